This design comes from an exercise in tuning for small area, a short achievable clock period and few clock cycles per item on the open sky130 flow, not from production work.
Where RTL was checked, it was by simulation tests only, not by an equivalence proof against the original.
The runs stand in the order in which they began. Some may have run side by side, so a run need not build on the results above it, and the first need not be the original design.
Some runs may be left out. An edit can pass the tests and still lose a function that they never use.
For runs 2 to 5, 9 to 14, 17, 20 to 23, 30 and 31, only the layout was checked, not whether the RTL still works.
Power and IR drop assume default switching activity.

==> flow/design.v <==
`timescale 1ns/100ps
module classifier
(
   input  logic        clk,
   input  logic        local_rst,
   output logic        addr_valid,
   input  logic        addr_ready,
   output logic [20:0] addr,
   input  logic        din_valid,
   output logic        din_ready,
   input  logic [41:0] din,
   input  logic        stddev_valid,
   output logic        stddev_ready,
   input  logic [15:0] stddev,
   output logic        result_valid,
   input  logic        result_ready,
   output logic        result
);
   logic [5:0]         ic;
   logic [5:0]         dc;
   logic signed [20:0] acc;
   logic               xa;
   logic               xb;
   logic               sd_seen;
   logic               clear;
   logic               x_new;
   logic               pass0;
   logic               pass1;
   logic               pass2;
   logic               at8;
   logic               at20;
   logic               at32;
   logic               ic_stop;
   function automatic logic [20:0] addr_rom(input logic [4:0] k);
      case (k)
         5'd0: addr_rom = {7'd0, 7'd0, 7'd0};
         5'd1: addr_rom = {7'd8, 7'd8, 7'd0};
         5'd2: addr_rom = {7'd72, 7'd36, 7'd0};
         5'd3: addr_rom = {7'd80, 7'd44, 7'd0};
         5'd4: addr_rom = {7'd0, 7'd0, 7'd0};
         5'd5: addr_rom = {7'd8, 7'd4, 7'd0};
         5'd6: addr_rom = {7'd72, 7'd72, 7'd0};
         5'd7: addr_rom = {7'd80, 7'd76, 7'd0};
         5'd8: addr_rom = {7'd0, 7'd18, 7'd0};
         5'd9: addr_rom = {7'd8, 7'd26, 7'd0};
         5'd10: addr_rom = {7'd54, 7'd36, 7'd0};
         5'd11: addr_rom = {7'd62, 7'd44, 7'd0};
         5'd12: addr_rom = {7'd0, 7'd2, 7'd0};
         5'd13: addr_rom = {7'd6, 7'd4, 7'd0};
         5'd14: addr_rom = {7'd72, 7'd74, 7'd0};
         5'd15: addr_rom = {7'd78, 7'd76, 7'd0};
         5'd16: addr_rom = {7'd0, 7'd0, 7'd40};
         5'd17: addr_rom = {7'd8, 7'd4, 7'd44};
         5'd18: addr_rom = {7'd72, 7'd36, 7'd76};
         5'd19: addr_rom = {7'd80, 7'd40, 7'd80};
         5'd20: addr_rom = {7'd20, 7'd30, 7'd0};
         5'd21: addr_rom = {7'd24, 7'd32, 7'd0};
         5'd22: addr_rom = {7'd56, 7'd48, 7'd0};
         5'd23: addr_rom = {7'd60, 7'd50, 7'd0};
         5'd24: addr_rom = {7'd36, 7'd36, 7'd0};
         5'd25: addr_rom = {7'd44, 7'd44, 7'd0};
         5'd26: addr_rom = {7'd72, 7'd54, 7'd0};
         5'd27: addr_rom = {7'd80, 7'd62, 7'd0};
         5'd28: addr_rom = {7'd4, 7'd4, 7'd0};
         5'd29: addr_rom = {7'd8, 7'd6, 7'd0};
         5'd30: addr_rom = {7'd76, 7'd76, 7'd0};
         5'd31: addr_rom = {7'd80, 7'd78, 7'd0};
         default: addr_rom = '0;
      endcase
   endfunction
   assign addr = addr_rom(ic[4:0]);
   assign x_new = ~acc[20];
   assign pass0 = xb | x_new;                                            
   assign pass1 = (xb & ~(xa & x_new)) | ~(xa | xb | x_new);             
   assign pass2 = x_new | (xa & ~xb);                                    
   assign at8  = (ic == 6'd8)  & (dc == 6'd8);
   assign at20 = (ic == 6'd20) & (dc == 6'd20);
   assign at32 = dc[5];
   assign ic_stop    = (ic == 6'd8) | (ic == 6'd20) | ic[5];
   assign addr_valid = ~ic_stop | (at8 & pass0) | (at20 & pass1);
   assign result_valid = (at8 & ~pass0) | (at20 & ~pass1) | at32;
   assign result       = at32 & pass2;
   assign stddev_ready = result_valid;
   assign din_ready    = sd_seen;
   assign clear        = result_valid & result_ready;
   logic [2:0]  f;
   logic [1:0]  c;
   logic        neg;
   logic        first;
   logic [20:0] tp;
   logic [20:0] tq;
   logic [20:0] tr;
   logic [20:0] ta;
   logic [20:0] tb;
   logic [20:0] tacc;
   logic [2:0]  tk;
   logic [20:0] p;
   logic [20:0] q;
   logic [20:0] r;
   logic [20:0] sa;
   logic [20:0] sb;
   logic        na;
   logic        nb;
   logic        ua;
   logic        ub;
   logic [20:0] acc_next;
   assign f     = dc[4:2];
   assign c     = dc[1:0];
   assign neg   = c[0] ^ c[1];           
   assign first = (c == 2'd0);
   assign p = {7'd0, din[41:28]};
   assign q = {6'd0, din[27:14], 1'b0};
   always_comb begin
      case (f)
         3'd2, 3'd3, 3'd5: r = {7'd0, din[27:14]};
         3'd4:             r = {6'd0, din[13:0], 1'b0};
         default:          r = '0;
      endcase
   end
   always_comb begin
      case (f)
         3'd0:    begin sa = {3'd0, stddev, 2'd0}; na = 1'b1; ua = 1'b1; sb = {4'd0, stddev, 1'b0}; nb = 1'b1; ub = 1'b0; end
         3'd1:    begin sa = {4'd0, stddev, 1'b0}; na = 1'b1; ua = 1'b1; sb = {5'd0, stddev};       nb = 1'b1; ub = 1'b1; end
         3'd2:    begin sa = {4'd0, stddev, 1'b0}; na = 1'b0; ua = 1'b1; sb = {5'd0, stddev};       nb = 1'b0; ub = 1'b0; end
         3'd3:    begin sa = {3'd0, stddev, 2'd0}; na = 1'b1; ua = 1'b1; sb = {5'd0, stddev};       nb = 1'b1; ub = 1'b1; end
         3'd4:    begin sa = {4'd0, stddev, 1'b0}; na = 1'b1; ua = 1'b1; sb = {5'd0, stddev};       nb = 1'b1; ub = 1'b0; end
         3'd5:    begin sa = {4'd0, stddev, 1'b0}; na = 1'b0; ua = 1'b1; sb = {5'd0, stddev};       nb = 1'b0; ub = 1'b1; end
         3'd6:    begin sa = {4'd0, stddev, 1'b0}; na = 1'b1; ua = 1'b0; sb = {5'd0, stddev};       nb = 1'b1; ub = 1'b1; end
         default: begin sa = {3'd0, stddev, 2'd0}; na = 1'b1; ua = 1'b1; sb = {4'd0, stddev, 1'b0}; nb = 1'b1; ub = 1'b1; end
      endcase
   end
   assign tp   = neg ? p : ~p;
   assign tq   = neg ? ~q : q;
   assign tr   = neg ? ~r : r;
   assign ta   = (first & ua) ? (na ? ~sa : sa) : '0;
   assign tb   = (first & ub) ? (nb ? ~sb : sb) : '0;
   assign tacc = first ? '0 : acc;
   assign tk   = (neg ? 3'd2 : 3'd1) + {2'd0, first & ua & na} + {2'd0, first & ub & nb};
   assign acc_next = tacc + tp + tq + tr + ta + tb + {18'd0, tk};
   always_ff @(posedge clk) begin
      if (local_rst || clear) begin
         ic      <= '0;
         dc      <= '0;
         sd_seen <= 1'b0;
      end else begin
         if (stddev_valid) begin
            sd_seen <= 1'b1;
         end
         if (addr_valid && addr_ready) begin
            ic <= ic + 6'd1;
         end
         if (din_valid && din_ready) begin
            dc <= dc + 6'd1;
         end
      end
   end
   always_ff @(posedge clk) begin
      if (din_valid && din_ready) begin
         acc <= acc_next;
         if (first) begin
            xa <= xb;
            xb <= x_new;
         end
      end
   end
endmodule
==> flow/run.sh <==
#!/bin/bash
# synth_recipe.tcl (not shown) runs the flow's synth.tcl, then flattens the netlist and writes it again
# the make line also repeats each setting of config.mk as NAME=value (left out here)
make -C /OpenROAD-flow-scripts/flow DESIGN_CONFIG=/design/flow/config.mk WORK_HOME=/design/flow/orfs CLKGATE_MAP_FILE= SYNTH_SCRIPT=/design/flow/synth_recipe.tcl finish
==> flow/config.mk <==
export PLATFORM = sky130hd
export DESIGN_NAME = classifier
export DESIGN_NICKNAME = classifier
export VERILOG_FILES = /design/flow/design.v
export SDC_FILE = /design/flow/constraint.sdc
export NUM_CORES = 4
export LEC_CHECK = 0
export CAP_MARGIN = 20
export CORE_MARGIN = 2
export CORE_UTILIZATION = 40
export SLEW_MARGIN = 20
==> flow/constraint.sdc <==
create_clock -name core_clock -period 9.0 [get_ports {clk}]
set_input_delay 1.8000 -clock core_clock [delete_from_list [all_inputs] [get_ports {clk}]]
set_output_delay 1.8000 -clock core_clock [all_outputs]
set_load 0.01 [all_outputs]
==> reports/qor.txt, run 1 <==
Minimum clock period after layout - 7030 ps
Most frequent cells in the layout - inv_1 (109), clkdlybuf4s50_1 (85), nand2_1 (78), xnor2_1 (66), a21oi_1 (63)
Max H-tree Level - 2
Status - finished clean
Global-route wire length before repair - 29.6 mm
Layout Cells excl Fill - 1162
Drt drc - 0
DRT iter0 DRCs - 279
Worst R2R Setup Slack - 2710 ps
Hold buffers post-CTS - 0
Largest net degree at the start of global routing - 61
Synth area leaders - fa_1 (16%), edfxtp_1 (9.4%), dfxtp_1 (8.2%), xnor2_1 (7.8%), ha_1 (7.0%)
Worst vdd ir - 0.0837 mV
Top_reg_cell synth - dfxtp_1
Sequential cell area fraction in the yosys report - 17.5%
Worst path cell trace - clkdlybuf4s50_1 -> xnor2_1 -> nand2_1 -> o21ai_0 -> nand2_1 -> fa_1 -> fa_1 -> fa_1 -> fa_1 -> fa_1 -> nor2b_1 -> o21ai_0 -> o21ai_1 -> a41oi_1 -> a211o_1 -> a31oi_1 -> nor4_1 -> a311o_1
Yosys warnings - 1
Die width - 140 um
Die Ht - 140 um
CTS buffer count - 5
Post-CTS Setup Repair Bufs - 0
Clk sink count - 53
Max-cap violations - 0
R2R Path Start - dc[2]
Worst Tran Pin Value - 963 ps
Synthesized-area fraction occupied by adder cells - 22.9%
Pleak - 3.59 nW
Cts repair resizes - 0
Setup violators final - 0
Cells after DPL - 1154
Commonest non-fill, non-tap cell in the layout - inv_1
Clock Latency Late Sink - 310 ps
Initial Util - 40.9%
Simple logic cell fraction of the synthesized area - 18.3%
CTS tree - done
Clk buf depth - 2
I/O pin total - 90
Clock skew - 5.17 ps
Mapped cell area - 0.00737 sq mm
CP endpoint kind - flip-flop
XOR/XNOR Fraction of Synth Area - 9.02%
CP max stage cell - clkdlybuf4s50_1
Detail Route Antenna Nets - 0
Top cell type's share of synthesized area - 15.8%
Initial antenna violation count - 0
Via count - 6038
Core area - 0.0180 sq mm
CP most frequent cell - fa_1
Crit-path max FO - 6
Worst Hold Class - reg -> reg
All-Layer GR Usage - 18.5%
Final GP Congestion - 0.823
Setup TNS - 0 ps
Cells after Synth - 887
RSZ-0062 raised after global routing - false
Number of fill cells in the layout - 1780
Reg2reg path depth - 16
Largest family of logic cells by synthesized area - adder cells
R2R Path End - acc[20]
Largest area contributor in the netlist - fa_1
Hold Path End - sd_seen
PortBufs - 85
Yosys cell types - 82
Post-synth EDFFs - 23
Largest delay contributor family on the critical path - adder cells
Total Power - 0.00158 W
Min-Delay Path Depth - 2
Layout Nets - 1095
Gr ovfl total - 0
Num rows - 49
Max stage delay on crit path - 600 ps
PnR worst setup slack - 1970 ps
Syn avg cell area - 8.31 sq um
WS Path Type - in -> reg
Vias in the first global route - 5923
Vias per cell - 5.20
Min-delay src - sd_seen
Diode count - 0
Layout area overhead - 15.2%
Post-synthesis mux area share - 5.06%
Multi-input logic area - 0.00539 sq mm
Share of layout cells above drive strength 1 - 6.97%
Clk pin slew, worst setup/hold paths - 70 ps
CP Buf/Inv Count - 1
Register area - 0.00129 sq mm
Slew Limit Fails - 0
Required @ worst endpoint - 9060 ps
Final period util - 78.1%
Drt pass-1 iters - 6
Max frequency - 142 MHz
Final instance area - 0.00849 sq mm
Drt wl/cell - 15.0 um
Compound-Gate Fraction of Synth Area - 17.7%
Placed cell area - 0.00832 sq mm
Root Buffer - clkbuf_16
CP Launch Type - input port
#FFs+latches synth - 53
Power Dens Cells - 186 mW/mm^2
HPWL after DPL - 13.2 mm
Total Routed Length - 17.4 mm
Slew headroom - 35.7%
Ys async rst share - 0%
WP data arrival - 7090 ps
Worst slack, placed - 1630 ps
Count of final hold-check violations - 0
Full die area - 0.0195 sq mm
metal layers:
metal  vias up  global-route usage, %  wire (um)
li1       3050                      -          -
met5         -                      0          0
met4         0                   5.32        327
met3        16                   2.06        646
met1      2850                   26.2       8420
met2       122                   30.0       8020
registers in the layout, summed over array words and instances (netlist names):
name	cells
sd_seen	1
ic	6
acc	21
xa	1
xb	1
addr	17
dc	6
worst max-delay path by stage:
| stage | start | endpoint | slack (ps) | depth (start not counted) |
|---|---|---|---|---|
| 3_5_place_dp | stddev[0] | acc[20] | 1630 | 18 |
| 2_1_floorplan | stddev[0] | acc[20] | 2680 | 17 |
| 4_1_cts | stddev[0] | acc[20] | 1970 | 18 |
| 5_1_grt | stddev[0] | acc[20] | 1590 | 18 |
| 6_report | stddev[0] | acc[20] | 1970 | 18 |
| 3_3_place_gp | stddev[0] | acc[20] | 1700 | 18 |
report_power, final:
group	leakage (nW)	total (W)	internal (W)	switching, W
registers	0.456	0.000357	0.000345	0.0000115
logic	3.06	0.00100	0.000456	0.000547
clock network	0.0830	0.000219	0.000122	0.0000965
total	3.59	0.00158	0.000924	0.000655
kinds of logic after synthesis:
group / count (synthesis)
adders and majority gates: 100
xor gates and xnor gates: 75
and+or+nand+nor: 260
AOI/OAI and AO/OA: 191
buffers and inverters: 174
DFF: 53
muxes: 33
other: 1
worst reg2reg max path, delay by kind of cell, from the launching register on:
family	cells	cell delay [ps]
fa+ha+maj	5	2470
buf+inv	1	600
compound gates	6	1600
flops	1	670
simple gates	4	710
synth_stat cells (4+ instances only):
library cell,count
inv_1,109
nand2_1,78
xnor2_1,66
a21oi_1,63
nor2_1,61
fa_1,58
clkbuf_1,43
ha_1,41
nor2b_1,35
dfxtp_1,30
o21ai_0,28
edfxtp_1,23
and3_1,19
mux2i_1,17
a22oi_1,14
mux2_2,14
a21o_1,13
o211ai_1,12
a211o_1,10
nand3_1,10
and2_1,8
nand2b_1,8
xor2_1,8
nor3_1,7
nor3b_1,7
a31oi_1,6
buf_1,6
buf_4,6
inv_2,4
nand4_1,4
o2111ai_1,4
layout make-up:
class / count / share of cell area, %
Clock buffer: 6 / 1.77
Clock inverter: 2 / 0.206
Inverter: 114 / 5.10
Multi-Input combinational cell: 663 / 63.4
Sequential cell: 53 / 15.2
Tap cell: 229 / 3.37
Timing Repair Buffer: 95 / 10.9
metrics by stage:
step | hold slack [ps] | util, %
CTS | 509 | 47.1
finish | 501 | 47.1
global placement | 496 | 46.2
floorplan | 486 | -
detailed placement | 491 | 46.2
global route | 544 | 47.1
Testbench counts, summed over its fixed seeds: cycles 82,658, windows 4,800.
==> run 2: changes to the inputs <==
--- a/flow/design.v
+++ b/flow/design.v
@@ -88,54 +88,84 @@
    logic        neg;
    logic        first;
-   logic [20:0] tp;
-   logic [20:0] tq;
-   logic [20:0] tr;
-   logic [20:0] ta;
-   logic [20:0] tb;
-   logic [20:0] tacc;
-   logic [2:0]  tk;
-   logic [20:0] p;
-   logic [20:0] q;
-   logic [20:0] r;
-   logic [20:0] sa;
-   logic [20:0] sb;
-   logic        na;
-   logic        nb;
-   logic        ua;
-   logic        ub;
+   logic [13:0] d0;
+   logic [13:0] d1;
+   logic [13:0] d2;
+   logic [13:0] tp;
+   logic [14:0] tq;
+   logic [14:0] tr;
+   logic [20:0] tm;
+   logic [17:0] tb;
+   logic [20:0] kc;
    logic [20:0] acc_next;
+   always_comb begin
+      case (dc[4:0])
+         5'd0: kc = 21'b110111100000000000101;
+         5'd1: kc = 21'b111111000000000000010;
+         5'd2: kc = 21'b111111000000000000010;
+         5'd3: kc = 21'b111111100000000000001;
+         5'd4: kc = 21'b111001100000000000100;
+         5'd5: kc = 21'b111111000000000000010;
+         5'd6: kc = 21'b111111000000000000010;
+         5'd7: kc = 21'b111111100000000000001;
+         5'd8: kc = 21'b111111100000000000001;
+         5'd9: kc = 21'b111110100000000000011;
+         5'd10: kc = 21'b111110100000000000011;
+         5'd11: kc = 21'b111111100000000000001;
+         5'd12: kc = 21'b110101100000000000110;
+         5'd13: kc = 21'b111110100000000000011;
+         5'd14: kc = 21'b111110100000000000011;
+         5'd15: kc = 21'b111111100000000000001;
+         5'd16: kc = 21'b111011100000000000011;
+         5'd17: kc = 21'b111110000000000000100;
+         5'd18: kc = 21'b111110000000000000100;
+         5'd19: kc = 21'b111111100000000000001;
+         5'd20: kc = 21'b111111100000000000001;
+         5'd21: kc = 21'b111110100000000000011;
+         5'd22: kc = 21'b111110100000000000011;
+         5'd23: kc = 21'b111111100000000000001;
+         5'd24: kc = 21'b111101100000000000010;
+         5'd25: kc = 21'b111111000000000000010;
+         5'd26: kc = 21'b111111000000000000010;
+         5'd27: kc = 21'b111111100000000000001;
+         5'd28: kc = 21'b110011100000000000111;
+         5'd29: kc = 21'b111111000000000000010;
+         5'd30: kc = 21'b111111000000000000010;
+         5'd31: kc = 21'b111111100000000000001;
+         default: kc = '0;
+      endcase
+   end
    assign f     = dc[4:2];
    assign c     = dc[1:0];
    assign neg   = c[0] ^ c[1];           
    assign first = (c == 2'd0);
-   assign p = {7'd0, din[41:28]};
-   assign q = {6'd0, din[27:14], 1'b0};
+   assign d0    = din[41:28];
+   assign d1    = din[27:14];
+   assign d2    = din[13:0];
+   assign tp = neg ? d0 : ~d0;
+   assign tq = {neg ? ~d1 : d1, 1'b0};
    always_comb begin
       case (f)
-         3'd2, 3'd3, 3'd5: r = {7'd0, din[27:14]};
-         3'd4:             r = {6'd0, din[13:0], 1'b0};
-         default:          r = '0;
+         3'd2, 3'd3, 3'd5: tr = {1'b0, neg ? ~d1 : d1};
+         3'd4:             tr = {neg ? ~d2 : d2, 1'b0};
+         default:          tr = '0;
+      endcase
+      if (first) begin
+         case (f)
+            3'd0, 3'd3, 3'd7: tm = {3'd0, ~stddev, 2'd0};
+            3'd1, 3'd4:       tm = {4'd0, ~stddev, 1'd0};
+            3'd2, 3'd5:       tm = {4'd0, stddev, 1'd0};
+            default:          tm = '0;
+         endcase
+      end else begin
+         tm = acc;
+      end
+      case (f)
+         3'd1, 3'd3, 3'd6: tb = first ? {2'd0, ~stddev} : '0;
+         3'd5:             tb = first ? {2'd0, stddev} : '0;
+         3'd7:             tb = first ? {1'd0, ~stddev, 1'b0} : '0;
+         default:          tb = '0;
       endcase
    end
-   always_comb begin
-      case (f)
-         3'd0:    begin sa = {3'd0, stddev, 2'd0}; na = 1'b1; ua = 1'b1; sb = {4'd0, stddev, 1'b0}; nb = 1'b1; ub = 1'b0; end
-         3'd1:    begin sa = {4'd0, stddev, 1'b0}; na = 1'b1; ua = 1'b1; sb = {5'd0, stddev};       nb = 1'b1; ub = 1'b1; end
-         3'd2:    begin sa = {4'd0, stddev, 1'b0}; na = 1'b0; ua = 1'b1; sb = {5'd0, stddev};       nb = 1'b0; ub = 1'b0; end
-         3'd3:    begin sa = {3'd0, stddev, 2'd0}; na = 1'b1; ua = 1'b1; sb = {5'd0, stddev};       nb = 1'b1; ub = 1'b1; end
-         3'd4:    begin sa = {4'd0, stddev, 1'b0}; na = 1'b1; ua = 1'b1; sb = {5'd0, stddev};       nb = 1'b1; ub = 1'b0; end
-         3'd5:    begin sa = {4'd0, stddev, 1'b0}; na = 1'b0; ua = 1'b1; sb = {5'd0, stddev};       nb = 1'b0; ub = 1'b1; end
-         3'd6:    begin sa = {4'd0, stddev, 1'b0}; na = 1'b1; ua = 1'b0; sb = {5'd0, stddev};       nb = 1'b1; ub = 1'b1; end
-         default: begin sa = {3'd0, stddev, 2'd0}; na = 1'b1; ua = 1'b1; sb = {4'd0, stddev, 1'b0}; nb = 1'b1; ub = 1'b1; end
-      endcase
-   end
-   assign tp   = neg ? p : ~p;
-   assign tq   = neg ? ~q : q;
-   assign tr   = neg ? ~r : r;
-   assign ta   = (first & ua) ? (na ? ~sa : sa) : '0;
-   assign tb   = (first & ub) ? (nb ? ~sb : sb) : '0;
-   assign tacc = first ? '0 : acc;
-   assign tk   = (neg ? 3'd2 : 3'd1) + {2'd0, first & ua & na} + {2'd0, first & ub & nb};
-   assign acc_next = tacc + tp + tq + tr + ta + tb + {18'd0, tk};
+   assign acc_next = tm + tp + tq + tr + tb + kc;
    always_ff @(posedge clk) begin
       if (local_rst || clear) begin
--- a/flow/config.mk
+++ b/flow/config.mk
@@ -6,6 +6,8 @@
 export NUM_CORES = 4
 export LEC_CHECK = 0
+export ABC_AREA = 1
 export CAP_MARGIN = 20
 export CORE_MARGIN = 2
 export CORE_UTILIZATION = 40
+export SETUP_SLACK_MARGIN = 3
 export SLEW_MARGIN = 20
==> reports/qor.txt, run 2 <==
Max stage delay on crit path - 570 ps (-30 ps)
Cells after Synth - 916 (+3.3%)
Die Ht - 134 um (-3.9%)
Sequential Power Share - 25.5% (+2.9 points)
Full die area - 0.0180 sq mm (-7.6%)
Core area - 0.0166 sq mm (-8.0%)
WP data arrival - 5850 ps (-1240 ps)
Most frequent cells in the layout - inv_1 (167), nand2_1 (132), clkdlybuf4s50_1 (85), nand3_1 (75), nor2_1 (72)
PortBufs - 85 (unchanged)
Crit-path max FO - 4 (-2)
Drt pass-1 iters - 5 (-1)
Syn avg cell area - 7.41 sq um (-11%)
Diode count - 0 (unchanged)
Largest reg by FF count - acc
Mapped cell area - 0.00679 sq mm (-7.8%)
Yosys cell types - 45 (-45%)
WL met2 - 7.37 mm (-8.1%)
Slew Limit Fails - 0 (unchanged)
Top_reg_cell synth - dfxtp_1
CTS tree - done
Sw power - 0.000607 W (-7.3%)
Worst Tran Pin Value - 1050 ps (+84.3 ps)
Synth area leaders - ha_1 (13%), dfxtp_1 (11%), fa_1 (11%), edfxtp_1 (10%), inv_1 (9.2%)
Multi-input logic area - 0.00456 sq mm (-15%)
Register area - 0.00145 sq mm (+12%)
Fin Hold WS - 491 ps (-9.84 ps)
WS Path Type - in -> reg
Max-cap violations - 0 (unchanged)
Final period util - 63.9% (-14 points)
Count of final hold-check violations - 0 (unchanged)
Vias per cell - 5.07 (-2.4%)
Power Dens Cells - 183 mW/mm^2 (-1.8%)
Final GP Congestion - 0.843 (+2.5%)
CP max stage cell - clkdlybuf4s50_1
Drt drc - 0 (unchanged)
Comb pwr share - 51.5% (-12 points)
Detail Route Antenna Nets - 0 (unchanged)
CP Launch Type - input port
Via count - 6157 (+2.0%)
RSZ-0062 raised after global routing - true
All-Layer GR Usage - 19.8% (+1.3 points)
Layout Nets - 1157 (+5.7%)
Layout Cells excl Fill - 1214 (+4.5%)
Initial antenna violation count - 0 (unchanged)
Required @ worst endpoint - 9090 ps (+30 ps)
Pleak - 3.81 nW (+6.0%)
Ys async rst share - 0% (unchanged)
Largest net degree at the start of global routing - 53 (-13%)
Setup violators final - 0 (unchanged)
Worst setup path startpoint - stddev[1]
Top Metal Used - met4
Clock Latency Late Sink - 340 ps (+30 ps)
CTS buffer count - 9 (+4)
Root Buffer - clkbuf_16
Top cells by count, synth - inv_1 (167), nand2_1 (132), nand3_1 (75)
DRT met1 WL - 8.60 mm (+2.1%)
Total Routed Length - 17.3 mm (-0.44%)
Worst path cell trace - clkdlybuf4s50_1 -> inv_1 -> nand2_1 -> o21ai_0 -> a21oi_1 -> a21oi_1 -> fa_1 -> fa_1 -> inv_1 -> fa_1 -> inv_1 -> ha_1 -> fa_1 -> a21oi_2 -> o21ai_1 -> nand3_1 -> nand2_1 -> xor2_1
Clk pin slew, worst setup/hold paths - 60 ps (about the same)
Minimum clock period after layout - 5750 ps (-1280 ps)
HPWL after DPL - 13.7 mm (+3.4%)
Max frequency - 174 MHz (+22%)
Layout area overhead - 19.6%
Share of layout cells above drive strength 1 - 6.74% (-0.23 points)
Internal power - 0.000876 W (-5.2%)
Drt wl/cell - 14.3 um (-4.7%)
Clock skew - 9.11 ps (+3.94 ps)
CP endpoint kind - flip-flop
DRT iter0 DRCs - 462 (+66%)
Top cell type's share of synthesized area - 12.5% (-3.2 points)
Number of fill cells in the layout - 1679 (-5.7%)
Largest area contributor in the netlist - ha_1
Slew headroom - 29.8% (-5.9 points)
I/O pin total - 90 (unchanged)
Clk sink count - 61 (+15%)
Flip-flop count of the largest register after layout - 21 (unchanged)
#FFs+latches synth - 61 (+15%)
Gr ovfl total - 0 (unchanged)
Worst Hold Class - reg -> reg
Min-delay src - xb
Global-route wire length before repair - 28.6 mm (-3.4%)
Max H-tree Level - 3 (+1)
Top-count cell post-synth - inv_1
Clk buf depth - 2 (unchanged)
R2R Path Start - dc[4]
Die width - 134 um (-3.9%)
Placed cell area - 0.00781 sq mm (-6.1%)
Sequential cell area fraction in the yosys report - 21.4% (+3.9 points)
Setup TNS - 0 ps (unchanged)
Status - finished clean
Cells after DPL - 1198 (+3.8%)
Vias in the first global route - 5849 (-1.2%)
Switching share of power - 40.9% (-0.55 points)
Finished Core Util - 49.0% (+1.9 points)
Clock power frac - 23.0% (+9.1 points)
Num rows - 47 (-4.1%)
Final instance area - 0.00812 sq mm (-4.3%)
Met3 WL - 1.16 mm (+80%)
Commonest non-fill, non-tap cell in the layout - inv_1
Post-synth EDFFs - 23 (unchanged)
CP most frequent cell - fa_1
Worst vdd ir - 0.0964 mV (+15%)
Yosys warnings - 1 (unchanged)
Initial Util - 40.9% (+0.067 points)
run 2: changes by cell type after synthesis, moves of 14 or more:
cell,change
and3_1,-19
nand2_1,+54
mux2i_1,-17
mux2_2,-14
nor2b_1,-35
a22oi_1,-14
inv_1,+58
clkbuf_1,-23
xnor2_1,-49
nand3_1,+65
xor2_1,+16
o21ai_0,+31
ha_1,+27
fa_1,-22
run 2: repair_timing:
item,in CTS,in global routing
setup endpoints to repair,0,8
hold buffers,0,0
setup buffers,0,0
gates resized for setup,0,11
run 2: critical path: cells and delay by family:
| family | cells | cell delay, ps |
|---|---|---|
| simple gates | 3 | 230 |
| compound gates | 5 | 670 |
| buf+inv | 4 | 760 |
| fa+ha+maj | 5 | 2250 |
| xor+xnor | 1 | 140 |
run 2: cell families after synthesis:
family	share of synthesized area (%)
xor gates and xnor gates	5.29
and+or+nand+nor	23.9
buffers and inverters	12.0
AOI/OAI and AO/OA	14.3
DFF	21.4
adders and majority gates	23.1
other	0.0552
run 2: routing by layer:
layer | track usage [%] | up-vias
met4 | 5.91 | 0
li1 | - | 3153
met3 | 3.40 | 17
met2 | 29.4 | 165
met1 | 29.3 | 2822
met5 | 0 | -
run 2: layout make-up:
type	instances	share of cell area, %
clock buffer	11	3.13
multi-input combinational	653	56.1
clock inverter	5	0.477
sequential	61	17.9
tap	220	3.39
inverter	173	7.99
timing repair buffer	91	11.0
run 2: final timing paths:
kind / endpoint / slack (ps) / cells after the start
worst max-delay path: acc[18] / 3250 / 18
worst min-delay path: xa / 490 / 0
worst max register to register: acc[17] / 3560 / 19
worst min register to register: xa / 490 / 0
run 2: stage by stage:
stage	setup slack (ps)	total power (W)
after floorplan	3480	0.000935
after global placement	2760	0.00113
after detailed placement	2680	0.00113
after CTS	3040	0.00148
after global routing	2970	0.00162
final	3250	0.00148
run 2: power by group through the flow:
stage	Sequential [W]	Combinational [W]	Clock (W)
3_3_place_gp	0.000383	0.000746	0
3_5_place_dp	0.000384	0.000747	0
2_1_floorplan	0.000382	0.000552	0
4_1_cts	0.000378	0.000752	0.000348
5_1_grt	0.000381	0.000878	0.000356
6_report	0.000378	0.000764	0.000341
==> run 3: changes to the inputs <==
--- a/flow/config.mk
+++ b/flow/config.mk
@@ -10,4 +10,3 @@
 export CORE_MARGIN = 2
 export CORE_UTILIZATION = 40
-export SETUP_SLACK_MARGIN = 3
 export SLEW_MARGIN = 20
==> reports/qor.txt, run 3 <==
Total Routed Length - 17.3 mm (about the same)
CP max stage cell - fa_1
Synth area leaders - ha_1 (13%), dfxtp_1 (11%), fa_1 (11%), edfxtp_1 (10%), inv_1 (9.2%)
Count of final hold-check violations - 0 (unchanged)
R2R Path Start - dc[4]
Final period util - 66.3% (+2.4 points)
PortBufs - 85 (unchanged)
Worst R2R Setup Slack - 3390 ps (-170 ps)
Worst path cell trace - clkdlybuf4s50_1 -> inv_1 -> o311ai_0 -> fa_1 -> fa_1 -> inv_1 -> fa_1 -> inv_1 -> ha_1 -> nand3_1 -> nand3_1 -> a21oi_1 -> o21ai_0 -> a21oi_1 -> o21ai_0 -> xor2_1
Slew Limit Fails - 0 (unchanged)
Pleak - 3.80 nW (-0.17%)
Layout area overhead - 19.4%
Share of layout cells above drive strength 1 - 6.24% (-0.50 points)
Die width - 134 um (unchanged)
Ys async rst share - 0% (unchanged)
CP Buf/Inv Count - 4 (unchanged)
DRT iter0 DRCs - 418 (-9.5%)
Mapped cell area - 0.00679 sq mm (unchanged)
Minimum clock period after layout - 5960 ps (+213 ps)
XOR/XNOR Fraction of Synth Area - 5.29% (unchanged)
Setup TNS - 0 ps (unchanged)
Top cell type's share of synthesized area - 12.5% (unchanged)
HPWL after DPL - 13.7 mm (unchanged)
RSZ-0062 raised after global routing - false
Cts repair resizes - 0 (unchanged)
CP endpoint kind - flip-flop
Largest delay contributor family on the critical path - adder cells
CTS tree - done
Setup violators final - 0 (unchanged)
Final GP Congestion - 0.843 (unchanged)
CP Launch Type - input port
Num rows - 47 (unchanged)
Register area - 0.00145 sq mm (unchanged)
Hold buffers post-CTS - 0 (unchanged)
All-Layer GR Usage - 19.8% (unchanged)
Largest reg by FF count - acc
Required @ worst endpoint - 9080 ps (about the same)
Finished Core Util - 48.9% (-0.11 points)
Worst slack, placed - 2680 ps (unchanged)
#FFs+latches synth - 61 (unchanged)
Simple logic cell fraction of the synthesized area - 23.9% (unchanged)
Final instance area - 0.00811 sq mm (-0.23%)
Min-Delay Path Depth - 0 (unchanged)
Worst Tran Pin Value - 1020 ps (-26.9 ps)
Worst Hold Class - reg -> reg
Placed cell area - 0.00781 sq mm (unchanged)
Post-synthesis mux area share - 0% (unchanged)
Top cells by count, synth - inv_1 (167), nand2_1 (132), nand3_1 (75)
Max stage delay on crit path - 530 ps (-40 ps)
Drt drc - 0 (unchanged)
Die Ht - 134 um (unchanged)
Critical path destination - acc[17]
Layout Nets - 1157 (unchanged)
Root Buffer - clkbuf_16
Syn avg cell area - 7.41 sq um (unchanged)
Drt pass-1 iters - 7 (+2)
Initial antenna violation count - 0 (unchanged)
Max-cap violations - 0 (unchanged)
Diode count - 0 (unchanged)
Initial Util - 40.9% (unchanged)
Max frequency - 168 MHz (-3.6%)
Clk buf depth - 2 (unchanged)
Critical Path Stages - 16 (-2)
Reg2reg path depth - 19 (unchanged)
Vias per cell - 5.09 (+0.28%)
Vias in the first global route - 5849 (unchanged)
Yosys cell types - 45 (unchanged)
Drt wl/cell - 14.3 um (about the same)
Power Dens Cells - 181 mW/mm^2 (-0.97%)
Post-CTS Setup Repair Bufs - 0 (unchanged)
Commonest non-fill, non-tap cell in the layout - inv_1
Core area - 0.0166 sq mm (unchanged)
Clock Latency Late Sink - 340 ps (about the same)
Clock skew - 10.2 ps (+1.13 ps)
Slew headroom - 31.6% (+1.8 points)
Multi-input logic area - 0.00454 sq mm (-0.41%)
Yosys warnings - 1 (unchanged)
I/O pin total - 90 (unchanged)
Number of fill cells in the layout - 1684 (+0.30%)
CTS buffer count - 9 (unchanged)
Via count - 6174 (+0.28%)
Most frequent cells in the layout - inv_1 (167), nand2_1 (132), clkdlybuf4s50_1 (85), nand3_1 (75), nor2_1 (72)
Worst vdd ir - 0.0964 mV (about the same)
Full die area - 0.0180 sq mm (unchanged)
Max H-tree Level - 3 (unchanged)
Largest net degree at the start of global routing - 53 (unchanged)
Sequential cell area fraction in the yosys report - 21.4% (unchanged)
Compound-Gate Fraction of Synth Area - 14.3% (unchanged)
Clk sink count - 61 (unchanged)
R2R Path End - acc[17]
Gr ovfl total - 0 (unchanged)
Synthesized-area fraction occupied by adder cells - 23.1% (unchanged)
Global-route wire length before repair - 28.6 mm (unchanged)
Detail Route Antenna Nets - 0 (unchanged)
Cells after Synth - 916 (unchanged)
Crit-path max FO - 5 (+1)
Post-synth EDFFs - 23 (unchanged)
Worst setup path startpoint - stddev[2]
Flip-flop count of the largest register after layout - 21 (unchanged)
Largest family of logic cells by synthesized area - simple AND/OR/NAND/NOR gates
PnR worst setup slack - 3040 ps (-213 ps)
Top-count cell post-synth - inv_1
Top_reg_cell synth - dfxtp_1
Largest area contributor in the netlist - ha_1
WS Path Type - in -> reg
Status - finished clean
Clk pin slew, worst setup/hold paths - 60 ps (about the same)
WP data arrival - 6050 ps (+200 ps)
-- run 3: per-layer routing --
| metal | vias up | track usage (%) | share of wire (%) |
|---|---|---|---|
| met4 | 0 | 5.91 | 1.4 |
| met2 | 181 | 29.4 | 42 |
| li1 | 3156 | - | - |
| met1 | 2812 | 29.3 | 50 |
| met5 | - | 0 | 0 |
| met3 | 25 | 3.40 | 6.3 |
-- run 3: worst reg2reg max path, delay by kind of cell, from the launching register on --
kind | cells | cell delay, ps
AO/OA/AOI/OAI | 6 | 1240
XOR/XNOR | 1 | 150
adder cells (fa/ha/maj) | 4 | 1730
buffers and inverters | 4 | 730
flip-flops | 1 | 390
AND/OR/NAND/NOR | 4 | 1140
-- run 3: cells by family after synthesis --
| group | after synthesis |
|---|---|
| and+or+nand+nor | 341 |
| adders and majority gates | 104 |
| xor gates and xnor gates | 41 |
| DFF | 61 |
| buffers and inverters | 205 |
| AOI/OAI and AO/OA | 163 |
| other | 1 |
-- run 3: worst min-delay path by stage --
| stage | endpoint | from |
|---|---|---|
| floorplan | xa | xb |
| global placement | xa | xb |
| detailed placement | xa | xb |
| CTS | xa | xb |
| global route | xa | xb |
| finish | xa | xb |
-- run 3: area by class of cell --
type                       instances  area share (%)
clock buffer                      11            3.13
clock inverter                     5           0.479
inverter                         173            8.01
multi-input combinational        653            56.0
sequential                        61            17.9
tap                              220            3.40
timing repair buffer              91            11.1
-- run 3: stage by stage --
step / std cells / total power (W) / hold slack, ps
4_1_cts: 1214 / 0.00148 / 489
2_1_floorplan: 919 / 0.000935 / 444
3_5_place_dp: 1198 / 0.00113 / 476
6_report: 1214 / 0.00147 / 491
5_1_grt: 1214 / 0.00160 / 507
3_3_place_gp: 1198 / 0.00113 / 469
-- run 3: power by group --
part	switching [W]	internal, W
sequential	0.0000146	0.000363
clock	0.000135	0.000205
combinational	0.000445	0.000302
total	0.000595	0.000871
==> run 4: changes to the inputs <==
--- a/flow/design.v
+++ b/flow/design.v
@@ -86,86 +86,50 @@
    logic [2:0]  f;
    logic [1:0]  c;
-   logic        neg;
    logic        first;
    logic [13:0] d0;
    logic [13:0] d1;
    logic [13:0] d2;
-   logic [13:0] tp;
    logic [14:0] tq;
    logic [14:0] tr;
    logic [20:0] tm;
-   logic [17:0] tb;
-   logic [20:0] kc;
+   logic [1:0]  kc;
+   logic [20:0] tbx;
    logic [20:0] acc_next;
-   always_comb begin
-      case (dc[4:0])
-         5'd0: kc = 21'b110111100000000000101;
-         5'd1: kc = 21'b111111000000000000010;
-         5'd2: kc = 21'b111111000000000000010;
-         5'd3: kc = 21'b111111100000000000001;
-         5'd4: kc = 21'b111001100000000000100;
-         5'd5: kc = 21'b111111000000000000010;
-         5'd6: kc = 21'b111111000000000000010;
-         5'd7: kc = 21'b111111100000000000001;
-         5'd8: kc = 21'b111111100000000000001;
-         5'd9: kc = 21'b111110100000000000011;
-         5'd10: kc = 21'b111110100000000000011;
-         5'd11: kc = 21'b111111100000000000001;
-         5'd12: kc = 21'b110101100000000000110;
-         5'd13: kc = 21'b111110100000000000011;
-         5'd14: kc = 21'b111110100000000000011;
-         5'd15: kc = 21'b111111100000000000001;
-         5'd16: kc = 21'b111011100000000000011;
-         5'd17: kc = 21'b111110000000000000100;
-         5'd18: kc = 21'b111110000000000000100;
-         5'd19: kc = 21'b111111100000000000001;
-         5'd20: kc = 21'b111111100000000000001;
-         5'd21: kc = 21'b111110100000000000011;
-         5'd22: kc = 21'b111110100000000000011;
-         5'd23: kc = 21'b111111100000000000001;
-         5'd24: kc = 21'b111101100000000000010;
-         5'd25: kc = 21'b111111000000000000010;
-         5'd26: kc = 21'b111111000000000000010;
-         5'd27: kc = 21'b111111100000000000001;
-         5'd28: kc = 21'b110011100000000000111;
-         5'd29: kc = 21'b111111000000000000010;
-         5'd30: kc = 21'b111111000000000000010;
-         5'd31: kc = 21'b111111100000000000001;
-         default: kc = '0;
-      endcase
-   end
    assign f     = dc[4:2];
    assign c     = dc[1:0];
-   assign neg   = c[0] ^ c[1];           
    assign first = (c == 2'd0);
    assign d0    = din[41:28];
    assign d1    = din[27:14];
    assign d2    = din[13:0];
-   assign tp = neg ? d0 : ~d0;
-   assign tq = {neg ? ~d1 : d1, 1'b0};
+   assign tq = {d1, 1'b0};
    always_comb begin
       case (f)
-         3'd2, 3'd3, 3'd5: tr = {1'b0, neg ? ~d1 : d1};
-         3'd4:             tr = {neg ? ~d2 : d2, 1'b0};
+         3'd2, 3'd3, 3'd5: tr = {1'b0, d1};
+         3'd4:             tr = {d2, 1'b0};
          default:          tr = '0;
       endcase
       if (first) begin
          case (f)
-            3'd0, 3'd3, 3'd7: tm = {3'd0, ~stddev, 2'd0};
-            3'd1, 3'd4:       tm = {4'd0, ~stddev, 1'd0};
+            3'd0, 3'd3, 3'd7: tm = ~{3'd0, stddev, 2'd0};
+            3'd1, 3'd4:       tm = ~{4'd0, stddev, 1'd0};
             3'd2, 3'd5:       tm = {4'd0, stddev, 1'd0};
             default:          tm = '0;
          endcase
       end else begin
-         tm = acc;
+         tm = acc ^ {21{c[0]}};
       end
       case (f)
-         3'd1, 3'd3, 3'd6: tb = first ? {2'd0, ~stddev} : '0;
-         3'd5:             tb = first ? {2'd0, stddev} : '0;
-         3'd7:             tb = first ? {1'd0, ~stddev, 1'b0} : '0;
-         default:          tb = '0;
+         3'd1, 3'd3, 3'd7: kc = first ? 2'd2 : 2'd0;
+         3'd0, 3'd4, 3'd6: kc = first ? 2'd1 : 2'd0;
+         default:          kc = 2'd0;
+      endcase
+      case (f)
+         3'd1, 3'd3, 3'd6: tbx = first ? ~{5'd0, stddev} : '0;
+         3'd5:             tbx = first ? {5'd0, stddev} : '0;
+         3'd7:             tbx = first ? ~{4'd0, stddev, 1'b0} : '0;
+         default:          tbx = '0;
       endcase
    end
-   assign acc_next = tm + tp + tq + tr + tb + kc;
+   assign acc_next = tm + {7'd0, ~d0} + tq + tr + tbx + kc;
    always_ff @(posedge clk) begin
       if (local_rst || clear) begin
==> flow/flow/run.sh (new file) <==
#!/bin/bash
# Standard layout, with the smallest buffer on the ports.
set -euo pipefail
export BUFFER_PORTS_ARGS="-buffer_cell sky130_fd_sc_hd__buf_1"
bash standard.sh finish > standard_finish.log 2>&1
==> flow/standard.sh (new file) <==
#!/bin/bash
# synth_recipe.tcl (not shown) runs the flow's synth.tcl, then flattens the netlist and writes it again
# the make line also repeats each setting of config.mk as NAME=value (left out here)
make -C /OpenROAD-flow-scripts/flow DESIGN_CONFIG=/design/flow/config.mk WORK_HOME=/design/flow/orfs CLKGATE_MAP_FILE= SYNTH_SCRIPT=/design/flow/synth_recipe.tcl "${@:-finish}"
removed: flow/run.sh
==> reports/qor.txt, run 4 <==
Status - finished clean
Num rows - 44 (-6.4%)
Detail Route Antenna Nets - 0 (unchanged)
Vias in the first global route - 5189 (-11%)
Largest area contributor in the netlist - fa_1
Cts repair resizes - 0 (unchanged)
Final GP Congestion - 0.883 (+4.6%)
R2R Path Start - dc[0]
Min-delay src - xb
Top cell type's share of synthesized area - 15.1% (+2.6 points)
Clk pin slew, worst setup/hold paths - 80 ps (+20 ps)
Finished Core Util - 45.2% (-3.7 points)
Root Buffer - clkbuf_16
Drt wl/cell - 15.2 um (+6.3%)
Drt drc - 0 (unchanged)
Clock skew - 9.05 ps (-1.20 ps)
DRT iter0 DRCs - 398 (-4.8%)
Fin Hold WS - 461 ps (-30.3 ps)
Reg2reg path depth - 20 (+1)
WP data arrival - 6010 ps (-40 ps)
Layout Nets - 989 (-15%)
Layout area overhead - 10.2%
Clock Latency Late Sink - 310 ps (-30 ps)
Ys async rst share - 0% (unchanged)
Power Dens Cells - 157 mW/mm^2 (-13%)
Post-CTS Setup Repair Bufs - 0 (unchanged)
PortBufs - 85 (unchanged)
Setup violators final - 0 (unchanged)
Die Ht - 126 um (-6.1%)
Final period util - 66.1% (-0.15 points)
Drt pass-1 iters - 4 (-3)
Clk sink count - 53 (-13%)
Clk buf depth - 2 (unchanged)
Worst Tran Pin Value - 909 ps (-112 ps)
Crit-path max FO - 34 (+29)
CP Launch Type - flip-flop
Largest reg by FF count - acc
Initial Util - 41.0% (+0.058 points)
R2R Path End - acc[17]
Hold Path End - xa
Core area - 0.0145 sq mm (-12%)
Global-route wire length before repair - 25.9 mm (-9.6%)
Sequential cell area fraction in the yosys report - 21.7% (+0.29 points)
Synth area leaders - fa_1 (15%), edfxtp_1 (12%), dfxtp_1 (10%), ha_1 (9.2%), inv_1 (8.4%)
#FFs+latches synth - 53 (-13%)
Diode count - 0 (unchanged)
I/O pin total - 90 (unchanged)
Worst Hold Class - reg -> reg
WS Path Type - reg -> reg
Yosys warnings - 1 (unchanged)
Min-Delay Path Depth - 0 (unchanged)
RSZ-0062 raised after global routing - false
CTS buffer count - 5 (-4)
Slew headroom - 39.4% (+7.7 points)
Minimum clock period after layout - 5950 ps (-13.4 ps)
Die width - 126 um (-6.1%)
Worst R2R Setup Slack - 3050 ps (-340 ps)
Vias per cell - 5.19 (+2.1%)
Share of layout cells above drive strength 1 - 6.81% (+0.57 points)
CTS tree - done
Commonest non-fill, non-tap cell in the layout - inv_1
Count of final hold-check violations - 0 (unchanged)
Post-synth EDFFs - 23 (unchanged)
Top_reg_cell synth - dfxtp_1
Setup TNS - 0 ps (unchanged)
Most frequent cells in the layout - inv_1 (133), nand2_1 (100), buf_1 (85), a21oi_1 (61), nand3_1 (58)
Syn avg cell area - 7.81 sq um (+5.4%)
Worst vdd ir - 0.0999 mV (+3.6%)
Yosys cell types - 50 (+11%)
Via count - 5301 (-14%)
Cells after Synth - 763 (-17%)
All-Layer GR Usage - 19.9% (+0.15 points)
HPWL after DPL - 12.3 mm (-10%)
Initial antenna violation count - 0 (unchanged)
Top-count cell post-synth - inv_1
Slew Limit Fails - 0 (unchanged)
CP endpoint kind - flip-flop
Hold buffers post-CTS - 0 (unchanged)
Total Routed Length - 15.5 mm (-11%)
Max H-tree Level - 2 (-1)
Pleak - 2.97 nW (-22%)
Max frequency - 168 MHz (+0.23%)
Top cells by count, synth - inv_1 (133), nand2_1 (100), a21oi_1 (61)
Full die area - 0.0159 sq mm (-12%)
Required @ worst endpoint - 9060 ps (-20 ps)
Flip-flop count of the largest register after layout - 21 (unchanged)
Max-cap violations - 0 (unchanged)
Mapped cell area - 0.00596 sq mm (-12%)
Gr ovfl total - 0 (unchanged)
Largest net degree at the start of global routing - 35 (-34%)
-- run 4: cell types whose count changed after synthesis, moves of 10 or more --
| cell | before | now |
|---|---|---|
| ha_1 | 68 | 44 |
| nor2_1 | 72 | 44 |
| nand3_1 | 75 | 58 |
| o221ai_1 | 1 | 18 |
| o311ai_0 | 13 | 0 |
| nor3_1 | 14 | 4 |
| inv_1 | 167 | 133 |
| nand2_1 | 132 | 100 |
-- run 4: worst max-delay path, cell delays in order (launching register included) --
cell	delay (ps)
dfxtp_1	300
buf_4	240
inv_1	200
ha_1	600
nand2_1	220
nor2_1	650
inv_1	260
o21ai_0	220
a31oi_1	80
fa_1	450
inv_1	80
fa_1	420
ha_1	270
fa_1	500
nand3_1	90
nand2_1	80
a21oi_1	270
o21ai_0	230
a21oi_1	250
o21ai_0	130
xor2_1	160
-- run 4: power by group --
part / leakage [nW] / internal [W] / switching [W]
sequential: 0.454 / 0.000302 / 0.0000116
combinational: 2.43 / 0.000182 / 0.000314
clock: 0.0824 / 0.000121 / 0.0000998
-- run 4: kinds of logic after synthesis --
logic type / count (synthesis) / share of synthesized area (%)
and+or+nand+nor: 248 / 20.4
other: 1 / 0.0629
DFF: 53 / 21.7
AOI/OAI and AO/OA: 165 / 16.5
buffers and inverters: 172 / 11.9
adders and majority gates: 89 / 24.4
xor gates and xnor gates: 35 / 5.14
-- run 4: metrics by stage --
stage	instance area (sq um)	setup slack (ps)	total power, W	cells
5_1_grt	6570	2560	0.00111	1021
3_3_place_gp	6410	3100	0.000811	1013
2_1_floorplan	5970	3550	0.000680	766
6_report	6570	3050	0.00103	1021
3_5_place_dp	6410	3000	0.000809	1013
4_1_cts	6570	3050	0.00103	1021
-- run 4: cell type report --
cell class / instances / area (sq um)
clock inverters: 2 / 13.8
flip-flops and latches: 53 / 1290
well taps: 184 / 230
inverters: 144 / 548
multi-input cells: 541 / 3970
fillers: 1492 / 7960
clock buffers: 6 / 150
repair buffers: 91 / 364
-- run 4: per-layer routing --
| layer | vias up | global-route usage (%) | share of wire, % |
|---|---|---|---|
| met2 | 146 | 32.9 | 46 |
| met1 | 2473 | 28.3 | 48 |
| met5 | - | 0 | 0 |
| li1 | 2664 | - | - |
| met3 | 18 | 2.38 | 4.5 |
| met4 | 0 | 4.14 | 1.4 |
-- run 4: worst max path at each step --
stage	from	endpoint	slack [ps]	cells past startpoint
2_1_floorplan	stddev[0]	acc[17]	3550	15
3_3_place_gp	stddev[8]	acc[17]	3100	18
3_5_place_dp	stddev[0]	acc[17]	3000	17
4_1_cts	dc[0]	acc[17]	3050	20
5_1_grt	dc[0]	acc[17]	2560	20
6_report	dc[0]	acc[17]	3050	20
==> run 5: changes to the inputs <==
==> flow/run.sh (new file) <==
#!/bin/bash
# synth_recipe.tcl (not shown) runs the flow's synth.tcl, then flattens the netlist and writes it again
# the make line also repeats each setting of config.mk as NAME=value (left out here)
make -C /OpenROAD-flow-scripts/flow DESIGN_CONFIG=/design/flow/config.mk WORK_HOME=/design/flow/orfs CLKGATE_MAP_FILE= SYNTH_SCRIPT=/design/flow/synth_recipe.tcl finish
removed: flow/flow/run.sh
removed: flow/standard.sh
==> reports/qor.txt, run 5 <==
Clk pin slew, worst setup/hold paths - 70 ps (about the same)
WS Path Type - reg -> reg
Clk buf depth - 2 (unchanged)
Setup violators final - 0 (unchanged)
Min-delay src - xb
Die width - 126 um (unchanged)
Synth area leaders - fa_1 (15%), edfxtp_1 (12%), dfxtp_1 (10%), ha_1 (9.2%), inv_1 (8.4%)
Top cells by count, synth - inv_1 (133), nand2_1 (100), a21oi_1 (61)
RSZ-0062 raised after global routing - false
Post-synth EDFFs - 23 (unchanged)
Cts repair resizes - 0 (unchanged)
Cells after Synth - 763 (unchanged)
Diode count - 0 (unchanged)
Syn avg cell area - 7.81 sq um (unchanged)
Max-cap violations - 0 (unchanged)
Ys async rst share - 0% (unchanged)
Post-CTS Setup Repair Bufs - 0 (unchanged)
Worst Hold Class - reg -> reg
PortBufs - 85 (unchanged)
Worst R2R Setup Slack - 2930 ps (-120 ps)
Drt drc - 0 (unchanged)
Clock Latency Late Sink - 310 ps (about the same)
Full die area - 0.0159 sq mm (unchanged)
Vias per cell - 5.28 (+1.6%)
Top cell type's share of synthesized area - 15.1% (unchanged)
Largest net degree at the start of global routing - 35 (unchanged)
All-Layer GR Usage - 20.7% (+0.76 points)
Clk sink count - 53 (unchanged)
CP endpoint kind - flip-flop
Root Buffer - clkbuf_16
Via count - 5387 (+1.6%)
#FFs+latches synth - 53 (unchanged)
Cells after DPL - 1012 (-0.099%)
Slew Limit Fails - 0 (unchanged)
Initial Util - 41.0% (unchanged)
Worst vdd ir - 0.0727 mV (-27%)
Top_reg_cell synth - dfxtp_1
Commonest non-fill, non-tap cell in the layout - inv_1
Required @ worst endpoint - 9060 ps (about the same)
Pleak - 3.18 nW (+7.1%)
Setup TNS - 0 ps (unchanged)
R2R Path End - acc[17]
Min-Delay Path Depth - 0 (unchanged)
HPWL after DPL - 12.7 mm (+3.6%)
Clock skew - 3.98 ps (-5.07 ps)
Total Power - 0.00104 W (+0.81%)
Max H-tree Level - 2 (unchanged)
Power Dens Cells - 147 mW/mm^2 (-6.6%)
CTS buffer count - 5 (unchanged)
Hold buffers post-CTS - 0 (unchanged)
Global-route wire length before repair - 26.5 mm (+2.5%)
Layout Cells excl Fill - 1021 (unchanged)
Slew headroom - 37.0% (-2.4 points)
Yosys cell types - 50 (unchanged)
Num rows - 44 (unchanged)
CTS tree - done
Die Ht - 126 um (unchanged)
DRT iter0 DRCs - 410 (+3.0%)
Vias in the first global route - 5447 (+5.0%)
Minimum clock period after layout - 6070 ps (+115 ps)
Layout area overhead - 19.0%
Drt pass-1 iters - 5 (+1)
Worst Tran Pin Value - 942 ps (+33.2 ps)
Layout Nets - 989 (unchanged)
Most frequent cells in the layout - inv_1 (132), nand2_1 (100), clkdlybuf4s50_1 (85), a21oi_1 (61), nand3_1 (58)
Share of layout cells above drive strength 1 - 6.81% (unchanged)
Flip-flop count of the largest register after layout - 21 (unchanged)
Count of final hold-check violations - 0 (unchanged)
Detail Route Antenna Nets - 0 (unchanged)
R2R Path Start - dc[0]
I/O pin total - 90 (unchanged)
Status - finished clean
Hold Path End - xa
Final period util - 67.4% (+1.3 points)
Sequential cell area fraction in the yosys report - 21.7% (unchanged)
Total Routed Length - 16.2 mm (+4.4%)
Crit-path max FO - 34 (unchanged)
Yosys warnings - 1 (unchanged)
Core area - 0.0145 sq mm (unchanged)
Gr ovfl total - 0 (unchanged)
Mapped cell area - 0.00596 sq mm (unchanged)
Largest reg by FF count - acc
Reg2reg path depth - 21 (+5.0%)
CP Launch Type - flip-flop
Initial antenna violation count - 0 (unchanged)
Top-count cell post-synth - inv_1
Largest area contributor in the netlist - fa_1
Drt wl/cell - 15.8 um (+4.4%)
Max frequency - 165 MHz (-1.9%)
Number of fill cells in the layout - 1462 (-2.0%)
Final GP Congestion - 0.911 (+3.2%)
WP data arrival - 6120 ps (+110 ps)
## run 5: logic make-up after synthesis
kind of cell,count (synthesis),synth area share (%)
adder cells (fa/ha/maj),89,24.4
buffers and inverters,172,11.9
XOR/XNOR,35,5.14
AND/OR/NAND/NOR,248,20.4
flip-flops,53,21.7
other,1,0.0629
AO/OA/AOI/OAI,165,16.5
## run 5: how the worst max path moves through the flow
| stage | start | end | slack [ps] | cells after the start |
|---|---|---|---|---|
| 2_1_floorplan | stddev[0] | acc[17] | 3550 | 15 |
| 3_3_place_gp | stddev[2] | acc[14] | 2740 | 18 |
| 3_5_place_dp | stddev[0] | acc[17] | 2690 | 17 |
| 4_1_cts | dc[0] | acc[17] | 2950 | 21 |
| 5_1_grt | dc[0] | acc[17] | 2400 | 21 |
| 6_report | dc[0] | acc[17] | 2930 | 21 |
## run 5: area by class of cell
type | instances | area (sq um) | share of cell area, %
clock inverters | 3 | 20.0 | 0.282
flip-flops and latches | 53 | 1290 | 18.2
inverters | 144 | 548 | 7.73
well taps | 184 | 230 | 3.25
repair buffers | 91 | 903 | 12.7
clock buffers | 5 | 125 | 1.76
multi-input cells | 541 | 3970 | 56.0
## run 5: metal layers
metal	wire length (um)	up-vias	track usage [%]	share of wire (%)
met1	7480	2521	27.4	46
met2	7600	177	35.7	47
met3	776	26	2.72	4.8
li1	-	2663	-	-
met4	313	0	5.37	1.9
met5	0	-	0	0
## run 5: metrics by stage
step / setup slack [ps] / utilization, % / instance area (sq um) / hold WS (ps)
2_1_floorplan: 3550 / - / 5970 / 426
6_report: 2930 / 48.8 / 7090 / 450
3_3_place_gp: 2740 / 47.7 / 6930 / 436
4_1_cts: 2950 / 48.7 / 7080 / 451
5_1_grt: 2400 / 48.8 / 7090 / 456
3_5_place_dp: 2690 / 47.7 / 6930 / 433
## run 5: where the power goes
group	internal, W	total, W	switching, W
Sequential	0.000302	0.000313	0.0000111
Combinational	0.000206	0.000519	0.000313
Clock	0.000104	0.000207	0.000102
## run 5: worst max-delay path, cell delays in order (launching register included)
cell     delay (ps)
dfxtp_1         300
buf_4           260
inv_1           230
ha_1            200
buf_4           350
nand2_1         150
nor2_1          750
inv_1           320
o21ai_0         250
a31oi_1         100
fa_1            450
inv_1            80
fa_1            420
ha_1            280
fa_1            510
nand3_1         100
nand2_1          80
a21oi_1         240
o21ai_0         220
a21oi_1         240
o21ai_0         120
xor2_1          160
==> run 6: changes to the inputs <==
==> flow/design.v (replaced) <==
`timescale 1ns/100ps
module classifier
(
   input  logic        clk,
   input  logic        local_rst,
   output logic        addr_valid,
   input  logic        addr_ready,
   output logic [20:0] addr,
   input  logic        din_valid,
   output logic        din_ready,
   input  logic [41:0] din,
   input  logic        stddev_valid,
   output logic        stddev_ready,
   input  logic [15:0] stddev,
   output logic        result_valid,
   input  logic        result_ready,
   output logic        result
);
   logic [5:0]  ic;
   logic [5:0]  dc;
   logic [20:0] s;
   logic [20:0] c;
   logic        xa;
   logic        xb;
   logic        sd_seen;
   logic        clear;
   logic [20:0] acc;
   logic        x_new;
   logic        pass0;
   logic        pass1;
   logic        pass2;
   logic        at8;
   logic        at20;
   logic        at32;
   logic        ic_stop;
   localparam logic [31:0] ADDR_B0 = 32'h00000000;
   localparam logic [31:0] ADDR_B1 = 32'h00000000;
   localparam logic [31:0] ADDR_B2 = 32'h00060000;
   localparam logic [31:0] ADDR_B3 = 32'h00070000;
   localparam logic [31:0] ADDR_B4 = 32'h00080000;
   localparam logic [31:0] ADDR_B5 = 32'h00030000;
   localparam logic [31:0] ADDR_B6 = 32'h000c0000;
   localparam logic [31:0] ADDR_B7 = 32'h00000000;
   localparam logic [31:0] ADDR_B8 = 32'hac905300;
   localparam logic [31:0] ADDR_B9 = 32'hff16acac;
   localparam logic [31:0] ADDR_B10 = 32'hca18caca;
   localparam logic [31:0] ADDR_B11 = 32'h0cd00300;
   localparam logic [31:0] ADDR_B12 = 32'h0fec0c0c;
   localparam logic [31:0] ADDR_B13 = 32'hc000c0c0;
   localparam logic [31:0] ADDR_B14 = 32'h00000000;
   localparam logic [31:0] ADDR_B15 = 32'h0000ac00;
   localparam logic [31:0] ADDR_B16 = 32'h5390ac00;
   localparam logic [31:0] ADDR_B17 = 32'h66e6ca66;
   localparam logic [31:0] ADDR_B18 = 32'h88f80c88;
   localparam logic [31:0] ADDR_B19 = 32'h03c00c00;
   localparam logic [31:0] ADDR_B20 = 32'hcc0cc0cc;
   assign addr[0] = ADDR_B0[ic[4:0]];
   assign addr[1] = ADDR_B1[ic[4:0]];
   assign addr[2] = ADDR_B2[ic[4:0]];
   assign addr[3] = ADDR_B3[ic[4:0]];
   assign addr[4] = ADDR_B4[ic[4:0]];
   assign addr[5] = ADDR_B5[ic[4:0]];
   assign addr[6] = ADDR_B6[ic[4:0]];
   assign addr[7] = ADDR_B7[ic[4:0]];
   assign addr[8] = ADDR_B8[ic[4:0]];
   assign addr[9] = ADDR_B9[ic[4:0]];
   assign addr[10] = ADDR_B10[ic[4:0]];
   assign addr[11] = ADDR_B11[ic[4:0]];
   assign addr[12] = ADDR_B12[ic[4:0]];
   assign addr[13] = ADDR_B13[ic[4:0]];
   assign addr[14] = ADDR_B14[ic[4:0]];
   assign addr[15] = ADDR_B15[ic[4:0]];
   assign addr[16] = ADDR_B16[ic[4:0]];
   assign addr[17] = ADDR_B17[ic[4:0]];
   assign addr[18] = ADDR_B18[ic[4:0]];
   assign addr[19] = ADDR_B19[ic[4:0]];
   assign addr[20] = ADDR_B20[ic[4:0]];
   assign acc   = s + c;
   assign x_new = ~acc[20];
   assign pass0 = xb | x_new;                                            
   assign pass1 = (xb & ~(xa & x_new)) | ~(xa | xb | x_new);             
   assign pass2 = x_new | (xa & ~xb);                                    
   assign at8  = (ic == 6'd8)  & (dc == 6'd8);
   assign at20 = (ic == 6'd20) & (dc == 6'd20);
   assign at32 = dc[5];
   assign ic_stop    = (ic == 6'd8) | (ic == 6'd20) | ic[5];
   assign addr_valid = ~ic_stop | (at8 & pass0) | (at20 & pass1);
   assign result_valid = (at8 & ~pass0) | (at20 & ~pass1) | at32;
   assign result       = at32 & pass2;
   assign stddev_ready = result_valid;
   assign din_ready    = sd_seen;
   assign clear        = result_valid & result_ready;
   logic [2:0]  f;
   logic [1:0]  cn;
   logic        first;
   logic [13:0] d0;
   logic [13:0] d1;
   logic [13:0] d2;
   logic [20:0] b0;
   logic [20:0] b1;
   logic [20:0] b2;
   logic [20:0] a0;
   logic [20:0] a1;
   logic [1:0]  kc;
   logic        k0;
   logic        k1;
   logic [20:0] s1;
   logic [20:0] c1;
   logic [20:0] s2;
   logic [20:0] c2;
   logic [20:0] s_next;
   logic [20:0] c_next;
   assign f     = dc[4:2];
   assign cn    = dc[1:0];
   assign first = (cn == 2'd0);
   assign d0    = din[41:28];
   assign d1    = din[27:14];
   assign d2    = din[13:0];
   assign b0 = {7'd0, ~d0};
   assign b1 = {6'd0, d1, 1'b0};
   always_comb begin
      case (f)
         3'd2, 3'd3, 3'd5: b2 = {7'd0, d1};
         3'd4:             b2 = {6'd0, d2, 1'b0};
         default:          b2 = '0;
      endcase
      if (first) begin
         case (f)
            3'd0, 3'd3, 3'd7: a0 = ~{3'd0, stddev, 2'd0};
            3'd1, 3'd4:       a0 = ~{4'd0, stddev, 1'd0};
            3'd2, 3'd5:       a0 = {4'd0, stddev, 1'd0};
            default:          a0 = '0;
         endcase
         case (f)
            3'd1, 3'd3, 3'd6: a1 = ~{5'd0, stddev};
            3'd5:             a1 = {5'd0, stddev};
            3'd7:             a1 = ~{4'd0, stddev, 1'b0};
            default:          a1 = '0;
         endcase
      end else begin
         a0 = s ^ {21{cn[0]}};
         a1 = c ^ {21{cn[0]}};
      end
      case (f)
         3'd1, 3'd3, 3'd7: kc = 2'd2;
         3'd0, 3'd4, 3'd6: kc = 2'd1;
         default:          kc = 2'd0;
      endcase
   end
   assign k0 = first ? (kc != 2'd0) : cn[0];
   assign k1 = first & kc[1];
   assign s1 = b0 ^ b1 ^ b2;
   assign c1 = {((b0[19:0] & b1[19:0]) | (b0[19:0] & b2[19:0]) | (b1[19:0] & b2[19:0])), k0};
   assign s2 = a0 ^ a1 ^ s1;
   assign c2 = {((a0[19:0] & a1[19:0]) | (a0[19:0] & s1[19:0]) | (a1[19:0] & s1[19:0])), k1};
   assign s_next = s2 ^ c2 ^ c1;
   assign c_next = {((s2[19:0] & c2[19:0]) | (s2[19:0] & c1[19:0]) | (c2[19:0] & c1[19:0])), 1'b0};
   always_ff @(posedge clk) begin
      if (local_rst || clear) begin
         ic      <= '0;
         dc      <= '0;
         sd_seen <= 1'b0;
      end else begin
         if (stddev_valid) begin
            sd_seen <= 1'b1;
         end
         if (addr_valid && addr_ready) begin
            ic <= ic + 6'd1;
         end
         if (din_valid && din_ready) begin
            dc <= dc + 6'd1;
         end
      end
   end
   always_ff @(posedge clk) begin
      if (din_valid && din_ready) begin
         s <= s_next;
         c <= c_next;
         if (first) begin
            xa <= xb;
            xb <= x_new;
         end
      end
   end
endmodule
==> flow/flow/run.sh (new file) <==
#!/bin/bash
# Standard layout, with the smallest buffer on the ports.
set -euo pipefail
export BUFFER_PORTS_ARGS="-buffer_cell sky130_fd_sc_hd__buf_1"
bash standard.sh finish > standard_finish.log 2>&1
==> flow/standard.sh (new file) <==
#!/bin/bash
# synth_recipe.tcl (not shown) runs the flow's synth.tcl, then flattens the netlist and writes it again
# the make line also repeats each setting of config.mk as NAME=value (left out here)
make -C /OpenROAD-flow-scripts/flow DESIGN_CONFIG=/design/flow/config.mk WORK_HOME=/design/flow/orfs CLKGATE_MAP_FILE= SYNTH_SCRIPT=/design/flow/synth_recipe.tcl "${@:-finish}"
--- a/flow/config.mk
+++ b/flow/config.mk
@@ -10,3 +10,4 @@
 export CORE_MARGIN = 2
 export CORE_UTILIZATION = 40
+export SETUP_SLACK_MARGIN = 5
 export SLEW_MARGIN = 20
removed: flow/run.sh
==> reports/qor.txt, run 6 <==
Largest net degree at the start of global routing - 45 (+29%)
Sequential cell area fraction in the yosys report - 28.1% (+6.5 points)
Required @ worst endpoint - 7200 ps (-1860 ps)
Flip-flop count of the largest register after layout - 21 (unchanged)
Power Dens Cells - 122 mW/mm^2 (-17%)
Final period util - 44.8% (-23 points)
Slew Limit Fails - 0 (unchanged)
CTS buffer count - 5 (unchanged)
Drt pass-1 iters - 5 (unchanged)
Mapped cell area - 0.00552 sq mm (-7.4%)
Die width - 121 um (-3.7%)
HPWL after DPL - 9.99 mm (-21%)
CP endpoint kind - output pin
Worst vdd ir - 0.0730 mV (+0.41%)
WP data arrival - 2240 ps (-3880 ps)
Comb pwr share - 34.2% (-16 points)
Sequential Power Share - 41.2% (+11 points)
Post-synth EDFFs - 43 (+87%)
Final GP Congestion - 0.907 (-0.44%)
Clk sink count - 56 (+5.7%)
Most frequent cells in the layout - inv_1 (101), nand2_1 (91), buf_1 (81), nor2_1 (53), fa_1 (44)
Clk pin slew, worst setup/hold paths - 70 ps (about the same)
Setup TNS - 0 ps (unchanged)
Internal power - 0.000536 W (-13%)
Worst Tran Pin Value - 701 ps (-241 ps)
Ys async rst share - 0% (unchanged)
Worst Hold Class - reg -> reg
Drt wl/cell - 15.1 um (-4.5%)
Diode count - 0 (unchanged)
Vias per cell - 5.19 (-1.6%)
Clk buf depth - 2 (unchanged)
Count of final hold-check violations - 0 (unchanged)
Commonest non-fill, non-tap cell in the layout - inv_1
Clock Latency Late Sink - 310 ps (about the same)
Worst R2R Setup Slack - 5080 ps (+2150 ps)
Worst slack, placed - 5030 ps (+2340 ps)
Layout area overhead - 20.6%
Via count - 4896 (-9.1%)
Root Buffer - clkbuf_16
Switching share of power - 34.1% (-6.9 points)
Vias in the first global route - 4686 (-14%)
Share of layout cells above drive strength 1 - 15.3% (+8.4 points)
Num rows - 42 (-4.5%)
Sw power - 0.000277 W (-35%)
Layout Nets - 911 (-7.9%)
WS Path Type - reg -> out
Status - finished clean
Max frequency - 248 MHz (+50%)
Largest reg by FF count - s
CTS tree - done
Clock skew - 8.17 ps (+4.19 ps)
Pleak - 2.78 nW (-12%)
Synth area leaders - edfxtp_1 (23%), fa_1 (16%), ha_1 (8.4%), inv_1 (6.9%), nand2_1 (6.9%)
All-Layer GR Usage - 19.9% (-0.77 points)
#FFs+latches synth - 56 (+5.7%)
Crit-path max FO - 3 (-91%)
Setup violators final - 0 (unchanged)
Initial antenna violation count - 0 (unchanged)
Top cells by count, synth - inv_1 (102), nand2_1 (102), nor2_1 (59)
RSZ-0062 raised after global routing - true
I/O pin total - 90 (unchanged)
Yosys warnings - 1 (unchanged)
Minimum clock period after layout - 4040 ps (-2030 ps)
Drt drc - 0 (unchanged)
Total Routed Length - 14.3 mm (-12%)
Initial Util - 41.3% (+0.33 points)
Cells after Synth - 656 (-14%)
Yosys cell types - 43 (-14%)
Top_reg_cell synth - edfxtp_1
Gr ovfl total - 0 (unchanged)
Detail Route Antenna Nets - 0 (unchanged)
Global-route wire length before repair - 23.0 mm (-13%)
Core area - 0.0133 sq mm (-8.2%)
Full die area - 0.0147 sq mm (-7.2%)
DRT iter0 DRCs - 335 (-18%)
Top cell type's share of synthesized area - 23.4% (+8.3 points)
Slew headroom - 53.2% (+16 points)
Syn avg cell area - 8.41 sq um (+7.7%)
Max H-tree Level - 2 (unchanged)
Largest area contributor in the netlist - edfxtp_1
Max-cap violations - 0 (unchanged)
PnR worst setup slack - 4960 ps (+2030 ps)
Hold buffers post-CTS - 0 (unchanged)
Die Ht - 121 um (-3.7%)
Clock power frac - 24.6% (+4.7 points)
CP Launch Type - flip-flop
PortBufs - 85 (unchanged)
==> run 6: cell count changes after synthesis, sizes merged, moves of 8 or more <==
cell,before,now
o21ai,55,39
edfxtp,23,43
dfxtp,30,13
a21oi,62,44
a22oi,5,13
nor2,52,69
o22ai,3,16
xor2,22,6
nand3,65,17
o31ai,10,0
inv,142,107
==> run 6: power by group through the flow <==
stage | logic [W] | registers (W) | clock network [W]
4_1_cts | 0.000261 | 0.000334 | 0.000208
5_1_grt | 0.000325 | 0.000337 | 0.000217
6_report | 0.000278 | 0.000335 | 0.000200
2_1_floorplan | 0.000178 | 0.000336 | 0
3_5_place_dp | 0.000248 | 0.000341 | 0
3_3_place_gp | 0.000236 | 0.000340 | 0
==> run 6: kinds of logic (layout without fill, tap and decap cells) <==
family                     count (synthesis)  after routing  share of synthesized area (%)
other                                      1              4                         0.0680
and+or+nand+nor                          205            206                           16.1
adders and majority gates                 81             81                           24.4
AOI/OAI and AO/OA                        150            150                           17.1
xor gates and xnor gates                  26             26                           4.13
buffers and inverters                    137            244                           10.2
DFF                                       56             56                           28.1
==> run 6: final cells by class <==
type / count / area (sq um)
fillers: 1308 / 6700
multi-input cells: 467 / 3630
flip-flops and latches: 56 / 1550
repair buffers: 128 / 707
inverters: 108 / 405
well taps: 176 / 220
clock buffers: 6 / 129
clock inverters: 2 / 11.3
==> run 6: repair_timing <==
| action | 4_1_cts | 5_1_grt |
|---|---|---|
| gates cloned | 0 | 1 |
| pin swaps | 15 | 22 |
| endpoints found under the setup margin | 4 | 35 |
| resized for setup | 19 | 41 |
| setup buffers | 25 | 14 |
==> run 6: final timing paths <==
check        start            to  depth (start not counted)
max           s[5]  stddev_ready                         13
min             xb            xa                          0
max reg2reg   s[5]         ic[2]                         31
min reg2reg     xb            xa                          0
==> run 6: critical path: stages, from the launching register on <==
cell and delay (ps):
edfxtp_1 390, ha_1 330, nand2_1 70, nand2_1 60, nand2_1 70, nand2_1 50
nand2_1 80, nand2_2 80, nand2_2 70, nand4_1 190, and2_4 240, nand3_4 60
nand3_4 90, buf_6 130
==> run 6: per-stage QoR <==
| stage | cells | hold slack, ps | util [%] | instance area, sq um | total power, W |
|---|---|---|---|---|---|
| detailed placement | 895 | 450 | 44.5 | 5940 | 0.000588 |
| global placement | 895 | 439 | 44.5 | 5940 | 0.000576 |
| global route | 943 | 485 | 49.8 | 6650 | 0.000879 |
| CTS | 928 | 468 | 47.5 | 6340 | 0.000803 |
| finish | 943 | 470 | 49.8 | 6650 | 0.000814 |
| floorplan | 659 | 426 | - | 5530 | 0.000514 |
==> run 6: per-layer routing <==
layer | wire [um] | vias up | track usage (%)
li1 | - | 2409 | -
met1 | 6330 | 2304 | 27.1
met2 | 6900 | 162 | 32.8
met3 | 756 | 21 | 3.43
met4 | 267 | 0 | 5.53
met5 | 0 | - | 0
Testbench counts for the RTL of run 6, summed over its fixed seeds: cycles 82,658, windows 4,800.
==> run 7: changes to the inputs <==
--- a/flow/config.mk
+++ b/flow/config.mk
@@ -10,4 +10,3 @@
 export CORE_MARGIN = 2
 export CORE_UTILIZATION = 40
-export SETUP_SLACK_MARGIN = 5
 export SLEW_MARGIN = 20
==> reports/qor.txt, run 7 <==
Drt pass-1 iters - 5 (unchanged)
Layout area overhead - 10.3%
Layout Nets - 871 (-4.4%)
Clock skew - 6.68 ps (-1.48 ps)
CP endpoint kind - output pin
Largest area contributor in the netlist - edfxtp_1
Top_reg_cell synth - edfxtp_1
CP Launch Type - flip-flop
Synthesized-area fraction occupied by adder cells - 24.4% (unchanged)
Largest family of logic cells by synthesized area - adder cells
#FFs+latches synth - 56 (unchanged)
Max frequency - 239 MHz (-3.4%)
Largest reg by FF count - s
WS Path Type - reg -> out
Vias per cell - 5.21 (+0.31%)
Worst Hold Class - reg -> reg
PortBufs - 85 (unchanged)
Core area - 0.0133 sq mm (unchanged)
Num rows - 42 (unchanged)
Synth area leaders - edfxtp_1 (23%), fa_1 (16%), ha_1 (8.4%), inv_1 (6.9%), nand2_1 (6.9%)
Post-synthesis mux area share - 0% (unchanged)
Mapped cell area - 0.00552 sq mm (unchanged)
Post-synth EDFFs - 43 (unchanged)
Initial antenna violation count - 0 (unchanged)
Most frequent cells in the layout - inv_1 (102), nand2_1 (102), buf_1 (85), nor2_1 (58), fa_1 (44)
Setup TNS - 0 ps (unchanged)
Drt drc - 0 (unchanged)
Required @ worst endpoint - 7200 ps (about the same)
XOR/XNOR Fraction of Synth Area - 4.13% (unchanged)
Layout Cells excl Fill - 903 (-4.2%)
Drt wl/cell - 14.7 um (-3.0%)
Vias in the first global route - 4527 (-3.4%)
Root Buffer - clkbuf_16
CTS buffer count - 5 (unchanged)
Sequential cell area fraction in the yosys report - 28.1% (unchanged)
CTS tree - done
Status - finished clean
Full die area - 0.0147 sq mm (unchanged)
Count of final hold-check violations - 0 (unchanged)
Total Routed Length - 13.2 mm (-7.2%)
Setup violators final - 0 (unchanged)
WP data arrival - 2380 ps (+140 ps)
Initial Util - 41.3% (unchanged)
Max H-tree Level - 2 (unchanged)
Via count - 4703 (-3.9%)
I/O pin total - 90 (unchanged)
Pleak - 2.53 nW (-9.2%)
DRT iter0 DRCs - 307 (-8.4%)
Crit-path max FO - 8 (+5)
Clk sink count - 56 (unchanged)
Flip-flop count of the largest register after layout - 21 (unchanged)
Worst Tran Pin Value - 957 ps (+257 ps)
Cells after DPL - 895 (unchanged)
Simple logic cell fraction of the synthesized area - 16.1% (unchanged)
Detail Route Antenna Nets - 0 (unchanged)
Diode count - 0 (unchanged)
Worst vdd ir - 0.0730 mV (about the same)
Global-route wire length before repair - 22.3 mm (-2.8%)
Slew Limit Fails - 0 (unchanged)
RSZ-0062 raised after global routing - false
Hold buffers post-CTS - 0 (unchanged)
Clk buf depth - 2 (unchanged)
Worst R2R Setup Slack - 5080 ps (about the same)
Share of layout cells above drive strength 1 - 5.50% (-9.8 points)
Final period util - 46.4% (+1.6 points)
HPWL after DPL - 9.99 mm (unchanged)
Die Ht - 121 um (unchanged)
Ys async rst share - 0% (unchanged)
Yosys cell types - 43 (unchanged)
Power Dens Cells - 128 mW/mm^2 (+5.0%)
Yosys warnings - 1 (unchanged)
Compound-Gate Fraction of Synth Area - 17.1% (unchanged)
Top cell type's share of synthesized area - 23.4% (unchanged)
Clk pin slew, worst setup/hold paths - 70 ps (about the same)
Max-cap violations - 0 (unchanged)
Final GP Congestion - 0.907 (unchanged)
Gr ovfl total - 0 (unchanged)
Largest net degree at the start of global routing - 45 (unchanged)
Cts repair resizes - 0 (-19)
Number of fill cells in the layout - 1362 (+4.1%)
Top cells by count, synth - inv_1 (102), nand2_1 (102), nor2_1 (59)
Slew headroom - 35.9% (-17 points)
Minimum clock period after layout - 4180 ps (+142 ps)
Cells after Synth - 656 (unchanged)
Post-CTS Setup Repair Bufs - 0 (-100%)
Die width - 121 um (unchanged)
Syn avg cell area - 8.41 sq um (unchanged)
All-Layer GR Usage - 19.4% (-0.54 points)
Clock Latency Late Sink - 310 ps (about the same)
[run 7: cell counts after synthesis]
Identical to the previous run, type by type.
[run 7: final cells by class]
class	instances	area, sq um	share of cell area (%)
Inverter	108	405	6.66
Tap cell	176	220	3.62
Multi-Input combinational cell	466	3420	56.2
Clock inverter	2	11.3	0.185
Sequential cell	56	1550	25.5
Timing Repair Buffer	89	349	5.74
Clock buffer	6	129	2.12
[run 7: path summary, 6_finish.rpt]
check	start	endpoint	depth (start not counted)
worst max-delay path	c[15]	addr_valid	13
worst min-delay path	xb	xa	0
worst max register to register	dc[0]	s[4]	9
worst min register to register	xb	xa	0
[run 7: routing by layer]
metal	vias to the layer above	GRT usage, %	wire length [um]
met5	-	0	0
met4	0	5.46	233
met3	18	3.57	809
met2	152	31.3	6230
met1	2198	26.7	5960
li1	2335	-	-
[run 7: power breakdown]
group	switching, W	total, W	internal [W]
sequential	0.0000160	0.000335	0.000319
combinational	0.000150	0.000246	0.0000959
clock	0.0000970	0.000200	0.000103
total	0.000263	0.000781	0.000518
[run 7: kinds of logic (layout without fill, tap and decap cells)]
kind of cell / Yosys count / in the layout
buf+inv: 137 / 205
compound gates: 150 / 150
other cells: 1 / 4
fa+ha+maj: 81 / 81
xor+xnor: 26 / 26
flops: 56 / 56
simple gates: 205 / 205
[run 7: worst max-delay path, cell delays in order (launching register included)]
cell and delay [ps]:
edfxtp_1 430, ha_1 340, nand2_1 90, inv_1 40, nand2_1 50, nand2_1 60
a21oi_1 230, nand3_1 110, nand2_1 110, nand3_1 120, nand2_1 80, nand2_1 60
nand2_2 160, buf_1 190
[run 7: metrics by stage]
stage                     hold WS [ps]  util (%)  worst slack [ps]  power [W]  cell area, sq um
after floorplan                    426         -              5330   0.000514              5530
after global placement             439      44.5              5020   0.000576              5940
after detailed placement           450      44.5              5030   0.000588              5940
after CTS                          468      45.6              4810   0.000793              6080
after global routing               485      45.6              4550   0.000849              6080
final                              460      45.6              4820   0.000781              6080
==> run 8: changes to the inputs <==
==> flow/run.sh (new file) <==
#!/bin/bash
# synth_recipe.tcl (not shown) runs the flow's synth.tcl, then flattens the netlist and writes it again
# the make line also repeats each setting of config.mk as NAME=value (left out here)
make -C /OpenROAD-flow-scripts/flow DESIGN_CONFIG=/design/flow/config.mk WORK_HOME=/design/flow/orfs CLKGATE_MAP_FILE= SYNTH_SCRIPT=/design/flow/synth_recipe.tcl finish
removed: flow/flow/run.sh
removed: flow/standard.sh
==> reports/qor.txt, run 8 <==
CP Launch Type - flip-flop
R2R Path Start - dc[0]
Largest net degree at the start of global routing - 45 (unchanged)
Global-route wire length before repair - 22.6 mm (+1.1%)
Top cell type's share of synthesized area - 23.4% (unchanged)
Post-CTS Setup Repair Bufs - 0 (unchanged)
Clock skew - 10.9 ps (+4.20 ps)
Worst vdd ir - 0.0801 mV (+9.7%)
Max H-tree Level - 2 (unchanged)
Max stage delay on crit path - 560 ps (+130 ps)
Total Routed Length - 13.8 mm (+4.3%)
Slew headroom - 31.2% (-4.8 points)
Post-synthesis mux area share - 0% (unchanged)
DRT met1 WL - 6.23 mm (+4.5%)
Hold Path End - xa
Flip-flop count of the largest register after layout - 21 (unchanged)
Crit-path max FO - 8 (unchanged)
Vias per cell - 5.22 (+0.14%)
Min-Delay Path Depth - 0 (unchanged)
Yosys cell types - 43 (unchanged)
Number of fill cells in the layout - 1295 (-4.9%)
Worst path cell trace - ha_1 -> nand2_1 -> nand2_1 -> nand2_1 -> nand2_1 -> a21oi_1 -> nand3_1 -> nand2_1 -> nand3_1 -> nand2_1 -> nand2_1 -> nand2_2 -> clkdlybuf4s50_1
Setup TNS - 0 ps (unchanged)
Die Ht - 121 um (unchanged)
Min-delay src - xb
Cts repair resizes - 0 (unchanged)
I/O pin total - 90 (unchanged)
XOR/XNOR Fraction of Synth Area - 4.13% (unchanged)
Worst Tran Pin Value - 1030 ps (+71.4 ps)
Top Metal Used - met4
HPWL after DPL - 10.6 mm (+5.7%)
Worst R2R Setup Slack - 4940 ps (-140 ps)
CP Buf/Inv Count - 1 (-1)
Initial antenna violation count - 0 (unchanged)
Compound-Gate Fraction of Synth Area - 17.1% (unchanged)
Vias in the first global route - 4624 (+2.1%)
Layout Nets - 872 (+0.11%)
Minimum clock period after layout - 4460 ps (+282 ps)
Clk buf depth - 2 (unchanged)
Via count - 4715 (+0.26%)
All-Layer GR Usage - 19.4% (about the same)
Core area - 0.0133 sq mm (unchanged)
Drt drc - 0 (unchanged)
Final period util - 49.6% (+3.1 points)
Met3 WL - 681 um (-16%)
Max-cap violations - 0 (unchanged)
Clk sink count - 56 (unchanged)
Reg2reg path depth - 9 (unchanged)
Final GP Congestion - 0.871 (-3.9%)
RSZ-0062 raised after global routing - false
Worst Hold Class - reg -> reg
Largest area contributor in the netlist - edfxtp_1
Slew Limit Fails - 0 (unchanged)
Syn avg cell area - 8.41 sq um (unchanged)
Hold buffers post-CTS - 0 (unchanged)
Simple logic cell fraction of the synthesized area - 16.1% (unchanged)
Layout area overhead - 21.1%
Most frequent cells in the layout - inv_1 (102), nand2_1 (102), clkdlybuf4s50_1 (85), nor2_1 (59), fa_1 (44)
Drt wl/cell - 15.3 um (+4.2%)
Clock Latency Late Sink - 300 ps (about the same)
Pleak - 2.78 nW (+9.9%)
Max frequency - 224 MHz (-6.3%)
Drt pass-1 iters - 5 (unchanged)
Full die area - 0.0147 sq mm (unchanged)
WP data arrival - 2660 ps (+280 ps)
Root Buffer - clkbuf_16
R2R Path End - s[8]
Total Power - 0.000838 W (+7.2%)
CTS buffer count - 5 (unchanged)
WL met2 - 6.65 mm (+6.8%)
Share of layout cells above drive strength 1 - 5.49% (-0.0076 points)
Power Dens Cells - 125 mW/mm^2 (-2.3%)
Post-synth EDFFs - 43 (unchanged)
Cells after Synth - 656 (unchanged)
Largest reg by FF count - s
Initial Util - 41.3% (unchanged)
Detail Route Antenna Nets - 0 (unchanged)
Gr ovfl total - 0 (unchanged)
Count of final hold-check violations - 0 (unchanged)
Largest delay contributor family on the critical path - simple AND/OR/NAND/NOR gates
WS Path Type - reg -> out
Status - finished clean
Mapped cell area - 0.00552 sq mm (unchanged)
Die width - 121 um (unchanged)
Ys async rst share - 0% (unchanged)
DRT iter0 DRCs - 410 (+34%)
Setup violators final - 0 (unchanged)
Sequential cell area fraction in the yosys report - 28.1% (unchanged)
CP most frequent cell - nand2_1
Synth area leaders - edfxtp_1 (23%), fa_1 (16%), ha_1 (8.4%), inv_1 (6.9%), nand2_1 (6.9%)
Top_reg_cell synth - edfxtp_1
Diode count - 0 (unchanged)
Yosys warnings - 1 (unchanged)
#FFs+latches synth - 56 (unchanged)
Synthesized-area fraction occupied by adder cells - 24.4% (unchanged)
Clk pin slew, worst setup/hold paths - 80 ps (about the same)
PortBufs - 85 (unchanged)
Top cells by count, synth - inv_1 (102), nand2_1 (102), nor2_1 (59)
CP max stage cell - clkdlybuf4s50_1
Required @ worst endpoint - 7200 ps (about the same)
CP endpoint kind - output pin
CTS tree - done
Largest family of logic cells by synthesized area - adder cells
Num rows - 42 (unchanged)
run 8: logic make-up (layout without fill, tap and decap cells):
group | Yosys count | after routing
other | 1 | 4
and+or+nand+nor | 205 | 205
AOI/OAI and AO/OA | 150 | 150
DFF | 56 | 56
buffers and inverters | 137 | 206
adders and majority gates | 81 | 81
xor gates and xnor gates | 26 | 26
run 8: layout make-up:
| class | count | area, sq um | area share (%) |
|---|---|---|---|
| clock buffers | 8 | 179 | 2.68 |
| repair buffers | 90 | 908 | 13.6 |
| inverters | 108 | 405 | 6.07 |
| flip-flops and latches | 56 | 1550 | 23.2 |
| multi-input cells | 466 | 3420 | 51.1 |
| well taps | 176 | 220 | 3.30 |
run 8: worst register-to-register path: cells and delay by family, from the launching register on:
family	cells	cell delay [ps]
buffers and inverters	3	740
AND/OR/NAND/NOR	1	880
adder cells (fa/ha/maj)	3	1450
flip-flops	1	330
AO/OA/AOI/OAI	2	400
run 8: report_power, final:
part | switching [W] | leakage, nW | internal (W)
Combinational | 0.000150 | 2.19 | 0.000119
Sequential | 0.0000167 | 0.508 | 0.000319
Clock | 0.0000952 | 0.0874 | 0.000138
Total | 0.000262 | 2.78 | 0.000576
run 8: worst max path at each step:
stage,end,startpoint,slack (ps),depth (start not counted)
after floorplan,s[2],din[1],5330,5
final,addr_valid,c[13],4540,13
after global placement,s[7],stddev[5],4800,8
after detailed placement,s[12],din[26],4760,6
after global routing,addr_valid,c[13],4250,13
after CTS,addr_valid,c[14],4520,12
run 8: metrics by stage:
step | hold slack, ps | worst slack, ps | std cells | cell area, sq um | utilization [%]
after floorplan | 426 | 5330 | 659 | 5530 | -
final | 484 | 4540 | 904 | 6680 | 50.0
after detailed placement | 468 | 4760 | 896 | 6500 | 48.7
after global placement | 432 | 4800 | 895 | 6470 | 48.5
after CTS | 487 | 4520 | 904 | 6680 | 50.0
after global routing | 505 | 4250 | 904 | 6680 | 50.0
run 8: metal layers:
metal  up-vias  global-route usage [%]
met2       148                    33.1
li1       2328                       -
met4         0                    5.46
met1      2223                    25.8
met5         -                       0
met3        16                    2.58
==> run 9: changes to the inputs <==
--- a/flow/design.v
+++ b/flow/design.v
@@ -19,11 +19,11 @@
    logic [5:0]  ic;
    logic [5:0]  dc;
-   logic [20:0] s;
-   logic [20:0] c;
+   logic [19:0] s;
+   logic [19:0] c;
    logic        xa;
    logic        xb;
    logic        sd_seen;
    logic        clear;
-   logic [20:0] acc;
+   logic [19:0] acc;
    logic        x_new;
    logic        pass0;
@@ -77,5 +77,5 @@
    assign addr[20] = ADDR_B20[ic[4:0]];
    assign acc   = s + c;
-   assign x_new = ~acc[20];
+   assign x_new = ~acc[19];
    assign pass0 = xb | x_new;                                            
    assign pass1 = (xb & ~(xa & x_new)) | ~(xa | xb | x_new);             
@@ -97,18 +97,24 @@
    logic [13:0] d1;
    logic [13:0] d2;
-   logic [20:0] b0;
-   logic [20:0] b1;
-   logic [20:0] b2;
-   logic [20:0] a0;
-   logic [20:0] a1;
+   logic [19:0] b0;
+   logic [19:0] b1;
+   logic [19:0] b2;
+   logic [19:0] a0;
+   logic [19:0] a1;
    logic [1:0]  kc;
    logic        k0;
+   logic        sel0_4;
+   logic        sel0_2;
+   logic        sel1_1;
+   logic        sel1_2;
+   logic        pol0;
+   logic        pol1;
    logic        k1;
-   logic [20:0] s1;
-   logic [20:0] c1;
-   logic [20:0] s2;
-   logic [20:0] c2;
-   logic [20:0] s_next;
-   logic [20:0] c_next;
+   logic [19:0] s1;
+   logic [19:0] c1;
+   logic [19:0] s2;
+   logic [19:0] c2;
+   logic [19:0] s_next;
+   logic [19:0] c_next;
    assign f     = dc[4:2];
    assign cn    = dc[1:0];
@@ -117,29 +123,22 @@
    assign d1    = din[27:14];
    assign d2    = din[13:0];
-   assign b0 = {7'd0, ~d0};
-   assign b1 = {6'd0, d1, 1'b0};
+   assign b0 = {6'd0, ~d0};
+   assign b1 = {5'd0, d1, 1'b0};
    always_comb begin
       case (f)
-         3'd2, 3'd3, 3'd5: b2 = {7'd0, d1};
-         3'd4:             b2 = {6'd0, d2, 1'b0};
+         3'd2, 3'd3, 3'd5: b2 = {6'd0, d1};
+         3'd4:             b2 = {5'd0, d2, 1'b0};
          default:          b2 = '0;
       endcase
-      if (first) begin
-         case (f)
-            3'd0, 3'd3, 3'd7: a0 = ~{3'd0, stddev, 2'd0};
-            3'd1, 3'd4:       a0 = ~{4'd0, stddev, 1'd0};
-            3'd2, 3'd5:       a0 = {4'd0, stddev, 1'd0};
-            default:          a0 = '0;
-         endcase
-         case (f)
-            3'd1, 3'd3, 3'd6: a1 = ~{5'd0, stddev};
-            3'd5:             a1 = {5'd0, stddev};
-            3'd7:             a1 = ~{4'd0, stddev, 1'b0};
-            default:          a1 = '0;
-         endcase
-      end else begin
-         a0 = s ^ {21{cn[0]}};
-         a1 = c ^ {21{cn[0]}};
-      end
+      sel0_4 = first & (f == 3'd0 || f == 3'd3 || f == 3'd7);
+      sel0_2 = first & (f == 3'd1 || f == 3'd2 || f == 3'd4 || f == 3'd5);
+      sel1_1 = first & (f == 3'd1 || f == 3'd3 || f == 3'd5 || f == 3'd6);
+      sel1_2 = first & (f == 3'd7);
+      pol0   = first ? (f != 3'd2 && f != 3'd5 && f != 3'd6) : cn[0];
+      pol1   = first ? (f == 3'd1 || f == 3'd3 || f == 3'd6 || f == 3'd7) : cn[0];
+      a0 = (({20{sel0_4}} & {2'd0, stddev, 2'd0}) | ({20{sel0_2}} & {3'd0, stddev, 1'd0})
+            | ({20{~first}} & s)) ^ {20{pol0}};
+      a1 = (({20{sel1_1}} & {4'd0, stddev}) | ({20{sel1_2}} & {3'd0, stddev, 1'd0})
+            | ({20{~first}} & c)) ^ {20{pol1}};
       case (f)
          3'd1, 3'd3, 3'd7: kc = 2'd2;
@@ -151,9 +150,9 @@
    assign k1 = first & kc[1];
    assign s1 = b0 ^ b1 ^ b2;
-   assign c1 = {((b0[19:0] & b1[19:0]) | (b0[19:0] & b2[19:0]) | (b1[19:0] & b2[19:0])), k0};
+   assign c1 = {((b0[18:0] & b1[18:0]) | (b0[18:0] & b2[18:0]) | (b1[18:0] & b2[18:0])), k0};
    assign s2 = a0 ^ a1 ^ s1;
-   assign c2 = {((a0[19:0] & a1[19:0]) | (a0[19:0] & s1[19:0]) | (a1[19:0] & s1[19:0])), k1};
+   assign c2 = {((a0[18:0] & a1[18:0]) | (a0[18:0] & s1[18:0]) | (a1[18:0] & s1[18:0])), k1};
    assign s_next = s2 ^ c2 ^ c1;
-   assign c_next = {((s2[19:0] & c2[19:0]) | (s2[19:0] & c1[19:0]) | (c2[19:0] & c1[19:0])), 1'b0};
+   assign c_next = {((s2[18:0] & c2[18:0]) | (s2[18:0] & c1[18:0]) | (c2[18:0] & c1[18:0])), 1'b0};
    always_ff @(posedge clk) begin
       if (local_rst || clear) begin
==> flow/flow/run.sh (new file) <==
#!/bin/bash
# Standard layout, with the smallest buffer on the ports.
set -euo pipefail
export BUFFER_PORTS_ARGS="-buffer_cell sky130_fd_sc_hd__buf_1"
bash standard.sh finish > standard_finish.log 2>&1
==> flow/standard.sh (new file) <==
#!/bin/bash
# synth_recipe.tcl (not shown) runs the flow's synth.tcl, then flattens the netlist and writes it again
# the make line also repeats each setting of config.mk as NAME=value (left out here)
make -C /OpenROAD-flow-scripts/flow DESIGN_CONFIG=/design/flow/config.mk WORK_HOME=/design/flow/orfs CLKGATE_MAP_FILE= SYNTH_SCRIPT=/design/flow/synth_recipe.tcl "${@:-finish}"
removed: flow/run.sh
==> reports/qor.txt, run 9 <==
Status - finished clean
CP most frequent cell - inv_1
Compound-Gate Fraction of Synth Area - 11.8% (-5.3 points)
Die width - 120 um (-1.2%)
CTS tree - done
Mapped cell area - 0.00538 sq mm (-2.5%)
Clk pin slew, worst setup/hold paths - 70 ps (about the same)
Required @ worst endpoint - 7200 ps (about the same)
Flip-flop count of the largest register after layout - 20 (-4.8%)
Sequential Power Share - 40.1% (about the same)
Largest reg by FF count - s
Internal power - 0.000565 W (-1.9%)
Drt wl/cell - 13.6 um (-11%)
Top cell type's share of synthesized area - 22.9% (-0.51 points)
Cells after DPL - 855 (-4.6%)
PortBufs - 85 (unchanged)
Top_reg_cell synth - edfxtp_1
Layout area overhead - 10.8%
Detail Route Antenna Nets - 0 (unchanged)
Post-CTS Setup Repair Bufs - 0 (unchanged)
Final period util - 47.7% (-1.9 points)
Num rows - 42 (unchanged)
Layout Cells excl Fill - 863 (-4.5%)
Cells after Synth - 609 (-7.2%)
Setup TNS - 0 ps (unchanged)
Worst R2R Setup Slack - 4880 ps (-60 ps)
Largest net degree at the start of global routing - 48 (+6.7%)
Yosys cell types - 46 (+7.0%)
#FFs+latches synth - 54 (-3.6%)
Count of final hold-check violations - 0 (unchanged)
Clk sink count - 54 (-3.6%)
Sw power - 0.000291 W (+11%)
Slew Limit Fails - 0 (unchanged)
WP data arrival - 2490 ps (-170 ps)
Initial Util - 40.8% (-0.57 points)
Final GP Congestion - 0.880 (+0.96%)
Clock Latency Late Sink - 290 ps (about the same)
Gr ovfl total - 0 (unchanged)
Synthesized-area fraction occupied by adder cells - 24.5% (+0.17 points)
Synth area leaders - edfxtp_1 (23%), fa_1 (16%), nand2_1 (8.9%), ha_1 (8.1%), inv_1 (6.9%)
CP max stage cell - inv_2
CTS buffer count - 5 (unchanged)
Setup violators final - 0 (unchanged)
WS Path Type - reg -> out
I/O pin total - 90 (unchanged)
Drt pass-1 iters - 4 (-1)
Worst Tran Pin Value - 956 ps (-72.6 ps)
Post-synth EDFFs - 41 (-4.7%)
All-Layer GR Usage - 17.6% (-1.8 points)
XOR/XNOR Fraction of Synth Area - 7.49% (+3.4 points)
Vias per cell - 4.87 (-6.7%)
CP endpoint kind - output pin
Post-synthesis mux area share - 0% (unchanged)
Ys async rst share - 0% (unchanged)
Comb pwr share - 37.9% (+5.7 points)
Root Buffer - clkbuf_16
Hold buffers post-CTS - 0 (unchanged)
Sequential cell area fraction in the yosys report - 27.7% (-0.38 points)
Diode count - 0 (unchanged)
HPWL after DPL - 9.14 mm (-13%)
Cts repair resizes - 0 (unchanged)
Syn avg cell area - 8.83 sq um (+5.0%)
Die Ht - 120 um (-1.2%)
CP Launch Type - flip-flop
Simple logic cell fraction of the synthesized area - 18.1% (+2.0 points)
Largest family of logic cells by synthesized area - adder cells
Number of fill cells in the layout - 1328 (+2.5%)
Clock skew - 9.41 ps (-1.47 ps)
Max H-tree Level - 2 (unchanged)
Worst vdd ir - 0.0843 mV (+5.3%)
Total Routed Length - 11.7 mm (-15%)
Minimum clock period after layout - 4290 ps (-170 ps)
Commonest non-fill, non-tap cell in the layout - nand2_1
Full die area - 0.0144 sq mm (-2.5%)
Max stage delay on crit path - 710 ps (+150 ps)
Global-route wire length before repair - 20.4 mm (-9.6%)
Most frequent cells in the layout - nand2_1 (127), inv_1 (99), buf_1 (85), fa_1 (44), edfxtp_1 (41)
Slew headroom - 36.2% (+5.0 points)
Clk buf depth - 2 (unchanged)
Clock power frac - 22.1% (-5.7 points)
DRT iter0 DRCs - 302 (-26%)
Power Dens Cells - 144 mW/mm^2 (+15%)
Via count - 4201 (-11%)
Drt drc - 0 (unchanged)
Switching share of power - 34.0% (+2.8 points)
Worst path cell trace - inv_1 -> ha_1 -> inv_2 -> nor2_1 -> inv_1 -> nor3_2 -> a21oi_2 -> nand2_2 -> buf_1
Crit-path max FO - 47 (+39)
Max-cap violations - 0 (unchanged)
Layout Nets - 829 (-4.9%)
Top cells by count, synth - nand2_1 (127), inv_1 (99), fa_1 (44)
Pleak - 2.53 nW (-8.9%)
Largest area contributor in the netlist - edfxtp_1
RSZ-0062 raised after global routing - false
Worst Hold Class - reg -> reg
Core area - 0.0132 sq mm (-1.2%)
Vias in the first global route - 4215 (-8.8%)
Yosys warnings - 1 (unchanged)
Share of layout cells above drive strength 1 - 9.46% (+4.0 points)
Initial antenna violation count - 0 (unchanged)
Max frequency - 233 MHz (+4.0%)
Top-count cell post-synth - nand2_1
==> run 9: changes by cell type in the layout (fill, tap and decap cells not counted), moves of 15 or more <==
cell,before,now
nor2_1,59,33
o22ai_1,16,1
clkdlybuf4s50_1,85,0
o21ai_0,39,20
a21oi_1,40,10
xor2_1,6,27
nand2_1,102,127
buf_1,0,85
o221ai_1,22,1
==> run 9: final cells by class <==
cell class                 count  area, sq um  area share [%]
multi-input combinational    427         3350            56.2
clock buffer                   8          136            2.29
tap                          176          220            3.70
inverter                     109          412            6.91
sequential                    54         1490            25.0
timing repair buffer          89          349            5.86
==> run 9: cells by family after synthesis <==
family / count (synthesis)
AO/OA/AOI/OAI: 83
XOR/XNOR: 46
adder cells (fa/ha/maj): 79
buffers and inverters: 131
flip-flops: 54
other: 1
AND/OR/NAND/NOR: 215
==> run 9: critical path: cells and delay by family (launching register included) <==
family	cells	cell delay (ps)
buffers and inverters	4	1110
DFF	1	420
adders and majority gates	1	270
and+or+nand+nor	3	260
AOI/OAI and AO/OA	1	140
==> run 9: layer usage <==
layer / global-route usage [%] / up-vias / share of wire, %
met5: 0 / - / 0
met4: 4.04 / 0 / 1.2
met3: 3.28 / 16 / 6.5
met2: 29.3 / 143 / 48
met1: 23.7 / 1945 / 44
li1: - / 2097 / -
==> run 9: worst paths after layout <==
check        start         end  cells after the start
max          dc[0]  addr_valid                      9
min             xb          xa                      0
max reg2reg  dc[0]       s[14]                     13
min reg2reg     xb          xa                      0
==> run 9: through the flow <==
stage          hold WS [ps]  total power [W]  setup WS [ps]  utilization [%]  area [sq um]
2_1_floorplan           426         0.000590           5270                -          5390
3_3_place_gp            438         0.000656           5060             44.1          5820
6_report                460         0.000856           4710             45.2          5960
5_1_grt                 483         0.000937           4560             45.2          5960
4_1_cts                 470         0.000870           4700             45.2          5960
3_5_place_dp            454         0.000676           4910             44.1          5820
==> run 9: power by group through the flow <==
stage | Sequential (W) | Clock (W) | Combinational, W
3_5_place_dp | 0.000348 | 0 | 0.000328
4_1_cts | 0.000342 | 0.000196 | 0.000331
6_report | 0.000343 | 0.000189 | 0.000324
3_3_place_gp | 0.000348 | 0 | 0.000309
5_1_grt | 0.000345 | 0.000206 | 0.000386
2_1_floorplan | 0.000341 | 0 | 0.000249
==> run 10: changes to the inputs <==
--- a/flow/design.v
+++ b/flow/design.v
@@ -19,11 +19,11 @@
    logic [5:0]  ic;
    logic [5:0]  dc;
-   logic [19:0] s;
-   logic [19:0] c;
+   logic [20:0] s;
+   logic [20:0] c;
    logic        xa;
    logic        xb;
    logic        sd_seen;
    logic        clear;
-   logic [19:0] acc;
+   logic [20:0] acc;
    logic        x_new;
    logic        pass0;
@@ -77,5 +77,5 @@
    assign addr[20] = ADDR_B20[ic[4:0]];
    assign acc   = s + c;
-   assign x_new = ~acc[19];
+   assign x_new = ~acc[20];
    assign pass0 = xb | x_new;                                            
    assign pass1 = (xb & ~(xa & x_new)) | ~(xa | xb | x_new);             
@@ -97,9 +97,9 @@
    logic [13:0] d1;
    logic [13:0] d2;
-   logic [19:0] b0;
-   logic [19:0] b1;
-   logic [19:0] b2;
-   logic [19:0] a0;
-   logic [19:0] a1;
+   logic [20:0] b0;
+   logic [20:0] b1;
+   logic [20:0] b2;
+   logic [20:0] a0;
+   logic [20:0] a1;
    logic [1:0]  kc;
    logic        k0;
@@ -111,10 +111,10 @@
    logic        pol1;
    logic        k1;
-   logic [19:0] s1;
-   logic [19:0] c1;
-   logic [19:0] s2;
-   logic [19:0] c2;
-   logic [19:0] s_next;
-   logic [19:0] c_next;
+   logic [20:0] s1;
+   logic [20:0] c1;
+   logic [20:0] s2;
+   logic [20:0] c2;
+   logic [20:0] s_next;
+   logic [20:0] c_next;
    assign f     = dc[4:2];
    assign cn    = dc[1:0];
@@ -123,10 +123,10 @@
    assign d1    = din[27:14];
    assign d2    = din[13:0];
-   assign b0 = {6'd0, ~d0};
-   assign b1 = {5'd0, d1, 1'b0};
+   assign b0 = {7'd0, ~d0};
+   assign b1 = {6'd0, d1, 1'b0};
    always_comb begin
       case (f)
-         3'd2, 3'd3, 3'd5: b2 = {6'd0, d1};
-         3'd4:             b2 = {5'd0, d2, 1'b0};
+         3'd2, 3'd3, 3'd5: b2 = {7'd0, d1};
+         3'd4:             b2 = {6'd0, d2, 1'b0};
          default:          b2 = '0;
       endcase
@@ -137,8 +137,8 @@
       pol0   = first ? (f != 3'd2 && f != 3'd5 && f != 3'd6) : cn[0];
       pol1   = first ? (f == 3'd1 || f == 3'd3 || f == 3'd6 || f == 3'd7) : cn[0];
-      a0 = (({20{sel0_4}} & {2'd0, stddev, 2'd0}) | ({20{sel0_2}} & {3'd0, stddev, 1'd0})
-            | ({20{~first}} & s)) ^ {20{pol0}};
-      a1 = (({20{sel1_1}} & {4'd0, stddev}) | ({20{sel1_2}} & {3'd0, stddev, 1'd0})
-            | ({20{~first}} & c)) ^ {20{pol1}};
+      a0 = (({21{sel0_4}} & {3'd0, stddev, 2'd0}) | ({21{sel0_2}} & {4'd0, stddev, 1'd0})
+            | ({21{~first}} & s)) ^ {21{pol0}};
+      a1 = (({21{sel1_1}} & {5'd0, stddev}) | ({21{sel1_2}} & {4'd0, stddev, 1'd0})
+            | ({21{~first}} & c)) ^ {21{pol1}};
       case (f)
          3'd1, 3'd3, 3'd7: kc = 2'd2;
@@ -150,9 +150,9 @@
    assign k1 = first & kc[1];
    assign s1 = b0 ^ b1 ^ b2;
-   assign c1 = {((b0[18:0] & b1[18:0]) | (b0[18:0] & b2[18:0]) | (b1[18:0] & b2[18:0])), k0};
+   assign c1 = {((b0[19:0] & b1[19:0]) | (b0[19:0] & b2[19:0]) | (b1[19:0] & b2[19:0])), k0};
    assign s2 = a0 ^ a1 ^ s1;
-   assign c2 = {((a0[18:0] & a1[18:0]) | (a0[18:0] & s1[18:0]) | (a1[18:0] & s1[18:0])), k1};
+   assign c2 = {((a0[19:0] & a1[19:0]) | (a0[19:0] & s1[19:0]) | (a1[19:0] & s1[19:0])), k1};
    assign s_next = s2 ^ c2 ^ c1;
-   assign c_next = {((s2[18:0] & c2[18:0]) | (s2[18:0] & c1[18:0]) | (c2[18:0] & c1[18:0])), 1'b0};
+   assign c_next = {((s2[19:0] & c2[19:0]) | (s2[19:0] & c1[19:0]) | (c2[19:0] & c1[19:0])), 1'b0};
    always_ff @(posedge clk) begin
       if (local_rst || clear) begin
==> reports/qor.txt, run 10 <==
Total Routed Length - 12.0 mm (+2.4%)
Largest area contributor in the netlist - edfxtp_1
Initial Util - 40.7% (about the same)
R2R Path End - s[14]
Largest reg by FF count - s
Layout area overhead - 11.5%
Clk pin slew, worst setup/hold paths - 70 ps (about the same)
Slew headroom - 48.1% (+12 points)
Worst vdd ir - 0.0870 mV (+3.2%)
Setup TNS - 0 ps (unchanged)
Top cell type's share of synthesized area - 24.1% (+1.2 points)
Internal power - 0.000585 W (+3.7%)
Yosys warnings - 1 (unchanged)
Via count - 4250 (+1.2%)
Yosys cell types - 46 (unchanged)
Vias per cell - 4.97 (+2.1%)
Final period util - 48.5% (+0.78 points)
Mapped cell area - 0.00535 sq mm (-0.44%)
Cells after Synth - 601 (-1.3%)
Setup violators final - 0 (unchanged)
Max-cap violations - 0 (unchanged)
Post-synth EDFFs - 43 (+4.9%)
Ys async rst share - 0% (unchanged)
Crit-path max FO - 26 (-45%)
Clock power frac - 23.1% (+1.0 points)
Layout Cells excl Fill - 855 (-0.93%)
Flip-flop count of the largest register after layout - 21 (+5.0%)
Comb pwr share - 36.7% (-1.2 points)
Most frequent cells in the layout - nand2_1 (115), inv_1 (105), buf_1 (85), fa_1 (44), edfxtp_1 (43)
R2R Path Start - dc[0]
Initial antenna violation count - 0 (unchanged)
Largest net degree at the start of global routing - 44 (-8.3%)
Full die area - 0.0143 sq mm (-0.42%)
Core area - 0.0131 sq mm (-0.40%)
Power Dens Cells - 149 mW/mm^2 (+3.4%)
Reg2reg path depth - 12 (-1)
Syn avg cell area - 8.91 sq um (+0.88%)
#FFs+latches synth - 56 (+3.7%)
WS Path Type - reg -> out
Count of final hold-check violations - 0 (unchanged)
Die Ht - 120 um (-0.21%)
All-Layer GR Usage - 17.9% (+0.37 points)
Worst R2R Setup Slack - 4920 ps (+40 ps)
Max frequency - 229 MHz (-1.6%)
Gr ovfl total - 0 (unchanged)
Sequential cell area fraction in the yosys report - 29.0% (+1.2 points)
Share of layout cells above drive strength 1 - 6.92% (-2.5 points)
Post-CTS Setup Repair Bufs - 0 (unchanged)
CTS buffer count - 5 (unchanged)
Root Buffer - clkbuf_16
Drt pass-1 iters - 4 (unchanged)
WP data arrival - 2560 ps (+70 ps)
Slew Limit Fails - 0 (unchanged)
RSZ-0062 raised after global routing - false
Hold buffers post-CTS - 0 (unchanged)
Clk buf depth - 2 (unchanged)
CTS tree - done
Cts repair resizes - 0 (unchanged)
Clk sink count - 56 (+3.7%)
Required @ worst endpoint - 7200 ps (about the same)
Minimum clock period after layout - 4360 ps (+70.4 ps)
Total Power - 0.000887 W (+3.6%)
Fin Hold WS - 478 ps (+17.5 ps)
Max H-tree Level - 2 (unchanged)
Pleak - 2.53 nW (about the same)
I/O pin total - 90 (unchanged)
Num rows - 42 (unchanged)
Clock skew - 8.99 ps (-0.422 ps)
Worst Hold Class - reg -> reg
Detail Route Antenna Nets - 0 (unchanged)
Min-Delay Path Depth - 0 (unchanged)
Die width - 120 um (-0.21%)
Global-route wire length before repair - 20.9 mm (+2.5%)
Vias in the first global route - 4299 (+2.0%)
Number of fill cells in the layout - 1342 (+1.1%)
Final GP Congestion - 0.826 (-6.2%)
Diode count - 0 (unchanged)
Cells after DPL - 847 (-0.94%)
Commonest non-fill, non-tap cell in the layout - nand2_1
HPWL after DPL - 9.56 mm (+4.6%)
PortBufs - 85 (unchanged)
Synth area leaders - edfxtp_1 (24%), fa_1 (16%), ha_1 (8.9%), nand2_1 (8.1%), inv_1 (7.4%)
Drt wl/cell - 14.0 um (+3.3%)
Top cells by count, synth - nand2_1 (115), inv_1 (105), fa_1 (44)
Min-delay src - xb
DRT iter0 DRCs - 229 (-24%)
CP endpoint kind - output pin
Top_reg_cell synth - edfxtp_1
Layout Nets - 824 (-0.60%)
Clock Latency Late Sink - 300 ps (about the same)
Status - finished clean
Switching share of power - 34.0% (about the same)
Drt drc - 0 (unchanged)
Sequential Power Share - 40.1% (about the same)
Worst Tran Pin Value - 779 ps (-178 ps)
Hold Path End - xa
Sw power - 0.000302 W (+3.6%)
Top-count cell post-synth - nand2_1
CP Launch Type - flip-flop
## run 10: cell count changes after synthesis, sizes merged, moves of 3 or more
| cell | before | now |
|---|---|---|
| a21oi | 16 | 22 |
| ha | 35 | 38 |
| nand2 | 134 | 120 |
| nand3 | 23 | 16 |
| nor2 | 45 | 39 |
| nor3 | 8 | 4 |
| xnor2 | 19 | 24 |
## run 10: cells by family (layout without fill, tap and decap cells)
family          Yosys count  after routing  synth area share [%]
xor+xnor                 50             50                  8.18
flops                    56             56                  29.0
fa+ha+maj                82             82                  25.3
compound gates           93             93                  11.6
other cells               1              4                0.0701
simple gates            188            188                  15.6
buf+inv                 131            206                  10.2
## run 10: worst max-delay path by stage
stage / from / endpoint / slack (ps) / cells after the start
after floorplan: din[0] / s[1] / 5270 / 7
after detailed placement: dc[0] / s[14] / 4940 / 12
final: dc[0] / addr_valid / 4640 / 8
after global placement: dc[0] / s[14] / 5020 / 12
after global routing: dc[0] / addr_valid / 4400 / 8
after CTS: dc[0] / addr_valid / 4640 / 8
## run 10: stage by stage
stage	utilization, %	setup slack (ps)	cell area (sq um)
2_1_floorplan	-	5270	5360
3_3_place_gp	44.2	5020	5810
3_5_place_dp	44.3	4940	5820
4_1_cts	45.4	4640	5970
5_1_grt	45.4	4400	5970
6_report	45.4	4640	5970
## run 10: power groups by stage
| stage | logic [W] | clock network [W] | registers, W |
|---|---|---|---|
| after global routing | 0.000390 | 0.000217 | 0.000360 |
| after CTS | 0.000334 | 0.000208 | 0.000356 |
| after detailed placement | 0.000332 | 0 | 0.000362 |
| after global placement | 0.000312 | 0 | 0.000361 |
| final | 0.000326 | 0.000205 | 0.000356 |
| after floorplan | 0.000250 | 0 | 0.000353 |
## run 10: cell type report
cell class | count | area [sq um] | share of cell area [%]
clock buffers | 7 | 143 | 2.39
clock inverters | 1 | 6.26 | 0.105
inverters | 108 | 405 | 6.79
multi-input cells | 417 | 3280 | 55.0
flip-flops and latches | 56 | 1550 | 26.0
well taps | 176 | 220 | 3.69
repair buffers | 90 | 357 | 5.98
## run 10: worst max-delay path, cell delays in order (launching register included)
cell and delay, ps:
dfxtp_1 430, inv_1 110, ha_1 290, inv_1 560, buf_4 400, nor4_2 100, nand2_1 90, nand2_2 120
buf_1 160
## run 10: layer usage
metal  global-route usage (%)  routed length [um]  vias to the layer above
met3                     2.28                 597                       15
met5                        0                   0                        -
met2                     30.2                5810                      137
li1                         -                   -                     2085
met1                     24.7                5430                     2013
met4                     4.19                 173                        0
==> run 11: changes to the inputs <==
--- a/flow/design.v
+++ b/flow/design.v
@@ -18,12 +18,14 @@
 );
    logic [5:0]  ic;
-   logic [5:0]  dc;
-   logic [20:0] s;
-   logic [20:0] c;
+   logic [2:0]  fd;
+   logic [3:0]  cr;
+   logic        dall;
+   logic [19:0] s;
+   logic [19:0] c;
    logic        xa;
    logic        xb;
    logic        sd_seen;
    logic        clear;
-   logic [20:0] acc;
+   logic [19:0] acc;
    logic        x_new;
    logic        pass0;
@@ -77,11 +79,11 @@
    assign addr[20] = ADDR_B20[ic[4:0]];
    assign acc   = s + c;
-   assign x_new = ~acc[20];
+   assign x_new = ~acc[19];
    assign pass0 = xb | x_new;                                            
    assign pass1 = (xb & ~(xa & x_new)) | ~(xa | xb | x_new);             
    assign pass2 = x_new | (xa & ~xb);                                    
-   assign at8  = (ic == 6'd8)  & (dc == 6'd8);
-   assign at20 = (ic == 6'd20) & (dc == 6'd20);
-   assign at32 = dc[5];
+   assign at8  = (ic == 6'd8)  & (fd == 3'd2) & cr[0];
+   assign at20 = (ic == 6'd20) & (fd == 3'd5) & cr[0];
+   assign at32 = dall;
    assign ic_stop    = (ic == 6'd8) | (ic == 6'd20) | ic[5];
    assign addr_valid = ~ic_stop | (at8 & pass0) | (at20 & pass1);
@@ -92,14 +94,14 @@
    assign clear        = result_valid & result_ready;
    logic [2:0]  f;
-   logic [1:0]  cn;
+   logic        cn0;
    logic        first;
    logic [13:0] d0;
    logic [13:0] d1;
    logic [13:0] d2;
-   logic [20:0] b0;
-   logic [20:0] b1;
-   logic [20:0] b2;
-   logic [20:0] a0;
-   logic [20:0] a1;
+   logic [19:0] b0;
+   logic [19:0] b1;
+   logic [19:0] b2;
+   logic [19:0] a0;
+   logic [19:0] a1;
    logic [1:0]  kc;
    logic        k0;
@@ -111,22 +113,22 @@
    logic        pol1;
    logic        k1;
-   logic [20:0] s1;
-   logic [20:0] c1;
-   logic [20:0] s2;
-   logic [20:0] c2;
-   logic [20:0] s_next;
-   logic [20:0] c_next;
-   assign f     = dc[4:2];
-   assign cn    = dc[1:0];
-   assign first = (cn == 2'd0);
+   logic [19:0] s1;
+   logic [19:0] c1;
+   logic [19:0] s2;
+   logic [19:0] c2;
+   logic [19:0] s_next;
+   logic [19:0] c_next;
+   assign f     = fd;
+   assign first = cr[0];
+   assign cn0   = cr[1] | cr[3];
    assign d0    = din[41:28];
    assign d1    = din[27:14];
    assign d2    = din[13:0];
-   assign b0 = {7'd0, ~d0};
-   assign b1 = {6'd0, d1, 1'b0};
+   assign b0 = {6'd0, ~d0};
+   assign b1 = {5'd0, d1, 1'b0};
    always_comb begin
       case (f)
-         3'd2, 3'd3, 3'd5: b2 = {7'd0, d1};
-         3'd4:             b2 = {6'd0, d2, 1'b0};
+         3'd2, 3'd3, 3'd5: b2 = {6'd0, d1};
+         3'd4:             b2 = {5'd0, d2, 1'b0};
          default:          b2 = '0;
       endcase
@@ -135,10 +137,10 @@
       sel1_1 = first & (f == 3'd1 || f == 3'd3 || f == 3'd5 || f == 3'd6);
       sel1_2 = first & (f == 3'd7);
-      pol0   = first ? (f != 3'd2 && f != 3'd5 && f != 3'd6) : cn[0];
-      pol1   = first ? (f == 3'd1 || f == 3'd3 || f == 3'd6 || f == 3'd7) : cn[0];
-      a0 = (({21{sel0_4}} & {3'd0, stddev, 2'd0}) | ({21{sel0_2}} & {4'd0, stddev, 1'd0})
-            | ({21{~first}} & s)) ^ {21{pol0}};
-      a1 = (({21{sel1_1}} & {5'd0, stddev}) | ({21{sel1_2}} & {4'd0, stddev, 1'd0})
-            | ({21{~first}} & c)) ^ {21{pol1}};
+      pol0   = first ? (f != 3'd2 && f != 3'd5 && f != 3'd6) : cn0;
+      pol1   = first ? (f == 3'd1 || f == 3'd3 || f == 3'd6 || f == 3'd7) : cn0;
+      a0 = (({20{sel0_4}} & {2'd0, stddev, 2'd0}) | ({20{sel0_2}} & {3'd0, stddev, 1'd0})
+            | ({20{~first}} & s)) ^ {20{pol0}};
+      a1 = (({20{sel1_1}} & {4'd0, stddev}) | ({20{sel1_2}} & {3'd0, stddev, 1'd0})
+            | ({20{~first}} & c)) ^ {20{pol1}};
       case (f)
          3'd1, 3'd3, 3'd7: kc = 2'd2;
@@ -147,16 +149,18 @@
       endcase
    end
-   assign k0 = first ? (kc != 2'd0) : cn[0];
+   assign k0 = first ? (kc != 2'd0) : cn0;
    assign k1 = first & kc[1];
    assign s1 = b0 ^ b1 ^ b2;
-   assign c1 = {((b0[19:0] & b1[19:0]) | (b0[19:0] & b2[19:0]) | (b1[19:0] & b2[19:0])), k0};
+   assign c1 = {((b0[18:0] & b1[18:0]) | (b0[18:0] & b2[18:0]) | (b1[18:0] & b2[18:0])), k0};
    assign s2 = a0 ^ a1 ^ s1;
-   assign c2 = {((a0[19:0] & a1[19:0]) | (a0[19:0] & s1[19:0]) | (a1[19:0] & s1[19:0])), k1};
+   assign c2 = {((a0[18:0] & a1[18:0]) | (a0[18:0] & s1[18:0]) | (a1[18:0] & s1[18:0])), k1};
    assign s_next = s2 ^ c2 ^ c1;
-   assign c_next = {((s2[19:0] & c2[19:0]) | (s2[19:0] & c1[19:0]) | (c2[19:0] & c1[19:0])), 1'b0};
+   assign c_next = {((s2[18:0] & c2[18:0]) | (s2[18:0] & c1[18:0]) | (c2[18:0] & c1[18:0])), 1'b0};
    always_ff @(posedge clk) begin
       if (local_rst || clear) begin
          ic      <= '0;
-         dc      <= '0;
+         fd      <= '0;
+         cr      <= 4'b0001;
+         dall    <= 1'b0;
          sd_seen <= 1'b0;
       end else begin
@@ -168,5 +172,11 @@
          end
          if (din_valid && din_ready) begin
-            dc <= dc + 6'd1;
+            cr <= {cr[2:0], cr[3]};
+            if (cr[3]) begin
+               fd <= fd + 3'd1;
+               if (fd == 3'd7) begin
+                  dall <= 1'b1;
+               end
+            end
          end
       end
==> reports/qor.txt, run 11 <==
Pleak - 2.59 nW (+2.2%)
Post-CTS Setup Repair Bufs - 0 (unchanged)
Drt wl/cell - 13.9 um (-0.92%)
Detail Route Antenna Nets - 0 (unchanged)
Power Dens Cells - 135 mW/mm^2 (-9.4%)
WS Path Type - reg -> out
I/O pin total - 90 (unchanged)
Largest reg by FF count - s
Max frequency - 243 MHz (+6.0%)
CP Launch Type - flip-flop
Sequential cell area fraction in the yosys report - 28.8% (-0.19 points)
Top cell type's share of synthesized area - 23.1% (-0.98 points)
Layout Nets - 809 (-1.8%)
Ys async rst share - 0% (unchanged)
HPWL after DPL - 8.90 mm (-6.9%)
Syn avg cell area - 9.09 sq um (+2.1%)
Count of final hold-check violations - 0 (unchanged)
Share of layout cells above drive strength 1 - 6.20% (-0.72 points)
Yosys warnings - 1 (unchanged)
Clock Latency Late Sink - 290 ps (about the same)
Number of fill cells in the layout - 1362 (+1.5%)
Gr ovfl total - 0 (unchanged)
Register area - 0.00153 sq mm (-1.3%)
Top-count cell post-synth - nand2_1
XOR/XNOR Fraction of Synth Area - 7.25% (-0.94 points)
Vias in the first global route - 4213 (-2.0%)
Synthesized-area fraction occupied by adder cells - 26.2% (+0.87 points)
Global-route wire length before repair - 20.0 mm (-4.3%)
Status - finished clean
Clock skew - 7.97 ps (-1.02 ps)
Worst Hold Class - reg -> reg
Core area - 0.0131 sq mm (unchanged)
Top cells by count, synth - nand2_1 (105), inv_1 (103), fa_1 (44)
Largest family of logic cells by synthesized area - adder cells
Full die area - 0.0142 sq mm (-0.61%)
Setup violators final - 0 (unchanged)
Simple logic cell fraction of the synthesized area - 15.2% (-0.37 points)
Via count - 4152 (-2.3%)
Top_reg_cell synth - edfxtp_1
Die Ht - 119 um (-0.30%)
Post-synth EDFFs - 41 (-4.7%)
#FFs+latches synth - 56 (unchanged)
CP most frequent cell - nand2_1
All-Layer GR Usage - 17.3% (-0.61 points)
DRT iter0 DRCs - 255 (+11%)
Synth area leaders - edfxtp_1 (23%), fa_1 (17%), ha_1 (9.6%), nand2_1 (7.4%), inv_1 (7.3%)
Layout Cells excl Fill - 837 (-2.1%)
CP Buf/Inv Count - 1 (-3)
Worst vdd ir - 0.0955 mV (+9.8%)
Slew headroom - 47.5% (-0.63 points)
Clk buf depth - 2 (unchanged)
Yosys cell types - 43 (-6.5%)
Final GP Congestion - 0.864 (+4.6%)
Diode count - 0 (unchanged)
Slew Limit Fails - 0 (unchanged)
CP max stage cell - edfxtp_1
Drt drc - 0 (unchanged)
Final period util - 45.7% (-2.7 points)
RSZ-0062 raised after global routing - false
Cts repair resizes - 0 (unchanged)
CTS tree - done
PortBufs - 85 (unchanged)
Cells after Synth - 585 (-2.7%)
Worst Tran Pin Value - 787 ps (+8.39 ps)
Cells after DPL - 829 (-2.1%)
Largest net degree at the start of global routing - 47 (+6.8%)
Worst path cell trace - ha_1 -> a21o_1 -> nor2_1 -> nand2_1 -> nor2_1 -> nand2_1 -> nand2_2 -> nand3_2 -> nand2_1 -> nand2_1 -> nand2_2 -> buf_1
Initial antenna violation count - 0 (unchanged)
Largest delay contributor family on the critical path - simple AND/OR/NAND/NOR gates
Max-cap violations - 0 (unchanged)
Max H-tree Level - 2 (unchanged)
Vias per cell - 4.96 (-0.20%)
Crit-path max FO - 8 (-69%)
Post-synthesis mux area share - 0% (unchanged)
Total Routed Length - 11.6 mm (-3.0%)
Most frequent cells in the layout - nand2_1 (105), inv_1 (103), buf_1 (85), fa_1 (44)
Flip-flop count of the largest register after layout - 20 (-4.8%)
WP data arrival - 2310 ps (-250 ps)
Hold buffers post-CTS - 0 (unchanged)
CTS buffer count - 5 (unchanged)
Layout area overhead - 10.8%
Minimum clock period after layout - 4110 ps (-247 ps)
Commonest non-fill, non-tap cell in the layout - nand2_1
CP endpoint kind - output pin
Fin Hold WS - 458 ps (-19.7 ps)
Mapped cell area - 0.00532 sq mm (-0.63%)
Setup TNS - 0 ps (unchanged)
Root Buffer - clkbuf_16
Num rows - 42 (unchanged)
Drt pass-1 iters - 4 (unchanged)
Die width - 119 um (-0.30%)
Clk pin slew, worst setup/hold paths - 70 ps (about the same)
Compound-Gate Fraction of Synth Area - 12.2% (+0.64 points)
Max stage delay on crit path - 420 ps (-140 ps)
Initial Util - 40.5% (-0.26 points)
Clk sink count - 56 (unchanged)
Largest area contributor in the netlist - edfxtp_1
Multi-input logic area - 0.00326 sq mm (-0.76%)
Required @ worst endpoint - 7200 ps (about the same)
[run 11: cells by family after synthesis]
group                      count (synthesis)
AOI/OAI and AO/OA                         91
xor gates and xnor gates                  44
adders and majority gates                 85
buffers and inverters                    130
DFF                                       56
other                                      1
and+or+nand+nor                          178
[run 11: per-stage QoR]
| stage | cell area (sq um) | worst slack [ps] | power [W] | util, % |
|---|---|---|---|---|
| after floorplan | 5330 | 5280 | 0.000537 | - |
| after global placement | 5760 | 5110 | 0.000599 | 43.8 |
| after detailed placement | 5760 | 5080 | 0.000611 | 43.8 |
| after CTS | 5890 | 4860 | 0.000804 | 44.9 |
| after global routing | 5890 | 4610 | 0.000861 | 44.9 |
| final | 5890 | 4890 | 0.000794 | 44.9 |
[run 11: area by class of cell]
type	instances	area share [%]
clock buffers	7	2.25
clock inverters	1	0.0849
inverters	107	6.86
multi-input cells	402	55.3
flip-flops and latches	56	26.0
well taps	176	3.74
repair buffers	88	5.79
[run 11: metal layers]
layer | vias up | part of all wire (%) | GRT usage (%)
li1 | 2059 | - | -
met1 | 1979 | 45 | 22.7
met2 | 96 | 49 | 28.9
met3 | 18 | 3.6 | 2.35
met4 | 0 | 2.9 | 7.21
met5 | - | 0 | 0
[run 11: power by group]
| group | internal, W | total [W] | leakage (nW) | switching, W |
|---|---|---|---|---|
| registers | 0.000324 | 0.000339 | 0.505 | 0.0000155 |
| clock network | 0.000103 | 0.000192 | 0.0679 | 0.0000891 |
| logic | 0.000108 | 0.000262 | 2.02 | 0.000154 |
| total | 0.000535 | 0.000794 | 2.59 | 0.000259 |
[run 11: worst register-to-register path: stages (launching register included)]
cell and delay, ps:
dfxtp_1 440, inv_1 140, ha_1 260, nand2_1 200, nand3_1 540, a22oi_1 450, fa_1 460, inv_1 70
fa_1 430, fa_1 470
[run 11: final timing paths]
| check | startpoint | slack, ps | endpoint | depth (start not counted) |
|---|---|---|---|---|
| setup reg to reg | fd[0] | 5280 | s[4] | 9 |
| hold reg to reg | xb | 460 | xa | 0 |
| setup / recovery | c[18] | 4890 | addr_valid | 12 |
| hold / removal | xb | 460 | xa | 0 |
==> run 12: changes to the inputs <==
--- a/flow/config.mk
+++ b/flow/config.mk
@@ -10,3 +10,4 @@
 export CORE_MARGIN = 2
 export CORE_UTILIZATION = 40
+export CTS_BUF_LIST = sky130_fd_sc_hd__clkbuf_4 sky130_fd_sc_hd__clkbuf_8
 export SLEW_MARGIN = 20
==> reports/qor.txt, run 12 <==
CTS buffer count - 5 (unchanged)
CP Launch Type - flip-flop
Setup violators final - 0 (unchanged)
Most frequent cells in the layout - nand2_1 (105), inv_1 (103), buf_1 (85), fa_1 (44)
Required @ worst endpoint - 7200 ps (about the same)
Top cell type's share of synthesized area - 23.1% (unchanged)
Final instance area - 0.00585 sq mm (-0.83%)
Worst vdd ir - 0.0593 mV (-38%)
Multi-input logic area - 0.00326 sq mm (unchanged)
Synth area leaders - edfxtp_1 (23%), fa_1 (17%), ha_1 (9.6%), nand2_1 (7.4%), inv_1 (7.3%)
Drt wl/cell - 13.9 um (about the same)
Diode count - 0 (unchanged)
Register area - 0.00153 sq mm (unchanged)
Compound-Gate Fraction of Synth Area - 12.2% (unchanged)
Yosys cell types - 43 (unchanged)
Max H-tree Level - 2 (unchanged)
Worst Hold Class - reg -> reg
Vias in the first global route - 4212 (-0.024%)
Root Buffer - clkbuf_8
Placed cell area - 0.00576 sq mm (unchanged)
Top cells by count, synth - nand2_1 (105), inv_1 (103), fa_1 (44)
PnR worst setup slack - 4850 ps (-41.4 ps)
CTS tree - done
All-Layer GR Usage - 17.4% (+0.092 points)
Worst Tran Pin Value - 780 ps (-7.04 ps)
Initial antenna violation count - 0 (unchanged)
Crit-path max FO - 8 (unchanged)
Largest reg by FF count - s
Detail Route Antenna Nets - 0 (unchanged)
Vias per cell - 4.98 (+0.31%)
Sw power - 0.000252 W (-2.7%)
Global-route wire length before repair - 20.1 mm (+0.52%)
Layout Cells excl Fill - 837 (unchanged)
Top_reg_cell synth - edfxtp_1
Power Dens Cells - 127 mW/mm^2 (-5.4%)
Layout area overhead - 9.90%
Total Power - 0.000744 W (-6.2%)
DRT iter0 DRCs - 282 (+11%)
Slew headroom - 47.9% (+0.47 points)
Share of layout cells above drive strength 1 - 6.51% (+0.30 points)
Mapped cell area - 0.00532 sq mm (unchanged)
Post-synthesis mux area share - 0% (unchanged)
Internal power - 0.000493 W (-7.9%)
Max frequency - 241 MHz (-1.0%)
Clock skew - 8.11 ps (+0.135 ps)
Die Ht - 119 um (unchanged)
Number of fill cells in the layout - 1365 (+0.22%)
CP endpoint kind - output pin
Cells after DPL - 829 (unchanged)
Largest family of logic cells by synthesized area - adder cells
Die width - 119 um (unchanged)
Full die area - 0.0142 sq mm (unchanged)
Num rows - 42 (unchanged)
PortBufs - 85 (unchanged)
HPWL after DPL - 8.90 mm (unchanged)
Commonest non-fill, non-tap cell in the layout - nand2_1
Ys async rst share - 0% (unchanged)
Clock power frac - 19.3% (-4.9 points)
Max-cap violations - 0 (unchanged)
Cells after Synth - 585 (unchanged)
Count of final hold-check violations - 0 (unchanged)
Largest area contributor in the netlist - edfxtp_1
Yosys warnings - 1 (unchanged)
Total Routed Length - 11.7 mm (about the same)
Post-synth EDFFs - 41 (unchanged)
Largest net degree at the start of global routing - 47 (unchanged)
Hold buffers post-CTS - 0 (unchanged)
XOR/XNOR Fraction of Synth Area - 7.25% (unchanged)
Worst slack, placed - 5080 ps (unchanged)
I/O pin total - 90 (unchanged)
Clk buf depth - 2 (unchanged)
Drt pass-1 iters - 5 (+1)
Final period util - 46.2% (+0.46 points)
Final GP Congestion - 0.864 (unchanged)
Slew Limit Fails - 0 (unchanged)
Status - finished clean
Clk pin slew, worst setup/hold paths - 100 ps (+30 ps)
Clk sink count - 56 (unchanged)
Minimum clock period after layout - 4150 ps (+41.4 ps)
Flip-flop count of the largest register after layout - 20 (unchanged)
Synthesized-area fraction occupied by adder cells - 26.2% (unchanged)
Via count - 4165 (+0.31%)
Core area - 0.0131 sq mm (unchanged)
Sequential cell area fraction in the yosys report - 28.8% (unchanged)
WP data arrival - 2350 ps (+40 ps)
Setup TNS - 0 ps (unchanged)
Clock Latency Late Sink - 310 ps (+20 ps)
Sequential Power Share - 45.6% (+2.8 points)
#FFs+latches synth - 56 (unchanged)
Simple logic cell fraction of the synthesized area - 15.2% (unchanged)
Pleak - 2.57 nW (-0.73%)
Gr ovfl total - 0 (unchanged)
RSZ-0062 raised after global routing - false
Top-count cell post-synth - nand2_1
Switching share of power - 33.8% (+1.2 points)
Post-CTS Setup Repair Bufs - 0 (unchanged)
WS Path Type - reg -> out
Initial Util - 40.5% (unchanged)
Syn avg cell area - 9.09 sq um (unchanged)
Drt drc - 0 (unchanged)
Layout Nets - 809 (unchanged)
Comb pwr share - 35.1% (+2.1 points)
Cts repair resizes - 0 (unchanged)
-- run 12: cell types whose count changed in the layout (fill, tap and decap cells not counted) --
| cell | before | now |
|---|---|---|
| clkbuf_1 | 2 | 0 |
| clkbuf_16 | 5 | 0 |
| clkbuf_4 | 0 | 2 |
| clkbuf_8 | 0 | 5 |
-- run 12: critical path, cell delays in order, from the launching register on --
cell	delay, ps
edfxtp_1	430
ha_1	330
a21o_1	160
nor2_1	90
nand2_1	60
nor2_1	190
nand2_1	100
nand2_2	110
nand3_2	100
nand2_1	70
nand2_1	60
nand2_2	150
buf_1	180
-- run 12: kinds of logic after synthesis --
family | Yosys count
xor+xnor | 44
flops | 56
other cells | 1
compound gates | 91
simple gates | 178
buf+inv | 130
fa+ha+maj | 85
-- run 12: power by group through the flow --
stage               combinational, W  clock [W]  sequential (W)
global placement            0.000255          0        0.000344
detailed placement          0.000267          0        0.000345
floorplan                   0.000199          0        0.000338
finish                      0.000261   0.000144        0.000339
CTS                         0.000268   0.000148        0.000339
global route                0.000314   0.000159        0.000341
-- run 12: path summary, 6_finish.rpt --
kind / from / end / slack [ps] / cells after the start
hold / removal: xb / xa / 460 / 0
setup reg to reg: fd[0] / s[4] / 5270 / 9
hold reg to reg: xb / xa / 460 / 0
setup / recovery: c[18] / addr_valid / 4850 / 12
-- run 12: cell type report --
class                           count  share of cell area (%)
Tap cell                          176                    3.77
Clock buffer                        7                    1.43
Sequential cell                    56                    26.2
Timing Repair Buffer               88                    5.84
Clock inverter                      1                  0.0856
Multi-Input combinational cell    402                    55.8
Inverter                          107                    6.91
-- run 12: per-stage QoR --
stage                     utilization, %  hold WS, ps
final                               44.5          465
after global routing                44.5          473
after CTS                           44.5          468
after detailed placement            43.8          443
after global placement              43.8          439
after floorplan                        -          426
-- run 12: routing by layer --
layer	up-vias	part of all wire, %	track usage [%]
li1	2056	-	-
met1	1976	44	22.9
met2	110	48	29.1
met3	23	4.1	2.30
met4	0	3.3	7.13
met5	-	0	0
==> run 13: changes to the inputs <==
--- a/flow/design.v
+++ b/flow/design.v
@@ -29,4 +29,7 @@
    logic [19:0] acc;
    logic        x_new;
+   logic        x_q;
+   logic        tl_q;
+   logic        rdy;
    logic        pass0;
    logic        pass1;
@@ -80,13 +83,13 @@
    assign acc   = s + c;
    assign x_new = ~acc[19];
-   assign pass0 = xb | x_new;                                            
-   assign pass1 = (xb & ~(xa & x_new)) | ~(xa | xb | x_new);             
-   assign pass2 = x_new | (xa & ~xb);                                    
+   assign pass0 = xb | x_q;                                              
+   assign pass1 = (xb & ~(xa & x_q)) | ~(xa | xb | x_q);                 
+   assign pass2 = x_q | (xa & ~xb);                                      
    assign at8  = (ic == 6'd8)  & (fd == 3'd2) & cr[0];
    assign at20 = (ic == 6'd20) & (fd == 3'd5) & cr[0];
    assign at32 = dall;
    assign ic_stop    = (ic == 6'd8) | (ic == 6'd20) | ic[5];
-   assign addr_valid = ~ic_stop | (at8 & pass0) | (at20 & pass1);
-   assign result_valid = (at8 & ~pass0) | (at20 & ~pass1) | at32;
+   assign addr_valid = ~ic_stop | (rdy & ((at8 & pass0) | (at20 & pass1)));
+   assign result_valid = rdy & ((at8 & ~pass0) | (at20 & ~pass1) | at32);
    assign result       = at32 & pass2;
    assign stddev_ready = result_valid;
@@ -164,5 +167,7 @@
          dall    <= 1'b0;
          sd_seen <= 1'b0;
+         rdy     <= 1'b0;
       end else begin
+         rdy <= at8 | at20 | at32;
          if (stddev_valid) begin
             sd_seen <= 1'b1;
@@ -183,11 +188,13 @@
    end
    always_ff @(posedge clk) begin
+      x_q  <= x_new;
+      tl_q <= din_valid & din_ready & first;
       if (din_valid && din_ready) begin
          s <= s_next;
          c <= c_next;
-         if (first) begin
-            xa <= xb;
-            xb <= x_new;
-         end
+      end
+      if (tl_q) begin
+         xa <= xb;
+         xb <= x_q;
       end
    end
--- a/flow/config.mk
+++ b/flow/config.mk
@@ -10,4 +10,3 @@
 export CORE_MARGIN = 2
 export CORE_UTILIZATION = 40
-export CTS_BUF_LIST = sky130_fd_sc_hd__clkbuf_4 sky130_fd_sc_hd__clkbuf_8
 export SLEW_MARGIN = 20
==> reports/qor.txt, run 13 <==
Yosys warnings - 1 (unchanged)
All-Layer GR Usage - 18.6% (+1.2 points)
Initial Util - 40.7% (+0.18 points)
Clk pin slew, worst setup/hold paths - 50 ps (-50 ps)
Vias in the first global route - 4292 (+1.9%)
Synth area leaders - edfxtp_1 (23%), fa_1 (16%), ha_1 (9.4%), nand2_1 (8.1%), dfxtp_1 (6.7%)
Gr busiest metal - met2
Top cells by count, synth - nand2_1 (115), inv_1 (64), fa_1 (44)
Worst Hold Class - reg -> reg
CTS buffer count - 9 (+4)
Clk sink count - 59 (+5.4%)
Post-synth EDFFs - 41 (unchanged)
Final GP Congestion - 0.867 (+0.31%)
Setup violators final - 0 (unchanged)
Gr ovfl total - 0 (unchanged)
Worst Tran Pin Value - 892 ps (+112 ps)
HPWL after DPL - 9.25 mm (+3.9%)
CTS tree - done
Post-CTS Setup Repair Bufs - 0 (unchanged)
Clock skew - 4.16 ps (-3.95 ps)
Die width - 120 um (+0.21%)
Clk buf depth - 2 (unchanged)
Crit-path max FO - 21 (+13)
Sequential cell area fraction in the yosys report - 29.8% (+1.0 points)
Status - finished clean
Worst path cell trace - nand2_2 -> nor2_2 -> nand4_1 -> nand3_2 -> and2_1 -> buf_1
Max-cap violations - 0 (unchanged)
Largest area contributor in the netlist - edfxtp_1
Cts repair resizes - 0 (unchanged)
Syn avg cell area - 9.16 sq um (+0.79%)
Largest delay contributor family on the critical path - flip-flops
Full die area - 0.0143 sq mm (+0.43%)
CP Buf/Inv Count - 1 (unchanged)
Die Ht - 120 um (+0.21%)
Minimum clock period after layout - 3950 ps (-207 ps)
Count of final hold-check violations - 0 (unchanged)
Drt drc - 0 (unchanged)
Flip-flop count of the largest register after layout - 20 (unchanged)
Top-count cell post-synth - nand2_1
Largest reg by FF count - s
Ys async rst share - 0% (unchanged)
Via count - 4346 (+4.3%)
Detail Route Antenna Nets - 0 (unchanged)
Num rows - 42 (unchanged)
CP endpoint kind - output pin
Share of layout cells above drive strength 1 - 6.64% (+0.13 points)
Slew Limit Fails - 0 (unchanged)
Layout area overhead - 12.6%
WP data arrival - 2150 ps (-200 ps)
Multi-input logic area - 0.00331 sq mm (+1.6%)
CP max stage cell - dfxtp_1
RSZ-0062 raised after global routing - false
Layout Nets - 806 (-0.37%)
Max stage delay on crit path - 900 ps (+470 ps)
Cells after Synth - 583 (-0.34%)
Largest net degree at the start of global routing - 45 (-4.3%)
Yosys cell types - 41 (-4.7%)
Drt wl/cell - 15.1 um (+8.2%)
Setup TNS - 0 ps (unchanged)
Mapped cell area - 0.00534 sq mm (+0.45%)
Met3 Use GR - 2.90% (+0.60 points)
I/O pin total - 90 (unchanged)
Top_reg_cell synth - edfxtp_1
Worst vdd ir - 0.104 mV (+76%)
CP Launch Type - flip-flop
Most frequent cells in the layout - nand2_1 (115), buf_1 (85), inv_1 (64), fa_1 (44), edfxtp_1 (41)
Global-route wire length before repair - 21.0 mm (+4.4%)
Diode count - 0 (unchanged)
Total Routed Length - 12.6 mm (+8.5%)
Slew headroom - 40.5% (-7.5 points)
Commonest non-fill, non-tap cell in the layout - nand2_1
Initial antenna violation count - 0 (unchanged)
#FFs+latches synth - 59 (+5.4%)
Vias per cell - 5.18 (+4.1%)
Max frequency - 253 MHz (+5.2%)
Core area - 0.0131 sq mm (unchanged)
Register area - 0.00159 sq mm (+3.9%)
M1 GR Usage - 24.2% (+1.3 points)
WS Path Type - reg -> out
Fin Hold WS - 467 ps (+1.80 ps)
PortBufs - 85 (unchanged)
Max H-tree Level - 3 (+1)
Number of fill cells in the layout - 1302 (-4.6%)
Hold buffers post-CTS - 0 (unchanged)
DRT iter0 DRCs - 338 (+20%)
Drt pass-1 iters - 5 (unchanged)
Final period util - 43.9% (-2.3 points)
Clock Latency Late Sink - 340 ps (+30 ps)
Root Buffer - clkbuf_16
Power Dens Cells - 144 mW/mm^2 (+13%)
Top cell type's share of synthesized area - 23.0% (-0.10 points)
Required @ worst endpoint - 7200 ps (about the same)
GR Layer Usage met2 - 31.9% (+2.8 points)
Pleak - 2.64 nW (+2.6%)
## run 13: worst reg2reg max path, delay by kind of cell (launching register included)
| kind | cells | cell delay, ps |
|---|---|---|
| compound gates | 1 | 350 |
| fa+ha+maj | 4 | 1700 |
| simple gates | 2 | 440 |
| flops | 1 | 900 |
| buf+inv | 2 | 220 |
## run 13: final timing paths
path             endpoint  startpoint  slack [ps]  depth (start not counted)
max          stddev_ready       fd[2]        5050                          6
min                 ic[5]       ic[5]         470                          2
max reg2reg         s[10]       fd[2]        5130                          9
min reg2reg         ic[5]       ic[5]         470                          2
## run 13: logic make-up (layout without fill, tap and decap cells)
kind of cell | after synthesis | after routing | share of synthesized area [%]
AND/OR/NAND/NOR | 205 | 205 | 16.8
buffers and inverters | 96 | 173 | 8.45
flip-flops | 59 | 59 | 29.8
adder cells (fa/ha/maj) | 84 | 84 | 25.9
AO/OA/AOI/OAI | 93 | 93 | 11.7
other | 1 | 4 | 0.0702
XOR/XNOR | 45 | 45 | 7.38
## run 13: metal layers
metal | up-vias | share of wire (%)
met5 | - | 0
met4 | 0 | 1.5
met3 | 14 | 5.2
met2 | 152 | 48
met1 | 2078 | 45
li1 | 2102 | -
## run 13: cell type report
cell class | instances | area share, %
Timing Repair Buffer | 88 | 5.68
Inverter | 69 | 4.43
Tap cell | 176 | 3.66
Multi-Input combinational cell | 431 | 55.0
Clock buffer | 11 | 4.22
Sequential cell | 59 | 26.4
Clock inverter | 5 | 0.561
## run 13: through the flow
| stage | cells | total power [W] | utilization (%) | cell area, sq um | setup slack [ps] |
|---|---|---|---|---|---|
| after floorplan | 586 | 0.000481 | - | 5350 | 5410 |
| after global placement | 823 | 0.000528 | 43.6 | 5730 | 5190 |
| after detailed placement | 823 | 0.000538 | 43.6 | 5730 | 5160 |
| after CTS | 839 | 0.000874 | 45.8 | 6020 | 5040 |
| after global routing | 839 | 0.000915 | 45.8 | 6020 | 4870 |
| final | 839 | 0.000864 | 45.8 | 6020 | 5050 |
## run 13: power by group
group          switching [W]  total, W  leakage, nW  internal [W]
Clock               0.000129  0.000332        0.145      0.000203
Combinational       0.000113  0.000194         1.97     0.0000813
Sequential         0.0000128  0.000338        0.526      0.000325
==> run 14: changes to the inputs <==
--- a/flow/design.v
+++ b/flow/design.v
@@ -29,7 +29,4 @@
    logic [19:0] acc;
    logic        x_new;
-   logic        x_q;
-   logic        tl_q;
-   logic        rdy;
    logic        pass0;
    logic        pass1;
@@ -83,13 +80,13 @@
    assign acc   = s + c;
    assign x_new = ~acc[19];
-   assign pass0 = xb | x_q;                                              
-   assign pass1 = (xb & ~(xa & x_q)) | ~(xa | xb | x_q);                 
-   assign pass2 = x_q | (xa & ~xb);                                      
+   assign pass0 = xb | x_new;                                            
+   assign pass1 = (xb & ~(xa & x_new)) | ~(xa | xb | x_new);             
+   assign pass2 = x_new | (xa & ~xb);                                    
    assign at8  = (ic == 6'd8)  & (fd == 3'd2) & cr[0];
    assign at20 = (ic == 6'd20) & (fd == 3'd5) & cr[0];
    assign at32 = dall;
    assign ic_stop    = (ic == 6'd8) | (ic == 6'd20) | ic[5];
-   assign addr_valid = ~ic_stop | (rdy & ((at8 & pass0) | (at20 & pass1)));
-   assign result_valid = rdy & ((at8 & ~pass0) | (at20 & ~pass1) | at32);
+   assign addr_valid = ~ic_stop | (at8 & pass0) | (at20 & pass1);
+   assign result_valid = (at8 & ~pass0) | (at20 & ~pass1) | at32;
    assign result       = at32 & pass2;
    assign stddev_ready = result_valid;
@@ -167,7 +164,5 @@
          dall    <= 1'b0;
          sd_seen <= 1'b0;
-         rdy     <= 1'b0;
       end else begin
-         rdy <= at8 | at20 | at32;
          if (stddev_valid) begin
             sd_seen <= 1'b1;
@@ -188,13 +183,11 @@
    end
    always_ff @(posedge clk) begin
-      x_q  <= x_new;
-      tl_q <= din_valid & din_ready & first;
       if (din_valid && din_ready) begin
          s <= s_next;
          c <= c_next;
-      end
-      if (tl_q) begin
-         xa <= xb;
-         xb <= x_q;
+         if (first) begin
+            xa <= xb;
+            xb <= x_new;
+         end
       end
    end
--- a/flow/config.mk
+++ b/flow/config.mk
@@ -10,3 +10,4 @@
 export CORE_MARGIN = 2
 export CORE_UTILIZATION = 40
+export SETUP_SLACK_MARGIN = 5
 export SLEW_MARGIN = 20
==> reports/qor.txt, run 14 <==
Crit-path max FO - 4 (-81%)
Top_reg_cell synth - edfxtp_1
Final GP Congestion - 0.864 (-0.31%)
WP data arrival - 2130 ps (-20 ps)
Detail Route Antenna Nets - 0 (unchanged)
Most frequent cells in the layout - inv_1 (103), nand2_1 (101), buf_1 (83), fa_1 (44), edfxtp_1 (41)
Largest delay contributor family on the critical path - simple AND/OR/NAND/NOR gates
Initial antenna violation count - 0 (unchanged)
Max-cap violations - 0 (unchanged)
Worst Hold Class - reg -> reg
CTS buffer count - 5 (-4)
Final period util - 43.7% (-0.17 points)
Max H-tree Level - 2 (-1)
Flip-flop count of the largest register after layout - 20 (unchanged)
Clk sink count - 56 (-5.1%)
Clock skew - 7.43 ps (+3.27 ps)
Drt wl/cell - 14.0 um (-7.2%)
Total Power - 0.000802 W (-7.3%)
Critical path destination - addr_valid
Core area - 0.0131 sq mm (unchanged)
Pleak - 2.64 nW (about the same)
CP endpoint kind - output pin
Layout area overhead - 13.3%
Fin Hold WS - 458 ps (-9.12 ps)
Cells after Synth - 585 (+0.34%)
DRT iter0 DRCs - 258 (-24%)
Clk buf depth - 2 (unchanged)
Drt drc - 0 (unchanged)
All-Layer GR Usage - 17.4% (-1.2 points)
Vias per cell - 4.98 (-3.9%)
Top cells by count, synth - nand2_1 (105), inv_1 (103), fa_1 (44)
Worst setup path startpoint - c[6]
Setup TNS - 0 ps (unchanged)
R2R Path End - s[4]
I/O pin total - 90 (unchanged)
Clock Latency Late Sink - 290 ps (-50 ps)
CP Launch Type - flip-flop
R2R Path Start - fd[0]
Slew headroom - 46.6% (+6.1 points)
CP Buf/Inv Count - 2 (+1)
Syn avg cell area - 9.09 sq um (-0.79%)
Setup violators final - 0 (unchanged)
Top-count cell post-synth - nand2_1
Minimum clock period after layout - 3930 ps (-15.6 ps)
Gr ovfl total - 0 (unchanged)
Clk pin slew, worst setup/hold paths - 70 ps (+20 ps)
Worst vdd ir - 0.0949 mV (-9.1%)
Yosys cell types - 43 (+4.9%)
Top cell type's share of synthesized area - 23.1% (+0.10 points)
Worst R2R Setup Slack - 5290 ps (+160 ps)
Reg2reg path depth - 9 (unchanged)
Mapped cell area - 0.00532 sq mm (-0.44%)
Share of layout cells above drive strength 1 - 9.01% (+2.4 points)
Global-route wire length before repair - 20.1 mm (-4.3%)
Largest net degree at the start of global routing - 47 (+4.4%)
Count of final hold-check violations - 0 (unchanged)
Num rows - 42 (unchanged)
Root Buffer - clkbuf_16
Largest area contributor in the netlist - edfxtp_1
Die Ht - 119 um (-0.21%)
RSZ-0062 raised after global routing - true
Hold buffers post-CTS - 0 (unchanged)
#FFs+latches synth - 56 (-5.1%)
Diode count - 0 (unchanged)
HPWL after DPL - 8.90 mm (-3.8%)
Max stage delay on crit path - 410 ps (-490 ps)
CP most frequent cell - nand2_1
Vias in the first global route - 4230 (-1.4%)
Slew Limit Fails - 0 (unchanged)
Via count - 4193 (-3.5%)
Post-synth EDFFs - 41 (unchanged)
Initial Util - 40.5% (-0.18 points)
Critical Path Stages - 14 (+8)
Power Dens Cells - 133 mW/mm^2 (-7.4%)
CP max stage cell - edfxtp_1
Synth area leaders - edfxtp_1 (23%), fa_1 (17%), ha_1 (9.6%), nand2_1 (7.4%), inv_1 (7.3%)
Yosys warnings - 1 (unchanged)
Worst Tran Pin Value - 800 ps (-92.2 ps)
Required @ worst endpoint - 7200 ps (about the same)
Drt pass-1 iters - 5 (unchanged)
PortBufs - 85 (unchanged)
Total Routed Length - 11.8 mm (-6.9%)
Sequential cell area fraction in the yosys report - 28.8% (-1.0 points)
Full die area - 0.0142 sq mm (-0.43%)
Status - finished clean
Largest reg by FF count - s
Ys async rst share - 0% (unchanged)
Max frequency - 254 MHz (+0.40%)
Layout Nets - 814 (+0.99%)
Worst path cell trace - ha_1 -> nand2_1 -> inv_1 -> nand2_1 -> nand2_1 -> nand2_1 -> nand2_1 -> nand2_1 -> nand2_2 -> nand2_4 -> nand3_2 -> a21oi_2 -> nand2_4 -> buf_6
WS Path Type - reg -> out
Die width - 119 um (-0.21%)
CTS tree - done
Commonest non-fill, non-tap cell in the layout - inv_1
==> run 14: layout make-up <==
type	count	area [sq um]
fill	1348	7110
multi-input combinational	402	3340
sequential	56	1530
inverter	107	404
timing repair buffer	93	394
tap	176	220
clock buffer	7	133
clock inverter	1	5.00
==> run 14: logic make-up after synthesis <==
family,synth area share (%)
AND/OR/NAND/NOR,15.2
buffers and inverters,10.2
AO/OA/AOI/OAI,12.2
adder cells (fa/ha/maj),26.2
flip-flops,28.8
XOR/XNOR,7.25
other,0.0705
==> run 14: worst register-to-register path: stages (launching register included) <==
cell and delay, ps:
dfxtp_1 440, inv_1 140, ha_1 260, nand2_1 200
nand3_1 540, a22oi_1 440, fa_1 460, inv_1 70
fa_1 430, fa_1 470
==> run 14: worst min-delay path by stage <==
stage	cells past startpoint	to	startpoint
floorplan	0	xa	xb
global placement	0	xa	xb
detailed placement	0	xa	xb
CTS	0	xa	xb
global route	0	xa	xb
finish	0	xa	xb
==> run 14: timing repair <==
action	4_1_cts	5_1_grt
setup buffers	1	4
hold endpoints to repair	0	0
setup endpoints to repair	1	5
resized for setup	5	17
pin swaps	6	6
==> run 14: routing by layer <==
layer	part of all wire (%)	wire length [um]	vias to the layer above	track usage (%)
met4	2.8	333	0	7.21
li1	-	-	2069	-
met2	49	5780	117	29.1
met3	4.2	491	18	2.35
met5	0	0	-	0
met1	44	5170	1989	22.8
==> run 14: where the power goes <==
part	switching, W	total [W]	leakage (nW)	internal (W)
Clock	0.0000882	0.000191	0.0679	0.000103
Combinational	0.000158	0.000270	2.06	0.000112
Sequential	0.0000162	0.000340	0.506	0.000324
Total	0.000262	0.000802	2.64	0.000539
==> run 14: stage by stage <==
stage	setup slack, ps	cells	area [sq um]	util, %
after floorplan	5280	588	5330	-
after global placement	5110	829	5760	43.8
after detailed placement	5080	829	5760	43.8
after CTS	5000	838	5920	45.0
after global routing	4940	842	6030	45.9
final	5070	842	6030	45.9
==> run 15: changes to the inputs <==
--- a/flow/design.v
+++ b/flow/design.v
@@ -27,5 +27,4 @@
    logic        sd_seen;
    logic        clear;
-   logic [19:0] acc;
    logic        x_new;
    logic        pass0;
@@ -78,6 +77,79 @@
    assign addr[19] = ADDR_B19[ic[4:0]];
    assign addr[20] = ADDR_B20[ic[4:0]];
-   assign acc   = s + c;
-   assign x_new = ~acc[19];
+   logic [18:0] g;
+   logic [18:0] t;
+   logic        pg0_0;
+   logic        pg0_1;
+   logic        pg0_2;
+   logic        pg0_3;
+   logic        pg0_4;
+   logic        pg0_5;
+   logic        pg0_6;
+   logic        pg0_7;
+   logic        pg0_8;
+   logic        pg1_0;
+   logic        pg1_1;
+   logic        pg1_2;
+   logic        pg1_3;
+   logic        pg1_4;
+   logic        pg2_0;
+   logic        pg2_1;
+   logic        pg3_0;
+   logic        pg4_0;
+   logic        pt0_0;
+   logic        pt0_1;
+   logic        pt0_2;
+   logic        pt0_3;
+   logic        pt0_4;
+   logic        pt0_5;
+   logic        pt0_6;
+   logic        pt0_7;
+   logic        pt0_8;
+   logic        pt1_0;
+   logic        pt1_1;
+   logic        pt1_2;
+   logic        pt1_3;
+   logic        pt1_4;
+   logic        pt2_0;
+   logic        pt2_1;
+   logic        pt3_0;
+   assign g = s[18:0] & c[18:0];
+   assign t = s[18:0] | c[18:0];
+   assign pg0_0 = g[1] | (t[1] & g[0]);
+   assign pt0_0 = t[1] & t[0];
+   assign pg0_1 = g[3] | (t[3] & g[2]);
+   assign pt0_1 = t[3] & t[2];
+   assign pg0_2 = g[5] | (t[5] & g[4]);
+   assign pt0_2 = t[5] & t[4];
+   assign pg0_3 = g[7] | (t[7] & g[6]);
+   assign pt0_3 = t[7] & t[6];
+   assign pg0_4 = g[9] | (t[9] & g[8]);
+   assign pt0_4 = t[9] & t[8];
+   assign pg0_5 = g[11] | (t[11] & g[10]);
+   assign pt0_5 = t[11] & t[10];
+   assign pg0_6 = g[13] | (t[13] & g[12]);
+   assign pt0_6 = t[13] & t[12];
+   assign pg0_7 = g[15] | (t[15] & g[14]);
+   assign pt0_7 = t[15] & t[14];
+   assign pg0_8 = g[17] | (t[17] & g[16]);
+   assign pt0_8 = t[17] & t[16];
+   assign pg1_0 = pg0_1 | (pt0_1 & pg0_0);
+   assign pt1_0 = pt0_1 & pt0_0;
+   assign pg1_1 = pg0_3 | (pt0_3 & pg0_2);
+   assign pt1_1 = pt0_3 & pt0_2;
+   assign pg1_2 = pg0_5 | (pt0_5 & pg0_4);
+   assign pt1_2 = pt0_5 & pt0_4;
+   assign pg1_3 = pg0_7 | (pt0_7 & pg0_6);
+   assign pt1_3 = pt0_7 & pt0_6;
+   assign pg1_4 = g[18] | (t[18] & pg0_8);
+   assign pt1_4 = t[18] & pt0_8;
+   assign pg2_0 = pg1_1 | (pt1_1 & pg1_0);
+   assign pt2_0 = pt1_1 & pt1_0;
+   assign pg2_1 = pg1_3 | (pt1_3 & pg1_2);
+   assign pt2_1 = pt1_3 & pt1_2;
+   assign pg3_0 = pg2_1 | (pt2_1 & pg2_0);
+   assign pt3_0 = pt2_1 & pt2_0;
+   assign pg4_0 = pg1_4 | (pt1_4 & pg3_0);
+   assign x_new = ~(s[19] ^ c[19] ^ pg4_0);
    assign pass0 = xb | x_new;                                            
    assign pass1 = (xb & ~(xa & x_new)) | ~(xa | xb | x_new);             
--- a/flow/config.mk
+++ b/flow/config.mk
@@ -10,4 +10,3 @@
 export CORE_MARGIN = 2
 export CORE_UTILIZATION = 40
-export SETUP_SLACK_MARGIN = 5
 export SLEW_MARGIN = 20
==> reports/qor.txt, run 15 <==
Required @ worst endpoint - 7200 ps (about the same)
Vias per cell - 4.94 (-0.72%)
Min-delay src - xb
Sequential cell area fraction in the yosys report - 29.0% (+0.20 points)
Worst Hold Class - reg -> reg
Yosys cell types - 41 (-4.7%)
Flip-flop count of the largest register after layout - 20 (unchanged)
Global-route wire length before repair - 20.4 mm (+1.6%)
I/O pin total - 90 (unchanged)
Max stage delay on crit path - 770 ps (+360 ps)
Die width - 119 um (-0.34%)
Initial antenna violation count - 0 (unchanged)
Gr ovfl total - 0 (unchanged)
Drt drc - 0 (unchanged)
Minimum clock period after layout - 4190 ps (+262 ps)
Worst slack, placed - 4800 ps (-279 ps)
Core area - 0.0128 sq mm (-2.8%)
Yosys warnings - 1 (unchanged)
Most frequent cells in the layout - nand2_1 (125), inv_1 (122), buf_1 (85), fa_1 (44), edfxtp_1 (41)
Die Ht - 119 um (-0.34%)
Status - finished clean
Clock skew - 10.6 ps (+3.16 ps)
Commonest non-fill, non-tap cell in the layout - nand2_1
Layout Nets - 831 (+2.1%)
CP max stage cell - dfxtp_1
R2R Path End - s[1]
Largest family of logic cells by synthesized area - adder cells
Top_reg_cell synth - edfxtp_1
PortBufs - 85 (unchanged)
Cells after Synth - 623 (+6.5%)
Worst path cell trace - inv_1 -> buf_4 -> nor2_2 -> nand4_1 -> nand3_2 -> buf_1
Final GP Congestion - 0.932 (+7.8%)
Detail Route Antenna Nets - 0 (unchanged)
Fin Hold WS - 470 ps (+12.1 ps)
XOR/XNOR Fraction of Synth Area - 6.97% (-0.28 points)
PnR worst setup slack - 4810 ps (-262 ps)
Largest net degree at the start of global routing - 42 (-11%)
Via count - 4316 (+2.9%)
Post-CTS Setup Repair Bufs - 0 (-1)
Clk pin slew, worst setup/hold paths - 80 ps (about the same)
Hold buffers post-CTS - 0 (unchanged)
Drt pass-1 iters - 4 (-1)
Full die area - 0.0141 sq mm (-0.69%)
Setup TNS - 0 ps (unchanged)
Initial Util - 41.3% (+0.86 points)
Share of layout cells above drive strength 1 - 6.70% (-2.3 points)
Clk buf depth - 2 (unchanged)
Largest delay contributor family on the critical path - buffers and inverters
CP Launch Type - flip-flop
Largest reg by FF count - s
CTS buffer count - 5 (unchanged)
Synthesized-area fraction occupied by adder cells - 22.1% (-4.1 points)
Setup violators final - 0 (unchanged)
Power Dens Cells - 135 mW/mm^2 (+1.7%)
Worst Tran Pin Value - 686 ps (-114 ps)
Vias in the first global route - 4264 (+0.80%)
CTS tree - done
Clk sink count - 56 (unchanged)
CP Buf/Inv Count - 3 (+1)
RSZ-0062 raised after global routing - false
Slew Limit Fails - 0 (unchanged)
Top cells by count, synth - nand2_1 (126), inv_1 (122), fa_1 (44)
Synth area leaders - edfxtp_1 (23%), fa_1 (17%), nand2_1 (9.0%), inv_1 (8.7%), dfxtp_1 (5.7%)
DRT iter0 DRCs - 293 (+14%)
Worst vdd ir - 0.0787 mV (-17%)
Layout area overhead - 11.5%
WS Path Type - reg -> out
Top-count cell post-synth - nand2_1
Post-synth EDFFs - 41 (unchanged)
Top cell type's share of synthesized area - 23.3% (+0.16 points)
Ys async rst share - 0% (unchanged)
Worst R2R Setup Slack - 5040 ps (-250 ps)
HPWL after DPL - 9.56 mm (+7.4%)
Total Routed Length - 12.2 mm (+3.7%)
Mapped cell area - 0.00528 sq mm (-0.71%)
Cts repair resizes - 0 (-5)
Max frequency - 238 MHz (-6.2%)
#FFs+latches synth - 56 (unchanged)
R2R Path Start - cr[0]
Count of final hold-check violations - 0 (unchanged)
Largest area contributor in the netlist - edfxtp_1
Compound-Gate Fraction of Synth Area - 12.6% (+0.35 points)
All-Layer GR Usage - 17.8% (+0.38 points)
Reg2reg path depth - 10 (+1)
Finished Core Util - 46.1% (+0.20 points)
Root Buffer - clkbuf_16
Drt wl/cell - 14.0 um (about the same)
Max-cap violations - 0 (unchanged)
Simple logic cell fraction of the synthesized area - 18.1% (+2.8 points)
Min-Delay Path Depth - 0 (unchanged)
Crit-path max FO - 21 (+17)
Clock Latency Late Sink - 300 ps (about the same)
Diode count - 0 (unchanged)
Slew headroom - 54.2% (+7.6 points)
WP data arrival - 2390 ps (+260 ps)
Pleak - 2.65 nW (+0.71%)
Post-synthesis mux area share - 0% (unchanged)
Final period util - 46.6% (+2.9 points)
Max H-tree Level - 2 (unchanged)
Syn avg cell area - 8.48 sq um (-6.8%)
CP endpoint kind - output pin
Num rows - 41 (-2.4%)
Hold Path End - xa
==> run 15: metal layers <==
metal	global-route usage [%]	up-vias	share of wire [%]
met5	0	-	0
met4	3.72	0	1.4
met3	2.54	10	4.1
met2	30.5	102	48
met1	23.9	2064	46
li1	-	2140	-
==> run 15: worst reg2reg max path, delay by kind of cell, from the launching register on <==
kind	cells	cell delay, ps
buffers and inverters	5	1120
adder cells (fa/ha/maj)	2	970
flip-flops	1	770
AO/OA/AOI/OAI	2	750
XOR/XNOR	1	120
==> run 15: how the worst max path moves through the flow <==
stage,slack (ps),endpoint,startpoint,depth (start not counted)
after global routing,4530,stddev_ready,cr[0],6
after floorplan,5270,s[1],din[14],7
final,4810,stddev_ready,cr[0],6
after detailed placement,4800,s[1],cr[0],9
after global placement,4920,s[1],cr[0],9
after CTS,4810,result_valid,cr[0],6
==> run 15: where the power goes <==
group / total, W / switching (W) / leakage [nW] / internal [W]
Combinational: 0.000249 / 0.000148 / 2.08 / 0.000101
Clock: 0.000205 / 0.0000990 / 0.0708 / 0.000106
Sequential: 0.000343 / 0.0000190 / 0.505 / 0.000324
==> run 15: cell type report <==
class                           instances  area, sq um
Inverter                              126          475
Multi-Input combinational cell        423         3170
Clock buffer                            5          125
Timing Repair Buffer                   88          342
Tap cell                              172          215
Clock inverter                          3         25.0
Sequential cell                        56         1530
Fill cell                            1309         6890
==> run 15: cell families (layout without fill, tap and decap cells) <==
logic type	count (synthesis)	in the layout
other cells	1	4
fa+ha+maj	67	67
compound gates	96	96
xor+xnor	42	42
buf+inv	147	222
flops	56	56
simple gates	214	214
==> run 15: metrics by stage <==
stage / cells / power (W) / cell area (sq um)
after floorplan: 626 / 0.000528 / 5290
after global placement: 865 / 0.000585 / 5730
after detailed placement: 865 / 0.000602 / 5730
after CTS: 873 / 0.000806 / 5880
after global routing: 873 / 0.000855 / 5890
final: 873 / 0.000796 / 5890
Testbench counts for the RTL of run 15, summed over its fixed seeds: cycles 82,658, windows 4,800.
==> run 16: changes to the inputs <==
--- a/flow/config.mk
+++ b/flow/config.mk
@@ -10,3 +10,4 @@
 export CORE_MARGIN = 2
 export CORE_UTILIZATION = 40
+export SETUP_SLACK_MARGIN = 5
 export SLEW_MARGIN = 20
==> reports/qor.txt, run 16 <==
Clk pin slew, worst setup/hold paths - 80 ps (about the same)
Syn avg cell area - 8.48 sq um (unchanged)
Setup TNS - 0 ps (unchanged)
Initial Util - 41.3% (unchanged)
RSZ-0062 raised after global routing - true
Status - finished clean
Setup violators final - 0 (unchanged)
Global-route wire length before repair - 20.4 mm (unchanged)
Diode count - 0 (unchanged)
Max frequency - 259 MHz (+8.7%)
Vias per cell - 4.98 (+0.72%)
Yosys cell types - 41 (unchanged)
WS Path Type - reg -> out
PortBufs - 85 (unchanged)
WL met2 - 5.94 mm (+0.61%)
WP data arrival - 2060 ps (-330 ps)
Worst path cell trace - nor2_1 -> nor2_1 -> nand3_1 -> nand2_1 -> inv_1 -> nand2_1 -> nand2_1 -> nand2_1 -> nand2_2 -> nand2_1 -> nand2_2 -> nand3_2 -> nand2_1 -> nand2_1 -> nand2_4 -> clkbuf_2
Number of fill cells in the layout - 1305 (-0.31%)
Clk buf depth - 2 (unchanged)
Yosys warnings - 1 (unchanged)
Mapped cell area - 0.00528 sq mm (unchanged)
Reg2reg path depth - 13 (+3)
Count of final hold-check violations - 0 (unchanged)
Final GP Congestion - 0.932 (unchanged)
DRT iter0 DRCs - 273 (-6.8%)
Clock skew - 13.3 ps (+2.66 ps)
Root Buffer - clkbuf_16
Sequential cell area fraction in the yosys report - 29.0% (unchanged)
Max H-tree Level - 2 (unchanged)
Core area - 0.0128 sq mm (unchanged)
CP Launch Type - flip-flop
Worst Tran Pin Value - 653 ps (-33.4 ps)
Detail Route Antenna Nets - 0 (unchanged)
Initial antenna violation count - 0 (unchanged)
Via count - 4372 (+1.3%)
Cells after DPL - 865 (unchanged)
Hold buffers post-CTS - 0 (unchanged)
Crit-path max FO - 4 (-81%)
Post-synth EDFFs - 41 (unchanged)
Top_reg_cell synth - edfxtp_1
Min-Delay Path Depth - 0 (unchanged)
DRT met1 WL - 5.71 mm (+1.4%)
Required @ worst endpoint - 7200 ps (about the same)
Vias in the first global route - 4259 (-0.12%)
Slew headroom - 56.3% (+2.1 points)
Minimum clock period after layout - 3860 ps (-335 ps)
CP most frequent cell - nand2_1
Final period util - 42.9% (-3.7 points)
Power Dens Cells - 134 mW/mm^2 (-0.68%)
CTS tree - done
Drt drc - 0 (unchanged)
Worst vdd ir - 0.0783 mV (-0.60%)
Largest reg by FF count - s
Max-cap violations - 0 (unchanged)
Worst Hold Class - reg -> reg
Layout Cells excl Fill - 878 (+0.57%)
Die width - 119 um (unchanged)
Top cells by count, synth - nand2_1 (126), inv_1 (122), fa_1 (44)
#FFs+latches synth - 56 (unchanged)
Met3 WL - 485 um (-2.8%)
Top-count cell post-synth - nand2_1
Drt pass-1 iters - 5 (+1)
Drt wl/cell - 14.0 um (+0.45%)
Top cell type's share of synthesized area - 23.3% (unchanged)
Pleak - 2.68 nW (+0.86%)
Total Power - 0.000801 W (+0.61%)
Cells after Synth - 623 (unchanged)
Die Ht - 119 um (unchanged)
Slew Limit Fails - 0 (unchanged)
Total Routed Length - 12.3 mm (+1.0%)
Num rows - 41 (unchanged)
Layout area overhead - 12.9%
Flip-flop count of the largest register after layout - 20 (unchanged)
Layout Nets - 836 (+0.60%)
CTS buffer count - 5 (unchanged)
Ys async rst share - 0% (unchanged)
Largest area contributor in the netlist - edfxtp_1
Gr ovfl total - 0 (unchanged)
Fin Hold WS - 469 ps (-0.311 ps)
Synth area leaders - edfxtp_1 (23%), fa_1 (17%), nand2_1 (9.0%), inv_1 (8.7%), dfxtp_1 (5.7%)
CP max stage cell - edfxtp_1
Most frequent cells in the layout - nand2_1 (124), inv_1 (121), buf_1 (84), fa_1 (44), edfxtp_1 (41)
All-Layer GR Usage - 17.8% (unchanged)
Clock Latency Late Sink - 300 ps (about the same)
Max stage delay on crit path - 430 ps (-340 ps)
CP endpoint kind - output pin
I/O pin total - 90 (unchanged)
Full die area - 0.0141 sq mm (unchanged)
Largest net degree at the start of global routing - 42 (unchanged)
Top Metal Used - met4
Share of layout cells above drive strength 1 - 8.78% (+2.1 points)
HPWL after DPL - 9.56 mm (unchanged)
Clk sink count - 56 (unchanged)
Commonest non-fill, non-tap cell in the layout - nand2_1
run 16: changes by cell type in the layout (fill, tap and decap cells not counted), sizes merged:
cell | before | now
buf | 88 | 92
clkbuf | 5 | 6
clkinvlp | 1 | 2
inv | 128 | 127
run 16: cell families (layout without fill, tap and decap cells):
kind of cell	after synthesis	after routing	synth area share (%)
xor gates and xnor gates	42	42	6.97
DFF	56	56	29.0
other	1	4	0.0710
buffers and inverters	147	227	11.2
and+or+nand+nor	214	214	18.1
AOI/OAI and AO/OA	96	96	12.6
adders and majority gates	67	67	22.1
run 16: stage by stage:
stage          setup slack [ps]  instance area [sq um]  util, %
3_5_place_dp               4800                   5730     44.9
5_1_grt                    4980                   5960     46.7
3_3_place_gp               4920                   5730     44.9
4_1_cts                    5000                   5890     46.1
2_1_floorplan              5270                   5290        -
6_report                   5140                   5960     46.7
run 16: worst max-delay path: cells and delay by family (launching register included):
family                 cells  cell delay (ps)
and+or+nand+nor           14             1170
DFF                        1              430
buffers and inverters      2              170
run 16: what timing repair did:
item,in CTS,in global routing
gates resized for setup,3,9
pin swaps,0,6
hold endpoints to repair,0,0
setup buffers,0,5
setup endpoints to repair,32,4
run 16: layout make-up:
class | instances | area (sq um) | share of cell area (%)
Clock buffer | 5 | 125 | 2.10
Clock inverter | 3 | 25.0 | 0.420
Inverter | 126 | 479 | 8.04
Multi-Input combinational cell | 423 | 3200 | 53.7
Sequential cell | 56 | 1540 | 25.8
Tap cell | 172 | 215 | 3.61
Timing Repair Buffer | 93 | 380 | 6.38
run 16: layer usage:
layer / global-route usage (%) / vias up
met5: 0 / -
met1: 24.0 / 2107
met3: 2.49 / 10
met2: 30.7 / 104
li1: - / 2151
met4: 3.42 / 0
run 16: power by group:
part	switching, W	internal, W
Sequential	0.0000193	0.000324
Combinational	0.000151	0.000103
Clock	0.0000985	0.000106
Total	0.000268	0.000532
run 16: path summary, 6_finish.rpt:
check | from | to | slack (ps)
setup / recovery | s[7] | addr_valid | 5140
hold / removal | xb | xa | 470
setup reg to reg | fd[0] | s[1] | 5260
hold reg to reg | xb | xa | 470
==> run 17: changes to the inputs <==
--- a/flow/design.v
+++ b/flow/design.v
@@ -21,4 +21,6 @@
    logic [3:0]  cr;
    logic        dall;
+   logic        d8;
+   logic        d20;
    logic [19:0] s;
    logic [19:0] c;
@@ -155,6 +157,6 @@
    assign pass1 = (xb & ~(xa & x_new)) | ~(xa | xb | x_new);             
    assign pass2 = x_new | (xa & ~xb);                                    
-   assign at8  = (ic == 6'd8)  & (fd == 3'd2) & cr[0];
-   assign at20 = (ic == 6'd20) & (fd == 3'd5) & cr[0];
+   assign at8  = (ic == 6'd8)  & d8;
+   assign at20 = (ic == 6'd20) & d20;
    assign at32 = dall;
    assign ic_stop    = (ic == 6'd8) | (ic == 6'd20) | ic[5];
@@ -235,4 +237,6 @@
          cr      <= 4'b0001;
          dall    <= 1'b0;
+         d8      <= 1'b0;
+         d20     <= 1'b0;
          sd_seen <= 1'b0;
       end else begin
@@ -244,5 +248,7 @@
          end
          if (din_valid && din_ready) begin
-            cr <= {cr[2:0], cr[3]};
+            cr  <= {cr[2:0], cr[3]};
+            d8  <= (fd == 3'd1) & cr[3];
+            d20 <= (fd == 3'd4) & cr[3];
             if (cr[3]) begin
                fd <= fd + 3'd1;
==> reports/qor.txt, run 17 <==
Max-cap violations - 0 (unchanged)
Largest reg by FF count - s
Post-synth EDFFs - 41 (unchanged)
Worst Hold Class - reg -> reg
WP data arrival - 2110 ps (+50 ps)
I/O pin total - 90 (unchanged)
Die width - 119 um (+0.49%)
HPWL after DPL - 9.45 mm (-1.2%)
Yosys cell types - 44 (+7.3%)
Vias in the first global route - 4423 (+3.9%)
RSZ-0062 raised after global routing - true
Vias per cell - 5.00 (+0.34%)
Worst Tran Pin Value - 734 ps (+81.4 ps)
Max frequency - 256 MHz (-1.4%)
CTS tree - done
Final instance area - 0.00617 sq mm (+3.4%)
R2R Path Start - fd[2]
CP endpoint kind - output pin
PortBufs - 85 (unchanged)
Root Buffer - clkbuf_16
Reg2reg path depth - 9 (-4)
Worst vdd ir - 0.0937 mV (+20%)
Clk pin slew, worst setup/hold paths - 50 ps (-30 ps)
Register area - 0.00157 sq mm (+2.4%)
Initial antenna violation count - 0 (unchanged)
Largest family of logic cells by synthesized area - adder cells
Syn avg cell area - 8.66 sq um (+2.2%)
Drt drc - 0 (unchanged)
Layout Cells excl Fill - 884 (+0.68%)
Simple logic cell fraction of the synthesized area - 17.4% (-0.72 points)
CP Launch Type - flip-flop
Number of fill cells in the layout - 1327 (+1.7%)
WS Path Type - reg -> out
Compound-Gate Fraction of Synth Area - 13.1% (+0.53 points)
Diode count - 0 (unchanged)
Max H-tree Level - 3 (+1)
Min-Delay Path Depth - 0 (unchanged)
Ys async rst share - 0% (unchanged)
Worst setup path startpoint - c[15]
Setup TNS - 0 ps (unchanged)
Layout Nets - 834 (-0.24%)
Slew Limit Fails - 0 (unchanged)
Slew headroom - 50.9% (-5.4 points)
Die Ht - 119 um (+0.49%)
Clock Latency Late Sink - 340 ps (+40 ps)
Top cell type's share of synthesized area - 23.1% (-0.24 points)
Required @ worst endpoint - 7200 ps (about the same)
Multi-input logic area - 0.00324 sq mm (+1.1%)
Total Routed Length - 12.8 mm (+3.4%)
Yosys warnings - 1 (unchanged)
Post-synthesis mux area share - 0% (unchanged)
Clk buf depth - 2 (unchanged)
XOR/XNOR Fraction of Synth Area - 7.22% (+0.26 points)
Gr ovfl total - 0 (unchanged)
Clk sink count - 58 (+3.6%)
Minimum clock period after layout - 3910 ps (+54.9 ps)
Via count - 4417 (+1.0%)
Most frequent cells in the layout - inv_1 (117), nand2_1 (111), buf_1 (84), fa_1 (44), edfxtp_1 (41)
Core area - 0.0131 sq mm (+2.9%)
Crit-path max FO - 4 (unchanged)
Initial Util - 40.6% (-0.74 points)
Setup violators final - 0 (unchanged)
Final period util - 43.5% (+0.61 points)
Largest area contributor in the netlist - edfxtp_1
Top cells by count, synth - inv_1 (118), nand2_1 (114), fa_1 (44)
Flip-flop count of the largest register after layout - 20 (unchanged)
Cells after DPL - 861 (-0.46%)
Power Dens Cells - 152 mW/mm^2 (+13%)
Placed cell area - 0.00579 sq mm (+1.0%)
Top-count cell post-synth - inv_1
Drt pass-1 iters - 7 (+2)
Largest net degree at the start of global routing - 42 (unchanged)
Commonest non-fill, non-tap cell in the layout - inv_1
Num rows - 42 (+2.4%)
Share of layout cells above drive strength 1 - 9.89% (+1.1 points)
Clock skew - 6.57 ps (-6.68 ps)
Cells after Synth - 616 (-1.1%)
Detail Route Antenna Nets - 0 (unchanged)
Count of final hold-check violations - 0 (unchanged)
Final GP Congestion - 0.872 (-6.4%)
Top_reg_cell synth - edfxtp_1
Global-route wire length before repair - 21.1 mm (+3.2%)
DRT iter0 DRCs - 360 (+32%)
Full die area - 0.0143 sq mm (+0.99%)
Mapped cell area - 0.00534 sq mm (+1.0%)
All-Layer GR Usage - 18.7% (+0.94 points)
Status - finished clean
Drt wl/cell - 14.4 um (+2.7%)
Sequential cell area fraction in the yosys report - 29.5% (+0.46 points)
Synthesized-area fraction occupied by adder cells - 21.9% (-0.22 points)
#FFs+latches synth - 58 (+3.6%)
Layout area overhead - 15.6%
Pleak - 2.75 nW (+2.6%)
Min-delay src - xb
Synth area leaders - edfxtp_1 (23%), fa_1 (17%), inv_1 (8.3%), nand2_1 (8.0%), xor2_1 (6.4%)
CTS buffer count - 9 (+4)
-- run 17: per-layer routing --
| metal | vias up | GRT usage [%] | wire length [um] |
|---|---|---|---|
| met3 | 21 | 3.04 | 621 |
| met2 | 125 | 30.5 | 6030 |
| li1 | 2159 | - | - |
| met4 | 0 | 6.84 | 259 |
| met5 | - | 0 | 0 |
| met1 | 2112 | 25.3 | 5850 |
-- run 17: cell families after synthesis --
group,Yosys count
xor gates and xnor gates,44
DFF,58
buffers and inverters,145
AOI/OAI and AO/OA,98
adders and majority gates,67
and+or+nand+nor,203
other,1
-- run 17: per-stage QoR --
step,worst slack (ps),power [W],hold slack [ps],util [%]
6_report,5090,0.000938,458,46.9
5_1_grt,4960,0.00100,479,46.9
4_1_cts,5000,0.000936,459,46.3
3_5_place_dp,4940,0.000615,451,44.1
3_3_place_gp,5080,0.000597,441,44.1
2_1_floorplan,5280,0.000541,426,-
-- run 17: timing repair --
action	4_1_cts	5_1_grt
setup endpoints to repair	7	30
cloned	1	0
hold endpoints to repair	0	0
pin swaps	0	7
setup buffers	1	5
hold buffers	0	0
gates resized for setup	2	14
-- run 17: power by group --
group / total (W) / switching, W / internal, W
Clock: 0.000322 / 0.000120 / 0.000202
Combinational: 0.000264 / 0.000157 / 0.000106
Sequential: 0.000353 / 0.0000194 / 0.000334
-- run 17: worst paths after layout --
path	endpoint	slack [ps]
hold / removal	xa	460
setup reg to reg	s[2]	5330
hold reg to reg	xa	460
setup / recovery	addr_valid	5090
-- run 17: worst max-delay path: stages (launching register included) --
cell and delay (ps):
edfxtp_1 420, nor2_2 170, nor2_1 50, a21oi_1 140
nand2_1 80, a21oi_2 110, nand2_2 90, nand2_4 100
nand2_4 50, nand2_4 100, nand3_2 70, a21oi_2 150
nand2_2 100, buf_6 130
-- run 17: layout make-up --
| cell class | instances | share of cell area (%) |
|---|---|---|
| multi-input cells | 416 | 52.5 |
| flip-flops and latches | 58 | 25.5 |
| inverters | 123 | 7.55 |
| repair buffers | 94 | 6.39 |
| clock buffers | 16 | 4.40 |
| well taps | 176 | 3.57 |
| repair inverters | 1 | 0.0812 |
==> run 18: changes to the inputs <==
--- a/flow/design.v
+++ b/flow/design.v
@@ -21,6 +21,4 @@
    logic [3:0]  cr;
    logic        dall;
-   logic        d8;
-   logic        d20;
    logic [19:0] s;
    logic [19:0] c;
@@ -157,6 +155,6 @@
    assign pass1 = (xb & ~(xa & x_new)) | ~(xa | xb | x_new);             
    assign pass2 = x_new | (xa & ~xb);                                    
-   assign at8  = (ic == 6'd8)  & d8;
-   assign at20 = (ic == 6'd20) & d20;
+   assign at8  = (ic == 6'd8)  & (fd == 3'd2) & cr[0];
+   assign at20 = (ic == 6'd20) & (fd == 3'd5) & cr[0];
    assign at32 = dall;
    assign ic_stop    = (ic == 6'd8) | (ic == 6'd20) | ic[5];
@@ -237,6 +235,4 @@
          cr      <= 4'b0001;
          dall    <= 1'b0;
-         d8      <= 1'b0;
-         d20     <= 1'b0;
          sd_seen <= 1'b0;
       end else begin
@@ -248,7 +244,5 @@
          end
          if (din_valid && din_ready) begin
-            cr  <= {cr[2:0], cr[3]};
-            d8  <= (fd == 3'd1) & cr[3];
-            d20 <= (fd == 3'd4) & cr[3];
+            cr <= {cr[2:0], cr[3]};
             if (cr[3]) begin
                fd <= fd + 3'd1;
--- a/flow/config.mk
+++ b/flow/config.mk
@@ -9,5 +9,5 @@
 export CAP_MARGIN = 20
 export CORE_MARGIN = 2
-export CORE_UTILIZATION = 40
+export CORE_UTILIZATION = 60
 export SETUP_SLACK_MARGIN = 5
 export SLEW_MARGIN = 20
==> reports/qor.txt, run 18 <==
CTS tree - done
Crit-path max FO - 4 (unchanged)
Layout area overhead - 11.5%
Final instance area - 0.00589 sq mm (-4.5%)
Minimum clock period after layout - 3950 ps (+36.1 ps)
Placed cell area - 0.00564 sq mm (-2.7%)
Worst Tran Pin Value - 818 ps (+84.2 ps)
Detail Route Antenna Nets - 0 (unchanged)
Die Ht - 97.8 um (-18%)
Mapped cell area - 0.00528 sq mm (-1.0%)
CTS buffer count - 5 (-4)
Total Power - 0.000764 W (-19%)
Setup violators final - 0 (unchanged)
Count of final hold-check violations - 0 (unchanged)
Layout Nets - 839 (+0.60%)
Required @ worst endpoint - 7200 ps (about the same)
Clk sink count - 56 (-3.4%)
Max stage delay on crit path - 460 ps (+40 ps)
Commonest non-fill, non-tap cell in the layout - nand2_1
Max frequency - 253 MHz (-0.91%)
Max H-tree Level - 2 (-1)
Root Buffer - clkbuf_8
Diode count - 0 (unchanged)
Largest net degree at the start of global routing - 23 (-45%)
Cells after Synth - 623 (+1.1%)
Num rows - 34 (-19%)
Die width - 97.8 um (-18%)
CP endpoint kind - output pin
Multi-input logic area - 0.00321 sq mm (-0.73%)
Worst slack, placed - 4680 ps (-256 ps)
Largest area contributor in the netlist - edfxtp_1
Top-count cell post-synth - nand2_1
Gr ovfl total - 0 (unchanged)
Synth area leaders - edfxtp_1 (23%), fa_1 (17%), nand2_1 (9.0%), inv_1 (8.7%), dfxtp_1 (5.7%)
Register area - 0.00154 sq mm (-2.5%)
Clk buf depth - 2 (unchanged)
Worst vdd ir - 0.0707 mV (-25%)
Initial Util - 61.2% (+21 points)
Syn avg cell area - 8.48 sq um (-2.1%)
RSZ-0062 raised after global routing - true
All-Layer GR Usage - 26.9% (+8.2 points)
Slew Limit Fails - 0 (unchanged)
Post-synth EDFFs - 41 (unchanged)
Clock skew - 9.95 ps (+3.38 ps)
Pleak - 2.69 nW (-2.2%)
Total Routed Length - 12.5 mm (-2.1%)
Global-route wire length before repair - 20.9 mm (-0.69%)
Top cells by count, synth - nand2_1 (126), inv_1 (122), fa_1 (44)
Clk pin slew, worst setup/hold paths - 110 ps (+60 ps)
Sequential cell area fraction in the yosys report - 29.0% (-0.46 points)
PortBufs - 85 (unchanged)
Vias per cell - 5.47 (+9.4%)
CP Launch Type - flip-flop
Reg2reg path depth - 7 (-2)
Top cell type's share of synthesized area - 23.3% (+0.24 points)
WS Path Type - reg -> out
DRT iter0 DRCs - 259 (-28%)
Worst path cell trace - nor2_2 -> nor2_1 -> a21oi_1 -> nand2_1 -> a21oi_2 -> nand2_2 -> nand2_2 -> nand2_2 -> nand2_4 -> nand3_2 -> nand3_2 -> nand3_2 -> buf_6
Setup TNS - 0 ps (unchanged)
Number of fill cells in the layout - 746 (-44%)
Finished Core Util - 68.2% (+21 points)
Power Dens Cells - 130 mW/mm^2 (-15%)
WP data arrival - 2150 ps (+40 ps)
Final period util - 43.9% (+0.40 points)
Drt wl/cell - 15.3 um (+6.0%)
Clock Latency Late Sink - 320 ps (-20 ps)
Drt drc - 0 (unchanged)
I/O pin total - 90 (unchanged)
Full die area - 0.00957 sq mm (-33%)
CP max stage cell - edfxtp_1
Vias in the first global route - 4472 (+1.1%)
Share of layout cells above drive strength 1 - 10.0% (+0.13 points)
Most frequent cells in the layout - nand2_1 (122), inv_1 (121), buf_1 (82), fa_1 (44), edfxtp_1 (41)
Status - finished clean
Worst Hold Class - reg -> reg
Max-cap violations - 0 (unchanged)
Ys async rst share - 0% (unchanged)
Via count - 4467 (+1.1%)
Final GP Congestion - 0.896 (+2.9%)
Min-Delay Path Depth - 0 (unchanged)
Hold buffers post-CTS - 0 (unchanged)
Flip-flop count of the largest register after layout - 20 (unchanged)
Largest reg by FF count - s
Slew headroom - 45.4% (-5.5 points)
Drt pass-1 iters - 5 (-2)
Core area - 0.00864 sq mm (-34%)
Initial antenna violation count - 0 (unchanged)
Yosys warnings - 1 (unchanged)
Yosys cell types - 41 (-6.8%)
PnR worst setup slack - 5050 ps (-36.1 ps)
Top_reg_cell synth - edfxtp_1
#FFs+latches synth - 56 (-3.4%)
HPWL after DPL - 9.30 mm (-1.6%)
run 18: cell count changes after synthesis, sizes merged, moves of 2 or more:
cell,change
nand2,+10
o221ai,-6
xor2,-5
inv,+4
a21oi,+3
xnor2,+3
a22oi,-2
and2,-2
dfxtp,-2
o211ai,+2
run 18: stage by stage:
step / hold slack [ps] / cells
floorplan: 426 / 626
global placement: 440 / 799
detailed placement: 447 / 799
CTS: 474 / 813
global route: 494 / 817
finish: 471 / 817
run 18: cell type report:
| type | count | share of cell area, % |
|---|---|---|
| clock buffers | 5 | 1.17 |
| flip-flops and latches | 56 | 26.1 |
| inverters | 126 | 8.14 |
| repair inverters | 1 | 0.0850 |
| clock inverters | 3 | 0.382 |
| repair buffers | 95 | 7.33 |
| multi-input cells | 423 | 54.5 |
| well taps | 108 | 2.29 |
run 18: final timing paths:
check / from / to / slack, ps
worst max-delay path: s[15] / stddev_ready / 5050
worst max register to register: cr[0] / s[9] / 5340
worst min-delay path: xb / xa / 470
worst min register to register: xb / xa / 470
run 18: logic make-up (layout without fill, tap and decap cells):
kind of cell | Yosys count | in the layout | share of synthesized area, %
xor gates and xnor gates | 42 | 42 | 6.97
DFF | 56 | 56 | 29.0
and+or+nand+nor | 214 | 214 | 18.1
adders and majority gates | 67 | 67 | 22.1
other | 1 | 4 | 0.0710
buffers and inverters | 147 | 230 | 11.2
AOI/OAI and AO/OA | 96 | 96 | 12.6
run 18: power breakdown:
group / internal (W) / switching (W) / total [W]
registers: 0.000324 / 0.0000200 / 0.000344
clock network: 0.0000562 / 0.0000916 / 0.000148
logic: 0.000111 / 0.000161 / 0.000272
run 18: critical path: cells and delay by family (launching register included):
kind                   cells  cell delay (ps)
buffers and inverters      1              140
AOI/OAI and AO/OA          2              270
and+or+nand+nor           10              950
DFF                        1              460
run 18: what timing repair did:
action / CTS / global route
setup endpoints to repair: 35 / 4
pin swaps: 5 / 10
setup buffers: 5 / 2
resized for setup: 6 / 18
gates cloned: 1 / 0
run 18: metal layers:
metal / wire length (um) / GRT usage [%]
met2: 5930 / 45.2
met4: 208 / 6.41
met5: 0 / 0
met1: 5510 / 37.7
met3: 848 / 3.15
Testbench counts for the RTL of run 18, summed over its fixed seeds: cycles 82,658, windows 4,800.
==> run 19: changes to the inputs <==
--- a/flow/config.mk
+++ b/flow/config.mk
@@ -7,7 +7,7 @@
 export LEC_CHECK = 0
 export ABC_AREA = 1
-export CAP_MARGIN = 20
+export CAP_MARGIN = 0
 export CORE_MARGIN = 2
-export CORE_UTILIZATION = 60
+export CORE_UTILIZATION = 40
 export SETUP_SLACK_MARGIN = 5
-export SLEW_MARGIN = 20
+export SLEW_MARGIN = 0
==> reports/qor.txt, run 19 <==
Initial Util - 41.3% (-20 points)
All-Layer GR Usage - 17.8% (-9.1 points)
Share of layout cells above drive strength 1 - 8.36% (-1.7 points)
Count of final hold-check violations - 0 (unchanged)
Largest net degree at the start of global routing - 42 (+83%)
Comb pwr share - 31.6% (-4.0 points)
Max H-tree Level - 2 (unchanged)
HPWL after DPL - 9.56 mm (+2.8%)
Most frequent cells in the layout - nand2_1 (124), inv_1 (121), buf_1 (84), fa_1 (44), edfxtp_1 (41)
WS Path Type - reg -> out
Internal power - 0.000532 W (+8.3%)
Yosys cell types - 41 (unchanged)
Diode count - 0 (unchanged)
Gr ovfl total - 0 (unchanged)
DRT iter0 DRCs - 298 (+15%)
Commonest non-fill, non-tap cell in the layout - nand2_1
Switching share of power - 33.5% (-2.1 points)
Synth area leaders - edfxtp_1 (23%), fa_1 (17%), nand2_1 (9.0%), inv_1 (8.7%), dfxtp_1 (5.7%)
Clk pin slew, worst setup/hold paths - 80 ps (-30 ps)
Core area - 0.0128 sq mm (+48%)
Final GP Congestion - 0.932 (+3.9%)
Root Buffer - clkbuf_16
Power Dens Cells - 135 mW/mm^2 (+3.7%)
CP Launch Type - flip-flop
Status - finished clean
Clock power frac - 25.6% (+6.3 points)
Finished Core Util - 46.6% (-22 points)
Worst Tran Pin Value - 649 ps (-169 ps)
Largest reg by FF count - s
Final period util - 42.9% (-1.0 points)
Post-synth EDFFs - 41 (unchanged)
Clock Latency Late Sink - 300 ps (-20 ps)
Die width - 119 um (+22%)
Worst vdd ir - 0.0791 mV (+12%)
Global-route wire length before repair - 20.4 mm (-2.4%)
Top_reg_cell synth - edfxtp_1
Detail Route Antenna Nets - 0 (unchanged)
Cells after Synth - 623 (unchanged)
Max-cap violations - 0 (unchanged)
WP data arrival - 2060 ps (-90 ps)
Flip-flop count of the largest register after layout - 20 (unchanged)
CTS tree - done
Pleak - 2.68 nW (-0.37%)
Top cell type's share of synthesized area - 23.3% (unchanged)
Slew headroom - 56.6% (+11 points)
Drt wl/cell - 14.1 um (-8.1%)
Hold buffers post-CTS - 0 (unchanged)
CP endpoint kind - output pin
Syn avg cell area - 8.48 sq um (unchanged)
Clock skew - 13.4 ps (+3.45 ps)
RSZ-0062 raised after global routing - true
Yosys warnings - 1 (unchanged)
Layout area overhead - 12.7%
Total Routed Length - 12.3 mm (-1.2%)
Drt drc - 0 (unchanged)
Max stage delay on crit path - 460 ps (about the same)
Via count - 4362 (-2.4%)
Crit-path max FO - 4 (unchanged)
Drt pass-1 iters - 4 (-1)
Fin Hold WS - 469 ps (-1.94 ps)
Max frequency - 259 MHz (+2.4%)
Full die area - 0.0141 sq mm (+48%)
Top-count cell post-synth - nand2_1
Sequential Power Share - 42.8% (-2.2 points)
Worst path cell trace - nor2_1 -> nor2_2 -> nand3_1 -> nand2_1 -> a21oi_1 -> nand2_1 -> nand2_2 -> nand2_1 -> nand2_2 -> nand3_1 -> a21oi_2 -> nand2_4 -> clkbuf_2
Vias per cell - 4.97 (-9.1%)
Required @ worst endpoint - 7200 ps (about the same)
Slew Limit Fails - 0 (unchanged)
Layout Nets - 836 (-0.36%)
CTS buffer count - 5 (unchanged)
Initial antenna violation count - 0 (unchanged)
Die Ht - 119 um (+22%)
Largest area contributor in the netlist - edfxtp_1
#FFs+latches synth - 56 (unchanged)
Minimum clock period after layout - 3860 ps (-91.7 ps)
Number of fill cells in the layout - 1306 (+75%)
Ys async rst share - 0% (unchanged)
Clk buf depth - 2 (unchanged)
Mapped cell area - 0.00528 sq mm (unchanged)
Setup TNS - 0 ps (unchanged)
Worst Hold Class - reg -> reg
Clk sink count - 56 (unchanged)
Sw power - 0.000268 W (-1.5%)
CP max stage cell - edfxtp_1
Num rows - 41 (+21%)
Setup violators final - 0 (unchanged)
Sequential cell area fraction in the yosys report - 29.0% (unchanged)
I/O pin total - 90 (unchanged)
CP most frequent cell - nand2_1
Total Power - 0.000801 W (+4.8%)
Vias in the first global route - 4259 (-4.8%)
Top cells by count, synth - nand2_1 (126), inv_1 (122), fa_1 (44)
PortBufs - 85 (unchanged)
run 19: cell count changes in the layout (fill, tap and decap cells not counted), moves of 3 or more:
cell / previous run / this run
clkbuf_16: 0 / 5
clkbuf_8: 5 / 0
buf_6: 3 / 0
nor2_1: 37 / 40
run 19: per-layer routing:
metal | part of all wire (%) | global-route usage, % | up-vias | wire length (um)
li1 | - | - | 2150 | -
met5 | 0 | 0 | - | 0
met2 | 48 | 30.7 | 117 | 5890
met3 | 4.3 | 2.49 | 10 | 529
met4 | 1.7 | 3.42 | 0 | 206
met1 | 46 | 24.0 | 2085 | 5710
run 19: final timing paths:
| kind | from | to | slack [ps] | depth (start not counted) |
|---|---|---|---|---|
| setup reg to reg | fd[0] | s[1] | 5270 | 13 |
| hold / removal | xb | xa | 470 | 0 |
| setup / recovery | s[11] | addr_valid | 5140 | 13 |
| hold reg to reg | xb | xa | 470 | 0 |
run 19: cell type report:
cell class                 count  area (sq um)  area share (%)
sequential                    56          1540            25.8
timing repair buffer          93           380            6.39
tap                          172           215            3.62
clock inverter                 3          25.0           0.420
multi-input combinational    423          3190            53.6
inverter                     126           479            8.05
clock buffer                   5           125            2.10
run 19: cells by family after synthesis:
group / after synthesis / share of synthesized area [%]
flip-flops: 56 / 29.0
AND/OR/NAND/NOR: 214 / 18.1
XOR/XNOR: 42 / 6.97
other: 1 / 0.0710
buffers and inverters: 147 / 11.2
adder cells (fa/ha/maj): 67 / 22.1
AO/OA/AOI/OAI: 96 / 12.6
run 19: stage by stage:
| step | worst slack [ps] | instance area, sq um | instances |
|---|---|---|---|
| 2_1_floorplan | 5270 | 5290 | 626 |
| 3_3_place_gp | 4920 | 5730 | 865 |
| 3_5_place_dp | 4800 | 5730 | 865 |
| 4_1_cts | 5000 | 5890 | 873 |
| 5_1_grt | 4930 | 5950 | 878 |
| 6_report | 5140 | 5950 | 878 |
run 19: what timing repair did:
item                       in CTS  in global routing
setup endpoints to repair      32                 19
gates resized for setup         3                  7
pin swaps                       0                  3
setup buffers                   0                  5
run 19: worst max-delay path, delay by kind of cell, from the launching register on:
family                 cells  cell delay [ps]
and+or+nand+nor           10              850
DFF                        1              460
AOI/OAI and AO/OA          2              310
buffers and inverters      1              120
run 19: power groups by stage:
| stage | Combinational [W] | Clock (W) | Sequential, W |
|---|---|---|---|
| finish | 0.000253 | 0.000205 | 0.000343 |
| global route | 0.000295 | 0.000217 | 0.000346 |
| CTS | 0.000255 | 0.000208 | 0.000343 |
| detailed placement | 0.000254 | 0 | 0.000348 |
| global placement | 0.000237 | 0 | 0.000348 |
| floorplan | 0.000188 | 0 | 0.000340 |
==> run 20: changes to the inputs <==
--- a/flow/design.v
+++ b/flow/design.v
@@ -21,6 +21,6 @@
    logic [3:0]  cr;
    logic        dall;
-   logic [19:0] s;
-   logic [19:0] c;
+   logic [19:0] sr;
+   logic [19:0] cr_;
    logic        xa;
    logic        xb;
@@ -114,6 +114,6 @@
    logic        pt2_1;
    logic        pt3_0;
-   assign g = s[18:0] & c[18:0];
-   assign t = s[18:0] | c[18:0];
+   assign g = ~(sr[18:0] | cr_[18:0]);
+   assign t = ~(sr[18:0] & cr_[18:0]);
    assign pg0_0 = g[1] | (t[1] & g[0]);
    assign pt0_0 = t[1] & t[0];
@@ -151,5 +151,5 @@
    assign pt3_0 = pt2_1 & pt2_0;
    assign pg4_0 = pg1_4 | (pt1_4 & pg3_0);
-   assign x_new = ~(s[19] ^ c[19] ^ pg4_0);
+   assign x_new = ~(sr[19] ^ cr_[19] ^ pg4_0);
    assign pass0 = xb | x_new;                                            
    assign pass1 = (xb & ~(xa & x_new)) | ~(xa | xb | x_new);             
@@ -197,11 +197,11 @@
    assign d1    = din[27:14];
    assign d2    = din[13:0];
-   assign b0 = {6'd0, ~d0};
-   assign b1 = {5'd0, d1, 1'b0};
+   assign b0 = {6'h3f, d0};
+   assign b1 = {5'h1f, ~d1, 1'b1};
    always_comb begin
       case (f)
-         3'd2, 3'd3, 3'd5: b2 = {6'd0, d1};
-         3'd4:             b2 = {5'd0, d2, 1'b0};
-         default:          b2 = '0;
+         3'd2, 3'd3, 3'd5: b2 = ~{6'd0, d1};
+         3'd4:             b2 = ~{5'd0, d2, 1'b0};
+         default:          b2 = '1;
       endcase
       sel0_4 = first & (f == 3'd0 || f == 3'd3 || f == 3'd7);
@@ -212,7 +212,7 @@
       pol1   = first ? (f == 3'd1 || f == 3'd3 || f == 3'd6 || f == 3'd7) : cn0;
       a0 = (({20{sel0_4}} & {2'd0, stddev, 2'd0}) | ({20{sel0_2}} & {3'd0, stddev, 1'd0})
-            | ({20{~first}} & s)) ^ {20{pol0}};
+            | ({20{~first}} & ~sr)) ^ {20{~pol0}};
       a1 = (({20{sel1_1}} & {4'd0, stddev}) | ({20{sel1_2}} & {3'd0, stddev, 1'd0})
-            | ({20{~first}} & c)) ^ {20{pol1}};
+            | ({20{~first}} & ~cr_)) ^ {20{~pol1}};
       case (f)
          3'd1, 3'd3, 3'd7: kc = 2'd2;
@@ -224,9 +224,9 @@
    assign k1 = first & kc[1];
    assign s1 = b0 ^ b1 ^ b2;
-   assign c1 = {((b0[18:0] & b1[18:0]) | (b0[18:0] & b2[18:0]) | (b1[18:0] & b2[18:0])), k0};
+   assign c1 = {((b0[18:0] & b1[18:0]) | (b0[18:0] & b2[18:0]) | (b1[18:0] & b2[18:0])), ~k0};
    assign s2 = a0 ^ a1 ^ s1;
-   assign c2 = {((a0[18:0] & a1[18:0]) | (a0[18:0] & s1[18:0]) | (a1[18:0] & s1[18:0])), k1};
+   assign c2 = {((a0[18:0] & a1[18:0]) | (a0[18:0] & s1[18:0]) | (a1[18:0] & s1[18:0])), ~k1};
    assign s_next = s2 ^ c2 ^ c1;
-   assign c_next = {((s2[18:0] & c2[18:0]) | (s2[18:0] & c1[18:0]) | (c2[18:0] & c1[18:0])), 1'b0};
+   assign c_next = {((s2[18:0] & c2[18:0]) | (s2[18:0] & c1[18:0]) | (c2[18:0] & c1[18:0])), 1'b1};
    always_ff @(posedge clk) begin
       if (local_rst || clear) begin
@@ -256,6 +256,6 @@
    always_ff @(posedge clk) begin
       if (din_valid && din_ready) begin
-         s <= s_next;
-         c <= c_next;
+         sr  <= s_next;
+         cr_ <= c_next;
          if (first) begin
             xa <= xb;
--- a/flow/config.mk
+++ b/flow/config.mk
@@ -7,7 +7,8 @@
 export LEC_CHECK = 0
 export ABC_AREA = 1
-export CAP_MARGIN = 0
+export CAP_MARGIN = 20
 export CORE_MARGIN = 2
 export CORE_UTILIZATION = 40
+export CTS_BUF_LIST = sky130_fd_sc_hd__clkbuf_4 sky130_fd_sc_hd__clkbuf_8
 export SETUP_SLACK_MARGIN = 5
-export SLEW_MARGIN = 0
+export SLEW_MARGIN = 20
==> reports/qor.txt, run 20 <==
Status - finished clean
Via count - 4282 (-1.8%)
Top Metal Used - met4
Die Ht - 118 um (-0.76%)
Clk buf depth - 2 (unchanged)
Layout area overhead - 11.6%
CP Buf/Inv Count - 1 (unchanged)
CP Launch Type - flip-flop
Initial antenna violation count - 0 (unchanged)
Cells after Synth - 582 (-6.6%)
I/O pin total - 90 (unchanged)
Cells after DPL - 822 (-5.0%)
Clk sink count - 56 (unchanged)
Synth area leaders - edfxtp_1 (24%), fa_1 (17%), nand2_1 (7.2%), dfxtp_1 (5.8%), ha_1 (5.8%)
Met3 WL - 566 um (+7.0%)
Count of final hold-check violations - 0 (unchanged)
Max H-tree Level - 2 (unchanged)
Clock skew - 17.7 ps (+4.35 ps)
Pleak - 2.21 nW (-17%)
Worst slack, placed - 4990 ps (+186 ps)
Initial Util - 41.0% (-0.32 points)
Slew Limit Fails - 0 (unchanged)
Root Buffer - clkbuf_8
Required @ worst endpoint - 7200 ps (about the same)
Top cell type's share of synthesized area - 23.7% (+0.37 points)
Worst Tran Pin Value - 678 ps (+28.8 ps)
Multi-input logic area - 0.00326 sq mm (+2.3%)
Top_reg_cell synth - edfxtp_1
Most frequent cells in the layout - nand2_1 (98), buf_1 (83), inv_1 (76), fa_1 (44), nor2_1 (42)
Worst vdd ir - 0.0713 mV (-9.9%)
Clock Latency Late Sink - 320 ps (+20 ps)
Detail Route Antenna Nets - 0 (unchanged)
Number of fill cells in the layout - 1292 (-1.1%)
#FFs+latches synth - 56 (unchanged)
Worst path cell trace - or2_1 -> nand3_1 -> nand2_1 -> nand2_1 -> nand2_1 -> nand2_1 -> nand2_2 -> nand3_2 -> nand3_4 -> nand2_1 -> nand2_1 -> nand2_4 -> buf_1
Sequential cell area fraction in the yosys report - 29.5% (+0.46 points)
WS Path Type - reg -> out
Max-cap violations - 0 (unchanged)
WL met2 - 6.33 mm (+7.4%)
PnR worst setup slack - 5060 ps (-82.3 ps)
DRT iter0 DRCs - 270 (-9.4%)
Final GP Congestion - 0.841 (-9.7%)
Crit-path max FO - 8 (+4)
RSZ-0062 raised after global routing - true
Share of layout cells above drive strength 1 - 10.4% (+2.1 points)
Top-count cell post-synth - nand2_1
Hold buffers post-CTS - 0 (unchanged)
Gr ovfl total - 0 (unchanged)
Global-route wire length before repair - 20.8 mm (+1.6%)
Setup TNS - 0 ps (unchanged)
Num rows - 41 (unchanged)
Drt drc - 0 (unchanged)
DRT met1 WL - 5.69 mm (-0.30%)
Top cells by count, synth - nand2_1 (100), inv_1 (78), fa_1 (44)
WP data arrival - 2140 ps (+80 ps)
Max frequency - 254 MHz (-2.1%)
Yosys warnings - 1 (unchanged)
Minimum clock period after layout - 3940 ps (+82.3 ps)
CP most frequent cell - nand2_1
Largest net degree at the start of global routing - 46 (+9.5%)
CP max stage cell - edfxtp_1
Flip-flop count of the largest register after layout - 20 (unchanged)
Clk pin slew, worst setup/hold paths - 120 ps (+40 ps)
Vias in the first global route - 4169 (-2.1%)
Core area - 0.0127 sq mm (-0.80%)
Worst Hold Class - reg -> reg
Largest delay contributor family on the critical path - simple AND/OR/NAND/NOR gates
CTS buffer count - 5 (unchanged)
Ys async rst share - 0% (unchanged)
Largest reg by FF count - sr
Power Dens Cells - 131 mW/mm^2 (-2.7%)
CTS tree - done
Die width - 118 um (-0.76%)
Drt wl/cell - 15.3 um (+8.7%)
Mapped cell area - 0.00520 sq mm (-1.6%)
Drt pass-1 iters - 5 (+1)
Layout Cells excl Fill - 834 (-5.0%)
Layout Nets - 792 (-5.3%)
Post-synth EDFFs - 41 (unchanged)
Total Routed Length - 12.7 mm (+3.2%)
Syn avg cell area - 8.93 sq um (+5.4%)
CP endpoint kind - output pin
Final period util - 43.8% (+0.91 points)
Vias per cell - 5.13 (+3.3%)
Finished Core Util - 45.8% (-0.79 points)
Max stage delay on crit path - 450 ps (about the same)
Register area - 0.00154 sq mm (about the same)
Yosys cell types - 42 (+2.4%)
Commonest non-fill, non-tap cell in the layout - nand2_1
Largest area contributor in the netlist - edfxtp_1
Slew headroom - 54.3% (-2.2 points)
HPWL after DPL - 9.47 mm (-0.96%)
PortBufs - 85 (unchanged)
Setup violators final - 0 (unchanged)
Full die area - 0.0139 sq mm (-1.5%)
All-Layer GR Usage - 18.5% (+0.76 points)
## run 20: power by group
part           total, W  internal (W)  switching [W]  leakage (nW)
Combinational  0.000266      0.000111       0.000154          1.68
Sequential     0.000344      0.000325      0.0000187         0.493
Clock          0.000150     0.0000588      0.0000911        0.0448
Total          0.000759      0.000496       0.000264          2.21
## run 20: worst reg2reg max path, cell delays in order (launching register included)
cell      delay [ps]
dfxtp_1          420
inv_1            120
ha_1             230
nand2_1          110
inv_1             90
nor3_2           320
nand2_2          330
o21ai_0          150
o21bai_1         140
fa_1             470
fa_1             560
fa_1             400
## run 20: final timing paths
check,from,slack [ps],cells past startpoint,to
setup / recovery,sr[2],5060,13,addr_valid
hold / removal,xb,470,0,xa
setup reg to reg,fd[1],5440,11,sr[13]
hold reg to reg,xb,470,0,xa
## run 20: per-stage QoR
| stage | hold WS, ps | area, sq um | power (W) |
|---|---|---|---|
| after global routing | 493 | 5800 | 0.000819 |
| after floorplan | 426 | 5210 | 0.000540 |
| after CTS | 475 | 5750 | 0.000768 |
| after detailed placement | 455 | 5650 | 0.000617 |
| final | 466 | 5800 | 0.000759 |
| after global placement | 438 | 5650 | 0.000604 |
## run 20: routing by layer
metal / up-vias / global-route usage [%]
met2: 114 / 32.5
met3: 13 / 2.71
met4: 0 / 3.61
met5: - / 0
met1: 2078 / 24.4
li1: 2077 / -
## run 20: cells by family (layout without fill, tap and decap cells)
family                     count (synthesis)  after routing  synth area share, %
and+or+nand+nor                          197            197                 17.6
other                                      1              5               0.0721
AOI/OAI and AO/OA                        107            107                 13.8
DFF                                       56             56                 29.5
adders and majority gates                 68             68                 22.7
xor gates and xnor gates                  44             44                 7.41
buffers and inverters                    109            185                 8.98
## run 20: area by class of cell
type / instances / area share [%]
timing repair buffer: 92 / 6.45
inverter: 85 / 5.50
clock inverter: 2 / 0.280
multi-input combinational: 420 / 56.2
tap: 172 / 3.71
clock buffer: 6 / 1.31
sequential: 56 / 26.5
antenna: 1 / 0.0431
## run 20: what timing repair did
| item | 4_1_cts | 5_1_grt |
|---|---|---|
| hold endpoints to repair | 0 | 0 |
| pin swaps | 0 | 0 |
| cloned | 0 | 0 |
| gates resized for setup | 4 | 10 |
| endpoints found under the setup margin | 16 | 30 |
| setup buffers | 0 | 3 |
==> run 21: changes to the inputs <==
--- a/flow/config.mk
+++ b/flow/config.mk
@@ -10,5 +10,4 @@
 export CORE_MARGIN = 2
 export CORE_UTILIZATION = 40
-export CTS_BUF_LIST = sky130_fd_sc_hd__clkbuf_4 sky130_fd_sc_hd__clkbuf_8
 export SETUP_SLACK_MARGIN = 5
 export SLEW_MARGIN = 20
==> reports/qor.txt, run 21 <==
Root Buffer - clkbuf_16
Mapped cell area - 0.00520 sq mm (unchanged)
Share of layout cells above drive strength 1 - 11.9% (+1.5 points)
Largest reg by FF count - sr
Cells after Synth - 582 (unchanged)
CTS buffer count - 5 (unchanged)
Largest area contributor in the netlist - edfxtp_1
Required @ worst endpoint - 7200 ps (about the same)
Status - finished clean
Slew Limit Fails - 0 (unchanged)
WS Path Type - reg -> out
Hold buffers post-CTS - 0 (unchanged)
Setup TNS - 0 ps (unchanged)
Num rows - 41 (unchanged)
CTS tree - done
Max frequency - 259 MHz (+2.1%)
Top cells by count, synth - nand2_1 (100), inv_1 (78), fa_1 (44)
Gr ovfl total - 0 (unchanged)
Core area - 0.0127 sq mm (unchanged)
Global-route wire length before repair - 20.8 mm (+0.30%)
Clk sink count - 56 (unchanged)
Yosys warnings - 1 (unchanged)
PortBufs - 85 (unchanged)
Synth area leaders - edfxtp_1 (24%), fa_1 (17%), nand2_1 (7.2%), dfxtp_1 (5.8%), ha_1 (5.8%)
Clock skew - 11.1 ps (-6.61 ps)
Final period util - 42.9% (-0.91 points)
Total Routed Length - 12.8 mm (+0.70%)
Commonest non-fill, non-tap cell in the layout - nand2_1
Via count - 4307 (+0.58%)
RSZ-0062 raised after global routing - true
Initial Util - 41.0% (unchanged)
Drt drc - 0 (unchanged)
Max H-tree Level - 2 (unchanged)
Count of final hold-check violations - 0 (unchanged)
Worst Hold Class - reg -> reg
Detail Route Antenna Nets - 0 (unchanged)
DRT iter0 DRCs - 263 (-2.6%)
Finished Core Util - 47.0% (+1.1 points)
CP most frequent cell - inv_1
Final GP Congestion - 0.841 (unchanged)
I/O pin total - 90 (unchanged)
Die width - 118 um (unchanged)
Full die area - 0.0139 sq mm (unchanged)
Crit-path max FO - 8 (unchanged)
Yosys cell types - 42 (unchanged)
CP max stage cell - dfxtp_1
Number of fill cells in the layout - 1278 (-1.1%)
Worst Tran Pin Value - 669 ps (-9.12 ps)
Vias in the first global route - 4165 (-0.096%)
CP Launch Type - flip-flop
Slew headroom - 55.3% (+0.98 points)
Layout Nets - 802 (+1.3%)
Drt pass-1 iters - 4 (-1)
Die Ht - 118 um (unchanged)
Clk pin slew, worst setup/hold paths - 80 ps (-40 ps)
Top cell type's share of synthesized area - 23.7% (unchanged)
Syn avg cell area - 8.93 sq um (unchanged)
Pleak - 2.28 nW (+3.1%)
Ys async rst share - 0% (unchanged)
Largest net degree at the start of global routing - 46 (unchanged)
Worst R2R Setup Slack - 5420 ps (-20 ps)
Clock Latency Late Sink - 300 ps (-20 ps)
Clk buf depth - 2 (unchanged)
Multi-input logic area - 0.00328 sq mm (+0.61%)
Initial antenna violation count - 0 (unchanged)
All-Layer GR Usage - 18.5% (about the same)
Layout area overhead - 14.4%
Flip-flop count of the largest register after layout - 20 (unchanged)
Most frequent cells in the layout - nand2_1 (95), buf_1 (83), inv_1 (77), fa_1 (44), nor2_1 (42)
HPWL after DPL - 9.47 mm (unchanged)
Top-count cell post-synth - nand2_1
Power Dens Cells - 137 mW/mm^2 (+4.9%)
Post-synth EDFFs - 41 (unchanged)
#FFs+latches synth - 56 (unchanged)
Worst path cell trace - inv_1 -> ha_1 -> inv_1 -> nor4_4 -> nand2_1 -> nor2_2 -> nand4_1 -> nand3_2 -> buf_1
Sequential cell area fraction in the yosys report - 29.5% (unchanged)
Register area - 0.00154 sq mm (-0.16%)
Vias per cell - 5.10 (-0.61%)
Worst vdd ir - 0.0840 mV (+18%)
Drt wl/cell - 15.2 um (-0.49%)
WP data arrival - 2060 ps (-80 ps)
CP endpoint kind - output pin
Max stage delay on crit path - 380 ps (-70 ps)
Top_reg_cell synth - edfxtp_1
Max-cap violations - 0 (unchanged)
Minimum clock period after layout - 3860 ps (-82.1 ps)
Setup violators final - 0 (unchanged)
run 21: cell counts after synthesis:
Identical to the previous run, type by type.
run 21: kinds of logic (layout without fill, tap and decap cells):
| logic type | count (synthesis) | count (layout) | synth area share [%] |
|---|---|---|---|
| simple gates | 197 | 197 | 17.6 |
| compound gates | 107 | 107 | 13.8 |
| xor+xnor | 44 | 44 | 7.41 |
| flops | 56 | 56 | 29.5 |
| fa+ha+maj | 68 | 68 | 22.7 |
| other cells | 1 | 5 | 0.0721 |
| buf+inv | 109 | 195 | 8.98 |
run 21: path summary, 6_finish.rpt:
path | startpoint | to | cells past startpoint
worst max-delay path | ic[1] | result_valid | 9
worst max register to register | fd[1] | sr[13] | 11
worst min register to register | xb | xa | 0
worst min-delay path | xb | xa | 0
run 21: metrics by stage:
stage          instances  instance area (sq um)  setup WS (ps)  power [W]  hold WS (ps)
6_report             844                   5950           5140   0.000817           459
5_1_grt              843                   5950           4980   0.000876           484
4_1_cts              830                   5800           5030   0.000819           466
3_5_place_dp         822                   5650           4990   0.000617           455
3_3_place_gp         822                   5650           5050   0.000604           438
2_1_floorplan        585                   5210           5280   0.000540           426
run 21: critical path: cells and delay by family, from the launching register on:
kind                     cells  cell delay [ps]
AND/OR/NAND/NOR              5              710
flip-flops                   1              380
buffers and inverters        3              470
adder cells (fa/ha/maj)      1              200
run 21: what timing repair did:
item | CTS | global route
gates resized for setup | 4 | 14
pin swaps | 0 | 8
endpoints found under the setup margin | 16 | 29
setup buffers | 0 | 13
run 21: per-layer routing:
layer	global-route usage [%]	part of all wire, %	vias to the layer above
li1	-	-	2095
met1	24.7	44	2091
met2	32.4	51	117
met3	3.00	5.0	4
met4	2.71	0.62	0
met5	0	0	-
run 21: final cells by class:
cell class	instances	area share, %
flip-flops and latches	56	25.8
diodes	1	0.0421
inverters	85	5.36
multi-input cells	420	55.2
clock inverters	2	0.273
repair buffers	102	7.55
clock buffers	6	2.17
well taps	172	3.62
run 21: power by group:
part	internal (W)	switching [W]	leakage (nW)	total, W
clock	0.000104	0.0000969	0.0671	0.000201
sequential	0.000326	0.0000188	0.492	0.000344
combinational	0.000115	0.000156	1.72	0.000271
==> run 22: changes to the inputs <==
--- a/flow/design.v
+++ b/flow/design.v
@@ -168,4 +168,5 @@
    logic        cn0;
    logic        first;
+   logic        fire;
    logic [13:0] d0;
    logic [13:0] d1;
@@ -192,15 +193,16 @@
    logic [19:0] c_next;
    assign f     = fd;
-   assign first = cr[0];
-   assign cn0   = cr[1] | cr[3];
+   assign fire  = din_valid & din_ready;
+   assign first = cr[0] & fire;
+   assign cn0   = (cr[1] | cr[3]) & fire;
    assign d0    = din[41:28];
    assign d1    = din[27:14];
    assign d2    = din[13:0];
-   assign b0 = {6'h3f, d0};
-   assign b1 = {5'h1f, ~d1, 1'b1};
+   assign b0 = {6'h3f, d0 | {14{~fire}}};
+   assign b1 = {5'h1f, ~(d1 & {14{fire}}), 1'b1};
    always_comb begin
       case (f)
-         3'd2, 3'd3, 3'd5: b2 = ~{6'd0, d1};
-         3'd4:             b2 = ~{5'd0, d2, 1'b0};
+         3'd2, 3'd3, 3'd5: b2 = ~{6'd0, d1 & {14{fire}}};
+         3'd4:             b2 = ~{5'd0, d2 & {14{fire}}, 1'b0};
          default:          b2 = '1;
       endcase
@@ -255,11 +257,9 @@
    end
    always_ff @(posedge clk) begin
-      if (din_valid && din_ready) begin
-         sr  <= s_next;
-         cr_ <= c_next;
-         if (first) begin
-            xa <= xb;
-            xb <= x_new;
-         end
+      sr  <= s_next;
+      cr_ <= c_next;
+      if (first) begin
+         xa <= xb;
+         xb <= x_new;
       end
    end
==> reports/qor.txt, run 22 <==
Worst vdd ir - 0.103 mV (+22%)
Core area - 0.0122 sq mm (-4.0%)
Full die area - 0.0135 sq mm (-3.1%)
Via count - 4587 (+6.5%)
Drt drc - 0 (unchanged)
Synth area leaders - dfxtp_1 (21%), fa_1 (18%), nand2_1 (8.3%), inv_1 (7.1%), xor2_1 (6.6%)
Sequential cell area fraction in the yosys report - 22.7% (-6.8 points)
Total Routed Length - 13.4 mm (+4.7%)
Clock Latency Late Sink - 290 ps (about the same)
Worst Tran Pin Value - 669 ps (+0.220 ps)
CP Launch Type - input port
Internal power - 0.000638 W (+17%)
RSZ-0062 raised after global routing - false
Sequential Power Share - 37.1% (-5.1 points)
Syn avg cell area - 7.91 sq um (-11%)
Mapped cell area - 0.00503 sq mm (-3.2%)
Switching share of power - 38.8% (+5.5 points)
Fin Hold WS - 456 ps (-3.13 ps)
Status - finished clean
Sw power - 0.000403 W (+49%)
CTS tree - done
Initial antenna violation count - 0 (unchanged)
Power Dens Cells - 173 mW/mm^2 (+26%)
Root Buffer - clkbuf_16
Diode count - 0 (-1)
Global-route wire length before repair - 21.9 mm (+5.0%)
Minimum clock period after layout - 3900 ps (+39.5 ps)
Largest reg by FF count - sr
Drt pass-1 iters - 7 (+3)
Num rows - 40 (-2.4%)
WS Path Type - in -> reg
WP data arrival - 4070 ps (+2010 ps)
Die Ht - 116 um (-1.6%)
CP Buf/Inv Count - 4 (+1)
Count of final hold-check violations - 0 (unchanged)
CP max stage cell - fa_1
Clk sink count - 56 (unchanged)
Most frequent cells in the layout - nand2_1 (106), inv_1 (89), buf_1 (83), dfxtp_1 (52), nor2_1 (46)
Drt wl/cell - 14.9 um (-1.8%)
Final instance area - 0.00603 sq mm (+1.4%)
Final GP Congestion - 0.909 (+8.1%)
Top cell type's share of synthesized area - 21.5% (-2.2 points)
Clk pin slew, worst setup/hold paths - 80 ps (about the same)
Worst Hold Class - reg -> reg
All-Layer GR Usage - 20.7% (+2.1 points)
Worst path cell trace - buf_6 -> nand2_8 -> nor2_4 -> inv_2 -> nand2_2 -> inv_2 -> a31oi_4 -> buf_8 -> xor2_1 -> fa_1 -> fa_1
Final period util - 43.3% (+0.44 points)
Largest delay contributor family on the critical path - adder cells
Die width - 116 um (-1.6%)
I/O pin total - 90 (unchanged)
Top-count cell post-synth - nand2_1
CTS buffer count - 5 (unchanged)
Clock skew - 6.46 ps (-4.69 ps)
Multi-input logic area - 0.00358 sq mm (+9.2%)
Top cells by count, synth - nand2_1 (111), inv_1 (95), dfxtp_1 (54)
Max stage delay on crit path - 480 ps (+100 ps)
PortBufs - 85 (unchanged)
Yosys warnings - 1 (unchanged)
Largest net degree at the start of global routing - 29 (-37%)
DRT iter0 DRCs - 287 (+9.1%)
Max-cap violations - 0 (unchanged)
Register area - 0.00114 sq mm (-26%)
Comb pwr share - 43.3% (+10 points)
Cells after Synth - 636 (+9.3%)
#FFs+latches synth - 56 (unchanged)
Ys async rst share - 0% (unchanged)
Max frequency - 257 MHz (-1.0%)
Pleak - 2.58 nW (+13%)
CP endpoint kind - flip-flop
Top_reg_cell synth - dfxtp_1
Layout area overhead - 19.9%
Layout Nets - 861 (+7.4%)
Commonest non-fill, non-tap cell in the layout - nand2_1
Slew Limit Fails - 0 (unchanged)
Placed cell area - 0.00545 sq mm (-3.6%)
Gr ovfl total - 0 (unchanged)
Required @ worst endpoint - 9170 ps (+1970 ps)
Yosys cell types - 44 (+4.8%)
Setup TNS - 0 ps (unchanged)
HPWL after DPL - 9.48 mm (+0.10%)
Post-synth EDFFs - 2 (-95%)
Vias in the first global route - 4436 (+6.5%)
Largest area contributor in the netlist - dfxtp_1
Detail Route Antenna Nets - 0 (unchanged)
Slew headroom - 55.3% (about the same)
Setup violators final - 0 (unchanged)
Clk buf depth - 2 (unchanged)
Crit-path max FO - 9 (+1)
Share of layout cells above drive strength 1 - 16.7% (+4.7 points)
Initial Util - 41.4% (+0.33 points)
Max H-tree Level - 2 (unchanged)
Clock power frac - 19.7% (-4.9 points)
Number of fill cells in the layout - 1228 (-3.9%)
Flip-flop count of the largest register after layout - 20 (unchanged)
Vias per cell - 5.10 (-0.13%)
-- run 22: cell count changes after synthesis, sizes merged, moves of 12 or more --
cell	delta
a22oi	+13
dfxtp	+39
edfxtp	-39
inv	+20
nand2	+12
nand3	+14
xnor2	-14
xor2	+14
-- run 22: layout make-up --
class | count | share of cell area [%]
clock buffer | 6 | 2.30
tap | 168 | 3.49
multi-input combinational | 457 | 59.4
inverter | 106 | 6.87
clock inverter | 2 | 0.228
sequential | 56 | 19.0
timing repair buffer | 105 | 8.73
-- run 22: final timing paths --
path,from,end,slack (ps),depth (start not counted)
worst max-delay path,din_valid,sr[1],5100,11
worst min register to register,xb,xa,460,0
worst max register to register,fd[2],sr[1],5190,10
worst min-delay path,xb,xa,460,0
-- run 22: metal layers --
metal / track usage [%] / vias up / routed length [um]
met1: 27.0 / 2151 / 5830
met5: 0 / - / 0
met3: 2.39 / 30 / 665
li1: - / 2228 / -
met4: 5.95 / 0 / 391
met2: 36.3 / 178 / 6550
-- run 22: what timing repair did --
action / CTS / global route
pin swaps: 5 / 6
resized for setup: 33 / 23
setup endpoints to repair: 40 / 36
hold buffers: 0 / 0
cloned: 3 / 0
setup buffers: 16 / 3
-- run 22: power by group through the flow --
stage | Clock, W | Sequential, W | Combinational, W
finish | 0.000205 | 0.000386 | 0.000451
floorplan | 0 | 0.000367 | 0.000337
global route | 0.000219 | 0.000393 | 0.000528
detailed placement | 0 | 0.000386 | 0.000424
CTS | 0.000209 | 0.000383 | 0.000452
global placement | 0 | 0.000386 | 0.000407
-- run 22: cells by family after synthesis --
kind of cell,share of synthesized area [%]
simple gates,21.8
xor+xnor,7.66
compound gates,14.1
fa+ha+maj,23.0
flops,22.7
buf+inv,10.7
other cells,0.0746
-- run 22: worst register-to-register path, stage by stage (launching register included) --
cell	delay, ps
dfxtp_1	440
inv_1	170
ha_1	250
inv_1	160
nand3_2	460
nand2_4	430
a22oi_1	150
fa_1	560
inv_1	60
fa_1	580
fa_1	430
-- run 22: stage by stage --
step / utilization (%) / cells / total power [W] / setup slack, ps
after floorplan: - / 639 / 0.000704 / 4980
after global placement: 44.8 / 870 / 0.000793 / 3220
after detailed placement: 44.8 / 870 / 0.000810 / 3090
after CTS: 48.7 / 897 / 0.00104 / 5000
after global routing: 49.6 / 900 / 0.00114 / 5000
final: 49.6 / 900 / 0.00104 / 5100
==> run 23: changes to the inputs <==
--- a/flow/design.v
+++ b/flow/design.v
@@ -17,5 +17,7 @@
    output logic        result
 );
-   logic [5:0]  ic;
+   logic [2:0]  fi;
+   logic [3:0]  ci;
+   logic        iall;
    logic [2:0]  fd;
    logic [3:0]  cr;
@@ -35,46 +37,10 @@
    logic        at32;
    logic        ic_stop;
-   localparam logic [31:0] ADDR_B0 = 32'h00000000;
-   localparam logic [31:0] ADDR_B1 = 32'h00000000;
-   localparam logic [31:0] ADDR_B2 = 32'h00060000;
-   localparam logic [31:0] ADDR_B3 = 32'h00070000;
-   localparam logic [31:0] ADDR_B4 = 32'h00080000;
-   localparam logic [31:0] ADDR_B5 = 32'h00030000;
-   localparam logic [31:0] ADDR_B6 = 32'h000c0000;
-   localparam logic [31:0] ADDR_B7 = 32'h00000000;
-   localparam logic [31:0] ADDR_B8 = 32'hac905300;
-   localparam logic [31:0] ADDR_B9 = 32'hff16acac;
-   localparam logic [31:0] ADDR_B10 = 32'hca18caca;
-   localparam logic [31:0] ADDR_B11 = 32'h0cd00300;
-   localparam logic [31:0] ADDR_B12 = 32'h0fec0c0c;
-   localparam logic [31:0] ADDR_B13 = 32'hc000c0c0;
-   localparam logic [31:0] ADDR_B14 = 32'h00000000;
-   localparam logic [31:0] ADDR_B15 = 32'h0000ac00;
-   localparam logic [31:0] ADDR_B16 = 32'h5390ac00;
-   localparam logic [31:0] ADDR_B17 = 32'h66e6ca66;
-   localparam logic [31:0] ADDR_B18 = 32'h88f80c88;
-   localparam logic [31:0] ADDR_B19 = 32'h03c00c00;
-   localparam logic [31:0] ADDR_B20 = 32'hcc0cc0cc;
-   assign addr[0] = ADDR_B0[ic[4:0]];
-   assign addr[1] = ADDR_B1[ic[4:0]];
-   assign addr[2] = ADDR_B2[ic[4:0]];
-   assign addr[3] = ADDR_B3[ic[4:0]];
-   assign addr[4] = ADDR_B4[ic[4:0]];
-   assign addr[5] = ADDR_B5[ic[4:0]];
-   assign addr[6] = ADDR_B6[ic[4:0]];
-   assign addr[7] = ADDR_B7[ic[4:0]];
-   assign addr[8] = ADDR_B8[ic[4:0]];
-   assign addr[9] = ADDR_B9[ic[4:0]];
-   assign addr[10] = ADDR_B10[ic[4:0]];
-   assign addr[11] = ADDR_B11[ic[4:0]];
-   assign addr[12] = ADDR_B12[ic[4:0]];
-   assign addr[13] = ADDR_B13[ic[4:0]];
-   assign addr[14] = ADDR_B14[ic[4:0]];
-   assign addr[15] = ADDR_B15[ic[4:0]];
-   assign addr[16] = ADDR_B16[ic[4:0]];
-   assign addr[17] = ADDR_B17[ic[4:0]];
-   assign addr[18] = ADDR_B18[ic[4:0]];
-   assign addr[19] = ADDR_B19[ic[4:0]];
-   assign addr[20] = ADDR_B20[ic[4:0]];
+   localparam logic [167:0] ADDR_C0 = 168'h08100244800a1e0000028000800024000000000000;
+   localparam logic [167:0] ADDR_C1 = 168'h101802c5800c20002022c0c1000834004040020400;
+   localparam logic [167:0] ADDR_C2 = 168'h99300486c01c30012124c912803648024480121200;
+   localparam logic [167:0] ADDR_C3 = 168'ha1380507c01e3201414509d3003e580284c0141600;
+   assign addr = ({21{ci[0]}} & ADDR_C0[21*fi +: 21]) | ({21{ci[1]}} & ADDR_C1[21*fi +: 21])
+               | ({21{ci[2]}} & ADDR_C2[21*fi +: 21]) | ({21{ci[3]}} & ADDR_C3[21*fi +: 21]);
    logic [18:0] g;
    logic [18:0] t;
@@ -155,8 +121,8 @@
    assign pass1 = (xb & ~(xa & x_new)) | ~(xa | xb | x_new);             
    assign pass2 = x_new | (xa & ~xb);                                    
-   assign at8  = (ic == 6'd8)  & (fd == 3'd2) & cr[0];
-   assign at20 = (ic == 6'd20) & (fd == 3'd5) & cr[0];
+   assign at8  = (fi == 3'd2) & ci[0] & (fd == 3'd2) & cr[0];
+   assign at20 = (fi == 3'd5) & ci[0] & (fd == 3'd5) & cr[0];
    assign at32 = dall;
-   assign ic_stop    = (ic == 6'd8) | (ic == 6'd20) | ic[5];
+   assign ic_stop    = ((fi == 3'd2 || fi == 3'd5) & ci[0]) | iall;
    assign addr_valid = ~ic_stop | (at8 & pass0) | (at20 & pass1);
    assign result_valid = (at8 & ~pass0) | (at20 & ~pass1) | at32;
@@ -168,5 +134,4 @@
    logic        cn0;
    logic        first;
-   logic        fire;
    logic [13:0] d0;
    logic [13:0] d1;
@@ -193,16 +158,15 @@
    logic [19:0] c_next;
    assign f     = fd;
-   assign fire  = din_valid & din_ready;
-   assign first = cr[0] & fire;
-   assign cn0   = (cr[1] | cr[3]) & fire;
+   assign first = cr[0];
+   assign cn0   = cr[1] | cr[3];
    assign d0    = din[41:28];
    assign d1    = din[27:14];
    assign d2    = din[13:0];
-   assign b0 = {6'h3f, d0 | {14{~fire}}};
-   assign b1 = {5'h1f, ~(d1 & {14{fire}}), 1'b1};
+   assign b0 = {6'h3f, d0};
+   assign b1 = {5'h1f, ~d1, 1'b1};
    always_comb begin
       case (f)
-         3'd2, 3'd3, 3'd5: b2 = ~{6'd0, d1 & {14{fire}}};
-         3'd4:             b2 = ~{5'd0, d2 & {14{fire}}, 1'b0};
+         3'd2, 3'd3, 3'd5: b2 = ~{6'd0, d1};
+         3'd4:             b2 = ~{5'd0, d2, 1'b0};
          default:          b2 = '1;
       endcase
@@ -225,13 +189,25 @@
    assign k0 = first ? (kc != 2'd0) : cn0;
    assign k1 = first & kc[1];
-   assign s1 = b0 ^ b1 ^ b2;
-   assign c1 = {((b0[18:0] & b1[18:0]) | (b0[18:0] & b2[18:0]) | (b1[18:0] & b2[18:0])), ~k0};
-   assign s2 = a0 ^ a1 ^ s1;
-   assign c2 = {((a0[18:0] & a1[18:0]) | (a0[18:0] & s1[18:0]) | (a1[18:0] & s1[18:0])), ~k1};
-   assign s_next = s2 ^ c2 ^ c1;
-   assign c_next = {((s2[18:0] & c2[18:0]) | (s2[18:0] & c1[18:0]) | (c2[18:0] & c1[18:0])), 1'b1};
+   logic [14:0] y1;
+   logic [14:0] y2;
+   logic [15:0] y3;
+   logic [19:0] hy2;
+   logic [19:0] hy3;
+   csa3 #(.W(15)) u_csa1 (.a(b0[14:0]), .b(b1[14:0]), .c(b2[14:0]), .s(s1[14:0]), .y(y1));
+   assign s1[19:15] = '1;
+   assign c1 = {4'hf, y1, ~k0};
+   csa3 #(.W(15)) u_csa2 (.a(a0[14:0]), .b(a1[14:0]), .c(s1[14:0]), .s(s2[14:0]), .y(y2));
+   assign s2[19:15]  = ~(a0[19:15] ^ a1[19:15]);
+   assign hy2        = {a0[19:15] | a1[19:15], y2};
+   assign c2 = {hy2[18:0], ~k1};
+   csa3 #(.W(16)) u_csa3 (.a(s2[15:0]), .b(c2[15:0]), .c(c1[15:0]), .s(s_next[15:0]), .y(y3));
+   assign s_next[19:16] = ~(s2[19:16] ^ c2[19:16]);
+   assign hy3           = {s2[19:16] | c2[19:16], y3};
+   assign c_next = {hy3[18:0], 1'b1};
    always_ff @(posedge clk) begin
       if (local_rst || clear) begin
-         ic      <= '0;
+         fi      <= '0;
+         ci      <= 4'b0001;
+         iall    <= 1'b0;
          fd      <= '0;
          cr      <= 4'b0001;
@@ -243,5 +219,11 @@
          end
          if (addr_valid && addr_ready) begin
-            ic <= ic + 6'd1;
+            ci <= {ci[2:0], ci[3]};
+            if (ci[3]) begin
+               fi <= fi + 3'd1;
+               if (fi == 3'd7) begin
+                  iall <= 1'b1;
+               end
+            end
          end
          if (din_valid && din_ready) begin
@@ -257,10 +239,23 @@
    end
    always_ff @(posedge clk) begin
-      sr  <= s_next;
-      cr_ <= c_next;
-      if (first) begin
-         xa <= xb;
-         xb <= x_new;
+      if (din_valid && din_ready) begin
+         sr  <= s_next;
+         cr_ <= c_next;
+         if (first) begin
+            xa <= xb;
+            xb <= x_new;
+         end
       end
    end
 endmodule
+module csa3 #(parameter int W = 20)
+(
+   input  logic [W-1:0] a,
+   input  logic [W-1:0] b,
+   input  logic [W-1:0] c,
+   output logic [W-1:0] s,
+   output logic [W-1:0] y
+);
+   assign s = a ^ b ^ c;
+   assign y = (a & b) | (a & c) | (b & c);
+endmodule
--- a/flow/config.mk
+++ b/flow/config.mk
@@ -12,2 +12,3 @@
 export SETUP_SLACK_MARGIN = 5
 export SLEW_MARGIN = 20
+export SYNTH_HIERARCHICAL = 1
==> reports/qor.txt, run 23 <==
Final GP Congestion - 0.886 (-2.5%)
Initial antenna violation count - 0 (unchanged)
Ys async rst share - 0% (unchanged)
Crit-path max FO - 10 (+1)
Multi-input logic area - 0.00329 sq mm (-8.2%)
Drt pass-1 iters - 5 (-2)
Slew headroom - 53.6% (-1.7 points)
Clk sink count - 58 (+3.6%)
CTS buffer count - 9 (+4)
Diode count - 0 (unchanged)
CP endpoint kind - output pin
WS Path Type - reg -> out
R2R Path Start - fd[0]
Vias per cell - 5.10 (about the same)
HPWL after DPL - 9.66 mm (+1.9%)
Max H-tree Level - 3 (+1)
Max frequency - 252 MHz (-2.0%)
Power Dens Cells - 162 mW/mm^2 (-6.1%)
Clock power frac - 36.0% (+16 points)
Top cells by count, synth - nand2_1 (130), inv_1 (77), nor2_1 (49)
Via count - 4359 (-5.0%)
Sw power - 0.000304 W (-25%)
Share of layout cells above drive strength 1 - 7.61% (-9.1 points)
Switching share of power - 31.1% (-7.7 points)
Register area - 0.00157 sq mm (+38%)
Core area - 0.0127 sq mm (+4.6%)
Count of final hold-check violations - 0 (unchanged)
Top_reg_cell synth - edfxtp_1
PortBufs - 85 (unchanged)
CP max stage cell - edfxtp_1
CTS tree - done
Initial Util - 41.3% (about the same)
WP data arrival - 2180 ps (-1890 ps)
Yosys warnings - 7 (+6)
Sequential Power Share - 36.2% (-0.9 points)
Yosys cell types - 38 (-14%)
Largest net degree at the start of global routing - 49 (+69%)
Required @ worst endpoint - 7200 ps (-1970 ps)
Worst path cell trace - or2_1 -> nand3_1 -> nand2_1 -> nand2_1 -> nand2_1 -> nand2_1 -> nand2_2 -> nand3_2 -> nand3_1 -> a21oi_1 -> nand2_4 -> buf_1
Clk pin slew, worst setup/hold paths - 50 ps (-30 ps)
Setup TNS - 0 ps (unchanged)
Mapped cell area - 0.00526 sq mm (+4.5%)
Synth area leaders - edfxtp_1 (23%), fa_1 (18%), nand2_1 (9.3%), dfxtp_1 (6.5%), inv_1 (5.5%)
Layout Cells excl Fill - 855 (-5.0%)
Post-synth EDFFs - 41 (+39)
Vias in the first global route - 4376 (-1.4%)
Number of fill cells in the layout - 1252 (+2.0%)
RSZ-0062 raised after global routing - true
Comb pwr share - 27.8% (-15 points)
Clk buf depth - 2 (unchanged)
Layout area overhead - 14.9%
Num rows - 41 (+2.5%)
Detail Route Antenna Nets - 0 (unchanged)
Status - finished clean
Die Ht - 119 um (+2.2%)
Reg2reg path depth - 11 (+1)
Flip-flop count of the largest register after layout - 20 (unchanged)
Gr ovfl total - 0 (unchanged)
Syn avg cell area - 8.75 sq um (+11%)
Top cell type's share of synthesized area - 23.4% (+1.9 points)
Max-cap violations - 0 (unchanged)
Largest area contributor in the netlist - edfxtp_1
CP Launch Type - flip-flop
Hold buffers post-CTS - 0 (unchanged)
Global-route wire length before repair - 21.3 mm (-2.8%)
Cells after Synth - 601 (-5.5%)
DRT iter0 DRCs - 267 (-7.0%)
Pleak - 2.39 nW (-7.5%)
Setup violators final - 0 (unchanged)
Worst vdd ir - 0.0904 mV (-12%)
R2R Path End - sr[13]
I/O pin total - 90 (unchanged)
Worst R2R Setup Slack - 5250 ps (+60 ps)
Hold Path End - iall
Min-Delay Path Depth - 2 (+2)
Most frequent cells in the layout - nand2_1 (128), buf_1 (85), inv_1 (76), nor2_1 (49), fa_1 (46)
Worst Hold Class - reg -> reg
Drt drc - 0 (unchanged)
Layout Nets - 810 (-5.9%)
Internal power - 0.000676 W (+6.0%)
Slew Limit Fails - 0 (unchanged)
Sequential cell area fraction in the yosys report - 29.9% (+7.2 points)
Clock Latency Late Sink - 340 ps (+50 ps)
Min-delay src - iall
Full die area - 0.0141 sq mm (+4.4%)
Drt wl/cell - 15.3 um (+2.7%)
Minimum clock period after layout - 3980 ps (+78.0 ps)
Cells after DPL - 839 (-3.6%)
Largest reg by FF count - sr
Worst Tran Pin Value - 694 ps (+24.9 ps)
Max stage delay on crit path - 430 ps (-50 ps)
All-Layer GR Usage - 19.0% (-1.6 points)
#FFs+latches synth - 58 (+3.6%)
Final period util - 44.2% (+0.87 points)
Clock skew - 9.22 ps (+2.76 ps)
Top-count cell post-synth - nand2_1
Root Buffer - clkbuf_16
Die width - 119 um (+2.2%)
Total Routed Length - 13.1 mm (-2.4%)
CP most frequent cell - nand2_1
Commonest non-fill, non-tap cell in the layout - nand2_1
## run 23: cell count changes in the layout (fill, tap and decap cells not counted), sizes merged, moves of 15 or more
cell    previous run  this run
o211ai             3        18
nand2            120       135
edfxtp             2        41
xor2              38        23
inv              104        79
dfxtp             54        17
## run 23: per-stage QoR
step | worst slack, ps | utilization [%] | area [sq um] | hold WS [ps] | power, W
2_1_floorplan | 5330 | - | 5270 | 426 | 0.000551
3_3_place_gp | 5070 | 44.9 | 5710 | 436 | 0.000618
3_5_place_dp | 5020 | 44.9 | 5710 | 441 | 0.000635
4_1_cts | 5020 | 47.3 | 6020 | 450 | 0.000993
5_1_grt | 4900 | 47.5 | 6040 | 484 | 0.00104
6_report | 5020 | 47.5 | 6040 | 451 | 0.000980
## run 23: cells by family after synthesis
group	Yosys count	synth area share (%)
xor+xnor	43	7.16
fa+ha+maj	68	22.8
buf+inv	107	8.33
simple gates	229	18.8
other cells	2	0.143
compound gates	94	12.9
flops	58	29.9
## run 23: how the worst max path moves through the flow
stage	cells after the start	slack, ps	endpoint	start
2_1_floorplan	6	5330	sr[11]	din[25]
3_3_place_gp	7	5070	sr[13]	din[27]
3_5_place_dp	7	5020	sr[13]	din[27]
4_1_cts	7	5020	addr_valid	fi[2]
5_1_grt	13	4900	addr_valid	cr_[15]
6_report	12	5020	addr_valid	cr_[3]
## run 23: worst max-delay path: cells and delay by family, from the launching register on
kind,cells,cell delay (ps)
AND/OR/NAND/NOR,10,1030
buffers and inverters,1,160
flip-flops,1,430
AO/OA/AOI/OAI,1,220
## run 23: power groups by stage
| stage | sequential, W | combinational [W] | clock, W |
|---|---|---|---|
| final | 0.000355 | 0.000273 | 0.000352 |
| after global routing | 0.000358 | 0.000317 | 0.000370 |
| after CTS | 0.000355 | 0.000279 | 0.000360 |
| after detailed placement | 0.000359 | 0.000276 | 0 |
| after global placement | 0.000359 | 0.000259 | 0 |
| after floorplan | 0.000352 | 0.000199 | 0 |
## run 23: area by class of cell
class	instances	area share (%)
Clock buffer	13	4.85
Clock inverter	3	0.269
Inverter	79	4.91
Multi-Input combinational cell	440	54.4
Sequential cell	58	26.0
Tap cell	172	3.56
Timing Repair Buffer	90	5.96
## run 23: layer usage
metal	global-route usage [%]	up-vias	routed length, um
li1	-	2140	-
met4	6.40	0	168
met5	0	-	0
met1	25.2	2084	5990
met2	30.9	119	6340
met3	4.20	16	610
## run 23: timing repair
item                                    in CTS  in global routing
resized for setup                            1                  7
pin swaps                                    0                  0
endpoints found under the setup margin       1                 11
setup buffers                                0                  0
==> run 24: changes to the inputs <==
--- a/flow/design.v
+++ b/flow/design.v
@@ -17,7 +17,5 @@
    output logic        result
 );
-   logic [2:0]  fi;
-   logic [3:0]  ci;
-   logic        iall;
+   logic [5:0]  ic;
    logic [2:0]  fd;
    logic [3:0]  cr;
@@ -37,10 +35,46 @@
    logic        at32;
    logic        ic_stop;
-   localparam logic [167:0] ADDR_C0 = 168'h08100244800a1e0000028000800024000000000000;
-   localparam logic [167:0] ADDR_C1 = 168'h101802c5800c20002022c0c1000834004040020400;
-   localparam logic [167:0] ADDR_C2 = 168'h99300486c01c30012124c912803648024480121200;
-   localparam logic [167:0] ADDR_C3 = 168'ha1380507c01e3201414509d3003e580284c0141600;
-   assign addr = ({21{ci[0]}} & ADDR_C0[21*fi +: 21]) | ({21{ci[1]}} & ADDR_C1[21*fi +: 21])
-               | ({21{ci[2]}} & ADDR_C2[21*fi +: 21]) | ({21{ci[3]}} & ADDR_C3[21*fi +: 21]);
+   localparam logic [31:0] ADDR_B0 = 32'h00000000;
+   localparam logic [31:0] ADDR_B1 = 32'h00000000;
+   localparam logic [31:0] ADDR_B2 = 32'h00060000;
+   localparam logic [31:0] ADDR_B3 = 32'h00070000;
+   localparam logic [31:0] ADDR_B4 = 32'h00080000;
+   localparam logic [31:0] ADDR_B5 = 32'h00030000;
+   localparam logic [31:0] ADDR_B6 = 32'h000c0000;
+   localparam logic [31:0] ADDR_B7 = 32'h00000000;
+   localparam logic [31:0] ADDR_B8 = 32'hac905300;
+   localparam logic [31:0] ADDR_B9 = 32'hff16acac;
+   localparam logic [31:0] ADDR_B10 = 32'hca18caca;
+   localparam logic [31:0] ADDR_B11 = 32'h0cd00300;
+   localparam logic [31:0] ADDR_B12 = 32'h0fec0c0c;
+   localparam logic [31:0] ADDR_B13 = 32'hc000c0c0;
+   localparam logic [31:0] ADDR_B14 = 32'h00000000;
+   localparam logic [31:0] ADDR_B15 = 32'h0000ac00;
+   localparam logic [31:0] ADDR_B16 = 32'h5390ac00;
+   localparam logic [31:0] ADDR_B17 = 32'h66e6ca66;
+   localparam logic [31:0] ADDR_B18 = 32'h88f80c88;
+   localparam logic [31:0] ADDR_B19 = 32'h03c00c00;
+   localparam logic [31:0] ADDR_B20 = 32'hcc0cc0cc;
+   assign addr[0] = ADDR_B0[ic[4:0]];
+   assign addr[1] = ADDR_B1[ic[4:0]];
+   assign addr[2] = ADDR_B2[ic[4:0]];
+   assign addr[3] = ADDR_B3[ic[4:0]];
+   assign addr[4] = ADDR_B4[ic[4:0]];
+   assign addr[5] = ADDR_B5[ic[4:0]];
+   assign addr[6] = ADDR_B6[ic[4:0]];
+   assign addr[7] = ADDR_B7[ic[4:0]];
+   assign addr[8] = ADDR_B8[ic[4:0]];
+   assign addr[9] = ADDR_B9[ic[4:0]];
+   assign addr[10] = ADDR_B10[ic[4:0]];
+   assign addr[11] = ADDR_B11[ic[4:0]];
+   assign addr[12] = ADDR_B12[ic[4:0]];
+   assign addr[13] = ADDR_B13[ic[4:0]];
+   assign addr[14] = ADDR_B14[ic[4:0]];
+   assign addr[15] = ADDR_B15[ic[4:0]];
+   assign addr[16] = ADDR_B16[ic[4:0]];
+   assign addr[17] = ADDR_B17[ic[4:0]];
+   assign addr[18] = ADDR_B18[ic[4:0]];
+   assign addr[19] = ADDR_B19[ic[4:0]];
+   assign addr[20] = ADDR_B20[ic[4:0]];
    logic [18:0] g;
    logic [18:0] t;
@@ -121,8 +155,8 @@
    assign pass1 = (xb & ~(xa & x_new)) | ~(xa | xb | x_new);             
    assign pass2 = x_new | (xa & ~xb);                                    
-   assign at8  = (fi == 3'd2) & ci[0] & (fd == 3'd2) & cr[0];
-   assign at20 = (fi == 3'd5) & ci[0] & (fd == 3'd5) & cr[0];
+   assign at8  = (ic == 6'd8)  & (fd == 3'd2) & cr[0];
+   assign at20 = (ic == 6'd20) & (fd == 3'd5) & cr[0];
    assign at32 = dall;
-   assign ic_stop    = ((fi == 3'd2 || fi == 3'd5) & ci[0]) | iall;
+   assign ic_stop    = (ic == 6'd8) | (ic == 6'd20) | ic[5];
    assign addr_valid = ~ic_stop | (at8 & pass0) | (at20 & pass1);
    assign result_valid = (at8 & ~pass0) | (at20 & ~pass1) | at32;
@@ -207,7 +241,5 @@
    always_ff @(posedge clk) begin
       if (local_rst || clear) begin
-         fi      <= '0;
-         ci      <= 4'b0001;
-         iall    <= 1'b0;
+         ic      <= '0;
          fd      <= '0;
          cr      <= 4'b0001;
@@ -219,11 +251,5 @@
          end
          if (addr_valid && addr_ready) begin
-            ci <= {ci[2:0], ci[3]};
-            if (ci[3]) begin
-               fi <= fi + 3'd1;
-               if (fi == 3'd7) begin
-                  iall <= 1'b1;
-               end
-            end
+            ic <= ic + 6'd1;
          end
          if (din_valid && din_ready) begin
==> reports/qor.txt, run 24 <==
Worst Hold Class - reg -> reg
Yosys cell types - 41 (+7.9%)
DRT met1 WL - 5.48 mm (-8.5%)
Vias in the first global route - 4289 (-2.0%)
HPWL after DPL - 8.92 mm (-7.6%)
PnR worst setup slack - 5140 ps (+117 ps)
Final GP Congestion - 0.864 (-2.5%)
Initial Util - 41.1% (-0.24 points)
Cells after Synth - 574 (-4.5%)
Slew Limit Fails - 0 (unchanged)
Clock Latency Late Sink - 300 ps (-40 ps)
Layout Nets - 780 (-3.7%)
Largest family of logic cells by synthesized area - adder cells
WL met2 - 5.92 mm (-6.7%)
Vias per cell - 5.15 (+1.0%)
Top Metal Used - met4
CTS buffer count - 5 (-4)
Post-synth EDFFs - 41 (unchanged)
Top cell type's share of synthesized area - 23.7% (+0.33 points)
Post-synthesis mux area share - 0% (unchanged)
Top_reg_cell synth - edfxtp_1
Clk sink count - 56 (-3.4%)
Max frequency - 259 MHz (+3.0%)
Share of layout cells above drive strength 1 - 8.00% (+0.39 points)
Max H-tree Level - 2 (-1)
Slew headroom - 47.5% (-6.1 points)
CP endpoint kind - output pin
Most frequent cells in the layout - nand2_1 (95), buf_1 (85), inv_1 (73), fa_1 (46), nor2_1 (44)
Minimum clock period after layout - 3860 ps (-117 ps)
WS Path Type - reg -> out
I/O pin total - 90 (unchanged)
Initial antenna violation count - 0 (unchanged)
Layout area overhead - 12.4%
Top-count cell post-synth - nand2_1
Met3 WL - 632 um (+3.6%)
DRT iter0 DRCs - 225 (-16%)
Largest net degree at the start of global routing - 40 (-18%)
Setup TNS - 0 ps (unchanged)
Required @ worst endpoint - 7200 ps (about the same)
Pleak - 2.20 nW (-7.9%)
Top cells by count, synth - nand2_1 (96), inv_1 (73), fa_1 (46)
Clock skew - 6.81 ps (-2.41 ps)
Final period util - 42.9% (-1.3 points)
Die Ht - 118 um (-0.67%)
Yosys warnings - 7 (unchanged)
Clk buf depth - 2 (unchanged)
Via count - 4233 (-2.9%)
CTS tree - done
Drt pass-1 iters - 5 (unchanged)
Syn avg cell area - 9.03 sq um (+3.3%)
Gr ovfl total - 0 (unchanged)
Clk pin slew, worst setup/hold paths - 70 ps (+20 ps)
Flip-flop count of the largest register after layout - 20 (unchanged)
CP Launch Type - flip-flop
Mapped cell area - 0.00518 sq mm (-1.4%)
#FFs+latches synth - 56 (-3.4%)
Status - finished clean
Worst slack, placed - 4640 ps (-384 ps)
Synthesized-area fraction occupied by adder cells - 22.8% (+0.077 points)
Crit-path max FO - 8 (-2)
Power Dens Cells - 142 mW/mm^2 (-12%)
Core area - 0.0126 sq mm (-0.81%)
All-Layer GR Usage - 18.4% (-0.67 points)
Drt drc - 0 (unchanged)
Simple logic cell fraction of the synthesized area - 18.7% (-0.099 points)
Worst Tran Pin Value - 786 ps (+91.9 ps)
Detail Route Antenna Nets - 0 (unchanged)
Setup violators final - 0 (unchanged)
Synth area leaders - edfxtp_1 (24%), fa_1 (18%), nand2_1 (6.9%), dfxtp_1 (5.8%), inv_1 (5.3%)
Compound-Gate Fraction of Synth Area - 13.0% (+0.13 points)
Drt wl/cell - 14.9 um (-2.8%)
RSZ-0062 raised after global routing - true
Num rows - 41 (unchanged)
Root Buffer - clkbuf_16
Full die area - 0.0139 sq mm (-1.3%)
Worst vdd ir - 0.0721 mV (-20%)
WP data arrival - 2060 ps (-120 ps)
Ys async rst share - 0% (unchanged)
Diode count - 0 (unchanged)
Commonest non-fill, non-tap cell in the layout - nand2_1
Largest reg by FF count - sr
Largest area contributor in the netlist - edfxtp_1
PortBufs - 85 (unchanged)
Count of final hold-check violations - 0 (unchanged)
Max-cap violations - 0 (unchanged)
XOR/XNOR Fraction of Synth Area - 7.43% (+0.27 points)
Total Routed Length - 12.2 mm (-6.6%)
Sequential cell area fraction in the yosys report - 29.5% (-0.35 points)
Die width - 118 um (-0.67%)
Global-route wire length before repair - 20.8 mm (-2.3%)
Hold buffers post-CTS - 0 (unchanged)
-- run 24: repair_timing --
action / 4_1_cts / 5_1_grt
endpoints found under the setup margin: 31 / 30
setup buffers: 1 / 0
gates resized for setup: 4 / 5
-- run 24: stage by stage --
stage	cells	utilization, %	cell area (sq um)	hold WS, ps	power, W
floorplan	578	-	5200	426	0.000553
global placement	813	44.7	5640	453	0.000618
detailed placement	813	44.7	5640	456	0.000633
CTS	822	46.0	5810	469	0.000836
global route	822	46.2	5830	487	0.000889
finish	822	46.2	5830	468	0.000827
-- run 24: worst paths after layout --
kind | slack [ps] | from | depth (start not counted) | end
max | 5140 | sr[7] | 14 | addr_valid
min | 470 | xb | 0 | xa
max reg2reg | 5230 | fd[0] | 8 | sr[3]
min reg2reg | 470 | xb | 0 | xa
-- run 24: power breakdown --
group | switching [W] | total [W] | internal, W
sequential | 0.0000211 | 0.000347 | 0.000326
clock | 0.0000932 | 0.000197 | 0.000104
combinational | 0.000161 | 0.000282 | 0.000122
-- run 24: cell families after synthesis --
logic type / after synthesis
AND/OR/NAND/NOR: 209
buffers and inverters: 104
AO/OA/AOI/OAI: 92
adder cells (fa/ha/maj): 67
flip-flops: 56
XOR/XNOR: 44
other: 2
-- run 24: layout make-up --
cell class,instances,area [sq um]
inverters,77,289
repair buffers,91,384
flip-flops and latches,56,1540
well taps,172,215
multi-input cells,418,3260
fillers,1275,6790
clock buffers,8,136
-- run 24: layer usage --
metal | vias up | GRT usage, %
met5 | - | 0
met3 | 15 | 3.29
met4 | 0 | 4.44
li1 | 2057 | -
met2 | 113 | 31.1
met1 | 2048 | 24.5
-- run 24: worst max-delay path: stages, from the launching register on --
cell	delay, ps
edfxtp_1	440
nand2_1	130
nand3_1	80
nor2_1	110
nor2_1	50
nand2_1	60
nand2_1	60
nand2_2	90
nand2_4	60
nand3_2	110
nand3_2	110
nand2_1	70
nand2_1	80
nand2_4	130
buf_1	160
Testbench counts for the RTL of run 24, summed over its fixed seeds: cycles 82,658, windows 4,800.
==> run 25: changes to the inputs <==
==> flow/flow/run.sh (replaced) <==
#!/bin/bash
# Standard layout, with the smallest buffer on the ports and a repair that aims
# at 5.4 ns of setup slack.
set -euo pipefail
export BUFFER_PORTS_ARGS="-buffer_cell sky130_fd_sc_hd__buf_1"
export SETUP_SLACK_MARGIN=5.4
bash standard.sh finish > standard_finish.log 2>&1
--- a/flow/config.mk
+++ b/flow/config.mk
@@ -10,5 +10,4 @@
 export CORE_MARGIN = 2
 export CORE_UTILIZATION = 40
-export SETUP_SLACK_MARGIN = 5
 export SLEW_MARGIN = 20
 export SYNTH_HIERARCHICAL = 1
==> reports/qor.txt, run 25 <==
Fin Hold WS - 459 ps (-8.98 ps)
Final GP Congestion - 0.861 (-0.27%)
All-Layer GR Usage - 19.3% (+0.91 points)
Die width - 118 um (unchanged)
Top Metal Used - met4
Setup violators final - 0 (unchanged)
Cells after DPL - 813 (unchanged)
Setup TNS - 0 ps (unchanged)
Layout Nets - 800 (+2.6%)
Status - finished clean
Worst path cell trace - or2_1 -> nand3_1 -> nand2_1 -> nand2_2 -> nand2_2 -> nand2_2 -> nand2_4 -> nand3_4 -> nand3_2 -> a21oi_2 -> nand2_4 -> buf_6
CP most frequent cell - nand2_2
Core area - 0.0126 sq mm (unchanged)
CP Launch Type - flip-flop
Worst Tran Pin Value - 680 ps (-106 ps)
Pleak - 2.39 nW (+9.0%)
HPWL after DPL - 9.20 mm (+3.1%)
Total Routed Length - 12.9 mm (+5.2%)
Drt wl/cell - 15.3 um (+2.7%)
Detail Route Antenna Nets - 0 (unchanged)
Minimum clock period after layout - 3750 ps (-107 ps)
Gr ovfl total - 0 (unchanged)
Register area - 0.00155 sq mm (+0.32%)
Share of layout cells above drive strength 1 - 19.0% (+11 points)
Layout Cells excl Fill - 842 (+2.4%)
Top cell type's share of synthesized area - 23.7% (unchanged)
Die Ht - 118 um (unchanged)
Via count - 4366 (+3.1%)
Count of final hold-check violations - 0 (unchanged)
WL met2 - 6.36 mm (+7.5%)
Clk pin slew, worst setup/hold paths - 80 ps (about the same)
Drt drc - 0 (unchanged)
Met3 WL - 766 um (+21%)
Max stage delay on crit path - 420 ps (-20 ps)
Max frequency - 267 MHz (+2.9%)
Num rows - 41 (unchanged)
Number of fill cells in the layout - 1237 (-3.0%)
I/O pin total - 90 (unchanged)
Synthesized-area fraction occupied by adder cells - 22.8% (unchanged)
CTS tree - done
Crit-path max FO - 4 (-4)
Clk buf depth - 2 (unchanged)
Top_reg_cell synth - edfxtp_1
CP endpoint kind - output pin
Flip-flop count of the largest register after layout - 20 (unchanged)
Global-route wire length before repair - 21.5 mm (+3.6%)
Post-synth EDFFs - 41 (unchanged)
Diode count - 0 (unchanged)
RSZ-0062 raised after global routing - true
Vias in the first global route - 4402 (+2.6%)
Clk sink count - 56 (unchanged)
#FFs+latches synth - 56 (unchanged)
Vias per cell - 5.19 (+0.69%)
Layout area overhead - 20.4%
Root Buffer - clkbuf_16
Max-cap violations - 0 (unchanged)
Multi-input logic area - 0.00337 sq mm (+3.2%)
Commonest non-fill, non-tap cell in the layout - nand2_1
Cells after Synth - 574 (unchanged)
DRT iter0 DRCs - 243 (+8.0%)
Clock skew - 8.75 ps (+1.94 ps)
WS Path Type - reg -> out
WP data arrival - 1950 ps (-110 ps)
Initial antenna violation count - 0 (unchanged)
CTS buffer count - 5 (unchanged)
Max H-tree Level - 2 (unchanged)
DRT met1 WL - 5.54 mm (+1.0%)
Top-count cell post-synth - nand2_1
Yosys cell types - 41 (unchanged)
CP max stage cell - edfxtp_1
Initial Util - 41.1% (unchanged)
Top cells by count, synth - nand2_1 (96), inv_1 (73), fa_1 (46)
Final instance area - 0.00624 sq mm (+7.1%)
Yosys warnings - 7 (unchanged)
Compound-Gate Fraction of Synth Area - 13.0% (unchanged)
Sequential cell area fraction in the yosys report - 29.5% (unchanged)
Required @ worst endpoint - 7200 ps (about the same)
Most frequent cells in the layout - nand2_1 (87), buf_1 (68), inv_1 (57), fa_1 (46)
Drt pass-1 iters - 5 (unchanged)
Min-Delay Path Depth - 0 (unchanged)
Mapped cell area - 0.00518 sq mm (unchanged)
Full die area - 0.0139 sq mm (unchanged)
Reg2reg path depth - 12 (+4)
Hold buffers post-CTS - 0 (unchanged)
Largest family of logic cells by synthesized area - adder cells
Simple logic cell fraction of the synthesized area - 18.7% (unchanged)
Worst vdd ir - 0.0741 mV (+2.7%)
Syn avg cell area - 9.03 sq um (unchanged)
Power Dens Cells - 136 mW/mm^2 (-4.1%)
Slew headroom - 54.6% (+7.1 points)
Placed cell area - 0.00573 sq mm (+1.6%)
Clock Latency Late Sink - 310 ps (about the same)
Finished Core Util - 49.5% (+3.3 points)
Ys async rst share - 0% (unchanged)
Worst Hold Class - reg -> reg
PortBufs - 85 (unchanged)
XOR/XNOR Fraction of Synth Area - 7.43% (unchanged)
Post-synthesis mux area share - 0% (unchanged)
Largest net degree at the start of global routing - 42 (+5.0%)
Largest area contributor in the netlist - edfxtp_1
Synth area leaders - edfxtp_1 (24%), fa_1 (18%), nand2_1 (6.9%), dfxtp_1 (5.8%), inv_1 (5.3%)
Slew Limit Fails - 0 (unchanged)
Final period util - 41.7% (-1.2 points)
Largest reg by FF count - sr
## run 25: changes by cell type in the layout (fill, tap and decap cells not counted), moves of 7 or more
| cell | previous run | this run |
|---|---|---|
| buf_2 | 0 | 12 |
| inv_1 | 73 | 57 |
| buf_1 | 85 | 68 |
| buf_4 | 5 | 26 |
| inv_8 | 0 | 12 |
| nand2_1 | 95 | 87 |
| nand2_2 | 2 | 9 |
## run 25: metrics by stage
stage	power, W	worst slack (ps)
finish	0.000850	5250
global route	0.000914	5110
global placement	0.000617	4810
detailed placement	0.000634	4740
CTS	0.000850	5220
floorplan	0.000550	5320
## run 25: repair_timing
action / 4_1_cts / 5_1_grt
endpoints found under the setup margin: 44 / 39
cloned: 0 / 0
setup buffers: 4 / 17
hold endpoints to repair: 0 / 0
resized for setup: 42 / 22
pin swaps: 17 / 37
## run 25: per-layer routing
layer | vias to the layer above | global-route usage [%]
met5 | - | 0
met4 | 0 | 6.55
met3 | 16 | 3.59
met2 | 147 | 32.4
met1 | 2096 | 25.0
li1 | 2107 | -
## run 25: critical path, delay by kind of cell, from the launching register on
family,cells,cell delay [ps]
compound gates,1,180
buf+inv,1,120
flops,1,420
simple gates,10,930
## run 25: cell type report
class                   instances  share of cell area (%)
multi-input cells             418                    53.9
flip-flops and latches         56                    24.8
repair buffers                111                    9.24
inverters                      77                    6.21
well taps                     172                    3.45
clock buffers                   6                    2.23
clock inverters                 2                   0.160
## run 25: worst paths after layout
path	end	startpoint	slack (ps)
max	addr_valid	cr_[2]	5250
max reg2reg	sr[7]	fd[0]	5660
min reg2reg	xa	xb	460
min	xa	xb	460
## run 25: logic make-up after synthesis
| kind of cell | count (synthesis) |
|---|---|
| buffers and inverters | 104 |
| AND/OR/NAND/NOR | 209 |
| AO/OA/AOI/OAI | 92 |
| other | 2 |
| flip-flops | 56 |
| XOR/XNOR | 44 |
| adder cells (fa/ha/maj) | 67 |
## run 25: where the power goes
part           leakage [nW]  switching (W)  total (W)  internal, W
registers             0.494      0.0000226   0.000349     0.000326
logic                  1.82       0.000165   0.000293     0.000128
clock network        0.0766      0.0000971   0.000207     0.000110
total                  2.39       0.000284   0.000850     0.000565
==> run 26: changes to the inputs <==
==> flow/flow/run.sh (replaced) <==
#!/bin/bash
# Standard layout, with the smallest buffer on the ports.
set -euo pipefail
export BUFFER_PORTS_ARGS="-buffer_cell sky130_fd_sc_hd__buf_1"
bash standard.sh finish > standard_finish.log 2>&1
--- a/flow/config.mk
+++ b/flow/config.mk
@@ -10,4 +10,5 @@
 export CORE_MARGIN = 2
 export CORE_UTILIZATION = 40
+export SETUP_SLACK_MARGIN = 4.8
 export SLEW_MARGIN = 20
 export SYNTH_HIERARCHICAL = 1
==> reports/qor.txt, run 26 <==
Worst slack, placed - 4640 ps (-103 ps)
Layout area overhead - 12.1%
Slew Limit Fails - 0 (unchanged)
Flip-flop count of the largest register after layout - 20 (unchanged)
Clk sink count - 56 (unchanged)
Clock skew - 7.15 ps (-1.60 ps)
Top-count cell post-synth - nand2_1
All-Layer GR Usage - 18.2% (-1.1 points)
Worst setup path startpoint - ic[1]
Worst R2R Setup Slack - 5140 ps (-520 ps)
I/O pin total - 90 (unchanged)
CP Launch Type - flip-flop
Clk pin slew, worst setup/hold paths - 70 ps (about the same)
WS Path Type - reg -> out
Hold Path End - xa
Via count - 4216 (-3.4%)
Drt drc - 0 (unchanged)
Top cell type's share of synthesized area - 23.7% (unchanged)
Drt wl/cell - 14.9 um (-2.5%)
Worst Tran Pin Value - 779 ps (+99.2 ps)
Sw power - 0.000275 W (-3.3%)
R2R Path End - sr[3]
Pleak - 2.19 nW (-8.4%)
Detail Route Antenna Nets - 0 (unchanged)
HPWL after DPL - 8.92 mm (-3.0%)
Clock Latency Late Sink - 300 ps (about the same)
Initial antenna violation count - 0 (unchanged)
Global-route wire length before repair - 20.6 mm (-4.4%)
Final period util - 43.4% (+1.7 points)
Simple logic cell fraction of the synthesized area - 18.7% (unchanged)
CP endpoint kind - output pin
Setup TNS - 0 ps (unchanged)
#FFs+latches synth - 56 (unchanged)
Setup violators final - 0 (unchanged)
Cells after Synth - 574 (unchanged)
Post-synth EDFFs - 41 (unchanged)
Compound-Gate Fraction of Synth Area - 13.0% (unchanged)
PortBufs - 85 (unchanged)
Diode count - 0 (unchanged)
Top_reg_cell synth - edfxtp_1
Post-synthesis mux area share - 0% (unchanged)
Die Ht - 118 um (unchanged)
Minimum clock period after layout - 3910 ps (+154 ps)
R2R Path Start - fd[0]
Vias per cell - 5.13 (-1.1%)
Yosys warnings - 7 (unchanged)
Sequential cell area fraction in the yosys report - 29.5% (unchanged)
Max H-tree Level - 2 (unchanged)
Synthesized-area fraction occupied by adder cells - 22.8% (unchanged)
Yosys cell types - 41 (unchanged)
Initial Util - 41.1% (unchanged)
Switching share of power - 33.3% (-0.20 points)
Final GP Congestion - 0.864 (+0.27%)
Total Routed Length - 12.3 mm (-4.8%)
Largest net degree at the start of global routing - 59 (+40%)
Sequential Power Share - 42.1% (+1.0 points)
Commonest non-fill, non-tap cell in the layout - nand2_1
Root Buffer - clkbuf_16
Core area - 0.0126 sq mm (unchanged)
Gr ovfl total - 0 (unchanged)
Largest family of logic cells by synthesized area - adder cells
XOR/XNOR Fraction of Synth Area - 7.43% (unchanged)
Slew headroom - 47.9% (-6.6 points)
Clock power frac - 24.0% (-0.4 points)
Most frequent cells in the layout - nand2_1 (95), buf_1 (85), inv_1 (73), fa_1 (46), nor2_1 (44)
DRT iter0 DRCs - 217 (-11%)
Vias in the first global route - 4262 (-3.2%)
Syn avg cell area - 9.03 sq um (unchanged)
RSZ-0062 raised after global routing - false
Status - finished clean
Max-cap violations - 0 (unchanged)
PnR worst setup slack - 5090 ps (-154 ps)
Top cells by count, synth - nand2_1 (96), inv_1 (73), fa_1 (46)
Largest area contributor in the netlist - edfxtp_1
Crit-path max FO - 7 (+3)
Reg2reg path depth - 12 (unchanged)
Power Dens Cells - 142 mW/mm^2 (+4.5%)
Die width - 118 um (unchanged)
CTS buffer count - 5 (unchanged)
Internal power - 0.000552 W (-2.4%)
CTS tree - done
Drt pass-1 iters - 5 (unchanged)
Max frequency - 256 MHz (-3.9%)
Ys async rst share - 0% (unchanged)
Synth area leaders - edfxtp_1 (24%), fa_1 (18%), nand2_1 (6.9%), dfxtp_1 (5.8%), inv_1 (5.3%)
Required @ worst endpoint - 7200 ps (about the same)
Clk buf depth - 2 (unchanged)
Mapped cell area - 0.00518 sq mm (unchanged)
Share of layout cells above drive strength 1 - 7.69% (-11 points)
WP data arrival - 2110 ps (+160 ps)
Min-Delay Path Depth - 0 (unchanged)
Worst Hold Class - reg -> reg
Largest reg by FF count - sr
Comb pwr share - 34.0% (-0.5 points)
Layout Nets - 780 (-2.5%)
Min-delay src - xb
Worst vdd ir - 0.0729 mV (-1.5%)
Full die area - 0.0139 sq mm (unchanged)
Num rows - 41 (unchanged)
Count of final hold-check violations - 0 (unchanged)
## run 26: changes by cell type in the layout (fill, tap and decap cells not counted), sizes merged
cell and delta:
clkinv -2, clkbuf +1, inv +2, buf -19
clkinvlp -2
## run 26: logic make-up (layout without fill, tap and decap cells)
kind of cell,Yosys count,count (layout)
compound gates,92,92
xor+xnor,44,44
fa+ha+maj,67,67
buf+inv,104,176
flops,56,56
other cells,2,6
simple gates,209,209
## run 26: power groups by stage
stage / clock, W / combinational (W) / sequential, W
3_3_place_gp: 0 / 0.000263 / 0.000355
3_5_place_dp: 0 / 0.000279 / 0.000354
6_report: 0.000198 / 0.000281 / 0.000348
5_1_grt: 0.000212 / 0.000326 / 0.000351
2_1_floorplan: 0 / 0.000209 / 0.000344
4_1_cts: 0.000201 / 0.000284 / 0.000349
## run 26: worst max path at each step
stage	endpoint	cells after the start	slack (ps)
after floorplan	sr[13]	6	5320
after global placement	sr[3]	12	4810
after detailed placement	sr[3]	12	4640
after CTS	sr[3]	12	4900
after global routing	addr_valid	14	4870
final	addr[16]	7	5090
## run 26: layer usage
metal	track usage, %	vias to the layer above	routed length (um)	part of all wire, %
li1	-	2058	-	-
met1	24.1	2017	5420	44
met2	31.0	127	5980	49
met3	3.34	14	700	5.7
met4	4.07	0	176	1.4
met5	0	-	0	0
## run 26: repair_timing
item / 4_1_cts / 5_1_grt
hold buffers: 0 / 0
gates cloned: 0 / 0
endpoints found under the setup margin: 30 / 30
setup buffers: 0 / 1
resized for setup: 2 / 2
## run 26: layout make-up
class	instances	area [sq um]
inverter	77	289
timing repair buffer	91	384
fill	1281	6810
sequential	56	1540
clock buffer	8	136
multi-input combinational	418	3250
tap	172	215
## run 26: critical path, stage by stage (launching register included)
cell     delay (ps)
dfxtp_1         490
inv_1           210
ha_1            360
nor3_1          270
inv_1            80
a21oi_1         140
or2_2           120
buf_1           140
## run 26: metrics by stage
| stage | utilization (%) | std cells | power, W | hold slack (ps) | cell area [sq um] |
|---|---|---|---|---|---|
| final | 46.0 | 822 | 0.000827 | 468 | 5810 |
| after CTS | 45.8 | 821 | 0.000834 | 469 | 5780 |
| after floorplan | - | 578 | 0.000553 | 426 | 5200 |
| after global placement | 44.7 | 813 | 0.000618 | 453 | 5640 |
| after detailed placement | 44.7 | 813 | 0.000633 | 456 | 5640 |
| after global routing | 46.0 | 822 | 0.000889 | 487 | 5810 |
==> run 27: changes to the inputs <==
--- a/flow/config.mk
+++ b/flow/config.mk
@@ -10,5 +10,6 @@
 export CORE_MARGIN = 2
 export CORE_UTILIZATION = 40
-export SETUP_SLACK_MARGIN = 4.8
+export CTS_BUF_LIST = sky130_fd_sc_hd__clkbuf_8
+export SETUP_SLACK_MARGIN = 5
 export SLEW_MARGIN = 20
 export SYNTH_HIERARCHICAL = 1
==> reports/qor.txt, run 27 <==
CTS buffer count - 5 (unchanged)
Global-route wire length before repair - 20.7 mm (+0.64%)
Largest reg by FF count - sr
Total Routed Length - 12.2 mm (-0.76%)
Gr ovfl total - 0 (unchanged)
Most frequent cells in the layout - nand2_1 (95), buf_1 (84), inv_1 (76), fa_1 (46), nor2_1 (44)
Full die area - 0.0139 sq mm (unchanged)
Flip-flop count of the largest register after layout - 20 (unchanged)
CTS tree - done
Met3 Use GR - 2.91% (-0.44 points)
Yosys warnings - 7 (unchanged)
Setup TNS - 0 ps (unchanged)
Syn avg cell area - 9.03 sq um (unchanged)
Top cells by count, synth - nand2_1 (96), inv_1 (73), fa_1 (46)
Max frequency - 259 MHz (+1.0%)
Diode count - 0 (unchanged)
GR Layer Usage met2 - 31.0% (-0.073 points)
Worst Tran Pin Value - 787 ps (+7.90 ps)
Worst vdd ir - 0.0567 mV (-22%)
HPWL after DPL - 8.92 mm (unchanged)
Layout area overhead - 11.3%
Cells after Synth - 574 (unchanged)
All-Layer GR Usage - 18.2% (+0.031 points)
Initial Util - 41.1% (unchanged)
Largest area contributor in the netlist - edfxtp_1
Clk sink count - 56 (unchanged)
Initial antenna violation count - 0 (unchanged)
Min-Delay Path Depth - 2 (+2)
Cells after DPL - 813 (unchanged)
Top-count cell post-synth - nand2_1
Clk buf depth - 2 (unchanged)
#FFs+latches synth - 56 (unchanged)
Post-synthesis mux area share - 0% (unchanged)
Core area - 0.0126 sq mm (unchanged)
Num rows - 41 (unchanged)
WS Path Type - reg -> out
Max-cap violations - 0 (unchanged)
Ys async rst share - 0% (unchanged)
Simple logic cell fraction of the synthesized area - 18.7% (unchanged)
I/O pin total - 90 (unchanged)
RSZ-0062 raised after global routing - true
Reg2reg path depth - 8 (-4)
Number of fill cells in the layout - 1279 (-0.16%)
Slew headroom - 47.4% (-0.53 points)
Die Ht - 118 um (unchanged)
Vias in the first global route - 4274 (+0.28%)
Required @ worst endpoint - 7200 ps (about the same)
R2R Path End - sr[3]
Crit-path max FO - 8 (+1)
Vias per cell - 5.10 (-0.64%)
Largest net degree at the start of global routing - 40 (-32%)
Status - finished clean
Clk pin slew, worst setup/hold paths - 110 ps (+40 ps)
Hold buffers post-CTS - 0 (unchanged)
Commonest non-fill, non-tap cell in the layout - nand2_1
Power Dens Cells - 133 mW/mm^2 (-6.7%)
Largest family of logic cells by synthesized area - adder cells
CP endpoint kind - output pin
Final period util - 42.9% (-0.44 points)
DRT iter0 DRCs - 216 (-0.46%)
Layout Nets - 780 (unchanged)
R2R Path Start - fd[0]
Worst R2R Setup Slack - 5250 ps (+110 ps)
Clock Latency Late Sink - 320 ps (+20 ps)
Min-delay src - cr[2]
Mapped cell area - 0.00518 sq mm (unchanged)
M1 GR Usage - 24.8% (+0.71 points)
Drt wl/cell - 14.8 um (-0.76%)
Yosys cell types - 41 (unchanged)
Compound-Gate Fraction of Synth Area - 13.0% (unchanged)
Gr busiest metal - met2
Share of layout cells above drive strength 1 - 8.15% (+0.46 points)
Minimum clock period after layout - 3870 ps (-39.7 ps)
PortBufs - 85 (unchanged)
Root Buffer - clkbuf_8
Final GP Congestion - 0.864 (unchanged)
Slew Limit Fails - 0 (unchanged)
WP data arrival - 2070 ps (-40 ps)
Detail Route Antenna Nets - 0 (unchanged)
Via count - 4189 (-0.64%)
Synth area leaders - edfxtp_1 (24%), fa_1 (18%), nand2_1 (6.9%), dfxtp_1 (5.8%), inv_1 (5.3%)
Count of final hold-check violations - 0 (unchanged)
XOR/XNOR Fraction of Synth Area - 7.43% (unchanged)
Setup violators final - 0 (unchanged)
Layout Cells excl Fill - 822 (unchanged)
Worst Hold Class - reg -> reg
Top_reg_cell synth - edfxtp_1
Hold Path End - cr[2]
Synthesized-area fraction occupied by adder cells - 22.8% (unchanged)
Drt drc - 0 (unchanged)
CP Launch Type - flip-flop
Pleak - 2.18 nW (-0.35%)
Sequential cell area fraction in the yosys report - 29.5% (unchanged)
Drt pass-1 iters - 5 (unchanged)
Max H-tree Level - 2 (unchanged)
Top cell type's share of synthesized area - 23.7% (unchanged)
Clock skew - 11.1 ps (+3.95 ps)
Post-synth EDFFs - 41 (unchanged)
Die width - 118 um (unchanged)
[run 27: cell counts after synthesis]
Identical to the previous run, type by type.
[run 27: how the worst max path moves through the flow]
stage               startpoint    endpoint  cells after the start
floorplan              din[27]      sr[13]                      6
global placement         fd[0]       sr[3]                     12
detailed placement       fd[0]       sr[3]                     12
CTS                      sr[3]  addr_valid                     13
global route            sr[11]  addr_valid                     14
finish                   sr[7]  addr_valid                     13
[run 27: cells by family (layout without fill, tap and decap cells)]
group	count (synthesis)	after routing
simple gates	209	209
buf+inv	104	176
compound gates	92	92
fa+ha+maj	67	67
flops	56	56
xor+xnor	44	44
other cells	2	6
[run 27: power by group]
part           leakage (nW)  total, W  internal, W  switching, W
registers             0.493  0.000347     0.000326     0.0000210
clock network        0.0519  0.000138    0.0000524     0.0000860
logic                  1.64  0.000281     0.000121      0.000160
total                  2.18  0.000767     0.000500      0.000267
[run 27: repair_timing]
item	in CTS	in global routing
endpoints found under the setup margin	31	27
setup buffers	1	0
resized for setup	4	6
pin swaps	0	2
[run 27: metrics by stage]
step	utilization, %	worst slack, ps	cell area (sq um)	hold slack (ps)	total power [W]
4_1_cts	45.6	5060	5750	474	0.000778
6_report	45.7	5130	5770	473	0.000767
3_5_place_dp	44.7	4640	5640	456	0.000633
2_1_floorplan	-	5320	5200	426	0.000553
3_3_place_gp	44.7	4810	5640	453	0.000618
5_1_grt	45.7	4890	5770	498	0.000831
[run 27: worst max-delay path, stage by stage (launching register included)]
cell and delay (ps):
edfxtp_1 450, nand2_1 130, nand3_1 80, nor2_1 110
nor2_1 50, nand2_1 60, nand2_1 60, nand2_2 90
nand2_4 60, nand3_2 110, nand3_1 110, a21oi_2 180
nand2_4 110, clkbuf_2 140
[run 27: per-layer routing]
metal  vias up  share of wire (%)
met5         -                  0
met4         0                1.4
met3         9                5.2
met2       120                 48
met1      2004                 45
li1       2056                  -
[run 27: layout make-up]
type	count	area (sq um)	area share, %
well taps	172	215	3.73
clock buffers	5	68.8	1.19
clock inverters	3	11.3	0.195
flip-flops and latches	56	1540	26.7
multi-input cells	418	3260	56.5
repair buffers	91	385	6.68
inverters	77	289	5.01
==> run 28: changes to the inputs <==
--- a/flow/design.v
+++ b/flow/design.v
@@ -178,6 +178,5 @@
    logic [1:0]  kc;
    logic        k0;
-   logic        sel0_4;
-   logic        sel0_2;
+   logic        sel0;
    logic        sel1_1;
    logic        sel1_2;
@@ -205,18 +204,16 @@
          default:          b2 = '1;
       endcase
-      sel0_4 = first & (f == 3'd0 || f == 3'd3 || f == 3'd7);
-      sel0_2 = first & (f == 3'd1 || f == 3'd2 || f == 3'd4 || f == 3'd5);
+      sel0   = first & (f == 3'd0 || f == 3'd1 || f == 3'd3 || f == 3'd5 || f == 3'd7);
       sel1_1 = first & (f == 3'd1 || f == 3'd3 || f == 3'd5 || f == 3'd6);
-      sel1_2 = first & (f == 3'd7);
-      pol0   = first ? (f != 3'd2 && f != 3'd5 && f != 3'd6) : cn0;
-      pol1   = first ? (f == 3'd1 || f == 3'd3 || f == 3'd6 || f == 3'd7) : cn0;
-      a0 = (({20{sel0_4}} & {2'd0, stddev, 2'd0}) | ({20{sel0_2}} & {3'd0, stddev, 1'd0})
-            | ({20{~first}} & ~sr)) ^ {20{~pol0}};
+      sel1_2 = first & (f == 3'd2 || f == 3'd4 || f == 3'd7);
+      pol0   = first ? (f == 3'd0 || f == 3'd1 || f == 3'd3 || f == 3'd7) : cn0;
+      pol1   = first ? (f == 3'd3 || f == 3'd4 || f == 3'd5 || f == 3'd6 || f == 3'd7) : cn0;
+      a0 = (({20{sel0}} & {2'd0, stddev, 2'd0}) | ({20{~first}} & ~sr)) ^ {20{~pol0}};
       a1 = (({20{sel1_1}} & {4'd0, stddev}) | ({20{sel1_2}} & {3'd0, stddev, 1'd0})
             | ({20{~first}} & ~cr_)) ^ {20{~pol1}};
       case (f)
-         3'd1, 3'd3, 3'd7: kc = 2'd2;
-         3'd0, 3'd4, 3'd6: kc = 2'd1;
-         default:          kc = 2'd0;
+         3'd3, 3'd7:       kc = 2'd2;
+         3'd2:             kc = 2'd0;
+         default:          kc = 2'd1;
       endcase
    end
--- a/flow/config.mk
+++ b/flow/config.mk
@@ -10,5 +10,4 @@
 export CORE_MARGIN = 2
 export CORE_UTILIZATION = 40
-export CTS_BUF_LIST = sky130_fd_sc_hd__clkbuf_8
 export SETUP_SLACK_MARGIN = 5
 export SLEW_MARGIN = 20
==> reports/qor.txt, run 28 <==
Top-count cell post-synth - nand2_1
Gr busiest metal - met2
Max-cap violations - 0 (unchanged)
Via count - 4078 (-2.6%)
HPWL after DPL - 8.96 mm (+0.45%)
CP endpoint kind - output pin
Post-synth EDFFs - 41 (unchanged)
Layout Nets - 769 (-1.4%)
Worst vdd ir - 0.0829 mV (+46%)
Mapped cell area - 0.00503 sq mm (-2.9%)
CP Launch Type - flip-flop
Vias per cell - 5.05 (-0.96%)
Minimum clock period after layout - 3790 ps (-76.5 ps)
WS Path Type - reg -> out
Clk pin slew, worst setup/hold paths - 70 ps (-40 ps)
GR Layer Usage met2 - 31.0% (about the same)
Largest net degree at the start of global routing - 47 (+18%)
Vias in the first global route - 4017 (-6.0%)
Max H-tree Level - 2 (unchanged)
RSZ-0062 raised after global routing - false
Flip-flop count of the largest register after layout - 20 (unchanged)
Crit-path max FO - 6 (-2)
CP max stage cell - dfxtp_1
Finished Core Util - 46.6% (+0.89 points)
Clk buf depth - 2 (unchanged)
Worst path cell trace - inv_1 -> ha_1 -> inv_1 -> nor2_1 -> nand2_1 -> nor4_2 -> nand4_1 -> nand3_2 -> buf_1
Slew headroom - 54.6% (+7.2 points)
Share of layout cells above drive strength 1 - 8.28% (+0.13 points)
Top_reg_cell synth - edfxtp_1
Drt drc - 0 (unchanged)
Full die area - 0.0135 sq mm (-2.8%)
Worst Tran Pin Value - 680 ps (-107 ps)
Worst Hold Class - reg -> reg
Syn avg cell area - 8.99 sq um (-0.47%)
Power Dens Cells - 148 mW/mm^2 (+12%)
CP most frequent cell - inv_1
Total Routed Length - 11.7 mm (-3.6%)
Yosys warnings - 7 (unchanged)
Setup TNS - 0 ps (unchanged)
Status - finished clean
Ys async rst share - 0% (unchanged)
Commonest non-fill, non-tap cell in the layout - nand2_1
Clk sink count - 56 (unchanged)
Cells after Synth - 560 (-2.4%)
Largest area contributor in the netlist - edfxtp_1
Hold buffers post-CTS - 0 (unchanged)
Final period util - 42.1% (-0.85 points)
Layout area overhead - 12.6%
Drt wl/cell - 14.5 um (-2.0%)
Initial Util - 41.4% (+0.31 points)
Core area - 0.0122 sq mm (-3.6%)
Top cells by count, synth - nand2_1 (106), inv_1 (70), nor2_1 (48)
Slew Limit Fails - 0 (unchanged)
Initial antenna violation count - 0 (unchanged)
Max stage delay on crit path - 360 ps (-90 ps)
Largest reg by FF count - sr
Met3 Use GR - 2.80% (-0.10 points)
Global-route wire length before repair - 19.3 mm (-6.9%)
Root Buffer - clkbuf_16
Die width - 116 um (-1.4%)
Required @ worst endpoint - 7200 ps (about the same)
Clock skew - 6.46 ps (-4.64 ps)
Die Ht - 116 um (-1.4%)
Top cell type's share of synthesized area - 24.5% (+0.71 points)
Pleak - 2.22 nW (+1.4%)
I/O pin total - 90 (unchanged)
Num rows - 40 (-2.4%)
Drt pass-1 iters - 4 (-1)
All-Layer GR Usage - 18.2% (+0.039 points)
Count of final hold-check violations - 0 (unchanged)
Detail Route Antenna Nets - 0 (unchanged)
Yosys cell types - 40 (-2.4%)
WP data arrival - 1990 ps (-80 ps)
Gr ovfl total - 0 (unchanged)
Clock Latency Late Sink - 300 ps (-20 ps)
Largest delay contributor family on the critical path - simple AND/OR/NAND/NOR gates
Synth area leaders - edfxtp_1 (24%), fa_1 (18%), nand2_1 (7.9%), xor2_1 (6.4%), dfxtp_1 (6.0%)
Sequential cell area fraction in the yosys report - 30.4% (+0.88 points)
CTS tree - done
Setup violators final - 0 (unchanged)
M1 GR Usage - 24.3% (-0.43 points)
CP Buf/Inv Count - 3 (+2)
Final GP Congestion - 0.827 (-4.2%)
DRT iter0 DRCs - 189 (-13%)
Most frequent cells in the layout - nand2_1 (105), buf_1 (85), inv_1 (69), nor2_1 (48), fa_1 (46)
Diode count - 0 (unchanged)
CTS buffer count - 5 (unchanged)
Max frequency - 264 MHz (+2.0%)
PortBufs - 85 (unchanged)
#FFs+latches synth - 56 (unchanged)
## run 28: cell types whose count changed after synthesis, moves of 3 or more
cell and change:
clkbuf_1 -3, inv_1 -3, nand2_1 +10, nand3_1 -17
nor2_1 +4, o21ai_0 +5, o221ai_1 -15, o22ai_1 +16
xnor2_1 -23, xor2_1 +24
## run 28: through the flow
stage               total power [W]  hold slack (ps)  worst slack (ps)  std cells  cell area (sq um)
finish                     0.000840              458              5210        808               5670
global route               0.000908              494              5020        808               5670
CTS                        0.000852              466              5040        806               5640
detailed placement         0.000650              453              5090        798               5490
global placement           0.000636              438              5100        798               5490
floorplan                  0.000566              426              5330        564               5050
## run 28: repair_timing
item,4_1_cts,5_1_grt
hold endpoints to repair,0,0
setup endpoints to repair,4,33
pin swaps,0,5
gates resized for setup,2,6
setup buffers,0,2
## run 28: routing by layer
| layer | vias to the layer above | wire (um) |
|---|---|---|
| met5 | - | 0 |
| met4 | 0 | 202 |
| met3 | 18 | 521 |
| met2 | 107 | 5800 |
| met1 | 1963 | 5220 |
| li1 | 1990 | - |
## run 28: worst paths after layout
check	from	to	slack, ps	cells past startpoint
max	fd[0]	stddev_ready	5210	9
min reg2reg	xb	xa	460	0
max reg2reg	fd[0]	sr[1]	5460	11
min	xb	xa	460	0
## run 28: kinds of logic after synthesis
logic type	Yosys count	share of synthesized area, %
xor+xnor	45	7.83
buf+inv	97	8.00
other cells	2	0.149
fa+ha+maj	66	23.3
compound gates	92	12.4
simple gates	202	18.0
flops	56	30.4
## run 28: layout make-up
class | count | area (sq um)
Clock buffer | 5 | 125
Clock inverter | 3 | 16.3
Fill cell | 1211 | 6490
Inverter | 74 | 279
Multi-Input combinational cell | 411 | 3140
Sequential cell | 56 | 1530
Tap cell | 168 | 210
Timing Repair Buffer | 91 | 364
## run 28: where the power goes
part           internal [W]  switching (W)
registers          0.000331      0.0000215
clock network      0.000103      0.0000954
logic              0.000121       0.000168
Testbench counts for the RTL of run 28, summed over its fixed seeds: cycles 82,658, windows 4,800.
==> run 29: changes to the inputs <==
--- a/flow/config.mk
+++ b/flow/config.mk
@@ -10,4 +10,5 @@
 export CORE_MARGIN = 2
 export CORE_UTILIZATION = 40
+export CTS_BUF_LIST = sky130_fd_sc_hd__clkbuf_8
 export SETUP_SLACK_MARGIN = 5
 export SLEW_MARGIN = 20
==> reports/qor.txt, run 29 <==
Syn avg cell area - 8.99 sq um (unchanged)
CP Launch Type - flip-flop
Required @ worst endpoint - 7200 ps (about the same)
WP data arrival - 2090 ps (+100 ps)
Sw power - 0.000278 W (-2.4%)
Flip-flop count of the largest register after layout - 20 (unchanged)
Yosys warnings - 7 (unchanged)
Clock skew - 12.1 ps (+5.59 ps)
Minimum clock period after layout - 3890 ps (+102 ps)
Drt drc - 0 (unchanged)
Max frequency - 257 MHz (-2.6%)
Post-CTS Setup Repair Bufs - 0 (unchanged)
Commonest non-fill, non-tap cell in the layout - nand2_1
Core area - 0.0122 sq mm (unchanged)
Clock Latency Late Sink - 320 ps (+20 ps)
Layout area overhead - 11.2%
Top_reg_cell synth - edfxtp_1
#FFs+latches synth - 56 (unchanged)
Total Routed Length - 11.7 mm (about the same)
Internal power - 0.000506 W (-8.8%)
CP endpoint kind - output pin
Mapped cell area - 0.00503 sq mm (unchanged)
PortBufs - 85 (unchanged)
Ys async rst share - 0% (unchanged)
Post-synth EDFFs - 41 (unchanged)
Clock power frac - 18.4% (-5.2 points)
Final GP Congestion - 0.827 (unchanged)
I/O pin total - 90 (unchanged)
Top cells by count, synth - nand2_1 (106), inv_1 (70), nor2_1 (48)
Drt pass-1 iters - 5 (+1)
Global-route wire length before repair - 19.1 mm (-0.72%)
Worst slack, placed - 5090 ps (unchanged)
Vias in the first global route - 3988 (-0.72%)
Initial antenna violation count - 0 (unchanged)
Sequential Power Share - 44.9% (+3.0 points)
Max-cap violations - 0 (unchanged)
Vias per cell - 5.01 (-0.66%)
Cells after Synth - 560 (unchanged)
Clk buf depth - 2 (unchanged)
Final period util - 43.2% (+1.1 points)
Top-count cell post-synth - nand2_1
Top cell type's share of synthesized area - 24.5% (unchanged)
Largest area contributor in the netlist - edfxtp_1
DRT iter0 DRCs - 162 (-14%)
Sequential cell area fraction in the yosys report - 30.4% (unchanged)
PnR worst setup slack - 5110 ps (-102 ps)
Synth area leaders - edfxtp_1 (24%), fa_1 (18%), nand2_1 (7.9%), xor2_1 (6.4%), dfxtp_1 (6.0%)
Layout Nets - 767 (-0.26%)
Pleak - 2.18 nW (-1.7%)
Largest net degree at the start of global routing - 47 (unchanged)
Comb pwr share - 36.7% (+2.3 points)
Initial Util - 41.4% (unchanged)
Drt wl/cell - 14.6 um (+0.27%)
WS Path Type - reg -> out
Detail Route Antenna Nets - 0 (unchanged)
Worst R2R Setup Slack - 5420 ps (-40 ps)
Slew headroom - 53.5% (-1.1 points)
Count of final hold-check violations - 0 (unchanged)
Diode count - 0 (unchanged)
Worst Hold Class - reg -> reg
Final instance area - 0.00560 sq mm (-1.3%)
Worst vdd ir - 0.0549 mV (-34%)
Die width - 116 um (unchanged)
Status - finished clean
Gr ovfl total - 0 (unchanged)
Slew Limit Fails - 0 (unchanged)
All-Layer GR Usage - 18.0% (-0.22 points)
Clk sink count - 56 (unchanged)
Switching share of power - 35.4% (+1.5 points)
CTS buffer count - 5 (unchanged)
Max H-tree Level - 2 (unchanged)
Root Buffer - clkbuf_8
Via count - 4041 (-0.91%)
Share of layout cells above drive strength 1 - 7.84% (-0.44 points)
Most frequent cells in the layout - nand2_1 (105), buf_1 (85), inv_1 (69), nor2_1 (48), fa_1 (46)
Die Ht - 116 um (unchanged)
Hold buffers post-CTS - 0 (unchanged)
Crit-path max FO - 8 (+2)
Placed cell area - 0.00549 sq mm (unchanged)
Worst Tran Pin Value - 696 ps (+16.2 ps)
CTS tree - done
HPWL after DPL - 8.96 mm (unchanged)
Setup violators final - 0 (unchanged)
RSZ-0062 raised after global routing - true
Clk pin slew, worst setup/hold paths - 110 ps (+40 ps)
Setup TNS - 0 ps (unchanged)
Largest reg by FF count - sr
Yosys cell types - 40 (unchanged)
Fin Hold WS - 466 ps (+8.63 ps)
Num rows - 40 (unchanged)
Power Dens Cells - 140 mW/mm^2 (-5.4%)
Full die area - 0.0135 sq mm (unchanged)
-- run 29: cell types whose count changed in the layout (fill, tap and decap cells not counted), sizes merged --
cell,change
buf,-2
-- run 29: cell type report --
cell class	instances	area (sq um)
clock buffer	5	68.8
clock inverter	3	16.3
fill	1220	6570
inverter	74	279
multi-input combinational	411	3140
sequential	56	1530
tap	168	210
timing repair buffer	89	349
-- run 29: worst paths after layout --
kind / end / depth (start not counted) / from
worst max-delay path: addr_valid / 13 / cr_[3]
worst min-delay path: xa / 0 / xb
worst max register to register: sr[1] / 11 / fd[0]
worst min register to register: xa / 0 / xb
-- run 29: worst max-delay path: stages, from the launching register on --
cell,delay [ps]
edfxtp_1,450
or2_1,250
nand3_1,90
nand2_1,50
nand2_1,70
nand2_1,50
nand2_1,90
nand2_2,80
nand3_2,120
nand3_4,90
nand2_1,60
nand2_1,80
nand2_4,140
buf_1,160
-- run 29: layer usage --
metal / routed length, um / global-route usage, %
met2: 5710 / 31.0
met1: 5290 / 24.4
met4: 158 / 4.05
met3: 586 / 2.49
met5: 0 / 0
-- run 29: logic make-up after synthesis --
logic type	synth area share, %
AOI/OAI and AO/OA	12.4
xor gates and xnor gates	7.83
adders and majority gates	23.3
buffers and inverters	8.00
DFF	30.4
other	0.149
and+or+nand+nor	18.0
-- run 29: per-stage QoR --
stage | cells | utilization (%) | total power [W]
6_report | 806 | 46.0 | 0.000784
5_1_grt | 806 | 46.0 | 0.000850
4_1_cts | 806 | 45.9 | 0.000797
3_5_place_dp | 798 | 45.2 | 0.000650
3_3_place_gp | 798 | 45.2 | 0.000636
2_1_floorplan | 564 | - | 0.000566
-- run 29: power groups by stage --
stage,clock [W],combinational [W],sequential [W]
finish,0.000144,0.000288,0.000352
global route,0.000159,0.000336,0.000355
CTS,0.000151,0.000295,0.000351
detailed placement,0,0.000293,0.000356
global placement,0,0.000279,0.000357
floorplan,0,0.000217,0.000349
-- run 29: what timing repair did --
| action | 4_1_cts | 5_1_grt |
|---|---|---|
| resized for setup | 2 | 5 |
| hold endpoints to repair | 0 | 0 |
| pin swaps | 0 | 0 |
| setup endpoints to repair | 4 | 33 |
==> run 30: changes to the inputs <==
--- a/flow/design.v
+++ b/flow/design.v
@@ -19,5 +19,5 @@
    logic [5:0]  ic;
    logic [2:0]  fd;
-   logic [3:0]  cr;
+   logic [1:0]  cr;
    logic        dall;
    logic [19:0] sr;
@@ -155,6 +155,6 @@
    assign pass1 = (xb & ~(xa & x_new)) | ~(xa | xb | x_new);             
    assign pass2 = x_new | (xa & ~xb);                                    
-   assign at8  = (ic == 6'd8)  & (fd == 3'd2) & cr[0];
-   assign at20 = (ic == 6'd20) & (fd == 3'd5) & cr[0];
+   assign at8  = (ic == 6'd8)  & (fd == 3'd2) & first;
+   assign at20 = (ic == 6'd20) & (fd == 3'd5) & first;
    assign at32 = dall;
    assign ic_stop    = (ic == 6'd8) | (ic == 6'd20) | ic[5];
@@ -191,6 +191,6 @@
    logic [19:0] c_next;
    assign f     = fd;
-   assign first = cr[0];
-   assign cn0   = cr[1] | cr[3];
+   assign first = (cr == 2'd0);
+   assign cn0   = cr[0];
    assign d0    = din[41:28];
    assign d1    = din[27:14];
@@ -240,5 +240,5 @@
          ic      <= '0;
          fd      <= '0;
-         cr      <= 4'b0001;
+         cr      <= 2'd0;
          dall    <= 1'b0;
          sd_seen <= 1'b0;
@@ -251,6 +251,6 @@
          end
          if (din_valid && din_ready) begin
-            cr <= {cr[2:0], cr[3]};
-            if (cr[3]) begin
+            cr <= cr + 2'd1;
+            if (cr == 2'd3) begin
                fd <= fd + 3'd1;
                if (fd == 3'd7) begin
--- a/flow/config.mk
+++ b/flow/config.mk
@@ -10,5 +10,4 @@
 export CORE_MARGIN = 2
 export CORE_UTILIZATION = 40
-export CTS_BUF_LIST = sky130_fd_sc_hd__clkbuf_8
 export SETUP_SLACK_MARGIN = 5
 export SLEW_MARGIN = 20
==> reports/qor.txt, run 30 <==
Drt wl/cell - 15.2 um (+4.4%)
Yosys warnings - 7 (unchanged)
Worst setup path startpoint - cr_[7]
Sequential cell area fraction in the yosys report - 30.1% (-0.30 points)
Global-route wire length before repair - 20.1 mm (+4.9%)
WP data arrival - 2140 ps (+50 ps)
Slew Limit Fails - 0 (unchanged)
Setup violators final - 0 (unchanged)
CP most frequent cell - nand2_1
Final period util - 43.7% (+0.50 points)
Max frequency - 254 MHz (-1.2%)
Max-cap violations - 0 (unchanged)
Sequential Power Share - 40.8% (-4.1 points)
Root Buffer - clkbuf_16
Crit-path max FO - 8 (unchanged)
I/O pin total - 90 (unchanged)
Critical Path Stages - 14 (+1)
Full die area - 0.0133 sq mm (-1.6%)
Cells after Synth - 555 (-0.89%)
Top-count cell post-synth - nand2_1
Layout Nets - 765 (-0.26%)
Synth area leaders - edfxtp_1 (25%), fa_1 (19%), nand2_1 (8.1%), xor2_1 (6.5%), ha_1 (5.6%)
CTS buffer count - 5 (unchanged)
Max stage delay on crit path - 380 ps (-70 ps)
Core area - 0.0121 sq mm (-0.82%)
RSZ-0062 raised after global routing - true
Flip-flop count of the largest register after layout - 20 (unchanged)
Min-delay src - xb
Commonest non-fill, non-tap cell in the layout - nand2_1
Worst vdd ir - 0.105 mV (+91%)
Clock power frac - 23.6% (+5.2 points)
Power Dens Cells - 152 mW/mm^2 (+8.4%)
Largest reg by FF count - sr
Largest area contributor in the netlist - edfxtp_1
Min-Delay Path Depth - 0 (unchanged)
HPWL after DPL - 9.21 mm (+2.7%)
Reg2reg path depth - 11 (unchanged)
Diode count - 0 (unchanged)
Comb pwr share - 35.6% (-1.1 points)
Top cells by count, synth - nand2_1 (107), inv_1 (70), fa_1 (46)
Pleak - 2.20 nW (+1.1%)
Die Ht - 115 um (-0.79%)
Cts repair resizes - 0 (-2)
Total Routed Length - 12.2 mm (+3.9%)
#FFs+latches synth - 54 (-3.6%)
Sw power - 0.000294 W (+5.8%)
Drt drc - 0 (unchanged)
Most frequent cells in the layout - nand2_1 (106), buf_1 (85), inv_1 (70), fa_1 (46), nor2_1 (44)
Clk buf depth - 2 (unchanged)
Num rows - 40 (unchanged)
Clock skew - 17.4 ps (+5.34 ps)
CP Launch Type - flip-flop
Required @ worst endpoint - 7200 ps (about the same)
Status - finished clean
Vias per cell - 5.02 (about the same)
Initial antenna violation count - 0 (unchanged)
CP max stage cell - edfxtp_1
Largest delay contributor family on the critical path - simple AND/OR/NAND/NOR gates
Clk sink count - 54 (-3.6%)
CTS tree - done
Slew headroom - 52.5% (-1.0 points)
Yosys cell types - 37 (-7.5%)
All-Layer GR Usage - 19.5% (+1.5 points)
Mapped cell area - 0.00495 sq mm (-1.6%)
WS Path Type - reg -> out
Max H-tree Level - 2 (unchanged)
PortBufs - 85 (unchanged)
Top_reg_cell synth - edfxtp_1
Switching share of power - 34.7% (-0.72 points)
Post-synth EDFFs - 41 (unchanged)
Finished Core Util - 46.2% (+0.23 points)
Syn avg cell area - 8.92 sq um (-0.75%)
Hold buffers post-CTS - 0 (unchanged)
Die width - 115 um (-0.79%)
Count of final hold-check violations - 0 (unchanged)
Via count - 4024 (-0.42%)
Top cell type's share of synthesized area - 24.9% (+0.41 points)
CP Buf/Inv Count - 1 (unchanged)
Number of fill cells in the layout - 1188 (-2.6%)
Post-CTS Setup Repair Bufs - 0 (unchanged)
Clk pin slew, worst setup/hold paths - 70 ps (-40 ps)
DRT iter0 DRCs - 330 (+100%)
Share of layout cells above drive strength 1 - 7.10% (-0.74 points)
R2R Path Start - fd[0]
Gr ovfl total - 0 (unchanged)
Layout area overhead - 12.6%
Setup TNS - 0 ps (unchanged)
Vias in the first global route - 4124 (+3.4%)
Initial Util - 41.1% (-0.34 points)
Ys async rst share - 0% (unchanged)
Internal power - 0.000553 W (+9.2%)
Worst Tran Pin Value - 711 ps (+15.5 ps)
Minimum clock period after layout - 3940 ps (+45.3 ps)
Worst path cell trace - nand2_1 -> nand2_1 -> o21ai_0 -> nor2_1 -> nand2_1 -> nand2_1 -> nand2_1 -> nand2_1 -> nand2_1 -> nand2_2 -> nand3_1 -> a21oi_1 -> nand2_4 -> buf_1
Worst Hold Class - reg -> reg
Drt pass-1 iters - 5 (unchanged)
CP endpoint kind - output pin
Clock Latency Late Sink - 320 ps (about the same)
Largest net degree at the start of global routing - 49 (+4.3%)
Detail Route Antenna Nets - 0 (unchanged)
Final GP Congestion - 0.832 (+0.54%)
[run 30: cell count changes after synthesis, moves of 3 or more]
cell / previous run / this run
nand2_4: 4 / 0
nor2_1: 48 / 44
clkbuf_1: 7 / 10
o22ai_1: 20 / 17
inv_2: 3 / 6
nand3_1: 17 / 21
[run 30: cell type report]
| cell class | instances | area [sq um] | area share [%] |
|---|---|---|---|
| timing repair buffer | 89 | 353 | 6.33 |
| multi-input combinational | 407 | 3100 | 55.5 |
| inverter | 76 | 285 | 5.11 |
| clock inverter | 3 | 16.3 | 0.292 |
| tap | 168 | 210 | 3.77 |
| clock buffer | 5 | 125 | 2.24 |
| sequential | 54 | 1490 | 26.8 |
[run 30: path summary, 6_finish.rpt]
path	endpoint	slack (ps)
max	addr_valid	5060
min	xa	460
max reg2reg	sr[6]	5380
min reg2reg	xa	460
[run 30: kinds of logic after synthesis]
logic type | Yosys count | share of synthesized area (%)
AO/OA/AOI/OAI | 88 | 11.9
XOR/XNOR | 46 | 8.14
adder cells (fa/ha/maj) | 68 | 24.2
buffers and inverters | 98 | 8.08
flip-flops | 54 | 30.1
other | 2 | 0.152
AND/OR/NAND/NOR | 199 | 17.5
[run 30: routing by layer]
metal  global-route usage [%]  wire (um)  vias up
met4                     5.70        168        0
met1                     25.7       5360     1919
li1                         -          -     1967
met2                     33.3       5990      126
met3                     3.11        674       12
met5                        0          0        -
[run 30: power by group through the flow]
stage               clock network (W)  registers (W)  logic [W]
global route                 0.000213       0.000348   0.000355
CTS                          0.000206       0.000345   0.000308
finish                       0.000200       0.000345   0.000301
detailed placement                  0       0.000350   0.000309
global placement                    0       0.000350   0.000288
floorplan                           0       0.000343   0.000227
[run 30: worst reg2reg max path: cells and delay by family (launching register included)]
family / cells / cell delay (ps)
XOR/XNOR: 1 / 240
AND/OR/NAND/NOR: 3 / 960
adder cells (fa/ha/maj): 3 / 1190
AO/OA/AOI/OAI: 2 / 330
buffers and inverters: 2 / 230
flip-flops: 1 / 420
[run 30: stage by stage]
step	std cells	power (W)	setup WS, ps	hold WS [ps]	instance area, sq um
CTS	802	0.000859	5020	465	5560
global route	802	0.000916	4910	487	5580
global placement	794	0.000637	5140	439	5420
detailed placement	794	0.000658	5090	448	5420
floorplan	559	0.000570	5330	426	4970
finish	802	0.000847	5060	463	5580
==> run 31: changes to the inputs <==
--- a/flow/design.v
+++ b/flow/design.v
@@ -19,5 +19,7 @@
    logic [5:0]  ic;
    logic [2:0]  fd;
-   logic [1:0]  cr;
+   logic [3:0]  cr;
+   logic        d8;
+   logic        d20;
    logic        dall;
    logic [19:0] sr;
@@ -155,6 +157,6 @@
    assign pass1 = (xb & ~(xa & x_new)) | ~(xa | xb | x_new);             
    assign pass2 = x_new | (xa & ~xb);                                    
-   assign at8  = (ic == 6'd8)  & (fd == 3'd2) & first;
-   assign at20 = (ic == 6'd20) & (fd == 3'd5) & first;
+   assign at8  = (ic == 6'd8)  & d8;
+   assign at20 = (ic == 6'd20) & d20;
    assign at32 = dall;
    assign ic_stop    = (ic == 6'd8) | (ic == 6'd20) | ic[5];
@@ -191,6 +193,6 @@
    logic [19:0] c_next;
    assign f     = fd;
-   assign first = (cr == 2'd0);
-   assign cn0   = cr[0];
+   assign first = cr[0];
+   assign cn0   = cr[1] | cr[3];
    assign d0    = din[41:28];
    assign d1    = din[27:14];
@@ -240,6 +242,8 @@
          ic      <= '0;
          fd      <= '0;
-         cr      <= 2'd0;
+         cr      <= 4'b0001;
          dall    <= 1'b0;
+         d8      <= 1'b0;
+         d20     <= 1'b0;
          sd_seen <= 1'b0;
       end else begin
@@ -251,6 +255,8 @@
          end
          if (din_valid && din_ready) begin
-            cr <= cr + 2'd1;
-            if (cr == 2'd3) begin
+            cr  <= {cr[2:0], cr[3]};
+            d8  <= (fd == 3'd1) & cr[3];
+            d20 <= (fd == 3'd4) & cr[3];
+            if (cr[3]) begin
                fd <= fd + 3'd1;
                if (fd == 3'd7) begin
==> reports/qor.txt, run 31 <==
Gr ovfl total - 0 (unchanged)
Clk buf depth - 2 (unchanged)
Clk sink count - 58 (+7.4%)
WS Path Type - reg -> out
Cells after Synth - 567 (+2.2%)
PortBufs - 85 (unchanged)
Clk pin slew, worst setup/hold paths - 50 ps (-20 ps)
Largest reg by FF count - sr
Clock skew - 4.29 ps (-13.1 ps)
HPWL after DPL - 9.00 mm (-2.3%)
Setup TNS - 0 ps (unchanged)
All-Layer GR Usage - 18.3% (-1.2 points)
Die width - 117 um (+1.8%)
Worst Hold Class - reg -> reg
Flip-flop count of the largest register after layout - 20 (unchanged)
Top_reg_cell synth - edfxtp_1
CP endpoint kind - output pin
Yosys warnings - 7 (unchanged)
Yosys cell types - 41 (+11%)
Commonest non-fill, non-tap cell in the layout - nand2_1
Worst vdd ir - 0.0836 mV (-20%)
Vias per cell - 4.93 (-1.7%)
Vias in the first global route - 4254 (+3.2%)
Top Metal Used - met4
Met3 WL - 655 um (-2.8%)
#FFs+latches synth - 58 (+7.4%)
Final GP Congestion - 0.831 (about the same)
Core area - 0.0126 sq mm (+4.2%)
Final period util - 43.3% (-0.43 points)
Syn avg cell area - 9.06 sq um (+1.5%)
Global-route wire length before repair - 20.4 mm (+1.8%)
CTS tree - done
Max H-tree Level - 3 (+1)
Via count - 4092 (+1.7%)
Die Ht - 117 um (+1.8%)
Drt wl/cell - 14.5 um (-4.7%)
DRT met1 WL - 5.33 mm (-0.63%)
Sequential cell area fraction in the yosys report - 30.6% (+0.47 points)
Synth area leaders - edfxtp_1 (24%), fa_1 (18%), nand2_1 (7.8%), dfxtp_1 (6.6%), xor2_1 (5.8%)
Slew headroom - 43.7% (-8.8 points)
Crit-path max FO - 4 (-4)
Fin Hold WS - 454 ps (-8.83 ps)
Post-synth EDFFs - 41 (unchanged)
DRT iter0 DRCs - 242 (-27%)
Largest area contributor in the netlist - edfxtp_1
Max frequency - 257 MHz (+1.0%)
Minimum clock period after layout - 3900 ps (-39.1 ps)
Ys async rst share - 0% (unchanged)
Setup violators final - 0 (unchanged)
Max-cap violations - 0 (unchanged)
WP data arrival - 2100 ps (-40 ps)
Slew Limit Fails - 0 (unchanged)
Diode count - 0 (unchanged)
Top cell type's share of synthesized area - 24.0% (-0.90 points)
Drt pass-1 iters - 4 (-1)
Detail Route Antenna Nets - 0 (unchanged)
Num rows - 41 (+2.5%)
Mapped cell area - 0.00514 sq mm (+3.7%)
Root Buffer - clkbuf_16
Count of final hold-check violations - 0 (unchanged)
Layout Nets - 783 (+2.4%)
Most frequent cells in the layout - nand2_1 (106), buf_1 (84), inv_1 (75), fa_1 (46), nor2_1 (43)
I/O pin total - 90 (unchanged)
WL met2 - 5.75 mm (-4.0%)
Required @ worst endpoint - 7200 ps (about the same)
RSZ-0062 raised after global routing - true
Clock Latency Late Sink - 330 ps (about the same)
Largest net degree at the start of global routing - 46 (-6.1%)
Top-count cell post-synth - nand2_1
Worst Tran Pin Value - 840 ps (+129 ps)
CP Launch Type - flip-flop
Share of layout cells above drive strength 1 - 9.42% (+2.3 points)
Top cells by count, synth - nand2_1 (107), inv_1 (75), fa_1 (46)
Initial Util - 40.9% (-0.18 points)
Full die area - 0.0138 sq mm (+3.6%)
Total Routed Length - 12.0 mm (-1.3%)
CTS buffer count - 9 (+4)
Pleak - 2.38 nW (+7.9%)
Initial antenna violation count - 0 (unchanged)
Layout area overhead - 16.2%
Status - finished clean
Drt drc - 0 (unchanged)
Power Dens Cells - 172 mW/mm^2 (+13%)
## run 31: cell types whose count changed in the layout (fill, tap and decap cells not counted), sizes merged, moves of 2 or more
cell and change:
clkbuf +10, nand2 +5, buf +4, dfxtp +4, o221ai -4, a21oi -3, o2111ai +3, xor2 -3
clkinvlp -2, ha -2, nand4 +2, o211ai +2, xnor2 +2
## run 31: what timing repair did
| item | in CTS | in global routing |
|---|---|---|
| cloned | 0 | 0 |
| hold buffers | 0 | 0 |
| pin swaps | 0 | 3 |
| setup buffers | 0 | 4 |
| resized for setup | 1 | 4 |
| endpoints found under the setup margin | 3 | 3 |
## run 31: critical path, stage by stage (launching register included)
cell and delay (ps):
edfxtp_1 420, or2_1 250, nand3_1 80, nand2_1 50
nand2_1 80, nand2_1 50, nand2_1 100, nand2_2 90
nand3_4 100, nand3_1 130, a21oi_2 210, nand2_4 80
clkbuf_2 130
## run 31: stage by stage
stage | util (%) | power [W] | instances | setup WS, ps | cell area (sq um)
floorplan | - | 0.000575 | 571 | 5330 | 5150
global placement | 44.5 | 0.000647 | 810 | 5080 | 5590
detailed placement | 44.5 | 0.000658 | 810 | 5080 | 5590
CTS | 47.1 | 0.00104 | 826 | 5040 | 5930
global route | 47.5 | 0.00110 | 830 | 4950 | 5970
finish | 47.5 | 0.00103 | 830 | 5100 | 5970
## run 31: worst paths after layout
path,start,endpoint,slack (ps),depth (start not counted)
max,cr_[3],addr_valid,5100,12
min,xb,xa,450,0
max reg2reg,fd[0],sr[8],5310,10
min reg2reg,xb,xa,450,0
## run 31: cells by family (layout without fill, tap and decap cells)
logic type | count (synthesis) | count (layout) | share of synthesized area (%)
compound gates | 91 | 91 | 12.0
xor+xnor | 45 | 45 | 7.67
fa+ha+maj | 66 | 66 | 22.8
buf+inv | 100 | 187 | 8.38
flops | 58 | 58 | 30.6
other cells | 2 | 6 | 0.146
simple gates | 205 | 205 | 18.5
## run 31: cell type report
class | instances | area (sq um)
clock inverter | 2 | 10.0
multi-input combinational | 413 | 3170
timing repair buffer | 94 | 388
clock buffer | 14 | 328
inverter | 77 | 289
fill | 1220 | 6600
tap | 172 | 215
sequential | 58 | 1570
## run 31: layer usage
metal / up-vias / global-route usage, %
met5: - / 0
met4: 0 / 5.87
met3: 17 / 3.94
met2: 114 / 30.3
met1: 1931 / 23.9
li1: 2030 / -
## run 31: power by group
group / total (W) / switching (W) / internal, W / leakage, nW
Clock: 0.000375 / 0.000124 / 0.000251 / 0.170
Sequential: 0.000360 / 0.0000192 / 0.000340 / 0.510
Combinational: 0.000293 / 0.000170 / 0.000124 / 1.70
==> run 32: changes to the inputs <==
--- a/flow/design.v
+++ b/flow/design.v
@@ -20,6 +20,4 @@
    logic [2:0]  fd;
    logic [3:0]  cr;
-   logic        d8;
-   logic        d20;
    logic        dall;
    logic [19:0] sr;
@@ -157,6 +155,6 @@
    assign pass1 = (xb & ~(xa & x_new)) | ~(xa | xb | x_new);             
    assign pass2 = x_new | (xa & ~xb);                                    
-   assign at8  = (ic == 6'd8)  & d8;
-   assign at20 = (ic == 6'd20) & d20;
+   assign at8  = (ic == 6'd8)  & (fd == 3'd2) & cr[0];
+   assign at20 = (ic == 6'd20) & (fd == 3'd5) & cr[0];
    assign at32 = dall;
    assign ic_stop    = (ic == 6'd8) | (ic == 6'd20) | ic[5];
@@ -244,6 +242,4 @@
          cr      <= 4'b0001;
          dall    <= 1'b0;
-         d8      <= 1'b0;
-         d20     <= 1'b0;
          sd_seen <= 1'b0;
       end else begin
@@ -255,7 +251,5 @@
          end
          if (din_valid && din_ready) begin
-            cr  <= {cr[2:0], cr[3]};
-            d8  <= (fd == 3'd1) & cr[3];
-            d20 <= (fd == 3'd4) & cr[3];
+            cr <= {cr[2:0], cr[3]};
             if (cr[3]) begin
                fd <= fd + 3'd1;
--- a/flow/config.mk
+++ b/flow/config.mk
@@ -10,4 +10,5 @@
 export CORE_MARGIN = 2
 export CORE_UTILIZATION = 40
+export CTS_CLUSTER_SIZE = 30
 export SETUP_SLACK_MARGIN = 5
 export SLEW_MARGIN = 20
==> reports/qor.txt, run 32 <==
Status - finished clean
Layout Nets - 769 (-1.8%)
Top-count cell post-synth - nand2_1
CTS tree - done
Share of layout cells above drive strength 1 - 8.28% (-1.1 points)
Initial antenna violation count - 0 (unchanged)
Via count - 4078 (-0.34%)
PortBufs - 85 (unchanged)
Synth area leaders - edfxtp_1 (24%), fa_1 (18%), nand2_1 (7.9%), xor2_1 (6.4%), dfxtp_1 (6.0%)
Vias in the first global route - 4017 (-5.6%)
Yosys cell types - 40 (-2.4%)
Die width - 116 um (-0.97%)
Vias per cell - 5.05 (+2.4%)
CTS buffer count - 5 (-4)
HPWL after DPL - 8.96 mm (-0.39%)
Syn avg cell area - 8.99 sq um (-0.77%)
Drt pass-1 iters - 4 (unchanged)
Final GP Congestion - 0.827 (-0.46%)
I/O pin total - 90 (unchanged)
Layout area overhead - 12.6%
Max-cap violations - 0 (unchanged)
Yosys warnings - 7 (unchanged)
Max H-tree Level - 2 (-1)
RSZ-0062 raised after global routing - false
Top cell type's share of synthesized area - 24.5% (+0.49 points)
Worst Tran Pin Value - 680 ps (-161 ps)
Diode count - 0 (unchanged)
Power Dens Cells - 148 mW/mm^2 (-14%)
Hold buffers post-CTS - 0 (unchanged)
Clk sink count - 56 (-3.4%)
Die Ht - 116 um (-0.97%)
Slew Limit Fails - 0 (unchanged)
Most frequent cells in the layout - nand2_1 (105), buf_1 (85), inv_1 (69), nor2_1 (48), fa_1 (46)
All-Layer GR Usage - 18.2% (about the same)
Top_reg_cell synth - edfxtp_1
Sw power - 0.000285 W (-8.9%)
Minimum clock period after layout - 3790 ps (-109 ps)
Fin Hold WS - 458 ps (+3.49 ps)
Largest net degree at the start of global routing - 47 (+2.2%)
Setup violators final - 0 (unchanged)
Count of final hold-check violations - 0 (unchanged)
Final instance area - 0.00567 sq mm (-5.0%)
Initial Util - 41.4% (+0.52 points)
WP data arrival - 1990 ps (-110 ps)
Num rows - 40 (-2.4%)
Cells after Synth - 560 (-1.2%)
Internal power - 0.000555 W (-22%)
Setup TNS - 0 ps (unchanged)
Drt drc - 0 (unchanged)
Crit-path max FO - 6 (+2)
Flip-flop count of the largest register after layout - 20 (unchanged)
Gr ovfl total - 0 (unchanged)
Clock power frac - 23.6% (-13 points)
DRT iter0 DRCs - 189 (-22%)
#FFs+latches synth - 56 (-3.4%)
Mapped cell area - 0.00503 sq mm (-2.0%)
Switching share of power - 33.9% (+3.5 points)
Ys async rst share - 0% (unchanged)
Slew headroom - 54.6% (+11 points)
Worst vdd ir - 0.0829 mV (-0.78%)
Commonest non-fill, non-tap cell in the layout - nand2_1
Comb pwr share - 34.4% (+5.9 points)
Worst path cell trace - inv_1 -> ha_1 -> inv_1 -> nor2_1 -> nand2_1 -> nor4_2 -> nand4_1 -> nand3_2 -> buf_1
CP endpoint kind - output pin
Detail Route Antenna Nets - 0 (unchanged)
Clock skew - 6.46 ps (+2.18 ps)
Worst Hold Class - reg -> reg
Post-synth EDFFs - 41 (unchanged)
Largest area contributor in the netlist - edfxtp_1
CP most frequent cell - inv_1
Clk buf depth - 2 (unchanged)
Clock Latency Late Sink - 300 ps (-30 ps)
CP Launch Type - flip-flop
Largest reg by FF count - sr
Full die area - 0.0135 sq mm (-1.9%)
Top cells by count, synth - nand2_1 (106), inv_1 (70), nor2_1 (48)
Clk pin slew, worst setup/hold paths - 70 ps (+20 ps)
Core area - 0.0122 sq mm (-3.2%)
Sequential cell area fraction in the yosys report - 30.4% (-0.17 points)
Max stage delay on crit path - 360 ps (-60 ps)
Root Buffer - clkbuf_16
Sequential Power Share - 41.9% (+6.9 points)
Global-route wire length before repair - 19.3 mm (-5.7%)
CP max stage cell - dfxtp_1
Max frequency - 264 MHz (+2.9%)
Total Routed Length - 11.7 mm (-2.4%)
Drt wl/cell - 14.5 um (+0.22%)
Required @ worst endpoint - 7200 ps (about the same)
WS Path Type - reg -> out
Pleak - 2.22 nW (-6.8%)
Placed cell area - 0.00549 sq mm (-1.7%)
Final period util - 42.1% (-1.2 points)
## run 32: changes by cell type after synthesis, moves of 3 or more
cell	change
nor2_1	+5
inv_1	-5
xnor2_1	-3
xor2_1	+3
## run 32: kinds of logic (layout without fill, tap and decap cells)
kind of cell	after synthesis	after routing	share of synthesized area [%]
simple gates	202	202	18.0
buf+inv	97	173	8.00
compound gates	92	92	12.4
fa+ha+maj	66	66	23.3
flops	56	56	30.4
xor+xnor	45	45	7.83
other cells	2	6	0.149
## run 32: power by group through the flow
stage | Combinational, W | Clock [W] | Sequential [W]
2_1_floorplan | 0.000217 | 0 | 0.000349
3_3_place_gp | 0.000279 | 0 | 0.000357
3_5_place_dp | 0.000293 | 0 | 0.000356
4_1_cts | 0.000295 | 0.000205 | 0.000351
5_1_grt | 0.000338 | 0.000215 | 0.000355
6_report | 0.000289 | 0.000198 | 0.000352
## run 32: final cells by class
| type | instances | area, sq um |
|---|---|---|
| Fill cell | 1211 | 6490 |
| Multi-Input combinational cell | 411 | 3140 |
| Sequential cell | 56 | 1530 |
| Timing Repair Buffer | 91 | 364 |
| Inverter | 74 | 279 |
| Tap cell | 168 | 210 |
| Clock buffer | 5 | 125 |
| Clock inverter | 3 | 16.3 |
## run 32: per-stage QoR
step	std cells	utilization, %	setup WS, ps	total power (W)
global route	808	46.6	5020	0.000908
floorplan	564	-	5330	0.000566
global placement	798	45.2	5100	0.000636
finish	808	46.6	5210	0.000840
detailed placement	798	45.2	5090	0.000650
CTS	806	46.3	5040	0.000852
## run 32: repair_timing
| action | in CTS | in global routing |
|---|---|---|
| endpoints found under the setup margin | 4 | 33 |
| setup buffers | 0 | 2 |
| cloned | 0 | 0 |
| pin swaps | 0 | 5 |
| resized for setup | 2 | 6 |
## run 32: worst max-delay path, delay by kind of cell, from the launching register on
family,cells,cell delay (ps)
and+or+nand+nor,5,830
DFF,1,360
buffers and inverters,3,330
adders and majority gates,1,160
## run 32: worst paths after layout
path,startpoint,endpoint,slack [ps],cells after the start
hold / removal,xb,xa,460,0
hold reg to reg,xb,xa,460,0
setup / recovery,fd[0],stddev_ready,5210,9
setup reg to reg,fd[0],sr[1],5460,11
## run 32: layer usage
layer / up-vias / part of all wire [%] / global-route usage (%)
li1: 1990 / - / -
met1: 1963 / 44 / 24.3
met2: 107 / 49 / 31.0
met3: 18 / 4.4 / 2.80
met4: 0 / 1.7 / 5.32
met5: - / 0 / 0
Testbench counts for the RTL of run 32, summed over its fixed seeds: cycles 82,658, windows 4,800.

==> separate check: timing with driven ports <==
In the flow no input, the clock included, has a driving cell. The finished layouts below were timed again as built, in two steps.
Step 1: set_driving_cell puts a clkbuf_16 on clk and a buf_2 on each other input, an assumption about the parent block.
Step 2 times the ports against the registers' clock, not the clock port: input delays grow and output delays shrink by t, the midpoint of the rising clock arrivals with the driver on.
Slacks: ideal ports / drivers / drivers and shift; pairs: ideal ports / drivers.
run | shift t [ns] | slack for setup (ns) | worst hold slack (ns) | worst register clock-pin slew, ns
run 1 | 0.344 | 1.969 / 1.977 / 1.634 | 0.501 / 0.501 / 0.501 | 0.07 / 0.07
run 2 | 0.379 | 3.248 / 3.244 / 2.865 | 0.491 / 0.491 / 0.491 | 0.06 / 0.06
run 3 | 0.377 | 3.035 / 3.041 / 2.664 | 0.491 / 0.491 / 0.491 | 0.06 / 0.06
run 4 | 0.339 | 3.049 / 3.049 / 2.990 | 0.461 / 0.461 / 0.461 | 0.08 / 0.08
run 5 | 0.346 | 2.933 / 2.933 / 2.683 | 0.450 / 0.450 / 0.450 | 0.08 / 0.08
run 6 | 0.347 | 4.964 / 4.923 / 5.079 | 0.470 / 0.470 / 0.470 | 0.08 / 0.08
run 7 | 0.349 | 4.822 / 4.780 / 5.078 | 0.460 / 0.460 / 0.460 | 0.07 / 0.07
run 8 | 0.336 | 4.540 / 4.499 / 4.775 | 0.484 / 0.484 / 0.484 | 0.08 / 0.08
run 9 | 0.329 | 4.710 / 4.671 / 4.880 | 0.460 / 0.460 / 0.460 | 0.07 / 0.07
run 10 | 0.331 | 4.639 / 4.600 / 4.916 | 0.478 / 0.478 / 0.478 | 0.08 / 0.08
run 11 | 0.329 | 4.887 / 4.849 / 5.092 | 0.458 / 0.458 / 0.458 | 0.07 / 0.07
run 12 | 0.343 | 4.845 / 4.810 / 5.104 | 0.465 / 0.465 / 0.465 | 0.10 / 0.10
run 13 | 0.376 | 5.052 / 5.012 / 5.135 | 0.467 / 0.467 / 0.467 | 0.05 / 0.05
run 14 | 0.328 | 5.067 / 5.030 / 5.096 | 0.458 / 0.458 / 0.458 | 0.07 / 0.07
run 15 | 0.335 | 4.806 / 4.768 / 5.035 | 0.470 / 0.470 / 0.470 | 0.08 / 0.08
run 16 | 0.337 | 5.141 / 5.103 / 5.105 | 0.469 / 0.469 / 0.469 | 0.08 / 0.08
run 17 | 0.373 | 5.086 / 5.050 / 5.063 | 0.458 / 0.458 / 0.458 | 0.05 / 0.05
run 18 | 0.349 | 5.050 / 5.017 / 5.081 | 0.471 / 0.471 / 0.471 | 0.11 / 0.11
run 19 | 0.337 | 5.142 / 5.103 / 5.105 | 0.469 / 0.469 / 0.469 | 0.08 / 0.08
run 20 | 0.349 | 5.060 / 5.025 / 5.077 | 0.466 / 0.466 / 0.466 | 0.12 / 0.12
run 21 | 0.332 | 5.142 / 5.102 / 5.068 | 0.459 / 0.459 / 0.459 | 0.08 / 0.08
run 22 | 0.329 | 5.102 / 5.105 / 4.776 | 0.456 / 0.456 / 0.456 | 0.08 / 0.08
run 23 | 0.372 | 5.024 / 4.985 / 5.001 | 0.451 / 0.451 / 0.451 | 0.06 / 0.06
run 24 | 0.335 | 5.141 / 5.102 / 5.095 | 0.468 / 0.468 / 0.468 | 0.07 / 0.07
run 25 | 0.344 | 5.248 / 5.208 / 5.122 | 0.459 / 0.459 / 0.459 | 0.08 / 0.08
run 26 | 0.336 | 5.095 / 5.056 / 5.090 | 0.468 / 0.468 / 0.468 | 0.08 / 0.08
run 27 | 0.349 | 5.135 / 5.100 / 5.110 | 0.473 / 0.473 / 0.473 | 0.11 / 0.11
run 28 | 0.330 | 5.211 / 5.177 / 5.118 | 0.458 / 0.458 / 0.458 | 0.07 / 0.07
run 29 | 0.345 | 5.109 / 5.079 / 5.137 | 0.466 / 0.466 / 0.466 | 0.11 / 0.11
run 30 | 0.345 | 5.064 / 5.026 / 5.127 | 0.463 / 0.463 / 0.463 | 0.09 / 0.09
run 31 | 0.364 | 5.103 / 5.065 / 5.088 | 0.454 / 0.454 / 0.454 | 0.06 / 0.06
run 32 | 0.330 | 5.211 / 5.177 / 5.118 | 0.458 / 0.458 / 0.458 | 0.07 / 0.07
After both steps setup and hold are still met in every run listed. The setup slack of run 2, which loses most, moves by -0.004 ns with the drivers and by -0.383 ns with both steps.
